Source: an optimization exercise on an open RTL-to-GDS flow (aim: a short achievable clock period). Production flows keep margins and buffers that such runs may drop. RTL that was checked went through simulation tests only; none was proved equivalent to the original. Runs are listed by start time; runs that overlapped did not see each other's results, and the first one shown may already differ from the original design. Some runs may be left out. An edit can pass the tests and still lose a function that they never use. For runs 2 to 5, only the layout was checked, not whether the RTL still works.

==> design.v <==
package core_pkg;
  typedef logic [31:0] word_t;       
  typedef logic [4:0]  addr_t;       
  typedef logic [2:0]  reg_idx_t;    
  typedef logic [3:0]  opcode_t;     
  typedef logic [1:0]  port_sel_t;   
  localparam int PROG_DEPTH = 32;
  localparam int NUM_REGS   = 8;
  localparam int OP_MSB = 31;
  localparam int RS_MSB = 27;
  localparam int RA_MSB = 24;
  localparam int RB_MSB = 21;
  localparam opcode_t OP_NOP_ADD = 4'b0000;   
  localparam opcode_t OP_NOP_SUB = 4'b0001;   
  localparam opcode_t OP_FMUL    = 4'b0010;
  localparam opcode_t OP_AND     = 4'b0011;
  localparam opcode_t OP_OR      = 4'b0100;
  localparam opcode_t OP_XOR     = 4'b0101;
  localparam opcode_t OP_GT      = 4'b0110;
  localparam opcode_t OP_LT      = 4'b0111;
  localparam opcode_t OP_PASS    = 4'b1001;
  localparam int EXP_W    = 8;
  localparam int MAN_W    = 23;
  localparam int EXP_BIAS = 127;
endpackage
module pc_sequencer (
  input  logic            clk,
  input  logic            reset,
  input  logic            run,
  input  logic            prog_we,
  output core_pkg::addr_t pc
);
  logic step;
  assign step = run | prog_we;   
  always_ff @(posedge clk or posedge reset)
  begin
    if (reset)
    begin
      pc <= '0;
    end
    else if (step)
    begin
      if (pc == core_pkg::addr_t'(core_pkg::PROG_DEPTH - 1))
        pc <= '0;   
      else
        pc <= pc + 5'd1;
    end
  end
endmodule
module program_mem (
  input  logic            clk,
  input  logic            reset,
  input  logic            prog_we,
  input  core_pkg::word_t prog_data,
  input  core_pkg::addr_t pc,
  output core_pkg::word_t instr
);
  core_pkg::word_t mem [core_pkg::PROG_DEPTH];
  core_pkg::addr_t rd_addr;
  always_ff @(posedge clk)
  begin
    if (prog_we)
      mem[pc] <= prog_data;
  end
  always_ff @(posedge clk or posedge reset)
  begin
    if (reset)
      rd_addr <= '0;
    else
      rd_addr <= pc;   
  end
  assign instr = mem[rd_addr];
endmodule
module instr_decode (
  input  logic               clk,
  input  logic               reset,
  input  core_pkg::word_t    instr,
  output core_pkg::opcode_t  op,
  output core_pkg::reg_idx_t rs,
  output core_pkg::reg_idx_t ra,
  output core_pkg::reg_idx_t rb,
  output logic               wr_en
);
  core_pkg::word_t ir;
  always_ff @(posedge clk or posedge reset)
  begin
    if (reset)
      ir <= '0;   
    else
      ir <= instr;
  end
  assign op = ir[core_pkg::OP_MSB -: 4];
  assign rs = ir[core_pkg::RS_MSB -: 3];
  assign ra = ir[core_pkg::RA_MSB -: 3];
  assign rb = ir[core_pkg::RB_MSB -: 3];
  always_comb
  begin
    case (op)
      core_pkg::OP_NOP_ADD,
      core_pkg::OP_NOP_SUB: wr_en = 1'b0;   
      core_pkg::OP_FMUL,
      core_pkg::OP_AND,
      core_pkg::OP_OR,
      core_pkg::OP_XOR,
      core_pkg::OP_GT,
      core_pkg::OP_LT,
      core_pkg::OP_PASS:    wr_en = 1'b1;
      default:              wr_en = 1'b0;
    endcase
  end
endmodule
module fp_multiply (
  input  core_pkg::word_t a,
  input  core_pkg::word_t b,
  output core_pkg::word_t product
);
  localparam int EW = core_pkg::EXP_W;
  localparam int MW = core_pkg::MAN_W;
  localparam int SW = MW + 1;   
  logic            sign;
  logic [EW-1:0]   exp_a;
  logic [EW-1:0]   exp_b;
  logic            exception;
  logic            zero_in;
  logic [SW-1:0]   sig_a;
  logic [SW-1:0]   sig_b;
  logic [2*SW-1:0] raw;
  logic            normalised;
  logic [2*SW-1:0] norm;
  logic            sticky;
  logic            round_up;
  logic            carry;
  logic [MW-1:0]   mantissa;
  logic [EW+1:0]   exponent;
  logic            overflow;
  logic            underflow;
  assign sign      = a[EW+MW] ^ b[EW+MW];
  assign exp_a     = a[MW +: EW];
  assign exp_b     = b[MW +: EW];
  assign exception = (&exp_a) | (&exp_b);   
  assign zero_in   = ~(|exp_a) | ~(|exp_b);   
  assign sig_a = {1'b1, a[MW-1:0]};   
  assign sig_b = {1'b1, b[MW-1:0]};
  assign raw   = {{SW{1'b0}}, sig_a} * {{SW{1'b0}}, sig_b};
  assign normalised = raw[2*SW-1];
  assign norm       = normalised ? raw : raw << 1;
  assign sticky     = |norm[MW-1:0];
  assign round_up   = norm[MW] & sticky;   
  assign {carry, mantissa} = {1'b0, norm[2*SW-2 -: MW]} + (MW+1)'(round_up);
  assign exponent  = {2'b0, exp_a} + {2'b0, exp_b} - (EW+2)'(core_pkg::EXP_BIAS)
                     + (EW+2)'(normalised) + (EW+2)'(carry);
  assign overflow  = ~exponent[EW+1] & (exponent[EW:0] >= (EW+1)'(255));
  assign underflow = exponent[EW+1] | (exponent == '0);
  always_comb
  begin
    if (exception)
      product = '0;
    else if (zero_in)
      product = {sign, {(EW+MW){1'b0}}};   
    else if (overflow)
      product = {sign, {EW{1'b1}}, {MW{1'b0}}};   
    else if (underflow)
      product = {sign, {(EW+MW){1'b0}}};
    else
      product = {sign, exponent[EW-1:0], mantissa};
  end
endmodule
module alu (
  input  core_pkg::word_t   a,
  input  core_pkg::word_t   b,
  input  core_pkg::opcode_t op,
  output core_pkg::word_t   alu_result
);
  core_pkg::word_t fmul_out;
  fp_multiply u_fp_multiply (
    .a       (a),
    .b       (b),
    .product (fmul_out)
  );
  always_comb
  begin
    case (op)
      core_pkg::OP_FMUL:
        alu_result = fmul_out;
      core_pkg::OP_AND:
        alu_result = a & b;
      core_pkg::OP_OR:
        alu_result = a | b;
      core_pkg::OP_XOR:
        alu_result = a ^ b;
      core_pkg::OP_GT:
        alu_result = (a > b) ? 32'd1 : 32'd0;   
      core_pkg::OP_LT:
        alu_result = (a < b) ? 32'd1 : 32'd0;
      core_pkg::OP_PASS:
        alu_result = a;
      default:
        alu_result = '0;
    endcase
  end
endmodule
module reg_bank (
  input  logic                 clk,
  input  logic                 reset,
  input  logic                 wr_en,
  input  core_pkg::reg_idx_t   rs,
  input  core_pkg::reg_idx_t   ra,
  input  core_pkg::reg_idx_t   rb,
  input  core_pkg::word_t      alu_result,
  input  core_pkg::port_sel_t  p_sel,
  input  core_pkg::word_t      P0,
  input  core_pkg::word_t      P1,
  output core_pkg::word_t      operand_a,
  output core_pkg::word_t      operand_b,
  output core_pkg::word_t      P0_out,
  output core_pkg::word_t      P1_out
);
  core_pkg::word_t regs [core_pkg::NUM_REGS];
  core_pkg::word_t wr_data;
  always_comb
  begin
    case (rs)
      3'd0:
        wr_data = p_sel[0] ? alu_result : P0;
      3'd1:
        wr_data = p_sel[1] ? alu_result : P1;
      default:
        wr_data = alu_result;
    endcase
  end
  always_ff @(posedge clk or posedge reset)
  begin
    if (reset)
    begin
      for (int i = 0; i < core_pkg::NUM_REGS; i++)
        regs[i] <= '0;
    end
    else if (wr_en)
    begin
      regs[rs] <= wr_data;
    end
  end
  assign operand_a = regs[ra];   
  assign operand_b = regs[rb];
  assign P0_out = regs[0];
  assign P1_out = regs[1];
endmodule
module float_core_top (
  input  logic                clk,
  input  logic                reset,
  input  logic                run,
  input  logic                prog_we,
  input  core_pkg::word_t     prog_data,
  input  core_pkg::port_sel_t p_sel,
  input  core_pkg::word_t     P0,
  input  core_pkg::word_t     P1,
  output core_pkg::word_t     P0_out,
  output core_pkg::word_t     P1_out,
  output core_pkg::word_t     result,
  output logic                result_valid
);
  core_pkg::addr_t    pc;
  core_pkg::word_t    instr;
  core_pkg::opcode_t  op;
  core_pkg::reg_idx_t rs;
  core_pkg::reg_idx_t ra;
  core_pkg::reg_idx_t rb;
  core_pkg::word_t    operand_a;
  core_pkg::word_t    operand_b;
  pc_sequencer u_pc_sequencer (
    .clk     (clk),
    .reset   (reset),
    .run     (run),
    .prog_we (prog_we),
    .pc      (pc)
  );
  program_mem u_program_mem (
    .clk       (clk),
    .reset     (reset),
    .prog_we   (prog_we),
    .prog_data (prog_data),
    .pc        (pc),
    .instr     (instr)
  );
  instr_decode u_instr_decode (
    .clk   (clk),
    .reset (reset),
    .instr (instr),
    .op    (op),
    .rs    (rs),
    .ra    (ra),
    .rb    (rb),
    .wr_en (result_valid)
  );
  alu u_alu (
    .a          (operand_a),
    .b          (operand_b),
    .op         (op),
    .alu_result (result)
  );
  reg_bank u_reg_bank (
    .clk        (clk),
    .reset      (reset),
    .wr_en      (result_valid),
    .rs         (rs),
    .ra         (ra),
    .rb         (rb),
    .alu_result (result),
    .p_sel      (p_sel),
    .P0         (P0),
    .P1         (P1),
    .operand_a  (operand_a),
    .operand_b  (operand_b),
    .P0_out     (P0_out),
    .P1_out     (P1_out)
  );
endmodule
==> run.sh <==
#!/bin/bash
# synth_recipe.tcl (not shown) runs the flow's synth.tcl, then flattens the netlist and writes it again
# the make line also repeats each setting of config.mk as NAME=value (left out here)
make -C /OpenROAD-flow-scripts/flow DESIGN_CONFIG=/design/flow/config.mk WORK_HOME=/design/flow/orfs CLKGATE_MAP_FILE= SYNTH_SCRIPT=/design/flow/synth_recipe.tcl finish
==> config.mk <==
export PLATFORM = sky130hd
export DESIGN_NAME = float_core_top
export DESIGN_NICKNAME = float_core_top
export VERILOG_FILES = /design/flow/design.v
export SDC_FILE = /design/flow/constraint.sdc
export NUM_CORES = 4
export LEC_CHECK = 0
export CAP_MARGIN = 20
export CORE_MARGIN = 2
export CORE_UTILIZATION = 40
export SLEW_MARGIN = 20
==> constraint.sdc <==
create_clock -name core_clock -period 18.0 [get_ports {clk}]
set_input_delay 3.6000 -clock core_clock [delete_from_list [all_inputs] [get_ports {clk}]]
set_output_delay 3.6000 -clock core_clock [all_outputs]
set_load 0.01 [all_outputs]
==> results of run 1 <==
## cell families (layout without fill, tap and decap cells)
family,after synthesis,count (layout),share of synthesized area [%]
and+or+nand+nor,1412,1412,11.26
buffers and inverters,967,1282,6.813
AOI/OAI and AO/OA,882,882,10.36
adders and majority gates,767,767,24.68
DFF,695,695,36.33
muxes,285,285,9.575
xor gates and xnor gates,60,60,0.9804
other,0,1,0
## worst max-delay path: cells and delay by family (launching register included)
kind	cells	cell delay [ns]
fa+ha+maj	11	4.82
compound gates	15	3.55
simple gates	12	2.24
buf+inv	17	1.92
flops	1	0.58
mux	1	0.14
## layer usage
metal / vias to the layer above / global-route usage, %
met5: - / 0
met4: 14 / 10.30
met3: 340 / 4.973
met2: 1759 / 42.38
met1: 20700 / 35.12
li1: 17790 / -
## state kept, by name, indices dropped and copies added, names as in the netlist
| signal | cells |
|---|---|
| u_program_mem.mem | 416 |
| u_program_mem.rd_addr | 5 |
| u_pc_sequencer.pc | 5 |
| u_reg_bank.regs | 256 |
| u_instr_decode.ir | 13 |
## cell usage in the layout (no fill, tap or decap), types with 31 or more instances in the layout
| cell type | instances |
|---|---|
| o21ai_0 | 248 |
| xnor2_1 | 45 |
| o21ai_1 | 68 |
| ha_1 | 281 |
| a21oi_1 | 179 |
| clkbuf_16 | 76 |
| dfrtp_1 | 270 |
| inv_1 | 665 |
| a221oi_1 | 31 |
| nand2_1 | 722 |
| clkdlybuf4s50_1 | 153 |
| edfxtp_1 | 416 |
| nand2b_1 | 34 |
| mux2i_1 | 73 |
| mux4_2 | 179 |
| a22oi_1 | 60 |
| nand3_1 | 37 |
| nor3_1 | 35 |
| nor2_1 | 360 |
| fa_1 | 484 |
| buf_4 | 270 |
| mux2_2 | 31 |
| o22ai_1 | 32 |
## through the flow
step / cells / utilization [%] / setup slack (ns) / hold WS [ns]
final: 7152 / 46.44 / 0.4568 / 0.4866
after global routing: 7151 / 46.43 / -0.1217 / 0.5056
after CTS: 7120 / 45.98 / -0.007974 / 0.4835
after detailed placement: 6986 / 44.12 / 0.07034 / 0.4680
after global placement: 6986 / 44.12 / 0.1618 / 0.4678
after floorplan: 5068 / - / 0.2497 / 0.3781
## cells in the mapped netlist (8+ instances only)
cell	number	area share, %
nor3_1	37	0.35
and2_1	12	0.14
xor2_1	15	0.25
o2111ai_1	10	0.16
a22oi_1	60	0.84
a31oi_1	29	0.34
o21ai_0	256	2.4
fa_1	484	18
a21boi_0	9	0.13
a221oi_1	31	0.51
xnor2_1	45	0.74
nand2_1	729	5.1
o21bai_1	12	0.17
nand4_1	23	0.27
o22ai_1	32	0.37
clkbuf_1	230	1.6
o211ai_1	18	0.25
nor2b_1	30	0.35
mux2i_1	74	1.4
dfrtp_1	279	13
ha_1	283	6.6
mux4_2	179	7.5
nand3_1	39	0.36
buf_2	12	0.11
a211o_1	9	0.15
buf_1	42	0.29
o21ai_1	65	0.61
o221ai_1	18	0.29
a21o_1	22	0.31
nor4_1	29	0.34
o21a_1	11	0.15
nand2b_1	39	0.46
or2_2	8	0.093
edfxtp_1	416	23
a211oi_1	11	0.15
and3_1	12	0.14
inv_1	673	4.7
mux2_2	32	0.67
o221a_2	14	0.29
nor2_1	387	2.7
or3_1	19	0.22
a21oi_1	195	1.8
a22o_1	9	0.15
## timing repair
item / 4_1_cts / 5_1_grt
gates cloned: 0 / 5
hold buffers: 0 / 0
pin swaps: 5 / 18
setup buffers: 11 / 25
endpoints found under the setup margin: 25 / 26
gates resized for setup: 22 / 80
## how the worst max path moves through the flow
stage | slack [ns] | endpoint | startpoint
after floorplan | 0.25 | result[17] | u_instr_decode.ir[23]$_DFF_PP0_
after global placement | 0.16 | result[7] | u_instr_decode.ir[20]$_DFF_PP0_
after detailed placement | 0.07 | result[7] | u_instr_decode.ir[23]$_DFF_PP0_
after CTS | -0.008 | result[7] | u_instr_decode.ir[20]$_DFF_PP0_
after global routing | -0.12 | result[7] | u_instr_decode.ir[20]$_DFF_PP0_
final | 0.46 | result[7] | u_instr_decode.ir[23]$_DFF_PP0_
## cell type report
cell class / count / area, um^2
Fill cell: 12420 / 71400
Clock buffer: 90 / 1878
Timing Repair Buffer: 478 / 4342
Clock inverter: 33 / 427.9
Sequential cell: 695 / 19510
Inverter: 681 / 2590
Tap cell: 1768 / 2212
Multi-Input combinational cell: 3406 / 30940
Antenna cell: 1 / 2.502
==> flow_metrics.py, run 1 <==
metrics = {
    "route": {
        "routedWlPerCell_um": 25.28,
        "num_vias": 40600,
        "highest_layer": "met5",
        "drt-met1-wl_mm": 72.92,
        "vias_per_cell": 5.677,
        "dr.pass1.iters": 6,
        "postRouteAntennaNets": 0,
        "drt_iter0_drc": 4184,
        "dr_wl_met3_mm": 15.51,
        "wl_met2_mm": 83.49,
        "drc": 0,
        "routed_wirelength_mm": 180.8,
    },
    "floorplanning": {
        "start_util_pct": 40.22,
        "core-area_um2": 133300,
        "rows": 134,
        "dieArea_um2": 137000,
        "chipHeight_um": 370.1,
        "ioPinCount": 199,
        "die_w_um": 370.1,
    },
    "place": {
        "port_buffers": 179,
        "place_congestion": 1.011,
        "dp.final_hpwl_mm": 134.9,
        "dpl_cell_area_um2": 58800,
    },
    "synth": {
        "yosysSeqAreaShare_pct": 36.33,
        "syn_area_per_cell_um2": 10.58,
        "ys_ff_latch": 695,
        "synth.cell_area_um2": 53600,
        "synth_edf_count": 416,
        "yosys_warnings": 7,
        "synth_ff_type": "edfxtp_1",
        "synth_cells": 5068,
        "async_flop_share_pct": 40.14,
        "synthDistinctLibCells": 90,
        "syn-num-nets": 5937,
    },
    "global_routing": {
        "grt_pass1_vias": 40590,
        "grt_max_degree": 86,
        "globalRouteOverflowTotal": 0,
        "track_usage_pct": 26.29,
        "antenna_found_initial": 15,
        "grt_first_pass_wirelength_mm": 267.2,
    },
    "clock_network": {
        "cts.clk_slew.worst_paths_ns": 0.06,
        "ctsRootBufferMaster": "clkbuf_16",
        "cts_max_level": 3,
        "cts_buffers": 71,
        "clock_latency_ns": 0.67,
        "cts_buffer_depth": 3,
        "cts_tree": "done",
        "cts_sinks": 695,
    },
    "worst_setup_path": {
        "cp.required_ns": 14.40,
        "critPathCaptureType": "output port",
        "r2r_slack_ns": 3.88,
        "r2r-end": "u_reg_bank.regs[5][10]$_DFFE_PP0P_",
        "reg2reg_depth": 54,
        "cpPeakStageDelay_ns": 0.58,
        "timing.rr.start": "u_instr_decode.ir[23]$_DFF_PP0_",
        "path_max_fanout": 13,
        "startpoint_type": "register",
        "critPathKind": "register to output port",
        "crit_slowest_cell": "dfrtp_4",
        "arrival_ns": 13.94,
    },
    "final_layout": {
        "finalNetCount": 6202,
        "drive_gt1_share_pct": 14.62,
        "design_area_um2": 61890,
        "syn2layout_area_growth_pct": 15.47,
    },
    "timing": {
        "finClkSkew_ns": 0.05356,
        "setup_viol": 0,
        "hold_viol_final": 0,
        "period_share_pct": 97.46,
        "rsz0062_at_grt": "yes",
        "tightest_slew_ns": 1.137,
        "fin_setup_tns_ns": 0,
        "post-route-min-period_ns": 17.54,
        "timing.fmax_ghz": 0.05700,
        "slew_headroom_pct": 24.17,
        "report.final.slew_viol_count": 0,
    },
    "worst_hold_path": {
        "hp-class": "register to register",
        "min_from": "u_pc_sequencer.pc[0]$_DFFE_PP0P_",
        "hold-path-endpoint": "u_program_mem.rd_addr[0]$_DFF_PP0_",
        "hold_depth": 0,
    },
    "job": {
        "cap_violations": 0,
    },
    "status": {
        "outcome": "no timing/DRC/antenna violations",
    },
}
Power of run 1 is not shown: default switching activity piles up to over one toggle a cycle in this logic, so the estimate is an artifact.
==> run 2: too many edits to list; what changed since run 1 <==
design.v: 317 -> 2379 lines; modules unchanged: 2
  instr_decode: edited, 38 -> 22 lines
  fmul_pipe: new, 41 lines
  fmul_s1: new, 1819 lines, shown in part
  fmul_s2: new, 225 lines
  alu: edited, 34 -> 26 lines
  fmul_exp: new, 29 lines
  reg_bank: edited, 46 -> 50 lines
  float_core_top: edited, 70 -> 86 lines
  removed: fp_multiply
  code outside the modules changed too, not shown
==> module instr_decode as of run 2 <==
module instr_decode (
  input  logic               clk,
  input  logic               reset,
  input  core_pkg::word_t    instr,
  output core_pkg::opcode_t  op,
  output core_pkg::reg_idx_t rs,
  output logic               is_fmul,
  output logic               wr_en
);
  core_pkg::word_t ir;
  always_ff @(posedge clk or posedge reset)
  begin
    if (reset)
      ir <= '0;   
    else
      ir <= instr;
  end
  assign op = ir[core_pkg::OP_MSB -: 4];
  assign rs = ir[core_pkg::RS_MSB -: 3];
  assign is_fmul = (op == core_pkg::OP_FMUL);
  assign wr_en   = core_pkg::op_writes(op);
endmodule
==> module fmul_pipe as of run 2 <==
module fmul_pipe (
  input  logic        clk,
  input  logic        reset,
  input  logic [31:0] a_next,
  input  logic [31:0] b_next,
  output logic [31:0] product
);
  logic [47:0] row0, row1, row2;
  logic [47:0] row0_q, row1_q, row2_q;
  logic sign, exc, zin, ovf0, ovf1, unf0, unf1;
  logic sign_q, exc_q, zin_q, ovf0_q, ovf1_q, unf0_q, unf1_q;
  logic [7:0] e0, e1, e0_q, e1_q;
  fmul_s1 u_s1 (.a({1'b1, a_next[22:0]}), .b({1'b1, b_next[22:0]}), .row0(row0), .row1(row1), .row2(row2));
  fmul_exp u_exp (.a(a_next), .b(b_next), .sign(sign), .exc(exc), .zin(zin),
    .e0(e0), .e1(e1), .ovf0(ovf0), .ovf1(ovf1), .unf0(unf0), .unf1(unf1));
  always_ff @(posedge clk or posedge reset)
  begin
    if (reset)
    begin
      row0_q <= '0;
      row1_q <= '0;
      row2_q <= '0;
      {sign_q, exc_q, zin_q, ovf0_q, ovf1_q, unf0_q, unf1_q} <= '0;
      e0_q <= '0;
      e1_q <= '0;
    end
    else
    begin
      row0_q <= row0;
      row1_q <= row1;
      row2_q <= row2;
      {sign_q, exc_q, zin_q, ovf0_q, ovf1_q, unf0_q, unf1_q} <=
        {sign, exc, zin, ovf0, ovf1, unf0, unf1};
      e0_q <= e0;
      e1_q <= e1;
    end
  end
  fmul_s2 u_s2 (.row0(row0_q), .row1(row1_q), .row2(row2_q),
    .sign(sign_q), .exc(exc_q), .zin(zin_q), .e0(e0_q), .e1(e1_q),
    .ovf0(ovf0_q), .ovf1(ovf1_q), .unf0(unf0_q), .unf1(unf1_q), .product(product));
endmodule
==> module fmul_s1 as of run 2, first 116 of 1819 lines <==
module fmul_s1 (
  input  logic [23:0] a,
  input  logic [23:0] b,
  output logic [47:0] row0,
  output logic [47:0] row1,
  output logic [47:0] row2
);
  logic s1_0;
  logic s1_1;
  logic s1_2;
  logic s1_3;
  logic s1_4;
  logic s1_5;
  logic s1_6;
  logic s1_7;
  logic s1_8;
  logic s1_9;
  logic s1_10;
  logic s1_11;
  logic s1_12;
  logic s1_13;
  logic s1_14;
  logic s1_15;
  logic s1_16;
  logic s1_17;
  logic s1_18;
  logic s1_19;
  logic s1_20;
  logic s1_21;
  logic s1_22;
  logic s1_23;
  logic s1_24;
  logic s1_25;
  logic s1_26;
  logic s1_27;
  logic s1_28;
  logic s1_29;
  logic s1_30;
  logic s1_31;
  logic s1_32;
  logic s1_33;
  logic s1_34;
  logic s1_35;
  logic s1_36;
  logic s1_37;
  logic s1_38;
  logic s1_39;
  logic s1_40;
  logic s1_41;
  logic s1_42;
  logic s1_43;
  logic s1_44;
  logic s1_45;
  logic s1_46;
  logic s1_47;
  logic s1_48;
  logic s1_49;
  logic s1_50;
  logic s1_51;
  logic s1_52;
  logic s1_53;
  logic s1_54;
  logic s1_55;
  logic s1_56;
  logic s1_57;
  logic s1_58;
  logic s1_59;
  logic s1_60;
  logic s1_61;
  logic s1_62;
  logic s1_63;
  logic s1_64;
  logic s1_65;
  logic s1_66;
  logic s1_67;
  logic s1_68;
  logic s1_69;
  logic s1_70;
  logic s1_71;
  logic s1_72;
  logic s1_73;
  logic s1_74;
  logic s1_75;
  logic s1_76;
  logic s1_77;
  logic s1_78;
  logic s1_79;
  logic s1_80;
  logic s1_81;
  logic s1_82;
  logic s1_83;
  logic s1_84;
  logic s1_85;
  logic s1_86;
  logic s1_87;
  logic s1_88;
  logic s1_89;
  logic s1_90;
  logic s1_91;
  logic s1_92;
  logic s1_93;
  logic s1_94;
  logic s1_95;
  logic s1_96;
  logic s1_97;
  logic s1_98;
  logic s1_99;
  logic s1_100;
  logic s1_101;
  logic s1_102;
  logic s1_103;
  logic s1_104;
  logic s1_105;
  logic s1_106;
  logic s1_107;
  logic s1_108;
==> module fmul_s2 as of run 2 <==
module fmul_s2 (
  input  logic [47:0] row0,
  input  logic [47:0] row1,
  input  logic [47:0] row2,
  input  logic       sign,
  input  logic       exc,       
  input  logic       zin,       
  input  logic [7:0] e0,        
  input  logic [7:0] e1,        
  input  logic       ovf0,
  input  logic       ovf1,
  input  logic       unf0,
  input  logic       unf1,
  output logic [31:0] product
);
  logic s2_0;
  logic s2_1;
  logic s2_2;
  logic s2_3;
  logic s2_4;
  logic s2_5;
  logic s2_6;
  logic s2_7;
  logic s2_8;
  logic s2_9;
  logic s2_10;
  logic s2_11;
  logic s2_12;
  logic s2_13;
  logic s2_14;
  logic s2_15;
  logic s2_16;
  logic s2_17;
  logic s2_18;
  logic s2_19;
  logic s2_20;
  logic s2_21;
  logic s2_22;
  logic s2_23;
  logic s2_24;
  logic s2_25;
  logic s2_26;
  logic s2_27;
  logic s2_28;
  logic s2_29;
  logic s2_30;
  logic s2_31;
  logic s2_32;
  logic s2_33;
  logic s2_34;
  logic s2_35;
  logic s2_36;
  logic s2_37;
  logic s2_38;
  logic s2_39;
  logic s2_40;
  logic s2_41;
  logic s2_42;
  logic s2_43;
  logic s2_44;
  logic s2_45;
  logic s2_46;
  logic s2_47;
  logic s2_48;
  logic s2_49;
  logic s2_50;
  logic s2_51;
  logic s2_52;
  logic s2_53;
  logic s2_54;
  logic s2_55;
  logic s2_56;
  logic s2_57;
  logic s2_58;
  logic s2_59;
  logic s2_60;
  logic s2_61;
  logic s2_62;
  logic s2_63;
  logic s2_64;
  logic s2_65;
  logic s2_66;
  logic s2_67;
  logic s2_68;
  logic s2_69;
  logic s2_70;
  logic s2_71;
  logic s2_72;
  logic s2_73;
  logic s2_74;
  logic s2_75;
  logic s2_76;
  logic s2_77;
  logic s2_78;
  logic s2_79;
  logic s2_80;
  logic s2_81;
  logic s2_82;
  logic s2_83;
  logic s2_84;
  logic s2_85;
  logic s2_86;
  logic s2_87;
  logic s2_88;
  logic s2_89;
  logic s2_90;
  logic s2_91;
  logic s2_92;
  logic s2_93;
  logic s2_94;
  logic s2_95;
  assign s2_0 = row0[0] ^ row1[0];
  assign s2_1 = row0[0] & row1[0];
  assign s2_2 = row0[1] ^ row1[1] ^ row2[1];
  assign s2_3 = (row0[1] & row1[1]) | (row0[1] & row2[1]) | (row1[1] & row2[1]);
  assign s2_4 = row0[2] ^ row1[2] ^ row2[2];
  assign s2_5 = (row0[2] & row1[2]) | (row0[2] & row2[2]) | (row1[2] & row2[2]);
  assign s2_6 = row0[3] ^ row1[3] ^ row2[3];
  assign s2_7 = (row0[3] & row1[3]) | (row0[3] & row2[3]) | (row1[3] & row2[3]);
  assign s2_8 = row0[4] ^ row1[4] ^ row2[4];
  assign s2_9 = (row0[4] & row1[4]) | (row0[4] & row2[4]) | (row1[4] & row2[4]);
  assign s2_10 = row0[5] ^ row1[5] ^ row2[5];
  assign s2_11 = (row0[5] & row1[5]) | (row0[5] & row2[5]) | (row1[5] & row2[5]);
  assign s2_12 = row0[6] ^ row1[6] ^ row2[6];
  assign s2_13 = (row0[6] & row1[6]) | (row0[6] & row2[6]) | (row1[6] & row2[6]);
  assign s2_14 = row0[7] ^ row1[7] ^ row2[7];
  assign s2_15 = (row0[7] & row1[7]) | (row0[7] & row2[7]) | (row1[7] & row2[7]);
  assign s2_16 = row0[8] ^ row1[8] ^ row2[8];
  assign s2_17 = (row0[8] & row1[8]) | (row0[8] & row2[8]) | (row1[8] & row2[8]);
  assign s2_18 = row0[9] ^ row1[9] ^ row2[9];
  assign s2_19 = (row0[9] & row1[9]) | (row0[9] & row2[9]) | (row1[9] & row2[9]);
  assign s2_20 = row0[10] ^ row1[10] ^ row2[10];
  assign s2_21 = (row0[10] & row1[10]) | (row0[10] & row2[10]) | (row1[10] & row2[10]);
  assign s2_22 = row0[11] ^ row1[11] ^ row2[11];
  assign s2_23 = (row0[11] & row1[11]) | (row0[11] & row2[11]) | (row1[11] & row2[11]);
  assign s2_24 = row0[12] ^ row1[12] ^ row2[12];
  assign s2_25 = (row0[12] & row1[12]) | (row0[12] & row2[12]) | (row1[12] & row2[12]);
  assign s2_26 = row0[13] ^ row1[13] ^ row2[13];
  assign s2_27 = (row0[13] & row1[13]) | (row0[13] & row2[13]) | (row1[13] & row2[13]);
  assign s2_28 = row0[14] ^ row1[14] ^ row2[14];
  assign s2_29 = (row0[14] & row1[14]) | (row0[14] & row2[14]) | (row1[14] & row2[14]);
  assign s2_30 = row0[15] ^ row1[15] ^ row2[15];
  assign s2_31 = (row0[15] & row1[15]) | (row0[15] & row2[15]) | (row1[15] & row2[15]);
  assign s2_32 = row0[16] ^ row1[16] ^ row2[16];
  assign s2_33 = (row0[16] & row1[16]) | (row0[16] & row2[16]) | (row1[16] & row2[16]);
  assign s2_34 = row0[17] ^ row1[17] ^ row2[17];
  assign s2_35 = (row0[17] & row1[17]) | (row0[17] & row2[17]) | (row1[17] & row2[17]);
  assign s2_36 = row0[18] ^ row1[18] ^ row2[18];
  assign s2_37 = (row0[18] & row1[18]) | (row0[18] & row2[18]) | (row1[18] & row2[18]);
  assign s2_38 = row0[19] ^ row1[19] ^ row2[19];
  assign s2_39 = (row0[19] & row1[19]) | (row0[19] & row2[19]) | (row1[19] & row2[19]);
  assign s2_40 = row0[20] ^ row1[20] ^ row2[20];
  assign s2_41 = (row0[20] & row1[20]) | (row0[20] & row2[20]) | (row1[20] & row2[20]);
  assign s2_42 = row0[21] ^ row1[21] ^ row2[21];
  assign s2_43 = (row0[21] & row1[21]) | (row0[21] & row2[21]) | (row1[21] & row2[21]);
  assign s2_44 = row0[22] ^ row1[22] ^ row2[22];
  assign s2_45 = (row0[22] & row1[22]) | (row0[22] & row2[22]) | (row1[22] & row2[22]);
  assign s2_46 = row0[23] ^ row1[23] ^ row2[23];
  assign s2_47 = (row0[23] & row1[23]) | (row0[23] & row2[23]) | (row1[23] & row2[23]);
  assign s2_48 = row0[24] ^ row1[24] ^ row2[24];
  assign s2_49 = (row0[24] & row1[24]) | (row0[24] & row2[24]) | (row1[24] & row2[24]);
  assign s2_50 = row0[25] ^ row1[25] ^ row2[25];
  assign s2_51 = (row0[25] & row1[25]) | (row0[25] & row2[25]) | (row1[25] & row2[25]);
  assign s2_52 = row0[26] ^ row1[26] ^ row2[26];
  assign s2_53 = (row0[26] & row1[26]) | (row0[26] & row2[26]) | (row1[26] & row2[26]);
  assign s2_54 = row0[27] ^ row1[27] ^ row2[27];
  assign s2_55 = (row0[27] & row1[27]) | (row0[27] & row2[27]) | (row1[27] & row2[27]);
  assign s2_56 = row0[28] ^ row1[28] ^ row2[28];
  assign s2_57 = (row0[28] & row1[28]) | (row0[28] & row2[28]) | (row1[28] & row2[28]);
  assign s2_58 = row0[29] ^ row1[29] ^ row2[29];
  assign s2_59 = (row0[29] & row1[29]) | (row0[29] & row2[29]) | (row1[29] & row2[29]);
  assign s2_60 = row0[30] ^ row1[30] ^ row2[30];
  assign s2_61 = (row0[30] & row1[30]) | (row0[30] & row2[30]) | (row1[30] & row2[30]);
  assign s2_62 = row0[31] ^ row1[31] ^ row2[31];
  assign s2_63 = (row0[31] & row1[31]) | (row0[31] & row2[31]) | (row1[31] & row2[31]);
  assign s2_64 = row0[32] ^ row1[32] ^ row2[32];
  assign s2_65 = (row0[32] & row1[32]) | (row0[32] & row2[32]) | (row1[32] & row2[32]);
  assign s2_66 = row0[33] ^ row1[33] ^ row2[33];
  assign s2_67 = (row0[33] & row1[33]) | (row0[33] & row2[33]) | (row1[33] & row2[33]);
  assign s2_68 = row0[34] ^ row1[34] ^ row2[34];
  assign s2_69 = (row0[34] & row1[34]) | (row0[34] & row2[34]) | (row1[34] & row2[34]);
  assign s2_70 = row0[35] ^ row1[35] ^ row2[35];
  assign s2_71 = (row0[35] & row1[35]) | (row0[35] & row2[35]) | (row1[35] & row2[35]);
  assign s2_72 = row0[36] ^ row1[36] ^ row2[36];
  assign s2_73 = (row0[36] & row1[36]) | (row0[36] & row2[36]) | (row1[36] & row2[36]);
  assign s2_74 = row0[37] ^ row1[37] ^ row2[37];
  assign s2_75 = (row0[37] & row1[37]) | (row0[37] & row2[37]) | (row1[37] & row2[37]);
  assign s2_76 = row0[38] ^ row1[38] ^ row2[38];
  assign s2_77 = (row0[38] & row1[38]) | (row0[38] & row2[38]) | (row1[38] & row2[38]);
  assign s2_78 = row0[39] ^ row1[39] ^ row2[39];
  assign s2_79 = (row0[39] & row1[39]) | (row0[39] & row2[39]) | (row1[39] & row2[39]);
  assign s2_80 = row0[40] ^ row1[40] ^ row2[40];
  assign s2_81 = (row0[40] & row1[40]) | (row0[40] & row2[40]) | (row1[40] & row2[40]);
  assign s2_82 = row0[41] ^ row1[41] ^ row2[41];
  assign s2_83 = (row0[41] & row1[41]) | (row0[41] & row2[41]) | (row1[41] & row2[41]);
  assign s2_84 = row0[42] ^ row1[42] ^ row2[42];
  assign s2_85 = (row0[42] & row1[42]) | (row0[42] & row2[42]) | (row1[42] & row2[42]);
  assign s2_86 = row0[43] ^ row1[43] ^ row2[43];
  assign s2_87 = (row0[43] & row1[43]) | (row0[43] & row2[43]) | (row1[43] & row2[43]);
  assign s2_88 = row0[44] ^ row1[44] ^ row2[44];
  assign s2_89 = (row0[44] & row1[44]) | (row0[44] & row2[44]) | (row1[44] & row2[44]);
  assign s2_90 = row0[45] ^ row1[45] ^ row2[45];
  assign s2_91 = (row0[45] & row1[45]) | (row0[45] & row2[45]) | (row1[45] & row2[45]);
  assign s2_92 = row0[46] ^ row1[46] ^ row2[46];
  assign s2_93 = (row0[46] & row1[46]) | (row0[46] & row2[46]) | (row1[46] & row2[46]);
  assign s2_94 = row0[47] ^ row1[47] ^ row2[47];
  assign s2_95 = (row0[47] & row1[47]) | (row0[47] & row2[47]) | (row1[47] & row2[47]);
  logic [47:0] cs_s, cs_c, x, y, ys, yc;
  assign cs_s = {s2_93, s2_91, s2_89, s2_87, s2_85, s2_83, s2_81, s2_79, s2_77, s2_75, s2_73, s2_71, s2_69, s2_67, s2_65, s2_63, s2_61, s2_59, s2_57, s2_55, s2_53, s2_51, s2_49, s2_47, s2_45, s2_43, s2_41, s2_39, s2_37, s2_35, s2_33, s2_31, s2_29, s2_27, s2_25, s2_23, s2_21, s2_19, s2_17, s2_15, s2_13, s2_11, s2_9, s2_7, s2_5, s2_3, s2_1, row2[0]};
  assign cs_c = {s2_94, s2_92, s2_90, s2_88, s2_86, s2_84, s2_82, s2_80, s2_78, s2_76, s2_74, s2_72, s2_70, s2_68, s2_66, s2_64, s2_62, s2_60, s2_58, s2_56, s2_54, s2_52, s2_50, s2_48, s2_46, s2_44, s2_42, s2_40, s2_38, s2_36, s2_34, s2_32, s2_30, s2_28, s2_26, s2_24, s2_22, s2_20, s2_18, s2_16, s2_14, s2_12, s2_10, s2_8, s2_6, s2_4, s2_2, s2_0};
  assign ys = cs_s ^ cs_c ^ 48'h400000;
  assign yc = ((cs_s & cs_c) | ((cs_s | cs_c) & 48'h400000)) << 1;
  assign x = cs_s + cs_c;
  assign y = ys + yc;
  logic sel, ovf, unf, normal;
  logic [22:0] man;
  assign sel    = x[47];
  assign man    = sel ? y[46:24] : x[45:23];
  assign ovf    = sel ? ovf1 : ovf0;
  assign unf    = sel ? unf1 : unf0;
  assign normal = ~exc & ~zin & ~ovf & ~unf;
  assign product[31]    = sign & ~exc;
  assign product[30:23] = normal ? (sel ? e1 : e0) : {8{ovf & ~exc & ~zin}};
  assign product[22:0]  = normal ? man : 23'd0;
endmodule
==> module alu as of run 2 <==
module alu (
  input  core_pkg::word_t   a,
  input  core_pkg::word_t   b,
  input  core_pkg::opcode_t op,
  output core_pkg::word_t   alu_result   
);
  always_comb
  begin
    case (op)
      core_pkg::OP_AND:
        alu_result = a & b;
      core_pkg::OP_OR:
        alu_result = a | b;
      core_pkg::OP_XOR:
        alu_result = a ^ b;
      core_pkg::OP_GT:
        alu_result = (a > b) ? 32'd1 : 32'd0;   
      core_pkg::OP_LT:
        alu_result = (a < b) ? 32'd1 : 32'd0;
      core_pkg::OP_PASS:
        alu_result = a;
      default:
        alu_result = '0;
    endcase
  end
endmodule
==> module fmul_exp as of run 2 <==
module fmul_exp (
  input  core_pkg::word_t a,
  input  core_pkg::word_t b,
  output logic            sign,
  output logic            exc,
  output logic            zin,
  output logic [7:0]      e0,
  output logic [7:0]      e1,
  output logic            ovf0,
  output logic            ovf1,
  output logic            unf0,
  output logic            unf1
);
  logic [7:0]        exp_a;
  logic [7:0]        exp_b;
  logic signed [9:0] e;
  assign exp_a = a[30:23];
  assign exp_b = b[30:23];
  assign sign  = a[31] ^ b[31];
  assign exc   = (&exp_a) | (&exp_b);     
  assign zin   = ~(|exp_a) | ~(|exp_b);   
  assign e    = $signed({2'b0, exp_a}) + $signed({2'b0, exp_b}) - 10'sd127;
  assign e0   = e[7:0];
  assign e1   = e[7:0] + 8'd1;
  assign ovf0 = (e >= 10'sd255);
  assign ovf1 = (e >= 10'sd254);
  assign unf0 = (e <= 10'sd0);
  assign unf1 = (e <= -10'sd1);
endmodule
==> module reg_bank as of run 2 <==
module reg_bank (
  input  logic                 clk,
  input  logic                 reset,
  input  logic                 wr_en,
  input  core_pkg::reg_idx_t   rs,
  input  core_pkg::reg_idx_t   ra_next,
  input  core_pkg::reg_idx_t   rb_next,
  input  core_pkg::word_t      alu_result,
  input  core_pkg::port_sel_t  p_sel,
  input  core_pkg::word_t      P0,
  input  core_pkg::word_t      P1,
  output core_pkg::word_t      operand_a_next,   
  output core_pkg::word_t      operand_b_next,
  output core_pkg::word_t      P0_out,
  output core_pkg::word_t      P1_out
);
  core_pkg::word_t regs [core_pkg::NUM_REGS];
  logic            use_p0;
  logic            use_p1;
  logic            fwd_a;
  logic            fwd_b;
  core_pkg::word_t port_data;
  core_pkg::word_t wr_data;
  core_pkg::word_t alt_a;
  core_pkg::word_t alt_b;
  assign use_p0    = (rs == 3'd0) & ~p_sel[0];
  assign use_p1    = (rs == 3'd1) & ~p_sel[1];
  assign port_data = use_p0 ? P0 : P1;
  assign wr_data   = (use_p0 | use_p1) ? port_data : alu_result;
  always_ff @(posedge clk or posedge reset)
  begin
    if (reset)
    begin
      for (int i = 0; i < core_pkg::NUM_REGS; i++)
        regs[i] <= '0;
    end
    else if (wr_en)
    begin
      regs[rs] <= wr_data;
    end
  end
  assign fwd_a = wr_en & (rs == ra_next);
  assign fwd_b = wr_en & (rs == rb_next);
  assign alt_a = (fwd_a & (use_p0 | use_p1)) ? port_data : regs[ra_next];
  assign alt_b = (fwd_b & (use_p0 | use_p1)) ? port_data : regs[rb_next];
  assign operand_a_next = (fwd_a & ~use_p0 & ~use_p1) ? alu_result : alt_a;
  assign operand_b_next = (fwd_b & ~use_p0 & ~use_p1) ? alu_result : alt_b;
  assign P0_out = regs[0];
  assign P1_out = regs[1];
endmodule
==> module float_core_top as of run 2 <==
module float_core_top (
  input  logic                clk,
  input  logic                reset,
  input  logic                run,
  input  logic                prog_we,
  input  core_pkg::word_t     prog_data,
  input  core_pkg::port_sel_t p_sel,
  input  core_pkg::word_t     P0,
  input  core_pkg::word_t     P1,
  output core_pkg::word_t     P0_out,
  output core_pkg::word_t     P1_out,
  output core_pkg::word_t     result,
  output logic                result_valid
);
  core_pkg::addr_t    pc;
  core_pkg::word_t    instr_next;   
  core_pkg::opcode_t  op;
  core_pkg::reg_idx_t rs;
  logic               is_fmul;
  core_pkg::word_t    a_next;
  core_pkg::word_t    b_next;
  core_pkg::word_t    other_next;
  core_pkg::word_t    other_q;      
  core_pkg::word_t    fmul_out;
  pc_sequencer u_pc_sequencer (
    .clk     (clk),
    .reset   (reset),
    .run     (run),
    .prog_we (prog_we),
    .pc      (pc)
  );
  program_mem u_program_mem (
    .clk       (clk),
    .reset     (reset),
    .prog_we   (prog_we),
    .prog_data (prog_data),
    .pc        (pc),
    .instr     (instr_next)
  );
  instr_decode u_instr_decode (
    .clk     (clk),
    .reset   (reset),
    .instr   (instr_next),
    .op      (op),
    .rs      (rs),
    .is_fmul (is_fmul),
    .wr_en   (result_valid)
  );
  reg_bank u_reg_bank (
    .clk            (clk),
    .reset          (reset),
    .wr_en          (result_valid),
    .rs             (rs),
    .ra_next        (instr_next[core_pkg::RA_MSB -: 3]),
    .rb_next        (instr_next[core_pkg::RB_MSB -: 3]),
    .alu_result     (result),
    .p_sel          (p_sel),
    .P0             (P0),
    .P1             (P1),
    .operand_a_next (a_next),
    .operand_b_next (b_next),
    .P0_out         (P0_out),
    .P1_out         (P1_out)
  );
  alu u_alu (
    .a          (a_next),
    .b          (b_next),
    .op         (instr_next[core_pkg::OP_MSB -: 4]),
    .alu_result (other_next)
  );
  always_ff @(posedge clk or posedge reset)
  begin
    if (reset)
      other_q <= '0;
    else
      other_q <= other_next;
  end
  fmul_pipe u_fmul (
    .clk     (clk),
    .reset   (reset),
    .a_next  (a_next),
    .b_next  (b_next),
    .product (fmul_out)
  );
  assign result = (fmul_out & {32{is_fmul}}) | other_q;
endmodule
--- a/config.mk
+++ b/config.mk
@@ -5,7 +5,9 @@
 export SDC_FILE = /design/flow/constraint.sdc
 export NUM_CORES = 4
 export LEC_CHECK = 0
+export ABC_CLOCK_PERIOD_IN_PS = 5000
 export CAP_MARGIN = 20
 export CORE_MARGIN = 2
 export CORE_UTILIZATION = 40
+export SETUP_SLACK_MARGIN = 5
 export SLEW_MARGIN = 20
==> run 2 against run 1 <==
Effect of this change: largest cell class unchanged; setup slack better by 6.5 ns; hold slack worse by 0.022 ns; utilization is 1.4 points lower; first-iteration DRC count is 68% higher; still clean; clock-buffer cell count is 39 higher; synthesized area is 14% higher.
==> flow_metrics.py, run 2 <==
metrics = {
    "timing": {
        "setup_viol": 0,
        "hold_viol_final": 0,
        "period_share_pct": 61.41,
        "report.final.slew_viol_count": 0,
        "post-route-min-period_ns": 11.05,
        "rsz0062_at_grt": "no",
        "fin_setup_tns_ns": 0,
        "tightest_slew_ns": 1.315,
        "timing.fmax_ghz": 0.09047,
        "slew_headroom_pct": 11.84,
        "finClkSkew_ns": 0.06814,
    },
    "final_layout": {
        "design_area_um2": 68350,
        "syn2layout_area_growth_pct": 11.62,
        "largest_reg_flops": 416,
        "ff_latch_area_um2": 24190,
        "largestRegisters": "u_program_mem.mem x416, u_reg_bank.regs x256",
        "layout_common_cells": "761 x nand2_1, 518 x o21ai_0, 463 x dfrtp_1",
        "finalNetCount": 6798,
        "regMostFlops": "u_program_mem.mem",
        "n_fill_cell": 14350,
        "final_common_cell": "nand2_1",
        "drive_gt1_share_pct": 9.976,
        "multi_input_comb_area_um2": 33530,
    },
    "clock_network": {
        "cts_hold_buf": 0,
        "cts_max_level": 3,
        "ctsRootBufferMaster": "clkbuf_16",
        "clock_latency_ns": 0.75,
        "cts_buffer_depth": 3,
        "cts_sinks": 883,
        "cts_setup_buffers": 0,
        "cts_resized": 0,
        "cts_tree": "done",
        "cts.clk_slew.worst_paths_ns": 0.06,
        "cts_buffers": 93,
    },
    "route": {
        "postRouteAntennaNets": 0,
        "drc": 0,
        "drt_iter0_drc": 7014,
        "routedWlPerCell_um": 28.24,
        "routed_wirelength_mm": 232.8,
        "num_vias": 51670,
        "dr.pass1.iters": 10,
        "vias_per_cell": 6.266,
    },
    "worst_setup_path": {
        "cpPeakStageDelay_ns": 0.95,
        "r2r_slack_ns": 6.95,
        "critPathCaptureType": "register",
        "arrival_ns": 11.64,
        "r2r-end": "u_fmul.row2_q[22]$_DFF_PP0_",
        "critPathKind": "register to register",
        "startpoint_type": "register",
        "crit_slowest_cell": "dfrtp_4",
        "reg2reg_depth": 24,
        "cp_cell_sequence": "buf_4 -> mux4_2 -> a22oi_1 -> nand2_1 -> nor3_4 -> buf_4 -> buf_4 -> nor2_2 -> a22oi_1 -> nor2_1 -> a2111oi_1 -> a21o_1 -> buf_4 -> inv_2 -> nor2_2 -> nor3_1 -> a2111oi_1 -> fa_1 -> inv_1 -> fa_1 -> fa_1 -> fa_1 -> inv_1 -> fa_1",
        "crit_end": "u_fmul.row2_q[22]$_DFF_PP0_",
        "path_max_fanout": 67,
        "cp.required_ns": 18.59,
        "timing.rr.start": "u_program_mem.rd_addr[0]$_DFF_PP0_",
        "crit_start": "u_program_mem.rd_addr[0]$_DFF_PP0_",
        "cp_common_cell": "fa_1",
    },
    "global_routing": {
        "antenna_found_initial": 5,
        "track_usage_pct": 29.11,
        "grt_max_degree": 172,
        "globalRouteOverflowTotal": 0,
        "grt_pass1_vias": 49670,
        "grt_first_pass_wirelength_mm": 340.1,
    },
    "floorplanning": {
        "chipHeight_um": 395.2,
        "start_util_pct": 40.31,
        "die_w_um": 395.2,
        "ioPinCount": 199,
        "core-area_um2": 151900,
        "dieArea_um2": 156200,
        "rows": 143,
    },
    "worst_hold_path": {
        "hp-class": "register to register",
    },
    "synth": {
        "yosys-top-cells-count": "764 x nand2_1, 518 x o21ai_0, 467 x dfrtp_1",
        "synth_fa_ha_area_share_pct": 15.64,
        "synth_comb_area_leader": "compound AO/OA/AOI/OAI gates",
        "synth_edf_count": 416,
        "synthXorXnorAreaFrac_pct": 0.7418,
        "synth_mux_area_share_pct": 6.361,
        "yosysTopAreaCellShare_pct": 20.40,
        "ys_ff_latch": 883,
        "synth_cells": 6162,
        "synthSimpleGateAreaFrac_pct": 12.29,
        "synth_ff_type": "dfrtp_1",
        "ys_top_cells_by_area": "edfxtp_1 20%, dfrtp_1 19%, fa_1 9.7%",
        "synth.cell_area_um2": 61230,
        "yosys.area.top_type": "edfxtp_1",
        "synth_compound_area_share_pct": 19.35,
        "syn_area_per_cell_um2": 9.937,
        "async_flop_share_pct": 52.89,
        "syn-num-nets": 6825,
        "yosys_warnings": 8,
        "synthDistinctLibCells": 106,
        "synthMostInstantiatedCell": "nand2_1",
        "yosysSeqAreaShare_pct": 39.49,
    },
    "status": {
        "outcome": "no timing/DRC/antenna violations",
    },
    "place": {
        "place_congestion": 1.008,
        "dp.final_hpwl_mm": 161.8,
        "port_buffers": 179,
        "dpl_cell_area_um2": 65130,
    },
    "job": {
        "cap_violations": 0,
    },
}
run 2: changes by cell type in the layout (fill, tap and decap cells not counted), sizes merged, moves of 144 or more:
cell,before,now
dfrtp,279,467
fa,484,298
a21oi,199,346
inv,672,444
nand3,39,183
o21ai,324,533
run 2: final cells by class:
cell class	count	area share (%)
multi-input combinational	4340	49.06
inverter	452	2.488
tap	2030	3.716
timing repair buffer	365	4.670
sequential	883	35.39
clock buffer	129	3.780
antenna	1	0.003661
clock inverter	46	0.8934
run 2: how the worst min path moves through the flow:
stage / from / end / slack (ns) / cells after the start
after floorplan: u_pc_sequencer.pc[2]$_DFFE_PP0P_ / u_program_mem.rd_addr[2]$_DFF_PP0_ / 0.38 / 0
after global placement: u_pc_sequencer.pc[0]$_DFFE_PP0P_ / u_program_mem.rd_addr[0]$_DFF_PP0_ / 0.45 / 0
after detailed placement: u_pc_sequencer.pc[0]$_DFFE_PP0P_ / u_program_mem.rd_addr[0]$_DFF_PP0_ / 0.46 / 0
after CTS: u_pc_sequencer.pc[0]$_DFFE_PP0P_ / u_program_mem.rd_addr[0]$_DFF_PP0_ / 0.47 / 0
after global routing: u_pc_sequencer.pc[0]$_DFFE_PP0P_ / u_program_mem.rd_addr[0]$_DFF_PP0_ / 0.50 / 0
final: u_pc_sequencer.pc[0]$_DFFE_PP0P_ / u_program_mem.rd_addr[0]$_DFF_PP0_ / 0.46 / 0
run 2: worst max-delay path, delay by kind of cell (launching register included):
kind | cells | cell delay [ns]
AO/OA/AOI/OAI | 5 | 2.41
flip-flops | 1 | 0.95
multiplexers | 1 | 0.59
AND/OR/NAND/NOR | 6 | 1.75
adder cells (fa/ha/maj) | 5 | 1.98
buffers and inverters | 7 | 3.01
run 2: cell families after synthesis:
kind of cell,count (synthesis)
muxes,252
and+or+nand+nor,1668
AOI/OAI and AO/OA,1775
adders and majority gates,593
DFF,883
xor gates and xnor gates,51
buffers and inverters,939
other,1
run 2: layer usage:
layer | part of all wire [%] | GRT usage [%] | wire [um]
met1 | 41 | 39.64 | 94330
met5 | 0.0034 | 0 | 8
met3 | 11 | 6.990 | 25440
met4 | 5.1 | 13.20 | 11850
met2 | 43 | 43.95 | 101200
run 2: through the flow:
stage	setup slack [ns]	instances	hold slack, ns	util (%)
floorplan	8.077	6162	0.3781	-
global placement	7.033	8065	0.4547	42.86
detailed placement	7.041	8067	0.4561	42.88
CTS	7.185	8242	0.4715	44.98
global route	6.639	8245	0.4996	44.99
finish	6.947	8246	0.4645	44.99
Power of run 2 is left out for the same reason.
==> inputs of run 3 (changes only) <==
--- a/config.mk
+++ b/config.mk
@@ -5,9 +5,7 @@
 export SDC_FILE = /design/flow/constraint.sdc
 export NUM_CORES = 4
 export LEC_CHECK = 0
-export ABC_CLOCK_PERIOD_IN_PS = 5000
 export CAP_MARGIN = 20
 export CORE_MARGIN = 2
 export CORE_UTILIZATION = 40
-export SETUP_SLACK_MARGIN = 5
 export SLEW_MARGIN = 20
==> run 3 against run 2 <==
Effect of this change: highest routed layer unchanged; routed wire length fell by 0.41%; utilization about the same; sequential share of layout area barely moved; clock-buffer cell count is 3 higher.
==> flow_metrics.py, run 3 <==
metrics = {
    "global_routing": {
        "track_usage_pct": 29.03,
        "globalRouteOverflowTotal": 0,
        "grt_max_degree": 118,
        "antenna_found_initial": 8,
        "grt_pass1_vias": 50030,
        "grt_first_pass_wirelength_mm": 339.6,
    },
    "final_layout": {
        "final_common_cell": "nand2_1",
        "syn2layout_area_growth_pct": 11.71,
        "finalNetCount": 6795,
        "largest_reg_flops": 416,
        "largestRegisters": "u_program_mem.mem x416, u_reg_bank.regs x256",
        "drive_gt1_share_pct": 10.09,
        "layout_common_cells": "761 x nand2_1, 517 x o21ai_0, 464 x dfrtp_1",
        "regMostFlops": "u_program_mem.mem",
    },
    "clock_network": {
        "cts_hold_buf": 0,
        "cts_sinks": 883,
        "cts_buffers": 98,
        "cts_max_level": 3,
        "cts_resized": 0,
        "ctsRootBufferMaster": "clkbuf_16",
        "cts_setup_buffers": 0,
        "clock_latency_ns": 0.76,
        "cts.clk_slew.worst_paths_ns": 0.05,
        "cts_buffer_depth": 3,
        "cts_tree": "done",
    },
    "timing": {
        "timing.fmax_ghz": 0.09325,
        "report.final.slew_viol_count": 0,
        "period_share_pct": 59.58,
        "rsz0062_at_grt": "no",
        "setup_viol": 0,
        "tightest_slew_ns": 1.213,
        "fin_setup_tns_ns": 0,
        "slew_headroom_pct": 17.05,
        "finClkSkew_ns": 0.1064,
        "post-route-min-period_ns": 10.72,
        "hold_viol_final": 0,
    },
    "floorplanning": {
        "core-area_um2": 151900,
        "start_util_pct": 40.31,
        "dieArea_um2": 156200,
        "rows": 143,
        "die_w_um": 395.2,
        "chipHeight_um": 395.2,
        "ioPinCount": 199,
    },
    "route": {
        "dr.pass1.iters": 9,
        "postRouteAntennaNets": 0,
        "routedWlPerCell_um": 28.12,
        "vias_per_cell": 6.302,
        "drt_iter0_drc": 6996,
        "num_vias": 51970,
        "routed_wirelength_mm": 231.9,
        "drc": 0,
    },
    "worst_setup_path": {
        "cp_top_family": "buffers and inverters",
        "cp_cell_sequence": "buf_4 -> mux4_2 -> a22o_1 -> a31oi_1 -> and2_2 -> buf_4 -> xnor2_1 -> nor4_4 -> buf_4 -> a21oi_1 -> o21ba_2 -> buf_4 -> inv_2 -> nor2_1 -> nor3_1 -> a222oi_1 -> fa_1 -> fa_1 -> inv_1 -> fa_1 -> inv_1 -> fa_1",
        "cpPeakStageDelay_ns": 0.91,
        "critPathCaptureType": "register",
        "arrival_ns": 11.25,
        "path_max_fanout": 51,
        "crit_slowest_cell": "dfrtp_4",
        "cp.required_ns": 18.53,
        "worst-path-buf-inv": 7,
        "critPathKind": "register to register",
        "startpoint_type": "register",
    },
    "synth": {
        "syn-num-nets": 6825,
        "yosys_warnings": 8,
        "synth_edf_count": 416,
        "ys_ff_latch": 883,
        "synth_cells": 6162,
        "yosysSeqAreaShare_pct": 39.49,
        "async_flop_share_pct": 52.89,
        "synthMostInstantiatedCell": "nand2_1",
        "yosys-top-cells-count": "764 x nand2_1, 518 x o21ai_0, 467 x dfrtp_1",
        "synth.cell_area_um2": 61230,
        "syn_area_per_cell_um2": 9.937,
        "yosysTopAreaCellShare_pct": 20.40,
        "ys_top_cells_by_area": "edfxtp_1 20%, dfrtp_1 19%, fa_1 9.7%",
        "synth_ff_type": "dfrtp_1",
        "synthDistinctLibCells": 106,
        "yosys.area.top_type": "edfxtp_1",
    },
    "job": {
        "cap_violations": 0,
    },
    "worst_hold_path": {
        "hp-class": "register to register",
    },
    "status": {
        "outcome": "no timing/DRC/antenna violations",
    },
    "place": {
        "port_buffers": 179,
        "place_congestion": 1.007,
        "dp.final_hpwl_mm": 161.0,
    },
}
## run 3: worst paths after layout
| path | from | end | slack, ns | cells past startpoint |
|---|---|---|---|---|
| worst max-delay path | u_program_mem.rd_addr[0]$_DFF_PP0_ | u_fmul.row2_q[27]$_DFF_PP0_ | 7.28 | 22 |
| worst min register to register | u_pc_sequencer.pc[0]$_DFFE_PP0P_ | u_program_mem.rd_addr[0]$_DFF_PP0_ | 0.47 | 0 |
| max in group asynchronous | reset | u_fmul.row0_q[15]$_DFF_PP0_ | 12.21 | 4 |
| worst max register to register | u_program_mem.rd_addr[0]$_DFF_PP0_ | u_fmul.row2_q[27]$_DFF_PP0_ | 7.28 | 22 |
| min in group asynchronous | reset | u_reg_bank.regs[7][30]$_DFFE_PP0P_ | 3.40 | 2 |
| worst min-delay path | u_pc_sequencer.pc[0]$_DFFE_PP0P_ | u_program_mem.rd_addr[0]$_DFF_PP0_ | 0.47 | 0 |
## run 3: stage by stage
step	instances	utilization [%]	setup slack [ns]	hold WS, ns	instance area [um^2]
2_1_floorplan	6162	-	1.376	0.3781	61230
3_3_place_gp	8061	42.85	7.165	0.4512	65090
3_5_place_dp	8061	42.86	7.091	0.4597	65110
4_1_cts	8243	45.03	7.540	0.4725	68400
5_1_grt	8245	45.03	6.869	0.5025	68400
6_report	8246	45.03	7.276	0.4665	68400
## run 3: cell families after synthesis
group,Yosys count,share of synthesized area (%)
buffers and inverters,939,6.116
AO/OA/AOI/OAI,1775,19.35
adder cells (fa/ha/maj),593,15.64
flip-flops,883,39.49
XOR/XNOR,51,0.7418
other,1,0.006125
AND/OR/NAND/NOR,1668,12.29
multiplexers,252,6.361
## run 3: cell type report
| cell class | instances | area [um^2] |
|---|---|---|
| inverters | 452 | 1704 |
| well taps | 2030 | 2540 |
| flip-flops and latches | 883 | 24190 |
| clock buffers | 132 | 2700 |
| multi-input cells | 4340 | 33590 |
| diodes | 2 | 5.005 |
| repair buffers | 357 | 3082 |
| clock inverters | 50 | 588.1 |
| fillers | 14200 | 83500 |
## run 3: per-layer routing
layer,GRT usage [%],wire length (um)
met1,38.78,91770
met2,43.60,100600
met3,8.008,27090
met4,13.84,12410
met5,0,46
Power of run 3 is left out for the same reason.
==> inputs of run 4 (changes only) <==
--- a/design.v
+++ b/design.v
@@ -65,6 +65,7 @@
 );
   core_pkg::word_t mem [core_pkg::PROG_DEPTH];
   core_pkg::addr_t rd_addr;
+  core_pkg::word_t rd_data;
   always_ff @(posedge clk)
   begin
     if (prog_we)
@@ -77,7 +78,11 @@
     else
       rd_addr <= pc;   
   end
-  assign instr = mem[rd_addr];
+  always_ff @(posedge clk)
+  begin
+    rd_data <= prog_we ? prog_data : mem[pc];
+  end
+  assign instr = rd_data;
 endmodule
 module instr_decode (
   input  logic               clk,
==> flow/run.sh (new file) <==
#!/bin/bash
# The standard layout, with timing repair aimed well below the clock period:
# the design's own critical loop is far shorter than the period, and
# repair_timing only works on paths whose slack is under its margin.
set -uo pipefail
bash standard.sh SETUP_SLACK_MARGIN=12 finish > make.log 2>&1
==> standard.sh (new file) <==
#!/bin/bash
# synth_recipe.tcl (not shown) runs the flow's synth.tcl, then flattens the netlist and writes it again
# the make line also repeats each setting of config.mk as NAME=value (left out here)
make -C /OpenROAD-flow-scripts/flow DESIGN_CONFIG=/design/flow/config.mk WORK_HOME=/design/flow/orfs CLKGATE_MAP_FILE= SYNTH_SCRIPT=/design/flow/synth_recipe.tcl "${@:-finish}"
--- a/config.mk
+++ b/config.mk
@@ -5,7 +5,9 @@
 export SDC_FILE = /design/flow/constraint.sdc
 export NUM_CORES = 4
 export LEC_CHECK = 0
+export ABC_CLOCK_PERIOD_IN_PS = 4000
 export CAP_MARGIN = 20
 export CORE_MARGIN = 2
 export CORE_UTILIZATION = 40
+export SETUP_SLACK_MARGIN = 5
 export SLEW_MARGIN = 20
removed: run.sh
==> run 4 against run 3 <==
Effect of this change: routed wire length rose by 15%; clock-buffer cell count fell by 5; still clean on timing, DRC and antenna; setup slack improved by 2.2 ns; synthesized area rose by 0.44%; critical path depth fell by 5; global-route usage rose by 3.6 points; non-clock buffer count rose by 442; utilization rose by 7.2 points; cell count rose by 5.1%; via count rose by 7.7%; synthesized cell count fell by 0.55%; hold slack improved by 0.018 ns.
==> flow_metrics.py, run 4 <==
metrics = {
    "status": {
        "outcome": "no timing/DRC/antenna violations",
    },
    "timing": {
        "period_share_pct": 47.47,
        "hold_viol_final": 0,
        "hold_slack_ns": 0.4842,
        "timing.fmax_ghz": 0.1170,
        "report.final.slew_viol_count": 0,
        "post-route-min-period_ns": 8.545,
        "fin_setup_tns_ns": 0,
        "rsz0062_at_grt": "yes",
        "tightest_slew_ns": 1.170,
        "slew_headroom_pct": 21.93,
        "setup_viol": 0,
        "fin_ws_ns": 9.455,
        "finClkSkew_ns": 0.03852,
    },
    "synth": {
        "ys_top_cells_by_area": "edfxtp_1 20%, dfrtp_1 19%, fa_1 9.7%",
        "syn-num-nets": 6791,
        "async_flop_share_pct": 52.32,
        "synth.cell_area_um2": 61500,
        "yosysTopAreaCellShare_pct": 20.31,
        "yosys-top-cells-count": "757 x nand2_1, 462 x dfrtp_1, 416 x edfxtp_1",
        "synthDistinctLibCells": 121,
        "ys_ff_latch": 883,
        "yosys_warnings": 8,
        "syn_area_per_cell_um2": 10.04,
        "yosysSeqAreaShare_pct": 39.28,
        "yosys.area.top_type": "edfxtp_1",
        "synth_edf_count": 416,
        "synth_ff_type": "dfrtp_1",
        "synth_cells": 6128,
        "synthMostInstantiatedCell": "nand2_1",
    },
    "job": {
        "cap_violations": 0,
    },
    "route": {
        "routed_wirelength_mm": 265.9,
        "dr.pass1.iters": 12,
        "vias_per_cell": 6.456,
        "drt_iter0_drc": 8241,
        "postRouteAntennaNets": 0,
        "drc": 0,
        "num_vias": 55960,
        "routedWlPerCell_um": 30.68,
    },
    "worst_hold_path": {
        "min_from": "u_reg_bank.regs[5][10]$_DFFE_PP0P_",
        "hold_depth": 2,
        "hp-class": "register to register",
        "hold-path-endpoint": "u_reg_bank.regs[5][10]$_DFFE_PP0P_",
    },
    "final_layout": {
        "finalNetCount": 7217,
        "drive_gt1_share_pct": 29.36,
        "final_common_cell": "nand2_1",
        "syn2layout_area_growth_pct": 29.27,
        "largestRegisters": "u_program_mem.mem x416, u_reg_bank.regs x256",
        "layout_common_cells": "713 x nand2_1, 461 x dfrtp_1, 416 x edfxtp_1",
        "utilization_pct": 52.21,
        "regMostFlops": "u_program_mem.mem",
        "largest_reg_flops": 416,
    },
    "global_routing": {
        "globalRouteOverflowTotal": 0,
        "antenna_found_initial": 13,
        "track_usage_pct": 32.66,
        "grt_pass1_vias": 53110,
        "grt_max_degree": 73,
        "grt_first_pass_wirelength_mm": 376.8,
    },
    "clock_network": {
        "cts_tree": "done",
        "ctsRootBufferMaster": "clkbuf_16",
        "cts.clk_slew.worst_paths_ns": 0.06,
        "cts_buffers": 95,
        "cts_max_level": 3,
        "cts_buffer_depth": 3,
        "clock_latency_ns": 0.74,
        "cts_sinks": 883,
    },
    "worst_setup_path": {
        "r2r_slack_ns": 10.03,
        "r2r-end": "u_fmul.row2_q[24]$_DFF_PP0_",
        "crit_slowest_cell": "fa_2",
        "cpPeakStageDelay_ns": 0.56,
        "critPathCaptureType": "output port",
        "cp.required_ns": 14.40,
        "arrival_ns": 4.95,
        "timing.rr.start": "u_fmul.row0_q[11]$_DFF_PP0_",
        "path_max_fanout": 5,
        "cp_top_family": "adder cells",
        "startpoint_type": "register",
        "reg2reg_depth": 32,
        "cp_cell_sequence": "fa_2 -> ha_4 -> fa_2 -> a311o_1 -> a31oi_2 -> and4b_2 -> or4b_4 -> buf_6 -> nand3_4 -> buf_6 -> buf_6 -> buf_12 -> buf_4 -> a211oi_4 -> a221oi_4 -> or2_4 -> buf_6",
        "worst-path-buf-inv": 6,
        "cp_common_cell": "buf_6",
        "critPathKind": "register to output port",
    },
    "floorplanning": {
        "ioPinCount": 199,
        "dieArea_um2": 156900,
        "core-area_um2": 152300,
        "chipHeight_um": 396.1,
        "die_w_um": 396.1,
        "rows": 143,
        "start_util_pct": 40.39,
    },
    "place": {
        "place_ws_ns": 7.207,
        "port_buffers": 179,
        "dp.final_hpwl_mm": 164.2,
        "place_congestion": 0.9712,
    },
}
[run 4: cell count changes after synthesis, moves of 17 or more]
cell,delta
a21oi_1,-20
a221oi_1,+17
a311oi_1,-19
buf_2,+55
clkbuf_1,-53
inv_2,+22
nand3_1,-37
nor2_1,-18
o211ai_1,+27
o21ai_0,-114
o21ai_1,+101
o221ai_1,+20
[run 4: worst register-to-register path: cells and delay by family, from the launching register on]
kind / cells / cell delay [ns]
AO/OA/AOI/OAI: 8 / 1.75
adder cells (fa/ha/maj): 8 / 3.07
buffers and inverters: 13 / 1.89
flip-flops: 1 / 0.41
AND/OR/NAND/NOR: 3 / 0.75
[run 4: repair_timing]
item	CTS	global route
cloned	45	9
resized for setup	949	226
hold endpoints to repair	0	0
endpoints found under the setup margin	297	256
setup buffers	377	92
pin swaps	185	118
hold buffers	0	0
[run 4: layout make-up]
| cell class | count | area [um^2] |
|---|---|---|
| Antenna cell | 5 | 12.51 |
| Clock buffer | 127 | 2639 |
| Clock inverter | 50 | 659.4 |
| Fill cell | 13030 | 72770 |
| Inverter | 454 | 2107 |
| Multi-Input combinational cell | 4312 | 38680 |
| Sequential cell | 883 | 24160 |
| Tap cell | 2030 | 2540 |
| Timing Repair Buffer | 799 | 8600 |
| Timing Repair inverter | 9 | 95.09 |
[run 4: stage by stage]
stage	cells	area [um^2]
floorplan	6128	64400
CTS	8563	77600
finish	8669	79490
global placement	7964	66810
detailed placement	7964	66810
global route	8666	79490
[run 4: routing by layer]
metal	up-vias	track usage [%]	part of all wire [%]
met4	18	17.70	7.5
met3	1201	10.62	12
li1	23270	-	-
met5	-	0.4310	0.099
met2	3946	48.26	42
met1	27530	42.34	38
[run 4: worst max-delay path by stage]
stage	start	to	slack, ns	depth (start not counted)
floorplan	reset	other_q[0]$_DFF_PP0_	8.15	1
finish	u_fmul.row0_q[11]$_DFF_PP0_	result[16]	9.45	17
global route	u_fmul.row1_q[34]$_DFF_PP0_	result[16]	9.40	14
detailed placement	p_sel[0]	u_fmul.row2_q[27]$_DFF_PP0_	7.21	20
global placement	p_sel[0]	u_fmul.row2_q[24]$_DFF_PP0_	7.27	20
CTS	u_fmul.row0_q[3]$_DFF_PP0_	result[27]	9.39	16
[run 4: cells by family after synthesis]
family | after synthesis | share of synthesized area [%]
AO/OA/AOI/OAI | 1790 | 19.74
XOR/XNOR | 73 | 1.064
adder cells (fa/ha/maj) | 592 | 15.56
buffers and inverters | 950 | 6.446
flip-flops | 883 | 39.28
multiplexers | 270 | 6.600
other | 1 | 0.006098
AND/OR/NAND/NOR | 1569 | 11.31
Power of run 4 is left out for the same reason.
==> inputs of run 5 (changes only) <==
==> run.sh (new file) <==
#!/bin/bash
# synth_recipe.tcl (not shown) runs the flow's synth.tcl, then flattens the netlist and writes it again
# the make line also repeats each setting of config.mk as NAME=value (left out here)
make -C /OpenROAD-flow-scripts/flow DESIGN_CONFIG=/design/flow/config.mk WORK_HOME=/design/flow/orfs CLKGATE_MAP_FILE= SYNTH_SCRIPT=/design/flow/synth_recipe.tcl finish
removed: flow/run.sh
removed: standard.sh
==> run 5 against run 4 <==
Effect of this change: critical path depth up 3; die area unchanged; setup slack worse by 2.3 ns; clock-buffer cell count up 2; via count down 6.8%; synthesized cell count unchanged; largest cell class unchanged; register-to-register slack worse by 2.6 ns; fmax down 22%; critical endpoint is now u_fmul.row2_q[27]$_DFF_PP0_; routed wire length down 9.5%; global-route usage down 2.5 points; still clean; first-iteration DRC count down 9.3%.
==> flow_metrics.py, run 5 <==
metrics = {
    "status": {
        "outcome": "no timing/DRC/antenna violations",
    },
    "global_routing": {
        "antenna_found_initial": 11,
        "grt_max_degree": 171,
        "grt_first_pass_wirelength_mm": 349.8,
        "track_usage_pct": 30.16,
        "globalRouteOverflowTotal": 0,
        "grt_pass1_vias": 49350,
    },
    "clock_network": {
        "cts_buffers": 95,
        "cts.clk_slew.worst_paths_ns": 0.06,
        "cts_max_level": 3,
        "cts_setup_buffers": 0,
        "ctsRootBufferMaster": "clkbuf_16",
        "cts_sinks": 883,
        "clock_latency_ns": 0.75,
        "cts_hold_buf": 0,
        "cts_buffer_depth": 3,
        "cts_tree": "done",
        "cts_resized": 0,
    },
    "route": {
        "vias_per_cell": 6.386,
        "num_vias": 52160,
        "postRouteAntennaNets": 0,
        "drt_iter0_drc": 7473,
        "drc": 0,
        "routed_wirelength_mm": 240.8,
        "dr.pass1.iters": 9,
        "routedWlPerCell_um": 29.48,
    },
    "worst_setup_path": {
        "worst-path-buf-inv": 7,
        "critPathKind": "input pin to register",
        "arrival_ns": 11.45,
        "cp_common_cell": "fa_1",
        "critPathCaptureType": "register",
        "cpPeakStageDelay_ns": 0.88,
        "cp.required_ns": 18.57,
        "startpoint_type": "input pin",
        "path_max_fanout": 38,
        "r2r_slack_ns": 7.44,
        "crit_slowest_cell": "nor4_2",
        "cp_top_family": "adder cells",
        "cp_cell_sequence": "clkdlybuf4s50_1 -> nor4_2 -> buf_4 -> mux2i_1 -> o21ai_0 -> a21oi_2 -> a22o_1 -> buf_4 -> inv_2 -> buf_4 -> xnor2_1 -> nor2_1 -> a211oi_1 -> fa_1 -> fa_1 -> fa_1 -> inv_1 -> fa_1 -> inv_1 -> fa_1",
    },
    "timing": {
        "period_share_pct": 60.48,
        "timing.fmax_ghz": 0.09186,
        "rsz0062_at_grt": "no",
        "fin_setup_tns_ns": 0,
        "setup_viol": 0,
        "report.final.slew_viol_count": 0,
        "fin_ws_ns": 7.114,
        "slew_headroom_pct": 19.59,
        "post-route-min-period_ns": 10.89,
        "tightest_slew_ns": 1.206,
        "finClkSkew_ns": 0.06036,
        "hold_viol_final": 0,
    },
    "place": {
        "dp.final_hpwl_mm": 165.6,
        "place_ws_ns": 6.724,
        "place_inst": 7986,
        "port_buffers": 179,
        "place_congestion": 1.005,
    },
    "final_layout": {
        "final_cell_count_no_fill": 8168,
        "utilization_pct": 44.71,
        "n_fill_cell": 14400,
        "final_common_cell": "nand2_1",
        "largestRegisters": "u_program_mem.mem x416, u_reg_bank.regs x256",
        "regMostFlops": "u_program_mem.mem",
        "largest_reg_flops": 416,
        "drive_gt1_share_pct": 10.24,
        "layout_common_cells": "747 x nand2_1, 462 x dfrtp_1, 416 x edfxtp_1",
        "ff_latch_area_um2": 24160,
        "multi_input_comb_area_um2": 33630,
        "finalNetCount": 6716,
        "syn2layout_area_growth_pct": 10.70,
    },
    "synth": {
        "synthDistinctLibCells": 121,
        "synth_edf_count": 416,
        "synthSimpleGateAreaFrac_pct": 11.31,
        "synth_compound_area_share_pct": 19.74,
        "async_flop_share_pct": 52.32,
        "syn_area_per_cell_um2": 10.04,
        "ys_ff_latch": 883,
        "synth_cells": 6128,
        "yosysTopAreaCellShare_pct": 20.31,
        "yosys_warnings": 8,
        "syn-num-nets": 6791,
        "synth_comb_area_leader": "compound AO/OA/AOI/OAI gates",
        "yosysSeqAreaShare_pct": 39.28,
        "ys_top_cells_by_area": "edfxtp_1 20%, dfrtp_1 19%, fa_1 9.7%",
        "yosys-top-cells-count": "757 x nand2_1, 462 x dfrtp_1, 416 x edfxtp_1",
        "yosys.area.top_type": "edfxtp_1",
        "synth.cell_area_um2": 61500,
        "synth_fa_ha_area_share_pct": 15.56,
        "synthMostInstantiatedCell": "nand2_1",
        "synthXorXnorAreaFrac_pct": 1.064,
        "synth_mux_area_share_pct": 6.600,
        "synth_ff_type": "dfrtp_1",
    },
    "floorplanning": {
        "die_w_um": 396.1,
        "rows": 143,
        "start_util_pct": 40.39,
        "dieArea_um2": 156900,
        "ioPinCount": 199,
        "chipHeight_um": 396.1,
        "core-area_um2": 152300,
    },
    "job": {
        "cap_violations": 0,
    },
    "worst_hold_path": {
        "hp-class": "register to register",
    },
}
-- run 5: cell counts after synthesis --
No cell type changed its count.
-- run 5: metal layers --
| metal | up-vias | global-route usage, % | routed length [um] | part of all wire (%) |
|---|---|---|---|---|
| met1 | 25700 | 40.92 | 95730 | 40 |
| li1 | 22170 | - | - | - |
| met2 | 3494 | 44.29 | 102200 | 42 |
| met4 | 8 | 16.24 | 15710 | 6.5 |
| met3 | 787 | 7.509 | 27050 | 11 |
| met5 | - | 0 | 48 | 0.020 |
-- run 5: final cells by class --
class / instances / share of cell area, %
repair buffers: 324 / 4.213
inverters: 454 / 2.509
multi-input cells: 4295 / 49.41
clock buffers: 129 / 3.885
diodes: 5 / 0.01838
clock inverters: 48 / 0.7499
flip-flops and latches: 883 / 35.49
well taps: 2030 / 3.731
-- run 5: cells by family (layout without fill, tap and decap cells) --
group | Yosys count | in the layout
and+or+nand+nor | 1569 | 1569
DFF | 883 | 883
xor gates and xnor gates | 73 | 73
other | 1 | 6
muxes | 270 | 270
adders and majority gates | 592 | 592
AOI/OAI and AO/OA | 1790 | 1790
buffers and inverters | 950 | 955
-- run 5: per-stage QoR --
stage,hold WS [ns],area [um^2]
6_report,0.4669,68080
5_1_grt,0.4897,68070
4_1_cts,0.4648,68110
3_5_place_dp,0.4531,64960
3_3_place_gp,0.4638,64950
2_1_floorplan,0.3716,61500
-- run 5: path summary, 6_finish.rpt --
check                                                 startpoint                                 end  depth (start not counted)
worst max-delay path                                    p_sel[0]         u_fmul.row2_q[27]$_DFF_PP0_                         20
worst min-delay path            u_pc_sequencer.pc[0]$_DFFE_PP0P_                            register                          0
worst max register to register        u_fmul.row2_q[3]$_DFF_PP0_         u_fmul.row2_q[27]$_DFF_PP0_                         27
worst min register to register  u_pc_sequencer.pc[0]$_DFFE_PP0P_                            register                          0
max in group asynchronous                                  reset   u_reg_bank.regs[1][7]$_DFFE_PP0P_                          4
min in group asynchronous                                  reset  u_reg_bank.regs[7][25]$_DFFE_PP0P_                          2
-- run 5: worst reg2reg max path: stages (launching register included) --
cell	delay, ns
dfrtp_1	0.37
inv_1	0.07
fa_1	0.53
inv_1	0.09
ha_1	0.18
inv_1	0.06
fa_1	0.35
and3b_1	0.23
o211ai_1	0.18
and4b_1	0.40
or4b_1	0.77
and4_1	0.30
nor2_2	0.79
a221oi_1	0.37
o31ai_2	0.91
o21a_1	0.24
buf_4	0.41
nand2_1	0.71
nand3_1	0.86
o221ai_1	0.31
fa_1	0.61
fa_1	0.40
inv_1	0.08
fa_1	0.16
inv_1	0.07
fa_1	0.39
inv_1	0.09
fa_1	0.45
Power of run 5 is left out for the same reason.
## Run 6: large edit since run 5, in outline
design.v: 2384 -> 2656 lines; modules unchanged: 3
  instr_decode: edited, 22 -> 20 lines
  fmul_s1: edited, 1819 -> 1727 lines, shown in part
  fmul_s2: edited, 225 -> 508 lines
  fmul_exp: edited, 29 -> 54 lines
  reg_bank: edited, 50 -> 50 lines
  float_core_top: edited, 86 -> 171 lines
  removed: fmul_pipe
  code outside the modules changed too, not shown
==> module instr_decode as of run 6 <==
module instr_decode (
  input  logic               clk,
  input  logic               reset,
  input  core_pkg::word_t    instr,
  output core_pkg::opcode_t  op,
  output core_pkg::reg_idx_t rs,
  output logic               wr_en
);
  core_pkg::word_t ir;
  always_ff @(posedge clk or posedge reset)
  begin
    if (reset)
      ir <= '0;   
    else
      ir <= instr;
  end
  assign op    = ir[core_pkg::OP_MSB -: 4];
  assign rs    = ir[core_pkg::RS_MSB -: 3];
  assign wr_en = core_pkg::op_writes(op);
endmodule
==> module fmul_s1 as of run 6, first 115 of 1727 lines <==
module fmul_s1 (
  input  logic [23:0] a,
  input  logic [11:0] one,
  input  logic [11:0] two,
  input  logic [11:0] neg,
  output logic [47:0] row0,
  output logic [47:0] row1,
  output logic [47:0] row2
);
  logic s1_0;
  logic s1_1;
  logic s1_2;
  logic s1_3;
  logic s1_4;
  logic s1_5;
  logic s1_6;
  logic s1_7;
  logic s1_8;
  logic s1_9;
  logic s1_10;
  logic s1_11;
  logic s1_12;
  logic s1_13;
  logic s1_14;
  logic s1_15;
  logic s1_16;
  logic s1_17;
  logic s1_18;
  logic s1_19;
  logic s1_20;
  logic s1_21;
  logic s1_22;
  logic s1_23;
  logic s1_24;
  logic s1_25;
  logic s1_26;
  logic s1_27;
  logic s1_28;
  logic s1_29;
  logic s1_30;
  logic s1_31;
  logic s1_32;
  logic s1_33;
  logic s1_34;
  logic s1_35;
  logic s1_36;
  logic s1_37;
  logic s1_38;
  logic s1_39;
  logic s1_40;
  logic s1_41;
  logic s1_42;
  logic s1_43;
  logic s1_44;
  logic s1_45;
  logic s1_46;
  logic s1_47;
  logic s1_48;
  logic s1_49;
  logic s1_50;
  logic s1_51;
  logic s1_52;
  logic s1_53;
  logic s1_54;
  logic s1_55;
  logic s1_56;
  logic s1_57;
  logic s1_58;
  logic s1_59;
  logic s1_60;
  logic s1_61;
  logic s1_62;
  logic s1_63;
  logic s1_64;
  logic s1_65;
  logic s1_66;
  logic s1_67;
  logic s1_68;
  logic s1_69;
  logic s1_70;
  logic s1_71;
  logic s1_72;
  logic s1_73;
  logic s1_74;
  logic s1_75;
  logic s1_76;
  logic s1_77;
  logic s1_78;
  logic s1_79;
  logic s1_80;
  logic s1_81;
  logic s1_82;
  logic s1_83;
  logic s1_84;
  logic s1_85;
  logic s1_86;
  logic s1_87;
  logic s1_88;
  logic s1_89;
  logic s1_90;
  logic s1_91;
  logic s1_92;
  logic s1_93;
  logic s1_94;
  logic s1_95;
  logic s1_96;
  logic s1_97;
  logic s1_98;
  logic s1_99;
  logic s1_100;
  logic s1_101;
  logic s1_102;
  logic s1_103;
  logic s1_104;
  logic s1_105;
==> module fmul_s2 as of run 6 <==
module fmul_s2 (
  input  logic [47:0] row0,
  input  logic [47:0] row1,
  input  logic [47:0] row2,
  output logic        sel,        
  output logic [22:0] man1,       
  output logic [22:0] man0        
);
  logic x_0;
  logic x_1;
  logic x_2;
  logic x_3;
  logic x_4;
  logic x_5;
  logic x_6;
  logic x_7;
  logic x_8;
  logic x_9;
  logic x_10;
  logic x_11;
  logic x_12;
  logic x_13;
  logic x_14;
  logic x_15;
  logic x_16;
  logic x_17;
  logic x_18;
  logic x_19;
  logic x_20;
  logic x_21;
  logic x_22;
  logic x_23;
  logic x_24;
  logic x_25;
  logic x_26;
  logic x_27;
  logic x_28;
  logic x_29;
  logic x_30;
  logic x_31;
  logic x_32;
  logic x_33;
  logic x_34;
  logic x_35;
  logic x_36;
  logic x_37;
  logic x_38;
  logic x_39;
  logic x_40;
  logic x_41;
  logic x_42;
  logic x_43;
  logic x_44;
  logic x_45;
  logic x_46;
  logic x_47;
  logic x_48;
  logic x_49;
  logic x_50;
  logic x_51;
  logic x_52;
  logic x_53;
  logic x_54;
  logic x_55;
  logic x_56;
  logic x_57;
  logic x_58;
  logic x_59;
  logic x_60;
  logic x_61;
  logic x_62;
  logic x_63;
  logic x_64;
  logic x_65;
  logic x_66;
  logic x_67;
  logic x_68;
  logic x_69;
  logic x_70;
  logic x_71;
  logic x_72;
  logic x_73;
  logic x_74;
  logic x_75;
  logic x_76;
  logic x_77;
  logic x_78;
  logic x_79;
  logic x_80;
  logic x_81;
  logic x_82;
  logic x_83;
  logic x_84;
  logic x_85;
  logic x_86;
  logic x_87;
  logic x_88;
  logic x_89;
  logic x_90;
  logic x_91;
  logic x_92;
  logic x_93;
  logic x_94;
  logic x_95;
  assign x_0 = row0[0] ^ row1[0];
  assign x_1 = row0[0] & row1[0];
  assign x_2 = row0[1] ^ row1[1] ^ row2[1];
  assign x_3 = (row0[1] & row1[1]) | (row0[1] & row2[1]) | (row1[1] & row2[1]);
  assign x_4 = row0[2] ^ row1[2] ^ row2[2];
  assign x_5 = (row0[2] & row1[2]) | (row0[2] & row2[2]) | (row1[2] & row2[2]);
  assign x_6 = row0[3] ^ row1[3] ^ row2[3];
  assign x_7 = (row0[3] & row1[3]) | (row0[3] & row2[3]) | (row1[3] & row2[3]);
  assign x_8 = row0[4] ^ row1[4] ^ row2[4];
  assign x_9 = (row0[4] & row1[4]) | (row0[4] & row2[4]) | (row1[4] & row2[4]);
  assign x_10 = row0[5] ^ row1[5] ^ row2[5];
  assign x_11 = (row0[5] & row1[5]) | (row0[5] & row2[5]) | (row1[5] & row2[5]);
  assign x_12 = row0[6] ^ row1[6] ^ row2[6];
  assign x_13 = (row0[6] & row1[6]) | (row0[6] & row2[6]) | (row1[6] & row2[6]);
  assign x_14 = row0[7] ^ row1[7] ^ row2[7];
  assign x_15 = (row0[7] & row1[7]) | (row0[7] & row2[7]) | (row1[7] & row2[7]);
  assign x_16 = row0[8] ^ row1[8] ^ row2[8];
  assign x_17 = (row0[8] & row1[8]) | (row0[8] & row2[8]) | (row1[8] & row2[8]);
  assign x_18 = row0[9] ^ row1[9] ^ row2[9];
  assign x_19 = (row0[9] & row1[9]) | (row0[9] & row2[9]) | (row1[9] & row2[9]);
  assign x_20 = row0[10] ^ row1[10] ^ row2[10];
  assign x_21 = (row0[10] & row1[10]) | (row0[10] & row2[10]) | (row1[10] & row2[10]);
  assign x_22 = row0[11] ^ row1[11] ^ row2[11];
  assign x_23 = (row0[11] & row1[11]) | (row0[11] & row2[11]) | (row1[11] & row2[11]);
  assign x_24 = row0[12] ^ row1[12] ^ row2[12];
  assign x_25 = (row0[12] & row1[12]) | (row0[12] & row2[12]) | (row1[12] & row2[12]);
  assign x_26 = row0[13] ^ row1[13] ^ row2[13];
  assign x_27 = (row0[13] & row1[13]) | (row0[13] & row2[13]) | (row1[13] & row2[13]);
  assign x_28 = row0[14] ^ row1[14] ^ row2[14];
  assign x_29 = (row0[14] & row1[14]) | (row0[14] & row2[14]) | (row1[14] & row2[14]);
  assign x_30 = row0[15] ^ row1[15] ^ row2[15];
  assign x_31 = (row0[15] & row1[15]) | (row0[15] & row2[15]) | (row1[15] & row2[15]);
  assign x_32 = row0[16] ^ row1[16] ^ row2[16];
  assign x_33 = (row0[16] & row1[16]) | (row0[16] & row2[16]) | (row1[16] & row2[16]);
  assign x_34 = row0[17] ^ row1[17] ^ row2[17];
  assign x_35 = (row0[17] & row1[17]) | (row0[17] & row2[17]) | (row1[17] & row2[17]);
  assign x_36 = row0[18] ^ row1[18] ^ row2[18];
  assign x_37 = (row0[18] & row1[18]) | (row0[18] & row2[18]) | (row1[18] & row2[18]);
  assign x_38 = row0[19] ^ row1[19] ^ row2[19];
  assign x_39 = (row0[19] & row1[19]) | (row0[19] & row2[19]) | (row1[19] & row2[19]);
  assign x_40 = row0[20] ^ row1[20] ^ row2[20];
  assign x_41 = (row0[20] & row1[20]) | (row0[20] & row2[20]) | (row1[20] & row2[20]);
  assign x_42 = row0[21] ^ row1[21] ^ row2[21];
  assign x_43 = (row0[21] & row1[21]) | (row0[21] & row2[21]) | (row1[21] & row2[21]);
  assign x_44 = row0[22] ^ row1[22] ^ row2[22];
  assign x_45 = (row0[22] & row1[22]) | (row0[22] & row2[22]) | (row1[22] & row2[22]);
  assign x_46 = row0[23] ^ row1[23] ^ row2[23];
  assign x_47 = (row0[23] & row1[23]) | (row0[23] & row2[23]) | (row1[23] & row2[23]);
  assign x_48 = row0[24] ^ row1[24] ^ row2[24];
  assign x_49 = (row0[24] & row1[24]) | (row0[24] & row2[24]) | (row1[24] & row2[24]);
  assign x_50 = row0[25] ^ row1[25] ^ row2[25];
  assign x_51 = (row0[25] & row1[25]) | (row0[25] & row2[25]) | (row1[25] & row2[25]);
  assign x_52 = row0[26] ^ row1[26] ^ row2[26];
  assign x_53 = (row0[26] & row1[26]) | (row0[26] & row2[26]) | (row1[26] & row2[26]);
  assign x_54 = row0[27] ^ row1[27] ^ row2[27];
  assign x_55 = (row0[27] & row1[27]) | (row0[27] & row2[27]) | (row1[27] & row2[27]);
  assign x_56 = row0[28] ^ row1[28] ^ row2[28];
  assign x_57 = (row0[28] & row1[28]) | (row0[28] & row2[28]) | (row1[28] & row2[28]);
  assign x_58 = row0[29] ^ row1[29] ^ row2[29];
  assign x_59 = (row0[29] & row1[29]) | (row0[29] & row2[29]) | (row1[29] & row2[29]);
  assign x_60 = row0[30] ^ row1[30] ^ row2[30];
  assign x_61 = (row0[30] & row1[30]) | (row0[30] & row2[30]) | (row1[30] & row2[30]);
  assign x_62 = row0[31] ^ row1[31] ^ row2[31];
  assign x_63 = (row0[31] & row1[31]) | (row0[31] & row2[31]) | (row1[31] & row2[31]);
  assign x_64 = row0[32] ^ row1[32] ^ row2[32];
  assign x_65 = (row0[32] & row1[32]) | (row0[32] & row2[32]) | (row1[32] & row2[32]);
  assign x_66 = row0[33] ^ row1[33] ^ row2[33];
  assign x_67 = (row0[33] & row1[33]) | (row0[33] & row2[33]) | (row1[33] & row2[33]);
  assign x_68 = row0[34] ^ row1[34] ^ row2[34];
  assign x_69 = (row0[34] & row1[34]) | (row0[34] & row2[34]) | (row1[34] & row2[34]);
  assign x_70 = row0[35] ^ row1[35] ^ row2[35];
  assign x_71 = (row0[35] & row1[35]) | (row0[35] & row2[35]) | (row1[35] & row2[35]);
  assign x_72 = row0[36] ^ row1[36] ^ row2[36];
  assign x_73 = (row0[36] & row1[36]) | (row0[36] & row2[36]) | (row1[36] & row2[36]);
  assign x_74 = row0[37] ^ row1[37] ^ row2[37];
  assign x_75 = (row0[37] & row1[37]) | (row0[37] & row2[37]) | (row1[37] & row2[37]);
  assign x_76 = row0[38] ^ row1[38] ^ row2[38];
  assign x_77 = (row0[38] & row1[38]) | (row0[38] & row2[38]) | (row1[38] & row2[38]);
  assign x_78 = row0[39] ^ row1[39] ^ row2[39];
  assign x_79 = (row0[39] & row1[39]) | (row0[39] & row2[39]) | (row1[39] & row2[39]);
  assign x_80 = row0[40] ^ row1[40] ^ row2[40];
  assign x_81 = (row0[40] & row1[40]) | (row0[40] & row2[40]) | (row1[40] & row2[40]);
  assign x_82 = row0[41] ^ row1[41] ^ row2[41];
  assign x_83 = (row0[41] & row1[41]) | (row0[41] & row2[41]) | (row1[41] & row2[41]);
  assign x_84 = row0[42] ^ row1[42] ^ row2[42];
  assign x_85 = (row0[42] & row1[42]) | (row0[42] & row2[42]) | (row1[42] & row2[42]);
  assign x_86 = row0[43] ^ row1[43] ^ row2[43];
  assign x_87 = (row0[43] & row1[43]) | (row0[43] & row2[43]) | (row1[43] & row2[43]);
  assign x_88 = row0[44] ^ row1[44] ^ row2[44];
  assign x_89 = (row0[44] & row1[44]) | (row0[44] & row2[44]) | (row1[44] & row2[44]);
  assign x_90 = row0[45] ^ row1[45] ^ row2[45];
  assign x_91 = (row0[45] & row1[45]) | (row0[45] & row2[45]) | (row1[45] & row2[45]);
  assign x_92 = row0[46] ^ row1[46] ^ row2[46];
  assign x_93 = (row0[46] & row1[46]) | (row0[46] & row2[46]) | (row1[46] & row2[46]);
  assign x_94 = row0[47] ^ row1[47] ^ row2[47];
  assign x_95 = (row0[47] & row1[47]) | (row0[47] & row2[47]) | (row1[47] & row2[47]);
  logic [47:0] x_s, x_c, x;
  assign x_s = {x_93, x_91, x_89, x_87, x_85, x_83, x_81, x_79, x_77, x_75, x_73, x_71, x_69, x_67, x_65, x_63, x_61, x_59, x_57, x_55, x_53, x_51, x_49, x_47, x_45, x_43, x_41, x_39, x_37, x_35, x_33, x_31, x_29, x_27, x_25, x_23, x_21, x_19, x_17, x_15, x_13, x_11, x_9, x_7, x_5, x_3, x_1, row2[0]};
  assign x_c = {x_94, x_92, x_90, x_88, x_86, x_84, x_82, x_80, x_78, x_76, x_74, x_72, x_70, x_68, x_66, x_64, x_62, x_60, x_58, x_56, x_54, x_52, x_50, x_48, x_46, x_44, x_42, x_40, x_38, x_36, x_34, x_32, x_30, x_28, x_26, x_24, x_22, x_20, x_18, x_16, x_14, x_12, x_10, x_8, x_6, x_4, x_2, x_0};
  assign x = x_s + x_c;
  logic y_0;
  logic y_1;
  logic y_2;
  logic y_3;
  logic y_4;
  logic y_5;
  logic y_6;
  logic y_7;
  logic y_8;
  logic y_9;
  logic y_10;
  logic y_11;
  logic y_12;
  logic y_13;
  logic y_14;
  logic y_15;
  logic y_16;
  logic y_17;
  logic y_18;
  logic y_19;
  logic y_20;
  logic y_21;
  logic y_22;
  logic y_23;
  logic y_24;
  logic y_25;
  logic y_26;
  logic y_27;
  logic y_28;
  logic y_29;
  logic y_30;
  logic y_31;
  logic y_32;
  logic y_33;
  logic y_34;
  logic y_35;
  logic y_36;
  logic y_37;
  logic y_38;
  logic y_39;
  logic y_40;
  logic y_41;
  logic y_42;
  logic y_43;
  logic y_44;
  logic y_45;
  logic y_46;
  logic y_47;
  logic y_48;
  logic y_49;
  logic y_50;
  logic y_51;
  logic y_52;
  logic y_53;
  logic y_54;
  logic y_55;
  logic y_56;
  logic y_57;
  logic y_58;
  logic y_59;
  logic y_60;
  logic y_61;
  logic y_62;
  logic y_63;
  logic y_64;
  logic y_65;
  logic y_66;
  logic y_67;
  logic y_68;
  logic y_69;
  logic y_70;
  logic y_71;
  logic y_72;
  logic y_73;
  logic y_74;
  logic y_75;
  logic y_76;
  logic y_77;
  logic y_78;
  logic y_79;
  logic y_80;
  logic y_81;
  logic y_82;
  logic y_83;
  logic y_84;
  logic y_85;
  logic y_86;
  logic y_87;
  logic y_88;
  logic y_89;
  logic y_90;
  logic y_91;
  logic y_92;
  logic y_93;
  logic y_94;
  logic y_95;
  logic y_96;
  logic y_97;
  logic y_98;
  logic y_99;
  logic y_100;
  logic y_101;
  logic y_102;
  logic y_103;
  logic y_104;
  logic y_105;
  logic y_106;
  logic y_107;
  logic y_108;
  logic y_109;
  logic y_110;
  logic y_111;
  logic y_112;
  logic y_113;
  logic y_114;
  logic y_115;
  logic y_116;
  logic y_117;
  logic y_118;
  logic y_119;
  logic y_120;
  logic y_121;
  logic y_122;
  logic y_123;
  logic y_124;
  logic y_125;
  logic y_126;
  logic y_127;
  logic y_128;
  logic y_129;
  logic y_130;
  logic y_131;
  logic y_132;
  logic y_133;
  logic y_134;
  logic y_135;
  logic y_136;
  logic y_137;
  logic y_138;
  logic y_139;
  logic y_140;
  logic y_141;
  logic y_142;
  logic y_143;
  logic y_144;
  logic y_145;
  logic y_146;
  logic y_147;
  assign y_0 = row0[0] ^ row1[0];
  assign y_1 = row0[0] & row1[0];
  assign y_2 = row0[1] ^ row1[1] ^ row2[1];
  assign y_3 = (row0[1] & row1[1]) | (row0[1] & row2[1]) | (row1[1] & row2[1]);
  assign y_4 = row0[2] ^ row1[2] ^ row2[2];
  assign y_5 = (row0[2] & row1[2]) | (row0[2] & row2[2]) | (row1[2] & row2[2]);
  assign y_6 = row0[3] ^ row1[3] ^ row2[3];
  assign y_7 = (row0[3] & row1[3]) | (row0[3] & row2[3]) | (row1[3] & row2[3]);
  assign y_8 = row0[4] ^ row1[4] ^ row2[4];
  assign y_9 = (row0[4] & row1[4]) | (row0[4] & row2[4]) | (row1[4] & row2[4]);
  assign y_10 = row0[5] ^ row1[5] ^ row2[5];
  assign y_11 = (row0[5] & row1[5]) | (row0[5] & row2[5]) | (row1[5] & row2[5]);
  assign y_12 = row0[6] ^ row1[6] ^ row2[6];
  assign y_13 = (row0[6] & row1[6]) | (row0[6] & row2[6]) | (row1[6] & row2[6]);
  assign y_14 = row0[7] ^ row1[7] ^ row2[7];
  assign y_15 = (row0[7] & row1[7]) | (row0[7] & row2[7]) | (row1[7] & row2[7]);
  assign y_16 = row0[8] ^ row1[8] ^ row2[8];
  assign y_17 = (row0[8] & row1[8]) | (row0[8] & row2[8]) | (row1[8] & row2[8]);
  assign y_18 = row0[9] ^ row1[9] ^ row2[9];
  assign y_19 = (row0[9] & row1[9]) | (row0[9] & row2[9]) | (row1[9] & row2[9]);
  assign y_20 = row0[10] ^ row1[10] ^ row2[10];
  assign y_21 = (row0[10] & row1[10]) | (row0[10] & row2[10]) | (row1[10] & row2[10]);
  assign y_22 = row0[11] ^ row1[11] ^ row2[11];
  assign y_23 = (row0[11] & row1[11]) | (row0[11] & row2[11]) | (row1[11] & row2[11]);
  assign y_24 = row0[12] ^ row1[12] ^ row2[12];
  assign y_25 = (row0[12] & row1[12]) | (row0[12] & row2[12]) | (row1[12] & row2[12]);
  assign y_26 = row0[13] ^ row1[13] ^ row2[13];
  assign y_27 = (row0[13] & row1[13]) | (row0[13] & row2[13]) | (row1[13] & row2[13]);
  assign y_28 = row0[14] ^ row1[14] ^ row2[14];
  assign y_29 = (row0[14] & row1[14]) | (row0[14] & row2[14]) | (row1[14] & row2[14]);
  assign y_30 = row0[15] ^ row1[15] ^ row2[15];
  assign y_31 = (row0[15] & row1[15]) | (row0[15] & row2[15]) | (row1[15] & row2[15]);
  assign y_32 = row0[16] ^ row1[16] ^ row2[16];
  assign y_33 = (row0[16] & row1[16]) | (row0[16] & row2[16]) | (row1[16] & row2[16]);
  assign y_34 = row0[17] ^ row1[17] ^ row2[17];
  assign y_35 = (row0[17] & row1[17]) | (row0[17] & row2[17]) | (row1[17] & row2[17]);
  assign y_36 = row0[18] ^ row1[18] ^ row2[18];
  assign y_37 = (row0[18] & row1[18]) | (row0[18] & row2[18]) | (row1[18] & row2[18]);
  assign y_38 = row0[19] ^ row1[19] ^ row2[19];
  assign y_39 = (row0[19] & row1[19]) | (row0[19] & row2[19]) | (row1[19] & row2[19]);
  assign y_40 = row0[20] ^ row1[20] ^ row2[20];
  assign y_41 = (row0[20] & row1[20]) | (row0[20] & row2[20]) | (row1[20] & row2[20]);
  assign y_42 = row0[21] ^ row1[21] ^ row2[21];
  assign y_43 = (row0[21] & row1[21]) | (row0[21] & row2[21]) | (row1[21] & row2[21]);
  assign y_44 = 1'b1 ^ row0[22] ^ row1[22];
  assign y_45 = (1'b1 & row0[22]) | (1'b1 & row1[22]) | (row0[22] & row1[22]);
  assign y_46 = row2[22] ^ y_43;
  assign y_47 = row2[22] & y_43;
  assign y_48 = row0[23] ^ row1[23] ^ row2[23];
  assign y_49 = (row0[23] & row1[23]) | (row0[23] & row2[23]) | (row1[23] & row2[23]);
  assign y_50 = y_45 ^ y_48;
  assign y_51 = y_45 & y_48;
  assign y_52 = row0[24] ^ row1[24] ^ row2[24];
  assign y_53 = (row0[24] & row1[24]) | (row0[24] & row2[24]) | (row1[24] & row2[24]);
  assign y_54 = y_49 ^ y_52;
  assign y_55 = y_49 & y_52;
  assign y_56 = row0[25] ^ row1[25] ^ row2[25];
  assign y_57 = (row0[25] & row1[25]) | (row0[25] & row2[25]) | (row1[25] & row2[25]);
  assign y_58 = y_53 ^ y_56;
  assign y_59 = y_53 & y_56;
  assign y_60 = row0[26] ^ row1[26] ^ row2[26];
  assign y_61 = (row0[26] & row1[26]) | (row0[26] & row2[26]) | (row1[26] & row2[26]);
  assign y_62 = y_57 ^ y_60;
  assign y_63 = y_57 & y_60;
  assign y_64 = row0[27] ^ row1[27] ^ row2[27];
  assign y_65 = (row0[27] & row1[27]) | (row0[27] & row2[27]) | (row1[27] & row2[27]);
  assign y_66 = y_61 ^ y_64;
  assign y_67 = y_61 & y_64;
  assign y_68 = row0[28] ^ row1[28] ^ row2[28];
  assign y_69 = (row0[28] & row1[28]) | (row0[28] & row2[28]) | (row1[28] & row2[28]);
  assign y_70 = y_65 ^ y_68;
  assign y_71 = y_65 & y_68;
  assign y_72 = row0[29] ^ row1[29] ^ row2[29];
  assign y_73 = (row0[29] & row1[29]) | (row0[29] & row2[29]) | (row1[29] & row2[29]);
  assign y_74 = y_69 ^ y_72;
  assign y_75 = y_69 & y_72;
  assign y_76 = row0[30] ^ row1[30] ^ row2[30];
  assign y_77 = (row0[30] & row1[30]) | (row0[30] & row2[30]) | (row1[30] & row2[30]);
  assign y_78 = y_73 ^ y_76;
  assign y_79 = y_73 & y_76;
  assign y_80 = row0[31] ^ row1[31] ^ row2[31];
  assign y_81 = (row0[31] & row1[31]) | (row0[31] & row2[31]) | (row1[31] & row2[31]);
  assign y_82 = y_77 ^ y_80;
  assign y_83 = y_77 & y_80;
  assign y_84 = row0[32] ^ row1[32] ^ row2[32];
  assign y_85 = (row0[32] & row1[32]) | (row0[32] & row2[32]) | (row1[32] & row2[32]);
  assign y_86 = y_81 ^ y_84;
  assign y_87 = y_81 & y_84;
  assign y_88 = row0[33] ^ row1[33] ^ row2[33];
  assign y_89 = (row0[33] & row1[33]) | (row0[33] & row2[33]) | (row1[33] & row2[33]);
  assign y_90 = y_85 ^ y_88;
  assign y_91 = y_85 & y_88;
  assign y_92 = row0[34] ^ row1[34] ^ row2[34];
  assign y_93 = (row0[34] & row1[34]) | (row0[34] & row2[34]) | (row1[34] & row2[34]);
  assign y_94 = y_89 ^ y_92;
  assign y_95 = y_89 & y_92;
  assign y_96 = row0[35] ^ row1[35] ^ row2[35];
  assign y_97 = (row0[35] & row1[35]) | (row0[35] & row2[35]) | (row1[35] & row2[35]);
  assign y_98 = y_93 ^ y_96;
  assign y_99 = y_93 & y_96;
  assign y_100 = row0[36] ^ row1[36] ^ row2[36];
  assign y_101 = (row0[36] & row1[36]) | (row0[36] & row2[36]) | (row1[36] & row2[36]);
  assign y_102 = y_97 ^ y_100;
  assign y_103 = y_97 & y_100;
  assign y_104 = row0[37] ^ row1[37] ^ row2[37];
  assign y_105 = (row0[37] & row1[37]) | (row0[37] & row2[37]) | (row1[37] & row2[37]);
  assign y_106 = y_101 ^ y_104;
  assign y_107 = y_101 & y_104;
  assign y_108 = row0[38] ^ row1[38] ^ row2[38];
  assign y_109 = (row0[38] & row1[38]) | (row0[38] & row2[38]) | (row1[38] & row2[38]);
  assign y_110 = y_105 ^ y_108;
  assign y_111 = y_105 & y_108;
  assign y_112 = row0[39] ^ row1[39] ^ row2[39];
  assign y_113 = (row0[39] & row1[39]) | (row0[39] & row2[39]) | (row1[39] & row2[39]);
  assign y_114 = y_109 ^ y_112;
  assign y_115 = y_109 & y_112;
  assign y_116 = row0[40] ^ row1[40] ^ row2[40];
  assign y_117 = (row0[40] & row1[40]) | (row0[40] & row2[40]) | (row1[40] & row2[40]);
  assign y_118 = y_113 ^ y_116;
  assign y_119 = y_113 & y_116;
  assign y_120 = row0[41] ^ row1[41] ^ row2[41];
  assign y_121 = (row0[41] & row1[41]) | (row0[41] & row2[41]) | (row1[41] & row2[41]);
  assign y_122 = y_117 ^ y_120;
  assign y_123 = y_117 & y_120;
  assign y_124 = row0[42] ^ row1[42] ^ row2[42];
  assign y_125 = (row0[42] & row1[42]) | (row0[42] & row2[42]) | (row1[42] & row2[42]);
  assign y_126 = y_121 ^ y_124;
  assign y_127 = y_121 & y_124;
  assign y_128 = row0[43] ^ row1[43] ^ row2[43];
  assign y_129 = (row0[43] & row1[43]) | (row0[43] & row2[43]) | (row1[43] & row2[43]);
  assign y_130 = y_125 ^ y_128;
  assign y_131 = y_125 & y_128;
  assign y_132 = row0[44] ^ row1[44] ^ row2[44];
  assign y_133 = (row0[44] & row1[44]) | (row0[44] & row2[44]) | (row1[44] & row2[44]);
  assign y_134 = y_129 ^ y_132;
  assign y_135 = y_129 & y_132;
  assign y_136 = row0[45] ^ row1[45] ^ row2[45];
  assign y_137 = (row0[45] & row1[45]) | (row0[45] & row2[45]) | (row1[45] & row2[45]);
  assign y_138 = y_133 ^ y_136;
  assign y_139 = y_133 & y_136;
  assign y_140 = row0[46] ^ row1[46] ^ row2[46];
  assign y_141 = (row0[46] & row1[46]) | (row0[46] & row2[46]) | (row1[46] & row2[46]);
  assign y_142 = y_137 ^ y_140;
  assign y_143 = y_137 & y_140;
  assign y_144 = row0[47] ^ row1[47] ^ row2[47];
  assign y_145 = (row0[47] & row1[47]) | (row0[47] & row2[47]) | (row1[47] & row2[47]);
  assign y_146 = y_141 ^ y_144;
  assign y_147 = y_141 & y_144;
  logic [47:0] y_s, y_c, y;
  assign y_s = {y_143, y_139, y_135, y_131, y_127, y_123, y_119, y_115, y_111, y_107, y_103, y_99, y_95, y_91, y_87, y_83, y_79, y_75, y_71, y_67, y_63, y_59, y_55, y_51, y_47, y_44, y_41, y_39, y_37, y_35, y_33, y_31, y_29, y_27, y_25, y_23, y_21, y_19, y_17, y_15, y_13, y_11, y_9, y_7, y_5, y_3, y_1, row2[0]};
  assign y_c = {y_146, y_142, y_138, y_134, y_130, y_126, y_122, y_118, y_114, y_110, y_106, y_102, y_98, y_94, y_90, y_86, y_82, y_78, y_74, y_70, y_66, y_62, y_58, y_54, y_50, y_46, y_42, y_40, y_38, y_36, y_34, y_32, y_30, y_28, y_26, y_24, y_22, y_20, y_18, y_16, y_14, y_12, y_10, y_8, y_6, y_4, y_2, y_0};
  assign y = y_s + y_c;
  assign sel  = x[47];
  assign man1 = y[46:24];
  assign man0 = x[45:23];
endmodule
==> module fmul_exp as of run 6 <==
module fmul_exp (
  input  core_pkg::word_t a,
  input  core_pkg::word_t b,
  input  logic            is_fmul,
  output logic [8:0]      hi1,     
  output logic [8:0]      hi0,     
  output logic            norm1,
  output logic            norm0
);
  logic [7:0]        exp_a;
  logic [7:0]        exp_b;
  logic              sign;
  logic              exc;
  logic              zin;
  logic [9:0]        e;
  logic              ovf0;
  logic              ovf1;
  logic              unf0;
  logic              unf1;
  assign exp_a = a[30:23];
  assign exp_b = b[30:23];
  assign sign  = a[31] ^ b[31];
  assign exc   = (&exp_a) | (&exp_b);     
  assign zin   = ~(|exp_a) | ~(|exp_b);   
  assign e    = {2'b0, exp_a} + {2'b0, exp_b} - 10'd127;
  assign ovf0 = ~e[9] & (e[8:0] >= 9'd255);
  assign ovf1 = ~e[9] & (e[8:0] >= 9'd254);
  assign unf0 = e[9] | (e == 10'd0);
  assign unf1 = e[9];
  assign norm1 = is_fmul & ~exc & ~zin & ~ovf1 & ~unf1;
  assign norm0 = is_fmul & ~exc & ~zin & ~ovf0 & ~unf0;
  always_comb
  begin
    if (~is_fmul | exc)
      hi1 = '0;
    else if (zin | unf1)
      hi1 = {sign, 8'h00};   
    else if (ovf1)
      hi1 = {sign, 8'hff};   
    else
      hi1 = {sign, e[7:0] + 8'd1};
  end
  always_comb
  begin
    if (~is_fmul | exc)
      hi0 = '0;
    else if (zin | unf0)
      hi0 = {sign, 8'h00};
    else if (ovf0)
      hi0 = {sign, 8'hff};
    else
      hi0 = {sign, e[7:0]};
  end
endmodule
==> module reg_bank as of run 6 <==
module reg_bank (
  input  logic                 clk,
  input  logic                 reset,
  input  logic                 wr_en,
  input  core_pkg::reg_idx_t   rs,
  input  core_pkg::reg_idx_t   ra_next,
  input  core_pkg::reg_idx_t   rb_next,
  input  core_pkg::word_t      alu_result,
  input  core_pkg::port_sel_t  p_sel,
  input  core_pkg::word_t      P0,
  input  core_pkg::word_t      P1,
  output logic                 fwd_a,    
  output logic                 fwd_b,
  output core_pkg::word_t      alt_a,    
  output core_pkg::word_t      alt_b,
  output core_pkg::word_t      P0_out,
  output core_pkg::word_t      P1_out
);
  core_pkg::word_t regs [core_pkg::NUM_REGS];
  logic            use_p0;
  logic            use_p1;
  logic            hit_a;
  logic            hit_b;
  core_pkg::word_t port_data;
  core_pkg::word_t wr_data;
  assign use_p0    = (rs == 3'd0) & ~p_sel[0];
  assign use_p1    = (rs == 3'd1) & ~p_sel[1];
  assign port_data = use_p0 ? P0 : P1;
  assign wr_data   = (use_p0 | use_p1) ? port_data : alu_result;
  always_ff @(posedge clk or posedge reset)
  begin
    if (reset)
    begin
      for (int i = 0; i < core_pkg::NUM_REGS; i++)
        regs[i] <= '0;
    end
    else if (wr_en)
    begin
      regs[rs] <= wr_data;
    end
  end
  assign hit_a = wr_en & (rs == ra_next);
  assign hit_b = wr_en & (rs == rb_next);
  assign fwd_a = hit_a & ~use_p0 & ~use_p1;
  assign fwd_b = hit_b & ~use_p0 & ~use_p1;
  assign alt_a = (hit_a & (use_p0 | use_p1)) ? port_data : regs[ra_next];
  assign alt_b = (hit_b & (use_p0 | use_p1)) ? port_data : regs[rb_next];
  assign P0_out = regs[0];
  assign P1_out = regs[1];
endmodule
==> module float_core_top as of run 6 <==
module float_core_top (
  input  logic                clk,
  input  logic                reset,
  input  logic                run,
  input  logic                prog_we,
  input  core_pkg::word_t     prog_data,
  input  core_pkg::port_sel_t p_sel,
  input  core_pkg::word_t     P0,
  input  core_pkg::word_t     P1,
  output core_pkg::word_t     P0_out,
  output core_pkg::word_t     P1_out,
  output core_pkg::word_t     result,
  output logic                result_valid
);
  core_pkg::addr_t    pc;
  core_pkg::word_t    instr_next;   
  core_pkg::opcode_t  op;
  core_pkg::reg_idx_t rs;
  core_pkg::opcode_t  op_next;
  logic               fwd_a;
  logic               fwd_b;
  core_pkg::word_t    alt_a;
  core_pkg::word_t    alt_b;
  core_pkg::word_t    a_next;
  core_pkg::word_t    b_next;
  core_pkg::word_t    other_next;
  logic [8:0]         hi1_next;
  logic [8:0]         hi0_next;
  logic               norm1_next;
  logic               norm0_next;
  logic [35:0]        enc_next;
  core_pkg::word_t    other_q;      
  logic [8:0]         hi1_q;        
  logic [8:0]         hi0_q;
  logic               norm1_q;      
  logic               norm0_q;
  logic [47:0]        row0_q;
  logic [47:0]        row1_q;
  logic [47:0]        row2_q;
  logic [47:0]        row0;
  logic [47:0]        row1;
  logic [47:0]        row2;
  logic               sel;
  logic [22:0]        man1;
  logic [22:0]        man0;
  core_pkg::word_t    res1;         
  core_pkg::word_t    res0;         
  core_pkg::word_t    a1;
  core_pkg::word_t    a0;
  core_pkg::word_t    b1;
  core_pkg::word_t    b0;
  logic [35:0]        enc_r1;
  logic [35:0]        enc_r0;
  logic [35:0]        enc_alt;
  logic [35:0]        enc1;
  logic [35:0]        enc0;
  pc_sequencer u_pc_sequencer (
    .clk     (clk),
    .reset   (reset),
    .run     (run),
    .prog_we (prog_we),
    .pc      (pc)
  );
  program_mem u_program_mem (
    .clk       (clk),
    .reset     (reset),
    .prog_we   (prog_we),
    .prog_data (prog_data),
    .pc        (pc),
    .instr     (instr_next)
  );
  instr_decode u_instr_decode (
    .clk     (clk),
    .reset   (reset),
    .instr   (instr_next),
    .op      (op),
    .rs      (rs),
    .wr_en   (result_valid)
  );
  reg_bank u_reg_bank (
    .clk        (clk),
    .reset      (reset),
    .wr_en      (result_valid),
    .rs         (rs),
    .ra_next    (instr_next[core_pkg::RA_MSB -: 3]),
    .rb_next    (instr_next[core_pkg::RB_MSB -: 3]),
    .alu_result (result),
    .p_sel      (p_sel),
    .P0         (P0),
    .P1         (P1),
    .fwd_a      (fwd_a),
    .fwd_b      (fwd_b),
    .alt_a      (alt_a),
    .alt_b      (alt_b),
    .P0_out     (P0_out),
    .P1_out     (P1_out)
  );
  fmul_s2 u_fmul_s2 (
    .row0 (row0_q),
    .row1 (row1_q),
    .row2 (row2_q),
    .sel  (sel),
    .man1 (man1),
    .man0 (man0)
  );
  assign res1 = {hi1_q, (man1 & {23{norm1_q}}) | other_q[22:0]};
  assign res0 = {hi0_q, (man0 & {23{norm0_q}}) | other_q[22:0]};
  assign result = sel ? res1 : res0;
  assign a1     = fwd_a ? res1 : alt_a;
  assign a0     = fwd_a ? res0 : alt_a;
  assign b1     = fwd_b ? res1 : alt_b;
  assign b0     = fwd_b ? res0 : alt_b;
  assign a_next = sel ? a1 : a0;
  assign b_next = sel ? b1 : b0;
  assign enc_r1   = core_pkg::booth_enc(res1[22:0]);
  assign enc_r0   = core_pkg::booth_enc(res0[22:0]);
  assign enc_alt  = core_pkg::booth_enc(alt_b[22:0]);
  assign enc1     = fwd_b ? enc_r1 : enc_alt;
  assign enc0     = fwd_b ? enc_r0 : enc_alt;
  assign enc_next = sel ? enc1 : enc0;
  assign op_next = instr_next[core_pkg::OP_MSB -: 4];
  alu u_alu (
    .a          (a_next),
    .b          (b_next),
    .op         (op_next),
    .alu_result (other_next)
  );
  fmul_exp u_fmul_exp (
    .a       (a_next),
    .b       (b_next),
    .is_fmul (op_next == core_pkg::OP_FMUL),
    .hi1     (hi1_next),
    .hi0     (hi0_next),
    .norm1   (norm1_next),
    .norm0   (norm0_next)
  );
  fmul_s1 u_fmul_s1 (
    .a    ({1'b1, a_next[22:0]}),
    .one  (enc_next[11:0]),
    .two  (enc_next[23:12]),
    .neg  (enc_next[35:24]),
    .row0 (row0),
    .row1 (row1),
    .row2 (row2)
  );
  always_ff @(posedge clk or posedge reset)
  begin
    if (reset)
    begin
      other_q <= '0;
      hi1_q   <= '0;
      hi0_q   <= '0;
      norm1_q <= 1'b0;
      norm0_q <= 1'b0;
    end
    else
    begin
      other_q <= other_next;
      hi1_q   <= hi1_next | other_next[31:23];
      hi0_q   <= hi0_next | other_next[31:23];
      norm1_q <= norm1_next;
      norm0_q <= norm0_next;
    end
  end
  always_ff @(posedge clk)
  begin
    row0_q <= row0;
    row1_q <= row1;
    row2_q <= row2;
  end
endmodule
removed: run.sh
==> flow/run.sh (new file) <==
#!/bin/bash
# The standard layout, with timing repair aimed well below the clock period:
# the design's own critical loop is far shorter than the period, and
# repair_timing only works on paths whose slack is under its margin.
set -uo pipefail
bash standard.sh SETUP_SLACK_MARGIN=12 finish > make.log 2>&1
==> standard.sh (new file) <==
#!/bin/bash
# synth_recipe.tcl (not shown) runs the flow's synth.tcl, then flattens the netlist and writes it again
# the make line also repeats each setting of config.mk as NAME=value (left out here)
make -C /OpenROAD-flow-scripts/flow DESIGN_CONFIG=/design/flow/config.mk WORK_HOME=/design/flow/orfs CLKGATE_MAP_FILE= SYNTH_SCRIPT=/design/flow/synth_recipe.tcl "${@:-finish}"
==> run 6 against run 5 <==
Effect of this change: first-iteration DRC count down 18%; clock skew up 0.0038 ns; still clean on timing, DRC and antenna; cell area up 14%; largest cell class unchanged; global-route usage up 1.6 points; critical path depth down 4; routed wire length down 0.19%; via count down 2.6%; cell count up 1.4%; synthesized area down 5.5%; fmax up 29%; utilization up 9.4 points.
==> flow_metrics.py, run 6 <==
metrics = {
    "synth": {
        "synthDistinctLibCells": 120,
        "async_flop_share_pct": 35.71,
        "yosys.area.top_type": "edfxtp_1",
        "synth_cells": 5651,
        "yosysSeqAreaShare_pct": 39.75,
        "ys_top_cells_by_area": "edfxtp_1 22%, dfrtp_1 13%, fa_1 9.3%",
        "ys_ff_latch": 868,
        "syn_area_per_cell_um2": 10.28,
        "synth.cell_area_um2": 58090,
        "yosys_warnings": 8,
        "synth_edf_count": 416,
        "yosys-top-cells-count": "598 x nand2_1, 507 x inv_1, 416 x edfxtp_1",
        "yosysTopAreaCellShare_pct": 21.50,
        "syn-num-nets": 6252,
        "synthMostInstantiatedCell": "nand2_1",
        "synth_ff_type": "edfxtp_1",
    },
    "global_routing": {
        "globalRouteOverflowTotal": 0,
        "grt_pass1_vias": 49630,
        "grt_max_degree": 80,
        "grt_first_pass_wirelength_mm": 343.5,
        "track_usage_pct": 31.73,
        "antenna_found_initial": 8,
    },
    "place": {
        "dp.final_hpwl_mm": 148.7,
        "place_congestion": 0.9563,
        "port_buffers": 179,
        "dpl_cell_area_um2": 63400,
    },
    "timing": {
        "finClkSkew_ns": 0.06419,
        "hold_viol_final": 0,
        "fin_setup_tns_ns": 0,
        "hold_slack_ns": 0.4791,
        "rsz0062_at_grt": "yes",
        "timing.fmax_ghz": 0.1187,
        "period_share_pct": 46.81,
        "post-route-min-period_ns": 8.426,
        "report.final.slew_viol_count": 0,
        "setup_viol": 0,
        "tightest_slew_ns": 1.130,
        "slew_headroom_pct": 24.58,
    },
    "worst_hold_path": {
        "min_from": "u_pc_sequencer.pc[0]$_DFFE_PP0P_",
        "hold_depth": 0,
        "hp-class": "register to register",
    },
    "route": {
        "drc": 0,
        "drt-met1-wl_mm": 91.78,
        "num_vias": 50780,
        "vias_per_cell": 6.133,
        "drt_iter0_drc": 6108,
        "postRouteAntennaNets": 0,
        "dr.pass1.iters": 9,
        "wl_met2_mm": 103.0,
        "routed_wirelength_mm": 240.3,
        "highest_layer": "met5",
        "routedWlPerCell_um": 29.02,
        "dr_wl_met3_mm": 27.83,
    },
    "final_layout": {
        "largestRegisters": "u_program_mem.mem x416, u_reg_bank.regs x256",
        "layout_common_cells": "564 x nand2_1, 446 x buf_4, 416 x edfxtp_1",
        "drive_gt1_share_pct": 33.67,
        "design_area_um2": 77790,
        "finalNetCount": 6897,
        "final_common_cell": "nand2_1",
        "syn2layout_area_growth_pct": 33.91,
        "regMostFlops": "u_program_mem.mem",
        "largest_reg_flops": 416,
    },
    "worst_setup_path": {
        "reg2reg_depth": 30,
        "critPathCaptureType": "output port",
        "timing.rr.start": "row0_q[15]$_DFF_P_",
        "path_max_fanout": 6,
        "r2r-end": "row2_q[27]$_DFF_P_",
        "r2r_slack_ns": 10.23,
        "crit_start": "row2_q[16]$_DFF_P_",
        "startpoint_type": "register",
        "critPathKind": "register to output port",
        "arrival_ns": 4.83,
        "cp.required_ns": 14.40,
    },
    "clock_network": {
        "cts_hold_buf": 0,
        "cts_sinks": 868,
        "cts_tree": "done",
        "cts_max_level": 3,
        "ctsRootBufferMaster": "clkbuf_16",
        "clock_latency_ns": 0.76,
        "cts.clk_slew.worst_paths_ns": 0.07,
        "cts_buffer_depth": 3,
        "cts_buffers": 96,
    },
    "floorplanning": {
        "start_util_pct": 40.39,
        "die_w_um": 385.1,
        "rows": 139,
        "ioPinCount": 199,
        "chipHeight_um": 385.1,
        "dieArea_um2": 148300,
        "core-area_um2": 143800,
    },
    "status": {
        "outcome": "no timing/DRC/antenna violations",
    },
    "job": {
        "cap_violations": 0,
    },
}
[run 6: changes by cell type after synthesis, moves of 93 or more]
cell,change
nand2_1,-159
o22ai_1,+103
a21oi_1,-120
dfxtp_1,+137
o221ai_1,-108
dfrtp_1,-152
xnor2_1,+270
inv_1,+93
[run 6: worst max-delay path by stage]
stage	to	slack, ns	depth (start not counted)
floorplan	row2_q[23]$_DFF_P_	9.97	19
global placement	row2_q[27]$_DFF_P_	7.41	18
detailed placement	row2_q[27]$_DFF_P_	7.33	18
CTS	result[8]	9.71	15
global route	result[4]	9.46	18
finish	result[5]	9.57	16
[run 6: final cells by class]
class                           instances  area (um^2)
Clock buffer                          127         2650
Sequential cell                       868        23120
Multi-Input combinational cell       3915        37470
Inverter                              519         2110
Tap cell                             1903         2381
Timing Repair Buffer                  896         9479
Clock inverter                         48        583.1
Antenna cell                            4        10.01
Fill cell                           12060        66030
[run 6: cells by family (layout without fill, tap and decap cells)]
group           Yosys count  after routing  share of synthesized area (%)
mux                     312            312                          7.560
simple gates           1346           1350                          10.68
other cells               0              4                              0
fa+ha+maj               506            506                          14.35
compound gates         1387           1390                          15.97
flops                   868            868                          39.75
xor+xnor                357            357                          5.395
buf+inv                 875           1590                          6.300
[run 6: layer usage]
metal / vias up / GRT usage (%)
li1: 21420 / -
met1: 25250 / 41.26
met2: 3199 / 47.40
met3: 904 / 9.042
met4: 8 / 17.98
met5: - / 0
[run 6: timing repair]
item	in CTS	in global routing
gates cloned	30	3
endpoints found under the setup margin	322	304
gates resized for setup	1120	320
setup buffers	409	145
pin swaps	318	283
[run 6: stage by stage]
stage                     setup WS [ns]  std cells  utilization [%]
after floorplan                   9.973       5651                -
after global placement            7.407       7513            44.07
after global routing              9.458       8277            54.08
after detailed placement          7.330       7514            44.08
after CTS                         9.714       8128            52.20
final                             9.574       8280            54.09
[run 6: critical path, stage by stage, from the launching register on]
cell and delay (ns):
dfxtp_2 0.33, inv_2 0.04, fa_2 0.60, inv_2 0.05, ha_4 0.28, nand4_1 0.16
buf_4 0.19, buf_6 0.11, nor4_4 0.37, o2111ai_2 0.19, nand4_1 0.19, buf_6 0.18
a41o_1 0.30, xor2_4 0.36, a21oi_4 0.16, mux2i_4 0.34, buf_2 0.20
Power of run 6 is left out for the same reason.
--- run 7: outline of the changes from run 6 ---
design.v: 2656 -> 2540 lines; modules unchanged: 3
  program_mem: edited, 29 -> 31 lines
  fmul_s1: edited, 1727 -> 1917 lines, shown in part
  fmul_s2: edited, 508 -> 123 lines
  alu: edited, 26 -> 32 lines
  cmp_finish: new, 18 lines
  reg_bank: edited, 50 -> 100 lines
  float_core_top: edited, 171 -> 174 lines
==> module program_mem as of run 7 <==
module program_mem (
  input  logic            clk,
  input  logic            reset,
  input  logic            prog_we,
  input  core_pkg::word_t prog_data,
  input  core_pkg::addr_t pc,
  output core_pkg::word_t instr,        
  output core_pkg::word_t instr_after   
);
  core_pkg::word_t mem [core_pkg::PROG_DEPTH];
  core_pkg::addr_t rd_addr;
  core_pkg::word_t rd_data;
  always_ff @(posedge clk)
  begin
    if (prog_we)
      mem[pc] <= prog_data;
  end
  always_ff @(posedge clk or posedge reset)
  begin
    if (reset)
      rd_addr <= '0;
    else
      rd_addr <= pc;   
  end
  assign instr_after = prog_we ? prog_data : mem[pc];
  always_ff @(posedge clk)
  begin
    rd_data <= instr_after;
  end
  assign instr = rd_data;
endmodule
==> module fmul_s1, changes in run 7, first 102 of 1299 lines <==
@@ -4,8 +4,7 @@
   input  logic [11:0] two,
   input  logic [11:0] neg,
   output logic [47:0] row0,
-  output logic [47:0] row1,
-  output logic [47:0] row2
+  output logic [47:0] row1
 );
   logic s1_0;
   logic s1_1;
@@ -864,6 +863,102 @@
   logic s1_854;
   logic s1_855;
   logic s1_856;
+  logic s1_857;
+  logic s1_858;
+  logic s1_859;
+  logic s1_860;
+  logic s1_861;
+  logic s1_862;
+  logic s1_863;
+  logic s1_864;
+  logic s1_865;
+  logic s1_866;
+  logic s1_867;
+  logic s1_868;
+  logic s1_869;
+  logic s1_870;
+  logic s1_871;
+  logic s1_872;
+  logic s1_873;
+  logic s1_874;
+  logic s1_875;
+  logic s1_876;
+  logic s1_877;
+  logic s1_878;
+  logic s1_879;
+  logic s1_880;
+  logic s1_881;
+  logic s1_882;
+  logic s1_883;
+  logic s1_884;
+  logic s1_885;
+  logic s1_886;
+  logic s1_887;
+  logic s1_888;
+  logic s1_889;
+  logic s1_890;
+  logic s1_891;
+  logic s1_892;
+  logic s1_893;
+  logic s1_894;
+  logic s1_895;
+  logic s1_896;
+  logic s1_897;
+  logic s1_898;
+  logic s1_899;
+  logic s1_900;
+  logic s1_901;
+  logic s1_902;
+  logic s1_903;
+  logic s1_904;
+  logic s1_905;
+  logic s1_906;
+  logic s1_907;
+  logic s1_908;
+  logic s1_909;
+  logic s1_910;
+  logic s1_911;
+  logic s1_912;
+  logic s1_913;
+  logic s1_914;
+  logic s1_915;
+  logic s1_916;
+  logic s1_917;
+  logic s1_918;
+  logic s1_919;
+  logic s1_920;
+  logic s1_921;
+  logic s1_922;
+  logic s1_923;
+  logic s1_924;
+  logic s1_925;
+  logic s1_926;
+  logic s1_927;
+  logic s1_928;
+  logic s1_929;
+  logic s1_930;
+  logic s1_931;
+  logic s1_932;
+  logic s1_933;
+  logic s1_934;
+  logic s1_935;
+  logic s1_936;
+  logic s1_937;
+  logic s1_938;
+  logic s1_939;
+  logic s1_940;
+  logic s1_941;
+  logic s1_942;
+  logic s1_943;
+  logic s1_944;
==> module fmul_s2 as of run 7 <==
module fmul_s2 (
  input  logic [47:0] row0,
  input  logic [47:0] row1,
  output logic        sel,        
  output logic [22:0] man1,       
  output logic [22:0] man0        
);
  logic [47:0] x_s, x_c, x;
  assign x_s = {row0[47], row0[46], row0[45], row0[44], row0[43], row0[42], row0[41], row0[40], row0[39], row0[38], row0[37], row0[36], row0[35], row0[34], row0[33], row0[32], row0[31], row0[30], row0[29], row0[28], row0[27], row0[26], row0[25], row0[24], row0[23], row0[22], row0[21], row0[20], row0[19], row0[18], row0[17], row0[16], row0[15], row0[14], row0[13], row0[12], row0[11], row0[10], row0[9], row0[8], row0[7], row0[6], row0[5], row0[4], row0[3], row0[2], row0[1], row0[0]};
  assign x_c = {row1[47], row1[46], row1[45], row1[44], row1[43], row1[42], row1[41], row1[40], row1[39], row1[38], row1[37], row1[36], row1[35], row1[34], row1[33], row1[32], row1[31], row1[30], row1[29], row1[28], row1[27], row1[26], row1[25], row1[24], row1[23], row1[22], row1[21], row1[20], row1[19], row1[18], row1[17], row1[16], row1[15], row1[14], row1[13], row1[12], row1[11], row1[10], row1[9], row1[8], row1[7], row1[6], row1[5], row1[4], row1[3], row1[2], row1[1], row1[0]};
  assign x = x_s + x_c;
  logic y_0;
  logic y_1;
  logic y_2;
  logic y_3;
  logic y_4;
  logic y_5;
  logic y_6;
  logic y_7;
  logic y_8;
  logic y_9;
  logic y_10;
  logic y_11;
  logic y_12;
  logic y_13;
  logic y_14;
  logic y_15;
  logic y_16;
  logic y_17;
  logic y_18;
  logic y_19;
  logic y_20;
  logic y_21;
  logic y_22;
  logic y_23;
  logic y_24;
  logic y_25;
  logic y_26;
  logic y_27;
  logic y_28;
  logic y_29;
  logic y_30;
  logic y_31;
  logic y_32;
  logic y_33;
  logic y_34;
  logic y_35;
  logic y_36;
  logic y_37;
  logic y_38;
  logic y_39;
  logic y_40;
  logic y_41;
  logic y_42;
  logic y_43;
  logic y_44;
  logic y_45;
  logic y_46;
  logic y_47;
  logic y_48;
  logic y_49;
  logic y_50;
  logic y_51;
  assign y_0 = 1'b1 ^ row0[22];
  assign y_1 = 1'b1 & row0[22];
  assign y_2 = row0[23] ^ row1[23];
  assign y_3 = row0[23] & row1[23];
  assign y_4 = row0[24] ^ row1[24];
  assign y_5 = row0[24] & row1[24];
  assign y_6 = row0[25] ^ row1[25];
  assign y_7 = row0[25] & row1[25];
  assign y_8 = row0[26] ^ row1[26];
  assign y_9 = row0[26] & row1[26];
  assign y_10 = row0[27] ^ row1[27];
  assign y_11 = row0[27] & row1[27];
  assign y_12 = row0[28] ^ row1[28];
  assign y_13 = row0[28] & row1[28];
  assign y_14 = row0[29] ^ row1[29];
  assign y_15 = row0[29] & row1[29];
  assign y_16 = row0[30] ^ row1[30];
  assign y_17 = row0[30] & row1[30];
  assign y_18 = row0[31] ^ row1[31];
  assign y_19 = row0[31] & row1[31];
  assign y_20 = row0[32] ^ row1[32];
  assign y_21 = row0[32] & row1[32];
  assign y_22 = row0[33] ^ row1[33];
  assign y_23 = row0[33] & row1[33];
  assign y_24 = row0[34] ^ row1[34];
  assign y_25 = row0[34] & row1[34];
  assign y_26 = row0[35] ^ row1[35];
  assign y_27 = row0[35] & row1[35];
  assign y_28 = row0[36] ^ row1[36];
  assign y_29 = row0[36] & row1[36];
  assign y_30 = row0[37] ^ row1[37];
  assign y_31 = row0[37] & row1[37];
  assign y_32 = row0[38] ^ row1[38];
  assign y_33 = row0[38] & row1[38];
  assign y_34 = row0[39] ^ row1[39];
  assign y_35 = row0[39] & row1[39];
  assign y_36 = row0[40] ^ row1[40];
  assign y_37 = row0[40] & row1[40];
  assign y_38 = row0[41] ^ row1[41];
  assign y_39 = row0[41] & row1[41];
  assign y_40 = row0[42] ^ row1[42];
  assign y_41 = row0[42] & row1[42];
  assign y_42 = row0[43] ^ row1[43];
  assign y_43 = row0[43] & row1[43];
  assign y_44 = row0[44] ^ row1[44];
  assign y_45 = row0[44] & row1[44];
  assign y_46 = row0[45] ^ row1[45];
  assign y_47 = row0[45] & row1[45];
  assign y_48 = row0[46] ^ row1[46];
  assign y_49 = row0[46] & row1[46];
  assign y_50 = row0[47] ^ row1[47];
  assign y_51 = row0[47] & row1[47];
  logic [47:0] y_s, y_c, y;
  assign y_s = {y_49, y_47, y_45, y_43, y_41, y_39, y_37, y_35, y_33, y_31, y_29, y_27, y_25, y_23, y_21, y_19, y_17, y_15, y_13, y_11, y_9, y_7, y_5, y_3, y_1, row1[22], row0[21], row0[20], row0[19], row0[18], row0[17], row0[16], row0[15], row0[14], row0[13], row0[12], row0[11], row0[10], row0[9], row0[8], row0[7], row0[6], row0[5], row0[4], row0[3], row0[2], row0[1], row0[0]};
  assign y_c = {y_50, y_48, y_46, y_44, y_42, y_40, y_38, y_36, y_34, y_32, y_30, y_28, y_26, y_24, y_22, y_20, y_18, y_16, y_14, y_12, y_10, y_8, y_6, y_4, y_2, y_0, row1[21], row1[20], row1[19], row1[18], row1[17], row1[16], row1[15], row1[14], row1[13], row1[12], row1[11], row1[10], row1[9], row1[8], row1[7], row1[6], row1[5], row1[4], row1[3], row1[2], row1[1], row1[0]};
  assign y = y_s + y_c;
  assign sel  = x[47];
  assign man1 = y[46:24];
  assign man0 = x[45:23];
endmodule
==> module alu as of run 7 <==
module alu (
  input  core_pkg::word_t   a,
  input  core_pkg::word_t   b,
  input  core_pkg::opcode_t op,
  output core_pkg::word_t   alu_result,   
  output logic [7:0]        nib_gt,       
  output logic [7:0]        nib_eq        
);
  always_comb
  begin
    case (op)
      core_pkg::OP_AND:
        alu_result = a & b;
      core_pkg::OP_OR:
        alu_result = a | b;
      core_pkg::OP_XOR:
        alu_result = a ^ b;
      core_pkg::OP_PASS:
        alu_result = a;
      default:
        alu_result = '0;
    endcase
  end
  always_comb
  begin
    for (int k = 0; k < 8; k++)
    begin
      nib_gt[k] = (a[4*k +: 4] > b[4*k +: 4]);
      nib_eq[k] = (a[4*k +: 4] == b[4*k +: 4]);
    end
  end
endmodule
==> module cmp_finish as of run 7 <==
module cmp_finish (
  input  logic [7:0] nib_gt,
  input  logic [7:0] nib_eq,
  input  logic       is_gt,    
  input  logic       is_lt,    
  output logic       bit0      
);
  logic gt;
  logic eq;
  always_comb
  begin
    gt = 1'b0;
    for (int k = 0; k < 8; k++)
      gt = nib_gt[k] | (nib_eq[k] & gt);
  end
  assign eq   = &nib_eq;
  assign bit0 = (is_gt & gt) | (is_lt & ~gt & ~eq);
endmodule
==> module reg_bank as of run 7 <==
module reg_bank (
  input  logic                 clk,
  input  logic                 reset,
  input  logic                 wr_en,
  input  core_pkg::reg_idx_t   rs,
  input  core_pkg::word_t      instr_next,    
  input  core_pkg::word_t      instr_after,   
  input  core_pkg::port_sel_t  p_sel,
  input  core_pkg::word_t      P0,
  input  core_pkg::word_t      P1,
  input  core_pkg::word_t      alu_result,
  output logic                 fwd_a,         
  output logic                 fwd_b,
  output core_pkg::word_t      base_a,        
  output core_pkg::word_t      base_b,
  output logic [35:0]          base_enc_b,    
  output core_pkg::word_t      P0_out,
  output core_pkg::word_t      P1_out
);
  core_pkg::word_t    regs [core_pkg::NUM_REGS];
  logic               use_p0;
  logic               use_p1;
  core_pkg::word_t    wr_data;
  core_pkg::reg_idx_t rs_n;
  core_pkg::reg_idx_t ra_a;
  core_pkg::reg_idx_t rb_a;
  logic               wr_n;
  core_pkg::word_t    copy_a_d;
  core_pkg::word_t    copy_b_d;
  core_pkg::word_t    copy_a;    
  core_pkg::word_t    copy_b;
  logic [35:0]        copy_enc_b;
  logic [2:0]         hit_a;     
  logic [2:0]         hit_b;
  logic               sel_p0_a;
  logic               sel_p1_a;
  logic               sel_c_a;
  logic               sel_p0_b;
  logic               sel_p1_b;
  logic               sel_c_b;
  assign use_p0  = (rs == 3'd0) & ~p_sel[0];
  assign use_p1  = (rs == 3'd1) & ~p_sel[1];
  assign wr_data = use_p0 ? P0 : (use_p1 ? P1 : alu_result);
  always_ff @(posedge clk or posedge reset)
  begin
    if (reset)
    begin
      for (int i = 0; i < core_pkg::NUM_REGS; i++)
        regs[i] <= '0;
    end
    else if (wr_en)
    begin
      regs[rs] <= wr_data;
    end
  end
  assign rs_n = instr_next[core_pkg::RS_MSB -: 3];
  assign wr_n = core_pkg::op_writes(instr_next[core_pkg::OP_MSB -: 4]);
  assign ra_a = instr_after[core_pkg::RA_MSB -: 3];
  assign rb_a = instr_after[core_pkg::RB_MSB -: 3];
  assign copy_a_d = (wr_en & (rs == ra_a)) ? wr_data : regs[ra_a];
  assign copy_b_d = (wr_en & (rs == rb_a)) ? wr_data : regs[rb_a];
  always_ff @(posedge clk or posedge reset)
  begin
    if (reset)
    begin
      copy_a     <= '0;
      copy_b     <= '0;
      copy_enc_b <= core_pkg::booth_enc(23'd0);
      hit_a      <= '0;
      hit_b      <= '0;
    end
    else
    begin
      copy_a     <= copy_a_d;
      copy_b     <= copy_b_d;
      copy_enc_b <= core_pkg::booth_enc(copy_b_d[22:0]);
      hit_a      <= {wr_n & (rs_n == ra_a) & (rs_n > 3'd1),
                     wr_n & (rs_n == ra_a) & (rs_n == 3'd1),
                     wr_n & (rs_n == ra_a) & (rs_n == 3'd0)};
      hit_b      <= {wr_n & (rs_n == rb_a) & (rs_n > 3'd1),
                     wr_n & (rs_n == rb_a) & (rs_n == 3'd1),
                     wr_n & (rs_n == rb_a) & (rs_n == 3'd0)};
    end
  end
  assign sel_p0_a = hit_a[0] & ~p_sel[0];
  assign sel_p1_a = hit_a[1] & ~p_sel[1];
  assign fwd_a    = hit_a[2] | (hit_a[0] & p_sel[0]) | (hit_a[1] & p_sel[1]);
  assign sel_c_a  = ~(|hit_a);
  assign sel_p0_b = hit_b[0] & ~p_sel[0];
  assign sel_p1_b = hit_b[1] & ~p_sel[1];
  assign fwd_b    = hit_b[2] | (hit_b[0] & p_sel[0]) | (hit_b[1] & p_sel[1]);
  assign sel_c_b  = ~(|hit_b);
  assign base_a = (P0 & {32{sel_p0_a}}) | (P1 & {32{sel_p1_a}}) | (copy_a & {32{sel_c_a}});
  assign base_b = (P0 & {32{sel_p0_b}}) | (P1 & {32{sel_p1_b}}) | (copy_b & {32{sel_c_b}});
  assign base_enc_b = (core_pkg::booth_enc(P0[22:0]) & {36{sel_p0_b}})
                    | (core_pkg::booth_enc(P1[22:0]) & {36{sel_p1_b}})
                    | (copy_enc_b & {36{sel_c_b}});
  assign P0_out = regs[0];
  assign P1_out = regs[1];
endmodule
==> module float_core_top as of run 7 <==
module float_core_top (
  input  logic                clk,
  input  logic                reset,
  input  logic                run,
  input  logic                prog_we,
  input  core_pkg::word_t     prog_data,
  input  core_pkg::port_sel_t p_sel,
  input  core_pkg::word_t     P0,
  input  core_pkg::word_t     P1,
  output core_pkg::word_t     P0_out,
  output core_pkg::word_t     P1_out,
  output core_pkg::word_t     result,
  output logic                result_valid
);
  core_pkg::addr_t    pc;
  core_pkg::word_t    instr_next;   
  core_pkg::opcode_t  op;
  core_pkg::reg_idx_t rs;
  core_pkg::opcode_t  op_next;
  logic               fwd_a;
  logic               fwd_b;
  core_pkg::word_t    instr_after;
  core_pkg::word_t    base_a;
  core_pkg::word_t    base_b;
  logic [35:0]        base_enc_b;
  core_pkg::word_t    a_next;
  core_pkg::word_t    b_next;
  core_pkg::word_t    other_next;
  logic [7:0]         nib_gt_next;
  logic [7:0]         nib_eq_next;
  logic [7:0]         nib_gt_q;     
  logic [7:0]         nib_eq_q;
  logic               is_gt_q;      
  logic               is_lt_q;      
  logic               cmp_bit;      
  logic [8:0]         hi1_next;
  logic [8:0]         hi0_next;
  logic               norm1_next;
  logic               norm0_next;
  logic [35:0]        enc_next;
  core_pkg::word_t    other_q;      
  logic [8:0]         hi1_q;        
  logic [8:0]         hi0_q;
  logic               norm1_q;      
  logic               norm0_q;
  logic [47:0]        row0_q;
  logic [47:0]        row1_q;
  logic [47:0]        row0;
  logic [47:0]        row1;
  logic               sel;
  logic [22:0]        man1;
  logic [22:0]        man0;
  core_pkg::word_t    res1;         
  core_pkg::word_t    res0;         
  pc_sequencer u_pc_sequencer (
    .clk     (clk),
    .reset   (reset),
    .run     (run),
    .prog_we (prog_we),
    .pc      (pc)
  );
  program_mem u_program_mem (
    .clk       (clk),
    .reset     (reset),
    .prog_we   (prog_we),
    .prog_data (prog_data),
    .pc        (pc),
    .instr       (instr_next),
    .instr_after (instr_after)
  );
  instr_decode u_instr_decode (
    .clk     (clk),
    .reset   (reset),
    .instr   (instr_next),
    .op      (op),
    .rs      (rs),
    .wr_en   (result_valid)
  );
  reg_bank u_reg_bank (
    .clk        (clk),
    .reset      (reset),
    .wr_en      (result_valid),
    .rs         (rs),
    .instr_next  (instr_next),
    .instr_after (instr_after),
    .p_sel      (p_sel),
    .P0         (P0),
    .P1         (P1),
    .alu_result (result),
    .fwd_a      (fwd_a),
    .fwd_b      (fwd_b),
    .base_a     (base_a),
    .base_b     (base_b),
    .base_enc_b (base_enc_b),
    .P0_out     (P0_out),
    .P1_out     (P1_out)
  );
  fmul_s2 u_fmul_s2 (
    .row0 (row0_q),
    .row1 (row1_q),
    .sel  (sel),
    .man1 (man1),
    .man0 (man0)
  );
  cmp_finish u_cmp_finish (
    .nib_gt (nib_gt_q),
    .nib_eq (nib_eq_q),
    .is_gt  (is_gt_q),
    .is_lt  (is_lt_q),
    .bit0   (cmp_bit)
  );
  assign res1 = {hi1_q, (man1 & {23{norm1_q}}) | other_q[22:0] | {22'd0, cmp_bit}};
  assign res0 = {hi0_q, (man0 & {23{norm0_q}}) | other_q[22:0] | {22'd0, cmp_bit}};
  assign result = sel ? res1 : res0;
  assign a_next = base_a | (result & {32{fwd_a}});
  assign b_next = base_b | (result & {32{fwd_b}});
  assign enc_next = base_enc_b | (core_pkg::booth_enc(result[22:0]) & {36{fwd_b}});
  assign op_next = instr_next[core_pkg::OP_MSB -: 4];
  alu u_alu (
    .a          (a_next),
    .b          (b_next),
    .op         (op_next),
    .alu_result (other_next),
    .nib_gt     (nib_gt_next),
    .nib_eq     (nib_eq_next)
  );
  fmul_exp u_fmul_exp (
    .a       (a_next),
    .b       (b_next),
    .is_fmul (op_next == core_pkg::OP_FMUL),
    .hi1     (hi1_next),
    .hi0     (hi0_next),
    .norm1   (norm1_next),
    .norm0   (norm0_next)
  );
  fmul_s1 u_fmul_s1 (
    .a    ({1'b1, a_next[22:0]}),
    .one  (enc_next[11:0]),
    .two  (enc_next[23:12]),
    .neg  (enc_next[35:24]),
    .row0 (row0),
    .row1 (row1)
  );
  always_ff @(posedge clk or posedge reset)
  begin
    if (reset)
    begin
      other_q <= '0;
      is_gt_q <= 1'b0;
      is_lt_q <= 1'b0;
      hi1_q   <= '0;
      hi0_q   <= '0;
      norm1_q <= 1'b0;
      norm0_q <= 1'b0;
    end
    else
    begin
      other_q <= other_next;
      is_gt_q <= (op_next == core_pkg::OP_GT);
      is_lt_q <= (op_next == core_pkg::OP_LT);
      hi1_q   <= hi1_next | other_next[31:23];
      hi0_q   <= hi0_next | other_next[31:23];
      norm1_q <= norm1_next;
      norm0_q <= norm0_next;
    end
  end
  always_ff @(posedge clk)
  begin
    row0_q <= row0;
    nib_gt_q <= nib_gt_next;
    nib_eq_q <= nib_eq_next;
    row1_q <= row1;
  end
endmodule
==> flow/run.sh (replaced) <==
#!/bin/bash
# The standard layout, with three changes to how it is made:
# - timing repair aims well below the clock period (the design's own paths
#   are far shorter than the period, and repair_timing only works on paths
#   whose slack is under its margin);
# - full adders are left to abc as plain logic (no ADDER_MAP_FILE), which
#   maps the carry-save tree with faster gates than the adder cells;
# - slow cells are kept out of the netlist: the weak a222oi_1 (its only
#   size), and gates with three- or four-high transistor stacks.
# The synthesis is otherwise the standard one, with the same registers.
set -uo pipefail
here=$(cd "$(dirname "$0")" && pwd)
p=sky130_fd_sc_hd__
slow="${p}a222oi_1"
for c in or4 or4b or4bb nor4 nor4b nor4bb o2111ai a2111oi o2111a a2111o xor3 xnor3 or3 nor3 or3b nor3b; do
  slow="$slow ${p}${c}_*"
done
dont_use="$(cat "$here/platform_dont_use.txt") $slow"
bash standard.sh SETUP_SLACK_MARGIN=12 ADDER_MAP_FILE= "DONT_USE_CELLS=$dont_use" finish > make.log 2>&1
==> flow/platform_dont_use.txt (new file) <==
sky130_fd_sc_hd__probe_p_8 sky130_fd_sc_hd__probec_p_8 sky130_fd_sc_hd__lpflow_bleeder_1 sky130_fd_sc_hd__lpflow_clkbufkapwr_1 sky130_fd_sc_hd__lpflow_clkbufkapwr_16 sky130_fd_sc_hd__lpflow_clkbufkapwr_2 sky130_fd_sc_hd__lpflow_clkbufkapwr_4 sky130_fd_sc_hd__lpflow_clkbufkapwr_8 sky130_fd_sc_hd__lpflow_clkinvkapwr_1 sky130_fd_sc_hd__lpflow_clkinvkapwr_16 sky130_fd_sc_hd__lpflow_clkinvkapwr_2 sky130_fd_sc_hd__lpflow_clkinvkapwr_4 sky130_fd_sc_hd__lpflow_clkinvkapwr_8 sky130_fd_sc_hd__lpflow_decapkapwr_12 sky130_fd_sc_hd__lpflow_decapkapwr_3 sky130_fd_sc_hd__lpflow_decapkapwr_4 sky130_fd_sc_hd__lpflow_decapkapwr_6 sky130_fd_sc_hd__lpflow_decapkapwr_8 sky130_fd_sc_hd__lpflow_inputiso0n_1 sky130_fd_sc_hd__lpflow_inputiso0p_1 sky130_fd_sc_hd__lpflow_inputiso1n_1 sky130_fd_sc_hd__lpflow_inputiso1p_1 sky130_fd_sc_hd__lpflow_inputisolatch_1 sky130_fd_sc_hd__lpflow_isobufsrc_1 sky130_fd_sc_hd__lpflow_isobufsrc_16 sky130_fd_sc_hd__lpflow_isobufsrc_2 sky130_fd_sc_hd__lpflow_isobufsrc_4 sky130_fd_sc_hd__lpflow_isobufsrc_8 sky130_fd_sc_hd__lpflow_isobufsrckapwr_16 sky130_fd_sc_hd__lpflow_lsbuf_lh_hl_isowell_tap_1 sky130_fd_sc_hd__lpflow_lsbuf_lh_hl_isowell_tap_2 sky130_fd_sc_hd__lpflow_lsbuf_lh_hl_isowell_tap_4 sky130_fd_sc_hd__lpflow_lsbuf_lh_isowell_4 sky130_fd_sc_hd__lpflow_lsbuf_lh_isowell_tap_1 sky130_fd_sc_hd__lpflow_lsbuf_lh_isowell_tap_2 sky130_fd_sc_hd__lpflow_lsbuf_lh_isowell_tap_4 # # Define fill cells 
--- a/config.mk
+++ b/config.mk
@@ -8,6 +8,6 @@
 export ABC_CLOCK_PERIOD_IN_PS = 4000
 export CAP_MARGIN = 20
 export CORE_MARGIN = 2
-export CORE_UTILIZATION = 40
+export CORE_UTILIZATION = 45
 export SETUP_SLACK_MARGIN = 5
 export SLEW_MARGIN = 20
==> run 7 against run 6 <==
Effect of this change: still clean; global-route usage rose by 2.0 points; critical path depth fell by 3; routed wire length rose by 2.7%; setup slack improved by 0.98 ns; die area fell by 4.5%; register-to-register slack improved by 0.68 ns; first-iteration DRC count rose by 2.9%; highest routed layer unchanged.
==> flow_metrics.py, run 7 <==
metrics = {
    "synth": {
        "yosys_warnings": 9,
        "yosys-top-cells-count": "795 x xnor2_1, 771 x nand2_1, 528 x o21ai_0",
        "synth_cells": 6425,
        "synth_edf_count": 416,
        "yosysTopAreaCellShare_pct": 20.03,
        "syn-num-nets": 6527,
        "syn_area_per_cell_um2": 9.705,
        "synth.cell_area_um2": 62360,
        "synthMostInstantiatedCell": "xnor2_1",
        "yosysSeqAreaShare_pct": 40.04,
        "synthDistinctLibCells": 105,
        "ys_ff_latch": 938,
        "synth_ff_type": "edfxtp_1",
        "yosys.area.top_type": "edfxtp_1",
        "async_flop_share_pct": 43.18,
        "ys_top_cells_by_area": "edfxtp_1 20%, dfrtp_1 16%, xnor2_1 11%",
    },
    "global_routing": {
        "grt_max_degree": 73,
        "globalRouteOverflowTotal": 0,
        "track_usage_pct": 33.75,
        "antenna_found_initial": 10,
        "grt_pass1_vias": 52550,
        "grt_first_pass_wirelength_mm": 356.0,
    },
    "place": {
        "place_congestion": 0.9779,
        "dp.final_hpwl_mm": 152.1,
        "place_ws_ns": 8.019,
        "port_buffers": 179,
    },
    "timing": {
        "setup_viol": 0,
        "rsz0062_at_grt": "yes",
        "tightest_slew_ns": 1.088,
        "hold_viol_final": 0,
        "post-route-min-period_ns": 7.442,
        "slew_headroom_pct": 27.49,
        "timing.fmax_ghz": 0.1344,
        "finClkSkew_ns": 0.08444,
        "fin_ws_ns": 10.56,
        "report.final.slew_viol_count": 0,
        "period_share_pct": 41.34,
        "fin_setup_tns_ns": 0,
    },
    "floorplanning": {
        "ioPinCount": 199,
        "chipHeight_um": 376.3,
        "core-area_um2": 137500,
        "die_w_um": 376.3,
        "start_util_pct": 45.35,
        "rows": 136,
        "dieArea_um2": 141600,
    },
    "route": {
        "vias_per_cell": 6.331,
        "routed_wirelength_mm": 246.8,
        "postRouteAntennaNets": 0,
        "drt_iter0_drc": 6286,
        "num_vias": 55900,
        "drc": 0,
        "dr.pass1.iters": 8,
        "routedWlPerCell_um": 27.95,
    },
    "clock_network": {
        "cts.clk_slew.worst_paths_ns": 0.06,
        "cts_tree": "done",
        "cts_sinks": 938,
        "cts_hold_buf": 0,
        "ctsRootBufferMaster": "clkbuf_16",
        "cts_max_level": 3,
        "cts_buffers": 99,
        "cts_buffer_depth": 3,
        "clock_latency_ns": 0.74,
    },
    "worst_hold_path": {
        "min_from": "u_program_mem.rd_data[26]$_DFF_P_",
        "hp-class": "register to register",
    },
    "worst_setup_path": {
        "critPathKind": "register to output port",
        "crit_start": "row0_q[36]$_DFF_P_",
        "path_max_fanout": 10,
        "cp.required_ns": 14.40,
        "timing.rr.start": "row0_q[35]$_DFF_P_",
        "critPathCaptureType": "output port",
        "arrival_ns": 3.84,
        "startpoint_type": "register",
    },
    "final_layout": {
        "finalNetCount": 7050,
        "drive_gt1_share_pct": 31.96,
        "largest_reg_flops": 416,
        "syn2layout_area_growth_pct": 31.25,
        "final_common_cell": "nand2_1",
        "largestRegisters": "u_program_mem.mem x416, u_reg_bank.regs x256, row0_q x48",
        "regMostFlops": "u_program_mem.mem",
        "layout_common_cells": "744 x nand2_1, 536 x xnor2_1, 469 x buf_4",
    },
    "status": {
        "outcome": "no timing/DRC/antenna violations",
    },
    "job": {
        "cap_violations": 0,
    },
}
[run 7: changes by cell type after synthesis, moves of 121 or more]
cell and delta:
xnor2_1 +470, inv_1 -400, fa_1 -269, ha_1 -230, nand2_1 +173, maj3_1 +167
xor2_1 +161, o21ai_0 +132, clkbuf_1 +121
[run 7: cells by family after synthesis]
group	Yosys count	share of synthesized area, %
compound gates	1789	19.07
buf+inv	601	4.121
fa+ha+maj	214	3.517
flops	938	40.04
xor+xnor	1009	14.45
mux	316	7.729
simple gates	1558	11.07
[run 7: cell type report]
class	instances	area, um^2
diodes	4	10.01
well taps	1794	2245
repair buffers	892	9270
clock inverters	42	520.5
flip-flops and latches	938	25200
inverters	123	530.5
fillers	11230	55650
clock buffers	142	2749
multi-input cells	4894	41320
[run 7: path summary, 6_finish.rpt]
| path | endpoint | slack [ns] | cells past startpoint |
|---|---|---|---|
| hold reg to reg | u_instr_decode.ir[26]$_DFF_PP0_ | 0.46 | 0 |
| setup reg to reg | row0_q[24]$_DFF_P_ | 10.91 | 28 |
| max in group asynchronous | u_reg_bank.regs[3][11]$_DFFE_PP0P_ | 12.40 | 5 |
| min in group asynchronous | u_reg_bank.regs[3][23]$_DFFE_PP0P_ | 3.55 | 3 |
| setup / recovery | result[22] | 10.56 | 13 |
| hold / removal | u_instr_decode.ir[26]$_DFF_PP0_ | 0.46 | 0 |
[run 7: stage by stage]
stage	cells	hold WS [ns]	util, %	area [um^2]
2_1_floorplan	6425	0.3310	-	64740
3_3_place_gp	8114	0.4480	49.19	67630
3_5_place_dp	8114	0.4505	49.19	67630
4_1_cts	8677	0.4540	57.15	78570
5_1_grt	8826	0.4716	59.52	81830
6_report	8829	0.4581	59.53	81840
[run 7: routing by layer]
metal	global-route usage (%)	vias to the layer above	part of all wire (%)
met4	19.98	12	7.2
met3	8.018	857	10
met5	0	-	0.028
met1	45.40	27450	40
met2	49.47	3221	43
li1	-	24360	-
[run 7: what timing repair did]
action                     4_1_cts  5_1_grt
gates resized for setup       1077      407
pin swaps                      310      320
setup endpoints to repair      251      300
setup buffers                  347      140
gates cloned                    32        7
[run 7: worst max-delay path: stages, from the launching register on]
cell and delay, ns:
dfxtp_4 0.42, xor2_2 0.21, buf_4 0.22, nand3_1 0.19, a32oi_4 0.35, and3_4 0.25, o211ai_1 0.09, buf_4 0.19
a31oi_4 0.24, o211ai_1 0.11, nand2_1 0.11, xnor2_1 0.08, a221o_4 0.51, buf_6 0.15
Power of run 7 is left out for the same reason.
==> inputs of run 8 (changes only) <==
--- a/design.v
+++ b/design.v
@@ -1079,8 +1079,6 @@
   logic s1_948;
   logic s1_949;
   logic s1_950;
-  logic s1_951;
-  logic s1_952;
   assign s1_0 = ((one[0] & a[0])) ^ neg[0];
   assign s1_1 = ((one[0] & a[1]) | (two[0] & a[0])) ^ neg[0];
   assign s1_2 = ((one[0] & a[2]) | (two[0] & a[1])) ^ neg[0];
@@ -1678,364 +1676,362 @@
   assign s1_594 = (s1_568 & s1_589) | (s1_568 & s1_591) | (s1_589 & s1_591);
   assign s1_595 = s1_570 ^ s1_593 ^ s1_572;
   assign s1_596 = (s1_570 & s1_593) | (s1_570 & s1_572) | (s1_593 & s1_572);
-  assign s1_597 = s1_574 ^ s1_595;
-  assign s1_598 = s1_574 & s1_595;
-  assign s1_599 = s1_23 ^ s1_47 ^ s1_71;
-  assign s1_600 = (s1_23 & s1_47) | (s1_23 & s1_71) | (s1_47 & s1_71);
-  assign s1_601 = s1_95 ^ s1_119 ^ s1_143;
-  assign s1_602 = (s1_95 & s1_119) | (s1_95 & s1_143) | (s1_119 & s1_143);
-  assign s1_603 = s1_167 ^ s1_191 ^ s1_215;
-  assign s1_604 = (s1_167 & s1_191) | (s1_167 & s1_215) | (s1_191 & s1_215);
-  assign s1_605 = s1_239 ^ s1_263 ^ s1_287;
-  assign s1_606 = (s1_239 & s1_263) | (s1_239 & s1_287) | (s1_263 & s1_287);
-  assign s1_607 = s1_576 ^ s1_578 ^ s1_580;
-  assign s1_608 = (s1_576 & s1_578) | (s1_576 & s1_580) | (s1_578 & s1_580);
-  assign s1_609 = s1_582 ^ s1_599 ^ s1_601;
-  assign s1_610 = (s1_582 & s1_599) | (s1_582 & s1_601) | (s1_599 & s1_601);
-  assign s1_611 = s1_603 ^ s1_605 ^ s1_584;
-  assign s1_612 = (s1_603 & s1_605) | (s1_603 & s1_584) | (s1_605 & s1_584);
-  assign s1_613 = s1_586 ^ s1_588 ^ s1_607;
-  assign s1_614 = (s1_586 & s1_588) | (s1_586 & s1_607) | (s1_588 & s1_607);
-  assign s1_615 = s1_609 ^ s1_590 ^ s1_611;
-  assign s1_616 = (s1_609 & s1_590) | (s1_609 & s1_611) | (s1_590 & s1_611);
-  assign s1_617 = s1_613 ^ s1_592 ^ s1_615;
-  assign s1_618 = (s1_613 & s1_592) | (s1_613 & s1_615) | (s1_592 & s1_615);
-  assign s1_619 = s1_594 ^ s1_617 ^ s1_596;
-  assign s1_620 = (s1_594 & s1_617) | (s1_594 & s1_596) | (s1_617 & s1_596);
-  assign s1_621 = a[0] ^ s1_24 ^ s1_48;
-  assign s1_622 = (a[0] & s1_24) | (a[0] & s1_48) | (s1_24 & s1_48);
-  assign s1_623 = s1_72 ^ s1_96 ^ s1_120;
-  assign s1_624 = (s1_72 & s1_96) | (s1_72 & s1_120) | (s1_96 & s1_120);
-  assign s1_625 = s1_144 ^ s1_168 ^ s1_192;
-  assign s1_626 = (s1_144 & s1_168) | (s1_144 & s1_192) | (s1_168 & s1_192);
-  assign s1_627 = s1_216 ^ s1_240 ^ s1_264;
-  assign s1_628 = (s1_216 & s1_240) | (s1_216 & s1_264) | (s1_240 & s1_264);
-  assign s1_629 = s1_288 ^ s1_600 ^ s1_602;
-  assign s1_630 = (s1_288 & s1_600) | (s1_288 & s1_602) | (s1_600 & s1_602);
-  assign s1_631 = s1_604 ^ s1_606 ^ s1_621;
-  assign s1_632 = (s1_604 & s1_606) | (s1_604 & s1_621) | (s1_606 & s1_621);
-  assign s1_633 = s1_623 ^ s1_625 ^ s1_627;
-  assign s1_634 = (s1_623 & s1_625) | (s1_623 & s1_627) | (s1_625 & s1_627);
-  assign s1_635 = s1_608 ^ s1_610 ^ s1_629;
-  assign s1_636 = (s1_608 & s1_610) | (s1_608 & s1_629) | (s1_610 & s1_629);
-  assign s1_637 = s1_631 ^ s1_633 ^ s1_612;
-  assign s1_638 = (s1_631 & s1_633) | (s1_631 & s1_612) | (s1_633 & s1_612);
-  assign s1_639 = s1_614 ^ s1_635 ^ s1_637;
-  assign s1_640 = (s1_614 & s1_635) | (s1_614 & s1_637) | (s1_635 & s1_637);
-  assign s1_641 = s1_616 ^ s1_639 ^ s1_618;
-  assign s1_642 = (s1_616 & s1_639) | (s1_616 & s1_618) | (s1_639 & s1_618);
-  assign s1_643 = 1'b1 ^ a[1] ^ s1_25;
-  assign s1_644 = (1'b1 & a[1]) | (1'b1 & s1_25) | (a[1] & s1_25);
-  assign s1_645 = s1_49 ^ s1_73 ^ s1_97;
-  assign s1_646 = (s1_49 & s1_73) | (s1_49 & s1_97) | (s1_73 & s1_97);
-  assign s1_647 = s1_121 ^ s1_145 ^ s1_169;
-  assign s1_648 = (s1_121 & s1_145) | (s1_121 & s1_169) | (s1_145 & s1_169);
-  assign s1_649 = s1_193 ^ s1_217 ^ s1_241;
-  assign s1_650 = (s1_193 & s1_217) | (s1_193 & s1_241) | (s1_217 & s1_241);
-  assign s1_651 = s1_265 ^ s1_289 ^ s1_643;
-  assign s1_652 = (s1_265 & s1_289) | (s1_265 & s1_643) | (s1_289 & s1_643);
-  assign s1_653 = s1_622 ^ s1_624 ^ s1_626;
-  assign s1_654 = (s1_622 & s1_624) | (s1_622 & s1_626) | (s1_624 & s1_626);
-  assign s1_655 = s1_628 ^ s1_645 ^ s1_647;
-  assign s1_656 = (s1_628 & s1_645) | (s1_628 & s1_647) | (s1_645 & s1_647);
-  assign s1_657 = s1_649 ^ s1_651 ^ s1_630;
-  assign s1_658 = (s1_649 & s1_651) | (s1_649 & s1_630) | (s1_651 & s1_630);
-  assign s1_659 = s1_632 ^ s1_634 ^ s1_653;
-  assign s1_660 = (s1_632 & s1_634) | (s1_632 & s1_653) | (s1_634 & s1_653);
-  assign s1_661 = s1_655 ^ s1_636 ^ s1_657;
-  assign s1_662 = (s1_655 & s1_636) | (s1_655 & s1_657) | (s1_636 & s1_657);
-  assign s1_663 = s1_659 ^ s1_638 ^ s1_661;
-  assign s1_664 = (s1_659 & s1_638) | (s1_659 & s1_661) | (s1_638 & s1_661);
-  assign s1_665 = s1_640 ^ s1_663;
-  assign s1_666 = s1_640 & s1_663;
-  assign s1_667 = 1'b1 ^ a[2] ^ s1_50;
-  assign s1_668 = (1'b1 & a[2]) | (1'b1 & s1_50) | (a[2] & s1_50);
-  assign s1_669 = s1_74 ^ s1_98 ^ s1_122;
-  assign s1_670 = (s1_74 & s1_98) | (s1_74 & s1_122) | (s1_98 & s1_122);
-  assign s1_671 = s1_146 ^ s1_170 ^ s1_194;
-  assign s1_672 = (s1_146 & s1_170) | (s1_146 & s1_194) | (s1_170 & s1_194);
-  assign s1_673 = s1_218 ^ s1_242 ^ s1_266;
-  assign s1_674 = (s1_218 & s1_242) | (s1_218 & s1_266) | (s1_242 & s1_266);
-  assign s1_675 = s1_290 ^ s1_644 ^ s1_646;
-  assign s1_676 = (s1_290 & s1_644) | (s1_290 & s1_646) | (s1_644 & s1_646);
-  assign s1_677 = s1_648 ^ s1_650 ^ s1_667;
-  assign s1_678 = (s1_648 & s1_650) | (s1_648 & s1_667) | (s1_650 & s1_667);
-  assign s1_679 = s1_669 ^ s1_671 ^ s1_673;
-  assign s1_680 = (s1_669 & s1_671) | (s1_669 & s1_673) | (s1_671 & s1_673);
-  assign s1_681 = s1_652 ^ s1_654 ^ s1_656;
-  assign s1_682 = (s1_652 & s1_654) | (s1_652 & s1_656) | (s1_654 & s1_656);
-  assign s1_683 = s1_675 ^ s1_677 ^ s1_679;
-  assign s1_684 = (s1_675 & s1_677) | (s1_675 & s1_679) | (s1_677 & s1_679);
-  assign s1_685 = s1_658 ^ s1_660 ^ s1_681;
-  assign s1_686 = (s1_658 & s1_660) | (s1_658 & s1_681) | (s1_660 & s1_681);
-  assign s1_687 = s1_683 ^ s1_662 ^ s1_685;
-  assign s1_688 = (s1_683 & s1_662) | (s1_683 & s1_685) | (s1_662 & s1_685);
-  assign s1_689 = s1_664 ^ s1_687;
-  assign s1_690 = s1_664 & s1_687;
-  assign s1_691 = a[3] ^ s1_51 ^ s1_75;
-  assign s1_692 = (a[3] & s1_51) | (a[3] & s1_75) | (s1_51 & s1_75);
-  assign s1_693 = s1_99 ^ s1_123 ^ s1_147;
-  assign s1_694 = (s1_99 & s1_123) | (s1_99 & s1_147) | (s1_123 & s1_147);
-  assign s1_695 = s1_171 ^ s1_195 ^ s1_219;
-  assign s1_696 = (s1_171 & s1_195) | (s1_171 & s1_219) | (s1_195 & s1_219);
-  assign s1_697 = s1_243 ^ s1_267 ^ s1_291;
-  assign s1_698 = (s1_243 & s1_267) | (s1_243 & s1_291) | (s1_267 & s1_291);
-  assign s1_699 = s1_668 ^ s1_670 ^ s1_672;
-  assign s1_700 = (s1_668 & s1_670) | (s1_668 & s1_672) | (s1_670 & s1_672);
-  assign s1_701 = s1_674 ^ s1_691 ^ s1_693;
-  assign s1_702 = (s1_674 & s1_691) | (s1_674 & s1_693) | (s1_691 & s1_693);
-  assign s1_703 = s1_695 ^ s1_697 ^ s1_676;
-  assign s1_704 = (s1_695 & s1_697) | (s1_695 & s1_676) | (s1_697 & s1_676);
-  assign s1_705 = s1_678 ^ s1_680 ^ s1_699;
-  assign s1_706 = (s1_678 & s1_680) | (s1_678 & s1_699) | (s1_680 & s1_699);
-  assign s1_707 = s1_701 ^ s1_682 ^ s1_703;
-  assign s1_708 = (s1_701 & s1_682) | (s1_701 & s1_703) | (s1_682 & s1_703);
-  assign s1_709 = s1_684 ^ s1_705 ^ s1_686;
-  assign s1_710 = (s1_684 & s1_705) | (s1_684 & s1_686) | (s1_705 & s1_686);
-  assign s1_711 = s1_707 ^ s1_688 ^ s1_709;
-  assign s1_712 = (s1_707 & s1_688) | (s1_707 & s1_709) | (s1_688 & s1_709);
-  assign s1_713 = 1'b1 ^ a[4] ^ s1_76;
-  assign s1_714 = (1'b1 & a[4]) | (1'b1 & s1_76) | (a[4] & s1_76);
-  assign s1_715 = s1_100 ^ s1_124 ^ s1_148;
-  assign s1_716 = (s1_100 & s1_124) | (s1_100 & s1_148) | (s1_124 & s1_148);
-  assign s1_717 = s1_172 ^ s1_196 ^ s1_220;
-  assign s1_718 = (s1_172 & s1_196) | (s1_172 & s1_220) | (s1_196 & s1_220);
-  assign s1_719 = s1_244 ^ s1_268 ^ s1_292;
-  assign s1_720 = (s1_244 & s1_268) | (s1_244 & s1_292) | (s1_268 & s1_292);
-  assign s1_721 = s1_692 ^ s1_694 ^ s1_696;
-  assign s1_722 = (s1_692 & s1_694) | (s1_692 & s1_696) | (s1_694 & s1_696);
-  assign s1_723 = s1_698 ^ s1_713 ^ s1_715;
-  assign s1_724 = (s1_698 & s1_713) | (s1_698 & s1_715) | (s1_713 & s1_715);
-  assign s1_725 = s1_717 ^ s1_719 ^ s1_700;
-  assign s1_726 = (s1_717 & s1_719) | (s1_717 & s1_700) | (s1_719 & s1_700);
-  assign s1_727 = s1_702 ^ s1_721 ^ s1_723;
-  assign s1_728 = (s1_702 & s1_721) | (s1_702 & s1_723) | (s1_721 & s1_723);
-  assign s1_729 = s1_704 ^ s1_706 ^ s1_725;
-  assign s1_730 = (s1_704 & s1_706) | (s1_704 & s1_725) | (s1_706 & s1_725);
-  assign s1_731 = s1_727 ^ s1_708 ^ s1_729;
-  assign s1_732 = (s1_727 & s1_708) | (s1_727 & s1_729) | (s1_708 & s1_729);
-  assign s1_733 = s1_710 ^ s1_731;
-  assign s1_734 = s1_710 & s1_731;
-  assign s1_735 = a[5] ^ s1_77 ^ s1_101;
-  assign s1_736 = (a[5] & s1_77) | (a[5] & s1_101) | (s1_77 & s1_101);
-  assign s1_737 = s1_125 ^ s1_149 ^ s1_173;
-  assign s1_738 = (s1_125 & s1_149) | (s1_125 & s1_173) | (s1_149 & s1_173);
-  assign s1_739 = s1_197 ^ s1_221 ^ s1_245;
-  assign s1_740 = (s1_197 & s1_221) | (s1_197 & s1_245) | (s1_221 & s1_245);
-  assign s1_741 = s1_269 ^ s1_293 ^ s1_714;
-  assign s1_742 = (s1_269 & s1_293) | (s1_269 & s1_714) | (s1_293 & s1_714);
-  assign s1_743 = s1_716 ^ s1_718 ^ s1_720;
-  assign s1_744 = (s1_716 & s1_718) | (s1_716 & s1_720) | (s1_718 & s1_720);
-  assign s1_745 = s1_735 ^ s1_737 ^ s1_739;
-  assign s1_746 = (s1_735 & s1_737) | (s1_735 & s1_739) | (s1_737 & s1_739);
-  assign s1_747 = s1_722 ^ s1_724 ^ s1_741;
-  assign s1_748 = (s1_722 & s1_724) | (s1_722 & s1_741) | (s1_724 & s1_741);
-  assign s1_749 = s1_743 ^ s1_745 ^ s1_726;
-  assign s1_750 = (s1_743 & s1_745) | (s1_743 & s1_726) | (s1_745 & s1_726);
-  assign s1_751 = s1_728 ^ s1_747 ^ s1_749;
-  assign s1_752 = (s1_728 & s1_747) | (s1_728 & s1_749) | (s1_747 & s1_749);
-  assign s1_753 = s1_730 ^ s1_751 ^ s1_732;
-  assign s1_754 = (s1_730 & s1_751) | (s1_730 & s1_732) | (s1_751 & s1_732);
-  assign s1_755 = 1'b1 ^ a[6] ^ s1_102;
-  assign s1_756 = (1'b1 & a[6]) | (1'b1 & s1_102) | (a[6] & s1_102);
-  assign s1_757 = s1_126 ^ s1_150 ^ s1_174;
-  assign s1_758 = (s1_126 & s1_150) | (s1_126 & s1_174) | (s1_150 & s1_174);
-  assign s1_759 = s1_198 ^ s1_222 ^ s1_246;
-  assign s1_760 = (s1_198 & s1_222) | (s1_198 & s1_246) | (s1_222 & s1_246);
-  assign s1_761 = s1_270 ^ s1_294 ^ s1_736;
-  assign s1_762 = (s1_270 & s1_294) | (s1_270 & s1_736) | (s1_294 & s1_736);
-  assign s1_763 = s1_738 ^ s1_740 ^ s1_755;
-  assign s1_764 = (s1_738 & s1_740) | (s1_738 & s1_755) | (s1_740 & s1_755);
-  assign s1_765 = s1_757 ^ s1_759 ^ s1_742;
-  assign s1_766 = (s1_757 & s1_759) | (s1_757 & s1_742) | (s1_759 & s1_742);
-  assign s1_767 = s1_744 ^ s1_746 ^ s1_761;
-  assign s1_768 = (s1_744 & s1_746) | (s1_744 & s1_761) | (s1_746 & s1_761);
-  assign s1_769 = s1_763 ^ s1_748 ^ s1_765;
-  assign s1_770 = (s1_763 & s1_748) | (s1_763 & s1_765) | (s1_748 & s1_765);
-  assign s1_771 = s1_767 ^ s1_750 ^ s1_769;
-  assign s1_772 = (s1_767 & s1_750) | (s1_767 & s1_769) | (s1_750 & s1_769);
-  assign s1_773 = s1_752 ^ s1_771;
-  assign s1_774 = s1_752 & s1_771;
-  assign s1_775 = a[7] ^ s1_103 ^ s1_127;
-  assign s1_776 = (a[7] & s1_103) | (a[7] & s1_127) | (s1_103 & s1_127);
-  assign s1_777 = s1_151 ^ s1_175 ^ s1_199;
-  assign s1_778 = (s1_151 & s1_175) | (s1_151 & s1_199) | (s1_175 & s1_199);
-  assign s1_779 = s1_223 ^ s1_247 ^ s1_271;
-  assign s1_780 = (s1_223 & s1_247) | (s1_223 & s1_271) | (s1_247 & s1_271);
-  assign s1_781 = s1_295 ^ s1_756 ^ s1_758;
-  assign s1_782 = (s1_295 & s1_756) | (s1_295 & s1_758) | (s1_756 & s1_758);
-  assign s1_783 = s1_760 ^ s1_775 ^ s1_777;
-  assign s1_784 = (s1_760 & s1_775) | (s1_760 & s1_777) | (s1_775 & s1_777);
-  assign s1_785 = s1_779 ^ s1_762 ^ s1_764;
-  assign s1_786 = (s1_779 & s1_762) | (s1_779 & s1_764) | (s1_762 & s1_764);
-  assign s1_787 = s1_781 ^ s1_783 ^ s1_766;
-  assign s1_788 = (s1_781 & s1_783) | (s1_781 & s1_766) | (s1_783 & s1_766);
-  assign s1_789 = s1_768 ^ s1_785 ^ s1_787;
-  assign s1_790 = (s1_768 & s1_785) | (s1_768 & s1_787) | (s1_785 & s1_787);
-  assign s1_791 = s1_770 ^ s1_789 ^ s1_772;
-  assign s1_792 = (s1_770 & s1_789) | (s1_770 & s1_772) | (s1_789 & s1_772);
-  assign s1_793 = 1'b1 ^ a[8] ^ s1_128;
-  assign s1_794 = (1'b1 & a[8]) | (1'b1 & s1_128) | (a[8] & s1_128);
-  assign s1_795 = s1_152 ^ s1_176 ^ s1_200;
-  assign s1_796 = (s1_152 & s1_176) | (s1_152 & s1_200) | (s1_176 & s1_200);
-  assign s1_797 = s1_224 ^ s1_248 ^ s1_272;
-  assign s1_798 = (s1_224 & s1_248) | (s1_224 & s1_272) | (s1_248 & s1_272);
-  assign s1_799 = s1_296 ^ s1_776 ^ s1_778;
-  assign s1_800 = (s1_296 & s1_776) | (s1_296 & s1_778) | (s1_776 & s1_778);
-  assign s1_801 = s1_780 ^ s1_793 ^ s1_795;
-  assign s1_802 = (s1_780 & s1_793) | (s1_780 & s1_795) | (s1_793 & s1_795);
-  assign s1_803 = s1_797 ^ s1_782 ^ s1_784;
-  assign s1_804 = (s1_797 & s1_782) | (s1_797 & s1_784) | (s1_782 & s1_784);
-  assign s1_805 = s1_799 ^ s1_801 ^ s1_786;
-  assign s1_806 = (s1_799 & s1_801) | (s1_799 & s1_786) | (s1_801 & s1_786);
-  assign s1_807 = s1_803 ^ s1_788 ^ s1_805;
-  assign s1_808 = (s1_803 & s1_788) | (s1_803 & s1_805) | (s1_788 & s1_805);
-  assign s1_809 = s1_790 ^ s1_807;
-  assign s1_810 = s1_790 & s1_807;
-  assign s1_811 = a[9] ^ s1_129 ^ s1_153;
-  assign s1_812 = (a[9] & s1_129) | (a[9] & s1_153) | (s1_129 & s1_153);
-  assign s1_813 = s1_177 ^ s1_201 ^ s1_225;
-  assign s1_814 = (s1_177 & s1_201) | (s1_177 & s1_225) | (s1_201 & s1_225);
-  assign s1_815 = s1_249 ^ s1_273 ^ s1_297;
-  assign s1_816 = (s1_249 & s1_273) | (s1_249 & s1_297) | (s1_273 & s1_297);
-  assign s1_817 = s1_794 ^ s1_796 ^ s1_798;
-  assign s1_818 = (s1_794 & s1_796) | (s1_794 & s1_798) | (s1_796 & s1_798);
-  assign s1_819 = s1_811 ^ s1_813 ^ s1_815;
-  assign s1_820 = (s1_811 & s1_813) | (s1_811 & s1_815) | (s1_813 & s1_815);
-  assign s1_821 = s1_800 ^ s1_802 ^ s1_817;
-  assign s1_822 = (s1_800 & s1_802) | (s1_800 & s1_817) | (s1_802 & s1_817);
-  assign s1_823 = s1_819 ^ s1_804 ^ s1_821;
-  assign s1_824 = (s1_819 & s1_804) | (s1_819 & s1_821) | (s1_804 & s1_821);
-  assign s1_825 = s1_806 ^ s1_823 ^ s1_808;
-  assign s1_826 = (s1_806 & s1_823) | (s1_806 & s1_808) | (s1_823 & s1_808);
-  assign s1_827 = 1'b1 ^ a[10] ^ s1_154;
-  assign s1_828 = (1'b1 & a[10]) | (1'b1 & s1_154) | (a[10] & s1_154);
-  assign s1_829 = s1_178 ^ s1_202 ^ s1_226;
-  assign s1_830 = (s1_178 & s1_202) | (s1_178 & s1_226) | (s1_202 & s1_226);
-  assign s1_831 = s1_250 ^ s1_274 ^ s1_298;
-  assign s1_832 = (s1_250 & s1_274) | (s1_250 & s1_298) | (s1_274 & s1_298);
-  assign s1_833 = s1_812 ^ s1_814 ^ s1_816;
-  assign s1_834 = (s1_812 & s1_814) | (s1_812 & s1_816) | (s1_814 & s1_816);
-  assign s1_835 = s1_827 ^ s1_829 ^ s1_831;
-  assign s1_836 = (s1_827 & s1_829) | (s1_827 & s1_831) | (s1_829 & s1_831);
-  assign s1_837 = s1_818 ^ s1_820 ^ s1_833;
-  assign s1_838 = (s1_818 & s1_820) | (s1_818 & s1_833) | (s1_820 & s1_833);
-  assign s1_839 = s1_835 ^ s1_822 ^ s1_837;
-  assign s1_840 = (s1_835 & s1_822) | (s1_835 & s1_837) | (s1_822 & s1_837);
-  assign s1_841 = s1_824 ^ s1_839;
-  assign s1_842 = s1_824 & s1_839;
-  assign s1_843 = a[11] ^ s1_155 ^ s1_179;
-  assign s1_844 = (a[11] & s1_155) | (a[11] & s1_179) | (s1_155 & s1_179);
-  assign s1_845 = s1_203 ^ s1_227 ^ s1_251;
-  assign s1_846 = (s1_203 & s1_227) | (s1_203 & s1_251) | (s1_227 & s1_251);
-  assign s1_847 = s1_275 ^ s1_299 ^ s1_828;
-  assign s1_848 = (s1_275 & s1_299) | (s1_275 & s1_828) | (s1_299 & s1_828);
-  assign s1_849 = s1_830 ^ s1_832 ^ s1_843;
-  assign s1_850 = (s1_830 & s1_832) | (s1_830 & s1_843) | (s1_832 & s1_843);
-  assign s1_851 = s1_845 ^ s1_834 ^ s1_836;
-  assign s1_852 = (s1_845 & s1_834) | (s1_845 & s1_836) | (s1_834 & s1_836);
-  assign s1_853 = s1_847 ^ s1_849 ^ s1_838;
-  assign s1_854 = (s1_847 & s1_849) | (s1_847 & s1_838) | (s1_849 & s1_838);
-  assign s1_855 = s1_851 ^ s1_853 ^ s1_840;
-  assign s1_856 = (s1_851 & s1_853) | (s1_851 & s1_840) | (s1_853 & s1_840);
-  assign s1_857 = 1'b1 ^ a[12] ^ s1_180;
-  assign s1_858 = (1'b1 & a[12]) | (1'b1 & s1_180) | (a[12] & s1_180);
-  assign s1_859 = s1_204 ^ s1_228 ^ s1_252;
-  assign s1_860 = (s1_204 & s1_228) | (s1_204 & s1_252) | (s1_228 & s1_252);
-  assign s1_861 = s1_276 ^ s1_300 ^ s1_844;
-  assign s1_862 = (s1_276 & s1_300) | (s1_276 & s1_844) | (s1_300 & s1_844);
-  assign s1_863 = s1_846 ^ s1_857 ^ s1_859;
-  assign s1_864 = (s1_846 & s1_857) | (s1_846 & s1_859) | (s1_857 & s1_859);
-  assign s1_865 = s1_848 ^ s1_850 ^ s1_861;
-  assign s1_866 = (s1_848 & s1_850) | (s1_848 & s1_861) | (s1_850 & s1_861);
-  assign s1_867 = s1_863 ^ s1_852 ^ s1_865;
-  assign s1_868 = (s1_863 & s1_852) | (s1_863 & s1_865) | (s1_852 & s1_865);
-  assign s1_869 = s1_854 ^ s1_867;
-  assign s1_870 = s1_854 & s1_867;
-  assign s1_871 = a[13] ^ s1_181 ^ s1_205;
-  assign s1_872 = (a[13] & s1_181) | (a[13] & s1_205) | (s1_181 & s1_205);
-  assign s1_873 = s1_229 ^ s1_253 ^ s1_277;
-  assign s1_874 = (s1_229 & s1_253) | (s1_229 & s1_277) | (s1_253 & s1_277);
-  assign s1_875 = s1_301 ^ s1_858 ^ s1_860;
-  assign s1_876 = (s1_301 & s1_858) | (s1_301 & s1_860) | (s1_858 & s1_860);
-  assign s1_877 = s1_871 ^ s1_873 ^ s1_862;
-  assign s1_878 = (s1_871 & s1_873) | (s1_871 & s1_862) | (s1_873 & s1_862);
-  assign s1_879 = s1_864 ^ s1_875 ^ s1_866;
-  assign s1_880 = (s1_864 & s1_875) | (s1_864 & s1_866) | (s1_875 & s1_866);
-  assign s1_881 = s1_877 ^ s1_879 ^ s1_868;
-  assign s1_882 = (s1_877 & s1_879) | (s1_877 & s1_868) | (s1_879 & s1_868);
-  assign s1_883 = 1'b1 ^ a[14] ^ s1_206;
-  assign s1_884 = (1'b1 & a[14]) | (1'b1 & s1_206) | (a[14] & s1_206);
-  assign s1_885 = s1_230 ^ s1_254 ^ s1_278;
-  assign s1_886 = (s1_230 & s1_254) | (s1_230 & s1_278) | (s1_254 & s1_278);
-  assign s1_887 = s1_302 ^ s1_872 ^ s1_874;
-  assign s1_888 = (s1_302 & s1_872) | (s1_302 & s1_874) | (s1_872 & s1_874);
-  assign s1_889 = s1_883 ^ s1_885 ^ s1_876;
-  assign s1_890 = (s1_883 & s1_885) | (s1_883 & s1_876) | (s1_885 & s1_876);
-  assign s1_891 = s1_887 ^ s1_878 ^ s1_889;
-  assign s1_892 = (s1_887 & s1_878) | (s1_887 & s1_889) | (s1_878 & s1_889);
-  assign s1_893 = s1_880 ^ s1_891;
-  assign s1_894 = s1_880 & s1_891;
-  assign s1_895 = a[15] ^ s1_207 ^ s1_231;
-  assign s1_896 = (a[15] & s1_207) | (a[15] & s1_231) | (s1_207 & s1_231);
-  assign s1_897 = s1_255 ^ s1_279 ^ s1_303;
-  assign s1_898 = (s1_255 & s1_279) | (s1_255 & s1_303) | (s1_279 & s1_303);
-  assign s1_899 = s1_884 ^ s1_886 ^ s1_895;
-  assign s1_900 = (s1_884 & s1_886) | (s1_884 & s1_895) | (s1_886 & s1_895);
-  assign s1_901 = s1_897 ^ s1_888 ^ s1_899;
-  assign s1_902 = (s1_897 & s1_888) | (s1_897 & s1_899) | (s1_888 & s1_899);
-  assign s1_903 = s1_890 ^ s1_901 ^ s1_892;
-  assign s1_904 = (s1_890 & s1_901) | (s1_890 & s1_892) | (s1_901 & s1_892);
-  assign s1_905 = 1'b1 ^ a[16] ^ s1_232;
-  assign s1_906 = (1'b1 & a[16]) | (1'b1 & s1_232) | (a[16] & s1_232);
-  assign s1_907 = s1_256 ^ s1_280 ^ s1_304;
-  assign s1_908 = (s1_256 & s1_280) | (s1_256 & s1_304) | (s1_280 & s1_304);
-  assign s1_909 = s1_896 ^ s1_898 ^ s1_905;
-  assign s1_910 = (s1_896 & s1_898) | (s1_896 & s1_905) | (s1_898 & s1_905);
-  assign s1_911 = s1_907 ^ s1_900 ^ s1_909;
-  assign s1_912 = (s1_907 & s1_900) | (s1_907 & s1_909) | (s1_900 & s1_909);
-  assign s1_913 = s1_902 ^ s1_911;
-  assign s1_914 = s1_902 & s1_911;
-  assign s1_915 = a[17] ^ s1_233 ^ s1_257;
-  assign s1_916 = (a[17] & s1_233) | (a[17] & s1_257) | (s1_233 & s1_257);
-  assign s1_917 = s1_281 ^ s1_305 ^ s1_906;
-  assign s1_918 = (s1_281 & s1_305) | (s1_281 & s1_906) | (s1_305 & s1_906);
-  assign s1_919 = s1_908 ^ s1_915 ^ s1_910;
-  assign s1_920 = (s1_908 & s1_915) | (s1_908 & s1_910) | (s1_915 & s1_910);
-  assign s1_921 = s1_917 ^ s1_912 ^ s1_919;
-  assign s1_922 = (s1_917 & s1_912) | (s1_917 & s1_919) | (s1_912 & s1_919);
-  assign s1_923 = 1'b1 ^ a[18] ^ s1_258;
-  assign s1_924 = (1'b1 & a[18]) | (1'b1 & s1_258) | (a[18] & s1_258);
-  assign s1_925 = s1_282 ^ s1_306 ^ s1_916;
-  assign s1_926 = (s1_282 & s1_306) | (s1_282 & s1_916) | (s1_306 & s1_916);
-  assign s1_927 = s1_923 ^ s1_918 ^ s1_925;
-  assign s1_928 = (s1_923 & s1_918) | (s1_923 & s1_925) | (s1_918 & s1_925);
-  assign s1_929 = s1_920 ^ s1_927;
-  assign s1_930 = s1_920 & s1_927;
-  assign s1_931 = a[19] ^ s1_259 ^ s1_283;
-  assign s1_932 = (a[19] & s1_259) | (a[19] & s1_283) | (s1_259 & s1_283);
-  assign s1_933 = s1_307 ^ s1_924 ^ s1_931;
-  assign s1_934 = (s1_307 & s1_924) | (s1_307 & s1_931) | (s1_924 & s1_931);
-  assign s1_935 = s1_926 ^ s1_933 ^ s1_928;
-  assign s1_936 = (s1_926 & s1_933) | (s1_926 & s1_928) | (s1_933 & s1_928);
-  assign s1_937 = 1'b1 ^ a[20] ^ s1_284;
-  assign s1_938 = (1'b1 & a[20]) | (1'b1 & s1_284) | (a[20] & s1_284);
-  assign s1_939 = s1_308 ^ s1_932 ^ s1_937;
-  assign s1_940 = (s1_308 & s1_932) | (s1_308 & s1_937) | (s1_932 & s1_937);
-  assign s1_941 = s1_934 ^ s1_939;
-  assign s1_942 = s1_934 & s1_939;
-  assign s1_943 = a[21] ^ s1_285 ^ s1_309;
-  assign s1_944 = (a[21] & s1_285) | (a[21] & s1_309) | (s1_285 & s1_309);
-  assign s1_945 = s1_938 ^ s1_943 ^ s1_940;
-  assign s1_946 = (s1_938 & s1_943) | (s1_938 & s1_940) | (s1_943 & s1_940);
-  assign s1_947 = 1'b1 ^ a[22] ^ s1_310;
-  assign s1_948 = (1'b1 & a[22]) | (1'b1 & s1_310) | (a[22] & s1_310);
-  assign s1_949 = s1_944 ^ s1_947;
-  assign s1_950 = s1_944 & s1_947;
-  assign s1_951 = a[23] ^ s1_948;
-  assign s1_952 = a[23] & s1_948;
-  assign row0 = {s1_950, s1_946, s1_942, s1_936, s1_930, s1_922, s1_914, s1_904, s1_894, s1_882, s1_870, s1_856, s1_842, s1_826, s1_810, s1_792, s1_774, s1_754, s1_734, s1_712, s1_690, s1_666, s1_642, s1_620, s1_598, s1_597, s1_552, s1_530, s1_510, s1_490, s1_472, s1_454, s1_438, s1_422, s1_408, s1_394, s1_391, s1_370, s1_360, s1_357, s1_347, s1_339, s1_331, s1_325, s1_319, s1_315, s1_1, s1_0};
-  assign row1 = {s1_951, s1_949, s1_945, s1_941, s1_935, s1_929, s1_921, s1_913, s1_903, s1_893, s1_881, s1_869, s1_855, s1_841, s1_825, s1_809, s1_791, s1_773, s1_753, s1_733, s1_711, s1_689, s1_665, s1_641, s1_619, 1'b0, s1_573, s1_551, s1_529, s1_509, s1_489, s1_471, s1_453, s1_437, s1_421, s1_407, s1_393, s1_381, s1_369, s1_359, s1_349, s1_341, s1_333, s1_327, s1_321, s1_317, s1_313, s1_311};
+  assign s1_597 = s1_23 ^ s1_47 ^ s1_71;
+  assign s1_598 = (s1_23 & s1_47) | (s1_23 & s1_71) | (s1_47 & s1_71);
+  assign s1_599 = s1_95 ^ s1_119 ^ s1_143;
+  assign s1_600 = (s1_95 & s1_119) | (s1_95 & s1_143) | (s1_119 & s1_143);
+  assign s1_601 = s1_167 ^ s1_191 ^ s1_215;
+  assign s1_602 = (s1_167 & s1_191) | (s1_167 & s1_215) | (s1_191 & s1_215);
+  assign s1_603 = s1_239 ^ s1_263 ^ s1_287;
+  assign s1_604 = (s1_239 & s1_263) | (s1_239 & s1_287) | (s1_263 & s1_287);
+  assign s1_605 = s1_576 ^ s1_578 ^ s1_580;
+  assign s1_606 = (s1_576 & s1_578) | (s1_576 & s1_580) | (s1_578 & s1_580);
+  assign s1_607 = s1_582 ^ s1_597 ^ s1_599;
+  assign s1_608 = (s1_582 & s1_597) | (s1_582 & s1_599) | (s1_597 & s1_599);
+  assign s1_609 = s1_601 ^ s1_603 ^ s1_584;
+  assign s1_610 = (s1_601 & s1_603) | (s1_601 & s1_584) | (s1_603 & s1_584);
+  assign s1_611 = s1_586 ^ s1_588 ^ s1_605;
+  assign s1_612 = (s1_586 & s1_588) | (s1_586 & s1_605) | (s1_588 & s1_605);
+  assign s1_613 = s1_607 ^ s1_590 ^ s1_609;
+  assign s1_614 = (s1_607 & s1_590) | (s1_607 & s1_609) | (s1_590 & s1_609);
+  assign s1_615 = s1_611 ^ s1_592 ^ s1_613;
+  assign s1_616 = (s1_611 & s1_592) | (s1_611 & s1_613) | (s1_592 & s1_613);
+  assign s1_617 = s1_594 ^ s1_615;
+  assign s1_618 = s1_594 & s1_615;
+  assign s1_619 = a[0] ^ s1_24 ^ s1_48;
+  assign s1_620 = (a[0] & s1_24) | (a[0] & s1_48) | (s1_24 & s1_48);
+  assign s1_621 = s1_72 ^ s1_96 ^ s1_120;
+  assign s1_622 = (s1_72 & s1_96) | (s1_72 & s1_120) | (s1_96 & s1_120);
+  assign s1_623 = s1_144 ^ s1_168 ^ s1_192;
+  assign s1_624 = (s1_144 & s1_168) | (s1_144 & s1_192) | (s1_168 & s1_192);
+  assign s1_625 = s1_216 ^ s1_240 ^ s1_264;
+  assign s1_626 = (s1_216 & s1_240) | (s1_216 & s1_264) | (s1_240 & s1_264);
+  assign s1_627 = s1_288 ^ s1_598 ^ s1_600;
+  assign s1_628 = (s1_288 & s1_598) | (s1_288 & s1_600) | (s1_598 & s1_600);
+  assign s1_629 = s1_602 ^ s1_604 ^ s1_619;
+  assign s1_630 = (s1_602 & s1_604) | (s1_602 & s1_619) | (s1_604 & s1_619);
+  assign s1_631 = s1_621 ^ s1_623 ^ s1_625;
+  assign s1_632 = (s1_621 & s1_623) | (s1_621 & s1_625) | (s1_623 & s1_625);
+  assign s1_633 = s1_606 ^ s1_608 ^ s1_627;
+  assign s1_634 = (s1_606 & s1_608) | (s1_606 & s1_627) | (s1_608 & s1_627);
+  assign s1_635 = s1_629 ^ s1_631 ^ s1_610;
+  assign s1_636 = (s1_629 & s1_631) | (s1_629 & s1_610) | (s1_631 & s1_610);
+  assign s1_637 = s1_612 ^ s1_633 ^ s1_635;
+  assign s1_638 = (s1_612 & s1_633) | (s1_612 & s1_635) | (s1_633 & s1_635);
+  assign s1_639 = s1_614 ^ s1_637 ^ s1_616;
+  assign s1_640 = (s1_614 & s1_637) | (s1_614 & s1_616) | (s1_637 & s1_616);
+  assign s1_641 = 1'b1 ^ a[1] ^ s1_25;
+  assign s1_642 = (1'b1 & a[1]) | (1'b1 & s1_25) | (a[1] & s1_25);
+  assign s1_643 = s1_49 ^ s1_73 ^ s1_97;
+  assign s1_644 = (s1_49 & s1_73) | (s1_49 & s1_97) | (s1_73 & s1_97);
+  assign s1_645 = s1_121 ^ s1_145 ^ s1_169;
+  assign s1_646 = (s1_121 & s1_145) | (s1_121 & s1_169) | (s1_145 & s1_169);
+  assign s1_647 = s1_193 ^ s1_217 ^ s1_241;
+  assign s1_648 = (s1_193 & s1_217) | (s1_193 & s1_241) | (s1_217 & s1_241);
+  assign s1_649 = s1_265 ^ s1_289 ^ s1_641;
+  assign s1_650 = (s1_265 & s1_289) | (s1_265 & s1_641) | (s1_289 & s1_641);
+  assign s1_651 = s1_620 ^ s1_622 ^ s1_624;
+  assign s1_652 = (s1_620 & s1_622) | (s1_620 & s1_624) | (s1_622 & s1_624);
+  assign s1_653 = s1_626 ^ s1_643 ^ s1_645;
+  assign s1_654 = (s1_626 & s1_643) | (s1_626 & s1_645) | (s1_643 & s1_645);
+  assign s1_655 = s1_647 ^ s1_649 ^ s1_628;
+  assign s1_656 = (s1_647 & s1_649) | (s1_647 & s1_628) | (s1_649 & s1_628);
+  assign s1_657 = s1_630 ^ s1_632 ^ s1_651;
+  assign s1_658 = (s1_630 & s1_632) | (s1_630 & s1_651) | (s1_632 & s1_651);
+  assign s1_659 = s1_653 ^ s1_634 ^ s1_655;
+  assign s1_660 = (s1_653 & s1_634) | (s1_653 & s1_655) | (s1_634 & s1_655);
+  assign s1_661 = s1_657 ^ s1_636 ^ s1_659;
+  assign s1_662 = (s1_657 & s1_636) | (s1_657 & s1_659) | (s1_636 & s1_659);
+  assign s1_663 = s1_638 ^ s1_661;
+  assign s1_664 = s1_638 & s1_661;
+  assign s1_665 = 1'b1 ^ a[2] ^ s1_50;
+  assign s1_666 = (1'b1 & a[2]) | (1'b1 & s1_50) | (a[2] & s1_50);
+  assign s1_667 = s1_74 ^ s1_98 ^ s1_122;
+  assign s1_668 = (s1_74 & s1_98) | (s1_74 & s1_122) | (s1_98 & s1_122);
+  assign s1_669 = s1_146 ^ s1_170 ^ s1_194;
+  assign s1_670 = (s1_146 & s1_170) | (s1_146 & s1_194) | (s1_170 & s1_194);
+  assign s1_671 = s1_218 ^ s1_242 ^ s1_266;
+  assign s1_672 = (s1_218 & s1_242) | (s1_218 & s1_266) | (s1_242 & s1_266);
+  assign s1_673 = s1_290 ^ s1_642 ^ s1_644;
+  assign s1_674 = (s1_290 & s1_642) | (s1_290 & s1_644) | (s1_642 & s1_644);
+  assign s1_675 = s1_646 ^ s1_648 ^ s1_665;
+  assign s1_676 = (s1_646 & s1_648) | (s1_646 & s1_665) | (s1_648 & s1_665);
+  assign s1_677 = s1_667 ^ s1_669 ^ s1_671;
+  assign s1_678 = (s1_667 & s1_669) | (s1_667 & s1_671) | (s1_669 & s1_671);
+  assign s1_679 = s1_650 ^ s1_652 ^ s1_654;
+  assign s1_680 = (s1_650 & s1_652) | (s1_650 & s1_654) | (s1_652 & s1_654);
+  assign s1_681 = s1_673 ^ s1_675 ^ s1_677;
+  assign s1_682 = (s1_673 & s1_675) | (s1_673 & s1_677) | (s1_675 & s1_677);
+  assign s1_683 = s1_656 ^ s1_658 ^ s1_679;
+  assign s1_684 = (s1_656 & s1_658) | (s1_656 & s1_679) | (s1_658 & s1_679);
+  assign s1_685 = s1_681 ^ s1_660 ^ s1_683;
+  assign s1_686 = (s1_681 & s1_660) | (s1_681 & s1_683) | (s1_660 & s1_683);
+  assign s1_687 = s1_662 ^ s1_685;
+  assign s1_688 = s1_662 & s1_685;
+  assign s1_689 = a[3] ^ s1_51 ^ s1_75;
+  assign s1_690 = (a[3] & s1_51) | (a[3] & s1_75) | (s1_51 & s1_75);
+  assign s1_691 = s1_99 ^ s1_123 ^ s1_147;
+  assign s1_692 = (s1_99 & s1_123) | (s1_99 & s1_147) | (s1_123 & s1_147);
+  assign s1_693 = s1_171 ^ s1_195 ^ s1_219;
+  assign s1_694 = (s1_171 & s1_195) | (s1_171 & s1_219) | (s1_195 & s1_219);
+  assign s1_695 = s1_243 ^ s1_267 ^ s1_291;
+  assign s1_696 = (s1_243 & s1_267) | (s1_243 & s1_291) | (s1_267 & s1_291);
+  assign s1_697 = s1_666 ^ s1_668 ^ s1_670;
+  assign s1_698 = (s1_666 & s1_668) | (s1_666 & s1_670) | (s1_668 & s1_670);
+  assign s1_699 = s1_672 ^ s1_689 ^ s1_691;
+  assign s1_700 = (s1_672 & s1_689) | (s1_672 & s1_691) | (s1_689 & s1_691);
+  assign s1_701 = s1_693 ^ s1_695 ^ s1_674;
+  assign s1_702 = (s1_693 & s1_695) | (s1_693 & s1_674) | (s1_695 & s1_674);
+  assign s1_703 = s1_676 ^ s1_678 ^ s1_697;
+  assign s1_704 = (s1_676 & s1_678) | (s1_676 & s1_697) | (s1_678 & s1_697);
+  assign s1_705 = s1_699 ^ s1_680 ^ s1_701;
+  assign s1_706 = (s1_699 & s1_680) | (s1_699 & s1_701) | (s1_680 & s1_701);
+  assign s1_707 = s1_682 ^ s1_703 ^ s1_684;
+  assign s1_708 = (s1_682 & s1_703) | (s1_682 & s1_684) | (s1_703 & s1_684);
+  assign s1_709 = s1_705 ^ s1_686 ^ s1_707;
+  assign s1_710 = (s1_705 & s1_686) | (s1_705 & s1_707) | (s1_686 & s1_707);
+  assign s1_711 = 1'b1 ^ a[4] ^ s1_76;
+  assign s1_712 = (1'b1 & a[4]) | (1'b1 & s1_76) | (a[4] & s1_76);
+  assign s1_713 = s1_100 ^ s1_124 ^ s1_148;
+  assign s1_714 = (s1_100 & s1_124) | (s1_100 & s1_148) | (s1_124 & s1_148);
+  assign s1_715 = s1_172 ^ s1_196 ^ s1_220;
+  assign s1_716 = (s1_172 & s1_196) | (s1_172 & s1_220) | (s1_196 & s1_220);
+  assign s1_717 = s1_244 ^ s1_268 ^ s1_292;
+  assign s1_718 = (s1_244 & s1_268) | (s1_244 & s1_292) | (s1_268 & s1_292);
+  assign s1_719 = s1_690 ^ s1_692 ^ s1_694;
+  assign s1_720 = (s1_690 & s1_692) | (s1_690 & s1_694) | (s1_692 & s1_694);
+  assign s1_721 = s1_696 ^ s1_711 ^ s1_713;
+  assign s1_722 = (s1_696 & s1_711) | (s1_696 & s1_713) | (s1_711 & s1_713);
+  assign s1_723 = s1_715 ^ s1_717 ^ s1_698;
+  assign s1_724 = (s1_715 & s1_717) | (s1_715 & s1_698) | (s1_717 & s1_698);
+  assign s1_725 = s1_700 ^ s1_719 ^ s1_721;
+  assign s1_726 = (s1_700 & s1_719) | (s1_700 & s1_721) | (s1_719 & s1_721);
+  assign s1_727 = s1_702 ^ s1_704 ^ s1_723;
+  assign s1_728 = (s1_702 & s1_704) | (s1_702 & s1_723) | (s1_704 & s1_723);
+  assign s1_729 = s1_725 ^ s1_706 ^ s1_727;
+  assign s1_730 = (s1_725 & s1_706) | (s1_725 & s1_727) | (s1_706 & s1_727);
+  assign s1_731 = s1_708 ^ s1_729;
+  assign s1_732 = s1_708 & s1_729;
+  assign s1_733 = a[5] ^ s1_77 ^ s1_101;
+  assign s1_734 = (a[5] & s1_77) | (a[5] & s1_101) | (s1_77 & s1_101);
+  assign s1_735 = s1_125 ^ s1_149 ^ s1_173;
+  assign s1_736 = (s1_125 & s1_149) | (s1_125 & s1_173) | (s1_149 & s1_173);
+  assign s1_737 = s1_197 ^ s1_221 ^ s1_245;
+  assign s1_738 = (s1_197 & s1_221) | (s1_197 & s1_245) | (s1_221 & s1_245);
+  assign s1_739 = s1_269 ^ s1_293 ^ s1_712;
+  assign s1_740 = (s1_269 & s1_293) | (s1_269 & s1_712) | (s1_293 & s1_712);
+  assign s1_741 = s1_714 ^ s1_716 ^ s1_718;
+  assign s1_742 = (s1_714 & s1_716) | (s1_714 & s1_718) | (s1_716 & s1_718);
+  assign s1_743 = s1_733 ^ s1_735 ^ s1_737;
+  assign s1_744 = (s1_733 & s1_735) | (s1_733 & s1_737) | (s1_735 & s1_737);
+  assign s1_745 = s1_720 ^ s1_722 ^ s1_739;
+  assign s1_746 = (s1_720 & s1_722) | (s1_720 & s1_739) | (s1_722 & s1_739);
+  assign s1_747 = s1_741 ^ s1_743 ^ s1_724;
+  assign s1_748 = (s1_741 & s1_743) | (s1_741 & s1_724) | (s1_743 & s1_724);
+  assign s1_749 = s1_726 ^ s1_745 ^ s1_747;
+  assign s1_750 = (s1_726 & s1_745) | (s1_726 & s1_747) | (s1_745 & s1_747);
+  assign s1_751 = s1_728 ^ s1_749 ^ s1_730;
+  assign s1_752 = (s1_728 & s1_749) | (s1_728 & s1_730) | (s1_749 & s1_730);
+  assign s1_753 = 1'b1 ^ a[6] ^ s1_102;
+  assign s1_754 = (1'b1 & a[6]) | (1'b1 & s1_102) | (a[6] & s1_102);
+  assign s1_755 = s1_126 ^ s1_150 ^ s1_174;
+  assign s1_756 = (s1_126 & s1_150) | (s1_126 & s1_174) | (s1_150 & s1_174);
+  assign s1_757 = s1_198 ^ s1_222 ^ s1_246;
+  assign s1_758 = (s1_198 & s1_222) | (s1_198 & s1_246) | (s1_222 & s1_246);
+  assign s1_759 = s1_270 ^ s1_294 ^ s1_734;
+  assign s1_760 = (s1_270 & s1_294) | (s1_270 & s1_734) | (s1_294 & s1_734);
+  assign s1_761 = s1_736 ^ s1_738 ^ s1_753;
+  assign s1_762 = (s1_736 & s1_738) | (s1_736 & s1_753) | (s1_738 & s1_753);
+  assign s1_763 = s1_755 ^ s1_757 ^ s1_740;
+  assign s1_764 = (s1_755 & s1_757) | (s1_755 & s1_740) | (s1_757 & s1_740);
+  assign s1_765 = s1_742 ^ s1_744 ^ s1_759;
+  assign s1_766 = (s1_742 & s1_744) | (s1_742 & s1_759) | (s1_744 & s1_759);
+  assign s1_767 = s1_761 ^ s1_746 ^ s1_763;
+  assign s1_768 = (s1_761 & s1_746) | (s1_761 & s1_763) | (s1_746 & s1_763);
+  assign s1_769 = s1_765 ^ s1_748 ^ s1_767;
+  assign s1_770 = (s1_765 & s1_748) | (s1_765 & s1_767) | (s1_748 & s1_767);
+  assign s1_771 = s1_750 ^ s1_769;
+  assign s1_772 = s1_750 & s1_769;
+  assign s1_773 = a[7] ^ s1_103 ^ s1_127;
+  assign s1_774 = (a[7] & s1_103) | (a[7] & s1_127) | (s1_103 & s1_127);
+  assign s1_775 = s1_151 ^ s1_175 ^ s1_199;
+  assign s1_776 = (s1_151 & s1_175) | (s1_151 & s1_199) | (s1_175 & s1_199);
+  assign s1_777 = s1_223 ^ s1_247 ^ s1_271;
+  assign s1_778 = (s1_223 & s1_247) | (s1_223 & s1_271) | (s1_247 & s1_271);
+  assign s1_779 = s1_295 ^ s1_754 ^ s1_756;
+  assign s1_780 = (s1_295 & s1_754) | (s1_295 & s1_756) | (s1_754 & s1_756);
+  assign s1_781 = s1_758 ^ s1_773 ^ s1_775;
+  assign s1_782 = (s1_758 & s1_773) | (s1_758 & s1_775) | (s1_773 & s1_775);
+  assign s1_783 = s1_777 ^ s1_760 ^ s1_762;
+  assign s1_784 = (s1_777 & s1_760) | (s1_777 & s1_762) | (s1_760 & s1_762);
+  assign s1_785 = s1_779 ^ s1_781 ^ s1_764;
+  assign s1_786 = (s1_779 & s1_781) | (s1_779 & s1_764) | (s1_781 & s1_764);
+  assign s1_787 = s1_766 ^ s1_783 ^ s1_785;
+  assign s1_788 = (s1_766 & s1_783) | (s1_766 & s1_785) | (s1_783 & s1_785);
+  assign s1_789 = s1_768 ^ s1_787 ^ s1_770;
+  assign s1_790 = (s1_768 & s1_787) | (s1_768 & s1_770) | (s1_787 & s1_770);
+  assign s1_791 = 1'b1 ^ a[8] ^ s1_128;
+  assign s1_792 = (1'b1 & a[8]) | (1'b1 & s1_128) | (a[8] & s1_128);
+  assign s1_793 = s1_152 ^ s1_176 ^ s1_200;
+  assign s1_794 = (s1_152 & s1_176) | (s1_152 & s1_200) | (s1_176 & s1_200);
+  assign s1_795 = s1_224 ^ s1_248 ^ s1_272;
+  assign s1_796 = (s1_224 & s1_248) | (s1_224 & s1_272) | (s1_248 & s1_272);
+  assign s1_797 = s1_296 ^ s1_774 ^ s1_776;
+  assign s1_798 = (s1_296 & s1_774) | (s1_296 & s1_776) | (s1_774 & s1_776);
+  assign s1_799 = s1_778 ^ s1_791 ^ s1_793;
+  assign s1_800 = (s1_778 & s1_791) | (s1_778 & s1_793) | (s1_791 & s1_793);
+  assign s1_801 = s1_795 ^ s1_780 ^ s1_782;
+  assign s1_802 = (s1_795 & s1_780) | (s1_795 & s1_782) | (s1_780 & s1_782);
+  assign s1_803 = s1_797 ^ s1_799 ^ s1_784;
+  assign s1_804 = (s1_797 & s1_799) | (s1_797 & s1_784) | (s1_799 & s1_784);
+  assign s1_805 = s1_801 ^ s1_786 ^ s1_803;
+  assign s1_806 = (s1_801 & s1_786) | (s1_801 & s1_803) | (s1_786 & s1_803);
+  assign s1_807 = s1_788 ^ s1_805;
+  assign s1_808 = s1_788 & s1_805;
+  assign s1_809 = a[9] ^ s1_129 ^ s1_153;
+  assign s1_810 = (a[9] & s1_129) | (a[9] & s1_153) | (s1_129 & s1_153);
+  assign s1_811 = s1_177 ^ s1_201 ^ s1_225;
+  assign s1_812 = (s1_177 & s1_201) | (s1_177 & s1_225) | (s1_201 & s1_225);
+  assign s1_813 = s1_249 ^ s1_273 ^ s1_297;
+  assign s1_814 = (s1_249 & s1_273) | (s1_249 & s1_297) | (s1_273 & s1_297);
+  assign s1_815 = s1_792 ^ s1_794 ^ s1_796;
+  assign s1_816 = (s1_792 & s1_794) | (s1_792 & s1_796) | (s1_794 & s1_796);
+  assign s1_817 = s1_809 ^ s1_811 ^ s1_813;
+  assign s1_818 = (s1_809 & s1_811) | (s1_809 & s1_813) | (s1_811 & s1_813);
+  assign s1_819 = s1_798 ^ s1_800 ^ s1_815;
+  assign s1_820 = (s1_798 & s1_800) | (s1_798 & s1_815) | (s1_800 & s1_815);
+  assign s1_821 = s1_817 ^ s1_802 ^ s1_819;
+  assign s1_822 = (s1_817 & s1_802) | (s1_817 & s1_819) | (s1_802 & s1_819);
+  assign s1_823 = s1_804 ^ s1_821 ^ s1_806;
+  assign s1_824 = (s1_804 & s1_821) | (s1_804 & s1_806) | (s1_821 & s1_806);
+  assign s1_825 = 1'b1 ^ a[10] ^ s1_154;
+  assign s1_826 = (1'b1 & a[10]) | (1'b1 & s1_154) | (a[10] & s1_154);
+  assign s1_827 = s1_178 ^ s1_202 ^ s1_226;
+  assign s1_828 = (s1_178 & s1_202) | (s1_178 & s1_226) | (s1_202 & s1_226);
+  assign s1_829 = s1_250 ^ s1_274 ^ s1_298;
+  assign s1_830 = (s1_250 & s1_274) | (s1_250 & s1_298) | (s1_274 & s1_298);
+  assign s1_831 = s1_810 ^ s1_812 ^ s1_814;
+  assign s1_832 = (s1_810 & s1_812) | (s1_810 & s1_814) | (s1_812 & s1_814);
+  assign s1_833 = s1_825 ^ s1_827 ^ s1_829;
+  assign s1_834 = (s1_825 & s1_827) | (s1_825 & s1_829) | (s1_827 & s1_829);
+  assign s1_835 = s1_816 ^ s1_818 ^ s1_831;
+  assign s1_836 = (s1_816 & s1_818) | (s1_816 & s1_831) | (s1_818 & s1_831);
+  assign s1_837 = s1_833 ^ s1_820 ^ s1_835;
+  assign s1_838 = (s1_833 & s1_820) | (s1_833 & s1_835) | (s1_820 & s1_835);
+  assign s1_839 = s1_822 ^ s1_837;
+  assign s1_840 = s1_822 & s1_837;
+  assign s1_841 = a[11] ^ s1_155 ^ s1_179;
+  assign s1_842 = (a[11] & s1_155) | (a[11] & s1_179) | (s1_155 & s1_179);
+  assign s1_843 = s1_203 ^ s1_227 ^ s1_251;
+  assign s1_844 = (s1_203 & s1_227) | (s1_203 & s1_251) | (s1_227 & s1_251);
+  assign s1_845 = s1_275 ^ s1_299 ^ s1_826;
+  assign s1_846 = (s1_275 & s1_299) | (s1_275 & s1_826) | (s1_299 & s1_826);
+  assign s1_847 = s1_828 ^ s1_830 ^ s1_841;
+  assign s1_848 = (s1_828 & s1_830) | (s1_828 & s1_841) | (s1_830 & s1_841);
+  assign s1_849 = s1_843 ^ s1_832 ^ s1_834;
+  assign s1_850 = (s1_843 & s1_832) | (s1_843 & s1_834) | (s1_832 & s1_834);
+  assign s1_851 = s1_845 ^ s1_847 ^ s1_836;
+  assign s1_852 = (s1_845 & s1_847) | (s1_845 & s1_836) | (s1_847 & s1_836);
+  assign s1_853 = s1_849 ^ s1_851 ^ s1_838;
+  assign s1_854 = (s1_849 & s1_851) | (s1_849 & s1_838) | (s1_851 & s1_838);
+  assign s1_855 = 1'b1 ^ a[12] ^ s1_180;
+  assign s1_856 = (1'b1 & a[12]) | (1'b1 & s1_180) | (a[12] & s1_180);
+  assign s1_857 = s1_204 ^ s1_228 ^ s1_252;
+  assign s1_858 = (s1_204 & s1_228) | (s1_204 & s1_252) | (s1_228 & s1_252);
+  assign s1_859 = s1_276 ^ s1_300 ^ s1_842;
+  assign s1_860 = (s1_276 & s1_300) | (s1_276 & s1_842) | (s1_300 & s1_842);
+  assign s1_861 = s1_844 ^ s1_855 ^ s1_857;
+  assign s1_862 = (s1_844 & s1_855) | (s1_844 & s1_857) | (s1_855 & s1_857);
+  assign s1_863 = s1_846 ^ s1_848 ^ s1_859;
+  assign s1_864 = (s1_846 & s1_848) | (s1_846 & s1_859) | (s1_848 & s1_859);
+  assign s1_865 = s1_861 ^ s1_850 ^ s1_863;
+  assign s1_866 = (s1_861 & s1_850) | (s1_861 & s1_863) | (s1_850 & s1_863);
+  assign s1_867 = s1_852 ^ s1_865;
+  assign s1_868 = s1_852 & s1_865;
+  assign s1_869 = a[13] ^ s1_181 ^ s1_205;
+  assign s1_870 = (a[13] & s1_181) | (a[13] & s1_205) | (s1_181 & s1_205);
+  assign s1_871 = s1_229 ^ s1_253 ^ s1_277;
+  assign s1_872 = (s1_229 & s1_253) | (s1_229 & s1_277) | (s1_253 & s1_277);
+  assign s1_873 = s1_301 ^ s1_856 ^ s1_858;
+  assign s1_874 = (s1_301 & s1_856) | (s1_301 & s1_858) | (s1_856 & s1_858);
+  assign s1_875 = s1_869 ^ s1_871 ^ s1_860;
+  assign s1_876 = (s1_869 & s1_871) | (s1_869 & s1_860) | (s1_871 & s1_860);
+  assign s1_877 = s1_862 ^ s1_873 ^ s1_864;
+  assign s1_878 = (s1_862 & s1_873) | (s1_862 & s1_864) | (s1_873 & s1_864);
+  assign s1_879 = s1_875 ^ s1_877 ^ s1_866;
+  assign s1_880 = (s1_875 & s1_877) | (s1_875 & s1_866) | (s1_877 & s1_866);
+  assign s1_881 = 1'b1 ^ a[14] ^ s1_206;
+  assign s1_882 = (1'b1 & a[14]) | (1'b1 & s1_206) | (a[14] & s1_206);
+  assign s1_883 = s1_230 ^ s1_254 ^ s1_278;
+  assign s1_884 = (s1_230 & s1_254) | (s1_230 & s1_278) | (s1_254 & s1_278);
+  assign s1_885 = s1_302 ^ s1_870 ^ s1_872;
+  assign s1_886 = (s1_302 & s1_870) | (s1_302 & s1_872) | (s1_870 & s1_872);
+  assign s1_887 = s1_881 ^ s1_883 ^ s1_874;
+  assign s1_888 = (s1_881 & s1_883) | (s1_881 & s1_874) | (s1_883 & s1_874);
+  assign s1_889 = s1_885 ^ s1_876 ^ s1_887;
+  assign s1_890 = (s1_885 & s1_876) | (s1_885 & s1_887) | (s1_876 & s1_887);
+  assign s1_891 = s1_878 ^ s1_889;
+  assign s1_892 = s1_878 & s1_889;
+  assign s1_893 = a[15] ^ s1_207 ^ s1_231;
+  assign s1_894 = (a[15] & s1_207) | (a[15] & s1_231) | (s1_207 & s1_231);
+  assign s1_895 = s1_255 ^ s1_279 ^ s1_303;
+  assign s1_896 = (s1_255 & s1_279) | (s1_255 & s1_303) | (s1_279 & s1_303);
+  assign s1_897 = s1_882 ^ s1_884 ^ s1_893;
+  assign s1_898 = (s1_882 & s1_884) | (s1_882 & s1_893) | (s1_884 & s1_893);
+  assign s1_899 = s1_895 ^ s1_886 ^ s1_897;
+  assign s1_900 = (s1_895 & s1_886) | (s1_895 & s1_897) | (s1_886 & s1_897);
+  assign s1_901 = s1_888 ^ s1_899 ^ s1_890;
+  assign s1_902 = (s1_888 & s1_899) | (s1_888 & s1_890) | (s1_899 & s1_890);
+  assign s1_903 = 1'b1 ^ a[16] ^ s1_232;
+  assign s1_904 = (1'b1 & a[16]) | (1'b1 & s1_232) | (a[16] & s1_232);
+  assign s1_905 = s1_256 ^ s1_280 ^ s1_304;
+  assign s1_906 = (s1_256 & s1_280) | (s1_256 & s1_304) | (s1_280 & s1_304);
+  assign s1_907 = s1_894 ^ s1_896 ^ s1_903;
+  assign s1_908 = (s1_894 & s1_896) | (s1_894 & s1_903) | (s1_896 & s1_903);
+  assign s1_909 = s1_905 ^ s1_898 ^ s1_907;
+  assign s1_910 = (s1_905 & s1_898) | (s1_905 & s1_907) | (s1_898 & s1_907);
+  assign s1_911 = s1_900 ^ s1_909;
+  assign s1_912 = s1_900 & s1_909;
+  assign s1_913 = a[17] ^ s1_233 ^ s1_257;
+  assign s1_914 = (a[17] & s1_233) | (a[17] & s1_257) | (s1_233 & s1_257);
+  assign s1_915 = s1_281 ^ s1_305 ^ s1_904;
+  assign s1_916 = (s1_281 & s1_305) | (s1_281 & s1_904) | (s1_305 & s1_904);
+  assign s1_917 = s1_906 ^ s1_913 ^ s1_908;
+  assign s1_918 = (s1_906 & s1_913) | (s1_906 & s1_908) | (s1_913 & s1_908);
+  assign s1_919 = s1_915 ^ s1_910 ^ s1_917;
+  assign s1_920 = (s1_915 & s1_910) | (s1_915 & s1_917) | (s1_910 & s1_917);
+  assign s1_921 = 1'b1 ^ a[18] ^ s1_258;
+  assign s1_922 = (1'b1 & a[18]) | (1'b1 & s1_258) | (a[18] & s1_258);
+  assign s1_923 = s1_282 ^ s1_306 ^ s1_914;
+  assign s1_924 = (s1_282 & s1_306) | (s1_282 & s1_914) | (s1_306 & s1_914);
+  assign s1_925 = s1_921 ^ s1_916 ^ s1_923;
+  assign s1_926 = (s1_921 & s1_916) | (s1_921 & s1_923) | (s1_916 & s1_923);
+  assign s1_927 = s1_918 ^ s1_925;
+  assign s1_928 = s1_918 & s1_925;
+  assign s1_929 = a[19] ^ s1_259 ^ s1_283;
+  assign s1_930 = (a[19] & s1_259) | (a[19] & s1_283) | (s1_259 & s1_283);
+  assign s1_931 = s1_307 ^ s1_922 ^ s1_929;
+  assign s1_932 = (s1_307 & s1_922) | (s1_307 & s1_929) | (s1_922 & s1_929);
+  assign s1_933 = s1_924 ^ s1_931 ^ s1_926;
+  assign s1_934 = (s1_924 & s1_931) | (s1_924 & s1_926) | (s1_931 & s1_926);
+  assign s1_935 = 1'b1 ^ a[20] ^ s1_284;
+  assign s1_936 = (1'b1 & a[20]) | (1'b1 & s1_284) | (a[20] & s1_284);
+  assign s1_937 = s1_308 ^ s1_930 ^ s1_935;
+  assign s1_938 = (s1_308 & s1_930) | (s1_308 & s1_935) | (s1_930 & s1_935);
+  assign s1_939 = s1_932 ^ s1_937;
+  assign s1_940 = s1_932 & s1_937;
+  assign s1_941 = a[21] ^ s1_285 ^ s1_309;
+  assign s1_942 = (a[21] & s1_285) | (a[21] & s1_309) | (s1_285 & s1_309);
+  assign s1_943 = s1_936 ^ s1_941 ^ s1_938;
+  assign s1_944 = (s1_936 & s1_941) | (s1_936 & s1_938) | (s1_941 & s1_938);
+  assign s1_945 = 1'b1 ^ a[22] ^ s1_310;
+  assign s1_946 = (1'b1 & a[22]) | (1'b1 & s1_310) | (a[22] & s1_310);
+  assign s1_947 = s1_942 ^ s1_945;
+  assign s1_948 = s1_942 & s1_945;
+  assign s1_949 = a[23] ^ s1_946;
+  assign s1_950 = a[23] & s1_946;
+  assign row0 = {s1_948, s1_944, s1_940, s1_934, s1_928, s1_920, s1_912, s1_902, s1_892, s1_880, s1_868, s1_854, s1_840, s1_824, s1_808, s1_790, s1_772, s1_752, s1_732, s1_710, s1_688, s1_664, s1_640, s1_618, s1_596, s1_574, s1_552, s1_530, s1_510, s1_490, s1_472, s1_454, s1_438, s1_422, s1_408, s1_394, s1_391, s1_370, s1_360, s1_357, s1_347, s1_339, s1_331, s1_325, s1_319, s1_315, s1_1, s1_0};
+  assign row1 = {s1_949, s1_947, s1_943, s1_939, s1_933, s1_927, s1_919, s1_911, s1_901, s1_891, s1_879, s1_867, s1_853, s1_839, s1_823, s1_807, s1_789, s1_771, s1_751, s1_731, s1_709, s1_687, s1_663, s1_639, s1_617, s1_595, s1_573, s1_551, s1_529, s1_509, s1_489, s1_471, s1_453, s1_437, s1_421, s1_407, s1_393, s1_381, s1_369, s1_359, s1_349, s1_341, s1_333, s1_327, s1_321, s1_317, s1_313, s1_311};
 endmodule
 module fmul_s2 (
   input  logic [47:0] row0,
@@ -2044,117 +2040,12 @@
   output logic [22:0] man1,       
   output logic [22:0] man0        
 );
-  logic [47:0] x_s, x_c, x;
+  logic [47:0] x_s, x_c, x, y_s, y_c, y;
   assign x_s = {row0[47], row0[46], row0[45], row0[44], row0[43], row0[42], row0[41], row0[40], row0[39], row0[38], row0[37], row0[36], row0[35], row0[34], row0[33], row0[32], row0[31], row0[30], row0[29], row0[28], row0[27], row0[26], row0[25], row0[24], row0[23], row0[22], row0[21], row0[20], row0[19], row0[18], row0[17], row0[16], row0[15], row0[14], row0[13], row0[12], row0[11], row0[10], row0[9], row0[8], row0[7], row0[6], row0[5], row0[4], row0[3], row0[2], row0[1], row0[0]};
   assign x_c = {row1[47], row1[46], row1[45], row1[44], row1[43], row1[42], row1[41], row1[40], row1[39], row1[38], row1[37], row1[36], row1[35], row1[34], row1[33], row1[32], row1[31], row1[30], row1[29], row1[28], row1[27], row1[26], row1[25], row1[24], row1[23], row1[22], row1[21], row1[20], row1[19], row1[18], row1[17], row1[16], row1[15], row1[14], row1[13], row1[12], row1[11], row1[10], row1[9], row1[8], row1[7], row1[6], row1[5], row1[4], row1[3], row1[2], row1[1], row1[0]};
   assign x = x_s + x_c;
-  logic y_0;
-  logic y_1;
-  logic y_2;
-  logic y_3;
-  logic y_4;
-  logic y_5;
-  logic y_6;
-  logic y_7;
-  logic y_8;
-  logic y_9;
-  logic y_10;
-  logic y_11;
-  logic y_12;
-  logic y_13;
-  logic y_14;
-  logic y_15;
-  logic y_16;
-  logic y_17;
-  logic y_18;
-  logic y_19;
-  logic y_20;
-  logic y_21;
-  logic y_22;
-  logic y_23;
-  logic y_24;
-  logic y_25;
-  logic y_26;
-  logic y_27;
-  logic y_28;
-  logic y_29;
-  logic y_30;
-  logic y_31;
-  logic y_32;
-  logic y_33;
-  logic y_34;
-  logic y_35;
-  logic y_36;
-  logic y_37;
-  logic y_38;
-  logic y_39;
-  logic y_40;
-  logic y_41;
-  logic y_42;
-  logic y_43;
-  logic y_44;
-  logic y_45;
-  logic y_46;
-  logic y_47;
-  logic y_48;
-  logic y_49;
-  logic y_50;
-  logic y_51;
-  assign y_0 = 1'b1 ^ row0[22];
-  assign y_1 = 1'b1 & row0[22];
-  assign y_2 = row0[23] ^ row1[23];
-  assign y_3 = row0[23] & row1[23];
-  assign y_4 = row0[24] ^ row1[24];
-  assign y_5 = row0[24] & row1[24];
-  assign y_6 = row0[25] ^ row1[25];
-  assign y_7 = row0[25] & row1[25];
-  assign y_8 = row0[26] ^ row1[26];
-  assign y_9 = row0[26] & row1[26];
-  assign y_10 = row0[27] ^ row1[27];
-  assign y_11 = row0[27] & row1[27];
-  assign y_12 = row0[28] ^ row1[28];
-  assign y_13 = row0[28] & row1[28];
-  assign y_14 = row0[29] ^ row1[29];
-  assign y_15 = row0[29] & row1[29];
-  assign y_16 = row0[30] ^ row1[30];
-  assign y_17 = row0[30] & row1[30];
-  assign y_18 = row0[31] ^ row1[31];
-  assign y_19 = row0[31] & row1[31];
-  assign y_20 = row0[32] ^ row1[32];
-  assign y_21 = row0[32] & row1[32];
-  assign y_22 = row0[33] ^ row1[33];
-  assign y_23 = row0[33] & row1[33];
-  assign y_24 = row0[34] ^ row1[34];
-  assign y_25 = row0[34] & row1[34];
-  assign y_26 = row0[35] ^ row1[35];
-  assign y_27 = row0[35] & row1[35];
-  assign y_28 = row0[36] ^ row1[36];
-  assign y_29 = row0[36] & row1[36];
-  assign y_30 = row0[37] ^ row1[37];
-  assign y_31 = row0[37] & row1[37];
-  assign y_32 = row0[38] ^ row1[38];
-  assign y_33 = row0[38] & row1[38];
-  assign y_34 = row0[39] ^ row1[39];
-  assign y_35 = row0[39] & row1[39];
-  assign y_36 = row0[40] ^ row1[40];
-  assign y_37 = row0[40] & row1[40];
-  assign y_38 = row0[41] ^ row1[41];
-  assign y_39 = row0[41] & row1[41];
-  assign y_40 = row0[42] ^ row1[42];
-  assign y_41 = row0[42] & row1[42];
-  assign y_42 = row0[43] ^ row1[43];
-  assign y_43 = row0[43] & row1[43];
-  assign y_44 = row0[44] ^ row1[44];
-  assign y_45 = row0[44] & row1[44];
-  assign y_46 = row0[45] ^ row1[45];
-  assign y_47 = row0[45] & row1[45];
-  assign y_48 = row0[46] ^ row1[46];
-  assign y_49 = row0[46] & row1[46];
-  assign y_50 = row0[47] ^ row1[47];
-  assign y_51 = row0[47] & row1[47];
-  logic [47:0] y_s, y_c, y;
-  assign y_s = {y_49, y_47, y_45, y_43, y_41, y_39, y_37, y_35, y_33, y_31, y_29, y_27, y_25, y_23, y_21, y_19, y_17, y_15, y_13, y_11, y_9, y_7, y_5, y_3, y_1, row1[22], row0[21], row0[20], row0[19], row0[18], row0[17], row0[16], row0[15], row0[14], row0[13], row0[12], row0[11], row0[10], row0[9], row0[8], row0[7], row0[6], row0[5], row0[4], row0[3], row0[2], row0[1], row0[0]};
-  assign y_c = {y_50, y_48, y_46, y_44, y_42, y_40, y_38, y_36, y_34, y_32, y_30, y_28, y_26, y_24, y_22, y_20, y_18, y_16, y_14, y_12, y_10, y_8, y_6, y_4, y_2, y_0, row1[21], row1[20], row1[19], row1[18], row1[17], row1[16], row1[15], row1[14], row1[13], row1[12], row1[11], row1[10], row1[9], row1[8], row1[7], row1[6], row1[5], row1[4], row1[3], row1[2], row1[1], row1[0]};
+  assign y_s = x_s ^ x_c ^ 48'h400000;
+  assign y_c = ((x_s & x_c) | ((x_s | x_c) & 48'h400000)) << 1;
   assign y = y_s + y_c;
   assign sel  = x[47];
   assign man1 = y[46:24];
==> run 8 against run 7 <==
Effect of this change: die area rose by 2.0%; still clean on timing, DRC and antenna; sequential cell count rose by 1; cell area rose by 3.9%; sequential share of layout area fell by 1.1 points; non-clock buffer count rose by 77.
==> flow_metrics.py, run 8 <==
metrics = {
    "final_layout": {
        "syn2layout_area_growth_pct": 33.67,
        "final_common_cell": "nand2_1",
        "layout_common_cells": "727 x nand2_1, 532 x buf_4, 481 x xnor2_1",
        "finalNetCount": 7299,
        "regMostFlops": "u_program_mem.mem",
        "ff_latch_area_um2": 25220,
        "final_cell_count_no_fill": 9151,
        "n_fill_cell": 11330,
        "multi_input_comb_area_um2": 43500,
        "largestRegisters": "u_program_mem.mem x416, u_reg_bank.regs x256, row0_q x48",
        "largest_reg_flops": 416,
        "drive_gt1_share_pct": 33.82,
    },
    "worst_setup_path": {
        "critPathCaptureType": "output port",
        "cp.required_ns": 14.40,
        "arrival_ns": 4.01,
        "critPathKind": "register to output port",
        "startpoint_type": "register",
        "cpPeakStageDelay_ns": 0.46,
        "path_max_fanout": 6,
        "cp_cell_sequence": "xor2_4 -> mux2_4 -> a221oi_4 -> buf_12 -> a41o_1 -> a21bo_4 -> o22ai_4 -> buf_4 -> buf_6 -> o41ai_2 -> a211o_1 -> a221o_2 -> buf_6",
        "cp_common_cell": "buf_6",
        "crit_slowest_cell": "a221o_2",
    },
    "timing": {
        "setup_viol": 0,
        "slew_headroom_pct": 22.21,
        "finClkSkew_ns": 0.04174,
        "post-route-min-period_ns": 7.605,
        "tightest_slew_ns": 1.159,
        "rsz0062_at_grt": "yes",
        "period_share_pct": 42.25,
        "report.final.slew_viol_count": 0,
        "fin_setup_tns_ns": 0,
        "timing.fmax_ghz": 0.1315,
        "hold_viol_final": 0,
    },
    "route": {
        "routed_wirelength_mm": 261.7,
        "routedWlPerCell_um": 28.60,
        "vias_per_cell": 6.368,
        "drt_iter0_drc": 7621,
        "dr.pass1.iters": 9,
        "postRouteAntennaNets": 0,
        "num_vias": 58270,
        "drc": 0,
    },
    "worst_hold_path": {
        "hp-class": "register to register",
    },
    "global_routing": {
        "antenna_found_initial": 3,
        "grt_first_pass_wirelength_mm": 370.8,
        "track_usage_pct": 34.34,
        "grt_max_degree": 184,
        "grt_pass1_vias": 54860,
        "globalRouteOverflowTotal": 0,
    },
    "floorplanning": {
        "die_w_um": 380.0,
        "start_util_pct": 45.49,
        "rows": 137,
        "ioPinCount": 199,
        "chipHeight_um": 380.0,
        "dieArea_um2": 144400,
        "core-area_um2": 139900,
    },
    "synth": {
        "yosys_warnings": 9,
        "ys_ff_latch": 939,
        "synthMostInstantiatedCell": "nand2_1",
        "syn_area_per_cell_um2": 9.612,
        "yosys-top-cells-count": "773 x nand2_1, 764 x xnor2_1, 497 x o21ai_0",
        "synth_cells": 6620,
        "synth_edf_count": 416,
        "synth.cell_area_um2": 63630,
        "yosys.area.top_type": "edfxtp_1",
        "async_flop_share_pct": 43.13,
        "yosysSeqAreaShare_pct": 39.27,
        "ys_top_cells_by_area": "edfxtp_1 20%, dfrtp_1 16%, xnor2_1 11%",
        "yosysTopAreaCellShare_pct": 19.63,
        "syn-num-nets": 6722,
        "synth_ff_type": "edfxtp_1",
        "synthDistinctLibCells": 103,
    },
    "clock_network": {
        "cts_max_level": 3,
        "cts_hold_buf": 0,
        "cts_buffers": 95,
        "cts_sinks": 939,
        "cts_tree": "done",
        "cts_buffer_depth": 3,
        "clock_latency_ns": 0.75,
        "ctsRootBufferMaster": "clkbuf_16",
        "cts.clk_slew.worst_paths_ns": 0.06,
    },
    "place": {
        "dp.final_hpwl_mm": 155.9,
        "place_inst": 8352,
        "place_congestion": 0.9683,
        "port_buffers": 179,
    },
    "job": {
        "cap_violations": 0,
    },
    "status": {
        "outcome": "no timing/DRC/antenna violations",
    },
}
## run 8: critical path, delay by kind of cell, from the launching register on
| kind | cells | cell delay (ns) |
|---|---|---|
| AOI/OAI and AO/OA | 7 | 1.74 |
| buffers and inverters | 4 | 0.58 |
| DFF | 1 | 0.40 |
| muxes | 1 | 0.34 |
| xor gates and xnor gates | 1 | 0.21 |
## run 8: what timing repair did
action,in CTS,in global routing
gates resized for setup,1179,376
setup buffers,418,155
pin swaps,422,342
cloned,42,6
setup endpoints to repair,277,157
## run 8: per-stage QoR
stage / util, % / hold slack (ns) / setup slack, ns / cell area [um^2]
3_3_place_gp: 49.49 / 0.3993 / 8.644 / 69220
5_1_grt: 60.81 / 0.4133 / 10.30 / 85060
3_5_place_dp: 49.49 / 0.3990 / 8.564 / 69230
2_1_floorplan: - / 0.3310 / 8.945 / 66670
4_1_cts: 58.31 / 0.3957 / 10.36 / 81570
6_report: 60.81 / 0.4051 / 10.39 / 85060
## run 8: kinds of logic (layout without fill, tap and decap cells)
| logic type | Yosys count | in the layout | share of synthesized area (%) |
|---|---|---|---|
| AOI/OAI and AO/OA | 1871 | 1878 | 19.69 |
| xor gates and xnor gates | 1022 | 1022 | 14.44 |
| adders and majority gates | 210 | 210 | 3.368 |
| buffers and inverters | 619 | 1263 | 4.137 |
| DFF | 939 | 939 | 39.27 |
| muxes | 335 | 337 | 7.839 |
| other | 0 | 1 | 0 |
| and+or+nand+nor | 1624 | 1625 | 11.25 |
## run 8: path summary, 6_finish.rpt
| kind | start | end | slack, ns | cells after the start |
|---|---|---|---|---|
| min in group asynchronous | reset | u_reg_bank.regs[3][29]$_DFFE_PP0P_ | 3.28 | 2 |
| max reg2reg | row1_q[7]$_DFF_P_ | row0_q[25]$_DFF_P_ | 11.09 | 33 |
| min reg2reg | u_program_mem.rd_data[27]$_DFF_P_ | u_instr_decode.ir[27]$_DFF_PP0_ | 0.41 | 0 |
| max | row1_q[21]$_DFF_P_ | result[18] | 10.39 | 13 |
| min | u_program_mem.rd_data[27]$_DFF_P_ | u_instr_decode.ir[27]$_DFF_PP0_ | 0.41 | 0 |
| max in group asynchronous | reset | u_reg_bank.regs[6][7]$_DFFE_PP0P_ | 12.48 | 5 |
## run 8: area by class of cell
class,instances,area share (%)
flip-flops and latches,939,29.65
multi-input cells,5072,51.13
clock inverters,52,0.7252
repair buffers,969,12.07
inverters,120,0.5898
well taps,1876,2.759
clock buffers,122,3.067
diodes,1,0.002942
## run 8: per-layer routing
metal | track usage [%] | share of wire [%]
met1 | 44.70 | 38
met2 | 51.62 | 43
met5 | 0.6283 | 0.053
met4 | 20.73 | 7.8
met3 | 8.442 | 11
Power of run 8 is left out for the same reason.
==> inputs of run 9 (changes only) <==
--- a/design.v
+++ b/design.v
@@ -126,7 +126,8 @@
   input  logic [11:0] two,
   input  logic [11:0] neg,
   output logic [47:0] row0,
-  output logic [47:0] row1
+  output logic [47:0] row1,
+  output logic        clo
 );
   logic s1_0;
   logic s1_1;
@@ -2032,10 +2033,13 @@
   assign s1_950 = a[23] & s1_946;
   assign row0 = {s1_948, s1_944, s1_940, s1_934, s1_928, s1_920, s1_912, s1_902, s1_892, s1_880, s1_868, s1_854, s1_840, s1_824, s1_808, s1_790, s1_772, s1_752, s1_732, s1_710, s1_688, s1_664, s1_640, s1_618, s1_596, s1_574, s1_552, s1_530, s1_510, s1_490, s1_472, s1_454, s1_438, s1_422, s1_408, s1_394, s1_391, s1_370, s1_360, s1_357, s1_347, s1_339, s1_331, s1_325, s1_319, s1_315, s1_1, s1_0};
   assign row1 = {s1_949, s1_947, s1_943, s1_939, s1_933, s1_927, s1_919, s1_911, s1_901, s1_891, s1_879, s1_867, s1_853, s1_839, s1_823, s1_807, s1_789, s1_771, s1_751, s1_731, s1_709, s1_687, s1_663, s1_639, s1_617, s1_595, s1_573, s1_551, s1_529, s1_509, s1_489, s1_471, s1_453, s1_437, s1_421, s1_407, s1_393, s1_381, s1_369, s1_359, s1_349, s1_341, s1_333, s1_327, s1_321, s1_317, s1_313, s1_311};
+  logic [11:0] low_sum;
+  assign {clo, low_sum} = {1'b0, row0[11:0]} + {1'b0, row1[11:0]};
 endmodule
 module fmul_s2 (
   input  logic [47:0] row0,
   input  logic [47:0] row1,
+  input  logic        clo,        
   output logic        sel,        
   output logic [22:0] man1,       
   output logic [22:0] man0        
@@ -2043,10 +2047,14 @@
   logic [47:0] x_s, x_c, x, y_s, y_c, y;
   assign x_s = {row0[47], row0[46], row0[45], row0[44], row0[43], row0[42], row0[41], row0[40], row0[39], row0[38], row0[37], row0[36], row0[35], row0[34], row0[33], row0[32], row0[31], row0[30], row0[29], row0[28], row0[27], row0[26], row0[25], row0[24], row0[23], row0[22], row0[21], row0[20], row0[19], row0[18], row0[17], row0[16], row0[15], row0[14], row0[13], row0[12], row0[11], row0[10], row0[9], row0[8], row0[7], row0[6], row0[5], row0[4], row0[3], row0[2], row0[1], row0[0]};
   assign x_c = {row1[47], row1[46], row1[45], row1[44], row1[43], row1[42], row1[41], row1[40], row1[39], row1[38], row1[37], row1[36], row1[35], row1[34], row1[33], row1[32], row1[31], row1[30], row1[29], row1[28], row1[27], row1[26], row1[25], row1[24], row1[23], row1[22], row1[21], row1[20], row1[19], row1[18], row1[17], row1[16], row1[15], row1[14], row1[13], row1[12], row1[11], row1[10], row1[9], row1[8], row1[7], row1[6], row1[5], row1[4], row1[3], row1[2], row1[1], row1[0]};
-  assign x = x_s + x_c;
+  assign x[47:12] = x_s[47:12] + x_c[47:12] + {35'd0, clo};
+  assign x[11:0] = '0;
+  logic [47:0] y_g;
   assign y_s = x_s ^ x_c ^ 48'h400000;
-  assign y_c = ((x_s & x_c) | ((x_s | x_c) & 48'h400000)) << 1;
-  assign y = y_s + y_c;
+  assign y_g = (x_s & x_c) | ((x_s | x_c) & 48'h400000);
+  assign y_c = {y_g[46:12], 13'd0};
+  assign y[47:12] = y_s[47:12] + y_c[47:12] + {35'd0, clo};
+  assign y[11:0] = '0;
   assign sel  = x[47];
   assign man1 = y[46:24];
   assign man0 = x[45:23];
@@ -2303,6 +2311,8 @@
   logic [47:0]        row0_q;
   logic [47:0]        row1_q;
   logic [47:0]        row0;
+  logic               clo;
+  logic               clo_q;        
   logic [47:0]        row1;
   logic               sel;
   logic [22:0]        man1;
@@ -2355,6 +2365,7 @@
   fmul_s2 u_fmul_s2 (
     .row0 (row0_q),
     .row1 (row1_q),
+    .clo  (clo_q),
     .sel  (sel),
     .man1 (man1),
     .man0 (man0)
@@ -2396,7 +2407,8 @@
     .two  (enc_next[23:12]),
     .neg  (enc_next[35:24]),
     .row0 (row0),
-    .row1 (row1)
+    .row1 (row1),
+    .clo  (clo)
   );
   always_ff @(posedge clk or posedge reset)
   begin
@@ -2424,6 +2436,7 @@
   always_ff @(posedge clk)
   begin
     row0_q <= row0;
+    clo_q  <= clo;
     nib_gt_q <= nib_gt_next;
     nib_eq_q <= nib_eq_next;
     row1_q <= row1;
==> run 9 against run 8 <==
Effect of this change: first-iteration DRC count is 2.8% lower; cell area is 0.79% lower; still clean; critical path depth up 8; largest cell class unchanged; utilization grew 0.79 points; non-clock buffer count is 24 higher; clock skew grew 0.032 ns; routed wire length fell by 3.1%; sequential cell count decreased by 22; fmax increased by 2.2%; die area down 2.6%; synthesized cell count shrank 2.4%.
==> flow_metrics.py, run 9 <==
metrics = {
    "timing": {
        "timing.fmax_ghz": 0.1344,
        "fin_ws_ns": 10.56,
        "tightest_slew_ns": 1.189,
        "rsz0062_at_grt": "yes",
        "setup_viol": 0,
        "report.final.slew_viol_count": 0,
        "period_share_pct": 41.34,
        "finClkSkew_ns": 0.07333,
        "hold_slack_ns": 0.4327,
        "hold_viol_final": 0,
        "fin_setup_tns_ns": 0,
        "post-route-min-period_ns": 7.442,
        "slew_headroom_pct": 20.75,
    },
    "synth": {
        "yosys-top-cells-count": "753 x xnor2_1, 706 x nand2_1, 456 x nor2_1",
        "synthSimpleGateAreaFrac_pct": 11.34,
        "async_flop_share_pct": 44.17,
        "syn_area_per_cell_um2": 9.584,
        "ys_top_cells_by_area": "edfxtp_1 20%, dfrtp_1 16%, xnor2_1 11%",
        "yosysTopAreaCellShare_pct": 20.17,
        "yosys.area.top_type": "edfxtp_1",
        "synthDistinctLibCells": 99,
        "syn-num-nets": 6565,
        "yosys_warnings": 9,
        "ys_ff_latch": 917,
        "synth_ff_type": "edfxtp_1",
        "synth_cells": 6463,
        "yosysSeqAreaShare_pct": 39.63,
        "synth_edf_count": 416,
        "synth_mux_area_share_pct": 7.549,
        "synth_fa_ha_area_share_pct": 3.200,
        "synthMostInstantiatedCell": "xnor2_1",
        "synthXorXnorAreaFrac_pct": 14.30,
        "synth_compound_area_share_pct": 20.04,
        "synth_comb_area_leader": "compound AO/OA/AOI/OAI gates",
        "synth.cell_area_um2": 61940,
    },
    "clock_network": {
        "cts_buffers": 99,
        "ctsRootBufferMaster": "clkbuf_16",
        "cts_buffer_depth": 3,
        "cts_tree": "done",
        "clock_latency_ns": 0.76,
        "cts.clk_slew.worst_paths_ns": 0.06,
        "cts_max_level": 3,
        "cts_sinks": 917,
    },
    "global_routing": {
        "grt_max_degree": 92,
        "antenna_found_initial": 17,
        "grt_first_pass_wirelength_mm": 353.5,
        "track_usage_pct": 33.29,
        "grt_pass1_vias": 53680,
        "globalRouteOverflowTotal": 0,
    },
    "final_layout": {
        "final_common_cell": "nand2_1",
        "largestRegisters": "u_program_mem.mem x416, u_reg_bank.regs x256",
        "largest_reg_flops": 416,
        "finalNetCount": 7179,
        "drive_gt1_share_pct": 34.54,
        "final_cell_count_no_fill": 8962,
        "syn2layout_area_growth_pct": 36.24,
        "layout_common_cells": "664 x nand2_1, 544 x buf_4, 422 x nor2_1, 422 x xnor2_1, 416 x edfxtp_1",
        "regMostFlops": "u_program_mem.mem",
    },
    "worst_setup_path": {
        "critPathCaptureType": "register",
        "cp.depth": 21,
        "cp_top_family": "adder cells",
        "worst-path-buf-inv": 8,
        "startpoint_type": "input pin",
        "crit_start": "p_sel[0]",
        "path_max_fanout": 8,
        "reg2reg_depth": 24,
        "cp.required_ns": 18.59,
        "cp_common_cell": "maj3_2",
        "critPathKind": "input pin to register",
        "arrival_ns": 8.03,
        "cpPeakStageDelay_ns": 0.47,
        "crit_slowest_cell": "xnor2_2",
        "cp_cell_sequence": "buf_6 -> buf_12 -> buf_6 -> buf_8 -> buf_6 -> nand2b_4 -> buf_6 -> o22ai_4 -> a21oi_2 -> o21ai_4 -> buf_12 -> a22oi_2 -> xnor2_2 -> xnor2_2 -> xnor2_2 -> maj3_2 -> inv_2 -> maj3_2 -> maj3_2 -> maj3_2 -> maj3_2",
        "timing.rr.start": "row1_q[12]$_DFF_P_",
    },
    "floorplanning": {
        "chipHeight_um": 375.0,
        "core-area_um2": 137000,
        "ioPinCount": 199,
        "start_util_pct": 45.22,
        "dieArea_um2": 140600,
        "die_w_um": 375.0,
        "rows": 136,
    },
    "route": {
        "drc": 0,
        "highest_layer": "met5",
        "routedWlPerCell_um": 28.29,
        "postRouteAntennaNets": 0,
        "wl_met2_mm": 109.5,
        "num_vias": 58040,
        "routed_wirelength_mm": 253.6,
        "dr_wl_met3_mm": 28.56,
        "drt-met1-wl_mm": 97.34,
        "vias_per_cell": 6.477,
        "dr.pass1.iters": 9,
        "drt_iter0_drc": 7411,
    },
    "place": {
        "dp.final_hpwl_mm": 151.8,
        "place_ws_ns": 8.348,
        "place_inst": 8132,
        "place_congestion": 0.9561,
        "port_buffers": 179,
    },
    "worst_hold_path": {
        "min_from": "u_program_mem.rd_data[30]$_DFF_P_",
        "hold_depth": 0,
        "hp-class": "register to register",
    },
    "job": {
        "cap_violations": 0,
    },
    "status": {
        "outcome": "no timing/DRC/antenna violations",
    },
}
==> run 9: routing by layer <==
layer,vias to the layer above,global-route usage [%]
met5,-,0
met4,20,17.18
met3,1128,7.663
met2,3686,50.37
met1,28360,44.59
li1,24850,-
==> run 9: timing repair <==
action	4_1_cts	5_1_grt
hold buffers	0	0
pin swaps	343	387
setup buffers	398	189
gates cloned	38	12
endpoints found under the setup margin	355	216
gates resized for setup	1123	554
==> run 9: metrics by stage <==
step	area (um^2)	util [%]
floorplan	65110	-
global placement	67780	49.48
detailed placement	67770	49.48
CTS	79640	58.14
global route	84370	61.59
finish	84390	61.61
==> run 9: area by class of cell <==
cell class	count	area, um^2
Antenna cell	9	22.52
Timing Repair inverter	2	23.77
Fill cell	10600	52590
Sequential cell	917	24700
Tap cell	1794	2245
Timing Repair Buffer	993	10400
Inverter	115	560.5
Clock buffer	123	2688
Clock inverter	60	769.5
Multi-Input combinational cell	4949	42980
==> run 9: worst paths after layout <==
kind,end,slack [ns]
min in group asynchronous,u_reg_bank.regs[7][30]$_DFFE_PP0P_,3.35
worst max-delay path,row0_q[28]$_DFF_P_,10.56
max in group asynchronous,u_reg_bank.copy_b[5]$_DFF_PP0_,12.35
worst min register to register,u_instr_decode.ir[30]$_DFF_PP0_,0.43
worst min-delay path,u_instr_decode.ir[30]$_DFF_PP0_,0.43
worst max register to register,row0_q[28]$_DFF_P_,11.21
==> run 9: kinds of logic (layout without fill, tap and decap cells) <==
| kind of cell | count (synthesis) | after routing |
|---|---|---|
| DFF | 917 | 917 |
| adders and majority gates | 196 | 196 |
| other | 0 | 9 |
| and+or+nand+nor | 1580 | 1582 |
| muxes | 306 | 306 |
| AOI/OAI and AO/OA | 1870 | 1873 |
| buffers and inverters | 602 | 1293 |
| xor gates and xnor gates | 992 | 992 |
Power of run 9 is left out for the same reason.
==> inputs of run 10 (changes only) <==
==> design.v: back to that of run 7 <==
--- a/config.mk
+++ b/config.mk
@@ -8,6 +8,6 @@
 export ABC_CLOCK_PERIOD_IN_PS = 4000
 export CAP_MARGIN = 20
 export CORE_MARGIN = 2
-export CORE_UTILIZATION = 45
+export CORE_UTILIZATION = 50
 export SETUP_SLACK_MARGIN = 5
 export SLEW_MARGIN = 20
==> run 10 against run 9 <==
Effect of this change: non-clock buffer count fell by 46; sequential cell count rose by 21; highest routed layer unchanged; synthesized cell count fell by 0.59%; global-route usage rose by 5.0 points; fmax fell by 1.1%; cell count fell by 2.5%.
==> flow_metrics.py, run 10 <==
metrics = {
    "floorplanning": {
        "start_util_pct": 50.37,
        "ioPinCount": 199,
        "chipHeight_um": 357.2,
        "dieArea_um2": 127600,
        "die_w_um": 357.2,
        "core-area_um2": 123800,
        "rows": 129,
    },
    "global_routing": {
        "track_usage_pct": 38.26,
        "grt_max_degree": 88,
        "grt_pass1_vias": 52650,
        "grt_first_pass_wirelength_mm": 359.0,
        "globalRouteOverflowTotal": 0,
        "antenna_found_initial": 9,
    },
    "worst_setup_path": {
        "r2r-end": "row0_q[24]$_DFF_P_",
        "startpoint_type": "register",
        "arrival_ns": 3.92,
        "timing.rr.start": "row1_q[43]$_DFF_P_",
        "critPathKind": "register to output port",
        "r2r_slack_ns": 11.01,
        "cp_cell_sequence": "and2_4 -> maj3_2 -> maj3_2 -> maj3_2 -> a211o_4 -> buf_4 -> o21a_4 -> nor2_4 -> buf_12 -> buf_6 -> buf_6 -> mux2_4 -> buf_6",
        "reg2reg_depth": 25,
        "critPathCaptureType": "output port",
        "path_max_fanout": 4,
        "crit_slowest_cell": "mux2_4",
        "cp.required_ns": 14.40,
        "crit_end": "result[30]",
        "crit_start": "row1_q[43]$_DFF_P_",
        "cpPeakStageDelay_ns": 0.37,
    },
    "status": {
        "outcome": "no timing/DRC/antenna violations",
    },
    "final_layout": {
        "ff_latch_area_um2": 25160,
        "largest_reg_flops": 416,
        "final_common_cell": "nand2_1",
        "design_area_um2": 81960,
        "multi_input_comb_area_um2": 40910,
        "regMostFlops": "u_program_mem.mem",
        "syn2layout_area_growth_pct": 31.44,
        "n_fill_cell": 9419,
        "finalNetCount": 7107,
        "drive_gt1_share_pct": 32.52,
        "largestRegisters": "u_program_mem.mem x416, u_reg_bank.regs x256, row0_q x48",
        "layout_common_cells": "745 x nand2_1, 565 x xnor2_1, 526 x buf_4",
    },
    "job": {
        "cap_violations": 0,
    },
    "timing": {
        "fin_setup_tns_ns": 0,
        "tightest_slew_ns": 1.225,
        "timing.fmax_ghz": 0.1329,
        "report.final.slew_viol_count": 0,
        "post-route-min-period_ns": 7.523,
        "rsz0062_at_grt": "yes",
        "hold_viol_final": 0,
        "fin_ws_ns": 10.48,
        "setup_viol": 0,
        "slew_headroom_pct": 18.16,
        "hold_slack_ns": 0.4126,
        "period_share_pct": 41.79,
        "finClkSkew_ns": 0.08179,
    },
    "place": {
        "dpl_cell_area_um2": 67420,
        "dp.final_hpwl_mm": 153.0,
        "place_congestion": 0.9937,
        "port_buffers": 179,
        "place_ws_ns": 8.413,
    },
    "clock_network": {
        "cts_sinks": 938,
        "clock_latency_ns": 0.76,
        "cts.clk_slew.worst_paths_ns": 0.07,
        "cts_tree": "done",
        "cts_buffer_depth": 3,
        "ctsRootBufferMaster": "clkbuf_16",
        "cts_buffers": 102,
        "cts_max_level": 3,
    },
    "synth": {
        "synth_fa_ha_area_share_pct": 3.517,
        "synth_compound_area_share_pct": 19.07,
        "synth_mux_area_share_pct": 7.729,
        "synthXorXnorAreaFrac_pct": 14.45,
        "synthDistinctLibCells": 105,
        "synthMostInstantiatedCell": "xnor2_1",
        "async_flop_share_pct": 43.18,
        "synth_cells": 6425,
        "synth_comb_area_leader": "compound AO/OA/AOI/OAI gates",
        "yosys_warnings": 9,
        "synthSimpleGateAreaFrac_pct": 11.07,
        "ys_ff_latch": 938,
        "yosys-top-cells-count": "795 x xnor2_1, 771 x nand2_1, 528 x o21ai_0",
        "yosys.area.top_type": "edfxtp_1",
        "yosysTopAreaCellShare_pct": 20.03,
        "syn-num-nets": 6527,
        "syn_area_per_cell_um2": 9.705,
        "synth.cell_area_um2": 62360,
        "ys_top_cells_by_area": "edfxtp_1 20%, dfrtp_1 16%, xnor2_1 11%",
        "synth_ff_type": "edfxtp_1",
        "synth_edf_count": 416,
        "yosysSeqAreaShare_pct": 40.04,
    },
    "route": {
        "drt_iter0_drc": 7509,
        "postRouteAntennaNets": 0,
        "drc": 0,
        "vias_per_cell": 6.441,
        "highest_layer": "met5",
        "num_vias": 56260,
        "wl_met2_mm": 108.4,
        "drt-met1-wl_mm": 97.10,
        "dr_wl_met3_mm": 28.05,
        "routed_wirelength_mm": 252.8,
        "dr.pass1.iters": 9,
        "routedWlPerCell_um": 28.95,
    },
    "worst_hold_path": {
        "hp-class": "register to register",
        "hold_depth": 0,
    },
}
run 10: how the worst min path moves through the flow:
stage	start	to	slack [ns]
floorplan	u_program_mem.rd_data[28]$_DFF_P_	u_instr_decode.ir[28]$_DFF_PP0_	0.33
global placement	u_program_mem.rd_data[27]$_DFF_P_	u_instr_decode.ir[27]$_DFF_PP0_	0.41
detailed placement	u_program_mem.rd_data[27]$_DFF_P_	u_instr_decode.ir[27]$_DFF_PP0_	0.40
CTS	u_program_mem.rd_data[26]$_DFF_P_	u_instr_decode.ir[26]$_DFF_PP0_	0.42
global route	u_program_mem.rd_data[26]$_DFF_P_	u_instr_decode.ir[26]$_DFF_PP0_	0.43
finish	u_program_mem.rd_data[26]$_DFF_P_	u_instr_decode.ir[26]$_DFF_PP0_	0.41
run 10: cells by family (layout without fill, tap and decap cells):
| family | Yosys count | count (layout) |
|---|---|---|
| simple gates | 1558 | 1560 |
| xor+xnor | 1009 | 1009 |
| flops | 938 | 938 |
| compound gates | 1789 | 1793 |
| fa+ha+maj | 214 | 214 |
| buf+inv | 601 | 1263 |
| other cells | 0 | 4 |
| mux | 316 | 317 |
run 10: stage by stage:
step	utilization, %	cells
global placement	54.46	7950
detailed placement	54.46	7951
floorplan	-	6425
CTS	63.35	8555
global route	66.20	8731
finish	66.21	8735
run 10: worst max-delay path, delay by kind of cell, from the launching register on:
family	cells	cell delay, ns
AOI/OAI and AO/OA	2	0.54
adders and majority gates	3	0.96
buffers and inverters	5	0.67
DFF	1	0.35
muxes	1	0.37
and+or+nand+nor	2	0.29
run 10: cell type report:
cell class,instances,share of cell area (%)
clock buffer,138,3.513
inverter,123,0.6625
sequential,938,30.69
tap,1637,2.499
clock inverter,55,0.8396
timing repair buffer,947,11.87
multi-input combinational,4893,49.91
antenna,4,0.01221
run 10: timing repair:
action                                  in CTS  in global routing
hold buffers                                 0                  0
pin swaps                                  358                373
setup buffers                              381                168
resized for setup                          982                455
endpoints found under the setup margin     321                224
gates cloned                                30                  7
run 10: metal layers:
| metal | track usage [%] | up-vias |
|---|---|---|
| li1 | - | 24460 |
| met1 | 50.01 | 27360 |
| met2 | 57.14 | 3397 |
| met3 | 10.28 | 1033 |
| met4 | 22.49 | 14 |
| met5 | 0.2963 | - |
Power of run 10 is left out for the same reason.
==> inputs of run 11 (changes only) <==
--- a/design.v
+++ b/design.v
@@ -126,7 +126,8 @@
   input  logic [11:0] two,
   input  logic [11:0] neg,
   output logic [47:0] row0,
-  output logic [47:0] row1
+  output logic [47:0] row1,
+  output logic        clo
 );
   logic s1_0;
   logic s1_1;
@@ -1079,8 +1080,6 @@
   logic s1_948;
   logic s1_949;
   logic s1_950;
-  logic s1_951;
-  logic s1_952;
   assign s1_0 = ((one[0] & a[0])) ^ neg[0];
   assign s1_1 = ((one[0] & a[1]) | (two[0] & a[0])) ^ neg[0];
   assign s1_2 = ((one[0] & a[2]) | (two[0] & a[1])) ^ neg[0];
@@ -1678,484 +1677,384 @@
   assign s1_594 = (s1_568 & s1_589) | (s1_568 & s1_591) | (s1_589 & s1_591);
   assign s1_595 = s1_570 ^ s1_593 ^ s1_572;
   assign s1_596 = (s1_570 & s1_593) | (s1_570 & s1_572) | (s1_593 & s1_572);
-  assign s1_597 = s1_574 ^ s1_595;
-  assign s1_598 = s1_574 & s1_595;
-  assign s1_599 = s1_23 ^ s1_47 ^ s1_71;
-  assign s1_600 = (s1_23 & s1_47) | (s1_23 & s1_71) | (s1_47 & s1_71);
-  assign s1_601 = s1_95 ^ s1_119 ^ s1_143;
-  assign s1_602 = (s1_95 & s1_119) | (s1_95 & s1_143) | (s1_119 & s1_143);
-  assign s1_603 = s1_167 ^ s1_191 ^ s1_215;
-  assign s1_604 = (s1_167 & s1_191) | (s1_167 & s1_215) | (s1_191 & s1_215);
-  assign s1_605 = s1_239 ^ s1_263 ^ s1_287;
-  assign s1_606 = (s1_239 & s1_263) | (s1_239 & s1_287) | (s1_263 & s1_287);
-  assign s1_607 = s1_576 ^ s1_578 ^ s1_580;
-  assign s1_608 = (s1_576 & s1_578) | (s1_576 & s1_580) | (s1_578 & s1_580);
-  assign s1_609 = s1_582 ^ s1_599 ^ s1_601;
-  assign s1_610 = (s1_582 & s1_599) | (s1_582 & s1_601) | (s1_599 & s1_601);
-  assign s1_611 = s1_603 ^ s1_605 ^ s1_584;
-  assign s1_612 = (s1_603 & s1_605) | (s1_603 & s1_584) | (s1_605 & s1_584);
-  assign s1_613 = s1_586 ^ s1_588 ^ s1_607;
-  assign s1_614 = (s1_586 & s1_588) | (s1_586 & s1_607) | (s1_588 & s1_607);
-  assign s1_615 = s1_609 ^ s1_590 ^ s1_611;
-  assign s1_616 = (s1_609 & s1_590) | (s1_609 & s1_611) | (s1_590 & s1_611);
-  assign s1_617 = s1_613 ^ s1_592 ^ s1_615;
-  assign s1_618 = (s1_613 & s1_592) | (s1_613 & s1_615) | (s1_592 & s1_615);
-  assign s1_619 = s1_594 ^ s1_617 ^ s1_596;
-  assign s1_620 = (s1_594 & s1_617) | (s1_594 & s1_596) | (s1_617 & s1_596);
-  assign s1_621 = a[0] ^ s1_24 ^ s1_48;
-  assign s1_622 = (a[0] & s1_24) | (a[0] & s1_48) | (s1_24 & s1_48);
-  assign s1_623 = s1_72 ^ s1_96 ^ s1_120;
-  assign s1_624 = (s1_72 & s1_96) | (s1_72 & s1_120) | (s1_96 & s1_120);
-  assign s1_625 = s1_144 ^ s1_168 ^ s1_192;
-  assign s1_626 = (s1_144 & s1_168) | (s1_144 & s1_192) | (s1_168 & s1_192);
-  assign s1_627 = s1_216 ^ s1_240 ^ s1_264;
-  assign s1_628 = (s1_216 & s1_240) | (s1_216 & s1_264) | (s1_240 & s1_264);
-  assign s1_629 = s1_288 ^ s1_600 ^ s1_602;
-  assign s1_630 = (s1_288 & s1_600) | (s1_288 & s1_602) | (s1_600 & s1_602);
-  assign s1_631 = s1_604 ^ s1_606 ^ s1_621;
-  assign s1_632 = (s1_604 & s1_606) | (s1_604 & s1_621) | (s1_606 & s1_621);
-  assign s1_633 = s1_623 ^ s1_625 ^ s1_627;
-  assign s1_634 = (s1_623 & s1_625) | (s1_623 & s1_627) | (s1_625 & s1_627);
-  assign s1_635 = s1_608 ^ s1_610 ^ s1_629;
-  assign s1_636 = (s1_608 & s1_610) | (s1_608 & s1_629) | (s1_610 & s1_629);
-  assign s1_637 = s1_631 ^ s1_633 ^ s1_612;
-  assign s1_638 = (s1_631 & s1_633) | (s1_631 & s1_612) | (s1_633 & s1_612);
-  assign s1_639 = s1_614 ^ s1_635 ^ s1_637;
-  assign s1_640 = (s1_614 & s1_635) | (s1_614 & s1_637) | (s1_635 & s1_637);
-  assign s1_641 = s1_616 ^ s1_639 ^ s1_618;
-  assign s1_642 = (s1_616 & s1_639) | (s1_616 & s1_618) | (s1_639 & s1_618);
-  assign s1_643 = 1'b1 ^ a[1] ^ s1_25;
-  assign s1_644 = (1'b1 & a[1]) | (1'b1 & s1_25) | (a[1] & s1_25);
-  assign s1_645 = s1_49 ^ s1_73 ^ s1_97;
-  assign s1_646 = (s1_49 & s1_73) | (s1_49 & s1_97) | (s1_73 & s1_97);
-  assign s1_647 = s1_121 ^ s1_145 ^ s1_169;
-  assign s1_648 = (s1_121 & s1_145) | (s1_121 & s1_169) | (s1_145 & s1_169);
-  assign s1_649 = s1_193 ^ s1_217 ^ s1_241;
-  assign s1_650 = (s1_193 & s1_217) | (s1_193 & s1_241) | (s1_217 & s1_241);
-  assign s1_651 = s1_265 ^ s1_289 ^ s1_643;
-  assign s1_652 = (s1_265 & s1_289) | (s1_265 & s1_643) | (s1_289 & s1_643);
-  assign s1_653 = s1_622 ^ s1_624 ^ s1_626;
-  assign s1_654 = (s1_622 & s1_624) | (s1_622 & s1_626) | (s1_624 & s1_626);
-  assign s1_655 = s1_628 ^ s1_645 ^ s1_647;
-  assign s1_656 = (s1_628 & s1_645) | (s1_628 & s1_647) | (s1_645 & s1_647);
-  assign s1_657 = s1_649 ^ s1_651 ^ s1_630;
-  assign s1_658 = (s1_649 & s1_651) | (s1_649 & s1_630) | (s1_651 & s1_630);
-  assign s1_659 = s1_632 ^ s1_634 ^ s1_653;
-  assign s1_660 = (s1_632 & s1_634) | (s1_632 & s1_653) | (s1_634 & s1_653);
-  assign s1_661 = s1_655 ^ s1_636 ^ s1_657;
-  assign s1_662 = (s1_655 & s1_636) | (s1_655 & s1_657) | (s1_636 & s1_657);
-  assign s1_663 = s1_659 ^ s1_638 ^ s1_661;
-  assign s1_664 = (s1_659 & s1_638) | (s1_659 & s1_661) | (s1_638 & s1_661);
-  assign s1_665 = s1_640 ^ s1_663;
-  assign s1_666 = s1_640 & s1_663;
-  assign s1_667 = 1'b1 ^ a[2] ^ s1_50;
-  assign s1_668 = (1'b1 & a[2]) | (1'b1 & s1_50) | (a[2] & s1_50);
-  assign s1_669 = s1_74 ^ s1_98 ^ s1_122;
-  assign s1_670 = (s1_74 & s1_98) | (s1_74 & s1_122) | (s1_98 & s1_122);
-  assign s1_671 = s1_146 ^ s1_170 ^ s1_194;
-  assign s1_672 = (s1_146 & s1_170) | (s1_146 & s1_194) | (s1_170 & s1_194);
-  assign s1_673 = s1_218 ^ s1_242 ^ s1_266;
-  assign s1_674 = (s1_218 & s1_242) | (s1_218 & s1_266) | (s1_242 & s1_266);
-  assign s1_675 = s1_290 ^ s1_644 ^ s1_646;
-  assign s1_676 = (s1_290 & s1_644) | (s1_290 & s1_646) | (s1_644 & s1_646);
-  assign s1_677 = s1_648 ^ s1_650 ^ s1_667;
-  assign s1_678 = (s1_648 & s1_650) | (s1_648 & s1_667) | (s1_650 & s1_667);
-  assign s1_679 = s1_669 ^ s1_671 ^ s1_673;
-  assign s1_680 = (s1_669 & s1_671) | (s1_669 & s1_673) | (s1_671 & s1_673);
-  assign s1_681 = s1_652 ^ s1_654 ^ s1_656;
-  assign s1_682 = (s1_652 & s1_654) | (s1_652 & s1_656) | (s1_654 & s1_656);
-  assign s1_683 = s1_675 ^ s1_677 ^ s1_679;
-  assign s1_684 = (s1_675 & s1_677) | (s1_675 & s1_679) | (s1_677 & s1_679);
-  assign s1_685 = s1_658 ^ s1_660 ^ s1_681;
-  assign s1_686 = (s1_658 & s1_660) | (s1_658 & s1_681) | (s1_660 & s1_681);
-  assign s1_687 = s1_683 ^ s1_662 ^ s1_685;
-  assign s1_688 = (s1_683 & s1_662) | (s1_683 & s1_685) | (s1_662 & s1_685);
-  assign s1_689 = s1_664 ^ s1_687;
-  assign s1_690 = s1_664 & s1_687;
-  assign s1_691 = a[3] ^ s1_51 ^ s1_75;
-  assign s1_692 = (a[3] & s1_51) | (a[3] & s1_75) | (s1_51 & s1_75);
-  assign s1_693 = s1_99 ^ s1_123 ^ s1_147;
-  assign s1_694 = (s1_99 & s1_123) | (s1_99 & s1_147) | (s1_123 & s1_147);
-  assign s1_695 = s1_171 ^ s1_195 ^ s1_219;
-  assign s1_696 = (s1_171 & s1_195) | (s1_171 & s1_219) | (s1_195 & s1_219);
-  assign s1_697 = s1_243 ^ s1_267 ^ s1_291;
-  assign s1_698 = (s1_243 & s1_267) | (s1_243 & s1_291) | (s1_267 & s1_291);
-  assign s1_699 = s1_668 ^ s1_670 ^ s1_672;
-  assign s1_700 = (s1_668 & s1_670) | (s1_668 & s1_672) | (s1_670 & s1_672);
-  assign s1_701 = s1_674 ^ s1_691 ^ s1_693;
-  assign s1_702 = (s1_674 & s1_691) | (s1_674 & s1_693) | (s1_691 & s1_693);
-  assign s1_703 = s1_695 ^ s1_697 ^ s1_676;
-  assign s1_704 = (s1_695 & s1_697) | (s1_695 & s1_676) | (s1_697 & s1_676);
-  assign s1_705 = s1_678 ^ s1_680 ^ s1_699;
-  assign s1_706 = (s1_678 & s1_680) | (s1_678 & s1_699) | (s1_680 & s1_699);
-  assign s1_707 = s1_701 ^ s1_682 ^ s1_703;
-  assign s1_708 = (s1_701 & s1_682) | (s1_701 & s1_703) | (s1_682 & s1_703);
-  assign s1_709 = s1_684 ^ s1_705 ^ s1_686;
-  assign s1_710 = (s1_684 & s1_705) | (s1_684 & s1_686) | (s1_705 & s1_686);
-  assign s1_711 = s1_707 ^ s1_688 ^ s1_709;
-  assign s1_712 = (s1_707 & s1_688) | (s1_707 & s1_709) | (s1_688 & s1_709);
-  assign s1_713 = 1'b1 ^ a[4] ^ s1_76;
-  assign s1_714 = (1'b1 & a[4]) | (1'b1 & s1_76) | (a[4] & s1_76);
-  assign s1_715 = s1_100 ^ s1_124 ^ s1_148;
-  assign s1_716 = (s1_100 & s1_124) | (s1_100 & s1_148) | (s1_124 & s1_148);
-  assign s1_717 = s1_172 ^ s1_196 ^ s1_220;
-  assign s1_718 = (s1_172 & s1_196) | (s1_172 & s1_220) | (s1_196 & s1_220);
-  assign s1_719 = s1_244 ^ s1_268 ^ s1_292;
-  assign s1_720 = (s1_244 & s1_268) | (s1_244 & s1_292) | (s1_268 & s1_292);
-  assign s1_721 = s1_692 ^ s1_694 ^ s1_696;
-  assign s1_722 = (s1_692 & s1_694) | (s1_692 & s1_696) | (s1_694 & s1_696);
-  assign s1_723 = s1_698 ^ s1_713 ^ s1_715;
-  assign s1_724 = (s1_698 & s1_713) | (s1_698 & s1_715) | (s1_713 & s1_715);
-  assign s1_725 = s1_717 ^ s1_719 ^ s1_700;
-  assign s1_726 = (s1_717 & s1_719) | (s1_717 & s1_700) | (s1_719 & s1_700);
-  assign s1_727 = s1_702 ^ s1_721 ^ s1_723;
-  assign s1_728 = (s1_702 & s1_721) | (s1_702 & s1_723) | (s1_721 & s1_723);
-  assign s1_729 = s1_704 ^ s1_706 ^ s1_725;
-  assign s1_730 = (s1_704 & s1_706) | (s1_704 & s1_725) | (s1_706 & s1_725);
-  assign s1_731 = s1_727 ^ s1_708 ^ s1_729;
-  assign s1_732 = (s1_727 & s1_708) | (s1_727 & s1_729) | (s1_708 & s1_729);
-  assign s1_733 = s1_710 ^ s1_731;
-  assign s1_734 = s1_710 & s1_731;
-  assign s1_735 = a[5] ^ s1_77 ^ s1_101;
-  assign s1_736 = (a[5] & s1_77) | (a[5] & s1_101) | (s1_77 & s1_101);
-  assign s1_737 = s1_125 ^ s1_149 ^ s1_173;
-  assign s1_738 = (s1_125 & s1_149) | (s1_125 & s1_173) | (s1_149 & s1_173);
-  assign s1_739 = s1_197 ^ s1_221 ^ s1_245;
-  assign s1_740 = (s1_197 & s1_221) | (s1_197 & s1_245) | (s1_221 & s1_245);
-  assign s1_741 = s1_269 ^ s1_293 ^ s1_714;
-  assign s1_742 = (s1_269 & s1_293) | (s1_269 & s1_714) | (s1_293 & s1_714);
-  assign s1_743 = s1_716 ^ s1_718 ^ s1_720;
-  assign s1_744 = (s1_716 & s1_718) | (s1_716 & s1_720) | (s1_718 & s1_720);
-  assign s1_745 = s1_735 ^ s1_737 ^ s1_739;
-  assign s1_746 = (s1_735 & s1_737) | (s1_735 & s1_739) | (s1_737 & s1_739);
-  assign s1_747 = s1_722 ^ s1_724 ^ s1_741;
-  assign s1_748 = (s1_722 & s1_724) | (s1_722 & s1_741) | (s1_724 & s1_741);
-  assign s1_749 = s1_743 ^ s1_745 ^ s1_726;
-  assign s1_750 = (s1_743 & s1_745) | (s1_743 & s1_726) | (s1_745 & s1_726);
-  assign s1_751 = s1_728 ^ s1_747 ^ s1_749;
-  assign s1_752 = (s1_728 & s1_747) | (s1_728 & s1_749) | (s1_747 & s1_749);
-  assign s1_753 = s1_730 ^ s1_751 ^ s1_732;
-  assign s1_754 = (s1_730 & s1_751) | (s1_730 & s1_732) | (s1_751 & s1_732);
-  assign s1_755 = 1'b1 ^ a[6] ^ s1_102;
-  assign s1_756 = (1'b1 & a[6]) | (1'b1 & s1_102) | (a[6] & s1_102);
-  assign s1_757 = s1_126 ^ s1_150 ^ s1_174;
-  assign s1_758 = (s1_126 & s1_150) | (s1_126 & s1_174) | (s1_150 & s1_174);
-  assign s1_759 = s1_198 ^ s1_222 ^ s1_246;
-  assign s1_760 = (s1_198 & s1_222) | (s1_198 & s1_246) | (s1_222 & s1_246);
-  assign s1_761 = s1_270 ^ s1_294 ^ s1_736;
-  assign s1_762 = (s1_270 & s1_294) | (s1_270 & s1_736) | (s1_294 & s1_736);
-  assign s1_763 = s1_738 ^ s1_740 ^ s1_755;
-  assign s1_764 = (s1_738 & s1_740) | (s1_738 & s1_755) | (s1_740 & s1_755);
-  assign s1_765 = s1_757 ^ s1_759 ^ s1_742;
-  assign s1_766 = (s1_757 & s1_759) | (s1_757 & s1_742) | (s1_759 & s1_742);
-  assign s1_767 = s1_744 ^ s1_746 ^ s1_761;
-  assign s1_768 = (s1_744 & s1_746) | (s1_744 & s1_761) | (s1_746 & s1_761);
-  assign s1_769 = s1_763 ^ s1_748 ^ s1_765;
-  assign s1_770 = (s1_763 & s1_748) | (s1_763 & s1_765) | (s1_748 & s1_765);
-  assign s1_771 = s1_767 ^ s1_750 ^ s1_769;
-  assign s1_772 = (s1_767 & s1_750) | (s1_767 & s1_769) | (s1_750 & s1_769);
-  assign s1_773 = s1_752 ^ s1_771;
-  assign s1_774 = s1_752 & s1_771;
-  assign s1_775 = a[7] ^ s1_103 ^ s1_127;
-  assign s1_776 = (a[7] & s1_103) | (a[7] & s1_127) | (s1_103 & s1_127);
-  assign s1_777 = s1_151 ^ s1_175 ^ s1_199;
-  assign s1_778 = (s1_151 & s1_175) | (s1_151 & s1_199) | (s1_175 & s1_199);
-  assign s1_779 = s1_223 ^ s1_247 ^ s1_271;
-  assign s1_780 = (s1_223 & s1_247) | (s1_223 & s1_271) | (s1_247 & s1_271);
-  assign s1_781 = s1_295 ^ s1_756 ^ s1_758;
-  assign s1_782 = (s1_295 & s1_756) | (s1_295 & s1_758) | (s1_756 & s1_758);
-  assign s1_783 = s1_760 ^ s1_775 ^ s1_777;
-  assign s1_784 = (s1_760 & s1_775) | (s1_760 & s1_777) | (s1_775 & s1_777);
-  assign s1_785 = s1_779 ^ s1_762 ^ s1_764;
-  assign s1_786 = (s1_779 & s1_762) | (s1_779 & s1_764) | (s1_762 & s1_764);
-  assign s1_787 = s1_781 ^ s1_783 ^ s1_766;
-  assign s1_788 = (s1_781 & s1_783) | (s1_781 & s1_766) | (s1_783 & s1_766);
-  assign s1_789 = s1_768 ^ s1_785 ^ s1_787;
-  assign s1_790 = (s1_768 & s1_785) | (s1_768 & s1_787) | (s1_785 & s1_787);
-  assign s1_791 = s1_770 ^ s1_789 ^ s1_772;
-  assign s1_792 = (s1_770 & s1_789) | (s1_770 & s1_772) | (s1_789 & s1_772);
-  assign s1_793 = 1'b1 ^ a[8] ^ s1_128;
-  assign s1_794 = (1'b1 & a[8]) | (1'b1 & s1_128) | (a[8] & s1_128);
-  assign s1_795 = s1_152 ^ s1_176 ^ s1_200;
-  assign s1_796 = (s1_152 & s1_176) | (s1_152 & s1_200) | (s1_176 & s1_200);
-  assign s1_797 = s1_224 ^ s1_248 ^ s1_272;
-  assign s1_798 = (s1_224 & s1_248) | (s1_224 & s1_272) | (s1_248 & s1_272);
-  assign s1_799 = s1_296 ^ s1_776 ^ s1_778;
-  assign s1_800 = (s1_296 & s1_776) | (s1_296 & s1_778) | (s1_776 & s1_778);
-  assign s1_801 = s1_780 ^ s1_793 ^ s1_795;
-  assign s1_802 = (s1_780 & s1_793) | (s1_780 & s1_795) | (s1_793 & s1_795);
-  assign s1_803 = s1_797 ^ s1_782 ^ s1_784;
-  assign s1_804 = (s1_797 & s1_782) | (s1_797 & s1_784) | (s1_782 & s1_784);
-  assign s1_805 = s1_799 ^ s1_801 ^ s1_786;
-  assign s1_806 = (s1_799 & s1_801) | (s1_799 & s1_786) | (s1_801 & s1_786);
-  assign s1_807 = s1_803 ^ s1_788 ^ s1_805;
-  assign s1_808 = (s1_803 & s1_788) | (s1_803 & s1_805) | (s1_788 & s1_805);
-  assign s1_809 = s1_790 ^ s1_807;
-  assign s1_810 = s1_790 & s1_807;
-  assign s1_811 = a[9] ^ s1_129 ^ s1_153;
-  assign s1_812 = (a[9] & s1_129) | (a[9] & s1_153) | (s1_129 & s1_153);
-  assign s1_813 = s1_177 ^ s1_201 ^ s1_225;
-  assign s1_814 = (s1_177 & s1_201) | (s1_177 & s1_225) | (s1_201 & s1_225);
-  assign s1_815 = s1_249 ^ s1_273 ^ s1_297;
-  assign s1_816 = (s1_249 & s1_273) | (s1_249 & s1_297) | (s1_273 & s1_297);
-  assign s1_817 = s1_794 ^ s1_796 ^ s1_798;
-  assign s1_818 = (s1_794 & s1_796) | (s1_794 & s1_798) | (s1_796 & s1_798);
-  assign s1_819 = s1_811 ^ s1_813 ^ s1_815;
-  assign s1_820 = (s1_811 & s1_813) | (s1_811 & s1_815) | (s1_813 & s1_815);
-  assign s1_821 = s1_800 ^ s1_802 ^ s1_817;
-  assign s1_822 = (s1_800 & s1_802) | (s1_800 & s1_817) | (s1_802 & s1_817);
-  assign s1_823 = s1_819 ^ s1_804 ^ s1_821;
-  assign s1_824 = (s1_819 & s1_804) | (s1_819 & s1_821) | (s1_804 & s1_821);
-  assign s1_825 = s1_806 ^ s1_823 ^ s1_808;
-  assign s1_826 = (s1_806 & s1_823) | (s1_806 & s1_808) | (s1_823 & s1_808);
-  assign s1_827 = 1'b1 ^ a[10] ^ s1_154;
-  assign s1_828 = (1'b1 & a[10]) | (1'b1 & s1_154) | (a[10] & s1_154);
-  assign s1_829 = s1_178 ^ s1_202 ^ s1_226;
-  assign s1_830 = (s1_178 & s1_202) | (s1_178 & s1_226) | (s1_202 & s1_226);
-  assign s1_831 = s1_250 ^ s1_274 ^ s1_298;
-  assign s1_832 = (s1_250 & s1_274) | (s1_250 & s1_298) | (s1_274 & s1_298);
-  assign s1_833 = s1_812 ^ s1_814 ^ s1_816;
-  assign s1_834 = (s1_812 & s1_814) | (s1_812 & s1_816) | (s1_814 & s1_816);
-  assign s1_835 = s1_827 ^ s1_829 ^ s1_831;
-  assign s1_836 = (s1_827 & s1_829) | (s1_827 & s1_831) | (s1_829 & s1_831);
-  assign s1_837 = s1_818 ^ s1_820 ^ s1_833;
-  assign s1_838 = (s1_818 & s1_820) | (s1_818 & s1_833) | (s1_820 & s1_833);
-  assign s1_839 = s1_835 ^ s1_822 ^ s1_837;
-  assign s1_840 = (s1_835 & s1_822) | (s1_835 & s1_837) | (s1_822 & s1_837);
-  assign s1_841 = s1_824 ^ s1_839;
-  assign s1_842 = s1_824 & s1_839;
-  assign s1_843 = a[11] ^ s1_155 ^ s1_179;
-  assign s1_844 = (a[11] & s1_155) | (a[11] & s1_179) | (s1_155 & s1_179);
-  assign s1_845 = s1_203 ^ s1_227 ^ s1_251;
-  assign s1_846 = (s1_203 & s1_227) | (s1_203 & s1_251) | (s1_227 & s1_251);
-  assign s1_847 = s1_275 ^ s1_299 ^ s1_828;
-  assign s1_848 = (s1_275 & s1_299) | (s1_275 & s1_828) | (s1_299 & s1_828);
-  assign s1_849 = s1_830 ^ s1_832 ^ s1_843;
-  assign s1_850 = (s1_830 & s1_832) | (s1_830 & s1_843) | (s1_832 & s1_843);
-  assign s1_851 = s1_845 ^ s1_834 ^ s1_836;
-  assign s1_852 = (s1_845 & s1_834) | (s1_845 & s1_836) | (s1_834 & s1_836);
-  assign s1_853 = s1_847 ^ s1_849 ^ s1_838;
-  assign s1_854 = (s1_847 & s1_849) | (s1_847 & s1_838) | (s1_849 & s1_838);
-  assign s1_855 = s1_851 ^ s1_853 ^ s1_840;
-  assign s1_856 = (s1_851 & s1_853) | (s1_851 & s1_840) | (s1_853 & s1_840);
-  assign s1_857 = 1'b1 ^ a[12] ^ s1_180;
-  assign s1_858 = (1'b1 & a[12]) | (1'b1 & s1_180) | (a[12] & s1_180);
-  assign s1_859 = s1_204 ^ s1_228 ^ s1_252;
-  assign s1_860 = (s1_204 & s1_228) | (s1_204 & s1_252) | (s1_228 & s1_252);
-  assign s1_861 = s1_276 ^ s1_300 ^ s1_844;
-  assign s1_862 = (s1_276 & s1_300) | (s1_276 & s1_844) | (s1_300 & s1_844);
-  assign s1_863 = s1_846 ^ s1_857 ^ s1_859;
-  assign s1_864 = (s1_846 & s1_857) | (s1_846 & s1_859) | (s1_857 & s1_859);
-  assign s1_865 = s1_848 ^ s1_850 ^ s1_861;
-  assign s1_866 = (s1_848 & s1_850) | (s1_848 & s1_861) | (s1_850 & s1_861);
-  assign s1_867 = s1_863 ^ s1_852 ^ s1_865;
-  assign s1_868 = (s1_863 & s1_852) | (s1_863 & s1_865) | (s1_852 & s1_865);
-  assign s1_869 = s1_854 ^ s1_867;
-  assign s1_870 = s1_854 & s1_867;
-  assign s1_871 = a[13] ^ s1_181 ^ s1_205;
-  assign s1_872 = (a[13] & s1_181) | (a[13] & s1_205) | (s1_181 & s1_205);
-  assign s1_873 = s1_229 ^ s1_253 ^ s1_277;
-  assign s1_874 = (s1_229 & s1_253) | (s1_229 & s1_277) | (s1_253 & s1_277);
-  assign s1_875 = s1_301 ^ s1_858 ^ s1_860;
-  assign s1_876 = (s1_301 & s1_858) | (s1_301 & s1_860) | (s1_858 & s1_860);
-  assign s1_877 = s1_871 ^ s1_873 ^ s1_862;
-  assign s1_878 = (s1_871 & s1_873) | (s1_871 & s1_862) | (s1_873 & s1_862);
-  assign s1_879 = s1_864 ^ s1_875 ^ s1_866;
-  assign s1_880 = (s1_864 & s1_875) | (s1_864 & s1_866) | (s1_875 & s1_866);
-  assign s1_881 = s1_877 ^ s1_879 ^ s1_868;
-  assign s1_882 = (s1_877 & s1_879) | (s1_877 & s1_868) | (s1_879 & s1_868);
-  assign s1_883 = 1'b1 ^ a[14] ^ s1_206;
-  assign s1_884 = (1'b1 & a[14]) | (1'b1 & s1_206) | (a[14] & s1_206);
-  assign s1_885 = s1_230 ^ s1_254 ^ s1_278;
-  assign s1_886 = (s1_230 & s1_254) | (s1_230 & s1_278) | (s1_254 & s1_278);
-  assign s1_887 = s1_302 ^ s1_872 ^ s1_874;
-  assign s1_888 = (s1_302 & s1_872) | (s1_302 & s1_874) | (s1_872 & s1_874);
-  assign s1_889 = s1_883 ^ s1_885 ^ s1_876;
-  assign s1_890 = (s1_883 & s1_885) | (s1_883 & s1_876) | (s1_885 & s1_876);
-  assign s1_891 = s1_887 ^ s1_878 ^ s1_889;
-  assign s1_892 = (s1_887 & s1_878) | (s1_887 & s1_889) | (s1_878 & s1_889);
-  assign s1_893 = s1_880 ^ s1_891;
-  assign s1_894 = s1_880 & s1_891;
-  assign s1_895 = a[15] ^ s1_207 ^ s1_231;
-  assign s1_896 = (a[15] & s1_207) | (a[15] & s1_231) | (s1_207 & s1_231);
-  assign s1_897 = s1_255 ^ s1_279 ^ s1_303;
-  assign s1_898 = (s1_255 & s1_279) | (s1_255 & s1_303) | (s1_279 & s1_303);
-  assign s1_899 = s1_884 ^ s1_886 ^ s1_895;
-  assign s1_900 = (s1_884 & s1_886) | (s1_884 & s1_895) | (s1_886 & s1_895);
-  assign s1_901 = s1_897 ^ s1_888 ^ s1_899;
-  assign s1_902 = (s1_897 & s1_888) | (s1_897 & s1_899) | (s1_888 & s1_899);
-  assign s1_903 = s1_890 ^ s1_901 ^ s1_892;
-  assign s1_904 = (s1_890 & s1_901) | (s1_890 & s1_892) | (s1_901 & s1_892);
-  assign s1_905 = 1'b1 ^ a[16] ^ s1_232;
-  assign s1_906 = (1'b1 & a[16]) | (1'b1 & s1_232) | (a[16] & s1_232);
-  assign s1_907 = s1_256 ^ s1_280 ^ s1_304;
-  assign s1_908 = (s1_256 & s1_280) | (s1_256 & s1_304) | (s1_280 & s1_304);
-  assign s1_909 = s1_896 ^ s1_898 ^ s1_905;
-  assign s1_910 = (s1_896 & s1_898) | (s1_896 & s1_905) | (s1_898 & s1_905);
-  assign s1_911 = s1_907 ^ s1_900 ^ s1_909;
-  assign s1_912 = (s1_907 & s1_900) | (s1_907 & s1_909) | (s1_900 & s1_909);
-  assign s1_913 = s1_902 ^ s1_911;
-  assign s1_914 = s1_902 & s1_911;
-  assign s1_915 = a[17] ^ s1_233 ^ s1_257;
-  assign s1_916 = (a[17] & s1_233) | (a[17] & s1_257) | (s1_233 & s1_257);
-  assign s1_917 = s1_281 ^ s1_305 ^ s1_906;
-  assign s1_918 = (s1_281 & s1_305) | (s1_281 & s1_906) | (s1_305 & s1_906);
-  assign s1_919 = s1_908 ^ s1_915 ^ s1_910;
-  assign s1_920 = (s1_908 & s1_915) | (s1_908 & s1_910) | (s1_915 & s1_910);
-  assign s1_921 = s1_917 ^ s1_912 ^ s1_919;
-  assign s1_922 = (s1_917 & s1_912) | (s1_917 & s1_919) | (s1_912 & s1_919);
-  assign s1_923 = 1'b1 ^ a[18] ^ s1_258;
-  assign s1_924 = (1'b1 & a[18]) | (1'b1 & s1_258) | (a[18] & s1_258);
-  assign s1_925 = s1_282 ^ s1_306 ^ s1_916;
-  assign s1_926 = (s1_282 & s1_306) | (s1_282 & s1_916) | (s1_306 & s1_916);
-  assign s1_927 = s1_923 ^ s1_918 ^ s1_925;
-  assign s1_928 = (s1_923 & s1_918) | (s1_923 & s1_925) | (s1_918 & s1_925);
-  assign s1_929 = s1_920 ^ s1_927;
-  assign s1_930 = s1_920 & s1_927;
-  assign s1_931 = a[19] ^ s1_259 ^ s1_283;
-  assign s1_932 = (a[19] & s1_259) | (a[19] & s1_283) | (s1_259 & s1_283);
-  assign s1_933 = s1_307 ^ s1_924 ^ s1_931;
-  assign s1_934 = (s1_307 & s1_924) | (s1_307 & s1_931) | (s1_924 & s1_931);
-  assign s1_935 = s1_926 ^ s1_933 ^ s1_928;
-  assign s1_936 = (s1_926 & s1_933) | (s1_926 & s1_928) | (s1_933 & s1_928);
-  assign s1_937 = 1'b1 ^ a[20] ^ s1_284;
-  assign s1_938 = (1'b1 & a[20]) | (1'b1 & s1_284) | (a[20] & s1_284);
-  assign s1_939 = s1_308 ^ s1_932 ^ s1_937;
-  assign s1_940 = (s1_308 & s1_932) | (s1_308 & s1_937) | (s1_932 & s1_937);
-  assign s1_941 = s1_934 ^ s1_939;
-  assign s1_942 = s1_934 & s1_939;
-  assign s1_943 = a[21] ^ s1_285 ^ s1_309;
-  assign s1_944 = (a[21] & s1_285) | (a[21] & s1_309) | (s1_285 & s1_309);
-  assign s1_945 = s1_938 ^ s1_943 ^ s1_940;
-  assign s1_946 = (s1_938 & s1_943) | (s1_938 & s1_940) | (s1_943 & s1_940);
-  assign s1_947 = 1'b1 ^ a[22] ^ s1_310;
-  assign s1_948 = (1'b1 & a[22]) | (1'b1 & s1_310) | (a[22] & s1_310);
-  assign s1_949 = s1_944 ^ s1_947;
-  assign s1_950 = s1_944 & s1_947;
-  assign s1_951 = a[23] ^ s1_948;
-  assign s1_952 = a[23] & s1_948;
-  assign row0 = {s1_950, s1_946, s1_942, s1_936, s1_930, s1_922, s1_914, s1_904, s1_894, s1_882, s1_870, s1_856, s1_842, s1_826, s1_810, s1_792, s1_774, s1_754, s1_734, s1_712, s1_690, s1_666, s1_642, s1_620, s1_598, s1_597, s1_552, s1_530, s1_510, s1_490, s1_472, s1_454, s1_438, s1_422, s1_408, s1_394, s1_391, s1_370, s1_360, s1_357, s1_347, s1_339, s1_331, s1_325, s1_319, s1_315, s1_1, s1_0};
-  assign row1 = {s1_951, s1_949, s1_945, s1_941, s1_935, s1_929, s1_921, s1_913, s1_903, s1_893, s1_881, s1_869, s1_855, s1_841, s1_825, s1_809, s1_791, s1_773, s1_753, s1_733, s1_711, s1_689, s1_665, s1_641, s1_619, 1'b0, s1_573, s1_551, s1_529, s1_509, s1_489, s1_471, s1_453, s1_437, s1_421, s1_407, s1_393, s1_381, s1_369, s1_359, s1_349, s1_341, s1_333, s1_327, s1_321, s1_317, s1_313, s1_311};
+  assign s1_597 = s1_23 ^ s1_47 ^ s1_71;
+  assign s1_598 = (s1_23 & s1_47) | (s1_23 & s1_71) | (s1_47 & s1_71);
+  assign s1_599 = s1_95 ^ s1_119 ^ s1_143;
+  assign s1_600 = (s1_95 & s1_119) | (s1_95 & s1_143) | (s1_119 & s1_143);
+  assign s1_601 = s1_167 ^ s1_191 ^ s1_215;
+  assign s1_602 = (s1_167 & s1_191) | (s1_167 & s1_215) | (s1_191 & s1_215);
+  assign s1_603 = s1_239 ^ s1_263 ^ s1_287;
+  assign s1_604 = (s1_239 & s1_263) | (s1_239 & s1_287) | (s1_263 & s1_287);
+  assign s1_605 = s1_576 ^ s1_578 ^ s1_580;
+  assign s1_606 = (s1_576 & s1_578) | (s1_576 & s1_580) | (s1_578 & s1_580);
+  assign s1_607 = s1_582 ^ s1_597 ^ s1_599;
+  assign s1_608 = (s1_582 & s1_597) | (s1_582 & s1_599) | (s1_597 & s1_599);
+  assign s1_609 = s1_601 ^ s1_603 ^ s1_584;
+  assign s1_610 = (s1_601 & s1_603) | (s1_601 & s1_584) | (s1_603 & s1_584);
+  assign s1_611 = s1_586 ^ s1_588 ^ s1_605;
+  assign s1_612 = (s1_586 & s1_588) | (s1_586 & s1_605) | (s1_588 & s1_605);
+  assign s1_613 = s1_607 ^ s1_590 ^ s1_609;
+  assign s1_614 = (s1_607 & s1_590) | (s1_607 & s1_609) | (s1_590 & s1_609);
+  assign s1_615 = s1_611 ^ s1_592 ^ s1_613;
+  assign s1_616 = (s1_611 & s1_592) | (s1_611 & s1_613) | (s1_592 & s1_613);
+  assign s1_617 = s1_594 ^ s1_615;
+  assign s1_618 = s1_594 & s1_615;
+  assign s1_619 = a[0] ^ s1_24 ^ s1_48;
+  assign s1_620 = (a[0] & s1_24) | (a[0] & s1_48) | (s1_24 & s1_48);
+  assign s1_621 = s1_72 ^ s1_96 ^ s1_120;
+  assign s1_622 = (s1_72 & s1_96) | (s1_72 & s1_120) | (s1_96 & s1_120);
+  assign s1_623 = s1_144 ^ s1_168 ^ s1_192;
+  assign s1_624 = (s1_144 & s1_168) | (s1_144 & s1_192) | (s1_168 & s1_192);
+  assign s1_625 = s1_216 ^ s1_240 ^ s1_264;
+  assign s1_626 = (s1_216 & s1_240) | (s1_216 & s1_264) | (s1_240 & s1_264);
+  assign s1_627 = s1_288 ^ s1_598 ^ s1_600;
+  assign s1_628 = (s1_288 & s1_598) | (s1_288 & s1_600) | (s1_598 & s1_600);
+  assign s1_629 = s1_602 ^ s1_604 ^ s1_619;
+  assign s1_630 = (s1_602 & s1_604) | (s1_602 & s1_619) | (s1_604 & s1_619);
+  assign s1_631 = s1_621 ^ s1_623 ^ s1_625;
+  assign s1_632 = (s1_621 & s1_623) | (s1_621 & s1_625) | (s1_623 & s1_625);
+  assign s1_633 = s1_606 ^ s1_608 ^ s1_627;
+  assign s1_634 = (s1_606 & s1_608) | (s1_606 & s1_627) | (s1_608 & s1_627);
+  assign s1_635 = s1_629 ^ s1_631 ^ s1_610;
+  assign s1_636 = (s1_629 & s1_631) | (s1_629 & s1_610) | (s1_631 & s1_610);
+  assign s1_637 = s1_612 ^ s1_633 ^ s1_635;
+  assign s1_638 = (s1_612 & s1_633) | (s1_612 & s1_635) | (s1_633 & s1_635);
+  assign s1_639 = s1_614 ^ s1_637 ^ s1_616;
+  assign s1_640 = (s1_614 & s1_637) | (s1_614 & s1_616) | (s1_637 & s1_616);
+  assign s1_641 = 1'b1 ^ a[1] ^ s1_25;
+  assign s1_642 = (1'b1 & a[1]) | (1'b1 & s1_25) | (a[1] & s1_25);
+  assign s1_643 = s1_49 ^ s1_73 ^ s1_97;
+  assign s1_644 = (s1_49 & s1_73) | (s1_49 & s1_97) | (s1_73 & s1_97);
+  assign s1_645 = s1_121 ^ s1_145 ^ s1_169;
+  assign s1_646 = (s1_121 & s1_145) | (s1_121 & s1_169) | (s1_145 & s1_169);
+  assign s1_647 = s1_193 ^ s1_217 ^ s1_241;
+  assign s1_648 = (s1_193 & s1_217) | (s1_193 & s1_241) | (s1_217 & s1_241);
+  assign s1_649 = s1_265 ^ s1_289 ^ s1_641;
+  assign s1_650 = (s1_265 & s1_289) | (s1_265 & s1_641) | (s1_289 & s1_641);
+  assign s1_651 = s1_620 ^ s1_622 ^ s1_624;
+  assign s1_652 = (s1_620 & s1_622) | (s1_620 & s1_624) | (s1_622 & s1_624);
+  assign s1_653 = s1_626 ^ s1_643 ^ s1_645;
+  assign s1_654 = (s1_626 & s1_643) | (s1_626 & s1_645) | (s1_643 & s1_645);
+  assign s1_655 = s1_647 ^ s1_649 ^ s1_628;
+  assign s1_656 = (s1_647 & s1_649) | (s1_647 & s1_628) | (s1_649 & s1_628);
+  assign s1_657 = s1_630 ^ s1_632 ^ s1_651;
+  assign s1_658 = (s1_630 & s1_632) | (s1_630 & s1_651) | (s1_632 & s1_651);
+  assign s1_659 = s1_653 ^ s1_634 ^ s1_655;
+  assign s1_660 = (s1_653 & s1_634) | (s1_653 & s1_655) | (s1_634 & s1_655);
+  assign s1_661 = s1_657 ^ s1_636 ^ s1_659;
+  assign s1_662 = (s1_657 & s1_636) | (s1_657 & s1_659) | (s1_636 & s1_659);
+  assign s1_663 = s1_638 ^ s1_661;
+  assign s1_664 = s1_638 & s1_661;
+  assign s1_665 = 1'b1 ^ a[2] ^ s1_50;
+  assign s1_666 = (1'b1 & a[2]) | (1'b1 & s1_50) | (a[2] & s1_50);
+  assign s1_667 = s1_74 ^ s1_98 ^ s1_122;
+  assign s1_668 = (s1_74 & s1_98) | (s1_74 & s1_122) | (s1_98 & s1_122);
+  assign s1_669 = s1_146 ^ s1_170 ^ s1_194;
+  assign s1_670 = (s1_146 & s1_170) | (s1_146 & s1_194) | (s1_170 & s1_194);
+  assign s1_671 = s1_218 ^ s1_242 ^ s1_266;
+  assign s1_672 = (s1_218 & s1_242) | (s1_218 & s1_266) | (s1_242 & s1_266);
+  assign s1_673 = s1_290 ^ s1_642 ^ s1_644;
+  assign s1_674 = (s1_290 & s1_642) | (s1_290 & s1_644) | (s1_642 & s1_644);
+  assign s1_675 = s1_646 ^ s1_648 ^ s1_665;
+  assign s1_676 = (s1_646 & s1_648) | (s1_646 & s1_665) | (s1_648 & s1_665);
+  assign s1_677 = s1_667 ^ s1_669 ^ s1_671;
+  assign s1_678 = (s1_667 & s1_669) | (s1_667 & s1_671) | (s1_669 & s1_671);
+  assign s1_679 = s1_650 ^ s1_652 ^ s1_654;
+  assign s1_680 = (s1_650 & s1_652) | (s1_650 & s1_654) | (s1_652 & s1_654);
+  assign s1_681 = s1_673 ^ s1_675 ^ s1_677;
+  assign s1_682 = (s1_673 & s1_675) | (s1_673 & s1_677) | (s1_675 & s1_677);
+  assign s1_683 = s1_656 ^ s1_658 ^ s1_679;
+  assign s1_684 = (s1_656 & s1_658) | (s1_656 & s1_679) | (s1_658 & s1_679);
+  assign s1_685 = s1_681 ^ s1_660 ^ s1_683;
+  assign s1_686 = (s1_681 & s1_660) | (s1_681 & s1_683) | (s1_660 & s1_683);
+  assign s1_687 = s1_662 ^ s1_685;
+  assign s1_688 = s1_662 & s1_685;
+  assign s1_689 = a[3] ^ s1_51 ^ s1_75;
+  assign s1_690 = (a[3] & s1_51) | (a[3] & s1_75) | (s1_51 & s1_75);
+  assign s1_691 = s1_99 ^ s1_123 ^ s1_147;
+  assign s1_692 = (s1_99 & s1_123) | (s1_99 & s1_147) | (s1_123 & s1_147);
+  assign s1_693 = s1_171 ^ s1_195 ^ s1_219;
+  assign s1_694 = (s1_171 & s1_195) | (s1_171 & s1_219) | (s1_195 & s1_219);
+  assign s1_695 = s1_243 ^ s1_267 ^ s1_291;
+  assign s1_696 = (s1_243 & s1_267) | (s1_243 & s1_291) | (s1_267 & s1_291);
+  assign s1_697 = s1_666 ^ s1_668 ^ s1_670;
+  assign s1_698 = (s1_666 & s1_668) | (s1_666 & s1_670) | (s1_668 & s1_670);
+  assign s1_699 = s1_672 ^ s1_689 ^ s1_691;
+  assign s1_700 = (s1_672 & s1_689) | (s1_672 & s1_691) | (s1_689 & s1_691);
+  assign s1_701 = s1_693 ^ s1_695 ^ s1_674;
+  assign s1_702 = (s1_693 & s1_695) | (s1_693 & s1_674) | (s1_695 & s1_674);
+  assign s1_703 = s1_676 ^ s1_678 ^ s1_697;
+  assign s1_704 = (s1_676 & s1_678) | (s1_676 & s1_697) | (s1_678 & s1_697);
+  assign s1_705 = s1_699 ^ s1_680 ^ s1_701;
+  assign s1_706 = (s1_699 & s1_680) | (s1_699 & s1_701) | (s1_680 & s1_701);
+  assign s1_707 = s1_682 ^ s1_703 ^ s1_684;
+  assign s1_708 = (s1_682 & s1_703) | (s1_682 & s1_684) | (s1_703 & s1_684);
+  assign s1_709 = s1_705 ^ s1_686 ^ s1_707;
+  assign s1_710 = (s1_705 & s1_686) | (s1_705 & s1_707) | (s1_686 & s1_707);
+  assign s1_711 = 1'b1 ^ a[4] ^ s1_76;
+  assign s1_712 = (1'b1 & a[4]) | (1'b1 & s1_76) | (a[4] & s1_76);
+  assign s1_713 = s1_100 ^ s1_124 ^ s1_148;
+  assign s1_714 = (s1_100 & s1_124) | (s1_100 & s1_148) | (s1_124 & s1_148);
+  assign s1_715 = s1_172 ^ s1_196 ^ s1_220;
+  assign s1_716 = (s1_172 & s1_196) | (s1_172 & s1_220) | (s1_196 & s1_220);
+  assign s1_717 = s1_244 ^ s1_268 ^ s1_292;
+  assign s1_718 = (s1_244 & s1_268) | (s1_244 & s1_292) | (s1_268 & s1_292);
+  assign s1_719 = s1_690 ^ s1_692 ^ s1_694;
+  assign s1_720 = (s1_690 & s1_692) | (s1_690 & s1_694) | (s1_692 & s1_694);
+  assign s1_721 = s1_696 ^ s1_711 ^ s1_713;
+  assign s1_722 = (s1_696 & s1_711) | (s1_696 & s1_713) | (s1_711 & s1_713);
+  assign s1_723 = s1_715 ^ s1_717 ^ s1_698;
+  assign s1_724 = (s1_715 & s1_717) | (s1_715 & s1_698) | (s1_717 & s1_698);
+  assign s1_725 = s1_700 ^ s1_719 ^ s1_721;
+  assign s1_726 = (s1_700 & s1_719) | (s1_700 & s1_721) | (s1_719 & s1_721);
+  assign s1_727 = s1_702 ^ s1_704 ^ s1_723;
+  assign s1_728 = (s1_702 & s1_704) | (s1_702 & s1_723) | (s1_704 & s1_723);
+  assign s1_729 = s1_725 ^ s1_706 ^ s1_727;
+  assign s1_730 = (s1_725 & s1_706) | (s1_725 & s1_727) | (s1_706 & s1_727);
+  assign s1_731 = s1_708 ^ s1_729;
+  assign s1_732 = s1_708 & s1_729;
+  assign s1_733 = a[5] ^ s1_77 ^ s1_101;
+  assign s1_734 = (a[5] & s1_77) | (a[5] & s1_101) | (s1_77 & s1_101);
+  assign s1_735 = s1_125 ^ s1_149 ^ s1_173;
+  assign s1_736 = (s1_125 & s1_149) | (s1_125 & s1_173) | (s1_149 & s1_173);
+  assign s1_737 = s1_197 ^ s1_221 ^ s1_245;
+  assign s1_738 = (s1_197 & s1_221) | (s1_197 & s1_245) | (s1_221 & s1_245);
+  assign s1_739 = s1_269 ^ s1_293 ^ s1_712;
+  assign s1_740 = (s1_269 & s1_293) | (s1_269 & s1_712) | (s1_293 & s1_712);
+  assign s1_741 = s1_714 ^ s1_716 ^ s1_718;
+  assign s1_742 = (s1_714 & s1_716) | (s1_714 & s1_718) | (s1_716 & s1_718);
+  assign s1_743 = s1_733 ^ s1_735 ^ s1_737;
+  assign s1_744 = (s1_733 & s1_735) | (s1_733 & s1_737) | (s1_735 & s1_737);
+  assign s1_745 = s1_720 ^ s1_722 ^ s1_739;
+  assign s1_746 = (s1_720 & s1_722) | (s1_720 & s1_739) | (s1_722 & s1_739);
+  assign s1_747 = s1_741 ^ s1_743 ^ s1_724;
+  assign s1_748 = (s1_741 & s1_743) | (s1_741 & s1_724) | (s1_743 & s1_724);
+  assign s1_749 = s1_726 ^ s1_745 ^ s1_747;
+  assign s1_750 = (s1_726 & s1_745) | (s1_726 & s1_747) | (s1_745 & s1_747);
+  assign s1_751 = s1_728 ^ s1_749 ^ s1_730;
+  assign s1_752 = (s1_728 & s1_749) | (s1_728 & s1_730) | (s1_749 & s1_730);
+  assign s1_753 = 1'b1 ^ a[6] ^ s1_102;
+  assign s1_754 = (1'b1 & a[6]) | (1'b1 & s1_102) | (a[6] & s1_102);
+  assign s1_755 = s1_126 ^ s1_150 ^ s1_174;
+  assign s1_756 = (s1_126 & s1_150) | (s1_126 & s1_174) | (s1_150 & s1_174);
+  assign s1_757 = s1_198 ^ s1_222 ^ s1_246;
+  assign s1_758 = (s1_198 & s1_222) | (s1_198 & s1_246) | (s1_222 & s1_246);
+  assign s1_759 = s1_270 ^ s1_294 ^ s1_734;
+  assign s1_760 = (s1_270 & s1_294) | (s1_270 & s1_734) | (s1_294 & s1_734);
+  assign s1_761 = s1_736 ^ s1_738 ^ s1_753;
+  assign s1_762 = (s1_736 & s1_738) | (s1_736 & s1_753) | (s1_738 & s1_753);
+  assign s1_763 = s1_755 ^ s1_757 ^ s1_740;
+  assign s1_764 = (s1_755 & s1_757) | (s1_755 & s1_740) | (s1_757 & s1_740);
+  assign s1_765 = s1_742 ^ s1_744 ^ s1_759;
+  assign s1_766 = (s1_742 & s1_744) | (s1_742 & s1_759) | (s1_744 & s1_759);
+  assign s1_767 = s1_761 ^ s1_746 ^ s1_763;
+  assign s1_768 = (s1_761 & s1_746) | (s1_761 & s1_763) | (s1_746 & s1_763);
+  assign s1_769 = s1_765 ^ s1_748 ^ s1_767;
+  assign s1_770 = (s1_765 & s1_748) | (s1_765 & s1_767) | (s1_748 & s1_767);
+  assign s1_771 = s1_750 ^ s1_769;
+  assign s1_772 = s1_750 & s1_769;
+  assign s1_773 = a[7] ^ s1_103 ^ s1_127;
+  assign s1_774 = (a[7] & s1_103) | (a[7] & s1_127) | (s1_103 & s1_127);
+  assign s1_775 = s1_151 ^ s1_175 ^ s1_199;
+  assign s1_776 = (s1_151 & s1_175) | (s1_151 & s1_199) | (s1_175 & s1_199);
+  assign s1_777 = s1_223 ^ s1_247 ^ s1_271;
+  assign s1_778 = (s1_223 & s1_247) | (s1_223 & s1_271) | (s1_247 & s1_271);
+  assign s1_779 = s1_295 ^ s1_754 ^ s1_756;
+  assign s1_780 = (s1_295 & s1_754) | (s1_295 & s1_756) | (s1_754 & s1_756);
+  assign s1_781 = s1_758 ^ s1_773 ^ s1_775;
+  assign s1_782 = (s1_758 & s1_773) | (s1_758 & s1_775) | (s1_773 & s1_775);
+  assign s1_783 = s1_777 ^ s1_760 ^ s1_762;
+  assign s1_784 = (s1_777 & s1_760) | (s1_777 & s1_762) | (s1_760 & s1_762);
+  assign s1_785 = s1_779 ^ s1_781 ^ s1_764;
+  assign s1_786 = (s1_779 & s1_781) | (s1_779 & s1_764) | (s1_781 & s1_764);
+  assign s1_787 = s1_766 ^ s1_783 ^ s1_785;
+  assign s1_788 = (s1_766 & s1_783) | (s1_766 & s1_785) | (s1_783 & s1_785);
+  assign s1_789 = s1_768 ^ s1_787 ^ s1_770;
+  assign s1_790 = (s1_768 & s1_787) | (s1_768 & s1_770) | (s1_787 & s1_770);
+  assign s1_791 = 1'b1 ^ a[8] ^ s1_128;
+  assign s1_792 = (1'b1 & a[8]) | (1'b1 & s1_128) | (a[8] & s1_128);
+  assign s1_793 = s1_152 ^ s1_176 ^ s1_200;
+  assign s1_794 = (s1_152 & s1_176) | (s1_152 & s1_200) | (s1_176 & s1_200);
+  assign s1_795 = s1_224 ^ s1_248 ^ s1_272;
+  assign s1_796 = (s1_224 & s1_248) | (s1_224 & s1_272) | (s1_248 & s1_272);
+  assign s1_797 = s1_296 ^ s1_774 ^ s1_776;
+  assign s1_798 = (s1_296 & s1_774) | (s1_296 & s1_776) | (s1_774 & s1_776);
+  assign s1_799 = s1_778 ^ s1_791 ^ s1_793;
+  assign s1_800 = (s1_778 & s1_791) | (s1_778 & s1_793) | (s1_791 & s1_793);
+  assign s1_801 = s1_795 ^ s1_780 ^ s1_782;
+  assign s1_802 = (s1_795 & s1_780) | (s1_795 & s1_782) | (s1_780 & s1_782);
+  assign s1_803 = s1_797 ^ s1_799 ^ s1_784;
+  assign s1_804 = (s1_797 & s1_799) | (s1_797 & s1_784) | (s1_799 & s1_784);
+  assign s1_805 = s1_801 ^ s1_786 ^ s1_803;
+  assign s1_806 = (s1_801 & s1_786) | (s1_801 & s1_803) | (s1_786 & s1_803);
+  assign s1_807 = s1_788 ^ s1_805;
+  assign s1_808 = s1_788 & s1_805;
+  assign s1_809 = a[9] ^ s1_129 ^ s1_153;
+  assign s1_810 = (a[9] & s1_129) | (a[9] & s1_153) | (s1_129 & s1_153);
+  assign s1_811 = s1_177 ^ s1_201 ^ s1_225;
+  assign s1_812 = (s1_177 & s1_201) | (s1_177 & s1_225) | (s1_201 & s1_225);
+  assign s1_813 = s1_249 ^ s1_273 ^ s1_297;
+  assign s1_814 = (s1_249 & s1_273) | (s1_249 & s1_297) | (s1_273 & s1_297);
+  assign s1_815 = s1_792 ^ s1_794 ^ s1_796;
+  assign s1_816 = (s1_792 & s1_794) | (s1_792 & s1_796) | (s1_794 & s1_796);
+  assign s1_817 = s1_809 ^ s1_811 ^ s1_813;
+  assign s1_818 = (s1_809 & s1_811) | (s1_809 & s1_813) | (s1_811 & s1_813);
+  assign s1_819 = s1_798 ^ s1_800 ^ s1_815;
+  assign s1_820 = (s1_798 & s1_800) | (s1_798 & s1_815) | (s1_800 & s1_815);
+  assign s1_821 = s1_817 ^ s1_802 ^ s1_819;
+  assign s1_822 = (s1_817 & s1_802) | (s1_817 & s1_819) | (s1_802 & s1_819);
+  assign s1_823 = s1_804 ^ s1_821 ^ s1_806;
+  assign s1_824 = (s1_804 & s1_821) | (s1_804 & s1_806) | (s1_821 & s1_806);
+  assign s1_825 = 1'b1 ^ a[10] ^ s1_154;
+  assign s1_826 = (1'b1 & a[10]) | (1'b1 & s1_154) | (a[10] & s1_154);
+  assign s1_827 = s1_178 ^ s1_202 ^ s1_226;
+  assign s1_828 = (s1_178 & s1_202) | (s1_178 & s1_226) | (s1_202 & s1_226);
+  assign s1_829 = s1_250 ^ s1_274 ^ s1_298;
+  assign s1_830 = (s1_250 & s1_274) | (s1_250 & s1_298) | (s1_274 & s1_298);
+  assign s1_831 = s1_810 ^ s1_812 ^ s1_814;
+  assign s1_832 = (s1_810 & s1_812) | (s1_810 & s1_814) | (s1_812 & s1_814);
+  assign s1_833 = s1_825 ^ s1_827 ^ s1_829;
+  assign s1_834 = (s1_825 & s1_827) | (s1_825 & s1_829) | (s1_827 & s1_829);
+  assign s1_835 = s1_816 ^ s1_818 ^ s1_831;
+  assign s1_836 = (s1_816 & s1_818) | (s1_816 & s1_831) | (s1_818 & s1_831);
+  assign s1_837 = s1_833 ^ s1_820 ^ s1_835;
+  assign s1_838 = (s1_833 & s1_820) | (s1_833 & s1_835) | (s1_820 & s1_835);
+  assign s1_839 = s1_822 ^ s1_837;
+  assign s1_840 = s1_822 & s1_837;
+  assign s1_841 = a[11] ^ s1_155 ^ s1_179;
+  assign s1_842 = (a[11] & s1_155) | (a[11] & s1_179) | (s1_155 & s1_179);
+  assign s1_843 = s1_203 ^ s1_227 ^ s1_251;
+  assign s1_844 = (s1_203 & s1_227) | (s1_203 & s1_251) | (s1_227 & s1_251);
+  assign s1_845 = s1_275 ^ s1_299 ^ s1_826;
+  assign s1_846 = (s1_275 & s1_299) | (s1_275 & s1_826) | (s1_299 & s1_826);
+  assign s1_847 = s1_828 ^ s1_830 ^ s1_841;
+  assign s1_848 = (s1_828 & s1_830) | (s1_828 & s1_841) | (s1_830 & s1_841);
+  assign s1_849 = s1_843 ^ s1_832 ^ s1_834;
+  assign s1_850 = (s1_843 & s1_832) | (s1_843 & s1_834) | (s1_832 & s1_834);
+  assign s1_851 = s1_845 ^ s1_847 ^ s1_836;
+  assign s1_852 = (s1_845 & s1_847) | (s1_845 & s1_836) | (s1_847 & s1_836);
+  assign s1_853 = s1_849 ^ s1_851 ^ s1_838;
+  assign s1_854 = (s1_849 & s1_851) | (s1_849 & s1_838) | (s1_851 & s1_838);
+  assign s1_855 = 1'b1 ^ a[12] ^ s1_180;
+  assign s1_856 = (1'b1 & a[12]) | (1'b1 & s1_180) | (a[12] & s1_180);
+  assign s1_857 = s1_204 ^ s1_228 ^ s1_252;
+  assign s1_858 = (s1_204 & s1_228) | (s1_204 & s1_252) | (s1_228 & s1_252);
+  assign s1_859 = s1_276 ^ s1_300 ^ s1_842;
+  assign s1_860 = (s1_276 & s1_300) | (s1_276 & s1_842) | (s1_300 & s1_842);
+  assign s1_861 = s1_844 ^ s1_855 ^ s1_857;
+  assign s1_862 = (s1_844 & s1_855) | (s1_844 & s1_857) | (s1_855 & s1_857);
+  assign s1_863 = s1_846 ^ s1_848 ^ s1_859;
+  assign s1_864 = (s1_846 & s1_848) | (s1_846 & s1_859) | (s1_848 & s1_859);
+  assign s1_865 = s1_861 ^ s1_850 ^ s1_863;
+  assign s1_866 = (s1_861 & s1_850) | (s1_861 & s1_863) | (s1_850 & s1_863);
+  assign s1_867 = s1_852 ^ s1_865;
+  assign s1_868 = s1_852 & s1_865;
+  assign s1_869 = a[13] ^ s1_181 ^ s1_205;
+  assign s1_870 = (a[13] & s1_181) | (a[13] & s1_205) | (s1_181 & s1_205);
+  assign s1_871 = s1_229 ^ s1_253 ^ s1_277;
+  assign s1_872 = (s1_229 & s1_253) | (s1_229 & s1_277) | (s1_253 & s1_277);
+  assign s1_873 = s1_301 ^ s1_856 ^ s1_858;
+  assign s1_874 = (s1_301 & s1_856) | (s1_301 & s1_858) | (s1_856 & s1_858);
+  assign s1_875 = s1_869 ^ s1_871 ^ s1_860;
+  assign s1_876 = (s1_869 & s1_871) | (s1_869 & s1_860) | (s1_871 & s1_860);
+  assign s1_877 = s1_862 ^ s1_873 ^ s1_864;
+  assign s1_878 = (s1_862 & s1_873) | (s1_862 & s1_864) | (s1_873 & s1_864);
+  assign s1_879 = s1_875 ^ s1_877 ^ s1_866;
+  assign s1_880 = (s1_875 & s1_877) | (s1_875 & s1_866) | (s1_877 & s1_866);
+  assign s1_881 = 1'b1 ^ a[14] ^ s1_206;
+  assign s1_882 = (1'b1 & a[14]) | (1'b1 & s1_206) | (a[14] & s1_206);
+  assign s1_883 = s1_230 ^ s1_254 ^ s1_278;
+  assign s1_884 = (s1_230 & s1_254) | (s1_230 & s1_278) | (s1_254 & s1_278);
+  assign s1_885 = s1_302 ^ s1_870 ^ s1_872;
+  assign s1_886 = (s1_302 & s1_870) | (s1_302 & s1_872) | (s1_870 & s1_872);
+  assign s1_887 = s1_881 ^ s1_883 ^ s1_874;
+  assign s1_888 = (s1_881 & s1_883) | (s1_881 & s1_874) | (s1_883 & s1_874);
+  assign s1_889 = s1_885 ^ s1_876 ^ s1_887;
+  assign s1_890 = (s1_885 & s1_876) | (s1_885 & s1_887) | (s1_876 & s1_887);
+  assign s1_891 = s1_878 ^ s1_889;
+  assign s1_892 = s1_878 & s1_889;
+  assign s1_893 = a[15] ^ s1_207 ^ s1_231;
+  assign s1_894 = (a[15] & s1_207) | (a[15] & s1_231) | (s1_207 & s1_231);
+  assign s1_895 = s1_255 ^ s1_279 ^ s1_303;
+  assign s1_896 = (s1_255 & s1_279) | (s1_255 & s1_303) | (s1_279 & s1_303);
+  assign s1_897 = s1_882 ^ s1_884 ^ s1_893;
+  assign s1_898 = (s1_882 & s1_884) | (s1_882 & s1_893) | (s1_884 & s1_893);
+  assign s1_899 = s1_895 ^ s1_886 ^ s1_897;
+  assign s1_900 = (s1_895 & s1_886) | (s1_895 & s1_897) | (s1_886 & s1_897);
+  assign s1_901 = s1_888 ^ s1_899 ^ s1_890;
+  assign s1_902 = (s1_888 & s1_899) | (s1_888 & s1_890) | (s1_899 & s1_890);
+  assign s1_903 = 1'b1 ^ a[16] ^ s1_232;
+  assign s1_904 = (1'b1 & a[16]) | (1'b1 & s1_232) | (a[16] & s1_232);
+  assign s1_905 = s1_256 ^ s1_280 ^ s1_304;
+  assign s1_906 = (s1_256 & s1_280) | (s1_256 & s1_304) | (s1_280 & s1_304);
+  assign s1_907 = s1_894 ^ s1_896 ^ s1_903;
+  assign s1_908 = (s1_894 & s1_896) | (s1_894 & s1_903) | (s1_896 & s1_903);
+  assign s1_909 = s1_905 ^ s1_898 ^ s1_907;
+  assign s1_910 = (s1_905 & s1_898) | (s1_905 & s1_907) | (s1_898 & s1_907);
+  assign s1_911 = s1_900 ^ s1_909;
+  assign s1_912 = s1_900 & s1_909;
+  assign s1_913 = a[17] ^ s1_233 ^ s1_257;
+  assign s1_914 = (a[17] & s1_233) | (a[17] & s1_257) | (s1_233 & s1_257);
+  assign s1_915 = s1_281 ^ s1_305 ^ s1_904;
+  assign s1_916 = (s1_281 & s1_305) | (s1_281 & s1_904) | (s1_305 & s1_904);
+  assign s1_917 = s1_906 ^ s1_913 ^ s1_908;
+  assign s1_918 = (s1_906 & s1_913) | (s1_906 & s1_908) | (s1_913 & s1_908);
+  assign s1_919 = s1_915 ^ s1_910 ^ s1_917;
+  assign s1_920 = (s1_915 & s1_910) | (s1_915 & s1_917) | (s1_910 & s1_917);
+  assign s1_921 = 1'b1 ^ a[18] ^ s1_258;
+  assign s1_922 = (1'b1 & a[18]) | (1'b1 & s1_258) | (a[18] & s1_258);
+  assign s1_923 = s1_282 ^ s1_306 ^ s1_914;
+  assign s1_924 = (s1_282 & s1_306) | (s1_282 & s1_914) | (s1_306 & s1_914);
+  assign s1_925 = s1_921 ^ s1_916 ^ s1_923;
+  assign s1_926 = (s1_921 & s1_916) | (s1_921 & s1_923) | (s1_916 & s1_923);
+  assign s1_927 = s1_918 ^ s1_925;
+  assign s1_928 = s1_918 & s1_925;
+  assign s1_929 = a[19] ^ s1_259 ^ s1_283;
+  assign s1_930 = (a[19] & s1_259) | (a[19] & s1_283) | (s1_259 & s1_283);
+  assign s1_931 = s1_307 ^ s1_922 ^ s1_929;
+  assign s1_932 = (s1_307 & s1_922) | (s1_307 & s1_929) | (s1_922 & s1_929);
+  assign s1_933 = s1_924 ^ s1_931 ^ s1_926;
+  assign s1_934 = (s1_924 & s1_931) | (s1_924 & s1_926) | (s1_931 & s1_926);
+  assign s1_935 = 1'b1 ^ a[20] ^ s1_284;
+  assign s1_936 = (1'b1 & a[20]) | (1'b1 & s1_284) | (a[20] & s1_284);
+  assign s1_937 = s1_308 ^ s1_930 ^ s1_935;
+  assign s1_938 = (s1_308 & s1_930) | (s1_308 & s1_935) | (s1_930 & s1_935);
+  assign s1_939 = s1_932 ^ s1_937;
+  assign s1_940 = s1_932 & s1_937;
+  assign s1_941 = a[21] ^ s1_285 ^ s1_309;
+  assign s1_942 = (a[21] & s1_285) | (a[21] & s1_309) | (s1_285 & s1_309);
+  assign s1_943 = s1_936 ^ s1_941 ^ s1_938;
+  assign s1_944 = (s1_936 & s1_941) | (s1_936 & s1_938) | (s1_941 & s1_938);
+  assign s1_945 = 1'b1 ^ a[22] ^ s1_310;
+  assign s1_946 = (1'b1 & a[22]) | (1'b1 & s1_310) | (a[22] & s1_310);
+  assign s1_947 = s1_942 ^ s1_945;
+  assign s1_948 = s1_942 & s1_945;
+  assign s1_949 = a[23] ^ s1_946;
+  assign s1_950 = a[23] & s1_946;
+  assign row0 = {s1_948, s1_944, s1_940, s1_934, s1_928, s1_920, s1_912, s1_902, s1_892, s1_880, s1_868, s1_854, s1_840, s1_824, s1_808, s1_790, s1_772, s1_752, s1_732, s1_710, s1_688, s1_664, s1_640, s1_618, s1_596, s1_574, s1_552, s1_530, s1_510, s1_490, s1_472, s1_454, s1_438, s1_422, s1_408, s1_394, s1_391, s1_370, s1_360, s1_357, s1_347, s1_339, s1_331, s1_325, s1_319, s1_315, s1_1, s1_0};
+  assign row1 = {s1_949, s1_947, s1_943, s1_939, s1_933, s1_927, s1_919, s1_911, s1_901, s1_891, s1_879, s1_867, s1_853, s1_839, s1_823, s1_807, s1_789, s1_771, s1_751, s1_731, s1_709, s1_687, s1_663, s1_639, s1_617, s1_595, s1_573, s1_551, s1_529, s1_509, s1_489, s1_471, s1_453, s1_437, s1_421, s1_407, s1_393, s1_381, s1_369, s1_359, s1_349, s1_341, s1_333, s1_327, s1_321, s1_317, s1_313, s1_311};
+  logic [7:0] low_sum;
+  assign {clo, low_sum} = {1'b0, row0[7:0]} + {1'b0, row1[7:0]};
 endmodule
 module fmul_s2 (
   input  logic [47:0] row0,
   input  logic [47:0] row1,
+  input  logic        clo,        
   output logic        sel,        
   output logic [22:0] man1,       
   output logic [22:0] man0        
 );
-  logic [47:0] x_s, x_c, x;
+  logic [47:0] x_s, x_c, x, y_s, y_c, y;
   assign x_s = {row0[47], row0[46], row0[45], row0[44], row0[43], row0[42], row0[41], row0[40], row0[39], row0[38], row0[37], row0[36], row0[35], row0[34], row0[33], row0[32], row0[31], row0[30], row0[29], row0[28], row0[27], row0[26], row0[25], row0[24], row0[23], row0[22], row0[21], row0[20], row0[19], row0[18], row0[17], row0[16], row0[15], row0[14], row0[13], row0[12], row0[11], row0[10], row0[9], row0[8], row0[7], row0[6], row0[5], row0[4], row0[3], row0[2], row0[1], row0[0]};
   assign x_c = {row1[47], row1[46], row1[45], row1[44], row1[43], row1[42], row1[41], row1[40], row1[39], row1[38], row1[37], row1[36], row1[35], row1[34], row1[33], row1[32], row1[31], row1[30], row1[29], row1[28], row1[27], row1[26], row1[25], row1[24], row1[23], row1[22], row1[21], row1[20], row1[19], row1[18], row1[17], row1[16], row1[15], row1[14], row1[13], row1[12], row1[11], row1[10], row1[9], row1[8], row1[7], row1[6], row1[5], row1[4], row1[3], row1[2], row1[1], row1[0]};
-  assign x = x_s + x_c;
-  logic y_0;
-  logic y_1;
-  logic y_2;
-  logic y_3;
-  logic y_4;
-  logic y_5;
-  logic y_6;
-  logic y_7;
-  logic y_8;
-  logic y_9;
-  logic y_10;
-  logic y_11;
-  logic y_12;
-  logic y_13;
-  logic y_14;
-  logic y_15;
-  logic y_16;
-  logic y_17;
-  logic y_18;
-  logic y_19;
-  logic y_20;
-  logic y_21;
-  logic y_22;
-  logic y_23;
-  logic y_24;
-  logic y_25;
-  logic y_26;
-  logic y_27;
-  logic y_28;
-  logic y_29;
-  logic y_30;
-  logic y_31;
-  logic y_32;
-  logic y_33;
-  logic y_34;
-  logic y_35;
-  logic y_36;
-  logic y_37;
-  logic y_38;
-  logic y_39;
-  logic y_40;
-  logic y_41;
-  logic y_42;
-  logic y_43;
-  logic y_44;
-  logic y_45;
-  logic y_46;
-  logic y_47;
-  logic y_48;
-  logic y_49;
-  logic y_50;
-  logic y_51;
-  assign y_0 = 1'b1 ^ row0[22];
-  assign y_1 = 1'b1 & row0[22];
-  assign y_2 = row0[23] ^ row1[23];
-  assign y_3 = row0[23] & row1[23];
-  assign y_4 = row0[24] ^ row1[24];
-  assign y_5 = row0[24] & row1[24];
-  assign y_6 = row0[25] ^ row1[25];
-  assign y_7 = row0[25] & row1[25];
-  assign y_8 = row0[26] ^ row1[26];
-  assign y_9 = row0[26] & row1[26];
-  assign y_10 = row0[27] ^ row1[27];
-  assign y_11 = row0[27] & row1[27];
-  assign y_12 = row0[28] ^ row1[28];
-  assign y_13 = row0[28] & row1[28];
-  assign y_14 = row0[29] ^ row1[29];
-  assign y_15 = row0[29] & row1[29];
-  assign y_16 = row0[30] ^ row1[30];
-  assign y_17 = row0[30] & row1[30];
-  assign y_18 = row0[31] ^ row1[31];
-  assign y_19 = row0[31] & row1[31];
-  assign y_20 = row0[32] ^ row1[32];
-  assign y_21 = row0[32] & row1[32];
-  assign y_22 = row0[33] ^ row1[33];
-  assign y_23 = row0[33] & row1[33];
-  assign y_24 = row0[34] ^ row1[34];
-  assign y_25 = row0[34] & row1[34];
-  assign y_26 = row0[35] ^ row1[35];
-  assign y_27 = row0[35] & row1[35];
-  assign y_28 = row0[36] ^ row1[36];
-  assign y_29 = row0[36] & row1[36];
-  assign y_30 = row0[37] ^ row1[37];
-  assign y_31 = row0[37] & row1[37];
-  assign y_32 = row0[38] ^ row1[38];
-  assign y_33 = row0[38] & row1[38];
-  assign y_34 = row0[39] ^ row1[39];
-  assign y_35 = row0[39] & row1[39];
-  assign y_36 = row0[40] ^ row1[40];
-  assign y_37 = row0[40] & row1[40];
-  assign y_38 = row0[41] ^ row1[41];
-  assign y_39 = row0[41] & row1[41];
-  assign y_40 = row0[42] ^ row1[42];
-  assign y_41 = row0[42] & row1[42];
-  assign y_42 = row0[43] ^ row1[43];
-  assign y_43 = row0[43] & row1[43];
-  assign y_44 = row0[44] ^ row1[44];
-  assign y_45 = row0[44] & row1[44];
-  assign y_46 = row0[45] ^ row1[45];
-  assign y_47 = row0[45] & row1[45];
-  assign y_48 = row0[46] ^ row1[46];
-  assign y_49 = row0[46] & row1[46];
-  assign y_50 = row0[47] ^ row1[47];
-  assign y_51 = row0[47] & row1[47];
-  logic [47:0] y_s, y_c, y;
-  assign y_s = {y_49, y_47, y_45, y_43, y_41, y_39, y_37, y_35, y_33, y_31, y_29, y_27, y_25, y_23, y_21, y_19, y_17, y_15, y_13, y_11, y_9, y_7, y_5, y_3, y_1, row1[22], row0[21], row0[20], row0[19], row0[18], row0[17], row0[16], row0[15], row0[14], row0[13], row0[12], row0[11], row0[10], row0[9], row0[8], row0[7], row0[6], row0[5], row0[4], row0[3], row0[2], row0[1], row0[0]};
-  assign y_c = {y_50, y_48, y_46, y_44, y_42, y_40, y_38, y_36, y_34, y_32, y_30, y_28, y_26, y_24, y_22, y_20, y_18, y_16, y_14, y_12, y_10, y_8, y_6, y_4, y_2, y_0, row1[21], row1[20], row1[19], row1[18], row1[17], row1[16], row1[15], row1[14], row1[13], row1[12], row1[11], row1[10], row1[9], row1[8], row1[7], row1[6], row1[5], row1[4], row1[3], row1[2], row1[1], row1[0]};
-  assign y = y_s + y_c;
+  assign x[47:8] = x_s[47:8] + x_c[47:8] + {39'd0, clo};
+  assign x[7:0] = '0;
+  logic [47:0] y_g;
+  assign y_s = x_s ^ x_c ^ 48'h400000;
+  assign y_g = (x_s & x_c) | ((x_s | x_c) & 48'h400000);
+  assign y_c = {y_g[46:8], 9'd0};
+  assign y[47:8] = y_s[47:8] + y_c[47:8] + {39'd0, clo};
+  assign y[7:0] = '0;
   assign sel  = x[47];
   assign man1 = y[46:24];
   assign man0 = x[45:23];
@@ -2275,18 +2174,21 @@
   input  core_pkg::word_t      P0,
   input  core_pkg::word_t      P1,
   input  core_pkg::word_t      alu_result,
-  output logic                 fwd_a,         
-  output logic                 fwd_b,
-  output core_pkg::word_t      base_a,        
-  output core_pkg::word_t      base_b,
-  output logic [35:0]          base_enc_b,    
+  output core_pkg::word_t      operand_a,       
+  output core_pkg::word_t      operand_b,
+  output logic [35:0]          operand_enc_b,   
   output core_pkg::word_t      P0_out,
   output core_pkg::word_t      P1_out
 );
   core_pkg::word_t    regs [core_pkg::NUM_REGS];
-  logic               use_p0;
-  logic               use_p1;
+  core_pkg::word_t    t0;
+  core_pkg::word_t    t1;
   core_pkg::word_t    wr_data;
+  logic               none_a;
+  logic               none_b;
+  logic [35:0]        enc_r;
+  logic [35:0]        enc_t0;
+  logic [35:0]        enc_t1;
   core_pkg::reg_idx_t rs_n;
   core_pkg::reg_idx_t ra_a;
   core_pkg::reg_idx_t rb_a;
@@ -2298,15 +2200,9 @@
   logic [35:0]        copy_enc_b;
   logic [2:0]         hit_a;     
   logic [2:0]         hit_b;
-  logic               sel_p0_a;
-  logic               sel_p1_a;
-  logic               sel_c_a;
-  logic               sel_p0_b;
-  logic               sel_p1_b;
-  logic               sel_c_b;
-  assign use_p0  = (rs == 3'd0) & ~p_sel[0];
-  assign use_p1  = (rs == 3'd1) & ~p_sel[1];
-  assign wr_data = use_p0 ? P0 : (use_p1 ? P1 : alu_result);
+  assign t0      = p_sel[0] ? alu_result : P0;
+  assign t1      = p_sel[1] ? alu_result : P1;
+  assign wr_data = (rs == 3'd0) ? t0 : ((rs == 3'd1) ? t1 : alu_result);
   always_ff @(posedge clk or posedge reset)
   begin
     if (reset)
@@ -2348,19 +2244,17 @@
                      wr_n & (rs_n == rb_a) & (rs_n == 3'd0)};
     end
   end
-  assign sel_p0_a = hit_a[0] & ~p_sel[0];
-  assign sel_p1_a = hit_a[1] & ~p_sel[1];
-  assign fwd_a    = hit_a[2] | (hit_a[0] & p_sel[0]) | (hit_a[1] & p_sel[1]);
-  assign sel_c_a  = ~(|hit_a);
-  assign sel_p0_b = hit_b[0] & ~p_sel[0];
-  assign sel_p1_b = hit_b[1] & ~p_sel[1];
-  assign fwd_b    = hit_b[2] | (hit_b[0] & p_sel[0]) | (hit_b[1] & p_sel[1]);
-  assign sel_c_b  = ~(|hit_b);
-  assign base_a = (P0 & {32{sel_p0_a}}) | (P1 & {32{sel_p1_a}}) | (copy_a & {32{sel_c_a}});
-  assign base_b = (P0 & {32{sel_p0_b}}) | (P1 & {32{sel_p1_b}}) | (copy_b & {32{sel_c_b}});
-  assign base_enc_b = (core_pkg::booth_enc(P0[22:0]) & {36{sel_p0_b}})
-                    | (core_pkg::booth_enc(P1[22:0]) & {36{sel_p1_b}})
-                    | (copy_enc_b & {36{sel_c_b}});
+  assign none_a = ~(|hit_a);
+  assign none_b = ~(|hit_b);
+  assign operand_a = (t0 & {32{hit_a[0]}}) | (t1 & {32{hit_a[1]}})
+                   | (alu_result & {32{hit_a[2]}}) | (copy_a & {32{none_a}});
+  assign operand_b = (t0 & {32{hit_b[0]}}) | (t1 & {32{hit_b[1]}})
+                   | (alu_result & {32{hit_b[2]}}) | (copy_b & {32{none_b}});
+  assign enc_r  = core_pkg::booth_enc(alu_result[22:0]);
+  assign enc_t0 = p_sel[0] ? enc_r : core_pkg::booth_enc(P0[22:0]);
+  assign enc_t1 = p_sel[1] ? enc_r : core_pkg::booth_enc(P1[22:0]);
+  assign operand_enc_b = (enc_t0 & {36{hit_b[0]}}) | (enc_t1 & {36{hit_b[1]}})
+                       | (enc_r & {36{hit_b[2]}}) | (copy_enc_b & {36{none_b}});
   assign P0_out = regs[0];
   assign P1_out = regs[1];
 endmodule
@@ -2383,12 +2277,7 @@
   core_pkg::opcode_t  op;
   core_pkg::reg_idx_t rs;
   core_pkg::opcode_t  op_next;
-  logic               fwd_a;
-  logic               fwd_b;
   core_pkg::word_t    instr_after;
-  core_pkg::word_t    base_a;
-  core_pkg::word_t    base_b;
-  logic [35:0]        base_enc_b;
   core_pkg::word_t    a_next;
   core_pkg::word_t    b_next;
   core_pkg::word_t    other_next;
@@ -2412,6 +2301,8 @@
   logic [47:0]        row0_q;
   logic [47:0]        row1_q;
   logic [47:0]        row0;
+  logic               clo;
+  logic               clo_q;        
   logic [47:0]        row1;
   logic               sel;
   logic [22:0]        man1;
@@ -2453,17 +2344,16 @@
     .P0         (P0),
     .P1         (P1),
     .alu_result (result),
-    .fwd_a      (fwd_a),
-    .fwd_b      (fwd_b),
-    .base_a     (base_a),
-    .base_b     (base_b),
-    .base_enc_b (base_enc_b),
+    .operand_a     (a_next),
+    .operand_b     (b_next),
+    .operand_enc_b (enc_next),
     .P0_out     (P0_out),
     .P1_out     (P1_out)
   );
   fmul_s2 u_fmul_s2 (
     .row0 (row0_q),
     .row1 (row1_q),
+    .clo  (clo_q),
     .sel  (sel),
     .man1 (man1),
     .man0 (man0)
@@ -2478,9 +2368,6 @@
   assign res1 = {hi1_q, (man1 & {23{norm1_q}}) | other_q[22:0] | {22'd0, cmp_bit}};
   assign res0 = {hi0_q, (man0 & {23{norm0_q}}) | other_q[22:0] | {22'd0, cmp_bit}};
   assign result = sel ? res1 : res0;
-  assign a_next = base_a | (result & {32{fwd_a}});
-  assign b_next = base_b | (result & {32{fwd_b}});
-  assign enc_next = base_enc_b | (core_pkg::booth_enc(result[22:0]) & {36{fwd_b}});
   assign op_next = instr_next[core_pkg::OP_MSB -: 4];
   alu u_alu (
     .a          (a_next),
@@ -2505,7 +2392,8 @@
     .two  (enc_next[23:12]),
     .neg  (enc_next[35:24]),
     .row0 (row0),
-    .row1 (row1)
+    .row1 (row1),
+    .clo  (clo)
   );
   always_ff @(posedge clk or posedge reset)
   begin
@@ -2533,6 +2421,7 @@
   always_ff @(posedge clk)
   begin
     row0_q <= row0;
+    clo_q  <= clo;
     nib_gt_q <= nib_gt_next;
     nib_eq_q <= nib_eq_next;
     row1_q <= row1;
--- a/config.mk
+++ b/config.mk
@@ -8,6 +8,6 @@
 export ABC_CLOCK_PERIOD_IN_PS = 4000
 export CAP_MARGIN = 20
 export CORE_MARGIN = 2
-export CORE_UTILIZATION = 50
+export CORE_UTILIZATION = 45
 export SETUP_SLACK_MARGIN = 5
 export SLEW_MARGIN = 20
==> run 11 against run 10 <==
Effect of this change: non-clock buffer count grew 138; sequential cell count is 13 lower; die area rose by 17%; utilization down 5.3 points; synthesized area is 5.6% higher; register-to-register slack gained 0.26 ns; fmax up 0.55%; via count is 11% higher; clock skew shrank 0.022 ns; global-route usage down 2.9 points; cell area increased by 8.1%; synthesized cell count up 9.0%; highest routed layer unchanged.
==> flow_metrics.py, run 11 <==
metrics = {
    "status": {
        "outcome": "no timing/DRC/antenna violations",
    },
    "worst_setup_path": {
        "timing.rr.start": "row1_q[21]$_DFF_P_",
        "path_max_fanout": 5,
        "crit_end": "result[18]",
        "crit_slowest_cell": "a221oi_4",
        "crit_start": "row1_q[21]$_DFF_P_",
        "cp_cell_sequence": "xor2_4 -> buf_6 -> mux2i_4 -> mux2i_4 -> and4b_2 -> a311oi_4 -> buf_12 -> o21a_4 -> buf_6 -> o311ai_4 -> a221oi_4 -> inv_2 -> buf_6",
        "r2r-end": "row0_q[28]$_DFF_P_",
        "cp_common_cell": "buf_6",
        "reg2reg_depth": 28,
        "cp.required_ns": 14.40,
        "startpoint_type": "register",
        "arrival_ns": 3.88,
        "worst-path-buf-inv": 5,
        "cpPeakStageDelay_ns": 0.56,
        "cp_top_family": "compound AO/OA/AOI/OAI gates",
        "critPathKind": "register to output port",
        "critPathCaptureType": "output port",
        "cp.depth": 13,
        "r2r_slack_ns": 11.27,
    },
    "floorplanning": {
        "chipHeight_um": 386.5,
        "die_w_um": 386.5,
        "dieArea_um2": 149400,
        "core-area_um2": 145400,
        "rows": 140,
        "start_util_pct": 45.27,
        "ioPinCount": 199,
    },
    "place": {
        "dp.final_hpwl_mm": 169.3,
        "place_congestion": 0.9820,
        "place_inst": 8742,
        "port_buffers": 179,
        "place_ws_ns": 9.033,
    },
    "synth": {
        "ys_ff_latch": 925,
        "syn_area_per_cell_um2": 9.398,
        "synthMostInstantiatedCell": "nand2_1",
        "yosysSeqAreaShare_pct": 37.54,
        "yosys.area.top_type": "edfxtp_1",
        "synthDistinctLibCells": 113,
        "yosys_warnings": 9,
        "synth_edf_count": 416,
        "yosys-top-cells-count": "753 x nand2_1, 705 x xnor2_1, 585 x o21ai_0",
        "async_flop_share_pct": 43.78,
        "ys_top_cells_by_area": "edfxtp_1 19%, dfrtp_1 15%, xnor2_1 9.4%",
        "synth_cells": 7004,
        "syn-num-nets": 7106,
        "synth_ff_type": "edfxtp_1",
        "yosysTopAreaCellShare_pct": 18.98,
        "synth.cell_area_um2": 65820,
    },
    "final_layout": {
        "n_fill_cell": 11790,
        "ff_latch_area_um2": 24960,
        "largest_reg_flops": 416,
        "regMostFlops": "u_program_mem.mem",
        "largestRegisters": "u_program_mem.mem x416, u_reg_bank.regs x256",
        "finalNetCount": 7776,
        "final_common_cell": "nand2_1",
        "final_cell_count_no_fill": 9681,
        "multi_input_comb_area_um2": 45910,
        "layout_common_cells": "724 x nand2_1, 626 x buf_4, 484 x xnor2_1",
        "syn2layout_area_growth_pct": 34.57,
        "drive_gt1_share_pct": 34.93,
    },
    "route": {
        "drt_iter0_drc": 7992,
        "postRouteAntennaNets": 0,
        "vias_per_cell": 6.471,
        "num_vias": 62640,
        "routed_wirelength_mm": 279.8,
        "dr.pass1.iters": 12,
        "drc": 0,
        "routedWlPerCell_um": 28.91,
    },
    "timing": {
        "post-route-min-period_ns": 7.482,
        "tightest_slew_ns": 1.244,
        "report.final.slew_viol_count": 0,
        "fin_setup_tns_ns": 0,
        "hold_viol_final": 0,
        "timing.fmax_ghz": 0.1337,
        "rsz0062_at_grt": "yes",
        "fin_ws_ns": 10.52,
        "slew_headroom_pct": 17.07,
        "period_share_pct": 41.57,
        "setup_viol": 0,
        "finClkSkew_ns": 0.05981,
    },
    "global_routing": {
        "grt_max_degree": 151,
        "grt_pass1_vias": 58580,
        "globalRouteOverflowTotal": 0,
        "antenna_found_initial": 26,
        "grt_first_pass_wirelength_mm": 395.4,
        "track_usage_pct": 35.32,
    },
    "job": {
        "cap_violations": 0,
    },
    "clock_network": {
        "clock_latency_ns": 0.76,
        "cts_tree": "done",
        "cts_buffers": 96,
        "cts.clk_slew.worst_paths_ns": 0.06,
        "cts_sinks": 925,
        "ctsRootBufferMaster": "clkbuf_16",
        "cts_max_level": 3,
        "cts_buffer_depth": 3,
        "cts_hold_buf": 0,
    },
    "worst_hold_path": {
        "hp-class": "register to register",
    },
}
## run 11: cell types whose count changed after synthesis, moves of 51 or more
cell,delta
xnor2_1,-90
nor2_1,+89
a21oi_1,+78
a22oi_1,-75
o22ai_1,+70
a211oi_1,+59
o21ai_0,+57
xor2_1,+57
a22o_1,-51
## run 11: layout make-up
type                       count  area share (%)
antenna                        9         0.02543
clock inverter                53          0.7896
multi-input combinational   5428           51.83
sequential                   925           28.18
clock buffer                 126           3.033
inverter                     136          0.7232
timing repair inverter         2         0.01978
timing repair buffer        1085           12.70
tap                         1917           2.708
## run 11: what timing repair did
action | in CTS | in global routing
cloned | 44 | 15
pin swaps | 462 | 398
setup endpoints to repair | 234 | 156
gates resized for setup | 1331 | 467
setup buffers | 538 | 154
## run 11: worst min path at each step
stage,from,cells past startpoint,endpoint,slack [ns]
after floorplan,u_program_mem.rd_data[28]$_DFF_P_,0,u_instr_decode.ir[28]$_DFF_PP0_,0.33
after global placement,u_program_mem.rd_data[27]$_DFF_P_,0,u_instr_decode.ir[27]$_DFF_PP0_,0.40
after detailed placement,u_program_mem.rd_data[26]$_DFF_P_,0,u_instr_decode.ir[26]$_DFF_PP0_,0.39
after CTS,u_program_mem.rd_data[26]$_DFF_P_,0,u_instr_decode.ir[26]$_DFF_PP0_,0.40
after global routing,u_program_mem.rd_data[26]$_DFF_P_,0,u_instr_decode.ir[26]$_DFF_PP0_,0.41
final,u_program_mem.rd_data[26]$_DFF_P_,0,u_instr_decode.ir[26]$_DFF_PP0_,0.40
## run 11: stage by stage
stage	util (%)	hold WS [ns]	instance area [um^2]
2_1_floorplan	-	0.3310	69140
3_3_place_gp	49.19	0.3961	71520
3_5_place_dp	49.20	0.3927	71530
4_1_cts	58.43	0.4004	84960
5_1_grt	60.91	0.4141	88560
6_report	60.92	0.3977	88580
## run 11: cells by family after synthesis
group | after synthesis | share of synthesized area [%]
AOI/OAI and AO/OA | 2078 | 21.14
adders and majority gates | 209 | 3.260
buffers and inverters | 665 | 4.378
xor gates and xnor gates | 979 | 13.31
DFF | 925 | 37.54
muxes | 349 | 7.864
and+or+nand+nor | 1799 | 12.51
## run 11: routing by layer
metal  up-vias  global-route usage (%)  routed length [um]
li1      26950                       -                   -
met2      4025                   51.40              117000
met3      1220                   13.00               37160
met1     30410                   45.57              105900
met4        40                   18.75               19430
met5         -                  0.5844                 399
Power of run 11 is left out for the same reason.
==> inputs of run 12 (changes only) <==
--- a/design.v
+++ b/design.v
@@ -2036,25 +2036,79 @@
   logic [7:0] low_sum;
   assign {clo, low_sum} = {1'b0, row0[7:0]} + {1'b0, row1[7:0]};
 endmodule
-module fmul_s2 (
+module fmul_pg (
   input  logic [47:0] row0,
   input  logic [47:0] row1,
+  output logic [47:8] px,
+  output logic [47:8] gx,
+  output logic [47:8] py,
+  output logic [47:8] gy
+);
+  logic [47:0] y_s, y_g, y_c;
+  assign px = row0[47:8] ^ row1[47:8];
+  assign gx = row0[47:8] & row1[47:8];
+  assign y_s = row0 ^ row1 ^ 48'h400000;
+  assign y_g = (row0 & row1) | ((row0 | row1) & 48'h400000);
+  assign y_c = {y_g[46:8], 9'd0};
+  assign py = y_s[47:8] ^ y_c[47:8];
+  assign gy = y_s[47:8] & y_c[47:8];
+endmodule
+module fmul_s2 (
+  input  logic [47:8] px,
+  input  logic [47:8] gx,
+  input  logic [47:8] py,
+  input  logic [47:8] gy,
   input  logic        clo,        
   output logic        sel,        
   output logic [22:0] man1,       
   output logic [22:0] man0        
 );
-  logic [47:0] x_s, x_c, x, y_s, y_c, y;
-  assign x_s = {row0[47], row0[46], row0[45], row0[44], row0[43], row0[42], row0[41], row0[40], row0[39], row0[38], row0[37], row0[36], row0[35], row0[34], row0[33], row0[32], row0[31], row0[30], row0[29], row0[28], row0[27], row0[26], row0[25], row0[24], row0[23], row0[22], row0[21], row0[20], row0[19], row0[18], row0[17], row0[16], row0[15], row0[14], row0[13], row0[12], row0[11], row0[10], row0[9], row0[8], row0[7], row0[6], row0[5], row0[4], row0[3], row0[2], row0[1], row0[0]};
-  assign x_c = {row1[47], row1[46], row1[45], row1[44], row1[43], row1[42], row1[41], row1[40], row1[39], row1[38], row1[37], row1[36], row1[35], row1[34], row1[33], row1[32], row1[31], row1[30], row1[29], row1[28], row1[27], row1[26], row1[25], row1[24], row1[23], row1[22], row1[21], row1[20], row1[19], row1[18], row1[17], row1[16], row1[15], row1[14], row1[13], row1[12], row1[11], row1[10], row1[9], row1[8], row1[7], row1[6], row1[5], row1[4], row1[3], row1[2], row1[1], row1[0]};
-  assign x[47:8] = x_s[47:8] + x_c[47:8] + {39'd0, clo};
-  assign x[7:0] = '0;
-  logic [47:0] y_g;
-  assign y_s = x_s ^ x_c ^ 48'h400000;
-  assign y_g = (x_s & x_c) | ((x_s | x_c) & 48'h400000);
-  assign y_c = {y_g[46:8], 9'd0};
-  assign y[47:8] = y_s[47:8] + y_c[47:8] + {39'd0, clo};
-  assign y[7:0] = '0;
+  logic [40:0] x_g0, x_p0;
+  assign x_g0 = {gx, clo};
+  assign x_p0 = {px, 1'b0};
+  logic [40:0] x_g1, x_p1;
+  assign x_g1 = {x_g0[40:1] | (x_p0[40:1] & x_g0[39:0]), x_g0[0:0]};
+  assign x_p1 = {x_p0[40:1] & x_p0[39:0], x_p0[0:0]};
+  logic [40:0] x_g2, x_p2;
+  assign x_g2 = {x_g1[40:2] | (x_p1[40:2] & x_g1[38:0]), x_g1[1:0]};
+  assign x_p2 = {x_p1[40:2] & x_p1[38:0], x_p1[1:0]};
+  logic [40:0] x_g3, x_p3;
+  assign x_g3 = {x_g2[40:4] | (x_p2[40:4] & x_g2[36:0]), x_g2[3:0]};
+  assign x_p3 = {x_p2[40:4] & x_p2[36:0], x_p2[3:0]};
+  logic [40:0] x_g4, x_p4;
+  assign x_g4 = {x_g3[40:8] | (x_p3[40:8] & x_g3[32:0]), x_g3[7:0]};
+  assign x_p4 = {x_p3[40:8] & x_p3[32:0], x_p3[7:0]};
+  logic [40:0] x_g5, x_p5;
+  assign x_g5 = {x_g4[40:16] | (x_p4[40:16] & x_g4[24:0]), x_g4[15:0]};
+  assign x_p5 = {x_p4[40:16] & x_p4[24:0], x_p4[15:0]};
+  logic [40:0] x_g6, x_p6;
+  assign x_g6 = {x_g5[40:32] | (x_p5[40:32] & x_g5[8:0]), x_g5[31:0]};
+  assign x_p6 = {x_p5[40:32] & x_p5[8:0], x_p5[31:0]};
+  logic [47:8] x;
+  assign x = px ^ x_g6[39:0];
+  logic [40:0] y_g0, y_p0;
+  assign y_g0 = {gy, clo};
+  assign y_p0 = {py, 1'b0};
+  logic [40:0] y_g1, y_p1;
+  assign y_g1 = {y_g0[40:1] | (y_p0[40:1] & y_g0[39:0]), y_g0[0:0]};
+  assign y_p1 = {y_p0[40:1] & y_p0[39:0], y_p0[0:0]};
+  logic [40:0] y_g2, y_p2;
+  assign y_g2 = {y_g1[40:2] | (y_p1[40:2] & y_g1[38:0]), y_g1[1:0]};
+  assign y_p2 = {y_p1[40:2] & y_p1[38:0], y_p1[1:0]};
+  logic [40:0] y_g3, y_p3;
+  assign y_g3 = {y_g2[40:4] | (y_p2[40:4] & y_g2[36:0]), y_g2[3:0]};
+  assign y_p3 = {y_p2[40:4] & y_p2[36:0], y_p2[3:0]};
+  logic [40:0] y_g4, y_p4;
+  assign y_g4 = {y_g3[40:8] | (y_p3[40:8] & y_g3[32:0]), y_g3[7:0]};
+  assign y_p4 = {y_p3[40:8] & y_p3[32:0], y_p3[7:0]};
+  logic [40:0] y_g5, y_p5;
+  assign y_g5 = {y_g4[40:16] | (y_p4[40:16] & y_g4[24:0]), y_g4[15:0]};
+  assign y_p5 = {y_p4[40:16] & y_p4[24:0], y_p4[15:0]};
+  logic [40:0] y_g6, y_p6;
+  assign y_g6 = {y_g5[40:32] | (y_p5[40:32] & y_g5[8:0]), y_g5[31:0]};
+  assign y_p6 = {y_p5[40:32] & y_p5[8:0], y_p5[31:0]};
+  logic [47:8] y;
+  assign y = py ^ y_g6[39:0];
   assign sel  = x[47];
   assign man1 = y[46:24];
   assign man0 = x[45:23];
@@ -2298,12 +2352,18 @@
   logic [8:0]         hi0_q;
   logic               norm1_q;      
   logic               norm0_q;
-  logic [47:0]        row0_q;
-  logic [47:0]        row1_q;
+  logic [47:8]        px_q;         
+  logic [47:8]        gx_q;
+  logic [47:8]        py_q;         
+  logic [47:8]        gy_q;
   logic [47:0]        row0;
   logic               clo;
   logic               clo_q;        
   logic [47:0]        row1;
+  logic [47:8]        px;
+  logic [47:8]        gx;
+  logic [47:8]        py;
+  logic [47:8]        gy;
   logic               sel;
   logic [22:0]        man1;
   logic [22:0]        man0;
@@ -2351,8 +2411,10 @@
     .P1_out     (P1_out)
   );
   fmul_s2 u_fmul_s2 (
-    .row0 (row0_q),
-    .row1 (row1_q),
+    .px   (px_q),
+    .gx   (gx_q),
+    .py   (py_q),
+    .gy   (gy_q),
     .clo  (clo_q),
     .sel  (sel),
     .man1 (man1),
@@ -2395,6 +2457,14 @@
     .row1 (row1),
     .clo  (clo)
   );
+  fmul_pg u_fmul_pg (
+    .row0 (row0),
+    .row1 (row1),
+    .px   (px),
+    .gx   (gx),
+    .py   (py),
+    .gy   (gy)
+  );
   always_ff @(posedge clk or posedge reset)
   begin
     if (reset)
@@ -2420,10 +2490,12 @@
   end
   always_ff @(posedge clk)
   begin
-    row0_q <= row0;
+    px_q   <= px;
+    gx_q   <= gx;
+    py_q   <= py;
+    gy_q   <= gy;
     clo_q  <= clo;
     nib_gt_q <= nib_gt_next;
     nib_eq_q <= nib_eq_next;
-    row1_q <= row1;
   end
 endmodule
==> run 12 against run 11 <==
Effect of this change: global-route usage increased by 0.42 points; first-iteration DRC count is 7.8% lower; still clean; utilization increased by 0.17 points; critical endpoint is now py_q[25]$_DFF_P_; sequential cell count up 74; cell count down 2.3%; non-clock buffer count fell by 36; hold slack improved by 0.044 ns.
==> flow_metrics.py, run 12 <==
metrics = {
    "worst_setup_path": {
        "path_max_fanout": 8,
        "arrival_ns": 8.03,
        "cpPeakStageDelay_ns": 0.39,
        "timing.rr.start": "px_q[13]$_DFF_P_",
        "r2r-end": "py_q[18]$_DFF_P_",
        "cp.required_ns": 18.66,
        "startpoint_type": "input pin",
        "critPathCaptureType": "register",
        "reg2reg_depth": 29,
        "worst-path-buf-inv": 6,
        "cp_common_cell": "buf_16",
        "crit_slowest_cell": "a221o_1",
        "cp_top_family": "compound AO/OA/AOI/OAI gates",
        "cp_cell_sequence": "buf_16 -> buf_16 -> buf_16 -> buf_12 -> nand2_8 -> nand2_8 -> a221o_1 -> buf_12 -> and4_4 -> a211o_1 -> and3_4 -> o211ai_1 -> a21oi_2 -> o31ai_4 -> a21bo_2 -> o21ai_2 -> xor2_2 -> xnor2_2 -> buf_4 -> o211ai_1 -> and4_4 -> nand2b_4 -> o21ai_2 -> xnor2_1",
        "r2r_slack_ns": 11.18,
        "critPathKind": "input pin to register",
    },
    "clock_network": {
        "cts_buffers": 106,
        "cts_hold_buf": 0,
        "cts.clk_slew.worst_paths_ns": 0.07,
        "cts_sinks": 999,
        "cts_tree": "done",
        "ctsRootBufferMaster": "clkbuf_16",
        "clock_latency_ns": 0.80,
        "cts_max_level": 3,
        "cts_buffer_depth": 3,
    },
    "floorplanning": {
        "ioPinCount": 199,
        "chipHeight_um": 383.2,
        "start_util_pct": 45.21,
        "rows": 139,
        "die_w_um": 383.2,
        "core-area_um2": 143100,
        "dieArea_um2": 146800,
    },
    "synth": {
        "ys_ff_latch": 999,
        "ys_top_cells_by_area": "edfxtp_1 19%, dfrtp_1 16%, xnor2_1 10%",
        "syn-num-nets": 6861,
        "synth_ff_type": "edfxtp_1",
        "synthDistinctLibCells": 106,
        "synth_edf_count": 416,
        "synthXorXnorAreaFrac_pct": 14.52,
        "synthMostInstantiatedCell": "xnor2_1",
        "yosysTopAreaCellShare_pct": 19.31,
        "async_flop_share_pct": 40.54,
        "synth_mux_area_share_pct": 7.056,
        "synth_cells": 6759,
        "synth.cell_area_um2": 64710,
        "yosys_warnings": 9,
        "yosysSeqAreaShare_pct": 40.48,
        "synth_comb_area_leader": "compound AO/OA/AOI/OAI gates",
        "yosys.area.top_type": "edfxtp_1",
        "yosys-top-cells-count": "739 x xnor2_1, 725 x nand2_1, 593 x o21ai_0",
        "synth_compound_area_share_pct": 19.49,
        "synthSimpleGateAreaFrac_pct": 11.06,
        "syn_area_per_cell_um2": 9.573,
        "synth_fa_ha_area_share_pct": 3.392,
    },
    "route": {
        "vias_per_cell": 6.367,
        "routedWlPerCell_um": 29.06,
        "dr.pass1.iters": 8,
        "routed_wirelength_mm": 274.9,
        "drc": 0,
        "drt_iter0_drc": 7369,
        "num_vias": 60230,
        "postRouteAntennaNets": 0,
    },
    "global_routing": {
        "grt_max_degree": 80,
        "antenna_found_initial": 5,
        "grt_pass1_vias": 56710,
        "globalRouteOverflowTotal": 0,
        "track_usage_pct": 35.74,
        "grt_first_pass_wirelength_mm": 387.3,
    },
    "final_layout": {
        "largestRegisters": "u_program_mem.mem x416, u_reg_bank.regs x256",
        "syn2layout_area_growth_pct": 35.15,
        "utilization_pct": 61.10,
        "drive_gt1_share_pct": 34.53,
        "regMostFlops": "u_program_mem.mem",
        "design_area_um2": 87450,
        "finalNetCount": 7575,
        "final_common_cell": "nand2_1",
        "largest_reg_flops": 416,
        "layout_common_cells": "686 x nand2_1, 608 x buf_4, 497 x xnor2_1",
    },
    "job": {
        "cap_violations": 0,
    },
    "timing": {
        "period_share_pct": 40.97,
        "finClkSkew_ns": 0.08838,
        "setup_viol": 0,
        "timing.fmax_ghz": 0.1356,
        "fin_setup_tns_ns": 0,
        "rsz0062_at_grt": "yes",
        "slew_headroom_pct": 17.82,
        "report.final.slew_viol_count": 0,
        "hold_viol_final": 0,
        "post-route-min-period_ns": 7.374,
        "tightest_slew_ns": 1.224,
    },
    "worst_hold_path": {
        "hold_depth": 0,
        "min_from": "u_program_mem.rd_data[27]$_DFF_P_",
        "hp-class": "register to register",
        "hold-path-endpoint": "u_instr_decode.ir[27]$_DFF_PP0_",
    },
    "place": {
        "dpl_cell_area_um2": 70600,
        "port_buffers": 179,
        "dp.final_hpwl_mm": 171.7,
        "place_congestion": 0.9864,
    },
    "status": {
        "outcome": "no timing/DRC/antenna violations",
    },
}
## run 12: changes by cell type in the layout (fill, tap and decap cells not counted), moves of 29 or more
cell	delta
a22oi_2	+31
xor2_1	+60
inv_1	+39
dfxtp_1	+103
a21o_1	-29
o22ai_1	-81
dfxtp_4	-49
mux2i_1	-66
nand2_1	-38
nor2_1	-84
## run 12: final cells by class
class                   count  area, um^2
multi-input cells        5119       43440
clock buffers             136        2846
clock inverters            55       718.2
fillers                 11500       55680
well taps                1903        2381
repair buffers           1049       10920
diodes                      2       5.005
inverters                 198       862.1
flip-flops and latches    999       26280
## run 12: what timing repair did
action	4_1_cts	5_1_grt
gates resized for setup	1431	404
cloned	35	12
hold endpoints to repair	0	0
setup endpoints to repair	304	242
pin swaps	391	298
setup buffers	480	134
## run 12: how the worst max path moves through the flow
stage / start / to / slack, ns / cells after the start
detailed placement: p_sel[0] / py_q[18]$_DFF_P_ / 8.35 / 18
CTS: px_q[17]$_DFF_P_ / result[12] / 10.82 / 12
global route: p_sel[0] / py_q[25]$_DFF_P_ / 10.57 / 24
floorplan: reset / hi0_q[0]$_DFF_PP0_ / 8.95 / 1
finish: p_sel[0] / py_q[25]$_DFF_P_ / 10.63 / 24
global placement: p_sel[0] / py_q[18]$_DFF_P_ / 8.37 / 18
## run 12: metrics by stage
stage	setup WS (ns)	std cells	hold slack, ns
global placement	8.372	8607	0.4163
floorplan	8.945	6759	0.3651
finish	10.63	9461	0.4415
CTS	10.82	9313	0.4256
global route	10.57	9459	0.4392
detailed placement	8.351	8607	0.4258
## run 12: logic make-up after synthesis
kind of cell,count (synthesis)
AO/OA/AOI/OAI,1945
XOR/XNOR,1060
adder cells (fa/ha/maj),215
buffers and inverters,645
flip-flops,999
multiplexers,289
AND/OR/NAND/NOR,1606
## run 12: worst register-to-register path: cells and delay by family (launching register included)
kind | cells | cell delay, ns
fa+ha+maj | 5 | 1.73
simple gates | 3 | 0.50
buf+inv | 9 | 1.71
xor+xnor | 4 | 0.63
compound gates | 8 | 1.73
flops | 1 | 0.40
## run 12: per-layer routing
layer | part of all wire (%) | GRT usage, %
met3 | 11 | 10.27
met2 | 43 | 53.49
met1 | 37 | 45.28
met5 | 0 | 0
met4 | 8.0 | 22.75
Power of run 12 is left out for the same reason.
==> inputs of run 13 (changes only) <==
--- a/design.v
+++ b/design.v
@@ -2041,8 +2041,8 @@
   input  logic [47:0] row1,
   output logic [47:8] px,
   output logic [47:8] gx,
-  output logic [47:8] py,
-  output logic [47:8] gy
+  output logic [47:8] ys,
+  output logic [47:8] yc
 );
   logic [47:0] y_s, y_g, y_c;
   assign px = row0[47:8] ^ row1[47:8];
@@ -2050,19 +2050,22 @@
   assign y_s = row0 ^ row1 ^ 48'h400000;
   assign y_g = (row0 & row1) | ((row0 | row1) & 48'h400000);
   assign y_c = {y_g[46:8], 9'd0};
-  assign py = y_s[47:8] ^ y_c[47:8];
-  assign gy = y_s[47:8] & y_c[47:8];
+  assign ys = y_s[47:8];
+  assign yc = y_c[47:8];
 endmodule
 module fmul_s2 (
   input  logic [47:8] px,
   input  logic [47:8] gx,
-  input  logic [47:8] py,
-  input  logic [47:8] gy,
+  input  logic [47:8] ys,
+  input  logic [47:8] yc,
   input  logic        clo,        
   output logic        sel,        
   output logic [22:0] man1,       
   output logic [22:0] man0        
 );
+  logic [47:8] py, gy;
+  assign py = ys ^ yc;
+  assign gy = ys & yc;
   logic [40:0] x_g0, x_p0;
   assign x_g0 = {gx, clo};
   assign x_p0 = {px, 1'b0};
@@ -2354,16 +2357,16 @@
   logic               norm0_q;
   logic [47:8]        px_q;         
   logic [47:8]        gx_q;
-  logic [47:8]        py_q;         
-  logic [47:8]        gy_q;
+  logic [47:8]        ys_q;         
+  logic [47:8]        yc_q;
   logic [47:0]        row0;
   logic               clo;
   logic               clo_q;        
   logic [47:0]        row1;
   logic [47:8]        px;
   logic [47:8]        gx;
-  logic [47:8]        py;
-  logic [47:8]        gy;
+  logic [47:8]        ys;
+  logic [47:8]        yc;
   logic               sel;
   logic [22:0]        man1;
   logic [22:0]        man0;
@@ -2413,8 +2416,8 @@
   fmul_s2 u_fmul_s2 (
     .px   (px_q),
     .gx   (gx_q),
-    .py   (py_q),
-    .gy   (gy_q),
+    .ys   (ys_q),
+    .yc   (yc_q),
     .clo  (clo_q),
     .sel  (sel),
     .man1 (man1),
@@ -2462,8 +2465,8 @@
     .row1 (row1),
     .px   (px),
     .gx   (gx),
-    .py   (py),
-    .gy   (gy)
+    .ys   (ys),
+    .yc   (yc)
   );
   always_ff @(posedge clk or posedge reset)
   begin
@@ -2492,8 +2495,8 @@
   begin
     px_q   <= px;
     gx_q   <= gx;
-    py_q   <= py;
-    gy_q   <= gy;
+    ys_q   <= ys;
+    yc_q   <= yc;
     clo_q  <= clo;
     nib_gt_q <= nib_gt_next;
     nib_eq_q <= nib_eq_next;
==> run 13 against run 12 <==
Effect of this change: setup slack lost 0.00080 ns; cell count down 0.86%; global-route usage grew 0.93 points; clock skew is 0.029 ns lower; first-iteration DRC count increased by 14%; synthesized cell count fell by 0.75%; register-to-register slack worse by 0.11 ns; critical endpoint is now result[1].
==> flow_metrics.py, run 13 <==
metrics = {
    "synth": {
        "synth_comb_area_leader": "compound AO/OA/AOI/OAI gates",
        "async_flop_share_pct": 43.74,
        "synth.cell_area_um2": 63450,
        "synth_ff_type": "edfxtp_1",
        "synth_fa_ha_area_share_pct": 3.952,
        "synthSimpleGateAreaFrac_pct": 11.17,
        "ys_ff_latch": 926,
        "synth_edf_count": 416,
        "yosys_warnings": 9,
        "synthDistinctLibCells": 100,
        "syn-num-nets": 6810,
        "synth_cells": 6708,
        "yosysSeqAreaShare_pct": 38.97,
        "syn_area_per_cell_um2": 9.459,
        "synthMostInstantiatedCell": "nand2_1",
        "ys_top_cells_by_area": "edfxtp_1 20%, dfrtp_1 16%, xnor2_1 10%",
        "yosys.area.top_type": "edfxtp_1",
        "yosysTopAreaCellShare_pct": 19.69,
        "synthXorXnorAreaFrac_pct": 14.80,
        "yosys-top-cells-count": "742 x nand2_1, 734 x xnor2_1, 571 x o21ai_0",
        "synth_mux_area_share_pct": 6.123,
        "synth_compound_area_share_pct": 20.70,
    },
    "final_layout": {
        "drive_gt1_share_pct": 33.31,
        "finalNetCount": 7510,
        "layout_common_cells": "722 x nand2_1, 625 x buf_4, 538 x xnor2_1",
        "regMostFlops": "u_program_mem.mem",
        "syn2layout_area_growth_pct": 33.90,
        "largestRegisters": "u_program_mem.mem x416, u_reg_bank.regs x256, gx_q x39",
        "largest_reg_flops": 416,
        "final_common_cell": "nand2_1",
    },
    "route": {
        "vias_per_cell": 6.500,
        "routed_wirelength_mm": 278.8,
        "routedWlPerCell_um": 29.73,
        "drc": 0,
        "dr.pass1.iters": 14,
        "drt_iter0_drc": 8381,
        "postRouteAntennaNets": 0,
        "num_vias": 60970,
    },
    "clock_network": {
        "ctsRootBufferMaster": "clkbuf_16",
        "cts_buffers": 97,
        "clock_latency_ns": 0.78,
        "cts_tree": "done",
        "cts_max_level": 3,
        "cts_sinks": 926,
        "cts.clk_slew.worst_paths_ns": 0.06,
        "cts_buffer_depth": 3,
    },
    "global_routing": {
        "grt_pass1_vias": 57190,
        "track_usage_pct": 36.67,
        "grt_max_degree": 83,
        "grt_first_pass_wirelength_mm": 392.4,
        "globalRouteOverflowTotal": 0,
        "antenna_found_initial": 21,
    },
    "worst_hold_path": {
        "hp-class": "register to register",
    },
    "worst_setup_path": {
        "arrival_ns": 3.77,
        "path_max_fanout": 4,
        "cp.required_ns": 14.40,
        "critPathKind": "register to output port",
        "critPathCaptureType": "output port",
        "r2r_slack_ns": 11.07,
        "startpoint_type": "register",
    },
    "timing": {
        "setup_viol": 0,
        "report.final.slew_viol_count": 0,
        "fin_setup_tns_ns": 0,
        "slew_headroom_pct": 19.39,
        "timing.fmax_ghz": 0.1356,
        "post-route-min-period_ns": 7.375,
        "hold_viol_final": 0,
        "finClkSkew_ns": 0.05931,
        "period_share_pct": 40.97,
        "tightest_slew_ns": 1.201,
        "rsz0062_at_grt": "yes",
    },
    "floorplanning": {
        "ioPinCount": 199,
        "core-area_um2": 139700,
        "start_util_pct": 45.42,
        "rows": 137,
        "chipHeight_um": 379.5,
        "dieArea_um2": 144000,
        "die_w_um": 379.5,
    },
    "place": {
        "place_congestion": 1.003,
        "dp.final_hpwl_mm": 163.1,
        "port_buffers": 179,
    },
    "status": {
        "outcome": "no timing/DRC/antenna violations",
    },
    "job": {
        "cap_violations": 0,
    },
}
-- run 13: kinds of logic after synthesis --
kind of cell	Yosys count
adder cells (fa/ha/maj)	245
AND/OR/NAND/NOR	1568
multiplexers	238
flip-flops	926
XOR/XNOR	1058
AO/OA/AOI/OAI	2002
buffers and inverters	671
-- run 13: worst paths after layout --
path,start,to,cells after the start
max in group asynchronous,reset,other_q[2]$_DFF_PP0_,5
min reg2reg,u_program_mem.rd_data[26]$_DFF_P_,u_instr_decode.ir[26]$_DFF_PP0_,0
min,u_program_mem.rd_data[26]$_DFF_P_,u_instr_decode.ir[26]$_DFF_PP0_,0
min in group asynchronous,reset,u_reg_bank.regs[5][29]$_DFFE_PP0P_,2
max,gx_q[32]$_DFF_P_,result[1],13
max reg2reg,gx_q[32]$_DFF_P_,gx_q[19]$_DFF_P_,27
-- run 13: layout make-up --
class,instances,area (um^2)
Sequential cell,926,24920
Fill cell,11290,54740
Tap cell,1876,2347
Antenna cell,14,35.03
Multi-Input combinational cell,5122,42440
Clock inverter,60,704.4
Clock buffer,121,2557
Timing Repair Buffer,1078,11150
Inverter,183,799.5
-- run 13: repair_timing --
| item | CTS | global route |
|---|---|---|
| gates resized for setup | 1364 | 377 |
| hold buffers | 0 | 0 |
| setup buffers | 508 | 150 |
| gates cloned | 48 | 9 |
| endpoints found under the hold margin | 0 | 0 |
| setup endpoints to repair | 265 | 197 |
| pin swaps | 455 | 353 |
-- run 13: layer usage --
metal | global-route usage (%) | part of all wire, % | wire [um] | vias to the layer above
met5 | 0.6614 | 0.11 | 299 | -
met4 | 23.51 | 8.8 | 24630 | 28
met3 | 14.78 | 13 | 37320 | 1444
met2 | 53.21 | 41 | 115600 | 4216
met1 | 45.04 | 36 | 101000 | 29420
li1 | - | - | - | 25860
-- run 13: stage by stage --
stage          hold slack, ns  utilization [%]  area, um^2  std cells  worst slack (ns)
2_1_floorplan          0.3310                -       65500       6708             8.945
3_3_place_gp           0.3931            49.05       68530       8469             8.971
3_5_place_dp           0.3895            49.07       68550       8470             8.931
4_1_cts                0.4033            58.46       81670       9207             10.64
5_1_grt                0.4142            60.79       84930       9366             10.56
6_report               0.4031            60.82       84960       9380             10.63
-- run 13: critical path, cell delays in order (launching register included) --
cell        delay [ns]
dfxtp_4           0.34
a21o_1            0.18
a31o_1            0.22
a221oi_4          0.35
buf_4             0.18
a31oi_4           0.15
o22a_4            0.31
and3_4            0.19
buf_6             0.12
buf_4             0.13
a221oi_4          0.25
buf_6             0.17
clkinvlp_4        0.24
buf_6             0.20
Power of run 13 is left out for the same reason.
==> inputs of run 14 (changes only) <==
--- a/flow/run.sh
+++ b/flow/run.sh
@@ -12,7 +12,8 @@
 here=$(cd "$(dirname "$0")" && pwd)
 p=sky130_fd_sc_hd__
 slow="${p}a222oi_1"
-for c in or4 or4b or4bb nor4 nor4b nor4bb o2111ai a2111oi o2111a a2111o xor3 xnor3 or3 nor3 or3b nor3b; do
+for c in or4 or4b or4bb nor4 nor4b nor4bb o2111ai a2111oi o2111a a2111o xor3 xnor3 or3 nor3 or3b nor3b \
+         a221oi a221o o221ai o221a a311oi a311o o311ai o311a a32oi a32o o32ai o32a a41oi a41o o41ai o41a; do
   slow="$slow ${p}${c}_*"
 done
 dont_use="$(cat "$here/platform_dont_use.txt") $slow"
==> run 14 against run 13 <==
Effect of this change: still clean; clock skew is 0.011 ns lower; utilization up 1.9 points; critical path depth up 10; routed wire length rose by 3.8%; first-iteration DRC count grew 14%; cell count rose by 3.8%; die area up 1.6%; synthesized cell count rose by 3.0%; synthesized area up 1.6%; clock-buffer cell count is 12 higher; critical path type is now input pin to register; largest cell class unchanged.
==> flow_metrics.py, run 14 <==
metrics = {
    "synth": {
        "synthMostInstantiatedCell": "nand2_1",
        "synth_edf_count": 416,
        "yosys.area.top_type": "edfxtp_1",
        "synth_cells": 6909,
        "async_flop_share_pct": 43.74,
        "syn-num-nets": 7011,
        "synthDistinctLibCells": 91,
        "synth_ff_type": "edfxtp_1",
        "synth.cell_area_um2": 64460,
        "syn_area_per_cell_um2": 9.329,
        "yosysTopAreaCellShare_pct": 19.38,
        "ys_top_cells_by_area": "edfxtp_1 19%, dfrtp_1 16%, xnor2_1 9.8%",
        "yosysSeqAreaShare_pct": 38.37,
        "ys_ff_latch": 926,
        "yosys_warnings": 9,
        "yosys-top-cells-count": "755 x nand2_1, 723 x xnor2_1, 598 x o21ai_0",
    },
    "route": {
        "vias_per_cell": 6.531,
        "drt_iter0_drc": 9513,
        "drc": 0,
        "postRouteAntennaNets": 0,
        "num_vias": 63560,
        "routed_wirelength_mm": 289.5,
        "routedWlPerCell_um": 29.75,
        "dr.pass1.iters": 25,
    },
    "global_routing": {
        "grtUsageMet1_pct": 45.47,
        "antenna_found_initial": 31,
        "grt_max_degree": 188,
        "use_met2_pct": 52.27,
        "track_usage_pct": 36.78,
        "met3_usage_pct": 15.27,
        "grt_first_pass_wirelength_mm": 398.5,
        "busiest_layer": "met2",
        "globalRouteOverflowTotal": 0,
        "grt_pass1_vias": 58830,
    },
    "final_layout": {
        "drive_gt1_share_pct": 36.92,
        "n_fill_cell": 10860,
        "final_common_cell": "buf_4",
        "largest_reg_flops": 416,
        "regMostFlops": "u_program_mem.mem",
        "layout_common_cells": "732 x buf_4, 728 x nand2_1, 488 x xnor2_1",
        "ff_latch_area_um2": 24950,
        "multi_input_comb_area_um2": 44600,
        "syn2layout_area_growth_pct": 38.18,
        "finalNetCount": 7843,
        "largestRegisters": "u_program_mem.mem x416, u_reg_bank.regs x256, gx_q x39",
    },
    "floorplanning": {
        "ioPinCount": 199,
        "start_util_pct": 45.41,
        "rows": 138,
        "die_w_um": 382.5,
        "core-area_um2": 141900,
        "chipHeight_um": 382.5,
        "dieArea_um2": 146300,
    },
    "clock_network": {
        "cts_max_level": 3,
        "cts.clk_slew.worst_paths_ns": 0.06,
        "cts_hold_buf": 0,
        "clock_latency_ns": 0.75,
        "cts_tree": "done",
        "ctsRootBufferMaster": "clkbuf_16",
        "cts_buffers": 95,
        "cts_sinks": 926,
        "cts_buffer_depth": 3,
    },
    "place": {
        "port_buffers": 179,
        "dp.final_hpwl_mm": 160.5,
        "place_congestion": 0.9828,
    },
    "timing": {
        "report.final.slew_viol_count": 0,
        "finClkSkew_ns": 0.04829,
        "rsz0062_at_grt": "yes",
        "period_share_pct": 40.17,
        "post-route-min-period_ns": 7.231,
        "hold_viol_final": 0,
        "timing.fmax_ghz": 0.1383,
        "tightest_slew_ns": 1.154,
        "slew_headroom_pct": 23.07,
        "fin_setup_tns_ns": 0,
        "setup_viol": 0,
    },
    "worst_setup_path": {
        "path_max_fanout": 7,
        "arrival_ns": 7.88,
        "critPathKind": "input pin to register",
        "cp.required_ns": 18.65,
        "r2r_slack_ns": 10.85,
        "startpoint_type": "input pin",
        "critPathCaptureType": "register",
    },
    "status": {
        "outcome": "no timing/DRC/antenna violations",
    },
    "job": {
        "cap_violations": 0,
    },
    "worst_hold_path": {
        "hp-class": "register to register",
    },
}
-- run 14: cell count changes after synthesis, sizes merged, moves of 31 or more --
| cell | before | now |
|---|---|---|
| a211oi | 69 | 130 |
| a21oi | 374 | 411 |
| a221o | 45 | 0 |
| a221oi | 85 | 0 |
| a22oi | 180 | 234 |
| buf | 167 | 220 |
| clkbuf | 321 | 290 |
| nand3 | 80 | 118 |
| nor2 | 382 | 464 |
| o21ai | 607 | 642 |
| o221ai | 52 | 0 |
-- run 14: metal layers --
layer  up-vias  routed length, um  share of wire [%]
met3      1771              41040                 14
met4        40              25680                8.9
met1     30500             104000                 36
li1      26510                  -                  -
met2      4729             118000                 41
met5         -                717               0.25
-- run 14: repair_timing --
| item | CTS | global route |
|---|---|---|
| setup buffers | 622 | 193 |
| gates cloned | 63 | 4 |
| resized for setup | 1577 | 533 |
| setup endpoints to repair | 237 | 165 |
| pin swaps | 595 | 435 |
-- run 14: stage by stage --
stage / util, % / instances / setup WS (ns) / hold WS, ns / instance area (um^2)
final: 62.75 / 9732 / 10.77 / 0.4149 / 89060
after global routing: 62.73 / 9718 / 10.72 / 0.4345 / 89030
after CTS: 59.65 / 9514 / 10.88 / 0.4197 / 84660
after detailed placement: 48.84 / 8650 / 8.829 / 0.4098 / 69310
after global placement: 48.83 / 8649 / 8.854 / 0.3966 / 69300
after floorplan: - / 6909 / 8.945 / 0.3469 / 66530
-- run 14: cell type report --
class                           count  share of cell area (%)
Clock inverter                     46                  0.6392
Sequential cell                   926                   28.01
Timing Repair Buffer             1231                   14.60
Inverter                          172                  0.8429
Clock buffer                      133                   3.119
Antenna cell                       19                 0.05338
Tap cell                         1890                   2.655
Multi-Input combinational cell   5315                   50.07
-- run 14: cells by family after synthesis --
family / after synthesis / synth area share, %
fa+ha+maj: 232 / 3.712
compound gates: 2016 / 19.95
mux: 267 / 6.575
xor+xnor: 1053 / 14.58
buf+inv: 682 / 4.546
flops: 926 / 38.37
simple gates: 1733 / 12.28
-- run 14: worst max-delay path: stages --
cell,delay (ns)
buf_16,0.13
buf_12,0.15
buf_16,0.16
o21ai_4,0.13
nand3_2,0.11
nand4_1,0.20
buf_4,0.17
buf_8,0.12
nand4_4,0.13
buf_6,0.17
buf_6,0.12
a22oi_2,0.28
xor2_1,0.31
maj3_2,0.34
nor2_2,0.05
o21a_1,0.20
maj3_2,0.33
maj3_2,0.33
or2_4,0.27
nand2_4,0.09
xor2_4,0.19
xnor2_2,0.14
xor2_1,0.15
-- run 14: final timing paths --
check | start | to | cells past startpoint
worst max-delay path | p_sel[0] | ys_q[12]$_DFF_P_ | 23
worst min-delay path | u_program_mem.rd_data[27]$_DFF_P_ | u_instr_decode.ir[27]$_DFF_PP0_ | 0
worst max register to register | ys_q[22]$_DFF_P_ | ys_q[20]$_DFF_P_ | 28
worst min register to register | u_program_mem.rd_data[27]$_DFF_P_ | u_instr_decode.ir[27]$_DFF_PP0_ | 0
max in group asynchronous | reset | other_q[7]$_DFF_PP0_ | 4
min in group asynchronous | reset | u_pc_sequencer.pc[4]$_DFFE_PP0P_ | 2
Power of run 14 is left out for the same reason.

## static timing again, ports no longer ideal
The flow's constraints put no driver on any port. The routed layouts listed below were extracted and timed again, unchanged, in two steps. Step 1, drivers: a clkbuf_16 drives clk and a buf_2 each remaining input, both assumed. Step 2 moves the port delays by t, midway between the first and last clock arrival at a register: inputs arrive t later, outputs are due t later. That takes back most of the time a late clock gives input paths. Slacks: ideal ports / drivers / drivers and shift; pairs: ideal ports / drivers.
run | t (ns) | setup slack, ns | slew at the worst register clock pin (ns) | worst data-port slew with drivers (ns)
run 1 | 0.722 | 0.457 / 0.380 / 1.102 | 0.07 / 0.07 | 0.09
run 2 | 0.788 | 6.947 / 6.947 / 6.655 | 0.08 / 0.08 | 0.06
run 3 | 0.782 | 7.276 / 7.276 / 6.917 | 0.08 / 0.08 | 0.08
run 4 | 0.801 | 9.455 / 9.378 / 9.254 | 0.07 / 0.07 | 0.10
run 5 | 0.804 | 7.114 / 7.165 / 6.361 | 0.08 / 0.08 | 0.05
run 6 | 0.799 | 9.574 / 9.498 / 9.296 | 0.07 / 0.07 | 0.11
run 7 | 0.788 | 10.558 / 10.471 / 9.885 | 0.08 / 0.08 | 0.15
run 8 | 0.808 | 10.395 / 10.313 / 10.085 | 0.07 / 0.07 | 0.15
run 9 | 0.802 | 10.558 / 10.578 / 9.801 | 0.07 / 0.07 | 0.15
run 10 | 0.799 | 10.477 / 10.393 / 9.988 | 0.07 / 0.07 | 0.25
run 11 | 0.805 | 10.518 / 10.441 / 10.079 | 0.09 / 0.09 | 0.48
run 12 | 0.844 | 10.626 / 10.608 / 9.764 | 0.07 / 0.07 | 0.28
run 13 | 0.826 | 10.625 / 10.545 / 9.720 | 0.08 / 0.08 | 0.27
run 14 | 0.807 | 10.769 / 10.733 / 9.925 | 0.07 / 0.07 | 0.19
After both steps every run listed still meets setup and hold. The setup slack of run 13, which loses most, moves by -0.080 ns with the drivers and by -0.905 ns with both steps.
